Background: an optimization exercise with open tools, aiming at small area. Do not read the settings as production practice.
At most, simulation tests tie the RTL to the original design; equivalence was not proved.
The runs stand in the order in which they began. Some may have run side by side, so a run need not build on the results above it, and the first need not be the original design.
Some runs may be left out. An edit can pass the tests and still lose a function that they never use.
No functional check of the RTL was part of runs 1, 2 and 5.
Power figures rest on the tool's default switching activity, not on a simulated workload.

### flow/run.sh
#!/bin/bash
# synth_recipe.tcl (not shown) runs the flow's synth.tcl, then flattens the netlist and writes it again
# the make line also repeats each setting of config.mk as NAME=value (left out here)
make -C /OpenROAD-flow-scripts/flow DESIGN_CONFIG=/design/flow/config.mk WORK_HOME=/design/flow/orfs CLKGATE_MAP_FILE= SYNTH_SCRIPT=/design/flow/synth_recipe.tcl finish
### flow/config.mk
export PLATFORM = sky130hd
export DESIGN_NAME = des_top
export DESIGN_NICKNAME = des_top
export VERILOG_FILES = /design/flow/design.v
export SDC_FILE = /design/flow/constraint.sdc
export NUM_CORES = 4
export LEC_CHECK = 0
export ABC_AREA = 1
export CAP_MARGIN = 20
export CORE_MARGIN = 2
export CORE_UTILIZATION = 60
export SLEW_MARGIN = 20
### flow/constraint.sdc
create_clock -name core_clock -period 4.0 [get_ports {clk}]
set_input_delay 0.8000 -clock core_clock [delete_from_list [all_inputs] [get_ports {clk}]]
set_output_delay 0.8000 -clock core_clock [all_outputs]
set_load 0.01 [all_outputs]
### flow/design.v
`default_nettype none
package des_pkg;
    localparam int block_w      = 64;
    localparam int half_w       = 32;
    localparam int key_w        = 64;   
    localparam int cd_w         = 28;
    localparam int subkey_w     = 48;
    localparam int num_rounds   = 16;
    localparam int num_sboxes   = 8;
    localparam logic [16:0] reg_at = 17'b0_0100_1001_0010_0100;
    localparam int state_w      = 1 + block_w + 2*cd_w;   
    localparam logic [8*(block_w)-1:0] ip_table = {
        8'd58, 8'd50, 8'd42, 8'd34, 8'd26, 8'd18, 8'd10, 8'd2, 8'd60, 8'd52, 8'd44, 8'd36, 8'd28, 8'd20, 8'd12, 8'd4, 8'd62, 8'd54, 8'd46, 8'd38, 8'd30, 8'd22, 8'd14, 8'd6, 8'd64, 8'd56, 8'd48, 8'd40, 8'd32, 8'd24, 8'd16, 8'd8, 8'd57, 8'd49, 8'd41, 8'd33, 8'd25, 8'd17, 8'd9, 8'd1, 8'd59, 8'd51, 8'd43, 8'd35, 8'd27, 8'd19, 8'd11, 8'd3, 8'd61, 8'd53, 8'd45, 8'd37, 8'd29, 8'd21, 8'd13, 8'd5, 8'd63, 8'd55, 8'd47, 8'd39, 8'd31, 8'd23, 8'd15, 8'd7
    };
    function automatic int ip_at(input int i);
        ip_at = ip_table[8*(block_w-1-i) +: 8];
    endfunction
    localparam logic [8*(block_w)-1:0] fp_table = {
        8'd40, 8'd8, 8'd48, 8'd16, 8'd56, 8'd24, 8'd64, 8'd32, 8'd39, 8'd7, 8'd47, 8'd15, 8'd55, 8'd23, 8'd63, 8'd31, 8'd38, 8'd6, 8'd46, 8'd14, 8'd54, 8'd22, 8'd62, 8'd30, 8'd37, 8'd5, 8'd45, 8'd13, 8'd53, 8'd21, 8'd61, 8'd29, 8'd36, 8'd4, 8'd44, 8'd12, 8'd52, 8'd20, 8'd60, 8'd28, 8'd35, 8'd3, 8'd43, 8'd11, 8'd51, 8'd19, 8'd59, 8'd27, 8'd34, 8'd2, 8'd42, 8'd10, 8'd50, 8'd18, 8'd58, 8'd26, 8'd33, 8'd1, 8'd41, 8'd9, 8'd49, 8'd17, 8'd57, 8'd25
    };
    function automatic int fp_at(input int i);
        fp_at = fp_table[8*(block_w-1-i) +: 8];
    endfunction
    localparam logic [8*(2*cd_w)-1:0] pc1_table = {
        8'd57, 8'd49, 8'd41, 8'd33, 8'd25, 8'd17, 8'd9, 8'd1, 8'd58, 8'd50, 8'd42, 8'd34, 8'd26, 8'd18, 8'd10, 8'd2, 8'd59, 8'd51, 8'd43, 8'd35, 8'd27, 8'd19, 8'd11, 8'd3, 8'd60, 8'd52, 8'd44, 8'd36, 8'd63, 8'd55, 8'd47, 8'd39, 8'd31, 8'd23, 8'd15, 8'd7, 8'd62, 8'd54, 8'd46, 8'd38, 8'd30, 8'd22, 8'd14, 8'd6, 8'd61, 8'd53, 8'd45, 8'd37, 8'd29, 8'd21, 8'd13, 8'd5, 8'd28, 8'd20, 8'd12, 8'd4
    };
    function automatic int pc1_at(input int i);
        pc1_at = pc1_table[8*(2*cd_w-1-i) +: 8];
    endfunction
    localparam logic [8*(subkey_w)-1:0] pc2_table = {
        8'd14, 8'd17, 8'd11, 8'd24, 8'd1, 8'd5, 8'd3, 8'd28, 8'd15, 8'd6, 8'd21, 8'd10, 8'd23, 8'd19, 8'd12, 8'd4, 8'd26, 8'd8, 8'd16, 8'd7, 8'd27, 8'd20, 8'd13, 8'd2, 8'd41, 8'd52, 8'd31, 8'd37, 8'd47, 8'd55, 8'd30, 8'd40, 8'd51, 8'd45, 8'd33, 8'd48, 8'd44, 8'd49, 8'd39, 8'd56, 8'd34, 8'd53, 8'd46, 8'd42, 8'd50, 8'd36, 8'd29, 8'd32
    };
    function automatic int pc2_at(input int i);
        pc2_at = pc2_table[8*(subkey_w-1-i) +: 8];
    endfunction
    localparam logic [8*(subkey_w)-1:0] e_table = {
        8'd32, 8'd1, 8'd2, 8'd3, 8'd4, 8'd5, 8'd4, 8'd5, 8'd6, 8'd7, 8'd8, 8'd9, 8'd8, 8'd9, 8'd10, 8'd11, 8'd12, 8'd13, 8'd12, 8'd13, 8'd14, 8'd15, 8'd16, 8'd17, 8'd16, 8'd17, 8'd18, 8'd19, 8'd20, 8'd21, 8'd20, 8'd21, 8'd22, 8'd23, 8'd24, 8'd25, 8'd24, 8'd25, 8'd26, 8'd27, 8'd28, 8'd29, 8'd28, 8'd29, 8'd30, 8'd31, 8'd32, 8'd1
    };
    function automatic int e_at(input int i);
        e_at = e_table[8*(subkey_w-1-i) +: 8];
    endfunction
    localparam logic [8*(half_w)-1:0] p_table = {
        8'd16, 8'd7, 8'd20, 8'd21, 8'd29, 8'd12, 8'd28, 8'd17, 8'd1, 8'd15, 8'd23, 8'd26, 8'd5, 8'd18, 8'd31, 8'd10, 8'd2, 8'd8, 8'd24, 8'd14, 8'd32, 8'd27, 8'd3, 8'd9, 8'd19, 8'd13, 8'd30, 8'd6, 8'd22, 8'd11, 8'd4, 8'd25
    };
    function automatic int p_at(input int i);
        p_at = p_table[8*(half_w-1-i) +: 8];
    endfunction
    localparam logic [8*(num_rounds)-1:0] shift_table = {
        8'd1, 8'd1, 8'd2, 8'd2, 8'd2, 8'd2, 8'd2, 8'd2, 8'd1, 8'd2, 8'd2, 8'd2, 8'd2, 8'd2, 8'd2, 8'd1
    };
    function automatic int shift_at(input int i);
        shift_at = shift_table[8*(num_rounds-1-i) +: 8];
    endfunction
    localparam logic [4*512-1:0] sbox_table = {
        4'd14, 4'd4, 4'd13, 4'd1, 4'd2, 4'd15, 4'd11, 4'd8, 4'd3, 4'd10, 4'd6, 4'd12, 4'd5, 4'd9, 4'd0, 4'd7,
        4'd0, 4'd15, 4'd7, 4'd4, 4'd14, 4'd2, 4'd13, 4'd1, 4'd10, 4'd6, 4'd12, 4'd11, 4'd9, 4'd5, 4'd3, 4'd8,
        4'd4, 4'd1, 4'd14, 4'd8, 4'd13, 4'd6, 4'd2, 4'd11, 4'd15, 4'd12, 4'd9, 4'd7, 4'd3, 4'd10, 4'd5, 4'd0,
        4'd15, 4'd12, 4'd8, 4'd2, 4'd4, 4'd9, 4'd1, 4'd7, 4'd5, 4'd11, 4'd3, 4'd14, 4'd10, 4'd0, 4'd6, 4'd13,
        4'd15, 4'd1, 4'd8, 4'd14, 4'd6, 4'd11, 4'd3, 4'd4, 4'd9, 4'd7, 4'd2, 4'd13, 4'd12, 4'd0, 4'd5, 4'd10,
        4'd3, 4'd13, 4'd4, 4'd7, 4'd15, 4'd2, 4'd8, 4'd14, 4'd12, 4'd0, 4'd1, 4'd10, 4'd6, 4'd9, 4'd11, 4'd5,
        4'd0, 4'd14, 4'd7, 4'd11, 4'd10, 4'd4, 4'd13, 4'd1, 4'd5, 4'd8, 4'd12, 4'd6, 4'd9, 4'd3, 4'd2, 4'd15,
        4'd13, 4'd8, 4'd10, 4'd1, 4'd3, 4'd15, 4'd4, 4'd2, 4'd11, 4'd6, 4'd7, 4'd12, 4'd0, 4'd5, 4'd14, 4'd9,
        4'd10, 4'd0, 4'd9, 4'd14, 4'd6, 4'd3, 4'd15, 4'd5, 4'd1, 4'd13, 4'd12, 4'd7, 4'd11, 4'd4, 4'd2, 4'd8,
        4'd13, 4'd7, 4'd0, 4'd9, 4'd3, 4'd4, 4'd6, 4'd10, 4'd2, 4'd8, 4'd5, 4'd14, 4'd12, 4'd11, 4'd15, 4'd1,
        4'd13, 4'd6, 4'd4, 4'd9, 4'd8, 4'd15, 4'd3, 4'd0, 4'd11, 4'd1, 4'd2, 4'd12, 4'd5, 4'd10, 4'd14, 4'd7,
        4'd1, 4'd10, 4'd13, 4'd0, 4'd6, 4'd9, 4'd8, 4'd7, 4'd4, 4'd15, 4'd14, 4'd3, 4'd11, 4'd5, 4'd2, 4'd12,
        4'd7, 4'd13, 4'd14, 4'd3, 4'd0, 4'd6, 4'd9, 4'd10, 4'd1, 4'd2, 4'd8, 4'd5, 4'd11, 4'd12, 4'd4, 4'd15,
        4'd13, 4'd8, 4'd11, 4'd5, 4'd6, 4'd15, 4'd0, 4'd3, 4'd4, 4'd7, 4'd2, 4'd12, 4'd1, 4'd10, 4'd14, 4'd9,
        4'd10, 4'd6, 4'd9, 4'd0, 4'd12, 4'd11, 4'd7, 4'd13, 4'd15, 4'd1, 4'd3, 4'd14, 4'd5, 4'd2, 4'd8, 4'd4,
        4'd3, 4'd15, 4'd0, 4'd6, 4'd10, 4'd1, 4'd13, 4'd8, 4'd9, 4'd4, 4'd5, 4'd11, 4'd12, 4'd7, 4'd2, 4'd14,
        4'd2, 4'd12, 4'd4, 4'd1, 4'd7, 4'd10, 4'd11, 4'd6, 4'd8, 4'd5, 4'd3, 4'd15, 4'd13, 4'd0, 4'd14, 4'd9,
        4'd14, 4'd11, 4'd2, 4'd12, 4'd4, 4'd7, 4'd13, 4'd1, 4'd5, 4'd0, 4'd15, 4'd10, 4'd3, 4'd9, 4'd8, 4'd6,
        4'd4, 4'd2, 4'd1, 4'd11, 4'd10, 4'd13, 4'd7, 4'd8, 4'd15, 4'd9, 4'd12, 4'd5, 4'd6, 4'd3, 4'd0, 4'd14,
        4'd11, 4'd8, 4'd12, 4'd7, 4'd1, 4'd14, 4'd2, 4'd13, 4'd6, 4'd15, 4'd0, 4'd9, 4'd10, 4'd4, 4'd5, 4'd3,
        4'd12, 4'd1, 4'd10, 4'd15, 4'd9, 4'd2, 4'd6, 4'd8, 4'd0, 4'd13, 4'd3, 4'd4, 4'd14, 4'd7, 4'd5, 4'd11,
        4'd10, 4'd15, 4'd4, 4'd2, 4'd7, 4'd12, 4'd9, 4'd5, 4'd6, 4'd1, 4'd13, 4'd14, 4'd0, 4'd11, 4'd3, 4'd8,
        4'd9, 4'd14, 4'd15, 4'd5, 4'd2, 4'd8, 4'd12, 4'd3, 4'd7, 4'd0, 4'd4, 4'd10, 4'd1, 4'd13, 4'd11, 4'd6,
        4'd4, 4'd3, 4'd2, 4'd12, 4'd9, 4'd5, 4'd15, 4'd10, 4'd11, 4'd14, 4'd1, 4'd7, 4'd6, 4'd0, 4'd8, 4'd13,
        4'd4, 4'd11, 4'd2, 4'd14, 4'd15, 4'd0, 4'd8, 4'd13, 4'd3, 4'd12, 4'd9, 4'd7, 4'd5, 4'd10, 4'd6, 4'd1,
        4'd13, 4'd0, 4'd11, 4'd7, 4'd4, 4'd9, 4'd1, 4'd10, 4'd14, 4'd3, 4'd5, 4'd12, 4'd2, 4'd15, 4'd8, 4'd6,
        4'd1, 4'd4, 4'd11, 4'd13, 4'd12, 4'd3, 4'd7, 4'd14, 4'd10, 4'd15, 4'd6, 4'd8, 4'd0, 4'd5, 4'd9, 4'd2,
        4'd6, 4'd11, 4'd13, 4'd8, 4'd1, 4'd4, 4'd10, 4'd7, 4'd9, 4'd5, 4'd0, 4'd15, 4'd14, 4'd2, 4'd3, 4'd12,
        4'd13, 4'd2, 4'd8, 4'd4, 4'd6, 4'd15, 4'd11, 4'd1, 4'd10, 4'd9, 4'd3, 4'd14, 4'd5, 4'd0, 4'd12, 4'd7,
        4'd1, 4'd15, 4'd13, 4'd8, 4'd10, 4'd3, 4'd7, 4'd4, 4'd12, 4'd5, 4'd6, 4'd11, 4'd0, 4'd14, 4'd9, 4'd2,
        4'd7, 4'd11, 4'd4, 4'd1, 4'd9, 4'd12, 4'd14, 4'd2, 4'd0, 4'd6, 4'd10, 4'd13, 4'd15, 4'd3, 4'd5, 4'd8,
        4'd2, 4'd1, 4'd14, 4'd7, 4'd4, 4'd10, 4'd8, 4'd13, 4'd15, 4'd12, 4'd9, 4'd0, 4'd3, 4'd5, 4'd6, 4'd11
    };
    typedef logic [block_w-1:0] des_block_t;
    typedef struct packed {
        logic [half_w-1:0] left;
        logic [half_w-1:0] right;
    } des_halves_t;
    typedef union packed {
        des_block_t  raw;
        des_halves_t halves;
    } des_block_u;
    typedef struct packed {
        logic [cd_w-1:0] c;
        logic [cd_w-1:0] d;
    } key_halves_t;
    typedef struct packed {
        logic        valid;
        des_block_u  block;
        key_halves_t key;
    } round_state_t;
endpackage
`default_nettype wire
`timescale 1ns/1ps
`default_nettype none
module des_input_stage (
    input  wire des_pkg::des_block_t  key,
    input  wire des_pkg::des_block_t  value,
    output logic [63:0]               lr_out,   
    output logic [55:0]               cd_out    
);
    always_comb
    begin
        for (int i = 0; i < des_pkg::block_w; i++)
        begin
            lr_out[des_pkg::block_w-1-i] = value[des_pkg::block_w - des_pkg::ip_at(i)];
        end
        for (int i = 0; i < 2*des_pkg::cd_w; i++)
        begin
            cd_out[2*des_pkg::cd_w-1-i] = key[des_pkg::key_w - des_pkg::pc1_at(i)];
        end
    end
endmodule
`default_nettype wire
`timescale 1ns/1ps
`default_nettype none
module des_feistel (
    input  wire logic [des_pkg::half_w-1:0]   half_in,
    input  wire logic [des_pkg::subkey_w-1:0] subkey,
    output logic [des_pkg::half_w-1:0]        f_out
);
    logic [des_pkg::subkey_w-1:0] e_bits;     
    logic [des_pkg::subkey_w-1:0] mixed;      
    logic [des_pkg::half_w-1:0]   sbox_out;   
    always_comb
    begin
        for (int i = 0; i < des_pkg::subkey_w; i++)
        begin
            e_bits[des_pkg::subkey_w-1-i] = half_in[des_pkg::half_w - des_pkg::e_at(i)];
        end
    end
    assign mixed = e_bits ^ subkey;
    for (genvar s = 0; s < des_pkg::num_sboxes; s++)
    begin : g_sbox
        logic [5:0] grp;
        logic [5:0] idx;   
        localparam logic [255:0] box_tab = des_pkg::sbox_table[256*(des_pkg::num_sboxes-1-s) +: 256];
        assign grp = mixed[des_pkg::subkey_w-1-6*s -: 6];
        assign idx = {grp[5], grp[0], grp[4:1]};
        assign sbox_out[des_pkg::half_w-1-4*s -: 4] = box_tab[4*(63 - idx) +: 4];
    end
    always_comb
    begin
        for (int i = 0; i < des_pkg::half_w; i++)
        begin
            f_out[des_pkg::half_w-1-i] = sbox_out[des_pkg::half_w - des_pkg::p_at(i)];
        end
    end
endmodule
`default_nettype wire
`timescale 1ns/1ps
`default_nettype none
module des_round #(
    parameter int round_idx = 0   
) (
    input  wire logic [63:0]  lr_in,    
    input  wire logic [55:0]  cd_in,    
    output logic [63:0]       lr_out,
    output logic [55:0]       cd_out
);
    localparam int sh = des_pkg::shift_at(round_idx);
    logic [27:0] c_in, d_in, c_rot, d_rot;
    logic [47:0] subkey;
    logic [31:0] f_res;
    assign c_in  = cd_in[55:28];
    assign d_in  = cd_in[27:0];
    assign c_rot = (c_in << sh) | (c_in >> (28 - sh));
    assign d_rot = (d_in << sh) | (d_in >> (28 - sh));
    assign cd_out = {c_rot, d_rot};
    always_comb
    begin
        for (int i = 0; i < des_pkg::subkey_w; i++)
        begin
            subkey[des_pkg::subkey_w-1-i] = cd_out[2*des_pkg::cd_w - des_pkg::pc2_at(i)];
        end
    end
    des_feistel u_feistel (
        .half_in (lr_in[31:0]),
        .subkey  (subkey),
        .f_out   (f_res)
    );
    assign lr_out = {lr_in[31:0], lr_in[63:32] ^ f_res};   
endmodule
`default_nettype wire
`timescale 1ns/1ps
`default_nettype none
module des_output_stage (
    input  wire logic [63:0]          lr_in,   
    input  wire logic                 valid_in,
    output logic                      out_valid,
    output des_pkg::des_block_t       msg
);
    logic [63:0] preout;   
    assign preout    = {lr_in[31:0], lr_in[63:32]};
    assign out_valid = valid_in;
    always_comb
    begin
        for (int i = 0; i < des_pkg::block_w; i++)
        begin
            msg[des_pkg::block_w-1-i] = preout[des_pkg::block_w - des_pkg::fp_at(i)];
        end
    end
endmodule
`default_nettype wire
`timescale 1ns/1ps
`default_nettype none
module des_top (
    input  wire logic                 clk,
    input  wire logic                 rst_n,
    input  wire logic                 in_valid,
    input  wire des_pkg::des_block_t  key,
    input  wire des_pkg::des_block_t  value,
    output logic                      out_valid,
    output des_pkg::des_block_t       msg
);
    localparam logic [16:0] reg_at = des_pkg::reg_at;
    logic [17*64-1:0] lr_bus;    
    logic [17*56-1:0] cd_bus;    
    logic [16:0]      v_bus;
    logic [63:0] ip_lr;
    logic [55:0] pc1_cd;
    des_input_stage u_input (
        .key    (key),
        .value  (value),
        .lr_out (ip_lr),
        .cd_out (pc1_cd)
    );
    for (genvar k = 0; k <= 16; k++)
    begin : g_node
        logic [63:0] lr_d;
        logic [55:0] cd_d;
        logic        v_d;
        if (k == 0)
        begin : g_in
            assign lr_d = ip_lr;
            assign cd_d = pc1_cd;
            assign v_d  = in_valid;
        end
        else
        begin : g_rnd
            des_round #(
                .round_idx (k-1)
            ) u_round (
                .lr_in  (lr_bus[(k-1)*64 +: 64]),
                .cd_in  (cd_bus[(k-1)*56 +: 56]),
                .lr_out (lr_d),
                .cd_out (cd_d)
            );
            assign v_d = v_bus[k-1];
        end
        if (reg_at[k])
        begin : g_reg
            logic [63:0] lr_q;
            logic [55:0] cd_q;
            logic        v_q;
            always_ff @(posedge clk or negedge rst_n)
            begin
                if (!rst_n)
                    v_q <= 1'b0;
                else
                    v_q <= v_d;
            end
            always_ff @(posedge clk)
            begin
                lr_q <= lr_d;
                cd_q <= cd_d;
            end
            assign lr_bus[k*64 +: 64] = lr_q;
            assign cd_bus[k*56 +: 56] = cd_q;
            assign v_bus[k]           = v_q;
        end
        else
        begin : g_wire
            assign lr_bus[k*64 +: 64] = lr_d;
            assign cd_bus[k*56 +: 56] = cd_d;
            assign v_bus[k]           = v_d;
        end
    end
    des_output_stage u_output (
        .lr_in     (lr_bus[16*64 +: 64]),
        .valid_in  (v_bus[16]),
        .out_valid (out_valid),
        .msg       (msg)
    );
endmodule
`default_nettype wire
==> results of run 1 <==
## cells by family after synthesis
kind of cell / synth area share [%]
adder cells (fa/ha/maj): 11.3
XOR/XNOR: 5.37
AND/OR/NAND/NOR: 56.5
multiplexers: 0.0190
buffers and inverters: 9.01
AO/OA/AOI/OAI: 6.25
flip-flops: 11.5
## what timing repair did
action | in CTS
gates cloned | 10
setup endpoints to repair | 228
setup buffers | 332
resized for setup | 2870
pin swaps | 963
endpoints found under the hold margin | 0
## worst max-delay path by stage
stage | start | end | slack, ns | depth (start not counted)
after floorplan | g_node[14].g_reg.cd_q[18] | msg[42] | -0.13 | 20
after global placement | g_node[11].g_reg.lr_q[4] | g_node[14].g_reg.lr_q[25] | -0.98 | 32
after detailed placement | g_node[14].g_reg.lr_q[24] | msg[28] | -1.12 | 21
after CTS | g_node[14].g_reg.cd_q[18] | msg[54] | -1.20 | 22
## metrics by stage
step / instance area, um2 / utilization (%) / std cells
3_5_place_dp: 148000 / 85.0 / 26200
2_1_floorplan: 108000 / - / 19300
3_3_place_gp: 148000 / 85.0 / 26200
4_1_cts: 164000 / 94.3 / 26700
## power by group through the flow
stage	clock, mW	sequential [mW]	combinational, mW
floorplan	0	10.4	168
global placement	0	11.2	288
CTS	8.36	11.5	330
detailed placement	0	11.3	296
## routing by layer
metal  overflow  track usage, %
met1        166            87.5
met2       6044             114
met3        187            81.5
met4       2280             104
met5         25            61.4
==> run notes, run 1 <==
=========================================================================================
Run status ................................................................. aborted with a tool error
Stage at which the flow ended ..............................................      5_1_grt
Stop Error ................................................................. [ERROR GRT-0116] Global routing finished with congestion. Check the congestion regions in the DRC Viewer.
Leading cell type by number of instances after synthesis ................... sky130_fd_sc_hd__nand2_1
Yosys warning total ........................................................           20
Cell types occupying the most area after synthesis ......................... sky130_fd_sc_hd__nand2_1 28%, sky130_fd_sc_hd__nand3_1 24%, sky130_fd_sc_hd__dfxtp_1 11%
Setup slack at placement ...................................................     -1.12 ns
Number of ports placed on the die boundary .................................          196
Number of synthesized flops with an enable pin .............................            0
Post-synth cell types ......................................................           59
Proportion of netlist area held by the largest area contributor ............        28.1%
Flip-flop and latch count after synthesis ..................................          605
Post-synth top cells ....................................................... 7888 x sky130_fd_sc_hd__nand2_1, 5072 x sky130_fd_sc_hd__nand3_1, 1704 x sky130_fd_sc_hd__inv_1
Sequential cell area fraction in the yosys report ..........................        11.5%
Global Route Usage Sum .....................................................        95.2%
Synth Cell Area ............................................................   105000 um2
Detailed Place HPWL ........................................................    430000 um
Port Buffer Count ..........................................................          187
Most used flip-flop cell after synthesis ................................... sky130_fd_sc_hd__dfxtp_1
Number of buffers inserted by hold repair at cts ...........................            0
Die X ......................................................................       423 um
Maximum number of pins on one net before global-route repair ...............           17
Cts bufs inserted ..........................................................           84
Synthesized netlist cell count .............................................        19300
Clock net sink count .......................................................          605
Number of global-route vias before repair ..................................       216000
H-Tree Level Count .........................................................            3
Global-route wire length before repair .....................................   1390000 um
Total overflow reported by the global router ...............................         8702
Clock root buffer .......................................................... sky130_fd_sc_hd__clkbuf_16
Proportion of register bits with asynchronous set or reset after synthesis .       0.826%
Yosys top cell by area ..................................................... sky130_fd_sc_hd__nand2_1
Post-synth net total .......................................................        20400
Clock Tree Buf Depth .......................................................            3
Syn Area/Cell ..............................................................     5.45 um2
Initial Utilization ........................................................        60.5%
Row count ..................................................................          153
RePlAce Congestion .........................................................         1.22
Vertical die dimension .....................................................       423 um
=========================================================================================
==> run 2: changes to the inputs <==
--- a/flow/design.v
+++ b/flow/design.v
@@ -8,5 +8,5 @@
     localparam int num_rounds   = 16;
     localparam int num_sboxes   = 8;
-    localparam logic [16:0] reg_at = 17'b0_0100_1001_0010_0100;
+    localparam logic [16:0] reg_at = 17'b1_1111_1111_1111_1110;
     localparam int state_w      = 1 + block_w + 2*cd_w;   
     localparam logic [8*(block_w)-1:0] ip_table = {
@@ -145,13 +145,12 @@
     end
     assign mixed = e_bits ^ subkey;
-    for (genvar s = 0; s < des_pkg::num_sboxes; s++)
-    begin : g_sbox
-        logic [5:0] grp;
-        logic [5:0] idx;   
-        localparam logic [255:0] box_tab = des_pkg::sbox_table[256*(des_pkg::num_sboxes-1-s) +: 256];
-        assign grp = mixed[des_pkg::subkey_w-1-6*s -: 6];
-        assign idx = {grp[5], grp[0], grp[4:1]};
-        assign sbox_out[des_pkg::half_w-1-4*s -: 4] = box_tab[4*(63 - idx) +: 4];
-    end
+    des_sbox0 u_s1 (.grp(mixed[47:42]), .o(sbox_out[31:28]));
+    des_sbox1 u_s2 (.grp(mixed[41:36]), .o(sbox_out[27:24]));
+    des_sbox2 u_s3 (.grp(mixed[35:30]), .o(sbox_out[23:20]));
+    des_sbox3 u_s4 (.grp(mixed[29:24]), .o(sbox_out[19:16]));
+    des_sbox4 u_s5 (.grp(mixed[23:18]), .o(sbox_out[15:12]));
+    des_sbox5 u_s6 (.grp(mixed[17:12]), .o(sbox_out[11:8]));
+    des_sbox6 u_s7 (.grp(mixed[11:6]),  .o(sbox_out[7:4]));
+    des_sbox7 u_s8 (.grp(mixed[5:0]),   .o(sbox_out[3:0]));
     always_comb
     begin
@@ -163,4 +162,1470 @@
 endmodule
 `default_nettype wire
+module des_sbox0(grp, o);
+  input [5:0] grp;
+  wire [5:0] grp;
+  output [3:0] o;
+  wire [3:0] o;
+  wire _000_;
+  wire _001_;
+  wire _002_;
+  wire _003_;
+  wire _004_;
+  wire _005_;
+  wire _006_;
+  wire _007_;
+  wire _008_;
+  wire _009_;
+  wire _010_;
+  wire _011_;
+  wire _012_;
+  wire _013_;
+  wire _014_;
+  wire _015_;
+  wire _016_;
+  wire _017_;
+  wire _018_;
+  wire _019_;
+  wire _020_;
+  wire _021_;
+  wire _022_;
+  wire _023_;
+  wire _024_;
+  wire _025_;
+  wire _026_;
+  wire _027_;
+  wire _028_;
+  wire _029_;
+  wire _030_;
+  wire _031_;
+  wire _032_;
+  wire _033_;
+  wire _034_;
+  wire _035_;
+  wire _036_;
+  wire _037_;
+  wire _038_;
+  wire _039_;
+  wire _040_;
+  wire _041_;
+  wire _042_;
+  wire _043_;
+  wire _044_;
+  wire _045_;
+  wire _046_;
+  wire _047_;
+  wire _048_;
+  wire _049_;
+  wire _050_;
+  wire _051_;
+  wire _052_;
+  wire _053_;
+  wire _054_;
+  wire _055_;
+  wire _056_;
+  wire _057_;
+  wire _058_;
+  wire _059_;
+  wire _060_;
+  wire _061_;
+  wire _062_;
+  wire _063_;
+  wire _064_;
+  wire _065_;
+  wire _066_;
+  wire _067_;
+  wire _068_;
+  wire _069_;
+  wire _070_;
+  wire _071_;
+  wire _072_;
+  wire _073_;
+  wire _074_;
+  wire _075_;
+  wire _076_;
+  wire _077_;
+  wire _078_;
+  wire _079_;
+  wire _080_;
+  wire _081_;
+  wire _082_;
+  wire _083_;
+  wire _084_;
+  wire _085_;
+  wire _086_;
+  wire _087_;
+  wire _088_;
+  wire _089_;
+  wire _090_;
+  wire _091_;
+  wire _092_;
+  wire [5:0] idx;
+  assign _007_ = ~grp[5];
+  assign _008_ = grp[3] & ~(grp[2]);
+  assign _009_ = ~_008_;
+  assign _010_ = ~grp[4];
+  assign _011_ = ~(grp[1] | grp[2]);
+  assign _012_ = ~_011_;
+  assign _013_ = ~grp[2];
+  assign _014_ = grp[1] & grp[2];
+  assign _015_ = grp[3] ? _013_ : _014_;
+  assign _016_ = _012_ & ~(_015_);
+  assign _017_ = _016_ | _010_;
+  assign _018_ = _010_ & ~(_008_);
+  assign _019_ = grp[2] & ~(grp[3]);
+  assign _020_ = _014_ | _011_;
+  assign _021_ = ~(_020_ | _019_);
+  assign _022_ = _021_ & ~(_018_);
+  assign _023_ = _017_ & ~(_022_);
+  assign _024_ = _009_ & ~(_023_);
+  assign _025_ = ~grp[0];
+  assign _026_ = ~(grp[2] & grp[3]);
+  assign _027_ = _011_ & ~(grp[3]);
+  assign _028_ = _014_ | grp[4];
+  assign _029_ = _028_ | _027_;
+  assign _030_ = _026_ & ~(_029_);
+  assign _031_ = _030_ | _025_;
+  assign _032_ = _031_ | _024_;
+  assign _033_ = grp[3] & ~(_020_);
+  assign _034_ = _033_ | _015_;
+  assign _035_ = grp[4] & ~(_034_);
+  assign _036_ = _010_ & ~(_019_);
+  assign _037_ = grp[1] & ~(_019_);
+  assign _038_ = _037_ & _018_;
+  assign _039_ = _036_ & ~(_038_);
+  assign _040_ = _025_ & ~(_039_);
+  assign _041_ = _040_ & ~(_035_);
+  assign _042_ = _032_ & ~(_041_);
+  assign _043_ = ~(grp[1] & grp[3]);
+  assign _044_ = _043_ & ~(_027_);
+  assign _045_ = grp[4] & ~(_044_);
+  assign _046_ = _029_ & ~(_045_);
+  assign _047_ = _046_ | _025_;
+  assign _048_ = grp[1] & ~(grp[3]);
+  assign _049_ = _048_ | grp[4];
+  assign _050_ = _012_ & ~(_049_);
+  assign _051_ = _050_ | grp[0];
+  assign _052_ = _017_ & ~(_051_);
+  assign _053_ = _047_ & ~(_052_);
+  assign o[1] = _007_ ? _042_ : _053_;
+  assign _054_ = grp[1] & ~(_023_);
+  assign _055_ = _018_ & ~(_048_);
+  assign _056_ = ~(_055_ | _054_);
+  assign _057_ = _036_ & ~(_056_);
+  assign _058_ = _035_ | _025_;
+  assign _059_ = _058_ | _057_;
+  assign _060_ = ~(_037_ ^ _018_);
+  assign _061_ = _025_ & ~(_060_);
+  assign _062_ = _061_ | _007_;
+  assign _063_ = _059_ & ~(_062_);
+  assign _064_ = _034_ & ~(_010_);
+  assign _065_ = _016_ & ~(grp[4]);
+  assign _066_ = _065_ | _025_;
+  assign _067_ = _066_ | _064_;
+  assign _068_ = _036_ & ~(_033_);
+  assign _069_ = _011_ | _010_;
+  assign _070_ = _069_ | ~(_043_);
+  assign _071_ = _070_ & ~(_068_);
+  assign _072_ = _025_ & ~(_071_);
+  assign _073_ = _072_ | grp[5];
+  assign _074_ = _067_ & ~(_073_);
+  assign o[0] = _074_ | _063_;
+  assign _075_ = _044_ & ~(_064_);
+  assign _076_ = _009_ & ~(_075_);
+  assign _077_ = _076_ | _068_;
+  assign _078_ = _026_ & ~(_049_);
+  assign _079_ = _078_ | _024_;
+  assign _080_ = grp[0] ? _077_ : _079_;
+  assign _081_ = _011_ ? grp[3] : _014_;
+  assign _082_ = ~(_081_ | _019_);
+  assign _083_ = grp[4] & ~(_082_);
+  assign _084_ = _026_ & ~(_081_);
+  assign _085_ = _084_ & ~(grp[4]);
+  assign _086_ = _085_ | grp[0];
+  assign _087_ = _086_ | _083_;
+  assign _088_ = _045_ & _034_;
+  assign _089_ = grp[0] & ~(_088_);
+  assign _090_ = _089_ & ~(_075_);
+  assign _091_ = _087_ & ~(_090_);
+  assign o[2] = grp[5] ? _080_ : _091_;
+  assign _092_ = _081_ | _048_;
+  assign _000_ = _010_ ? _084_ : _092_;
+  assign _001_ = ~_082_;
+  assign _002_ = _010_ ? _001_ : _084_;
+  assign _003_ = grp[0] ? _000_ : _002_;
+  assign _004_ = ~_056_;
+  assign _005_ = ~(_021_ ^ _018_);
+  assign _006_ = _025_ ? _004_ : _005_;
+  assign o[3] = grp[5] ? _003_ : _006_;
+  assign idx = { grp[5], grp[0], grp[4:1] };
+endmodule
+module des_sbox1(grp, o);
+  input [5:0] grp;
+  wire [5:0] grp;
+  output [3:0] o;
+  wire [3:0] o;
+  wire _000_;
+  wire _001_;
+  wire _002_;
+  wire _003_;
+  wire _004_;
+  wire _005_;
+  wire _006_;
+  wire _007_;
+  wire _008_;
+  wire _009_;
+  wire _010_;
+  wire _011_;
+  wire _012_;
+  wire _013_;
+  wire _014_;
+  wire _015_;
+  wire _016_;
+  wire _017_;
+  wire _018_;
+  wire _019_;
+  wire _020_;
+  wire _021_;
+  wire _022_;
+  wire _023_;
+  wire _024_;
+  wire _025_;
+  wire _026_;
+  wire _027_;
+  wire _028_;
+  wire _029_;
+  wire _030_;
+  wire _031_;
+  wire _032_;
+  wire _033_;
+  wire _034_;
+  wire _035_;
+  wire _036_;
+  wire _037_;
+  wire _038_;
+  wire _039_;
+  wire _040_;
+  wire _041_;
+  wire _042_;
+  wire _043_;
+  wire _044_;
+  wire _045_;
+  wire _046_;
+  wire _047_;
+  wire _048_;
+  wire _049_;
+  wire _050_;
+  wire _051_;
+  wire _052_;
+  wire _053_;
+  wire _054_;
+  wire _055_;
+  wire _056_;
+  wire _057_;
+  wire _058_;
+  wire _059_;
+  wire _060_;
+  wire _061_;
+  wire _062_;
+  wire _063_;
+  wire _064_;
+  wire _065_;
+  wire _066_;
+  wire _067_;
+  wire _068_;
+  wire _069_;
+  wire _070_;
+  wire _071_;
+  wire _072_;
+  wire _073_;
+  wire _074_;
+  wire _075_;
+  wire _076_;
+  wire _077_;
+  wire _078_;
+  wire _079_;
+  wire _080_;
+  wire _081_;
+  wire _082_;
+  wire _083_;
+  wire _084_;
+  wire _085_;
+  wire _086_;
+  wire _087_;
+  wire _088_;
+  wire _089_;
+  wire _090_;
+  wire _091_;
+  wire _092_;
+  wire _093_;
+  wire _094_;
+  wire [5:0] idx;
+  assign _009_ = grp[1] & ~(grp[2]);
+  assign _010_ = grp[2] & ~(grp[1]);
+  assign _011_ = ~(_010_ | _009_);
+  assign _012_ = grp[3] & ~(_011_);
+  assign _013_ = ~(grp[3] | grp[1]);
+  assign _014_ = _013_ & ~(grp[2]);
+  assign _015_ = grp[3] | ~(grp[4]);
+  assign _016_ = _015_ | _014_;
+  assign _017_ = ~grp[0];
+  assign _018_ = ~(grp[4] | grp[2]);
+  assign _019_ = _018_ & _013_;
+  assign _020_ = _019_ | _017_;
+  assign _021_ = _020_ | ~(_016_);
+  assign _022_ = ~(_021_ | _012_);
+  assign _023_ = ~grp[4];
+  assign _024_ = _023_ & ~(_011_);
+  assign _025_ = _017_ & ~(_024_);
+  assign _026_ = grp[3] & grp[1];
+  assign _027_ = ~(_026_ | _013_);
+  assign _028_ = grp[4] & ~(_027_);
+  assign _029_ = _028_ | ~(_025_);
+  assign _030_ = _022_ | ~(_029_);
+  assign _031_ = _030_ & ~(grp[5]);
+  assign _032_ = ~grp[2];
+  assign _033_ = _028_ & ~(_032_);
+  assign _034_ = _011_ & ~(_015_);
+  assign _035_ = _034_ | _033_;
+  assign _036_ = _025_ & ~(_035_);
+  assign _037_ = grp[5] & ~(_022_);
+  assign _038_ = _037_ & ~(_036_);
+  assign o[2] = _038_ | _031_;
+  assign _039_ = ~(grp[3] | grp[2]);
+  assign _040_ = _039_ | grp[4];
+  assign _041_ = ~(_040_ | _012_);
+  assign _042_ = _041_ ^ _027_;
+  assign _043_ = _042_ | _017_;
+  assign _044_ = _018_ | ~(_016_);
+  assign _045_ = _013_ | _032_;
+  assign _046_ = _026_ | _023_;
+  assign _047_ = ~(_046_ | _045_);
+  assign _048_ = _017_ & ~(_047_);
+  assign _049_ = _048_ & ~(_044_);
+  assign _050_ = _043_ & ~(_049_);
+  assign _051_ = grp[5] & ~(_050_);
+  assign _052_ = _045_ & ~(_014_);
+  assign _053_ = _052_ & ~(grp[1]);
+  assign _054_ = ~(_053_ | _026_);
+  assign _055_ = _054_ | _023_;
+  assign _056_ = _055_ & ~(_041_);
+  assign _057_ = _056_ | grp[0];
+  assign _058_ = grp[1] ? grp[3] : grp[2];
+  assign _059_ = _058_ | grp[4];
+  assign _060_ = _058_ & ~(_023_);
+  assign _061_ = _060_ | _017_;
+  assign _062_ = _059_ & ~(_061_);
+  assign _063_ = _062_ | grp[5];
+  assign _064_ = _057_ & ~(_063_);
+  assign o[0] = _064_ | _051_;
+  assign _065_ = _041_ & _027_;
+  assign _066_ = _009_ & ~(grp[3]);
+  assign _067_ = _023_ & ~(_066_);
+  assign _068_ = _053_ | ~(_067_);
+  assign _069_ = _068_ | _065_;
+  assign _070_ = _045_ & ~(_046_);
+  assign _071_ = _070_ | grp[0];
+  assign _072_ = _069_ & ~(_071_);
+  assign _073_ = ~(_054_ & _023_);
+  assign _074_ = grp[4] & ~(_010_);
+  assign _075_ = _074_ & ~(_039_);
+  assign _076_ = _075_ | _017_;
+  assign _077_ = _073_ & ~(_076_);
+  assign _078_ = _077_ | _072_;
+  assign _079_ = _023_ & ~(_045_);
+  assign _080_ = grp[0] & ~(_079_);
+  assign _081_ = _080_ | _022_;
+  assign _082_ = _027_ & ~(_039_);
+  assign _083_ = _069_ & ~(_082_);
+  assign _084_ = _081_ & ~(_083_);
+  assign _085_ = _027_ | _032_;
+  assign _086_ = _085_ & ~(_066_);
+  assign _087_ = _086_ ^ _023_;
+  assign _088_ = _017_ & ~(_087_);
+  assign _089_ = _088_ | _084_;
+  assign o[1] = grp[5] ? _078_ : _089_;
+  assign _090_ = _052_ & ~(_024_);
+  assign _091_ = _080_ & ~(_090_);
+  assign _092_ = grp[4] & grp[2];
+  assign _093_ = ~(_092_ | _027_);
+  assign _094_ = _048_ & ~(_093_);
+  assign _000_ = _094_ | _091_;
+  assign _001_ = ~(_011_ & grp[4]);
+  assign _002_ = grp[3] & ~(_009_);
+  assign _003_ = _067_ & ~(_002_);
+  assign _004_ = _001_ & ~(_003_);
+  assign _005_ = _004_ & ~(_021_);
+  assign _006_ = _017_ & ~(_004_);
+  assign _007_ = _006_ | _034_;
+  assign _008_ = _007_ | _005_;
+  assign o[3] = grp[5] ? _000_ : _008_;
+  assign idx = { grp[5], grp[0], grp[4:1] };
+endmodule
+module des_sbox2(grp, o);
+  input [5:0] grp;
+  wire [5:0] grp;
+  output [3:0] o;
+  wire [3:0] o;
+  wire _000_;
+  wire _001_;
+  wire _002_;
+  wire _003_;
+  wire _004_;
+  wire _005_;
+  wire _006_;
+  wire _007_;
+  wire _008_;
+  wire _009_;
+  wire _010_;
+  wire _011_;
+  wire _012_;
+  wire _013_;
+  wire _014_;
+  wire _015_;
+  wire _016_;
+  wire _017_;
+  wire _018_;
+  wire _019_;
+  wire _020_;
+  wire _021_;
+  wire _022_;
+  wire _023_;
+  wire _024_;
+  wire _025_;
+  wire _026_;
+  wire _027_;
+  wire _028_;
+  wire _029_;
+  wire _030_;
+  wire _031_;
+  wire _032_;
+  wire _033_;
+  wire _034_;
+  wire _035_;
+  wire _036_;
+  wire _037_;
+  wire _038_;
+  wire _039_;
+  wire _040_;
+  wire _041_;
+  wire _042_;
+  wire _043_;
+  wire _044_;
+  wire _045_;
+  wire _046_;
+  wire _047_;
+  wire _048_;
+  wire _049_;
+  wire _050_;
+  wire _051_;
+  wire _052_;
+  wire _053_;
+  wire _054_;
+  wire _055_;
+  wire _056_;
+  wire _057_;
+  wire _058_;
+  wire _059_;
+  wire _060_;
+  wire _061_;
+  wire _062_;
+  wire _063_;
+  wire _064_;
+  wire _065_;
+  wire _066_;
+  wire _067_;
+  wire _068_;
+  wire _069_;
+  wire _070_;
+  wire _071_;
+  wire _072_;
+  wire _073_;
+  wire _074_;
+  wire _075_;
+  wire _076_;
+  wire _077_;
+  wire _078_;
+  wire _079_;
+  wire _080_;
+  wire _081_;
+  wire _082_;
+  wire _083_;
+  wire _084_;
+  wire _085_;
+  wire _086_;
+  wire _087_;
+  wire _088_;
+  wire _089_;
+  wire _090_;
+  wire [5:0] idx;
+  assign _005_ = grp[1] ? grp[3] : grp[2];
+  assign _006_ = grp[0] ^ grp[4];
+  assign _007_ = _006_ ^ _005_;
+  assign _008_ = _007_ | grp[5];
+  assign _009_ = ~(grp[1] ^ grp[2]);
+  assign _010_ = ~(_009_ ^ grp[3]);
+  assign _011_ = _010_ & ~(grp[4]);
+  assign _012_ = ~_009_;
+  assign _013_ = grp[4] & grp[3];
+  assign _014_ = grp[4] & grp[2];
+  assign _015_ = _013_ ? _012_ : _014_;
+  assign _016_ = _015_ | grp[0];
+  assign _017_ = _016_ | _011_;
+  assign _018_ = ~grp[5];
+  assign _019_ = grp[1] & ~(grp[2]);
+  assign _020_ = grp[4] & ~(_019_);
+  assign _021_ = ~(grp[1] | grp[3]);
+  assign _022_ = ~(_021_ | _005_);
+  assign _023_ = _020_ & ~(_022_);
+  assign _024_ = ~grp[0];
+  assign _025_ = grp[1] & grp[3];
+  assign _026_ = ~grp[4];
+  assign _027_ = _026_ & ~(_021_);
+  assign _028_ = _027_ & ~(_025_);
+  assign _029_ = _028_ | _024_;
+  assign _030_ = ~(_029_ | _023_);
+  assign _031_ = _030_ | _018_;
+  assign _032_ = _017_ & ~(_031_);
+  assign o[0] = _008_ & ~(_032_);
+  assign _033_ = grp[3] & ~(grp[1]);
+  assign _034_ = grp[4] | grp[2];
+  assign _035_ = _033_ & ~(_034_);
+  assign _036_ = grp[4] & ~(_010_);
+  assign _037_ = grp[1] & ~(_010_);
+  assign _038_ = _027_ & ~(_037_);
+  assign _039_ = _038_ | _036_;
+  assign _040_ = ~(_039_ | _010_);
+  assign _041_ = _040_ | _035_;
+  assign _042_ = _041_ | grp[0];
+  assign _043_ = grp[1] ? grp[2] : grp[3];
+  assign _044_ = _043_ & ~(_025_);
+  assign _045_ = _044_ | _042_;
+  assign _046_ = grp[0] & ~(_039_);
+  assign _047_ = _045_ & ~(_046_);
+  assign _048_ = _047_ | grp[5];
+  assign _049_ = ~(_041_ | _011_);
+  assign _050_ = ~(_049_ | _019_);
+  assign _051_ = _022_ & ~(_026_);
+  assign _052_ = _051_ | grp[0];
+  assign _053_ = _052_ | _050_;
+  assign _054_ = _010_ & ~(_021_);
+  assign _055_ = ~(_054_ | _014_);
+  assign _056_ = _013_ & _009_;
+  assign _057_ = grp[0] & ~(_056_);
+  assign _058_ = _034_ & ~(_044_);
+  assign _059_ = _035_ | _024_;
+  assign _060_ = ~(_059_ | _058_);
+  assign _061_ = ~(_060_ | _057_);
+  assign _062_ = ~(_061_ | _055_);
+  assign _063_ = _062_ | _018_;
+  assign _064_ = _053_ & ~(_063_);
+  assign o[1] = _048_ & ~(_064_);
+  assign _065_ = ~(_013_ | _009_);
+  assign _066_ = _057_ & ~(_065_);
+  assign _067_ = _026_ & ~(_066_);
+  assign _068_ = ~(_060_ | _030_);
+  assign _069_ = _068_ | _067_;
+  assign _070_ = grp[2] & ~(_025_);
+  assign _071_ = _027_ & ~(_070_);
+  assign _072_ = _024_ & ~(_071_);
+  assign _073_ = _072_ & ~(_036_);
+  assign _074_ = _069_ & ~(_073_);
+  assign _075_ = _018_ & ~(_074_);
+  assign _076_ = _042_ | _036_;
+  assign _077_ = _066_ | _018_;
+  assign _078_ = _076_ & ~(_077_);
+  assign o[3] = _078_ | _075_;
+  assign _079_ = _026_ & ~(_043_);
+  assign _080_ = _024_ & ~(_079_);
+  assign _081_ = _043_ & ~(_026_);
+  assign _082_ = _081_ | ~(_080_);
+  assign _083_ = _082_ & ~(_060_);
+  assign _084_ = _083_ | _018_;
+  assign _085_ = _033_ | grp[2];
+  assign _086_ = _085_ & ~(_049_);
+  assign _087_ = grp[4] | ~(grp[0]);
+  assign _088_ = _062_ & ~(_019_);
+  assign _089_ = _087_ & ~(_088_);
+  assign _090_ = _089_ | _086_;
+  assign _000_ = grp[2] & ~(grp[3]);
+  assign _001_ = _020_ & ~(_000_);
+  assign _002_ = _080_ & ~(_001_);
+  assign _003_ = _002_ | grp[5];
+  assign _004_ = _090_ & ~(_003_);
+  assign o[2] = _084_ & ~(_004_);
+  assign idx = { grp[5], grp[0], grp[4:1] };
+endmodule
+module des_sbox3(grp, o);
+  input [5:0] grp;
+  wire [5:0] grp;
+  output [3:0] o;
+  wire [3:0] o;
+  wire _000_;
+  wire _001_;
+  wire _002_;
+  wire _003_;
+  wire _004_;
+  wire _005_;
+  wire _006_;
+  wire _007_;
+  wire _008_;
+  wire _009_;
+  wire _010_;
+  wire _011_;
+  wire _012_;
+  wire _013_;
+  wire _014_;
+  wire _015_;
+  wire _016_;
+  wire _017_;
+  wire _018_;
+  wire _019_;
+  wire _020_;
+  wire _021_;
+  wire _022_;
+  wire _023_;
+  wire _024_;
+  wire _025_;
+  wire _026_;
+  wire _027_;
+  wire _028_;
+  wire _029_;
+  wire _030_;
+  wire _031_;
+  wire _032_;
+  wire _033_;
+  wire _034_;
+  wire _035_;
+  wire _036_;
+  wire _037_;
+  wire _038_;
+  wire _039_;
+  wire _040_;
+  wire _041_;
+  wire _042_;
+  wire _043_;
+  wire _044_;
+  wire _045_;
+  wire _046_;
+  wire _047_;
+  wire _048_;
+  wire [5:0] idx;
+  assign _000_ = grp[3] & ~(grp[1]);
+  assign _001_ = ~(_000_ & grp[2]);
+  assign _002_ = ~grp[4];
+  assign _003_ = grp[1] & ~(grp[3]);
+  assign _004_ = _002_ & ~(_003_);
+  assign _005_ = ~(_004_ & _001_);
+  assign _006_ = _003_ & ~(grp[2]);
+  assign _007_ = grp[1] & grp[2];
+  assign _008_ = ~(grp[1] | grp[2]);
+  assign _009_ = _008_ | _007_;
+  assign _010_ = ~(_006_ | _000_);
+  assign _011_ = _009_ ? grp[3] : _010_;
+  assign _012_ = _011_ | _002_;
+  assign _013_ = ~(_012_ | _006_);
+  assign _014_ = _005_ & ~(_013_);
+  assign _015_ = grp[5] & ~(_014_);
+  assign _016_ = _003_ ^ grp[2];
+  assign _017_ = _002_ & ~(_016_);
+  assign _018_ = _017_ | grp[5];
+  assign _019_ = _012_ & ~(_018_);
+  assign _020_ = ~(_019_ | _015_);
+  assign _021_ = ~grp[5];
+  assign _022_ = grp[3] & ~(_008_);
+  assign _023_ = _022_ | _002_;
+  assign _024_ = ~(_023_ | _007_);
+  assign _025_ = grp[1] ? grp[2] : grp[3];
+  assign _026_ = ~(_025_ & _002_);
+  assign _027_ = _026_ & ~(_024_);
+  assign _028_ = ~(_009_ & grp[3]);
+  assign _029_ = ~(_010_ & _028_);
+  assign _030_ = grp[4] ? _009_ : _029_;
+  assign _031_ = _021_ ? _027_ : _030_;
+  assign o[2] = grp[0] ? _020_ : _031_;
+  assign _032_ = _004_ & ~(_008_);
+  assign _033_ = ~(_032_ | _024_);
+  assign _034_ = ~(_008_ | _007_);
+  assign _035_ = grp[4] ? _034_ : _011_;
+  assign _036_ = grp[5] ? _033_ : _035_;
+  assign _037_ = _029_ | _002_;
+  assign _038_ = _023_ & ~(_010_);
+  assign _039_ = _037_ & ~(_038_);
+  assign _040_ = _039_ | grp[5];
+  assign _041_ = _000_ ^ grp[2];
+  assign _042_ = _002_ & ~(_041_);
+  assign _043_ = _042_ | _021_;
+  assign _044_ = _037_ & ~(_043_);
+  assign _045_ = _040_ & ~(_044_);
+  assign o[1] = grp[0] ? _036_ : _045_;
+  assign _046_ = ~grp[0];
+  assign _047_ = ~_020_;
+  assign o[3] = _046_ ? _047_ : _031_;
+  assign _048_ = ~_036_;
+  assign o[0] = _046_ ? _048_ : _045_;
+  assign idx = { grp[5], grp[0], grp[4:1] };
+endmodule
+module des_sbox4(grp, o);
+  input [5:0] grp;
+  wire [5:0] grp;
+  output [3:0] o;
+  wire [3:0] o;
+  wire _000_;
+  wire _001_;
+  wire _002_;
+  wire _003_;
+  wire _004_;
+  wire _005_;
+  wire _006_;
+  wire _007_;
+  wire _008_;
+  wire _009_;
+  wire _010_;
+  wire _011_;
+  wire _012_;
+  wire _013_;
+  wire _014_;
+  wire _015_;
+  wire _016_;
+  wire _017_;
+  wire _018_;
+  wire _019_;
+  wire _020_;
+  wire _021_;
+  wire _022_;
+  wire _023_;
+  wire _024_;
+  wire _025_;
+  wire _026_;
+  wire _027_;
+  wire _028_;
+  wire _029_;
+  wire _030_;
+  wire _031_;
+  wire _032_;
+  wire _033_;
+  wire _034_;
+  wire _035_;
+  wire _036_;
+  wire _037_;
+  wire _038_;
+  wire _039_;
+  wire _040_;
+  wire _041_;
+  wire _042_;
+  wire _043_;
+  wire _044_;
+  wire _045_;
+  wire _046_;
+  wire _047_;
+  wire _048_;
+  wire _049_;
+  wire _050_;
+  wire _051_;
+  wire _052_;
+  wire _053_;
+  wire _054_;
+  wire _055_;
+  wire _056_;
+  wire _057_;
+  wire _058_;
+  wire _059_;
+  wire _060_;
+  wire _061_;
+  wire _062_;
+  wire _063_;
+  wire _064_;
+  wire _065_;
+  wire _066_;
+  wire _067_;
+  wire _068_;
+  wire _069_;
+  wire _070_;
+  wire _071_;
+  wire _072_;
+  wire _073_;
+  wire _074_;
+  wire _075_;
+  wire _076_;
+  wire _077_;
+  wire _078_;
+  wire _079_;
+  wire _080_;
+  wire _081_;
+  wire _082_;
+  wire _083_;
+  wire _084_;
+  wire _085_;
+  wire _086_;
+  wire _087_;
+  wire _088_;
+  wire _089_;
+  wire _090_;
+  wire _091_;
+  wire [5:0] idx;
+  assign _006_ = ~grp[5];
+  assign _007_ = grp[3] | grp[2];
+  assign _008_ = grp[1] & ~(grp[2]);
+  assign _009_ = grp[4] & ~(_008_);
+  assign _010_ = grp[2] & ~(grp[1]);
+  assign _011_ = ~(_010_ & grp[3]);
+  assign _012_ = ~(_011_ & _009_);
+  assign _013_ = _007_ & ~(_012_);
+  assign _014_ = ~grp[0];
+  assign _015_ = ~grp[4];
+  assign _016_ = grp[1] ? grp[2] : grp[3];
+  assign _017_ = _015_ & ~(_016_);
+  assign _018_ = _017_ | _014_;
+  assign _019_ = _018_ | _013_;
+  assign _020_ = grp[3] & grp[1];
+  assign _021_ = ~(grp[4] & grp[2]);
+  assign _022_ = _021_ | _020_;
+  assign _023_ = ~grp[2];
+  assign _024_ = ~(grp[3] | grp[1]);
+  assign _025_ = _024_ & ~(_023_);
+  assign _026_ = grp[1] & ~(grp[3]);
+  assign _027_ = _015_ & ~(_026_);
+  assign _028_ = _027_ & ~(_025_);
+  assign _029_ = _028_ | grp[0];
+  assign _030_ = _022_ & ~(_029_);
+  assign _031_ = _019_ & ~(_030_);
+  assign _032_ = _020_ ^ _023_;
+  assign _033_ = _020_ | _024_;
+  assign _034_ = grp[2] & ~(grp[4]);
+  assign _035_ = _034_ ^ _033_;
+  assign _036_ = grp[4] ? _032_ : _035_;
+  assign _037_ = _015_ & ~(_033_);
+  assign _038_ = grp[4] & ~(_026_);
+  assign _039_ = _010_ | ~(_038_);
+  assign _040_ = _037_ | ~(_039_);
+  assign _041_ = grp[0] ? _036_ : _040_;
+  assign o[1] = _006_ ? _031_ : _041_;
+  assign _042_ = grp[2] ? grp[3] : grp[1];
+  assign _043_ = _042_ & ~(grp[4]);
+  assign _044_ = grp[3] & grp[2];
+  assign _045_ = _038_ & ~(_044_);
+  assign _046_ = _045_ | _014_;
+  assign _047_ = _046_ | _043_;
+  assign _048_ = grp[1] | ~(grp[3]);
+  assign _049_ = _021_ & ~(_048_);
+  assign _050_ = ~(_049_ | _013_);
+  assign _051_ = _037_ & ~(_008_);
+  assign _052_ = _026_ & ~(_015_);
+  assign _053_ = _052_ | grp[0];
+  assign _054_ = _053_ | _051_;
+  assign _055_ = _050_ & ~(_054_);
+  assign _056_ = _047_ & ~(_055_);
+  assign _057_ = _056_ | grp[5];
+  assign _058_ = _034_ & _033_;
+  assign _059_ = _043_ & ~(_058_);
+  assign _060_ = _046_ | _025_;
+  assign _061_ = _060_ | _059_;
+  assign _062_ = _023_ & ~(_020_);
+  assign _063_ = grp[4] & ~(grp[3]);
+  assign _064_ = _062_ & ~(_063_);
+  assign _065_ = grp[1] ? grp[3] : grp[4];
+  assign _066_ = _065_ & ~(_023_);
+  assign _067_ = _066_ | _064_;
+  assign _068_ = _014_ & ~(_067_);
+  assign _069_ = _068_ | _006_;
+  assign _070_ = _061_ & ~(_069_);
+  assign o[0] = _057_ & ~(_070_);
+  assign _071_ = _022_ & ~(_045_);
+  assign _072_ = ~(_071_ | _024_);
+  assign _073_ = ~(_051_ | _035_);
+  assign _074_ = _073_ | _072_;
+  assign _075_ = _014_ ? _035_ : _074_;
+  assign _076_ = _006_ & ~(_075_);
+  assign _077_ = _050_ & ~(_064_);
+  assign _078_ = _077_ | _014_;
+  assign _079_ = _014_ & ~(_035_);
+  assign _080_ = _029_ & ~(_079_);
+  assign _081_ = _012_ & ~(_080_);
+  assign _082_ = _081_ | _006_;
+  assign _083_ = _078_ & ~(_082_);
+  assign o[2] = _083_ | _076_;
+  assign _084_ = ~(_032_ | _017_);
+  assign _085_ = _015_ & ~(_007_);
+  assign _086_ = _085_ | _014_;
+  assign _087_ = _086_ | _084_;
+  assign _088_ = _009_ & ~(_025_);
+  assign _089_ = _014_ & ~(_088_);
+  assign _090_ = _089_ & ~(_059_);
+  assign _091_ = _087_ & ~(_090_);
+  assign _000_ = _049_ | ~(_038_);
+  assign _001_ = _000_ & ~(_051_);
+  assign _002_ = grp[2] ? grp[1] : grp[3];
+  assign _003_ = _002_ | grp[4];
+  assign _004_ = _003_ & ~(_072_);
+  assign _005_ = grp[0] ? _001_ : _004_;
+  assign o[3] = _006_ ? _091_ : _005_;
+  assign idx = { grp[5], grp[0], grp[4:1] };
+endmodule
+module des_sbox5(grp, o);
+  input [5:0] grp;
+  wire [5:0] grp;
+  output [3:0] o;
+  wire [3:0] o;
+  wire _000_;
+  wire _001_;
+  wire _002_;
+  wire _003_;
+  wire _004_;
+  wire _005_;
+  wire _006_;
+  wire _007_;
+  wire _008_;
+  wire _009_;
+  wire _010_;
+  wire _011_;
+  wire _012_;
+  wire _013_;
+  wire _014_;
+  wire _015_;
+  wire _016_;
+  wire _017_;
+  wire _018_;
+  wire _019_;
+  wire _020_;
+  wire _021_;
+  wire _022_;
+  wire _023_;
+  wire _024_;
+  wire _025_;
+  wire _026_;
+  wire _027_;
+  wire _028_;
+  wire _029_;
+  wire _030_;
+  wire _031_;
+  wire _032_;
+  wire _033_;
+  wire _034_;
+  wire _035_;
+  wire _036_;
+  wire _037_;
+  wire _038_;
+  wire _039_;
+  wire _040_;
+  wire _041_;
+  wire _042_;
+  wire _043_;
+  wire _044_;
+  wire _045_;
+  wire _046_;
+  wire _047_;
+  wire _048_;
+  wire _049_;
+  wire _050_;
+  wire _051_;
+  wire _052_;
+  wire _053_;
+  wire _054_;
+  wire _055_;
+  wire _056_;
+  wire _057_;
+  wire _058_;
+  wire _059_;
+  wire _060_;
+  wire _061_;
+  wire _062_;
+  wire _063_;
+  wire _064_;
+  wire _065_;
+  wire _066_;
+  wire _067_;
+  wire _068_;
+  wire _069_;
+  wire _070_;
+  wire _071_;
+  wire _072_;
+  wire _073_;
+  wire _074_;
+  wire _075_;
+  wire _076_;
+  wire _077_;
+  wire _078_;
+  wire _079_;
+  wire _080_;
+  wire _081_;
+  wire _082_;
+  wire _083_;
+  wire _084_;
+  wire _085_;
+  wire _086_;
+  wire _087_;
+  wire _088_;
+  wire _089_;
+  wire _090_;
+  wire _091_;
+  wire _092_;
+  wire _093_;
+  wire _094_;
+  wire _095_;
+  wire _096_;
+  wire _097_;
+  wire _098_;
+  wire [5:0] idx;
+  assign _010_ = ~grp[5];
+  assign _014_ = ~grp[3];
+  assign _015_ = ~grp[4];
+  assign _016_ = ~(grp[3] | grp[1]);
+  assign _017_ = grp[1] & grp[2];
+  assign _018_ = ~(_017_ | _016_);
+  assign _019_ = _018_ ^ _015_;
+  assign _020_ = _014_ & ~(_019_);
+  assign _021_ = ~(grp[1] | grp[2]);
+  assign _022_ = ~(_021_ | _017_);
+  assign _023_ = _022_ & ~(_014_);
+  assign _024_ = _023_ | grp[0];
+  assign _025_ = _024_ | _020_;
+  assign _026_ = grp[1] ? grp[3] : grp[2];
+  assign _027_ = _026_ | grp[4];
+  assign _028_ = ~_026_;
+  assign _029_ = grp[3] & ~(grp[1]);
+  assign _030_ = _029_ ? grp[2] : _028_;
+  assign _031_ = _015_ & ~(_030_);
+  assign _032_ = _027_ & ~(_031_);
+  assign _033_ = ~(_029_ | grp[2]);
+  assign _034_ = _033_ | _032_;
+  assign _035_ = ~grp[0];
+  assign _036_ = _026_ & ~(_029_);
+  assign _037_ = grp[4] & ~(_017_);
+  assign _038_ = _037_ & ~(_036_);
+  assign _039_ = _038_ | _035_;
+  assign _040_ = _034_ & ~(_039_);
+  assign _041_ = _025_ & ~(_040_);
+  assign _042_ = _010_ & ~(_041_);
+  assign _043_ = grp[1] & ~(grp[2]);
+  assign _044_ = _015_ & ~(_043_);
+  assign _045_ = _044_ & ~(_016_);
+  assign _046_ = grp[3] & grp[2];
+  assign _047_ = ~(_046_ | _045_);
+  assign _048_ = _047_ & ~(_037_);
+  assign _049_ = _048_ | _024_;
+  assign _050_ = grp[4] & ~(grp[2]);
+  assign _051_ = _050_ & ~(grp[3]);
+  assign _052_ = _051_ | _035_;
+  assign _053_ = _047_ & ~(_052_);
+  assign _054_ = _053_ | _010_;
+  assign _055_ = _049_ & ~(_054_);
+  assign o[3] = _055_ | _042_;
+  assign _056_ = _044_ ^ _028_;
+  assign _057_ = _056_ | _035_;
+  assign _058_ = _014_ & ~(_022_);
+  assign _059_ = ~(_058_ | _023_);
+  assign _060_ = ~(_059_ & _015_);
+  assign _061_ = grp[4] & grp[2];
+  assign _062_ = _016_ ? _050_ : _061_;
+  assign _063_ = _062_ | grp[0];
+  assign _064_ = _060_ & ~(_063_);
+  assign _065_ = _057_ & ~(_064_);
+  assign _066_ = ~_022_;
+  assign _067_ = ~(_031_ & _066_);
+  assign _068_ = _030_ & ~(_045_);
+  assign _069_ = _068_ | grp[0];
+  assign _070_ = _067_ & ~(_069_);
+  assign _071_ = _015_ ? _026_ : _059_;
+  assign _072_ = grp[0] & ~(_071_);
+  assign _073_ = _072_ | _070_;
+  assign o[1] = grp[5] ? _065_ : _073_;
+  assign _074_ = _031_ ^ _066_;
+  assign _075_ = grp[0] & ~(_074_);
+  assign _076_ = _021_ | _015_;
+  assign _077_ = _076_ | _058_;
+  assign _078_ = _014_ ? grp[1] : _021_;
+  assign _079_ = _078_ & ~(grp[4]);
+  assign _080_ = _077_ & ~(_079_);
+  assign _081_ = _035_ & ~(_080_);
+  assign _082_ = _081_ | grp[5];
+  assign _083_ = _082_ | _075_;
+  assign _084_ = ~(_076_ | _023_);
+  assign _085_ = _018_ & ~(grp[4]);
+  assign _086_ = _085_ | grp[0];
+  assign _087_ = _086_ | _084_;
+  assign _088_ = grp[0] & ~(_019_);
+  assign _089_ = _088_ | _010_;
+  assign _090_ = _087_ & ~(_089_);
+  assign o[0] = _083_ & ~(_090_);
+  assign _091_ = _058_ | _032_;
+  assign _092_ = grp[1] & ~(grp[3]);
+  assign _093_ = _092_ | _015_;
+  assign _094_ = ~(_093_ | _018_);
+  assign _095_ = _091_ & ~(_094_);
+  assign _096_ = _095_ | grp[0];
+  assign _097_ = _020_ | _035_;
+  assign _098_ = _091_ & ~(_097_);
+  assign _000_ = _098_ | grp[5];
+  assign _001_ = _096_ & ~(_000_);
+  assign _002_ = _037_ & ~(_078_);
+  assign _003_ = _060_ & ~(_002_);
+  assign _004_ = _003_ | _035_;
+  assign _005_ = grp[3] & grp[1];
+  assign _006_ = _021_ | grp[4];
+  assign _007_ = _006_ | _005_;
+  assign _008_ = ~(_093_ | _029_);
+  assign _009_ = _008_ | grp[0];
+  assign _011_ = _007_ & ~(_009_);
+  assign _012_ = _011_ | _010_;
+  assign _013_ = _004_ & ~(_012_);
+  assign o[2] = _013_ | _001_;
+  assign idx = { grp[5], grp[0], grp[4:1] };
+endmodule
+module des_sbox6(grp, o);
+  input [5:0] grp;
+  wire [5:0] grp;
+  output [3:0] o;
+  wire [3:0] o;
+  wire _000_;
+  wire _001_;
+  wire _002_;
+  wire _003_;
+  wire _004_;
+  wire _005_;
+  wire _006_;
+  wire _007_;
+  wire _008_;
+  wire _009_;
+  wire _010_;
+  wire _011_;
+  wire _012_;
+  wire _013_;
+  wire _014_;
+  wire _015_;
+  wire _016_;
+  wire _017_;
+  wire _018_;
+  wire _019_;
+  wire _020_;
+  wire _021_;
+  wire _022_;
+  wire _023_;
+  wire _024_;
+  wire _025_;
+  wire _026_;
+  wire _027_;
+  wire _028_;
+  wire _029_;
+  wire _030_;
+  wire _031_;
+  wire _032_;
+  wire _033_;
+  wire _034_;
+  wire _035_;
+  wire _036_;
+  wire _037_;
+  wire _038_;
+  wire _039_;
+  wire _040_;
+  wire _041_;
+  wire _042_;
+  wire _043_;
+  wire _044_;
+  wire _045_;
+  wire _046_;
+  wire _047_;
+  wire _048_;
+  wire _049_;
+  wire _050_;
+  wire _051_;
+  wire _052_;
+  wire _053_;
+  wire _054_;
+  wire _055_;
+  wire _056_;
+  wire _057_;
+  wire _058_;
+  wire _059_;
+  wire _060_;
+  wire _061_;
+  wire _062_;
+  wire _063_;
+  wire _064_;
+  wire _065_;
+  wire _066_;
+  wire _067_;
+  wire _068_;
+  wire _069_;
+  wire _070_;
+  wire _071_;
+  wire _072_;
+  wire _073_;
+  wire _074_;
+  wire _075_;
+  wire _076_;
+  wire _077_;
+  wire _078_;
+  wire _079_;
+  wire _080_;
+  wire _081_;
+  wire _082_;
+  wire _083_;
+  wire _084_;
+  wire _085_;
+  wire _086_;
+  wire _087_;
+  wire _088_;
+  wire [5:0] idx;
+  assign _003_ = ~grp[5];
+  assign _004_ = ~(grp[3] & grp[1]);
+  assign _005_ = grp[0] & ~(_004_);
+  assign _006_ = grp[1] & ~(grp[2]);
+  assign _007_ = grp[2] & ~(grp[1]);
+  assign _008_ = ~(_007_ | _006_);
+  assign _009_ = _008_ & ~(_005_);
+  assign _010_ = _009_ | grp[4];
+  assign _011_ = grp[1] & ~(grp[3]);
+  assign _012_ = _011_ & ~(grp[2]);
+  assign _013_ = ~grp[0];
+  assign _014_ = grp[3] & ~(grp[1]);
+  assign _015_ = _014_ | _013_;
+  assign _016_ = _015_ | _012_;
+  assign _017_ = ~grp[4];
+  assign _018_ = ~(_014_ | _011_);
+  assign _019_ = _013_ & ~(_018_);
+  assign _020_ = _019_ | _017_;
+  assign _021_ = _016_ & ~(_020_);
+  assign _022_ = _010_ & ~(_021_);
+  assign _023_ = grp[2] & grp[1];
+  assign _024_ = grp[3] & ~(grp[2]);
+  assign _025_ = ~_024_;
+  assign _026_ = grp[1] ? grp[3] : _025_;
+  assign _027_ = _023_ | ~(_026_);
+  assign _028_ = _017_ ? _018_ : _027_;
+  assign _029_ = _018_ & ~(_023_);
+  assign _030_ = _017_ & ~(_029_);
+  assign _031_ = grp[4] & ~(_008_);
+  assign _032_ = _031_ & ~(_014_);
+  assign _033_ = _032_ | _030_;
+  assign _034_ = grp[0] ? _028_ : _033_;
+  assign o[2] = _003_ ? _022_ : _034_;
+  assign _035_ = ~(_014_ ^ grp[2]);
+  assign _036_ = _035_ | grp[4];
+  assign _037_ = _008_ ^ grp[3];
+  assign _038_ = _037_ & ~(_017_);
+  assign _039_ = grp[4] & ~(grp[3]);
+  assign _040_ = _006_ ? _039_ : _038_;
+  assign _041_ = _036_ & ~(_040_);
+  assign _042_ = _013_ & ~(_041_);
+  assign _043_ = _007_ | grp[4];
+  assign _044_ = _043_ | _011_;
+  assign _045_ = _031_ | _013_;
+  assign _046_ = _044_ & ~(_045_);
+  assign _047_ = _046_ | _003_;
+  assign _048_ = _047_ | _042_;
+  assign _049_ = _017_ ? _018_ : _037_;
+  assign _050_ = _013_ ? _033_ : _049_;
+  assign _051_ = _003_ & ~(_050_);
+  assign o[3] = _048_ & ~(_051_);
+  assign _052_ = _017_ & ~(_037_);
+  assign _053_ = _052_ | _013_;
+  assign _054_ = _053_ | _040_;
+  assign _055_ = ~grp[3];
+  assign _056_ = _055_ ? _006_ : _008_;
+  assign _057_ = ~(_056_ | _039_);
+  assign _058_ = _039_ & _006_;
+  assign _059_ = _058_ | grp[0];
+  assign _060_ = ~(_059_ | _057_);
+  assign _061_ = _060_ | _003_;
+  assign _062_ = _054_ & ~(_061_);
+  assign _063_ = _056_ | grp[4];
+  assign _064_ = _063_ & ~(_032_);
+  assign _065_ = _064_ | _013_;
+  assign _066_ = _065_ & ~(_060_);
+  assign _067_ = _003_ & ~(_066_);
+  assign o[0] = _067_ | _062_;
+  assign _068_ = _023_ & ~(_055_);
+  assign _069_ = _068_ | _017_;
+  assign _070_ = grp[2] & ~(_069_);
+  assign _071_ = grp[2] & ~(_014_);
+  assign _072_ = _017_ & ~(_071_);
+  assign _073_ = _072_ | _013_;
+  assign _074_ = _073_ | _070_;
+  assign _075_ = grp[2] & ~(grp[3]);
+  assign _076_ = _075_ | ~(_026_);
+  assign _077_ = grp[4] ? _037_ : _076_;
+  assign _078_ = _077_ & ~(grp[0]);
+  assign _079_ = _074_ & ~(_078_);
+  assign _080_ = _003_ & ~(_079_);
+  assign _081_ = _055_ & ~(_023_);
+  assign _082_ = _081_ | _069_;
+  assign _083_ = _004_ & ~(_043_);
+  assign _084_ = _082_ & ~(_083_);
+  assign _085_ = _084_ | grp[0];
+  assign _086_ = _075_ | grp[4];
+  assign _087_ = _025_ & ~(_086_);
+  assign _088_ = _087_ | _013_;
+  assign _000_ = _082_ & ~(_088_);
+  assign _001_ = _000_ | _003_;
+  assign _002_ = _085_ & ~(_001_);
+  assign o[1] = _002_ | _080_;
+  assign idx = { grp[5], grp[0], grp[4:1] };
+endmodule
+module des_sbox7(grp, o);
+  input [5:0] grp;
+  wire [5:0] grp;
+  output [3:0] o;
+  wire [3:0] o;
+  wire _000_;
+  wire _001_;
+  wire _002_;
+  wire _003_;
+  wire _004_;
+  wire _005_;
+  wire _006_;
+  wire _007_;
+  wire _008_;
+  wire _009_;
+  wire _010_;
+  wire _011_;
+  wire _012_;
+  wire _013_;
+  wire _014_;
+  wire _015_;
+  wire _016_;
+  wire _017_;
+  wire _018_;
+  wire _019_;
+  wire _020_;
+  wire _021_;
+  wire _022_;
+  wire _023_;
+  wire _024_;
+  wire _025_;
+  wire _026_;
+  wire _027_;
+  wire _028_;
+  wire _029_;
+  wire _030_;
+  wire _031_;
+  wire _032_;
+  wire _033_;
+  wire _034_;
+  wire _035_;
+  wire _036_;
+  wire _037_;
+  wire _038_;
+  wire _039_;
+  wire _040_;
+  wire _041_;
+  wire _042_;
+  wire _043_;
+  wire _044_;
+  wire _045_;
+  wire _046_;
+  wire _047_;
+  wire _048_;
+  wire _049_;
+  wire _050_;
+  wire _051_;
+  wire _052_;
+  wire _053_;
+  wire _054_;
+  wire _055_;
+  wire _056_;
+  wire _057_;
+  wire _058_;
+  wire _059_;
+  wire _060_;
+  wire _061_;
+  wire _062_;
+  wire _063_;
+  wire _064_;
+  wire _065_;
+  wire _066_;
+  wire _067_;
+  wire _068_;
+  wire _069_;
+  wire _070_;
+  wire _071_;
+  wire _072_;
+  wire _073_;
+  wire _074_;
+  wire _075_;
+  wire _076_;
+  wire [5:0] idx;
+  assign _000_ = grp[3] & ~(grp[1]);
+  assign _001_ = grp[1] & ~(grp[3]);
+  assign _002_ = ~(_001_ | _000_);
+  assign _003_ = grp[4] & ~(_002_);
+  assign _004_ = _000_ & ~(grp[2]);
+  assign _005_ = ~grp[4];
+  assign _006_ = grp[1] & grp[2];
+  assign _007_ = _005_ & ~(_006_);
+  assign _008_ = _001_ | ~(_007_);
+  assign _009_ = ~(_008_ | _004_);
+  assign _010_ = _009_ | grp[0];
+  assign _011_ = _010_ | _003_;
+  assign _012_ = ~grp[2];
+  assign _013_ = _000_ ^ _012_;
+  assign _014_ = _013_ ^ _005_;
+  assign _015_ = grp[0] & ~(_014_);
+  assign _016_ = _011_ & ~(_015_);
+  assign _017_ = ~grp[0];
+  assign _018_ = grp[3] & ~(grp[4]);
+  assign _019_ = grp[4] & ~(grp[3]);
+  assign _020_ = ~(_019_ | _018_);
+  assign _021_ = ~(_020_ | _003_);
+  assign _022_ = grp[2] & ~(_021_);
+  assign _023_ = _007_ | ~(_022_);
+  assign _024_ = grp[2] | ~(grp[1]);
+  assign _025_ = ~(_024_ | _018_);
+  assign _026_ = _012_ & ~(_019_);
+  assign _027_ = _026_ & ~(_025_);
+  assign _028_ = _023_ & ~(_027_);
+  assign _029_ = _028_ ^ _017_;
+  assign o[2] = grp[5] ? _016_ : _029_;
+  assign _030_ = _004_ | ~(_007_);
+  assign _031_ = ~grp[5];
+  assign _032_ = _003_ & ~(_027_);
+  assign _033_ = _031_ & ~(_032_);
+  assign _034_ = ~(_033_ & _030_);
+  assign _035_ = _008_ & ~(_032_);
+  assign _036_ = grp[5] & ~(_035_);
+  assign _037_ = _034_ & ~(_036_);
+  assign _038_ = grp[4] & ~(grp[1]);
+  assign _039_ = grp[1] & ~(grp[4]);
+  assign _040_ = _039_ | grp[2];
+  assign _041_ = _038_ ? _012_ : _040_;
+  assign _042_ = ~(_041_ ^ grp[3]);
+  assign _043_ = _031_ & ~(_042_);
+  assign _044_ = _028_ & ~(_039_);
+  assign _045_ = _044_ | grp[3];
+  assign _046_ = grp[3] & ~(_041_);
+  assign _047_ = _004_ | _031_;
+  assign _048_ = _047_ | _046_;
+  assign _049_ = _045_ & ~(_048_);
+  assign _050_ = ~(_049_ | _043_);
+  assign o[0] = grp[0] ? _037_ : _050_;
+  assign _051_ = ~(_050_ & grp[0]);
+  assign _052_ = _014_ | _010_;
+  assign _053_ = _024_ & ~(_000_);
+  assign _054_ = _005_ & ~(_053_);
+  assign _055_ = grp[0] | ~(grp[5]);
+  assign _056_ = _055_ | _054_;
+  assign _057_ = _052_ & ~(_056_);
+  assign _058_ = _019_ & ~(grp[2]);
+  assign _059_ = _058_ | _010_;
+  assign _060_ = _033_ & ~(_059_);
+  assign _061_ = _060_ | _057_;
+  assign o[3] = _051_ & ~(_061_);
+  assign _062_ = ~_053_;
+  assign _063_ = ~(_053_ & _017_);
+  assign _064_ = grp[0] & ~(_000_);
+  assign _065_ = _064_ & ~(_058_);
+  assign _066_ = _065_ | ~(_063_);
+  assign _067_ = _005_ ? _062_ : _066_;
+  assign _068_ = ~(_021_ & _012_);
+  assign _069_ = _022_ | grp[0];
+  assign _070_ = _068_ & ~(_069_);
+  assign _071_ = _020_ | _012_;
+  assign _072_ = _018_ & ~(grp[1]);
+  assign _073_ = _025_ | _017_;
+  assign _074_ = _073_ | _072_;
+  assign _075_ = _071_ & ~(_074_);
+  assign _076_ = _075_ | _070_;
+  assign o[1] = _031_ ? _067_ : _076_;
+  assign idx = { grp[5], grp[0], grp[4:1] };
+endmodule
 `timescale 1ns/1ps
 `default_nettype none
==> flow/flow/run.sh (new file) <==
#!/bin/bash
# Standard ORFS layout; only synthesis differs: an area-oriented ABC script
# (flow/my.abc) and no half-adder extraction. Registers are untouched.
# Port buffers are the smallest buffer (repair_design upsizes them if needed).
set -euo pipefail
W=$(pwd)
bash standard.sh SYNTH_SCRIPT=$W/flow/my_synth.tcl ADDER_MAP_FILE= \
  "BUFFER_PORTS_ARGS=-buffer_cell sky130_fd_sc_hd__buf_1" finish > $W/orfs_flow.log 2>&1
==> flow/flow/my.abc (new file) <==
strash
dch -f
amap
topo
==> flow/flow/my_synth.tcl (new file) <==
# synth_recipe.tcl with one change: the technology mapping step runs the
# ABC script in flow/my.abc instead of ORFS's abc_area.script
proc synth {args} { yosys synth -nofsm -noshare {*}$args }
proc abc {args} {
  set i [lsearch -exact $args -script]
  if { $i >= 0 } {
    set args [lreplace $args $i [expr {$i + 1}] -script [file dirname $::env(SYNTH_SCRIPT)]/my.abc]
  }
  yosys abc {*}$args
}
source $::env(SCRIPTS_DIR)/synth.tcl
# left out here: clear keep_hierarchy, flatten, clean up, hide names made inside functions, write 1_2_yosys.v
==> flow/standard.sh (new file) <==
#!/bin/bash
# synth_recipe.tcl (not shown) runs the flow's synth.tcl, then flattens the netlist and writes it again
# the make line also repeats each setting of config.mk as NAME=value (left out here)
make -C /OpenROAD-flow-scripts/flow DESIGN_CONFIG=/design/flow/config.mk WORK_HOME=/design/flow/orfs CLKGATE_MAP_FILE= SYNTH_SCRIPT=/design/flow/synth_recipe.tcl "${@:-finish}"
--- a/flow/config.mk
+++ b/flow/config.mk
@@ -7,6 +7,8 @@
 export LEC_CHECK = 0
 export ABC_AREA = 1
-export CAP_MARGIN = 20
+export CAP_MARGIN = 0
 export CORE_MARGIN = 2
-export CORE_UTILIZATION = 60
-export SLEW_MARGIN = 20
+export CORE_UTILIZATION = 65
+export CTS_BUF_LIST = sky130_fd_sc_hd__clkbuf_8
+export GPL_TIMING_DRIVEN = 0
+export SLEW_MARGIN = 0
removed: flow/run.sh
==> run notes, run 2 <==
=========================================================================================
Synth Cell Area ............................................................    91200 um2   -14%
Crit-path cells ............................................................ clkinv_1 -> o21ai_0 -> clkinv_1 -> nor2_1 -> nor2_1 -> clkinv_1 -> o22ai_1 -> nor2_1 -> nor4_1 -> o32ai_1 -> a21oi_1
Number of ports placed on the die boundary .................................          196   unchanged
Final critical-path required period ........................................      4.04 ns
Slew at the pin closest to its max-slew limit ..............................      1.41 ns
Proportion of register bits with asynchronous set or reset after synthesis .       0.855%   +0.028 points
# Max-Cap Violations .......................................................            0
Routed Antenna Nets ........................................................            0
Proportion of netlist area held by the largest area contributor ............        40.8%   +13 points
CTS tree ...................................................................        built
Data arrival time at the worst-slack endpoint ..............................      4.88 ns
Number of buffers inserted to repair setup after CTS .......................            0   -100%
Cell types occupying the most area after synthesis ......................... sky130_fd_sc_hd__dfxtp_1 41%, sky130_fd_sc_hd__nor2_1 14%, sky130_fd_sc_hd__a21oi_1 7.8%
Yosys warning total ........................................................           20   unchanged
Worst reg2reg startpoint ................................................... g_node[1].g_reg.lr_q[8]
Vertical die dimension .....................................................       379 um   -11%
Minimum setup slack among reg-to-reg paths .................................     -0.04 ns
Vias .......................................................................        97900
CP endpoint kind ...........................................................    flip-flop
Number of synthesized flops with an enable pin .............................            0   unchanged
Kind of critical path ......................................................      reg2reg
Global Route Usage Sum .....................................................        42.0%
Number of global-route vias before repair ..................................        88800
Synthesized netlist cell count .............................................        13000   -33%
Pwr Density ................................................................  1040 nW/um2
H-Tree Level Count .........................................................            5   +2
Most common cell after layout, fill and taps aside ......................... sky130_fd_sc_hd__nor2_1
Total power ................................................................       106 mW
Average via count per standard cell ........................................         6.24
Clock Tree Buf Depth .......................................................            4   +1
Initial antenna violation count ............................................            5
Tightest Hold Check Type ...................................................       in2reg
Post-Layout Cell Count .....................................................        15700
Post-synth top cells ....................................................... 3472 x sky130_fd_sc_hd__nor2_1, 1856 x sky130_fd_sc_hd__dfxtp_1, 1440 x sky130_fd_sc_hd__clkinv_1
Share of cells above drive strength 1 ......................................        3.43%
Peak clock frequency supported by timing ...................................    0.248 GHz
Cts bufs inserted ..........................................................          310   +270%
Initial Utilization ........................................................        65.4%   +4.9 points
CP max stage cell .......................................................... sky130_fd_sc_hd__o32ai_1
Flip-flop count of the largest register after layout .......................         1024
Die X ......................................................................       379 um   -11%
Maximum number of pins on one net before global-route repair ...............           17
Checks failing in the layout checks ........................................ negative setup slack
Detailed Place HPWL ........................................................    239000 um   -45%
Max rail drop VDD ..........................................................   0.000477 V
Area of the die ............................................................   143000 um2
Relative slew slack ........................................................        5.53%
Flip-flop and latch count after synthesis ..................................         1872   +210%
Post-synth cell types ......................................................           45   -24%
Count of unresolved DRC violations after routing ...........................            0
Register with the most flip-flops .......................................... g_node.g_reg.lr_q
Post-synth net total .......................................................        13100   -36%
Max incr delay on CP .......................................................      1.00 ns
Worst Hold Path EP ......................................................... g_node[1].g_reg.lr_q[5]
Most used flip-flop cell after synthesis ................................... sky130_fd_sc_hd__dfxtp_1
Worst-path clk slew ........................................................      0.06 ns
Global route hottest layer .................................................         met2
Top delay family on crit path .............................................. compound AO/OA/AOI/OAI gates
Nets .......................................................................        13700
RePlAce Congestion .........................................................         1.15   -6.3%
Met3 routing resource usage after global routing ...........................        6.71%
Global-route wire length before repair .....................................    476000 um
WL per Instance ............................................................      19.9 um
Cell total after placement .................................................        15000   -43%
Leading cell types in the layout, fill and taps excluded ................... 3470 x sky130_fd_sc_hd__nor2_1, 1853 x sky130_fd_sc_hd__dfxtp_1, 1440 x sky130_fd_sc_hd__clkinv_1
Total wire length ..........................................................    311000 um
Syn Area/Cell ..............................................................     7.03 um2   +29%
Clock net sink count .......................................................         1872   +210%
Total overflow reported by the global router ...............................            0
Clock root buffer .......................................................... sky130_fd_sc_hd__clkbuf_8
Core Footprint .............................................................   139000 um2
Port Buffer Count ..........................................................          187   unchanged
Run status ................................................................. failed layout checks
Worst Setup Slack, final ...................................................   -0.0373 ns
Global routing usage on met1 ...............................................        42.6%
Area of placed instances ...................................................    94300 um2   -36%
Layout Area Growth over Synthesis ..........................................        11.8%
Leading cell type by number of instances after synthesis ................... sky130_fd_sc_hd__nor2_1
Met2 track demand over resource in global routing ..........................        69.4%
Yosys top cell by area ..................................................... sky130_fd_sc_hd__dfxtp_1
DRT iter0 DRCs .............................................................        11200
Row count ..................................................................          137   -10%
Post-route cell area .......................................................   102000 um2
Share of the clock period used by the worst path after layout ..............         101%
Destination of the worst register-to-register timing path .................. g_node[2].g_reg.lr_q[21]
Min-delay src ..............................................................    value[16]
Sum of buffers and inverters on the critical path ..........................            3
Critical Path Start Type ...................................................    flip-flop
Registers with the most flip-flops ......................................... g_node.g_reg.lr_q x1024, g_node.g_reg.cd_q x832, g_node.g_reg.v_q x16
Crit-path max FO ...........................................................            7
Later-pin clock latency in the skew report .................................      1.04 ns
Total leakage power ........................................................      38.7 nW
Worst reg-to-reg path cell count ...........................................           11
Sequential cell area fraction in the yosys report ..........................        41.2%   +30 points
Cell count of the worst hold path ..........................................            2
Data required time of the critical path ....................................      4.84 ns
Fill cells .................................................................        10700
Final Max Tran Viols .......................................................            0
Final count of hold timing violations ......................................            0
Largest clock skew in the final design .....................................    0.0733 ns
Total setup violations reported at the end of the flow .....................            1
Number of detailed-route iterations in the first pass ......................           10
=========================================================================================
==> run 2: area by class of cell <==
type / count / area (um2) / area share, %
Timing Repair Buffer: 307 / 1880 / 1.84
Antenna cell: 5 / 12.5 / 0.0123
Tap cell: 1876 / 2350 / 2.30
Sequential cell: 1872 / 37600 / 36.8
Clock inverter: 144 / 1170 / 1.15
Inverter: 1440 / 5410 / 5.30
Clock buffer: 382 / 5260 / 5.16
Multi-Input combinational cell: 9657 / 48300 / 47.4
==> run 2: worst register-to-register path, stage by stage, from the launching register on <==
cell and delay [ns]:
sky130_fd_sc_hd__dfxtp_1 0.63, sky130_fd_sc_hd__clkinv_1 0.23, sky130_fd_sc_hd__o21ai_0 0.58, sky130_fd_sc_hd__clkinv_1 0.28, sky130_fd_sc_hd__nor2_1 0.31, sky130_fd_sc_hd__nor2_1 0.15, sky130_fd_sc_hd__clkinv_1 0.10, sky130_fd_sc_hd__o22ai_1 0.09
sky130_fd_sc_hd__nor2_1 0.18, sky130_fd_sc_hd__nor4_1 0.08, sky130_fd_sc_hd__o32ai_1 1.00, sky130_fd_sc_hd__a21oi_1 0.24
==> run 2: per-layer routing <==
metal / routed length [um] / part of all wire [%]
met5: 0 / 0
met4: 43400 / 14
met3: 24400 / 7.8
met2: 140000 / 45
met1: 104000 / 33
==> run 2: worst max-delay path by stage <==
stage	from	end	depth (start not counted)	slack [ns]
after floorplan	value[29]	g_node[1].g_reg.lr_q[2]	13	0.82
after global placement	g_node[10].g_reg.lr_q[20]	g_node[11].g_reg.lr_q[2]	15	-0.53
after detailed placement	g_node[14].g_reg.lr_q[20]	g_node[15].g_reg.lr_q[2]	15	-0.44
after CTS	g_node[14].g_reg.lr_q[20]	g_node[15].g_reg.lr_q[2]	15	-0.08
after global routing	g_node[3].g_reg.lr_q[3]	g_node[4].g_reg.lr_q[27]	15	-0.00003
final	g_node[1].g_reg.lr_q[8]	g_node[2].g_reg.lr_q[21]	11	-0.04
==> run 2: timing repair <==
item / CTS / global route
resized for setup: 9 / 42
gates cloned: 0 / 0
endpoints found under the setup margin: 10 / 48
hold buffers: 113 / 0
hold endpoints to repair: 128 / 0
==> run 2: kinds of logic after synthesis <==
kind of cell	synth area share, %
buf+inv	5.93
xor+xnor	0.192
simple gates	22.1
flops	41.2
compound gates	30.6
==> run 2: power by group <==
| part | leakage (nW) | internal [mW] | switching (mW) |
|---|---|---|---|
| combinational | 19.3 | 18.5 | 39.2 |
| clock | 3.61 | 9.94 | 7.59 |
| sequential | 15.8 | 24.6 | 5.90 |
| total | 38.7 | 53.0 | 52.7 |
==> run 2: stage by stage <==
stage	utilization, %	worst slack [ns]	hold slack (ns)	setup TNS (ns)
3_5_place_dp	67.6	-0.438	0.312	-1.56
5_1_grt	73.2	-0.0000311	0.00783	-0.0000311
2_1_floorplan	-	0.816	0.310	0
3_3_place_gp	67.6	-0.531	0.311	-2.13
4_1_cts	73.1	-0.0766	0.000242	-0.0766
6_report	73.2	-0.0373	0.0185	-0.0373
## Run 3: large edit since run 2, in outline
flow/design.v: 1765 -> 4553 lines; modules unchanged: 5
  des_sbox0: edited, 198 -> 636 lines, not shown
  des_sbox1: edited, 202 -> 588 lines, not shown
  des_sbox2: edited, 194 -> 668 lines, not shown
  des_sbox3: edited, 110 -> 390 lines
  des_sbox4: edited, 196 -> 698 lines, shown in part
  des_sbox5: edited, 210 -> 550 lines, not shown
  des_sbox6: edited, 190 -> 632 lines, not shown
  des_sbox7: edited, 166 -> 92 lines
==> module des_sbox3 as of run 3 <==
module des_sbox3(grp, o);
  input [5:0] grp;
  wire [5:0] grp;
  output [3:0] o;
  wire [3:0] o;
  wire _000_;
  wire _001_;
  wire _002_;
  wire _003_;
  wire _004_;
  wire _005_;
  wire _006_;
  wire _007_;
  wire _008_;
  wire _009_;
  wire _010_;
  wire _011_;
  wire _012_;
  wire _013_;
  wire _014_;
  wire _015_;
  wire _016_;
  wire _017_;
  wire _018_;
  wire _019_;
  wire _020_;
  wire _021_;
  wire _022_;
  wire _023_;
  wire _024_;
  wire _025_;
  wire _026_;
  wire _027_;
  wire _028_;
  wire _029_;
  wire _030_;
  wire _031_;
  wire _032_;
  wire _033_;
  wire _034_;
  wire _035_;
  wire _036_;
  wire _037_;
  wire _038_;
  wire _039_;
  wire _040_;
  wire _041_;
  wire _042_;
  wire _043_;
  wire _044_;
  wire _045_;
  wire _046_;
  wire _047_;
  wire _048_;
  wire _049_;
  wire _050_;
  wire _051_;
  wire _052_;
  wire _053_;
  wire _054_;
  wire _055_;
  wire _056_;
  wire _057_;
  wire _058_;
  wire _059_;
  wire _060_;
  wire _061_;
  wire _062_;
  wire _063_;
  wire _064_;
  wire _065_;
  wire _066_;
  wire _067_;
  wire _068_;
  wire _069_;
  wire _070_;
  wire _071_;
  wire _072_;
  wire _073_;
  wire _074_;
  wire _075_;
  wire _076_;
  wire _077_;
  wire _078_;
  wire _079_;
  wire _080_;
  wire _081_;
  wire _082_;
  wire _083_;
  wire _084_;
  wire _085_;
  wire _086_;
  wire _087_;
  wire _088_;
  wire _089_;
  wire _090_;
  wire _091_;
  wire _092_;
  wire _093_;
  wire _094_;
  wire _095_;
  wire _096_;
  wire _097_;
  wire _098_;
  wire _099_;
  wire _100_;
  wire _101_;
  wire _102_;
  wire _103_;
  wire _104_;
  wire _105_;
  wire _106_;
  wire _107_;
  wire _108_;
  wire _109_;
  wire _110_;
  wire _111_;
  wire _112_;
  wire _113_;
  wire _114_;
  wire _115_;
  wire _116_;
  wire _117_;
  wire _118_;
  wire _119_;
  wire _120_;
  wire _121_;
  wire _122_;
  wire _123_;
  wire _124_;
  wire _125_;
  wire _126_;
  wire _127_;
  wire _128_;
  wire _129_;
  wire _130_;
  wire _131_;
  wire _132_;
  wire _133_;
  wire _134_;
  wire _135_;
  wire _136_;
  wire _137_;
  wire _138_;
  wire _139_;
  wire _140_;
  wire _141_;
  wire _142_;
  wire _143_;
  wire _144_;
  wire _145_;
  wire _146_;
  wire _147_;
  wire _148_;
  wire _149_;
  wire _150_;
  wire _151_;
  wire _152_;
  wire _153_;
  wire _154_;
  wire _155_;
  wire _156_;
  wire _157_;
  wire _158_;
  wire _159_;
  wire _160_;
  wire _161_;
  wire _162_;
  wire _163_;
  wire _164_;
  wire _165_;
  wire _166_;
  wire _167_;
  wire _168_;
  wire _169_;
  wire _170_;
  wire _171_;
  wire _172_;
  wire _173_;
  wire _174_;
  wire _175_;
  wire _176_;
  wire _177_;
  wire _178_;
  wire _179_;
  wire _180_;
  wire _181_;
  wire _182_;
  wire _183_;
  wire _184_;
  wire _185_;
  wire _186_;
  wire _187_;
  wire _188_;
  wire [5:0] idx;
  assign _025_ = ~grp[0];
  assign _015_ = ~grp[5];
  assign _006_ = ~grp[4];
  assign _000_ = ~grp[3];
  assign _004_ = _042_ | _043_;
  assign _042_ = ~_000_;
  assign _043_ = ~grp[1];
  assign _001_ = ~grp[2];
  assign _002_ = _044_ & grp[1];
  assign _044_ = ~_001_;
  assign _003_ = _045_ & _046_;
  assign _045_ = ~_000_;
  assign _046_ = ~grp[1];
  assign _005_ = _047_ & _048_;
  assign _047_ = ~_002_;
  assign _048_ = ~_003_;
  assign _053_ = _049_ & _050_;
  assign _054_ = _051_ & _052_;
  assign _007_ = _053_ | _054_;
  assign _049_ = ~_000_;
  assign _050_ = ~_005_;
  assign _051_ = ~grp[2];
  assign _052_ = ~_004_;
  assign _010_ = _055_ & _056_;
  assign _055_ = ~_006_;
  assign _056_ = ~_007_;
  assign _008_ = _057_ & _058_;
  assign _057_ = ~grp[2];
  assign _058_ = ~_003_;
  assign _063_ = _059_ & _060_;
  assign _064_ = _061_ & _062_;
  assign _009_ = _063_ | _064_;
  assign _059_ = ~grp[2];
  assign _060_ = ~_008_;
  assign _061_ = ~_003_;
  assign _062_ = ~_008_;
  assign _011_ = _065_ & _066_;
  assign _065_ = ~grp[4];
  assign _066_ = ~_009_;
  assign _017_ = _067_ & _068_;
  assign _067_ = ~_010_;
  assign _068_ = ~_011_;
  assign _013_ = _069_ & _070_;
  assign _069_ = ~grp[2];
  assign _070_ = ~_004_;
  assign _012_ = _071_ & _072_;
  assign _071_ = ~grp[2];
  assign _072_ = ~grp[1];
  assign _076_ = _073_ & _074_;
  assign _014_ = _076_ | _075_;
  assign _073_ = ~_000_;
  assign _074_ = ~_012_;
  assign _075_ = ~grp[4];
  assign _080_ = _077_ & _078_;
  assign _016_ = _080_ | _079_;
  assign _077_ = ~_013_;
  assign _078_ = ~_003_;
  assign _079_ = ~_014_;
  assign _018_ = _081_ | _082_;
  assign _081_ = ~_015_;
  assign _082_ = ~_016_;
  assign _087_ = _083_ & _084_;
  assign _088_ = _085_ & _086_;
  assign _026_ = _087_ | _088_;
  assign _083_ = ~_010_;
  assign _084_ = ~_018_;
  assign _085_ = ~_015_;
  assign _086_ = ~_017_;
  assign _092_ = _089_ & _090_;
  assign _022_ = _092_ | _091_;
  assign _089_ = ~_002_;
  assign _090_ = ~_012_;
  assign _091_ = ~grp[4];
  assign _096_ = _093_ & _094_;
  assign _019_ = _096_ | _095_;
  assign _093_ = ~grp[1];
  assign _094_ = ~_009_;
  assign _095_ = ~_004_;
  assign _023_ = _097_ | _098_;
  assign _097_ = ~_006_;
  assign _098_ = ~_019_;
  assign _020_ = _099_ & _100_;
  assign _099_ = ~grp[4];
  assign _100_ = ~_012_;
  assign _021_ = _101_ & _102_;
  assign _101_ = ~_002_;
  assign _102_ = ~_014_;
  assign _109_ = _103_ & _104_;
  assign _110_ = _109_ & _105_;
  assign _111_ = _106_ & _107_;
  assign _112_ = _111_ & _108_;
  assign _024_ = _110_ | _112_;
  assign _103_ = ~_004_;
  assign _104_ = ~_015_;
  assign _105_ = ~_021_;
  assign _106_ = ~_020_;
  assign _107_ = ~_015_;
  assign _108_ = ~_021_;
  assign _119_ = _113_ & _114_;
  assign _120_ = _115_ & _116_;
  assign _121_ = _117_ & _118_;
  assign _122_ = _119_ | _120_;
  assign _027_ = _122_ | _121_;
  assign _113_ = ~_015_;
  assign _114_ = ~_024_;
  assign _115_ = ~_022_;
  assign _116_ = ~_024_;
  assign _117_ = ~_023_;
  assign _118_ = ~_024_;
  assign _123_ = _025_ & grp[0];
  assign _124_ = _026_ & grp[0];
  assign _125_ = _025_ & _027_;
  assign _126_ = _026_ & _027_;
  assign _127_ = _123_ | _124_;
  assign _128_ = _127_ | _125_;
  assign o[0] = _128_ | _126_;
  assign _028_ = _129_ & _130_;
  assign _129_ = ~_006_;
  assign _130_ = ~_019_;
  assign _029_ = _131_ & _132_;
  assign _131_ = ~_001_;
  assign _132_ = ~_023_;
  assign _137_ = _133_ & _134_;
  assign _138_ = _137_ & _135_;
  assign _033_ = _138_ & _136_;
  assign _133_ = ~_015_;
  assign _134_ = ~_013_;
  assign _135_ = ~_028_;
  assign _136_ = ~_029_;
  assign _030_ = ~_007_;
  assign _031_ = _139_ | _140_;
  assign _139_ = ~grp[1];
  assign _140_ = ~_030_;
  assign _145_ = _141_ & _142_;
  assign _146_ = _143_ & _144_;
  assign _032_ = _145_ | _146_;
  assign _141_ = ~_020_;
  assign _142_ = ~_028_;
  assign _143_ = ~_031_;
  assign _144_ = ~_028_;
  assign _034_ = _147_ & _148_;
  assign _147_ = ~grp[5];
  assign _148_ = ~_032_;
  assign _038_ = _149_ & _150_;
  assign _149_ = ~_033_;
  assign _150_ = ~_034_;
  assign _155_ = _151_ & _152_;
  assign _156_ = _153_ & _154_;
  assign _036_ = _155_ | _156_;
  assign _151_ = ~grp[4];
  assign _152_ = ~_005_;
  assign _153_ = ~_002_;
  assign _154_ = ~_014_;
  assign _160_ = _157_ & _158_;
  assign _035_ = _160_ | _159_;
  assign _157_ = ~grp[4];
  assign _158_ = ~_030_;
  assign _159_ = ~_022_;
  assign _037_ = _161_ | _162_;
  assign _161_ = ~grp[5];
  assign _162_ = ~_035_;
  assign _166_ = _163_ & _164_;
  assign _039_ = _166_ | _165_;
  assign _163_ = ~grp[5];
  assign _164_ = ~_036_;
  assign _165_ = ~_037_;
  assign _167_ = _025_ & grp[0];
  assign _168_ = _038_ & grp[0];
  assign _169_ = _025_ & _039_;
  assign _170_ = _038_ & _039_;
  assign _171_ = _167_ | _168_;
  assign _172_ = _171_ | _169_;
  assign o[2] = _172_ | _170_;
  assign _040_ = _173_ & _174_;
  assign _173_ = ~grp[0];
  assign _174_ = ~_026_;
  assign _179_ = _175_ & _176_;
  assign _180_ = _177_ & _178_;
  assign o[1] = _179_ | _180_;
  assign _175_ = ~grp[0];
  assign _176_ = ~_040_;
  assign _177_ = ~_027_;
  assign _178_ = ~_040_;
  assign _041_ = _181_ & _182_;
  assign _181_ = ~_025_;
  assign _182_ = ~_039_;
  assign _187_ = _183_ & _184_;
  assign _188_ = _185_ & _186_;
  assign o[3] = _187_ | _188_;
  assign _183_ = ~_025_;
  assign _184_ = ~_041_;
  assign _185_ = ~_038_;
  assign _186_ = ~_041_;
  assign idx = { grp[5], grp[0], grp[4:1] };
endmodule
==> module des_sbox4, changes in run 3, first 119 of 700 lines <==
@@ -96,101 +96,603 @@
   wire _090_;
   wire _091_;
+  wire _092_;
+  wire _093_;
+  wire _094_;
+  wire _095_;
+  wire _096_;
+  wire _097_;
+  wire _098_;
+  wire _099_;
+  wire _100_;
+  wire _101_;
+  wire _102_;
+  wire _103_;
+  wire _104_;
+  wire _105_;
+  wire _106_;
+  wire _107_;
+  wire _108_;
+  wire _109_;
+  wire _110_;
+  wire _111_;
+  wire _112_;
+  wire _113_;
+  wire _114_;
+  wire _115_;
+  wire _116_;
+  wire _117_;
+  wire _118_;
+  wire _119_;
+  wire _120_;
+  wire _121_;
+  wire _122_;
+  wire _123_;
+  wire _124_;
+  wire _125_;
+  wire _126_;
+  wire _127_;
+  wire _128_;
+  wire _129_;
+  wire _130_;
+  wire _131_;
+  wire _132_;
+  wire _133_;
+  wire _134_;
+  wire _135_;
+  wire _136_;
+  wire _137_;
+  wire _138_;
+  wire _139_;
+  wire _140_;
+  wire _141_;
+  wire _142_;
+  wire _143_;
+  wire _144_;
+  wire _145_;
+  wire _146_;
+  wire _147_;
+  wire _148_;
+  wire _149_;
+  wire _150_;
+  wire _151_;
+  wire _152_;
+  wire _153_;
+  wire _154_;
+  wire _155_;
+  wire _156_;
+  wire _157_;
+  wire _158_;
+  wire _159_;
+  wire _160_;
+  wire _161_;
+  wire _162_;
+  wire _163_;
+  wire _164_;
+  wire _165_;
+  wire _166_;
+  wire _167_;
+  wire _168_;
+  wire _169_;
+  wire _170_;
+  wire _171_;
+  wire _172_;
+  wire _173_;
+  wire _174_;
+  wire _175_;
+  wire _176_;
+  wire _177_;
+  wire _178_;
+  wire _179_;
+  wire _180_;
+  wire _181_;
+  wire _182_;
+  wire _183_;
+  wire _184_;
+  wire _185_;
+  wire _186_;
+  wire _187_;
+  wire _188_;
+  wire _189_;
+  wire _190_;
+  wire _191_;
+  wire _192_;
+  wire _193_;
+  wire _194_;
+  wire _195_;
+  wire _196_;
+  wire _197_;
+  wire _198_;
+  wire _199_;
+  wire _200_;
+  wire _201_;
+  wire _202_;
+  wire _203_;
+  wire _204_;
+  wire _205_;
+  wire _206_;
+  wire _207_;
==> module des_sbox7 as of run 3 <==
module des_sbox7(grp, o);
  input [5:0] grp;
  wire [5:0] grp;
  output [3:0] o;
  wire [3:0] o;
  wire _00_;
  wire _01_;
  wire _02_;
  wire _03_;
  wire _04_;
  wire _05_;
  wire _06_;
  wire _07_;
  wire _08_;
  wire _09_;
  wire _10_;
  wire _11_;
  wire _12_;
  wire _13_;
  wire _14_;
  wire _15_;
  wire _16_;
  wire _17_;
  wire _18_;
  wire _19_;
  wire _20_;
  wire _21_;
  wire _22_;
  wire _23_;
  wire _24_;
  wire _25_;
  wire _26_;
  wire _27_;
  wire _28_;
  wire _29_;
  wire _30_;
  wire _31_;
  wire _32_;
  wire _33_;
  wire _34_;
  wire _35_;
  wire _36_;
  wire _37_;
  wire _38_;
  wire _39_;
  wire [5:0] idx;
  assign _00_ = 4'h4 >> { grp[3], grp[4] };
  assign _01_ = 4'h1 >> { grp[1], grp[3] };
  assign _02_ = 4'he >> { grp[2], grp[4] };
  assign _03_ = 8'he0 >> { _02_, _01_, _00_ };
  assign _04_ = 8'h10 >> { grp[1], grp[2], _00_ };
  assign _05_ = 4'hb >> { grp[0], _04_ };
  assign _06_ = 4'h1 >> { _05_, _03_ };
  assign _07_ = 4'h1 >> { _03_, _04_ };
  assign _08_ = 4'h1 >> { _07_, grp[0] };
  assign _09_ = 4'h4 >> { grp[3], grp[1] };
  assign _10_ = 8'h8f >> { _02_, grp[4], grp[2] };
  assign _11_ = 16'h888f >> { _10_, _09_, _10_, _09_ };
  assign _12_ = 16'hf111 >> { grp[1], grp[3], grp[1], grp[3] };
  assign _13_ = 4'h4 >> { grp[4], _12_ };
  assign _14_ = 8'hf8 >> { grp[4], grp[1], grp[2] };
  assign _15_ = 4'h4 >> { _09_, grp[2] };
  assign _16_ = 16'hff01 >> { grp[0], _15_, _04_, _14_ };
  assign _17_ = 16'h444f >> { _16_, _13_, grp[0], _11_ };
  assign o[2] = 32'd16908033 >> { _17_, grp[5], _08_, _06_, grp[5] };
  assign _18_ = 8'h10 >> { grp[4], grp[2], grp[3] };
  assign _19_ = 32'd67118882 >> { _04_, grp[4], _09_, grp[0], _18_ };
  assign _20_ = 4'h1 >> { _14_, _01_ };
  assign _21_ = 8'h0d >> { _00_, grp[3], grp[4] };
  assign _22_ = 4'h1 >> { _21_, _13_ };
  assign _23_ = 4'h6 >> { grp[2], _22_ };
  assign _24_ = 8'h0e >> { _21_, grp[2], _09_ };
  assign _25_ = 32'd287309823 >> { grp[5], _24_, _05_, grp[0], _23_ };
  assign o[1] = 16'hfe00 >> { _25_, _20_, grp[5], _19_ };
  assign _26_ = 8'h10 >> { grp[4], _15_, _12_ };
  assign _27_ = 4'he >> { _26_, grp[5] };
  assign _28_ = 8'h01 >> { _16_, _27_, _18_ };
  assign _29_ = 4'h1 >> { _14_, _04_ };
  assign _30_ = 4'h1 >> { _11_, _29_ };
  assign _31_ = 16'h0100 >> { grp[5], _30_, _20_, grp[0] };
  assign _32_ = 8'hf8 >> { _10_, grp[1], grp[2] };
  assign _33_ = 4'h6 >> { _12_, _32_ };
  assign _34_ = 32'd3166484664 >> { grp[1], grp[5], _33_, grp[5], _03_ };
  assign _35_ = 4'h4 >> { grp[0], _34_ };
  assign o[3] = 8'h01 >> { _35_, _31_, _28_ };
  assign _36_ = 4'h1 >> { _14_, _15_ };
  assign _37_ = 4'h1 >> { _27_, _36_ };
  assign _38_ = 4'h1 >> { _26_, _29_ };
  assign _39_ = 4'h4 >> { grp[5], _38_ };
  assign o[0] = 32'd269488383 >> { grp[0], _34_, grp[0], _39_, _37_ };
  assign idx = { grp[5], grp[0], grp[4:1] };
endmodule
==> flow/flow/run.sh (replaced) <==
#!/bin/bash
# Standard ORFS layout; only these differ:
# - synthesis maps with an area-oriented ABC script (flow/my.abc) and skips
#   half-adder extraction; registers are untouched;
# - port buffers are the smallest buffer (repair_design upsizes them if needed);
# - clock tree: clkbuf_8 only, larger sink clusters.
set -euo pipefail
W=$(pwd)
bash standard.sh SYNTH_SCRIPT=$W/flow/my_synth.tcl ADDER_MAP_FILE= \
  "BUFFER_PORTS_ARGS=-buffer_cell sky130_fd_sc_hd__buf_1" \
  "CTS_ARGS=-sink_clustering_enable -repair_clock_nets -buf_list sky130_fd_sc_hd__clkbuf_8 -sink_clustering_size 17 -sink_clustering_max_diameter 55" \
  finish > $W/orfs_flow.log 2>&1
==> flow/flow/my.abc (replaced) <==
strash
dch -f
amap
strash
dch -f
map -a
strash
dch -f
amap
strash
dch -f
amap
strash
dch -f
amap
topo
--- a/flow/config.mk
+++ b/flow/config.mk
@@ -7,8 +7,9 @@
 export LEC_CHECK = 0
 export ABC_AREA = 1
-export CAP_MARGIN = 0
+export CAP_MARGIN = 10
 export CORE_MARGIN = 2
 export CORE_UTILIZATION = 65
 export CTS_BUF_LIST = sky130_fd_sc_hd__clkbuf_8
 export GPL_TIMING_DRIVEN = 0
-export SLEW_MARGIN = 0
+export SETUP_SLACK_MARGIN = 0.2
+export SLEW_MARGIN = 10
==> run notes, run 3 <==
=========================================================================================
Run status .................................................................  no timing/DRC/antenna violations
Global-route wire length before repair .....................................    455000 um   -4.6%
# Max-Cap Violations .......................................................            0   unchanged
Synthesized netlist cell count .............................................        12500   -3.8%
Synth Cell Area ............................................................    88900 um2   -2.5%
Destination of the worst register-to-register timing path .................. g_node[15].g_reg.lr_q[2]
Fill cells .................................................................        10800   +0.52%
Depth of the critical timing path with buffers and inverters included ......           16   +5
Crit-path cells ............................................................ nor2_1 -> a21oi_2 -> clkinv_1 -> nor2_2 -> clkinv_1 -> o21ai_0 -> nor2_1 -> a21oi_1 -> clkinv_1 -> nor2_1 -> o31ai_1 -> o21ai_0 -> nor2_1 -> o32ai_4 -> nor2_1 -> a21oi_2
Area of the die ............................................................   140000 um2   -2.5%
Peak clock frequency supported by timing ...................................    0.263 GHz   +6.4%
Most common cell after layout, fill and taps aside ......................... sky130_fd_sc_hd__nor2_1
Power share of the clock group .............................................        11.4%   -5.2 points
Sequential share of power ..................................................        32.1%   +3.3 points
Sum of buffers and inverters on the critical path ..........................            3   unchanged
Minimum setup slack among reg-to-reg paths .................................      0.20 ns   +0.24 ns
Final count of hold timing violations ......................................            0   unchanged
Layout Area Growth over Synthesis ..........................................        8.44%
Max incr delay on CP .......................................................      0.56 ns   -0.44 ns
Total setup violations reported at the end of the flow .....................            0   -1
Post-synth cell types ......................................................           51   +13%
Data required time of the critical path ....................................      4.88 ns   +0.04 ns
DRT iter0 DRCs .............................................................        10800   -3.7%
Net switching power figure .................................................      50.7 mW   -3.7%
Combinational cell fraction of total power .................................        56.5%   +1.9 points
Cts bufs inserted ..........................................................          149   -52%
Int Pwr ....................................................................      47.2 mW   -11%
Number of detailed-route iterations in the first pass ......................            9   -1
Die X ......................................................................       374 um   -1.2%
Flip-flop and latch count after synthesis ..................................         1872   unchanged
Critical Path Start Type ...................................................    flip-flop
Maximum number of pins on one net before global-route repair ...............           19   +2
Total leakage power ........................................................      36.1 nW   -6.7%
Clock root buffer .......................................................... sky130_fd_sc_hd__clkbuf_8
Largest clock skew in the final design .....................................    0.0551 ns   -0.0181 ns
CP max stage cell .......................................................... sky130_fd_sc_hd__dfxtp_2
Worst reg-to-reg path cell count ...........................................           16   +5
Initial antenna violation count ............................................            2   -3
CP endpoint kind ...........................................................    flip-flop
Clock Tree Buf Depth .......................................................            3   -1
Proportion of netlist area held by the largest area contributor ............        41.8%   +1.0 points
Worst Setup Slack, final ...................................................     0.204 ns   +0.241 ns
Cell total after placement .................................................        14400   -3.9%
Worst-path clk slew ........................................................      0.10 ns   +0.04 ns
Count of unresolved DRC violations after routing ...........................            0   unchanged
Unrepaired setup endpoints after global routing ............................         true
Cell occurring most often along the worst timing path ...................... sky130_fd_sc_hd__nor2_1
Vias .......................................................................        93400   -4.7%
Final Max Tran Viols .......................................................            0   unchanged
Row count ..................................................................          135   -1.5%
RePlAce Congestion .........................................................         1.10   -4.2%
Top delay family on crit path .............................................. compound AO/OA/AOI/OAI gates
Core Footprint .............................................................   136000 um2   -2.7%
Registers with the most flip-flops ......................................... g_node.g_reg.lr_q x1024, g_node.g_reg.cd_q x832, g_node.g_reg.v_q x16
Yosys top cell by area ..................................................... sky130_fd_sc_hd__dfxtp_1
H-Tree Level Count .........................................................            4   -1
Final-layout setup total negative slack ....................................         0 ns   +0.0373 ns
Syn Area/Cell ..............................................................     7.12 um2   +1.3%
Setup slack at placement ...................................................    -0.641 ns   -0.203 ns
Post-route cell area .......................................................    96400 um2   -5.5%
Relative slew slack ........................................................        21.5%   +16 points
Total overflow reported by the global router ...............................            0   unchanged
Worst hold-check slack .....................................................    0.0695 ns   +0.0510 ns
Port Buffer Count ..........................................................          187   unchanged
Share of the clock period used by the worst path after layout ..............        94.9%   -6.0 points
Footprint of the flip-flops and latches ....................................    37600 um2   about the same
Final critical-path required period ........................................      3.80 ns   -0.241 ns
Data arrival time at the worst-slack endpoint ..............................      4.68 ns   -0.20 ns
Sequential cell area fraction in the yosys report ..........................        42.3%   +1.1 points
Leading cell types in the layout, fill and taps excluded ................... 3569 x sky130_fd_sc_hd__nor2_1, 1846 x sky130_fd_sc_hd__dfxtp_1, 1531 x sky130_fd_sc_hd__a21oi_1
Nets .......................................................................        13100   -4.9%
Slew at the pin closest to its max-slew limit ..............................      1.17 ns   -0.246 ns
Vertical die dimension .....................................................       374 um   -1.2%
Total power ................................................................      98.0 mW   -7.3%
Tightest Hold Check Type ...................................................       in2reg
CTS tree ...................................................................        built
Post-synth top cells ....................................................... 3574 x sky130_fd_sc_hd__nor2_1, 1856 x sky130_fd_sc_hd__dfxtp_1, 1545 x sky130_fd_sc_hd__a21oi_1
Post-synth net total .......................................................        12600   -3.8%
Share of cells above drive strength 1 ......................................        2.23%   -1.2 points
Max rail drop VDD ..........................................................   0.000423 V   -11%
Number of synthesized flops with an enable pin .............................            0   unchanged
Clock net sink count .......................................................         1872   unchanged
Worst Hold Path EP ......................................................... g_node[1].g_reg.lr_q[23]
Min-delay src ..............................................................     value[4]
Cell types occupying the most area after synthesis ......................... sky130_fd_sc_hd__dfxtp_1 42%, sky130_fd_sc_hd__nor2_1 15%, sky130_fd_sc_hd__a21oi_1 8.7%
Post-Layout Cell Count .....................................................        14800   -5.7%
Kind of critical path ......................................................      reg2reg
Crit-path max FO ...........................................................            5   -2
Flip-flop count of the largest register after layout .......................         1024   unchanged
Worst reg2reg startpoint ................................................... g_node[14].g_reg.lr_q[20]
Number of ports placed on the die boundary .................................          196   unchanged
Most used flip-flop cell after synthesis ................................... sky130_fd_sc_hd__dfxtp_1
Register with the most flip-flops .......................................... g_node.g_reg.lr_q
Cell count of the worst hold path ..........................................            2   unchanged
Average via count per standard cell ........................................         6.31   +1.1%
Pwr Density ................................................................  1020 nW/um2   -2.0%
Core occupancy in the finished layout ......................................        71.1%   -2.1 points
Routed Antenna Nets ........................................................            0   unchanged
Initial Utilization ........................................................        65.5%   +0.11 points
Yosys warning total ........................................................           20   unchanged
Net switching share of the total power .....................................        51.8%   +1.9 points
WL per Instance ............................................................      20.1 um   +1.2%
Total wire length ..........................................................    297000 um   -4.5%
Area of the multi-input gates ..............................................    47300 um2   -2.0%
Later-pin clock latency in the skew report .................................      0.98 ns   -0.06 ns
Global Route Usage Sum .....................................................        41.0%   -1.1 points
Proportion of register bits with asynchronous set or reset after synthesis .       0.855%   unchanged
Detailed Place HPWL ........................................................    232000 um   -2.8%
Area of placed instances ...................................................    91900 um2   -2.5%
Leading cell type by number of instances after synthesis ................... sky130_fd_sc_hd__nor2_1
Number of global-route vias before repair ..................................        83900   -5.4%
=========================================================================================
-- run 3: changes by cell type after synthesis, moves of 86 or more --
cell,delta
sky130_fd_sc_hd__clkinv_1,-285
sky130_fd_sc_hd__o21ai_0,-279
sky130_fd_sc_hd__nand2_1,-193
sky130_fd_sc_hd__nor3_1,+189
sky130_fd_sc_hd__o22ai_1,-133
sky130_fd_sc_hd__a21oi_1,+128
sky130_fd_sc_hd__nor2_1,+102
sky130_fd_sc_hd__o32a_1,-86
-- run 3: logic make-up after synthesis --
kind of cell,Yosys count,synth area share [%]
xor gates and xnor gates,49,0.483
buffers and inverters,1155,4.88
DFF,1872,42.3
and+or+nand+nor,5144,23.4
AOI/OAI and AO/OA,4256,29.0
-- run 3: area by class of cell --
class                           count  area share (%)
Antenna cell                        5          0.0130
Clock buffer                      163            2.33
Clock inverter                     75           0.905
Inverter                         1155            4.50
Multi-Input combinational cell   9449            49.1
Sequential cell                  1872            39.0
Tap cell                         1781            2.31
Timing Repair Buffer              294            1.85
-- run 3: power groups by stage --
| stage | Sequential, mW | Clock [mW] | Combinational [mW] |
|---|---|---|---|
| after global routing | 31.6 | 11.9 | 61.0 |
| final | 31.5 | 11.2 | 55.3 |
| after floorplan | 27.7 | 0 | 39.6 |
| after global placement | 31.2 | 0 | 50.9 |
| after CTS | 30.9 | 11.2 | 52.8 |
| after detailed placement | 31.4 | 0 | 52.2 |
-- run 3: how the worst max path moves through the flow --
stage / slack, ns / startpoint / to
floorplan: 0.98 / value[3] / g_node[1].g_reg.lr_q[29]
global placement: -0.65 / g_node[12].g_reg.lr_q[28] / g_node[13].g_reg.lr_q[1]
detailed placement: -0.64 / g_node[14].g_reg.lr_q[20] / g_node[15].g_reg.lr_q[2]
CTS: 0.08 / g_node[14].g_reg.lr_q[20] / g_node[15].g_reg.lr_q[2]
global route: 0.04 / g_node[14].g_reg.lr_q[20] / g_node[15].g_reg.lr_q[2]
finish: 0.20 / g_node[14].g_reg.lr_q[20] / g_node[15].g_reg.lr_q[2]
-- run 3: what timing repair did --
item / CTS / global route
endpoints found under the setup margin: 13 / 59
pin swaps: 0 / 3
cloned: 0 / 0
setup buffers: 0 / 2
resized for setup: 18 / 53
hold buffers: 101 / 0
endpoints found under the hold margin: 116 / 0
-- run 3: routing by layer --
| metal | GRT usage (%) | wire length [um] | vias to the layer above |
|---|---|---|---|
| met5 | 0 | 0 | - |
| met4 | 46.6 | 41800 | 0 |
| met3 | 6.28 | 22200 | 1656 |
| met2 | 67.6 | 133000 | 5902 |
| met1 | 42.2 | 100000 | 40600 |
| li1 | - | - | 45200 |
==> run 4: changes to the inputs <==
--- a/flow/flow/run.sh
+++ b/flow/flow/run.sh
@@ -9,4 +9,4 @@
 bash standard.sh SYNTH_SCRIPT=$W/flow/my_synth.tcl ADDER_MAP_FILE= \
   "BUFFER_PORTS_ARGS=-buffer_cell sky130_fd_sc_hd__buf_1" \
-  "CTS_ARGS=-sink_clustering_enable -repair_clock_nets -buf_list sky130_fd_sc_hd__clkbuf_8 -sink_clustering_size 17 -sink_clustering_max_diameter 55" \
+  "CTS_ARGS=-sink_clustering_enable -repair_clock_nets -buf_list sky130_fd_sc_hd__clkbuf_8 -sink_clustering_size 14 -sink_clustering_max_diameter 70" \
   finish > $W/orfs_flow.log 2>&1
==> run notes, run 4 <==
=========================================================================================
Number of global-route vias before repair ..................................        84000   +0.017%
Crit-path cells ............................................................ nor2_1 -> a21oi_1 -> clkinv_1 -> nand2_1 -> o21ai_0 -> o21ai_0 -> nor2_1 -> o21ai_0 -> o41ai_1 -> a21oi_1 -> o21ai_0
Destination of the worst register-to-register timing path .................. g_node[15].g_reg.lr_q[6]
Total power ................................................................      96.7 mW   -1.3%
Final count of hold timing violations ......................................            0   unchanged
Cell occurring most often along the worst timing path ...................... sky130_fd_sc_hd__o21ai_0
Number of detailed-route iterations in the first pass ......................           10   +1
Worst-path clk slew ........................................................      0.09 ns   about the same
Average via count per standard cell ........................................         6.33   +0.31%
Share of the clock period used by the worst path after layout ..............        94.1%   -0.82 points
Detailed Place HPWL ........................................................    232000 um   unchanged
Total leakage power ........................................................      35.7 nW   -1.0%
Multiplexer area fraction after synthesis ..................................           0%   unchanged
Final critical-path required period ........................................      3.76 ns   -0.0327 ns
Proportion of netlist area held by the largest area contributor ............        41.8%   unchanged
Kind of critical path ......................................................      reg2reg
Min-delay src ..............................................................    value[56]
Tightest Hold Check Type ...................................................       in2reg
Max rail drop VDD ..........................................................   0.000453 V   +7.0%
Share of the synthesized area in compound gates (AO/OA/AOI/OAI) ............        29.0%   unchanged
Row count ..................................................................          135   unchanged
Peak clock frequency supported by timing ...................................    0.266 GHz   +0.87%
Total overflow reported by the global router ...............................            0   unchanged
Slew at the pin closest to its max-slew limit ..............................      1.29 ns   +0.124 ns
Cell total after placement .................................................        14400   unchanged
Register with the most flip-flops .......................................... g_node.g_reg.lr_q
CTS tree ...................................................................        built
Count of unresolved DRC violations after routing ...........................            0   unchanged
Routed Antenna Nets ........................................................            0   unchanged
Yosys warning total ........................................................           20   unchanged
Run status .................................................................  no timing/DRC/antenna violations
Dominant combinational cell family by area after synthesis ................. compound AO/OA/AOI/OAI gates
Number of synthesized flops with an enable pin .............................            0   unchanged
Data required time of the critical path ....................................      4.77 ns   -0.11 ns
Setup slack at placement ...................................................    -0.641 ns   unchanged
Cell types occupying the most area after synthesis ......................... sky130_fd_sc_hd__dfxtp_1 42%, sky130_fd_sc_hd__nor2_1 15%, sky130_fd_sc_hd__a21oi_1 8.7%
Post-Layout Cell Count .....................................................        14700   -0.45%
H-Tree Level Count .........................................................            4   unchanged
Total wire length ..........................................................    297000 um   about the same
Final Max Tran Viols .......................................................            0   unchanged
Worst Hold Path EP ......................................................... g_node[1].g_reg.lr_q[0]
Leading cell type by number of instances after synthesis ................... sky130_fd_sc_hd__nor2_1
Flip-flop and latch count after synthesis ..................................         1872   unchanged
Max incr delay on CP .......................................................      0.90 ns   +0.34 ns
Largest clock skew in the final design .....................................    0.0396 ns   -0.0156 ns
Vias .......................................................................        93200   -0.15%
Global Route Usage Sum .....................................................        40.9%   -0.065 points
Clock root buffer .......................................................... sky130_fd_sc_hd__clkbuf_8
Cts bufs inserted ..........................................................          154   +3.4%
DRT iter0 DRCs .............................................................        10300   -4.4%
Yosys top cell by area ..................................................... sky130_fd_sc_hd__dfxtp_1
Later-pin clock latency in the skew report .................................      0.98 ns   about the same
CP max stage cell .......................................................... sky130_fd_sc_hd__a21oi_1
Sequential cell area fraction in the yosys report ..........................        42.3%   unchanged
Sum of buffers and inverters on the critical path ..........................            1   -2
Initial antenna violation count ............................................            3   +1
Most common cell after layout, fill and taps aside ......................... sky130_fd_sc_hd__nor2_1
Clock net sink count .......................................................         1872   unchanged
Maximum number of pins on one net before global-route repair ...............           17   -2
Final-layout setup total negative slack ....................................         0 ns   unchanged
Port Buffer Count ..........................................................          187   unchanged
Unrepaired setup endpoints after global routing ............................        false
Relative slew slack ........................................................        13.0%   -8.5 points
Synth Cell Area ............................................................    88900 um2   unchanged
Post-synthesis xor/xnor area fraction ......................................       0.483%   unchanged
Cell count of the worst hold path ..........................................            2   unchanged
Leading cell types in the layout, fill and taps excluded ................... 3569 x sky130_fd_sc_hd__nor2_1, 1848 x sky130_fd_sc_hd__dfxtp_1, 1528 x sky130_fd_sc_hd__a21oi_1
Registers with the most flip-flops ......................................... g_node.g_reg.lr_q x1024, g_node.g_reg.cd_q x832, g_node.g_reg.v_q x16
Synthesized-area fraction occupied by adder cells ..........................           0%   unchanged
Die X ......................................................................       374 um   unchanged
Layout Area Growth over Synthesis ..........................................        7.60%
# Max-Cap Violations .......................................................            0   unchanged
Proportion of register bits with asynchronous set or reset after synthesis .       0.855%   unchanged
Pwr Density ................................................................  1010 nW/um2   -0.50%
Post-synth net total .......................................................        12600   unchanged
Synthesized netlist cell count .............................................        12500   unchanged
Vertical die dimension .....................................................       374 um   unchanged
Initial Utilization ........................................................        65.5%   unchanged
Data arrival time at the worst-slack endpoint ..............................      4.53 ns   -0.15 ns
Critical Path Start Type ...................................................    flip-flop
Total setup violations reported at the end of the flow .....................            0   unchanged
CP endpoint kind ...........................................................    flip-flop
Worst Setup Slack, final ...................................................     0.237 ns   +0.0327 ns
Nets .......................................................................        13000   -0.038%
Area of the die ............................................................   140000 um2   unchanged
Share of cells above drive strength 1 ......................................        1.87%   -0.36 points
Core Footprint .............................................................   136000 um2   unchanged
Most used flip-flop cell after synthesis ................................... sky130_fd_sc_hd__dfxtp_1
Number of ports placed on the die boundary .................................          196   unchanged
Syn Area/Cell ..............................................................     7.12 um2   unchanged
RePlAce Congestion .........................................................         1.10   unchanged
Flip-flop count of the largest register after layout .......................         1024   unchanged
Post-synth cell types ......................................................           51   unchanged
Post-synth top cells ....................................................... 3574 x sky130_fd_sc_hd__nor2_1, 1856 x sky130_fd_sc_hd__dfxtp_1, 1545 x sky130_fd_sc_hd__a21oi_1
Crit-path max FO ...........................................................            4   -1
WL per Instance ............................................................      20.2 um   +0.38%
Minimum setup slack among reg-to-reg paths .................................      0.24 ns   +0.03 ns
Global-route wire length before repair .....................................    454000 um   about the same
Simple-gate area share of the yosys netlist ................................        23.4%   unchanged
Worst reg2reg startpoint ................................................... g_node[14].g_reg.lr_q[17]
Top delay family on crit path .............................................. compound AO/OA/AOI/OAI gates
Clock Tree Buf Depth .......................................................            3   unchanged
Worst reg-to-reg path cell count ...........................................           11   -5
=========================================================================================
run 4: cell counts after synthesis:
No cell type changed its count.
run 4: how the worst max path moves through the flow:
| stage | from | end | slack (ns) | cells after the start |
|---|---|---|---|---|
| 2_1_floorplan | value[3] | g_node[1].g_reg.lr_q[29] | 0.98 | 11 |
| 3_3_place_gp | g_node[12].g_reg.lr_q[28] | g_node[13].g_reg.lr_q[1] | -0.65 | 14 |
| 3_5_place_dp | g_node[14].g_reg.lr_q[20] | g_node[15].g_reg.lr_q[2] | -0.64 | 16 |
| 4_1_cts | g_node[14].g_reg.lr_q[20] | g_node[15].g_reg.lr_q[2] | 0.08 | 16 |
| 5_1_grt | g_node[5].g_reg.cd_q[26] | g_node[6].g_reg.lr_q[20] | 0.19 | 12 |
| 6_report | g_node[14].g_reg.lr_q[17] | g_node[15].g_reg.lr_q[6] | 0.24 | 11 |
run 4: timing repair:
item	in CTS	in global routing
setup buffers	0	2
pin swaps	0	2
endpoints found under the setup margin	11	55
hold endpoints to repair	105	0
hold buffers	90	0
resized for setup	16	59
run 4: layout make-up:
class                           count  area [um2]
Inverter                         1155        4340
Multi-Input combinational cell   9449       47400
Clock inverter                     27         305
Timing Repair Buffer              284        1680
Antenna cell                        3        7.51
Tap cell                         1781        2230
Clock buffer                      156        2150
Fill cell                       10900       40000
Sequential cell                  1872       37600
run 4: layer usage:
metal  track usage, %  up-vias  routed length [um]
li1                 -    45200                   -
met1             42.2    40500              101000
met2             67.6     5899              133000
met3             6.16     1626               21900
met4             46.3        0               41100
met5                0        -                   0
run 4: stage by stage:
stage	cell area, um2	hold slack (ns)	util (%)
finish	95600	0.0577	70.5
global route	95600	0.0217	70.5
CTS	95400	0.00245	70.3
detailed placement	91900	0.312	67.7
global placement	91800	0.311	67.7
floorplan	88900	0.310	-
run 4: cell families after synthesis:
logic type / Yosys count
and+or+nand+nor: 5144
AOI/OAI and AO/OA: 4256
DFF: 1872
buffers and inverters: 1155
xor gates and xnor gates: 49
run 4: where the power goes:
part	internal, mW	leakage, nW	total, mW	switching, mW
sequential	24.5	15.8	31.5	6.91
combinational	18.2	18.6	55.3	37.2
clock	3.80	1.29	9.93	6.13
total	46.5	35.7	96.7	50.2
## Run 5: large edit since run 4, in outline
flow/design.v: 4553 -> 6088 lines; modules unchanged: 3
  des_feistel: edited, 32 -> 36 lines
  des_sbox0: edited, 636 -> 810 lines, shown in part
  des_sbox1: edited, 588 -> 746 lines, not shown
  des_sbox2: edited, 668 -> 768 lines, not shown
  des_sbox3: edited, 390 -> 582 lines
  des_sbox4: edited, 698 -> 790 lines, not shown
  des_sbox5: edited, 550 -> 674 lines, not shown
  des_sbox6: edited, 632 -> 754 lines, not shown
  des_sbox7: edited, 92 -> 660 lines, not shown
  des_round: edited, 31 -> 32 lines
==> module des_feistel as of run 5 <==
module des_feistel (
    input  wire logic [des_pkg::half_w-1:0]   half_in,   
    input  wire logic [des_pkg::subkey_w-1:0] subkey,
    input  wire logic [des_pkg::half_w-1:0]   l_in,      
    output logic [des_pkg::half_w-1:0]        r_out      
);
    logic [des_pkg::subkey_w-1:0] e_bits;   
    logic [des_pkg::half_w-1:0]   l_pre;    
    logic [des_pkg::half_w-1:0]   s_xl;     
    always_comb
    begin
        for (int i = 0; i < des_pkg::subkey_w; i++)
        begin
            e_bits[des_pkg::subkey_w-1-i] = half_in[des_pkg::half_w - des_pkg::e_at(i)];
        end
        for (int i = 0; i < des_pkg::half_w; i++)
        begin
            l_pre[des_pkg::half_w - des_pkg::p_at(i)] = l_in[des_pkg::half_w-1-i];
        end
    end
    des_sbox0 u_s1 (.e(e_bits[47:42]), .k(subkey[47:42]), .l(l_pre[31:28]), .o(s_xl[31:28]));
    des_sbox1 u_s2 (.e(e_bits[41:36]), .k(subkey[41:36]), .l(l_pre[27:24]), .o(s_xl[27:24]));
    des_sbox2 u_s3 (.e(e_bits[35:30]), .k(subkey[35:30]), .l(l_pre[23:20]), .o(s_xl[23:20]));
    des_sbox3 u_s4 (.e(e_bits[29:24]), .k(subkey[29:24]), .l(l_pre[19:16]), .o(s_xl[19:16]));
    des_sbox4 u_s5 (.e(e_bits[23:18]), .k(subkey[23:18]), .l(l_pre[15:12]), .o(s_xl[15:12]));
    des_sbox5 u_s6 (.e(e_bits[17:12]), .k(subkey[17:12]), .l(l_pre[11:8]),  .o(s_xl[11:8]));
    des_sbox6 u_s7 (.e(e_bits[11:6]),  .k(subkey[11:6]),  .l(l_pre[7:4]),   .o(s_xl[7:4]));
    des_sbox7 u_s8 (.e(e_bits[5:0]),   .k(subkey[5:0]),   .l(l_pre[3:0]),   .o(s_xl[3:0]));
    always_comb
    begin
        for (int i = 0; i < des_pkg::half_w; i++)
        begin
            r_out[des_pkg::half_w-1-i] = s_xl[des_pkg::half_w - des_pkg::p_at(i)];
        end
    end
endmodule
==> module des_sbox0, changes in run 5, first 91 of 820 lines <==
@@ -1,5 +1,9 @@
-module des_sbox0(grp, o);
-  input [5:0] grp;
-  wire [5:0] grp;
+module des_sbox0(e, k, l, o);
+  input [5:0] e;
+  wire [5:0] e;
+  input [5:0] k;
+  wire [5:0] k;
+  input [3:0] l;
+  wire [3:0] l;
   output [3:0] o;
   wire [3:0] o;
@@ -316,321 +320,491 @@
   wire _310_;
   wire _311_;
-  wire [5:0] idx;
-  assign _002_ = _078_ & _079_;
-  assign _078_ = ~grp[2];
-  assign _079_ = ~grp[1];
-  assign _000_ = ~grp[3];
-  assign _001_ = ~grp[1];
-  assign _003_ = _080_ & _081_;
-  assign _080_ = ~_000_;
-  assign _081_ = ~_001_;
-  assign _012_ = _082_ & _083_;
-  assign _082_ = ~_002_;
-  assign _083_ = ~_003_;
-  assign _004_ = ~grp[2];
-  assign _005_ = _084_ & _085_;
-  assign _084_ = ~grp[3];
-  assign _085_ = ~_004_;
-  assign _006_ = _086_ & _087_;
-  assign _086_ = ~grp[4];
-  assign _087_ = ~_005_;
-  assign _010_ = ~_006_;
-  assign _007_ = _088_ & _089_;
-  assign _088_ = ~_004_;
-  assign _089_ = ~_001_;
-  assign _008_ = _090_ & _091_;
-  assign _090_ = ~_002_;
-  assign _091_ = ~_007_;
-  assign _009_ = ~_008_;
-  assign _011_ = _092_ & _093_;
+  wire _312_;
+  wire _313_;
+  wire _314_;
+  wire _315_;
+  wire _316_;
+  wire _317_;
+  wire _318_;
+  wire _319_;
+  wire _320_;
+  wire _321_;
+  wire _322_;
+  wire _323_;
+  wire _324_;
+  wire _325_;
+  wire _326_;
+  wire _327_;
+  wire _328_;
+  wire _329_;
+  wire _330_;
+  wire _331_;
+  wire _332_;
+  wire _333_;
+  wire _334_;
+  wire _335_;
+  wire _336_;
+  wire _337_;
+  wire _338_;
+  wire _339_;
+  wire _340_;
+  wire _341_;
+  wire _342_;
+  wire _343_;
+  wire _344_;
+  wire _345_;
+  wire _346_;
+  wire _347_;
+  wire _348_;
+  wire _349_;
+  wire _350_;
+  wire _351_;
+  wire _352_;
+  wire _353_;
+  wire _354_;
+  wire _355_;
+  wire _356_;
+  wire _357_;
+  wire _358_;
==> module des_sbox3 as of run 5 <==
module des_sbox3(e, k, l, o);
  input [5:0] e;
  wire [5:0] e;
  input [5:0] k;
  wire [5:0] k;
  input [3:0] l;
  wire [3:0] l;
  output [3:0] o;
  wire [3:0] o;
  wire _000_;
  wire _001_;
  wire _002_;
  wire _003_;
  wire _004_;
  wire _005_;
  wire _006_;
  wire _007_;
  wire _008_;
  wire _009_;
  wire _010_;
  wire _011_;
  wire _012_;
  wire _013_;
  wire _014_;
  wire _015_;
  wire _016_;
  wire _017_;
  wire _018_;
  wire _019_;
  wire _020_;
  wire _021_;
  wire _022_;
  wire _023_;
  wire _024_;
  wire _025_;
  wire _026_;
  wire _027_;
  wire _028_;
  wire _029_;
  wire _030_;
  wire _031_;
  wire _032_;
  wire _033_;
  wire _034_;
  wire _035_;
  wire _036_;
  wire _037_;
  wire _038_;
  wire _039_;
  wire _040_;
  wire _041_;
  wire _042_;
  wire _043_;
  wire _044_;
  wire _045_;
  wire _046_;
  wire _047_;
  wire _048_;
  wire _049_;
  wire _050_;
  wire _051_;
  wire _052_;
  wire _053_;
  wire _054_;
  wire _055_;
  wire _056_;
  wire _057_;
  wire _058_;
  wire _059_;
  wire _060_;
  wire _061_;
  wire _062_;
  wire _063_;
  wire _064_;
  wire _065_;
  wire _066_;
  wire _067_;
  wire _068_;
  wire _069_;
  wire _070_;
  wire _071_;
  wire _072_;
  wire _073_;
  wire _074_;
  wire _075_;
  wire _076_;
  wire _077_;
  wire _078_;
  wire _079_;
  wire _080_;
  wire _081_;
  wire _082_;
  wire _083_;
  wire _084_;
  wire _085_;
  wire _086_;
  wire _087_;
  wire _088_;
  wire _089_;
  wire _090_;
  wire _091_;
  wire _092_;
  wire _093_;
  wire _094_;
  wire _095_;
  wire _096_;
  wire _097_;
  wire _098_;
  wire _099_;
  wire _100_;
  wire _101_;
  wire _102_;
  wire _103_;
  wire _104_;
  wire _105_;
  wire _106_;
  wire _107_;
  wire _108_;
  wire _109_;
  wire _110_;
  wire _111_;
  wire _112_;
  wire _113_;
  wire _114_;
  wire _115_;
  wire _116_;
  wire _117_;
  wire _118_;
  wire _119_;
  wire _120_;
  wire _121_;
  wire _122_;
  wire _123_;
  wire _124_;
  wire _125_;
  wire _126_;
  wire _127_;
  wire _128_;
  wire _129_;
  wire _130_;
  wire _131_;
  wire _132_;
  wire _133_;
  wire _134_;
  wire _135_;
  wire _136_;
  wire _137_;
  wire _138_;
  wire _139_;
  wire _140_;
  wire _141_;
  wire _142_;
  wire _143_;
  wire _144_;
  wire _145_;
  wire _146_;
  wire _147_;
  wire _148_;
  wire _149_;
  wire _150_;
  wire _151_;
  wire _152_;
  wire _153_;
  wire _154_;
  wire _155_;
  wire _156_;
  wire _157_;
  wire _158_;
  wire _159_;
  wire _160_;
  wire _161_;
  wire _162_;
  wire _163_;
  wire _164_;
  wire _165_;
  wire _166_;
  wire _167_;
  wire _168_;
  wire _169_;
  wire _170_;
  wire _171_;
  wire _172_;
  wire _173_;
  wire _174_;
  wire _175_;
  wire _176_;
  wire _177_;
  wire _178_;
  wire _179_;
  wire _180_;
  wire _181_;
  wire _182_;
  wire _183_;
  wire _184_;
  wire _185_;
  wire _186_;
  wire _187_;
  wire _188_;
  wire _189_;
  wire _190_;
  wire _191_;
  wire _192_;
  wire _193_;
  wire _194_;
  wire _195_;
  wire _196_;
  wire _197_;
  wire _198_;
  wire _199_;
  wire _200_;
  wire _201_;
  wire _202_;
  wire _203_;
  wire _204_;
  wire _205_;
  wire _206_;
  wire _207_;
  wire _208_;
  wire _209_;
  wire _210_;
  wire _211_;
  wire _212_;
  wire _213_;
  wire _214_;
  wire _215_;
  wire _216_;
  wire _217_;
  wire _218_;
  wire _219_;
  wire _220_;
  wire _221_;
  wire _222_;
  wire _223_;
  wire _224_;
  wire _225_;
  wire _226_;
  wire _227_;
  wire _228_;
  wire _229_;
  wire _230_;
  wire _231_;
  wire _232_;
  wire _233_;
  wire _234_;
  wire _235_;
  wire _236_;
  wire _237_;
  wire _238_;
  wire _239_;
  wire _240_;
  wire _241_;
  wire _242_;
  wire _243_;
  wire _244_;
  wire _245_;
  wire _246_;
  wire _247_;
  wire _248_;
  wire _249_;
  wire _250_;
  wire _251_;
  wire _252_;
  wire _253_;
  wire _254_;
  wire _255_;
  wire _256_;
  wire _257_;
  wire _258_;
  wire _259_;
  wire _260_;
  wire _261_;
  wire _262_;
  wire _263_;
  wire _264_;
  wire _265_;
  wire _266_;
  wire _267_;
  wire _268_;
  wire _269_;
  wire _270_;
  wire _271_;
  wire _272_;
  wire _273_;
  wire _274_;
  wire _275_;
  wire _276_;
  wire _277_;
  wire _278_;
  wire _279_;
  wire _280_;
  wire _281_;
  wire \u._123_ ;
  wire \u._167_ ;
  assign _000_ = _059_ & _060_;
  assign _059_ = ~k[0];
  assign _060_ = ~e[0];
  assign _065_ = _061_ & _062_;
  assign _066_ = _063_ & _064_;
  assign _001_ = _065_ | _066_;
  assign _061_ = ~k[0];
  assign _062_ = ~_000_;
  assign _063_ = ~e[0];
  assign _064_ = ~_000_;
  assign _039_ = ~_001_;
  assign _002_ = _067_ & _068_;
  assign _067_ = ~k[1];
  assign _068_ = ~e[1];
  assign _073_ = _069_ & _070_;
  assign _074_ = _071_ & _072_;
  assign _003_ = _073_ | _074_;
  assign _069_ = ~k[1];
  assign _070_ = ~_002_;
  assign _071_ = ~e[1];
  assign _072_ = ~_002_;
  assign _018_ = ~_003_;
  assign _004_ = _075_ & _076_;
  assign _075_ = ~k[2];
  assign _076_ = ~e[2];
  assign _081_ = _077_ & _078_;
  assign _082_ = _079_ & _080_;
  assign _005_ = _081_ | _082_;
  assign _077_ = ~k[2];
  assign _078_ = ~_004_;
  assign _079_ = ~e[2];
  assign _080_ = ~_004_;
  assign _015_ = ~_005_;
  assign _006_ = _083_ & _084_;
  assign _083_ = ~k[4];
  assign _084_ = ~e[4];
  assign _089_ = _085_ & _086_;
  assign _090_ = _087_ & _088_;
  assign _013_ = _089_ | _090_;
  assign _085_ = ~k[4];
  assign _086_ = ~_006_;
  assign _087_ = ~e[4];
  assign _088_ = ~_006_;
  assign _007_ = _091_ & _092_;
  assign _091_ = ~k[3];
  assign _092_ = ~e[3];
  assign _097_ = _093_ & _094_;
  assign _098_ = _095_ & _096_;
  assign _008_ = _097_ | _098_;
  assign _093_ = ~k[3];
  assign _094_ = ~_007_;
  assign _095_ = ~e[3];
  assign _096_ = ~_007_;
  assign _012_ = ~_008_;
  assign _009_ = _099_ & _100_;
  assign _099_ = ~k[5];
  assign _100_ = ~e[5];
  assign _105_ = _101_ & _102_;
  assign _106_ = _103_ & _104_;
  assign _010_ = _105_ | _106_;
  assign _101_ = ~k[5];
  assign _102_ = ~_009_;
  assign _103_ = ~e[5];
  assign _104_ = ~_009_;
  assign _011_ = ~_010_;
  assign _014_ = _107_ & _108_;
  assign _107_ = ~_011_;
  assign _108_ = ~_012_;
  assign _113_ = _109_ & _110_;
  assign _114_ = _111_ & _112_;
  assign _016_ = _113_ | _114_;
  assign _109_ = ~_013_;
  assign _110_ = ~_014_;
  assign _111_ = ~_012_;
  assign _112_ = ~_014_;
  assign _017_ = _115_ & _116_;
  assign _115_ = ~_015_;
  assign _116_ = ~_016_;
  assign _121_ = _117_ & _118_;
  assign _122_ = _119_ & _120_;
  assign _019_ = _121_ | _122_;
  assign _117_ = ~_015_;
  assign _118_ = ~_017_;
  assign _119_ = ~_016_;
  assign _120_ = ~_017_;
  assign _031_ = _123_ & _124_;
  assign _123_ = ~_018_;
  assign _124_ = ~_019_;
  assign _021_ = ~_013_;
  assign _020_ = _125_ & _126_;
  assign _125_ = ~_010_;
  assign _126_ = ~_008_;
  assign _022_ = _127_ & _128_;
  assign _127_ = ~_014_;
  assign _128_ = ~_020_;
  assign _023_ = _129_ & _130_;
  assign _129_ = ~_021_;
  assign _130_ = ~_022_;
  assign _135_ = _131_ & _132_;
  assign _136_ = _133_ & _134_;
  assign _024_ = _135_ | _136_;
  assign _131_ = ~_021_;
  assign _132_ = ~_023_;
  assign _133_ = ~_022_;
  assign _134_ = ~_023_;
  assign _140_ = _137_ & _138_;
  assign _025_ = _140_ | _139_;
  assign _137_ = ~_018_;
  assign _138_ = ~_014_;
  assign _139_ = ~_024_;
  assign _144_ = _141_ & _142_;
  assign _027_ = _144_ | _143_;
  assign _141_ = ~_018_;
  assign _142_ = ~_024_;
  assign _143_ = ~_025_;
  assign _026_ = _145_ & _146_;
  assign _145_ = ~_013_;
  assign _146_ = ~_010_;
  assign _028_ = _147_ & _148_;
  assign _147_ = ~_015_;
  assign _148_ = ~_026_;
  assign _032_ = _149_ | _150_;
  assign _149_ = ~_027_;
  assign _150_ = ~_028_;
  assign _029_ = _151_ & _152_;
  assign _151_ = ~_023_;
  assign _152_ = ~_026_;
  assign _030_ = _153_ & _154_;
  assign _153_ = ~_005_;
  assign _154_ = ~_029_;
  assign _159_ = _155_ & _156_;
  assign _160_ = _157_ & _158_;
  assign _033_ = _159_ | _160_;
  assign _155_ = ~_003_;
  assign _156_ = ~_030_;
  assign _157_ = ~_012_;
  assign _158_ = ~_030_;
  assign _169_ = _161_ & _162_;
  assign _170_ = _163_ & _164_;
  assign _171_ = _165_ & _166_;
  assign _172_ = _167_ & _168_;
  assign _173_ = _169_ | _170_;
  assign _174_ = _173_ | _171_;
  assign _041_ = _174_ | _172_;
  assign _161_ = ~_031_;
  assign _162_ = ~_032_;
  assign _163_ = ~_031_;
  assign _164_ = ~_033_;
  assign _165_ = ~_024_;
  assign _166_ = ~_032_;
  assign _167_ = ~_024_;
  assign _168_ = ~_033_;
  assign _034_ = _175_ & _176_;
  assign _175_ = ~_003_;
  assign _176_ = ~_011_;
  assign _035_ = _177_ & _178_;
  assign _177_ = ~_003_;
  assign _178_ = ~_022_;
  assign _182_ = _179_ & _180_;
  assign _036_ = _182_ & _181_;
  assign _179_ = ~_015_;
  assign _180_ = ~_034_;
  assign _181_ = ~_035_;
  assign _187_ = _183_ & _184_;
  assign _188_ = _185_ & _186_;
  assign _037_ = _187_ | _188_;
  assign _183_ = ~_015_;
  assign _184_ = ~_036_;
  assign _185_ = ~_034_;
  assign _186_ = ~_036_;
  assign _193_ = _189_ & _190_;
  assign _194_ = _191_ & _192_;
  assign _038_ = _193_ | _194_;
  assign _189_ = ~_021_;
  assign _190_ = ~_031_;
  assign _191_ = ~_035_;
  assign _192_ = ~_031_;
  assign _198_ = _195_ & _196_;
  assign _040_ = _198_ | _197_;
  assign _195_ = ~_021_;
  assign _196_ = ~_037_;
  assign _197_ = ~_038_;
  assign _042_ = _199_ & _200_;
  assign _199_ = ~_039_;
  assign _200_ = ~_040_;
  assign _205_ = _201_ & _202_;
  assign _206_ = _203_ & _204_;
  assign _043_ = _205_ | _206_;
  assign _201_ = ~_039_;
  assign _202_ = ~_042_;
  assign _203_ = ~_041_;
  assign _204_ = ~_042_;
  assign _044_ = _207_ & _208_;
  assign _207_ = ~l[3];
  assign _208_ = ~_043_;
  assign _213_ = _209_ & _210_;
  assign _214_ = _211_ & _212_;
  assign o[3] = _213_ | _214_;
  assign _209_ = ~l[3];
  assign _210_ = ~_044_;
  assign _211_ = ~_043_;
  assign _212_ = ~_044_;
  assign _218_ = _215_ & _216_;
  assign _045_ = _218_ | _217_;
  assign _215_ = ~_003_;
  assign _216_ = ~_012_;
  assign _217_ = ~_032_;
  assign _046_ = _219_ & _220_;
  assign _219_ = ~_037_;
  assign _220_ = ~_045_;
  assign _225_ = _221_ & _222_;
  assign _226_ = _223_ & _224_;
  assign _050_ = _225_ | _226_;
  assign _221_ = ~_037_;
  assign _222_ = ~_046_;
  assign _223_ = ~_027_;
  assign _224_ = ~_046_;
  assign _047_ = ~_025_;
  assign _227_ = _003_ & _020_;
  assign _048_ = _227_ | _019_;
  assign _233_ = _228_ & _229_;
  assign _234_ = _233_ & _230_;
  assign _235_ = _234_ | _231_;
  assign _049_ = _235_ | _232_;
  assign _228_ = ~_023_;
  assign _229_ = ~_026_;
  assign _230_ = ~_045_;
  assign _231_ = ~_019_;
  assign _232_ = ~_027_;
  assign _239_ = _236_ & _237_;
  assign _051_ = _239_ | _238_;
  assign _236_ = ~_047_;
  assign _237_ = ~_048_;
  assign _238_ = ~_049_;
  assign _244_ = _240_ & _241_;
  assign _245_ = _242_ & _243_;
  assign _052_ = _244_ | _245_;
  assign _240_ = ~_001_;
  assign _241_ = ~_051_;
  assign _242_ = ~_039_;
  assign _243_ = ~_050_;
  assign _053_ = _246_ & _247_;
  assign _246_ = ~l[0];
  assign _247_ = ~_052_;
  assign _252_ = _248_ & _249_;
  assign _253_ = _250_ & _251_;
  assign o[0] = _252_ | _253_;
  assign _248_ = ~l[0];
  assign _249_ = ~_053_;
  assign _250_ = ~_052_;
  assign _251_ = ~_053_;
  assign _054_ = _254_ & _255_;
  assign _254_ = ~_039_;
  assign _255_ = ~_051_;
  assign _260_ = _256_ & _257_;
  assign _261_ = _258_ & _259_;
  assign _055_ = _260_ | _261_;
  assign _256_ = ~_039_;
  assign _257_ = ~_054_;
  assign _258_ = ~_050_;
  assign _259_ = ~_054_;
  assign _056_ = _262_ & _263_;
  assign _262_ = ~l[1];
  assign _263_ = ~_055_;
  assign _268_ = _264_ & _265_;
  assign _269_ = _266_ & _267_;
  assign o[1] = _268_ | _269_;
  assign _264_ = ~l[1];
  assign _265_ = ~_056_;
  assign _266_ = ~_055_;
  assign _267_ = ~_056_;
  assign _274_ = _270_ & _271_;
  assign _275_ = _272_ & _273_;
  assign _057_ = _274_ | _275_;
  assign _270_ = ~_001_;
  assign _271_ = ~_040_;
  assign _272_ = ~_039_;
  assign _273_ = ~_041_;
  assign _058_ = _276_ | _277_;
  assign _276_ = ~l[2];
  assign _277_ = ~_057_;
  assign _281_ = _278_ & _279_;
  assign o[2] = _281_ | _280_;
  assign _278_ = ~l[2];
  assign _279_ = ~_057_;
  assign _280_ = ~_058_;
  assign \u._167_  = 1'h0;
  assign \u._123_  = 1'h0;
endmodule
==> module des_round, changes in run 5 <==
@@ -10,5 +10,5 @@
     logic [27:0] c_in, d_in, c_rot, d_rot;
     logic [47:0] subkey;
-    logic [31:0] f_res;
+    logic [31:0] r_new;
     assign c_in  = cd_in[55:28];
     assign d_in  = cd_in[27:0];
@@ -26,6 +26,7 @@
         .half_in (lr_in[31:0]),
         .subkey  (subkey),
-        .f_out   (f_res)
+        .l_in    (lr_in[63:32]),
+        .r_out   (r_new)
     );
-    assign lr_out = {lr_in[31:0], lr_in[63:32] ^ f_res};   
+    assign lr_out = {lr_in[31:0], r_new};   
 endmodule
==> flow/flow/my.abc (replaced) <==
strash
dch -f
map -a
strash
dch -f
amap
strash
dch -f
map -a
strash
dch -f
amap
topo
==> run notes, run 5 <==
=========================================================================================
Run status .................................................................  no timing/DRC/antenna violations
Post-synth cell types ......................................................           51   unchanged
Number of detailed-route iterations in the first pass ......................           10   unchanged
Critical Path Start Type ...................................................    flip-flop
Clock root buffer .......................................................... sky130_fd_sc_hd__clkbuf_8
Cell types occupying the most area after synthesis ......................... sky130_fd_sc_hd__dfxtp_1 43%, sky130_fd_sc_hd__nor2_1 15%, sky130_fd_sc_hd__a21oi_1 10%
Combinational cell fraction of total power .................................        57.1%   about the same
Sequential share of power ..................................................        32.7%   +0.2 points
Yosys top cell by area ..................................................... sky130_fd_sc_hd__dfxtp_1
Vertical die dimension .....................................................       371 um   -0.85%
Most common cell after layout, fill and taps aside ......................... sky130_fd_sc_hd__nor2_1
CP endpoint kind ...........................................................    flip-flop
Final-layout setup total negative slack ....................................         0 ns   unchanged
Crit-path max FO ...........................................................            6   +2
Number of ports placed on the die boundary .................................          196   unchanged
Relative slew slack ........................................................        7.00%   -6.0 points
Proportion of register bits with asynchronous set or reset after synthesis .       0.855%   unchanged
Total setup violations reported at the end of the flow .....................            0   unchanged
H-Tree Level Count .........................................................            4   unchanged
Final count of hold timing violations ......................................            0   unchanged
Total wire length ..........................................................    292000 um   -1.6%
Area of the multi-input gates ..............................................    45900 um2   -3.1%
Nets .......................................................................        12800   -1.6%
Later-pin clock latency in the skew report .................................      0.97 ns   about the same
Kind of critical path ......................................................      reg2reg
Flip-flop and latch count after synthesis ..................................         1872   unchanged
Global Route Usage Sum .....................................................        41.2%   +0.25 points
Worst Setup Slack, final ...................................................     0.242 ns   +0.00518 ns
Most used flip-flop cell after synthesis ................................... sky130_fd_sc_hd__dfxtp_1
Tightest Hold Check Type ...................................................       in2reg
DRT iter0 DRCs .............................................................        10900   +5.6%
Yosys warning total ........................................................           20   unchanged
Area of placed instances ...................................................    90300 um2   -1.7%
Initial antenna violation count ............................................            2   -1
Max rail drop VDD ..........................................................   0.000452 V   -0.15%
Vias .......................................................................        91300   -2.1%
Number of global-route vias before repair ..................................        82000   -2.3%
Setup slack at placement ...................................................   -0.0189 ns   +0.622 ns
Count of unresolved DRC violations after routing ...........................            0   unchanged
Cts bufs inserted ..........................................................          156   +1.3%
Share of cells above drive strength 1 ......................................        2.12%   +0.25 points
Register with the most flip-flops .......................................... g_node.g_reg.lr_q
Slew at the pin closest to its max-slew limit ..............................      1.39 ns   +0.0990 ns
Syn Area/Cell ..............................................................     7.11 um2   -0.14%
Fill cells .................................................................        10700   -1.1%
Leading cell types in the layout, fill and taps excluded ................... 3383 x sky130_fd_sc_hd__nor2_1, 1845 x sky130_fd_sc_hd__dfxtp_1, 1716 x sky130_fd_sc_hd__a21oi_1
Final Max Tran Viols .......................................................            0   unchanged
Data required time of the critical path ....................................      4.81 ns   +0.04 ns
Total leakage power ........................................................      35.1 nW   -1.8%
Largest clock skew in the final design .....................................    0.0389 ns   -0.000616 ns
Int Pwr ....................................................................      45.9 mW   -1.3%
WL per Instance ............................................................      20.2 um   about the same
Peak clock frequency supported by timing ...................................    0.266 GHz   +0.14%
Initial Utilization ........................................................        65.5%   about the same
Sequential cell area fraction in the yosys report ..........................        43.0%   +0.73 points
Number of synthesized flops with an enable pin .............................            0   unchanged
Synth Cell Area ............................................................    87400 um2   -1.7%
Proportion of netlist area held by the largest area contributor ............        42.5%   +0.72 points
Footprint of the flip-flops and latches ....................................    37600 um2   about the same
Net switching power figure .................................................      49.9 mW   -0.68%
Clock net sink count .......................................................         1872   unchanged
Row count ..................................................................          134   -0.74%
Share of the clock period used by the worst path after layout ..............        94.0%   -0.13 points
Total overflow reported by the global router ...............................            0   unchanged
Synthesized netlist cell count .............................................        12300   -1.6%
Data arrival time at the worst-slack endpoint ..............................      4.57 ns   +0.04 ns
Routed Antenna Nets ........................................................            0   unchanged
Net switching share of the total power .....................................        52.1%   +0.15 points
Port Buffer Count ..........................................................          187   unchanged
Detailed Place HPWL ........................................................    230000 um   -0.97%
Maximum number of pins on one net before global-route repair ...............           17   unchanged
Flip-flop count of the largest register after layout .......................         1024   unchanged
RePlAce Congestion .........................................................         1.12   +1.5%
Leading cell type by number of instances after synthesis ................... sky130_fd_sc_hd__nor2_1
Pwr Density ................................................................  1020 nW/um2   +0.91%
Worst-path clk slew ........................................................      0.10 ns   about the same
Clock Tree Buf Depth .......................................................            3   unchanged
Core Footprint .............................................................   133000 um2   -1.6%
Die X ......................................................................       371 um   -0.85%
Power share of the clock group .............................................        10.2%   about the same
Final critical-path required period ........................................      3.76 ns   -0.00517 ns
Post-synth net total .......................................................        12400   -1.5%
Average via count per standard cell ........................................         6.30   -0.55%
Layout Area Growth over Synthesis ..........................................        7.42%
Unrepaired setup endpoints after global routing ............................        false
Area of the die ............................................................   137000 um2   -1.7%
Post-synth top cells ....................................................... 3387 x sky130_fd_sc_hd__nor2_1, 1856 x sky130_fd_sc_hd__dfxtp_1, 1756 x sky130_fd_sc_hd__a21oi_1
# Max-Cap Violations .......................................................            0   unchanged
Post-route cell area .......................................................    93900 um2   -1.9%
Registers with the most flip-flops ......................................... g_node.g_reg.lr_q x1024, g_node.g_reg.cd_q x832, g_node.g_reg.v_q x16
CTS tree ...................................................................        built
Global-route wire length before repair .....................................    444000 um   -2.2%
=========================================================================================
run 5: changes by cell type in the layout (fill, tap and decap cells not counted), sizes merged, moves of 63 or more:
cell	delta
o31ai	-85
o32ai	-74
o32a	-63
o22ai	+73
nor3	-121
nor2	-187
a21oi	+211
run 5: what timing repair did:
item,in CTS,in global routing
setup buffers,0,0
hold endpoints to repair,90,0
gates cloned,0,0
gates resized for setup,11,97
hold buffers,75,0
endpoints found under the setup margin,9,69
run 5: cell type report:
type	instances	share of cell area [%]
inverters	1144	4.58
multi-input cells	9265	48.9
flip-flops and latches	1872	40.0
clock inverters	30	0.235
well taps	1768	2.36
diodes	2	0.00533
repair buffers	263	1.56
clock buffers	159	2.33
run 5: routing by layer:
metal / vias to the layer above / part of all wire (%) / global-route usage (%)
li1: 44300 / - / -
met3: 1635 / 7.7 / 6.46
met4: 4 / 14 / 47.8
met2: 5921 / 45 / 67.7
met1: 39500 / 33 / 41.9
met5: - / 0.0096 / 0.175
run 5: worst max-delay path, stage by stage, from the launching register on:
cell	delay, ns
sky130_fd_sc_hd__dfxtp_1	0.68
sky130_fd_sc_hd__nor2_1	0.10
sky130_fd_sc_hd__a21oi_1	0.66
sky130_fd_sc_hd__clkinv_1	0.32
sky130_fd_sc_hd__nor2_1	0.21
sky130_fd_sc_hd__nor2_1	0.09
sky130_fd_sc_hd__or3_1	0.36
sky130_fd_sc_hd__a32oi_1	1.02
sky130_fd_sc_hd__a21oi_1	0.16
run 5: cells by family (layout without fill, tap and decap cells):
logic type             count (synthesis)  count (layout)  synth area share [%]
AND/OR/NAND/NOR                     4892            4892                  22.6
AO/OA/AOI/OAI                       4371            4371                  29.5
flip-flops                          1872            1872                  43.0
buffers and inverters               1144            1596                  4.92
XOR/XNOR                               2               2                0.0201
other                                  0               2                     0
run 5: per-stage QoR:
step	utilization [%]	cells	total power, mW	hold slack [ns]
3_5_place_dp	67.7	14200	82.9	0.312
6_report	70.3	14500	95.8	0.0333
4_1_cts	70.1	14500	92.6	0.000229
2_1_floorplan	-	12300	66.8	0.310
5_1_grt	70.3	14500	102	0.0278
3_3_place_gp	67.6	14200	81.6	0.310
run 5: power groups by stage:
stage	Combinational (mW)	Sequential, mW	Clock [mW]
floorplan	39.1	27.7	0
global placement	50.5	31.1	0
detailed placement	51.6	31.3	0
CTS	52.0	30.8	9.77
global route	60.2	31.5	10.5
finish	54.7	31.3	9.79
run 5: worst paths after layout:
check,endpoint,cells past startpoint,startpoint,slack (ns)
hold / removal,g_node[1].g_reg.cd_q[36],1,key[37],0.03
hold reg to reg,g_node[9].g_reg.cd_q[31],0,g_node[8].g_reg.cd_q[30],0.32
min in group asynchronous,g_node[15].g_reg.v_q,2,rst_n,0.45
setup reg to reg,g_node[6].g_reg.lr_q[25],8,g_node[5].g_reg.lr_q[4],0.24
max in group asynchronous,g_node[6].g_reg.v_q,2,rst_n,3.04
setup / recovery,g_node[6].g_reg.lr_q[25],8,g_node[5].g_reg.lr_q[4],0.24
--- run 6: outline of the changes from run 5 ---
flow/design.v: 6088 -> 5900 lines; modules unchanged: 9
  des_sbox0: edited, 810 -> 736 lines, not shown
  des_sbox2: edited, 768 -> 700 lines, not shown
  des_sbox3: edited, 582 -> 500 lines
  des_sbox6: edited, 754 -> 790 lines, shown in part
==> module des_sbox3 as of run 6 <==
module des_sbox3(e, k, l, o);
  input [5:0] e;
  wire [5:0] e;
  input [5:0] k;
  wire [5:0] k;
  input [3:0] l;
  wire [3:0] l;
  output [3:0] o;
  wire [3:0] o;
  wire _000_;
  wire _001_;
  wire _002_;
  wire _003_;
  wire _004_;
  wire _005_;
  wire _006_;
  wire _007_;
  wire _008_;
  wire _009_;
  wire _010_;
  wire _011_;
  wire _012_;
  wire _013_;
  wire _014_;
  wire _015_;
  wire _016_;
  wire _017_;
  wire _018_;
  wire _019_;
  wire _020_;
  wire _021_;
  wire _022_;
  wire _023_;
  wire _024_;
  wire _025_;
  wire _026_;
  wire _027_;
  wire _028_;
  wire _029_;
  wire _030_;
  wire _031_;
  wire _032_;
  wire _033_;
  wire _034_;
  wire _035_;
  wire _036_;
  wire _037_;
  wire _038_;
  wire _039_;
  wire _040_;
  wire _041_;
  wire _042_;
  wire _043_;
  wire _044_;
  wire _045_;
  wire _046_;
  wire _047_;
  wire _048_;
  wire _049_;
  wire _050_;
  wire _051_;
  wire _052_;
  wire _053_;
  wire _054_;
  wire _055_;
  wire _056_;
  wire _057_;
  wire _058_;
  wire _059_;
  wire _060_;
  wire _061_;
  wire _062_;
  wire _063_;
  wire _064_;
  wire _065_;
  wire _066_;
  wire _067_;
  wire _068_;
  wire _069_;
  wire _070_;
  wire _071_;
  wire _072_;
  wire _073_;
  wire _074_;
  wire _075_;
  wire _076_;
  wire _077_;
  wire _078_;
  wire _079_;
  wire _080_;
  wire _081_;
  wire _082_;
  wire _083_;
  wire _084_;
  wire _085_;
  wire _086_;
  wire _087_;
  wire _088_;
  wire _089_;
  wire _090_;
  wire _091_;
  wire _092_;
  wire _093_;
  wire _094_;
  wire _095_;
  wire _096_;
  wire _097_;
  wire _098_;
  wire _099_;
  wire _100_;
  wire _101_;
  wire _102_;
  wire _103_;
  wire _104_;
  wire _105_;
  wire _106_;
  wire _107_;
  wire _108_;
  wire _109_;
  wire _110_;
  wire _111_;
  wire _112_;
  wire _113_;
  wire _114_;
  wire _115_;
  wire _116_;
  wire _117_;
  wire _118_;
  wire _119_;
  wire _120_;
  wire _121_;
  wire _122_;
  wire _123_;
  wire _124_;
  wire _125_;
  wire _126_;
  wire _127_;
  wire _128_;
  wire _129_;
  wire _130_;
  wire _131_;
  wire _132_;
  wire _133_;
  wire _134_;
  wire _135_;
  wire _136_;
  wire _137_;
  wire _138_;
  wire _139_;
  wire _140_;
  wire _141_;
  wire _142_;
  wire _143_;
  wire _144_;
  wire _145_;
  wire _146_;
  wire _147_;
  wire _148_;
  wire _149_;
  wire _150_;
  wire _151_;
  wire _152_;
  wire _153_;
  wire _154_;
  wire _155_;
  wire _156_;
  wire _157_;
  wire _158_;
  wire _159_;
  wire _160_;
  wire _161_;
  wire _162_;
  wire _163_;
  wire _164_;
  wire _165_;
  wire _166_;
  wire _167_;
  wire _168_;
  wire _169_;
  wire _170_;
  wire _171_;
  wire _172_;
  wire _173_;
  wire _174_;
  wire _175_;
  wire _176_;
  wire _177_;
  wire _178_;
  wire _179_;
  wire _180_;
  wire _181_;
  wire _182_;
  wire _183_;
  wire _184_;
  wire _185_;
  wire _186_;
  wire _187_;
  wire _188_;
  wire _189_;
  wire _190_;
  wire _191_;
  wire _192_;
  wire _193_;
  wire _194_;
  wire _195_;
  wire _196_;
  wire _197_;
  wire _198_;
  wire _199_;
  wire _200_;
  wire _201_;
  wire _202_;
  wire _203_;
  wire _204_;
  wire _205_;
  wire _206_;
  wire _207_;
  wire _208_;
  wire _209_;
  wire _210_;
  wire _211_;
  wire _212_;
  wire _213_;
  wire _214_;
  wire _215_;
  wire _216_;
  wire _217_;
  wire _218_;
  wire _219_;
  wire _220_;
  wire _221_;
  wire _222_;
  wire _223_;
  wire _224_;
  wire _225_;
  wire _226_;
  wire _227_;
  wire _228_;
  wire _229_;
  wire _230_;
  wire _231_;
  wire _232_;
  wire _233_;
  wire _234_;
  wire _235_;
  wire _236_;
  wire _237_;
  wire _238_;
  wire _239_;
  wire _240_;
  wire \u._123_ ;
  wire \u._167_ ;
  assign _000_ = k[3] | e[3];
  assign _001_ = _064_ | _065_;
  assign _064_ = ~k[3];
  assign _065_ = ~e[3];
  assign _002_ = _066_ | _067_;
  assign _066_ = ~_000_;
  assign _067_ = ~_001_;
  assign _006_ = ~_002_;
  assign _003_ = ~e[5];
  assign _004_ = k[5] | _003_;
  assign _005_ = _068_ | _069_;
  assign _068_ = ~_003_;
  assign _069_ = ~k[5];
  assign _007_ = _070_ | _071_;
  assign _070_ = ~_004_;
  assign _071_ = ~_005_;
  assign _023_ = _072_ | _073_;
  assign _072_ = ~_006_;
  assign _073_ = ~_007_;
  assign _008_ = ~e[1];
  assign _009_ = k[1] | _008_;
  assign _010_ = _074_ | _075_;
  assign _074_ = ~_008_;
  assign _075_ = ~k[1];
  assign _024_ = _076_ | _077_;
  assign _076_ = ~_009_;
  assign _077_ = ~_010_;
  assign _011_ = _078_ & _079_;
  assign _078_ = ~_002_;
  assign _079_ = ~_007_;
  assign _012_ = ~_011_;
  assign _013_ = _080_ | _081_;
  assign _080_ = ~_007_;
  assign _081_ = ~_002_;
  assign _017_ = _082_ | _083_;
  assign _082_ = ~_012_;
  assign _083_ = ~_013_;
  assign _014_ = ~e[4];
  assign _015_ = k[4] | _014_;
  assign _016_ = _084_ | _085_;
  assign _084_ = ~_014_;
  assign _085_ = ~k[4];
  assign _018_ = _086_ | _087_;
  assign _086_ = ~_015_;
  assign _087_ = ~_016_;
  assign _020_ = _088_ | _089_;
  assign _088_ = ~_017_;
  assign _089_ = ~_018_;
  assign _019_ = ~_018_;
  assign _093_ = _090_ | _091_;
  assign _021_ = _093_ | _092_;
  assign _090_ = ~_012_;
  assign _091_ = ~_013_;
  assign _092_ = ~_019_;
  assign _022_ = _094_ | _095_;
  assign _094_ = ~_020_;
  assign _095_ = ~_021_;
  assign _025_ = ~_022_;
  assign _100_ = _096_ & _097_;
  assign _101_ = _098_ & _099_;
  assign _030_ = _100_ | _101_;
  assign _096_ = ~_023_;
  assign _097_ = ~_025_;
  assign _098_ = ~_024_;
  assign _099_ = ~_025_;
  assign _104_ = _102_ & _103_;
  assign _105_ = k[2] & e[2];
  assign _026_ = _104_ | _105_;
  assign _102_ = ~k[2];
  assign _103_ = ~e[2];
  assign _109_ = _106_ & _107_;
  assign _027_ = _109_ | _108_;
  assign _106_ = ~_006_;
  assign _107_ = ~_019_;
  assign _108_ = ~_023_;
  assign _112_ = _026_ & _110_;
  assign _113_ = _111_ & _027_;
  assign _028_ = _112_ | _113_;
  assign _110_ = ~_027_;
  assign _111_ = ~_026_;
  assign _039_ = ~_028_;
  assign _029_ = ~_024_;
  assign _117_ = _114_ & _115_;
  assign _040_ = _117_ & _116_;
  assign _114_ = ~_007_;
  assign _115_ = ~_006_;
  assign _116_ = ~_029_;
  assign _031_ = _118_ & _119_;
  assign _118_ = ~_007_;
  assign _119_ = ~_018_;
  assign _124_ = _120_ & _121_;
  assign _125_ = _122_ & _123_;
  assign _032_ = _124_ | _125_;
  assign _120_ = ~_024_;
  assign _121_ = ~_030_;
  assign _122_ = ~_025_;
  assign _123_ = ~_030_;
  assign _129_ = _126_ & _127_;
  assign _033_ = _129_ & _128_;
  assign _126_ = ~_031_;
  assign _127_ = ~_026_;
  assign _128_ = ~_032_;
  assign _134_ = _130_ & _131_;
  assign _135_ = _132_ & _133_;
  assign _035_ = _134_ | _135_;
  assign _130_ = ~_006_;
  assign _131_ = ~_033_;
  assign _132_ = ~_029_;
  assign _133_ = ~_033_;
  assign _034_ = ~_007_;
  assign _139_ = _136_ & _137_;
  assign _036_ = _139_ | _138_;
  assign _136_ = ~_034_;
  assign _137_ = ~_018_;
  assign _138_ = ~_020_;
  assign _037_ = _140_ | _141_;
  assign _140_ = ~_035_;
  assign _141_ = ~_036_;
  assign _038_ = ~_032_;
  assign _145_ = _142_ | _143_;
  assign _041_ = _145_ | _144_;
  assign _142_ = ~_037_;
  assign _143_ = ~_038_;
  assign _144_ = ~_039_;
  assign _150_ = _146_ & _147_;
  assign _151_ = _150_ & _148_;
  assign _047_ = _151_ | _149_;
  assign _146_ = ~_030_;
  assign _147_ = ~_039_;
  assign _148_ = ~_040_;
  assign _149_ = ~_041_;
  assign _042_ = _152_ & _153_;
  assign _152_ = ~_024_;
  assign _153_ = ~_034_;
  assign _158_ = _154_ & _155_;
  assign _159_ = _156_ & _157_;
  assign _043_ = _158_ | _159_;
  assign _154_ = ~_012_;
  assign _155_ = ~_026_;
  assign _156_ = ~_029_;
  assign _157_ = ~_026_;
  assign _164_ = _160_ & _161_;
  assign _165_ = _162_ & _163_;
  assign _044_ = _164_ | _165_;
  assign _160_ = ~_026_;
  assign _161_ = ~_043_;
  assign _162_ = ~_042_;
  assign _163_ = ~_043_;
  assign _045_ = _166_ | _167_;
  assign _166_ = ~_032_;
  assign _167_ = ~_044_;
  assign _171_ = _168_ & _169_;
  assign _048_ = _171_ | _170_;
  assign _168_ = ~_044_;
  assign _169_ = ~_035_;
  assign _170_ = ~_045_;
  assign _174_ = _172_ & _173_;
  assign _175_ = k[0] & e[0];
  assign _046_ = _174_ | _175_;
  assign _172_ = ~k[0];
  assign _173_ = ~e[0];
  assign _049_ = ~_046_;
  assign _179_ = _176_ & _177_;
  assign _180_ = _178_ & _049_;
  assign _050_ = _179_ | _180_;
  assign _176_ = ~_047_;
  assign _177_ = ~_049_;
  assign _178_ = ~_048_;
  assign _183_ = l[0] & _181_;
  assign _184_ = _182_ & _050_;
  assign o[0] = _183_ | _184_;
  assign _181_ = ~_050_;
  assign _182_ = ~l[0];
  assign _051_ = ~_026_;
  assign _189_ = _185_ & _186_;
  assign _190_ = _187_ & _188_;
  assign _052_ = _189_ | _190_;
  assign _185_ = ~_051_;
  assign _186_ = ~_036_;
  assign _187_ = ~_006_;
  assign _188_ = ~_029_;
  assign _053_ = _191_ & _192_;
  assign _191_ = ~_029_;
  assign _192_ = ~_039_;
  assign _197_ = _052_ & _193_;
  assign _198_ = _052_ & _194_;
  assign _199_ = _033_ & _195_;
  assign _200_ = _033_ & _196_;
  assign _201_ = _197_ | _198_;
  assign _202_ = _201_ | _199_;
  assign _054_ = _202_ | _200_;
  assign _193_ = ~_022_;
  assign _194_ = ~_053_;
  assign _195_ = ~_022_;
  assign _196_ = ~_053_;
  assign _057_ = _203_ | _204_;
  assign _203_ = ~_054_;
  assign _204_ = ~_049_;
  assign _055_ = ~_053_;
  assign _210_ = _205_ & _206_;
  assign _211_ = _207_ & _208_;
  assign _212_ = _210_ | _211_;
  assign _056_ = _212_ | _209_;
  assign _205_ = ~_019_;
  assign _206_ = ~_044_;
  assign _207_ = ~_024_;
  assign _208_ = ~_021_;
  assign _209_ = ~_055_;
  assign _058_ = _213_ | _214_;
  assign _213_ = ~_056_;
  assign _214_ = ~_046_;
  assign _059_ = _215_ | _216_;
  assign _215_ = ~_057_;
  assign _216_ = ~_058_;
  assign _219_ = l[2] & _217_;
  assign _220_ = _218_ & _059_;
  assign o[2] = _219_ | _220_;
  assign _217_ = ~_059_;
  assign _218_ = ~l[2];
  assign _060_ = _221_ | _222_;
  assign _221_ = ~_048_;
  assign _222_ = ~_046_;
  assign _226_ = _223_ & _224_;
  assign _061_ = _226_ | _225_;
  assign _223_ = ~_046_;
  assign _224_ = ~_047_;
  assign _225_ = ~_060_;
  assign _229_ = _227_ & _228_;
  assign _230_ = l[1] & _061_;
  assign o[1] = _229_ | _230_;
  assign _227_ = ~l[1];
  assign _228_ = ~_061_;
  assign _062_ = _231_ | _232_;
  assign _231_ = ~_056_;
  assign _232_ = ~_049_;
  assign _236_ = _233_ & _234_;
  assign _063_ = _236_ | _235_;
  assign _233_ = ~_049_;
  assign _234_ = ~_054_;
  assign _235_ = ~_062_;
  assign _239_ = l[3] & _237_;
  assign _240_ = _238_ & _063_;
  assign o[3] = _239_ | _240_;
  assign _237_ = ~_063_;
  assign _238_ = ~l[3];
  assign \u._167_  = 1'h0;
  assign \u._123_  = 1'h0;
endmodule
==> module des_sbox6, changes in run 6, first 72 of 778 lines <==
@@ -378,148 +378,177 @@
   wire _368_;
   wire _369_;
-  assign _000_ = _079_ & _080_;
-  assign _079_ = ~k[5];
-  assign _080_ = ~e[5];
-  assign _085_ = _081_ & _082_;
-  assign _086_ = _083_ & _084_;
-  assign _001_ = _085_ | _086_;
-  assign _081_ = ~k[5];
-  assign _082_ = ~_000_;
-  assign _083_ = ~e[5];
-  assign _084_ = ~_000_;
-  assign _044_ = ~_001_;
-  assign _002_ = _087_ & _088_;
-  assign _087_ = ~k[3];
-  assign _088_ = ~e[3];
-  assign _093_ = _089_ & _090_;
-  assign _094_ = _091_ & _092_;
-  assign _018_ = _093_ | _094_;
-  assign _089_ = ~k[3];
-  assign _090_ = ~_002_;
-  assign _091_ = ~e[3];
-  assign _092_ = ~_002_;
-  assign _003_ = _095_ & _096_;
-  assign _095_ = ~k[0];
+  wire _370_;
+  wire _371_;
+  wire _372_;
+  wire _373_;
+  wire _374_;
+  wire _375_;
+  wire _376_;
+  wire _377_;
+  wire _378_;
+  wire _379_;
+  wire _380_;
+  wire _381_;
+  wire _382_;
+  wire _383_;
+  wire _384_;
+  wire _385_;
+  wire _386_;
+  wire _387_;
+  assign _000_ = _076_ & _077_;
+  assign _076_ = ~k[4];
+  assign _077_ = ~e[4];
+  assign _082_ = _078_ & _079_;
+  assign _083_ = _080_ & _081_;
+  assign _019_ = _082_ | _083_;
+  assign _078_ = ~k[4];
+  assign _079_ = ~_000_;
+  assign _080_ = ~e[4];
+  assign _081_ = ~_000_;
+  assign _001_ = _084_ & _085_;
+  assign _084_ = ~k[1];
+  assign _085_ = ~e[1];
+  assign _090_ = _086_ & _087_;
+  assign _091_ = _088_ & _089_;
+  assign _010_ = _090_ | _091_;
+  assign _086_ = ~k[1];
+  assign _087_ = ~_001_;
+  assign _088_ = ~e[1];
+  assign _089_ = ~_001_;
+  assign _002_ = _092_ & _093_;
+  assign _092_ = ~k[0];
+  assign _093_ = ~e[0];
+  assign _098_ = _094_ & _095_;
+  assign _099_ = _096_ & _097_;
+  assign _005_ = _098_ | _099_;
+  assign _094_ = ~k[0];
+  assign _095_ = ~_002_;
--- a/flow/flow/run.sh
+++ b/flow/flow/run.sh
@@ -9,4 +9,4 @@
 bash standard.sh SYNTH_SCRIPT=$W/flow/my_synth.tcl ADDER_MAP_FILE= \
   "BUFFER_PORTS_ARGS=-buffer_cell sky130_fd_sc_hd__buf_1" \
-  "CTS_ARGS=-sink_clustering_enable -repair_clock_nets -buf_list sky130_fd_sc_hd__clkbuf_8 -sink_clustering_size 14 -sink_clustering_max_diameter 70" \
+  "CTS_ARGS=-sink_clustering_enable -repair_clock_nets -buf_list {sky130_fd_sc_hd__clkbuf_4 sky130_fd_sc_hd__clkbuf_8} -sink_clustering_size 10 -sink_clustering_max_diameter 50" \
   finish > $W/orfs_flow.log 2>&1
--- a/flow/config.mk
+++ b/flow/config.mk
@@ -10,6 +10,6 @@
 export CORE_MARGIN = 2
 export CORE_UTILIZATION = 65
-export CTS_BUF_LIST = sky130_fd_sc_hd__clkbuf_8
+export CTS_BUF_LIST = sky130_fd_sc_hd__clkbuf_4 sky130_fd_sc_hd__clkbuf_8
 export GPL_TIMING_DRIVEN = 0
-export SETUP_SLACK_MARGIN = 0.2
+export SETUP_SLACK_MARGIN = 0.18
 export SLEW_MARGIN = 10
==> run notes, run 6 <==
=========================================================================================
Net switching power figure .................................................      49.5 mW   -0.74%
Relative slew slack ........................................................        12.5%   +5.5 points
Tightest Hold Check Type ...................................................       in2reg
Kind of critical path ......................................................      reg2reg
Footprint of the flip-flops and latches ....................................    37600 um2   about the same
Int Pwr ....................................................................      47.7 mW   +4.0%
Total power ................................................................      97.2 mW   +1.5%
Area of placed instances ...................................................    89800 um2   -0.53%
DRT iter0 DRCs .............................................................        10900   -0.26%
Proportion of register bits with asynchronous set or reset after synthesis .       0.855%   unchanged
CP max stage cell .......................................................... sky130_fd_sc_hd__o31ai_1
Initial Utilization ........................................................        65.3%   -0.14 points
Most common cell after layout, fill and taps aside ......................... sky130_fd_sc_hd__nor2_1
Yosys top cell by area ..................................................... sky130_fd_sc_hd__dfxtp_1
Nets .......................................................................        12700   -1.0%
Crit-path cells ............................................................ nor2_1 -> a21oi_1 -> clkinv_1 -> nor2_1 -> nor2_1 -> o21ai_0 -> o21bai_1 -> o311ai_0 -> o31ai_1 -> o21ai_0
Flip-flop and latch count after synthesis ..................................         1872   unchanged
Total overflow reported by the global router ...............................            0   unchanged
Layout Area Growth over Synthesis ..........................................        9.23%
Row count ..................................................................          134   unchanged
Vertical die dimension .....................................................       370 um   -0.30%
Yosys warning total ........................................................           20   unchanged
Global Route Usage Sum .....................................................        41.2%   +0.064 points
Max incr delay on CP .......................................................      1.03 ns   about the same
Number of synthesized flops with an enable pin .............................            0   unchanged
Largest clock skew in the final design .....................................    0.0584 ns   +0.0194 ns
WL per Instance ............................................................      20.1 um   about the same
Post-synth top cells ....................................................... 3208 x sky130_fd_sc_hd__nor2_1, 1856 x sky130_fd_sc_hd__dfxtp_1, 1706 x sky130_fd_sc_hd__a21oi_1
Final count of hold timing violations ......................................            0   unchanged
Routed Antenna Nets ........................................................            0   unchanged
Net switching share of the total power .....................................        50.9%   -1.2 points
Data arrival time at the worst-slack endpoint ..............................      4.60 ns   +0.03 ns
Later-pin clock latency in the skew report .................................      1.02 ns   +0.05 ns
Final critical-path required period ........................................      3.77 ns   +0.0146 ns
Number of global-route vias before repair ..................................        81400   -0.74%
Worst-path clk slew ........................................................      0.08 ns   -0.02 ns
Post-synth cell types ......................................................           54   +5.9%
Post-Layout Cell Count .....................................................        14400   -0.65%
Post-synth net total .......................................................        12200   -1.8%
Unrepaired setup endpoints after global routing ............................         true
Synthesized netlist cell count .............................................        12100   -1.8%
Number of buffers inserted to repair setup after CTS .......................            0   unchanged
Number of ports placed on the die boundary .................................          196   unchanged
Cell occurring most often along the worst timing path ...................... sky130_fd_sc_hd__nor2_1
Cell types occupying the most area after synthesis ......................... sky130_fd_sc_hd__dfxtp_1 43%, sky130_fd_sc_hd__nor2_1 14%, sky130_fd_sc_hd__a21oi_1 9.8%
Sequential cell area fraction in the yosys report ..........................        43.2%   +0.26 points
Registers with the most flip-flops ......................................... g_node.g_reg.lr_q x1024, g_node.g_reg.cd_q x832, g_node.g_reg.v_q x16
H-Tree Level Count .........................................................            4   unchanged
Global-route wire length before repair .....................................    442000 um   -0.40%
Cell total after placement .................................................        14000   -1.5%
Cts bufs inserted ..........................................................          215   +38%
# Max-Cap Violations .......................................................            0   unchanged
Flip-flop count of the largest register after layout .......................         1024   unchanged
Fill cells .................................................................        10600   -1.7%
Worst Setup Slack, final ...................................................     0.227 ns   -0.0146 ns
Clock net sink count .......................................................         1872   unchanged
Area of the multi-input gates ..............................................    44900 um2   -2.3%
Total wire length ..........................................................    290000 um   -0.74%
Share of cells above drive strength 1 ......................................        2.75%   +0.63 points
Peak clock frequency supported by timing ...................................    0.265 GHz   -0.39%
Setup slack at placement ...................................................    -0.154 ns   -0.135 ns
Average via count per standard cell ........................................         6.27   -0.44%
Minimum setup slack among reg-to-reg paths .................................      0.23 ns   about the same
Power share of the clock group .............................................        12.5%   +2.3 points
Core Footprint .............................................................   133000 um2   -0.38%
Worst reg-to-reg path cell count ...........................................           10   +2
Total leakage power ........................................................      35.4 nW   +0.83%
Slew at the pin closest to its max-slew limit ..............................      1.31 ns   -0.0776 ns
Most used flip-flop cell after synthesis ................................... sky130_fd_sc_hd__dfxtp_1
Combinational cell fraction of total power .................................        55.8%   -1.3 points
Syn Area/Cell ..............................................................     7.20 um2   +1.2%
Total setup violations reported at the end of the flow .....................            0   unchanged
CP endpoint kind ...........................................................    flip-flop
Share of the clock period used by the worst path after layout ..............        94.3%   +0.37 points
Count of unresolved DRC violations after routing ...........................            0   unchanged
Proportion of netlist area held by the largest area contributor ............        42.8%   +0.25 points
Number of detailed-route iterations in the first pass ......................           14   +4
CTS tree ...................................................................        built
Maximum number of pins on one net before global-route repair ...............           17   unchanged
Crit-path max FO ...........................................................            7   +1
Leading cell types in the layout, fill and taps excluded ................... 3208 x sky130_fd_sc_hd__nor2_1, 1850 x sky130_fd_sc_hd__dfxtp_1, 1679 x sky130_fd_sc_hd__a21oi_1
Die X ......................................................................       370 um   -0.30%
Area of the die ............................................................   137000 um2   -0.59%
Final Max Tran Viols .......................................................            0   unchanged
Clock root buffer .......................................................... sky130_fd_sc_hd__clkbuf_8
Cell count of the worst hold path ..........................................            2   +1
Post-route cell area .......................................................    94900 um2   +1.1%
Clock Tree Buf Depth .......................................................            3   unchanged
Max rail drop VDD ..........................................................   0.000475 V   +5.0%
Initial antenna violation count ............................................            5   +3
Critical Path Start Type ...................................................    flip-flop
Leading cell type by number of instances after synthesis ................... sky130_fd_sc_hd__nor2_1
Register with the most flip-flops .......................................... g_node.g_reg.lr_q
Port Buffer Count ..........................................................          187   unchanged
Run status .................................................................  no timing/DRC/antenna violations
Data required time of the critical path ....................................      4.83 ns   +0.02 ns
Vias .......................................................................        90300   -1.1%
RePlAce Congestion .........................................................         1.11   -0.65%
Pwr Density ................................................................  1030 nW/um2   +0.46%
Detailed Place HPWL ........................................................    225000 um   -2.1%
Synth Cell Area ............................................................    86800 um2   -0.60%
Sequential share of power ..................................................        31.7%   -1.0 points
=========================================================================================
[run 6: cell types whose count changed after synthesis, moves of 46 or more]
cell	before	now
sky130_fd_sc_hd__nor2_1	3387	3208
sky130_fd_sc_hd__clkinv_1	1144	1283
sky130_fd_sc_hd__nand2_1	708	613
sky130_fd_sc_hd__o21ai_0	1147	1080
sky130_fd_sc_hd__a21oi_1	1756	1706
sky130_fd_sc_hd__o22ai_1	376	329
sky130_fd_sc_hd__o31ai_1	23	70
sky130_fd_sc_hd__o32ai_1	208	254
[run 6: power groups by stage]
stage          logic (mW)  registers (mW)  clock network, mW
5_1_grt              59.7            31.0               13.0
4_1_cts              51.6            30.3               12.2
2_1_floorplan        38.6            27.5                  0
3_5_place_dp         51.2            30.8                  0
3_3_place_gp         49.9            30.6                  0
6_report             54.3            30.8               12.2
[run 6: routing by layer]
metal	share of wire [%]	GRT usage (%)	wire length, um	vias up
met5	0.0041	0	12	-
met4	14	47.7	41200	2
met3	7.8	7.32	22600	1590
met2	45	67.7	129000	5735
met1	33	41.6	97100	39100
li1	-	-	-	43900
[run 6: final cells by class]
class / count / share of cell area [%]
clock inverter: 27 / 0.314
inverter: 1283 / 5.08
clock buffer: 251 / 3.52
antenna: 7 / 0.0185
multi-input combinational: 8908 / 47.3
timing repair buffer: 293 / 1.86
sequential: 1872 / 39.6
tap: 1768 / 2.33
[run 6: final timing paths]
path / from / endpoint
max: g_node[5].g_reg.lr_q[4] / g_node[6].g_reg.lr_q[25]
min reg2reg: g_node[8].g_reg.cd_q[37] / g_node[9].g_reg.cd_q[38]
min: value[4] / g_node[1].g_reg.lr_q[23]
min in group asynchronous: rst_n / g_node[7].g_reg.v_q
max reg2reg: g_node[5].g_reg.lr_q[4] / g_node[6].g_reg.lr_q[25]
max in group asynchronous: rst_n / g_node[5].g_reg.v_q
[run 6: repair_timing]
action	CTS	global route
endpoints found under the setup margin	5	47
hold endpoints to repair	120	0
hold buffers	105	0
resized for setup	5	63
[run 6: worst max-delay path: cells and delay by family, from the launching register on]
kind | cells | cell delay (ns)
buf+inv | 1 | 0.34
flops | 1 | 0.63
simple gates | 3 | 0.41
compound gates | 6 | 2.21
[run 6: per-stage QoR]
stage | TNS (ns) | hold WS (ns) | util (%)
final | 0 | 0.0355 | 71.3
after global routing | 0 | 0.0172 | 71.3
after CTS | 0 | 0.000427 | 71.1
after detailed placement | -0.287 | 0.312 | 67.6
after global placement | -0.519 | 0.311 | 67.5
after floorplan | 0 | 0.310 | -
[run 6: kinds of logic (layout without fill, tap and decap cells)]
| kind of cell | after synthesis | in the layout | synth area share, % |
|---|---|---|---|
| compound gates | 4340 | 4340 | 29.9 |
| xor+xnor | 19 | 19 | 0.192 |
| buf+inv | 1283 | 1854 | 5.55 |
| flops | 1872 | 1872 | 43.2 |
| other cells | 0 | 7 | 0 |
| simple gates | 4549 | 4549 | 21.1 |
==> run 7: changes to the inputs <==
--- a/flow/flow/run.sh
+++ b/flow/flow/run.sh
@@ -9,4 +9,4 @@
 bash standard.sh SYNTH_SCRIPT=$W/flow/my_synth.tcl ADDER_MAP_FILE= \
   "BUFFER_PORTS_ARGS=-buffer_cell sky130_fd_sc_hd__buf_1" \
-  "CTS_ARGS=-sink_clustering_enable -repair_clock_nets -buf_list {sky130_fd_sc_hd__clkbuf_4 sky130_fd_sc_hd__clkbuf_8} -sink_clustering_size 10 -sink_clustering_max_diameter 50" \
+  "CTS_ARGS=-sink_clustering_enable -repair_clock_nets -buf_list sky130_fd_sc_hd__clkbuf_8 -sink_clustering_size 14 -sink_clustering_max_diameter 70 -dont_use_dummy_load" \
   finish > $W/orfs_flow.log 2>&1
--- a/flow/config.mk
+++ b/flow/config.mk
@@ -9,7 +9,7 @@
 export CAP_MARGIN = 10
 export CORE_MARGIN = 2
-export CORE_UTILIZATION = 65
-export CTS_BUF_LIST = sky130_fd_sc_hd__clkbuf_4 sky130_fd_sc_hd__clkbuf_8
+export CORE_UTILIZATION = 72
+export CTS_BUF_LIST = sky130_fd_sc_hd__clkbuf_8
 export GPL_TIMING_DRIVEN = 0
-export SETUP_SLACK_MARGIN = 0.18
+export SETUP_SLACK_MARGIN = 0.15
 export SLEW_MARGIN = 10
==> run notes, run 7 <==
=========================================================================================
Run status .................................................................  no timing/DRC/antenna violations
Relative slew slack ........................................................        5.05%   -7.4 points
Registers with the most flip-flops ......................................... g_node.g_reg.lr_q x1024, g_node.g_reg.cd_q x832, g_node.g_reg.v_q x16
Total power ................................................................      94.7 mW   -2.6%
Leading cell types in the layout, fill and taps excluded ................... 3207 x sky130_fd_sc_hd__nor2_1, 1853 x sky130_fd_sc_hd__dfxtp_1, 1681 x sky130_fd_sc_hd__a21oi_1
Worst Hold Path EP ......................................................... g_node[1].g_reg.lr_q[51]
Global-route wire length before repair .....................................    443000 um   about the same
Clock root buffer .......................................................... sky130_fd_sc_hd__clkbuf_8
Share of cells above drive strength 1 ......................................        1.73%   -1.0 points
Dominant combinational cell family by area after synthesis ................. compound AO/OA/AOI/OAI gates
Post-synth top cells ....................................................... 3208 x sky130_fd_sc_hd__nor2_1, 1856 x sky130_fd_sc_hd__dfxtp_1, 1706 x sky130_fd_sc_hd__a21oi_1
Pwr Density ................................................................  1030 nW/um2   +0.15%
Cts bufs inserted ..........................................................          153   -29%
Cell types occupying the most area after synthesis ......................... sky130_fd_sc_hd__dfxtp_1 43%, sky130_fd_sc_hd__nor2_1 14%, sky130_fd_sc_hd__a21oi_1 9.8%
Peak clock frequency supported by timing ...................................    0.258 GHz   -2.6%
Multiplexer area fraction after synthesis ..................................           0%   unchanged
Share of the clock period used by the worst path after layout ..............        96.9%   +2.6 points
Number of ports placed on the die boundary .................................          196   unchanged
Unrepaired setup endpoints after global routing ............................         true
Slew at the pin closest to its max-slew limit ..............................      1.42 ns   +0.107 ns
Worst reg2reg startpoint ................................................... g_node[1].g_reg.lr_q[4]
Power share of the clock group .............................................         9.8%   -2.7 points
Most used flip-flop cell after synthesis ................................... sky130_fd_sc_hd__dfxtp_1
CP endpoint kind ...........................................................    flip-flop
Core occupancy in the finished layout ......................................        77.0%   +5.6 points
Detailed Place HPWL ........................................................    224000 um   -0.31%
Most common cell after layout, fill and taps aside ......................... sky130_fd_sc_hd__nor2_1
Initial Utilization ........................................................        72.5%   +7.2 points
DRT iter0 DRCs .............................................................        13300   +22%
Destination of the worst register-to-register timing path .................. g_node[2].g_reg.lr_q[25]
Critical Path Start Type ...................................................    flip-flop
Total setup violations reported at the end of the flow .....................            0   unchanged
Max rail drop VDD ..........................................................   0.000511 V   +7.5%
Simple-gate area share of the yosys netlist ................................        21.1%   unchanged
Post-synth net total .......................................................        12200   unchanged
RePlAce Congestion .........................................................         1.15   +3.4%
Layout Area Growth over Synthesis ..........................................        6.21%
Initial antenna violation count ............................................            6   +1
Port Buffer Count ..........................................................          187   unchanged
Register with the most flip-flops .......................................... g_node.g_reg.lr_q
Data arrival time at the worst-slack endpoint ..............................      4.60 ns   about the same
Worst-path clk slew ........................................................      0.09 ns   about the same
Yosys warning total ........................................................           20   unchanged
Average via count per standard cell ........................................         6.54   +4.3%
Crit-path max FO ...........................................................            9   +2
Flip-flop and latch count after synthesis ..................................         1872   unchanged
Sequential cell area fraction in the yosys report ..........................        43.2%   unchanged
Final count of hold timing violations ......................................            0   unchanged
Minimum setup slack among reg-to-reg paths .................................      0.12 ns   -0.10 ns
Sequential share of power ..................................................        32.6%   +0.9 points
Number of synthesized flops with an enable pin .............................            0   unchanged
Proportion of register bits with asynchronous set or reset after synthesis .       0.855%   unchanged
Vertical die dimension .....................................................       351 um   -4.9%
Later-pin clock latency in the skew report .................................      0.91 ns   -0.11 ns
# Max-Cap Violations .......................................................            0   unchanged
Net switching power figure .................................................      49.3 mW   -0.37%
H-Tree Level Count .........................................................            4   unchanged
Kind of critical path ......................................................      reg2reg
Synthesized-area fraction occupied by adder cells ..........................           0%   unchanged
Global Route Usage Sum .....................................................        45.6%   +4.4 points
Worst reg-to-reg path cell count ...........................................            9   -1
Total leakage power ........................................................      34.3 nW   -3.2%
Row count ..................................................................          127   -5.2%
Data required time of the critical path ....................................      4.72 ns   -0.11 ns
Final critical-path required period ........................................      3.88 ns   +0.103 ns
Proportion of netlist area held by the largest area contributor ............        42.8%   unchanged
Number of detailed-route iterations in the first pass ......................           12   -2
Min-delay src ..............................................................    value[37]
Net switching share of the total power .....................................        52.1%   +1.2 points
WL per Instance ............................................................      20.6 um   +2.5%
Core Footprint .............................................................   120000 um2   -9.9%
Synthesized netlist cell count .............................................        12100   unchanged
Clock net sink count .......................................................         1872   unchanged
Int Pwr ....................................................................      45.4 mW   -4.9%
Total wire length ..........................................................    290000 um   about the same
Clock Tree Buf Depth .......................................................            3   unchanged
Maximum number of pins on one net before global-route repair ...............           17   unchanged
Post-synth cell types ......................................................           54   unchanged
Flip-flop count of the largest register after layout .......................         1024   unchanged
Leading cell type by number of instances after synthesis ................... sky130_fd_sc_hd__nor2_1
Total overflow reported by the global router ...............................            0   unchanged
Tightest Hold Check Type ...................................................       in2reg
CTS tree ...................................................................        built
Cell count of the worst hold path ..........................................            1   -1
Count of unresolved DRC violations after routing ...........................            0   unchanged
Combinational cell fraction of total power .................................        57.6%   +1.8 points
Share of the synthesized area in compound gates (AO/OA/AOI/OAI) ............        29.9%   unchanged
Syn Area/Cell ..............................................................     7.20 um2   unchanged
Nets .......................................................................        12600   -1.1%
Vias .......................................................................        91900   +1.7%
Area of the die ............................................................   123000 um2   -9.6%
Area of placed instances ...................................................    89600 um2   -0.26%
Die X ......................................................................       351 um   -4.9%
Yosys top cell by area ..................................................... sky130_fd_sc_hd__dfxtp_1
Number of global-route vias before repair ..................................        82000   +0.74%
Synth Cell Area ............................................................    86800 um2   unchanged
Final Max Tran Viols .......................................................            0   unchanged
Routed Antenna Nets ........................................................            0   unchanged
Post-route cell area .......................................................    92200 um2   -2.8%
Largest clock skew in the final design .....................................    0.0444 ns   -0.0140 ns
Post-synthesis xor/xnor area fraction ......................................       0.192%   unchanged
=========================================================================================
-- run 7: cell counts after synthesis --
Identical to the previous run, type by type.
-- run 7: logic make-up (layout without fill, tap and decap cells) --
group / count (synthesis) / after routing
flip-flops: 1872 / 1872
buffers and inverters: 1283 / 1650
AND/OR/NAND/NOR: 4549 / 4549
AO/OA/AOI/OAI: 4340 / 4340
other: 0 / 5
XOR/XNOR: 19 / 19
-- run 7: worst max-delay path by stage --
stage | start | to | cells after the start
after floorplan | value[45] | g_node[1].g_reg.lr_q[31] | 15
after global placement | g_node[14].g_reg.lr_q[30] | g_node[15].g_reg.lr_q[1] | 13
after detailed placement | g_node[14].g_reg.lr_q[30] | g_node[15].g_reg.lr_q[1] | 13
after CTS | g_node[11].g_reg.lr_q[12] | g_node[12].g_reg.lr_q[7] | 10
after global routing | g_node[13].g_reg.lr_q[30] | g_node[14].g_reg.lr_q[9] | 12
final | g_node[1].g_reg.lr_q[4] | g_node[2].g_reg.lr_q[25] | 9
-- run 7: per-stage QoR --
step,setup WS [ns],hold slack [ns],setup TNS [ns],cells
global route,0.0625,0.0514,0,14000
detailed placement,-0.0157,0.312,-0.0157,13900
floorplan,0.857,0.310,0,12100
global placement,-0.0308,0.312,-0.0308,13900
CTS,0.165,0.000249,0,14000
finish,0.125,0.0379,0,14000
-- run 7: power groups by stage --
stage	registers (mW)	clock network, mW	logic [mW]
final	30.9	9.26	54.6
after global routing	31.0	9.88	59.8
after CTS	30.2	9.17	51.3
after detailed placement	30.7	0	50.9
after global placement	30.4	0	49.1
after floorplan	27.5	0	38.6
-- run 7: critical path: stages, from the launching register on --
cell	delay, ns
sky130_fd_sc_hd__dfxtp_1	0.70
sky130_fd_sc_hd__clkinv_1	0.28
sky130_fd_sc_hd__a21oi_1	0.58
sky130_fd_sc_hd__nor2_1	0.15
sky130_fd_sc_hd__nor2_1	0.19
sky130_fd_sc_hd__o21ai_0	0.16
sky130_fd_sc_hd__o21ai_0	0.27
sky130_fd_sc_hd__clkinv_1	0.10
sky130_fd_sc_hd__o32ai_1	0.97
sky130_fd_sc_hd__o21ai_0	0.28
-- run 7: final cells by class --
| cell class | instances | area (um2) |
|---|---|---|
| fill | 8789 | 27600 |
| multi-input combinational | 8908 | 44800 |
| antenna | 5 | 12.5 |
| tap | 1612 | 2020 |
| timing repair buffer | 214 | 963 |
| sequential | 1872 | 37600 |
| inverter | 1283 | 4820 |
| clock buffer | 153 | 2110 |
-- run 7: what timing repair did --
action                                  CTS  global route
setup buffers                             0             0
hold buffers                             14             9
endpoints found under the hold margin    29             9
endpoints found under the setup margin    3            51
resized for setup                         3            58
-- run 7: per-layer routing --
layer | routed length (um) | track usage [%]
met4 | 41900 | 52.1
met3 | 27000 | 10.5
met1 | 93100 | 45.8
met2 | 128000 | 73.9
met5 | 81 | 0.471
==> run 8: changes to the inputs <==
--- a/flow/config.mk
+++ b/flow/config.mk
@@ -9,5 +9,5 @@
 export CAP_MARGIN = 10
 export CORE_MARGIN = 2
-export CORE_UTILIZATION = 72
+export CORE_UTILIZATION = 78
 export CTS_BUF_LIST = sky130_fd_sc_hd__clkbuf_8
 export GPL_TIMING_DRIVEN = 0
==> run notes, run 8 <==
=========================================================================================
RePlAce Congestion .........................................................         1.21   +5.3%
Multiplexer area fraction after synthesis ..................................           0%   unchanged
Dominant combinational cell family by area after synthesis ................. compound AO/OA/AOI/OAI gates
Vertical die dimension .....................................................       338 um   -3.9%
Syn Area/Cell ..............................................................     7.20 um2   unchanged
Row count ..................................................................          122   -3.9%
Simple-gate area share of the yosys netlist ................................        21.1%   unchanged
Post-synth cell types ......................................................           54   unchanged
Stage at which the flow ended ..............................................      5_1_grt
Detailed Place HPWL ........................................................    220000 um   -1.9%
Post-synth net total .......................................................        12200   unchanged
Share of the synthesized area in compound gates (AO/OA/AOI/OAI) ............        29.9%   unchanged
Synthesized-area fraction occupied by adder cells ..........................           0%   unchanged
Number of ports placed on the die boundary .................................          196   unchanged
H-Tree Level Count .........................................................            4   unchanged
Post-synthesis xor/xnor area fraction ......................................       0.192%   unchanged
Post-synth top cells ....................................................... 3208 x sky130_fd_sc_hd__nor2_1, 1856 x sky130_fd_sc_hd__dfxtp_1, 1706 x sky130_fd_sc_hd__a21oi_1
Synthesized netlist cell count .............................................        12100   unchanged
Yosys warning total ........................................................           20   unchanged
Number of synthesized flops with an enable pin .............................            0   unchanged
Cell types occupying the most area after synthesis ......................... sky130_fd_sc_hd__dfxtp_1 43%, sky130_fd_sc_hd__nor2_1 14%, sky130_fd_sc_hd__a21oi_1 9.8%
Run status ................................................................. aborted with a tool error
Leading cell type by number of instances after synthesis ................... sky130_fd_sc_hd__nor2_1
Clock net sink count .......................................................         1872   unchanged
Yosys top cell by area ..................................................... sky130_fd_sc_hd__dfxtp_1
Stop Error ................................................................. [ERROR GRT-0116] Global routing finished with congestion. Check the congestion regions in the DRC Viewer.
Die X ......................................................................       338 um   -3.9%
Most used flip-flop cell after synthesis ................................... sky130_fd_sc_hd__dfxtp_1
Initial Utilization ........................................................        78.6%   +6.1 points
Proportion of netlist area held by the largest area contributor ............        42.8%   unchanged
Port Buffer Count ..........................................................          187   unchanged
Number of buffers inserted to repair setup after CTS .......................            0   unchanged
Cell total after placement .................................................        13700   -0.89%
Maximum number of pins on one net before global-route repair ...............           17
Clock Tree Buf Depth .......................................................            3   unchanged
Proportion of register bits with asynchronous set or reset after synthesis .       0.855%   unchanged
Flip-flop and latch count after synthesis ..................................         1872   unchanged
Synth Cell Area ............................................................    86800 um2   unchanged
Clock root buffer .......................................................... sky130_fd_sc_hd__clkbuf_8
Sequential cell area fraction in the yosys report ..........................        43.2%   unchanged
Cts bufs inserted ..........................................................          151   -1.3%
=========================================================================================
[run 8: logic make-up after synthesis]
kind of cell	Yosys count
AO/OA/AOI/OAI	4340
buffers and inverters	1283
flip-flops	1872
AND/OR/NAND/NOR	4549
XOR/XNOR	19
[run 8: repair_timing]
action / in CTS
hold buffers: 20
endpoints found under the hold margin: 35
setup endpoints to repair: 4
resized for setup: 4
[run 8: power groups by stage]
stage | combinational, mW | sequential [mW] | clock, mW
after global placement | 48.5 | 30.3 | 0
after detailed placement | 51.1 | 30.5 | 0
after floorplan | 38.6 | 27.5 | 0
after CTS | 51.6 | 30.1 | 9.13
[run 8: worst min-delay path by stage]
stage,endpoint,cells past startpoint,startpoint,slack [ns]
floorplan,g_node[10].g_reg.cd_q[13],0,g_node[9].g_reg.cd_q[11],0.31
global placement,g_node[3].g_reg.cd_q[13],0,g_node[2].g_reg.cd_q[11],0.31
detailed placement,g_node[6].g_reg.cd_q[34],0,g_node[5].g_reg.cd_q[32],0.31
CTS,g_node[1].g_reg.cd_q[31],1,key[12],0.0004
[run 8: per-stage QoR]
stage               instance area, um2  total power [mW]  util (%)  worst slack (ns)
CTS                              91700              90.8      83.0             0.170
detailed placement               89400              81.6      80.9            -0.166
global placement                 89400              78.8      80.9           -0.0257
floorplan                        86800              66.2         -             0.857
## Run 9: large edit since run 8, in outline
flow/design.v: 5900 -> 6024 lines; modules unchanged: 6
  des_sbox0: edited, 736 -> 744 lines, not shown
  des_sbox1: edited, 746 -> 682 lines, not shown
  des_sbox2: edited, 700 -> 730 lines, not shown
  des_sbox3: edited, 500 -> 620 lines
  des_sbox4: edited, 790 -> 864 lines, shown in part
  des_sbox5: edited, 674 -> 662 lines, not shown
  des_sbox7: edited, 660 -> 628 lines, not shown
==> module des_sbox3 as of run 9 <==
module des_sbox3(e, k, l, o);
  input [5:0] e;
  wire [5:0] e;
  input [5:0] k;
  wire [5:0] k;
  input [3:0] l;
  wire [3:0] l;
  output [3:0] o;
  wire [3:0] o;
  wire _000_;
  wire _001_;
  wire _002_;
  wire _003_;
  wire _004_;
  wire _005_;
  wire _006_;
  wire _007_;
  wire _008_;
  wire _009_;
  wire _010_;
  wire _011_;
  wire _012_;
  wire _013_;
  wire _014_;
  wire _015_;
  wire _016_;
  wire _017_;
  wire _018_;
  wire _019_;
  wire _020_;
  wire _021_;
  wire _022_;
  wire _023_;
  wire _024_;
  wire _025_;
  wire _026_;
  wire _027_;
  wire _028_;
  wire _029_;
  wire _030_;
  wire _031_;
  wire _032_;
  wire _033_;
  wire _034_;
  wire _035_;
  wire _036_;
  wire _037_;
  wire _038_;
  wire _039_;
  wire _040_;
  wire _041_;
  wire _042_;
  wire _043_;
  wire _044_;
  wire _045_;
  wire _046_;
  wire _047_;
  wire _048_;
  wire _049_;
  wire _050_;
  wire _051_;
  wire _052_;
  wire _053_;
  wire _054_;
  wire _055_;
  wire _056_;
  wire _057_;
  wire _058_;
  wire _059_;
  wire _060_;
  wire _061_;
  wire _062_;
  wire _063_;
  wire _064_;
  wire _065_;
  wire _066_;
  wire _067_;
  wire _068_;
  wire _069_;
  wire _070_;
  wire _071_;
  wire _072_;
  wire _073_;
  wire _074_;
  wire _075_;
  wire _076_;
  wire _077_;
  wire _078_;
  wire _079_;
  wire _080_;
  wire _081_;
  wire _082_;
  wire _083_;
  wire _084_;
  wire _085_;
  wire _086_;
  wire _087_;
  wire _088_;
  wire _089_;
  wire _090_;
  wire _091_;
  wire _092_;
  wire _093_;
  wire _094_;
  wire _095_;
  wire _096_;
  wire _097_;
  wire _098_;
  wire _099_;
  wire _100_;
  wire _101_;
  wire _102_;
  wire _103_;
  wire _104_;
  wire _105_;
  wire _106_;
  wire _107_;
  wire _108_;
  wire _109_;
  wire _110_;
  wire _111_;
  wire _112_;
  wire _113_;
  wire _114_;
  wire _115_;
  wire _116_;
  wire _117_;
  wire _118_;
  wire _119_;
  wire _120_;
  wire _121_;
  wire _122_;
  wire _123_;
  wire _124_;
  wire _125_;
  wire _126_;
  wire _127_;
  wire _128_;
  wire _129_;
  wire _130_;
  wire _131_;
  wire _132_;
  wire _133_;
  wire _134_;
  wire _135_;
  wire _136_;
  wire _137_;
  wire _138_;
  wire _139_;
  wire _140_;
  wire _141_;
  wire _142_;
  wire _143_;
  wire _144_;
  wire _145_;
  wire _146_;
  wire _147_;
  wire _148_;
  wire _149_;
  wire _150_;
  wire _151_;
  wire _152_;
  wire _153_;
  wire _154_;
  wire _155_;
  wire _156_;
  wire _157_;
  wire _158_;
  wire _159_;
  wire _160_;
  wire _161_;
  wire _162_;
  wire _163_;
  wire _164_;
  wire _165_;
  wire _166_;
  wire _167_;
  wire _168_;
  wire _169_;
  wire _170_;
  wire _171_;
  wire _172_;
  wire _173_;
  wire _174_;
  wire _175_;
  wire _176_;
  wire _177_;
  wire _178_;
  wire _179_;
  wire _180_;
  wire _181_;
  wire _182_;
  wire _183_;
  wire _184_;
  wire _185_;
  wire _186_;
  wire _187_;
  wire _188_;
  wire _189_;
  wire _190_;
  wire _191_;
  wire _192_;
  wire _193_;
  wire _194_;
  wire _195_;
  wire _196_;
  wire _197_;
  wire _198_;
  wire _199_;
  wire _200_;
  wire _201_;
  wire _202_;
  wire _203_;
  wire _204_;
  wire _205_;
  wire _206_;
  wire _207_;
  wire _208_;
  wire _209_;
  wire _210_;
  wire _211_;
  wire _212_;
  wire _213_;
  wire _214_;
  wire _215_;
  wire _216_;
  wire _217_;
  wire _218_;
  wire _219_;
  wire _220_;
  wire _221_;
  wire _222_;
  wire _223_;
  wire _224_;
  wire _225_;
  wire _226_;
  wire _227_;
  wire _228_;
  wire _229_;
  wire _230_;
  wire _231_;
  wire _232_;
  wire _233_;
  wire _234_;
  wire _235_;
  wire _236_;
  wire _237_;
  wire _238_;
  wire _239_;
  wire _240_;
  wire _241_;
  wire _242_;
  wire _243_;
  wire _244_;
  wire _245_;
  wire _246_;
  wire _247_;
  wire _248_;
  wire _249_;
  wire _250_;
  wire _251_;
  wire _252_;
  wire _253_;
  wire _254_;
  wire _255_;
  wire _256_;
  wire _257_;
  wire _258_;
  wire _259_;
  wire _260_;
  wire _261_;
  wire _262_;
  wire _263_;
  wire _264_;
  wire _265_;
  wire _266_;
  wire _267_;
  wire _268_;
  wire _269_;
  wire _270_;
  wire _271_;
  wire _272_;
  wire _273_;
  wire _274_;
  wire _275_;
  wire _276_;
  wire _277_;
  wire _278_;
  wire _279_;
  wire _280_;
  wire _281_;
  wire _282_;
  wire _283_;
  wire _284_;
  wire _285_;
  wire _286_;
  wire _287_;
  wire _288_;
  wire _289_;
  wire _290_;
  wire _291_;
  wire _292_;
  wire _293_;
  wire _294_;
  wire _295_;
  wire _296_;
  wire _297_;
  wire _298_;
  wire _299_;
  wire _300_;
  wire \u._123_ ;
  wire \u._167_ ;
  assign _000_ = _055_ & _056_;
  assign _055_ = ~k[1];
  assign _056_ = ~e[1];
  assign _061_ = _057_ & _058_;
  assign _062_ = _059_ & _060_;
  assign _010_ = _061_ | _062_;
  assign _057_ = ~k[1];
  assign _058_ = ~_000_;
  assign _059_ = ~e[1];
  assign _060_ = ~_000_;
  assign _001_ = _063_ & _064_;
  assign _063_ = ~k[3];
  assign _064_ = ~e[3];
  assign _069_ = _065_ & _066_;
  assign _070_ = _067_ & _068_;
  assign _003_ = _069_ | _070_;
  assign _065_ = ~k[3];
  assign _066_ = ~_001_;
  assign _067_ = ~e[3];
  assign _068_ = ~_001_;
  assign _002_ = _071_ & _072_;
  assign _071_ = ~e[5];
  assign _072_ = ~k[5];
  assign _077_ = _073_ & _074_;
  assign _078_ = _075_ & _076_;
  assign _004_ = _077_ | _078_;
  assign _073_ = ~e[5];
  assign _074_ = ~_002_;
  assign _075_ = ~k[5];
  assign _076_ = ~_002_;
  assign _006_ = _079_ | _080_;
  assign _079_ = ~_003_;
  assign _080_ = ~_004_;
  assign _005_ = _081_ & _082_;
  assign _081_ = ~k[4];
  assign _082_ = ~e[4];
  assign _087_ = _083_ & _084_;
  assign _088_ = _085_ & _086_;
  assign _007_ = _087_ | _088_;
  assign _083_ = ~k[4];
  assign _084_ = ~_005_;
  assign _085_ = ~e[4];
  assign _086_ = ~_005_;
  assign _092_ = _089_ & _090_;
  assign _008_ = _092_ | _091_;
  assign _089_ = ~_003_;
  assign _090_ = ~_004_;
  assign _091_ = ~_006_;
  assign _009_ = _093_ | _094_;
  assign _093_ = ~_007_;
  assign _094_ = ~_008_;
  assign _098_ = _095_ & _096_;
  assign _011_ = _098_ | _097_;
  assign _095_ = ~_007_;
  assign _096_ = ~_008_;
  assign _097_ = ~_009_;
  assign _103_ = _099_ & _100_;
  assign _104_ = _101_ & _102_;
  assign _020_ = _103_ | _104_;
  assign _099_ = ~_010_;
  assign _100_ = ~_011_;
  assign _101_ = ~_006_;
  assign _102_ = ~_011_;
  assign _012_ = _105_ & _106_;
  assign _105_ = ~e[2];
  assign _106_ = ~k[2];
  assign _111_ = _107_ & _108_;
  assign _112_ = _109_ & _110_;
  assign _013_ = _111_ | _112_;
  assign _107_ = ~e[2];
  assign _108_ = ~_012_;
  assign _109_ = ~k[2];
  assign _110_ = ~_012_;
  assign _015_ = ~_013_;
  assign _014_ = ~_007_;
  assign _116_ = _113_ & _114_;
  assign _016_ = _116_ | _115_;
  assign _113_ = ~_003_;
  assign _114_ = ~_014_;
  assign _115_ = ~_006_;
  assign _017_ = _117_ & _118_;
  assign _117_ = ~_015_;
  assign _118_ = ~_016_;
  assign _123_ = _119_ & _120_;
  assign _124_ = _121_ & _122_;
  assign _018_ = _123_ | _124_;
  assign _119_ = ~_015_;
  assign _120_ = ~_017_;
  assign _121_ = ~_016_;
  assign _122_ = ~_017_;
  assign _021_ = ~_018_;
  assign _019_ = ~_010_;
  assign _128_ = _125_ & _126_;
  assign _022_ = _128_ & _127_;
  assign _125_ = ~_003_;
  assign _126_ = ~_019_;
  assign _127_ = ~_004_;
  assign _132_ = _129_ & _130_;
  assign _034_ = _132_ & _131_;
  assign _129_ = ~_020_;
  assign _130_ = ~_021_;
  assign _131_ = ~_022_;
  assign _023_ = _133_ & _134_;
  assign _133_ = ~k[0];
  assign _134_ = ~e[0];
  assign _139_ = _135_ & _136_;
  assign _140_ = _137_ & _138_;
  assign _024_ = _139_ | _140_;
  assign _135_ = ~k[0];
  assign _136_ = ~_023_;
  assign _137_ = ~e[0];
  assign _138_ = ~_023_;
  assign _035_ = ~_024_;
  assign _025_ = _141_ & _142_;
  assign _141_ = ~_007_;
  assign _142_ = ~_004_;
  assign _147_ = _143_ & _144_;
  assign _148_ = _145_ & _146_;
  assign _026_ = _147_ | _148_;
  assign _143_ = ~_010_;
  assign _144_ = ~_020_;
  assign _145_ = ~_011_;
  assign _146_ = ~_020_;
  assign _152_ = _149_ & _150_;
  assign _027_ = _152_ & _151_;
  assign _149_ = ~_015_;
  assign _150_ = ~_025_;
  assign _151_ = ~_026_;
  assign _157_ = _153_ & _154_;
  assign _158_ = _155_ & _156_;
  assign _028_ = _157_ | _158_;
  assign _153_ = ~_003_;
  assign _154_ = ~_027_;
  assign _155_ = ~_019_;
  assign _156_ = ~_027_;
  assign _163_ = _159_ & _160_;
  assign _164_ = _161_ & _162_;
  assign _029_ = _163_ | _164_;
  assign _159_ = ~_007_;
  assign _160_ = ~_025_;
  assign _161_ = ~_008_;
  assign _162_ = ~_025_;
  assign _171_ = _165_ & _166_;
  assign _172_ = _171_ & _167_;
  assign _173_ = _168_ & _169_;
  assign _174_ = _173_ & _170_;
  assign _036_ = _172_ | _174_;
  assign _165_ = ~_028_;
  assign _166_ = ~_026_;
  assign _167_ = ~_018_;
  assign _168_ = ~_029_;
  assign _169_ = ~_026_;
  assign _170_ = ~_018_;
  assign _030_ = ~_003_;
  assign _178_ = _175_ & _176_;
  assign _031_ = _178_ | _177_;
  assign _175_ = ~_030_;
  assign _176_ = ~_004_;
  assign _177_ = ~_019_;
  assign _191_ = _179_ & _180_;
  assign _192_ = _181_ & _182_;
  assign _193_ = _183_ & _184_;
  assign _194_ = _185_ & _186_;
  assign _195_ = _187_ & _188_;
  assign _196_ = _189_ & _190_;
  assign _197_ = _191_ | _192_;
  assign _198_ = _197_ | _193_;
  assign _199_ = _198_ | _194_;
  assign _200_ = _199_ | _195_;
  assign _032_ = _200_ | _196_;
  assign _179_ = ~_019_;
  assign _180_ = ~_013_;
  assign _181_ = ~_019_;
  assign _182_ = ~_031_;
  assign _183_ = ~_004_;
  assign _184_ = ~_013_;
  assign _185_ = ~_015_;
  assign _186_ = ~_013_;
  assign _187_ = ~_004_;
  assign _188_ = ~_031_;
  assign _189_ = ~_015_;
  assign _190_ = ~_031_;
  assign _033_ = _201_ & _202_;
  assign _201_ = ~_028_;
  assign _202_ = ~_032_;
  assign _207_ = _203_ & _204_;
  assign _208_ = _205_ & _206_;
  assign _037_ = _207_ | _208_;
  assign _203_ = ~_026_;
  assign _204_ = ~_033_;
  assign _205_ = ~_032_;
  assign _206_ = ~_033_;
  assign _214_ = _209_ & _210_;
  assign _215_ = _214_ & _211_;
  assign _216_ = _212_ & _213_;
  assign _038_ = _215_ | _216_;
  assign _209_ = ~_034_;
  assign _210_ = ~_035_;
  assign _211_ = ~_036_;
  assign _212_ = ~_024_;
  assign _213_ = ~_037_;
  assign _039_ = _217_ | _218_;
  assign _217_ = ~l[1];
  assign _218_ = ~_038_;
  assign _222_ = _219_ & _220_;
  assign o[1] = _222_ | _221_;
  assign _219_ = ~l[1];
  assign _220_ = ~_038_;
  assign _221_ = ~_039_;
  assign _040_ = ~_037_;
  assign _228_ = _223_ & _224_;
  assign _229_ = _228_ & _225_;
  assign _230_ = _226_ & _227_;
  assign _041_ = _229_ | _230_;
  assign _223_ = ~_036_;
  assign _224_ = ~_024_;
  assign _225_ = ~_034_;
  assign _226_ = ~_035_;
  assign _227_ = ~_040_;
  assign _042_ = _231_ & _232_;
  assign _231_ = ~l[0];
  assign _232_ = ~_041_;
  assign _237_ = _233_ & _234_;
  assign _238_ = _235_ & _236_;
  assign o[0] = _237_ | _238_;
  assign _233_ = ~l[0];
  assign _234_ = ~_042_;
  assign _235_ = ~_041_;
  assign _236_ = ~_042_;
  assign _043_ = _239_ & _240_;
  assign _239_ = ~_014_;
  assign _240_ = ~_032_;
  assign _044_ = _241_ & _242_;
  assign _241_ = ~_019_;
  assign _242_ = ~_021_;
  assign _252_ = _243_ & _244_;
  assign _253_ = _252_ & _245_;
  assign _254_ = _246_ & _247_;
  assign _255_ = _254_ & _248_;
  assign _256_ = _249_ & _250_;
  assign _257_ = _256_ & _251_;
  assign _258_ = _253_ | _255_;
  assign _049_ = _258_ | _257_;
  assign _243_ = ~_019_;
  assign _244_ = ~_043_;
  assign _245_ = ~_044_;
  assign _246_ = ~_014_;
  assign _247_ = ~_043_;
  assign _248_ = ~_044_;
  assign _249_ = ~_008_;
  assign _250_ = ~_043_;
  assign _251_ = ~_044_;
  assign _045_ = _259_ & _260_;
  assign _259_ = ~_003_;
  assign _260_ = ~_019_;
  assign _046_ = _261_ & _262_;
  assign _261_ = ~_013_;
  assign _262_ = ~_029_;
  assign _047_ = ~_044_;
  assign _268_ = _263_ & _264_;
  assign _269_ = _268_ & _265_;
  assign _270_ = _266_ & _267_;
  assign _048_ = _269_ | _270_;
  assign _263_ = ~_045_;
  assign _264_ = ~_046_;
  assign _265_ = ~_027_;
  assign _266_ = ~_011_;
  assign _267_ = ~_047_;
  assign _050_ = _271_ & _272_;
  assign _271_ = ~_024_;
  assign _272_ = ~_048_;
  assign _277_ = _273_ & _274_;
  assign _278_ = _275_ & _276_;
  assign _051_ = _277_ | _278_;
  assign _273_ = ~_024_;
  assign _274_ = ~_050_;
  assign _275_ = ~_049_;
  assign _276_ = ~_050_;
  assign _052_ = _279_ & _280_;
  assign _279_ = ~l[3];
  assign _280_ = ~_051_;
  assign _285_ = _281_ & _282_;
  assign _286_ = _283_ & _284_;
  assign o[3] = _285_ | _286_;
  assign _281_ = ~l[3];
  assign _282_ = ~_052_;
  assign _283_ = ~_051_;
  assign _284_ = ~_052_;
  assign _291_ = _287_ & _288_;
  assign _292_ = _289_ & _290_;
  assign _053_ = _291_ | _292_;
  assign _287_ = ~_035_;
  assign _288_ = ~_048_;
  assign _289_ = ~_024_;
  assign _290_ = ~_049_;
  assign _054_ = _293_ & _294_;
  assign _293_ = ~l[2];
  assign _294_ = ~_053_;
  assign _299_ = _295_ & _296_;
  assign _300_ = _297_ & _298_;
  assign o[2] = _299_ | _300_;
  assign _295_ = ~l[2];
  assign _296_ = ~_054_;
  assign _297_ = ~_053_;
  assign _298_ = ~_054_;
  assign \u._167_  = 1'h0;
  assign \u._123_  = 1'h0;
endmodule
==> module des_sbox4 as of run 9, first 125 of 864 lines <==
module des_sbox4(e, k, l, o);
  input [5:0] e;
  wire [5:0] e;
  input [5:0] k;
  wire [5:0] k;
  input [3:0] l;
  wire [3:0] l;
  output [3:0] o;
  wire [3:0] o;
  wire _000_;
  wire _001_;
  wire _002_;
  wire _003_;
  wire _004_;
  wire _005_;
  wire _006_;
  wire _007_;
  wire _008_;
  wire _009_;
  wire _010_;
  wire _011_;
  wire _012_;
  wire _013_;
  wire _014_;
  wire _015_;
  wire _016_;
  wire _017_;
  wire _018_;
  wire _019_;
  wire _020_;
  wire _021_;
  wire _022_;
  wire _023_;
  wire _024_;
  wire _025_;
  wire _026_;
  wire _027_;
  wire _028_;
  wire _029_;
  wire _030_;
  wire _031_;
  wire _032_;
  wire _033_;
  wire _034_;
  wire _035_;
  wire _036_;
  wire _037_;
  wire _038_;
  wire _039_;
  wire _040_;
  wire _041_;
  wire _042_;
  wire _043_;
  wire _044_;
  wire _045_;
  wire _046_;
  wire _047_;
  wire _048_;
  wire _049_;
  wire _050_;
  wire _051_;
  wire _052_;
  wire _053_;
  wire _054_;
  wire _055_;
  wire _056_;
  wire _057_;
  wire _058_;
  wire _059_;
  wire _060_;
  wire _061_;
  wire _062_;
  wire _063_;
  wire _064_;
  wire _065_;
  wire _066_;
  wire _067_;
  wire _068_;
  wire _069_;
  wire _070_;
  wire _071_;
  wire _072_;
  wire _073_;
  wire _074_;
  wire _075_;
  wire _076_;
  wire _077_;
  wire _078_;
  wire _079_;
  wire _080_;
  wire _081_;
  wire _082_;
  wire _083_;
  wire _084_;
  wire _085_;
  wire _086_;
  wire _087_;
  wire _088_;
  wire _089_;
  wire _090_;
  wire _091_;
  wire _092_;
  wire _093_;
  wire _094_;
  wire _095_;
  wire _096_;
  wire _097_;
  wire _098_;
  wire _099_;
  wire _100_;
  wire _101_;
  wire _102_;
  wire _103_;
  wire _104_;
  wire _105_;
  wire _106_;
  wire _107_;
  wire _108_;
  wire _109_;
  wire _110_;
  wire _111_;
  wire _112_;
  wire _113_;
  wire _114_;
  wire _115_;
--- a/flow/config.mk
+++ b/flow/config.mk
@@ -9,5 +9,5 @@
 export CAP_MARGIN = 10
 export CORE_MARGIN = 2
-export CORE_UTILIZATION = 78
+export CORE_UTILIZATION = 72
 export CTS_BUF_LIST = sky130_fd_sc_hd__clkbuf_8
 export GPL_TIMING_DRIVEN = 0
==> run notes, run 9 <==
=========================================================================================
Yosys top cell by area ..................................................... sky130_fd_sc_hd__dfxtp_1
Proportion of netlist area held by the largest area contributor ............        43.7%   +0.89 points
CP max stage cell .......................................................... sky130_fd_sc_hd__dfxtp_1
Syn Area/Cell ..............................................................     7.18 um2   -0.21%
Die X ......................................................................       348 um   +3.0%
Cell count of the worst hold path ..........................................            1
Most used flip-flop cell after synthesis ................................... sky130_fd_sc_hd__dfxtp_1
Total setup violations reported at the end of the flow .....................            0
Relative slew slack ........................................................        19.9%
Number of synthesized flops with an enable pin .............................            0   unchanged
Global-route wire length before repair .....................................    424000 um
Synthesized netlist cell count .............................................        11800   -1.8%
Later-pin clock latency in the skew report .................................      0.90 ns
Maximum number of pins on one net before global-route repair ...............           17
Layout Area Growth over Synthesis ..........................................        6.23%
Flip-flop count of the largest register after layout .......................         1024
Cell occurring most often along the worst timing path ...................... sky130_fd_sc_hd__nor2_1
Final critical-path required period ........................................      3.87 ns
Vias .......................................................................        88500
Row count ..................................................................          126   +3.3%
Number of ports placed on the die boundary .................................          196   unchanged
Total power ................................................................      92.4 mW
Routed Antenna Nets ........................................................            0
Share of cells above drive strength 1 ......................................        1.65%
Core Footprint .............................................................   118000 um2
# Max-Cap Violations .......................................................            0
Area of the die ............................................................   121000 um2
Worst reg-to-reg path cell count ...........................................           15
Register with the most flip-flops .......................................... g_node.g_reg.lr_q
Critical Path Start Type ...................................................    flip-flop
Nets .......................................................................        12300
Detailed Place HPWL ........................................................    215000 um   -2.1%
Number of detailed-route iterations in the first pass ......................           19
Pwr Density ................................................................  1020 nW/um2
Worst reg2reg startpoint ................................................... g_node[10].g_reg.lr_q[20]
Number of global-route vias before repair ..................................        79200
Crit-path max FO ...........................................................            5
Post-synth top cells ....................................................... 3244 x sky130_fd_sc_hd__nor2_1, 1856 x sky130_fd_sc_hd__dfxtp_1, 1774 x sky130_fd_sc_hd__a21oi_1
Total leakage power ........................................................      33.9 nW
Worst-path clk slew ........................................................      0.09 ns
Final-layout setup total negative slack ....................................         0 ns
Run status .................................................................  no timing/DRC/antenna violations
H-Tree Level Count .........................................................            4   unchanged
Max incr delay on CP .......................................................      0.72 ns
Data required time of the critical path ....................................      4.68 ns
Proportion of register bits with asynchronous set or reset after synthesis .       0.855%   unchanged
Leading cell types in the layout, fill and taps excluded ................... 3244 x sky130_fd_sc_hd__nor2_1, 1850 x sky130_fd_sc_hd__dfxtp_1, 1753 x sky130_fd_sc_hd__a21oi_1
Sum of buffers and inverters on the critical path ..........................            1
Crit-path cells ............................................................ nor2_1 -> a21oi_2 -> clkinv_1 -> nor2_1 -> nor2_1 -> o21ai_0 -> a21oi_1 -> o22ai_1 -> o21a_1 -> or2_0 -> nor2_1 -> a21oi_1 -> nor2_1 -> o32ai_1 -> o21ai_0
Clock Tree Buf Depth .......................................................            3   unchanged
Share of the clock period used by the worst path after layout ..............        96.8%
Worst Hold Path EP ......................................................... g_node[1].g_reg.cd_q[29]
DRT iter0 DRCs .............................................................        11400
Clock root buffer .......................................................... sky130_fd_sc_hd__clkbuf_8
Minimum setup slack among reg-to-reg paths .................................      0.13 ns
Tightest Hold Check Type ...................................................       in2reg
Cell types occupying the most area after synthesis ......................... sky130_fd_sc_hd__dfxtp_1 44%, sky130_fd_sc_hd__nor2_1 14%, sky130_fd_sc_hd__a21oi_1 10%
Post-synth net total .......................................................        12000   -1.8%
Fill cells .................................................................         8716
Footprint of the flip-flops and latches ....................................    37600 um2
Max rail drop VDD ..........................................................   0.000535 V
Initial Utilization ........................................................        72.3%   -6.2 points
Area of the multi-input gates ..............................................    43200 um2
Destination of the worst register-to-register timing path .................. g_node[11].g_reg.lr_q[2]
Yosys warning total ........................................................           20   unchanged
Initial antenna violation count ............................................            3
Most common cell after layout, fill and taps aside ......................... sky130_fd_sc_hd__nor2_1
Final Max Tran Viols .......................................................            0
Leading cell type by number of instances after synthesis ................... sky130_fd_sc_hd__nor2_1
Clock net sink count .......................................................         1872   unchanged
Kind of critical path ......................................................      reg2reg
Cts bufs inserted ..........................................................          153   +1.3%
RePlAce Congestion .........................................................         1.15   -5.0%
CTS tree ...................................................................        built
Total wire length ..........................................................    277000 um
Post-route cell area .......................................................    90400 um2
Flip-flop and latch count after synthesis ..................................         1872   unchanged
Slew at the pin closest to its max-slew limit ..............................      1.20 ns
Number of buffers inserted to repair setup after CTS .......................            0   unchanged
Top delay family on crit path .............................................. compound AO/OA/AOI/OAI gates
Min-delay src ..............................................................      key[28]
Data arrival time at the worst-slack endpoint ..............................      4.56 ns
Count of unresolved DRC violations after routing ...........................            0
Registers with the most flip-flops ......................................... g_node.g_reg.lr_q x1024, g_node.g_reg.cd_q x832, g_node.g_reg.v_q x16
Area of placed instances ...................................................    87700 um2   -1.9%
Largest clock skew in the final design .....................................    0.0543 ns
Peak clock frequency supported by timing ...................................    0.258 GHz
CP endpoint kind ...........................................................    flip-flop
Vertical die dimension .....................................................       348 um   +3.0%
Synth Cell Area ............................................................    85100 um2   -2.0%
Final count of hold timing violations ......................................            0
Post-synth cell types ......................................................           52   -3.7%
Total overflow reported by the global router ...............................            0
Port Buffer Count ..........................................................          187   unchanged
Global Route Usage Sum .....................................................        44.2%
Average via count per standard cell ........................................         6.43
WL per Instance ............................................................      20.1 um
Unrepaired setup endpoints after global routing ............................         true
Sequential cell area fraction in the yosys report ..........................        44.1%   +0.90 points
=========================================================================================
run 9: cell count changes after synthesis, moves of 36 or more:
cell | before | now
sky130_fd_sc_hd__a21oi_1 | 1706 | 1774
sky130_fd_sc_hd__a221oi_1 | 43 | 82
sky130_fd_sc_hd__a31oi_1 | 144 | 102
sky130_fd_sc_hd__clkinv_1 | 1283 | 1224
sky130_fd_sc_hd__nand2_1 | 613 | 671
sky130_fd_sc_hd__nor2_1 | 3208 | 3244
sky130_fd_sc_hd__nor3_1 | 440 | 360
sky130_fd_sc_hd__o21a_1 | 101 | 43
run 9: report_power, final:
group / internal, mW / leakage, nW / total [mW] / switching [mW]
Clock: 3.42 / 1.10 / 9.21 / 5.79
Combinational: 16.5 / 17.0 / 51.6 / 35.1
Sequential: 24.6 / 15.8 / 31.6 / 6.99
run 9: per-stage QoR:
step | hold WS, ns | std cells | util [%] | setup WS (ns)
after floorplan | 0.310 | 11800 | - | 0.908
after global placement | 0.310 | 13600 | 74.6 | 0.118
after detailed placement | 0.312 | 13600 | 74.6 | 0.0892
after CTS | 0.000381 | 13700 | 76.4 | 0.233
after global routing | 0.0481 | 13800 | 76.8 | 0.0447
final | 0.0563 | 13800 | 76.8 | 0.128
run 9: cell type report:
cell class | count | area share (%)
multi-input cells | 8746 | 47.8
flip-flops and latches | 1872 | 41.6
inverters | 1224 | 5.08
clock buffers | 153 | 2.33
well taps | 1536 | 2.13
repair buffers | 219 | 1.13
diodes | 6 | 0.0166
run 9: cell families after synthesis:
group           count (synthesis)  share of synthesized area [%]
compound gates               4199                           29.1
xor+xnor                        8                         0.0824
buf+inv                      1224                           5.40
flops                        1872                           44.1
simple gates                 4539                           21.2
run 9: routing by layer:
metal | GRT usage [%] | vias to the layer above | part of all wire, %
li1 | - | 42400 | -
met1 | 44.8 | 38200 | 33
met2 | 71.3 | 6009 | 44
met3 | 8.80 | 1784 | 8.6
met4 | 52.1 | 2 | 15
met5 | 0.200 | - | 0.010
run 9: worst max path at each step:
stage	start	to	cells after the start
floorplan	value[59]	g_node[1].g_reg.lr_q[13]	15
global placement	g_node[3].g_reg.lr_q[20]	g_node[4].g_reg.lr_q[8]	15
detailed placement	value[29]	g_node[1].g_reg.lr_q[8]	16
CTS	g_node[6].g_reg.lr_q[8]	g_node[7].g_reg.lr_q[13]	15
global route	g_node[10].g_reg.lr_q[20]	g_node[11].g_reg.lr_q[2]	15
finish	g_node[10].g_reg.lr_q[20]	g_node[11].g_reg.lr_q[2]	15
run 9: timing repair:
action	4_1_cts	5_1_grt
hold buffers	7	24
endpoints found under the setup margin	0	48
endpoints found under the hold margin	22	24
gates resized for setup	0	48
==> run 10: changes to the inputs <==
--- a/flow/config.mk
+++ b/flow/config.mk
@@ -9,5 +9,5 @@
 export CAP_MARGIN = 10
 export CORE_MARGIN = 2
-export CORE_UTILIZATION = 72
+export CORE_UTILIZATION = 75
 export CTS_BUF_LIST = sky130_fd_sc_hd__clkbuf_8
 export GPL_TIMING_DRIVEN = 0
==> run notes, run 10 <==
=========================================================================================
Max incr delay on CP .......................................................      0.81 ns   +0.09 ns
Relative slew slack ........................................................        8.57%   -11 points
Count of unresolved DRC violations after routing ...........................            0   unchanged
Flip-flop count of the largest register after layout .......................         1024   unchanged
Final count of hold timing violations ......................................            0   unchanged
Clock net sink count .......................................................         1872   unchanged
Max rail drop VDD ..........................................................   0.000451 V   -16%
Cts bufs inserted ..........................................................          153   unchanged
CTS tree ...................................................................        built
RePlAce Congestion .........................................................         1.19   +3.6%
Total overflow reported by the global router ...............................            0   unchanged
Synthesized netlist cell count .............................................        11800   unchanged
Cell types occupying the most area after synthesis ......................... sky130_fd_sc_hd__dfxtp_1 44%, sky130_fd_sc_hd__nor2_1 14%, sky130_fd_sc_hd__a21oi_1 10%
Number of global-route vias before repair ..................................        80000   +1.1%
# Max-Cap Violations .......................................................            0   unchanged
Clock root buffer .......................................................... sky130_fd_sc_hd__clkbuf_8
Cell total after placement .................................................        13500   -0.27%
Layout Area Growth over Synthesis ..........................................        5.91%
Global-route wire length before repair .....................................    429000 um   +1.3%
Share of the clock period used by the worst path after layout ..............        95.2%   -1.6 points
Flip-flop and latch count after synthesis ..................................         1872   unchanged
Post-Layout Cell Count .....................................................        13700   -0.47%
Number of synthesized flops with an enable pin .............................            0   unchanged
Number of ports placed on the die boundary .................................          196   unchanged
Pwr Density ................................................................  1030 nW/um2   +0.77%
DRT iter0 DRCs .............................................................        11500   +1.5%
Initial antenna violation count ............................................            5   +2
Worst Setup Slack, final ...................................................     0.194 ns   +0.0660 ns
Sequential share of power ..................................................        34.1%   about the same
Core occupancy in the finished layout ......................................        80.1%   +3.2 points
Post-synth top cells ....................................................... 3244 x sky130_fd_sc_hd__nor2_1, 1856 x sky130_fd_sc_hd__dfxtp_1, 1774 x sky130_fd_sc_hd__a21oi_1
Area of placed instances ...................................................    87700 um2   about the same
Detailed Place HPWL ........................................................    210000 um   -2.5%
Kind of critical path ......................................................      reg2reg
Post-route cell area .......................................................    90100 um2   -0.31%
CP max stage cell .......................................................... sky130_fd_sc_hd__a32oi_1
Syn Area/Cell ..............................................................     7.18 um2   unchanged
Most common cell after layout, fill and taps aside ......................... sky130_fd_sc_hd__nor2_1
Vertical die dimension .....................................................       341 um   -2.0%
Routed Antenna Nets ........................................................            0   unchanged
Post-synth cell types ......................................................           52   unchanged
Final-layout setup total negative slack ....................................         0 ns   unchanged
Core Footprint .............................................................   112000 um2   -4.3%
Most used flip-flop cell after synthesis ................................... sky130_fd_sc_hd__dfxtp_1
Average via count per standard cell ........................................         6.51   +1.3%
Area of the die ............................................................   116000 um2   -4.0%
Final critical-path required period ........................................      3.81 ns   -0.0660 ns
Setup slack at placement ...................................................     0.155 ns   +0.0655 ns
Yosys warning total ........................................................           20   unchanged
Data arrival time at the worst-slack endpoint ..............................      4.63 ns   +0.07 ns
Proportion of register bits with asynchronous set or reset after synthesis .       0.855%   unchanged
Run status .................................................................  no timing/DRC/antenna violations
Unrepaired setup endpoints after global routing ............................        false
Combinational cell fraction of total power .................................        56.0%   about the same
Int Pwr ....................................................................      44.6 mW   about the same
Leading cell types in the layout, fill and taps excluded ................... 3244 x sky130_fd_sc_hd__nor2_1, 1846 x sky130_fd_sc_hd__dfxtp_1, 1751 x sky130_fd_sc_hd__a21oi_1
Total wire length ..........................................................    276000 um   -0.42%
Maximum number of pins on one net before global-route repair ...............           17   unchanged
Slew at the pin closest to its max-slew limit ..............................      1.37 ns   +0.169 ns
Tightest Hold Check Type ...................................................       in2reg
Later-pin clock latency in the skew report .................................      0.92 ns   +0.02 ns
WL per Instance ............................................................      20.2 um   about the same
Nets .......................................................................        12300   -0.20%
Net switching power figure .................................................      48.3 mW   +0.82%
Die X ......................................................................       341 um   -2.0%
Largest clock skew in the final design .....................................    0.0685 ns   +0.0142 ns
Sequential cell area fraction in the yosys report ..........................        44.1%   unchanged
Register with the most flip-flops .......................................... g_node.g_reg.lr_q
Initial Utilization ........................................................        75.6%   +3.3 points
Net switching share of the total power .....................................        52.0%   +0.18 points
Row count ..................................................................          123   -2.4%
Global Route Usage Sum .....................................................        46.4%   +2.2 points
Number of detailed-route iterations in the first pass ......................           22   +3
Port Buffer Count ..........................................................          187   unchanged
Yosys top cell by area ..................................................... sky130_fd_sc_hd__dfxtp_1
Total setup violations reported at the end of the flow .....................            0   unchanged
Worst-path clk slew ........................................................      0.09 ns   about the same
Post-synth net total .......................................................        12000   unchanged
Final Max Tran Viols .......................................................            0   unchanged
Proportion of netlist area held by the largest area contributor ............        43.7%   unchanged
Critical Path Start Type ...................................................    flip-flop
Power share of the clock group .............................................         9.9%   about the same
Registers with the most flip-flops ......................................... g_node.g_reg.lr_q x1024, g_node.g_reg.cd_q x832, g_node.g_reg.v_q x16
Leading cell type by number of instances after synthesis ................... sky130_fd_sc_hd__nor2_1
Total power ................................................................      92.8 mW   +0.46%
Worst hold-check slack .....................................................  0.000482 ns   -0.0558 ns
Data required time of the critical path ....................................      4.83 ns   +0.15 ns
Clock Tree Buf Depth .......................................................            3   unchanged
Crit-path cells ............................................................ clkinv_1 -> a21oi_1 -> clkinv_1 -> nor2_1 -> nor2_1 -> o21ai_0 -> a21oi_1 -> nor3_1 -> nor2b_1 -> a32oi_1 -> nor2_1 -> a21oi_1
Crit-path max FO ...........................................................            7   +2
Peak clock frequency supported by timing ...................................    0.263 GHz   +1.7%
Share of cells above drive strength 1 ......................................        1.71%   +0.069 points
CP endpoint kind ...........................................................    flip-flop
Total leakage power ........................................................      33.8 nW   -0.27%
Vias .......................................................................        89200   +0.81%
H-Tree Level Count .........................................................            4   unchanged
Synth Cell Area ............................................................    85100 um2   unchanged
=========================================================================================
-- run 10: final timing paths --
check                                         start                   endpoint  slack, ns  cells after the start
setup / recovery           g_node[12].g_reg.lr_q[4]  g_node[13].g_reg.lr_q[25]       0.19                     12
min in group asynchronous                     rst_n        g_node[8].g_reg.v_q       0.51                      2
hold / removal                              key[21]   g_node[1].g_reg.cd_q[38]     0.0005                      1
setup reg to reg           g_node[12].g_reg.lr_q[4]  g_node[13].g_reg.lr_q[25]       0.19                     12
max in group asynchronous                     rst_n       g_node[15].g_reg.v_q       2.98                      2
hold reg to reg            g_node[6].g_reg.cd_q[19]   g_node[7].g_reg.cd_q[21]       0.32                      0
-- run 10: cells by family after synthesis --
logic type / count (synthesis) / synth area share [%]
DFF: 1872 / 44.1
buffers and inverters: 1224 / 5.40
AOI/OAI and AO/OA: 4199 / 29.1
and+or+nand+nor: 4539 / 21.2
xor gates and xnor gates: 8 / 0.0824
-- run 10: timing repair --
action / 4_1_cts / 5_1_grt
setup endpoints to repair: 0 / 50
resized for setup: 0 / 55
endpoints found under the hold margin: 19 / 0
setup buffers: 0 / 2
hold buffers: 4 / 0
-- run 10: final cells by class --
class | instances | area (um2)
diodes | 3 | 7.51
clock buffers | 153 | 2110
fillers | 7873 | 22400
inverters | 1224 | 4590
multi-input cells | 8746 | 43200
flip-flops and latches | 1872 | 37600
well taps | 1500 | 1880
repair buffers | 194 | 764
-- run 10: power groups by stage --
stage	Clock, mW	Combinational, mW	Sequential, mW
final	9.23	52.0	31.6
after global routing	9.92	57.1	31.8
after CTS	9.14	48.7	30.6
after detailed placement	0	48.4	31.1
after global placement	0	46.1	30.8
after floorplan	0	37.1	27.7
-- run 10: critical path, delay by kind of cell, from the launching register on --
family | cells | cell delay, ns
DFF | 1 | 0.56
buffers and inverters | 2 | 0.52
and+or+nand+nor | 5 | 0.88
AOI/OAI and AO/OA | 5 | 1.75
-- run 10: layer usage --
| metal | vias up | GRT usage, % | wire length, um |
|---|---|---|---|
| li1 | 42400 | - | - |
| met1 | 38100 | 47.2 | 88500 |
| met2 | 6625 | 73.9 | 119000 |
| met3 | 2081 | 12.4 | 28500 |
| met4 | 4 | 51.4 | 39900 |
| met5 | - | 0 | 27 |
==> run 11: changes to the inputs <==
--- a/flow/design.v
+++ b/flow/design.v
@@ -1248,347 +1248,337 @@
   wire _327_;
   wire _328_;
-  wire _329_;
-  wire _330_;
-  wire _331_;
-  wire _332_;
-  wire _333_;
-  assign _000_ = _075_ & _076_;
-  assign _075_ = ~k[4];
-  assign _076_ = ~e[4];
-  assign _081_ = _077_ & _078_;
-  assign _082_ = _079_ & _080_;
-  assign _001_ = _081_ | _082_;
-  assign _077_ = ~k[4];
-  assign _078_ = ~_000_;
-  assign _079_ = ~e[4];
-  assign _080_ = ~_000_;
-  assign _003_ = ~_001_;
-  assign _002_ = _083_ & _084_;
-  assign _083_ = ~e[0];
-  assign _084_ = ~k[0];
-  assign _089_ = _085_ & _086_;
-  assign _090_ = _087_ & _088_;
-  assign _004_ = _089_ | _090_;
-  assign _085_ = ~e[0];
-  assign _086_ = ~_002_;
-  assign _087_ = ~k[0];
-  assign _088_ = ~_002_;
-  assign _009_ = _091_ & _092_;
-  assign _091_ = ~_003_;
-  assign _092_ = ~_004_;
-  assign _005_ = _093_ & _094_;
-  assign _093_ = ~k[5];
-  assign _094_ = ~e[5];
-  assign _099_ = _095_ & _096_;
-  assign _100_ = _097_ & _098_;
-  assign _007_ = _099_ | _100_;
-  assign _095_ = ~k[5];
-  assign _096_ = ~_005_;
-  assign _097_ = ~e[5];
-  assign _098_ = ~_005_;
-  assign _006_ = _101_ & _102_;
-  assign _101_ = ~e[3];
-  assign _102_ = ~k[3];
-  assign _107_ = _103_ & _104_;
-  assign _108_ = _105_ & _106_;
-  assign _008_ = _107_ | _108_;
-  assign _103_ = ~e[3];
-  assign _104_ = ~_006_;
-  assign _105_ = ~k[3];
-  assign _106_ = ~_006_;
-  assign _010_ = _109_ & _110_;
-  assign _109_ = ~_007_;
-  assign _110_ = ~_008_;
-  assign _011_ = _111_ | _112_;
-  assign _111_ = ~_009_;
-  assign _112_ = ~_010_;
-  assign _016_ = ~_011_;
-  assign _012_ = _113_ & _114_;
-  assign _113_ = ~k[1];
-  assign _114_ = ~e[1];
-  assign _119_ = _115_ & _116_;
-  assign _120_ = _117_ & _118_;
-  assign _014_ = _119_ | _120_;
-  assign _115_ = ~k[1];
-  assign _116_ = ~_012_;
-  assign _117_ = ~e[1];
-  assign _118_ = ~_012_;
-  assign _013_ = _121_ & _122_;
-  assign _121_ = ~k[2];
-  assign _122_ = ~e[2];
-  assign _127_ = _123_ & _124_;
-  assign _128_ = _125_ & _126_;
-  assign _015_ = _127_ | _128_;
-  assign _123_ = ~k[2];
-  assign _124_ = ~_013_;
-  assign _125_ = ~e[2];
-  assign _126_ = ~_013_;
-  assign _017_ = _129_ & _130_;
-  assign _129_ = ~_014_;
-  assign _130_ = ~_015_;
-  assign _018_ = _131_ & _132_;
-  assign _131_ = ~_016_;
-  assign _132_ = ~_017_;
-  assign _042_ = ~_018_;
-  assign _019_ = _133_ | _134_;
-  assign _133_ = ~_014_;
-  assign _134_ = ~_015_;
-  assign _023_ = ~_019_;
-  assign _021_ = ~_014_;
-  assign _020_ = ~_007_;
-  assign _022_ = _135_ & _136_;
-  assign _135_ = ~_020_;
-  assign _136_ = ~_004_;
-  assign _140_ = _137_ & _138_;
-  assign _024_ = _140_ & _139_;
+  assign _000_ = _068_ & _069_;
+  assign _068_ = ~e[3];
+  assign _069_ = ~k[3];
+  assign _074_ = _070_ & _071_;
+  assign _075_ = _072_ & _073_;
+  assign _001_ = _074_ | _075_;
+  assign _070_ = ~e[3];
+  assign _071_ = ~_000_;
+  assign _072_ = ~k[3];
+  assign _073_ = ~_000_;
+  assign _008_ = ~_001_;
+  assign _002_ = _076_ & _077_;
+  assign _076_ = ~k[1];
+  assign _077_ = ~e[1];
+  assign _082_ = _078_ & _079_;
+  assign _083_ = _080_ & _081_;
+  assign _003_ = _082_ | _083_;
+  assign _078_ = ~k[1];
+  assign _079_ = ~_002_;
+  assign _080_ = ~e[1];
+  assign _081_ = ~_002_;
+  assign _006_ = ~_003_;
+  assign _004_ = _084_ & _085_;
+  assign _084_ = ~k[5];
+  assign _085_ = ~e[5];
+  assign _090_ = _086_ & _087_;
+  assign _091_ = _088_ & _089_;
+  assign _005_ = _090_ | _091_;
+  assign _086_ = ~k[5];
+  assign _087_ = ~_004_;
+  assign _088_ = ~e[5];
+  assign _089_ = ~_004_;
+  assign _007_ = ~_005_;
+  assign _024_ = _092_ & _093_;
+  assign _092_ = ~_006_;
+  assign _093_ = ~_007_;
+  assign _015_ = _094_ & _095_;
+  assign _094_ = ~_003_;
+  assign _095_ = ~_008_;
+  assign _009_ = _096_ & _097_;
+  assign _096_ = ~e[0];
+  assign _097_ = ~k[0];
+  assign _102_ = _098_ & _099_;
+  assign _103_ = _100_ & _101_;
+  assign _010_ = _102_ | _103_;
+  assign _098_ = ~e[0];
+  assign _099_ = ~_009_;
+  assign _100_ = ~k[0];
+  assign _101_ = ~_009_;
+  assign _016_ = _104_ & _105_;
+  assign _104_ = ~_010_;
+  assign _105_ = ~_007_;
+  assign _011_ = _106_ & _107_;
+  assign _106_ = ~e[4];
+  assign _107_ = ~k[4];
+  assign _112_ = _108_ & _109_;
+  assign _113_ = _110_ & _111_;
+  assign _012_ = _112_ | _113_;
+  assign _108_ = ~e[4];
+  assign _109_ = ~_011_;
+  assign _110_ = ~k[4];
+  assign _111_ = ~_011_;
+  assign _013_ = ~_012_;
+  assign _014_ = _114_ & _115_;
+  assign _114_ = ~_010_;
+  assign _115_ = ~_013_;
+  assign _120_ = _116_ & _117_;
+  assign _121_ = _118_ & _119_;
+  assign _017_ = _120_ | _121_;
+  assign _116_ = ~_010_;
+  assign _117_ = ~_014_;
+  assign _118_ = ~_013_;
+  assign _119_ = ~_014_;
+  assign _122_ = _015_ & _017_;
+  assign _123_ = _016_ & _017_;
+  assign _025_ = _122_ | _123_;
+  assign _018_ = _124_ & _125_;
+  assign _124_ = ~_001_;
+  assign _125_ = ~_005_;
+  assign _019_ = _126_ | _127_;
+  assign _126_ = ~_014_;
+  assign _127_ = ~_018_;
+  assign _022_ = ~_019_;
+  assign _020_ = _128_ & _129_;
+  assign _128_ = ~_012_;
+  assign _129_ = ~_008_;
+  assign _134_ = _130_ & _131_;
+  assign _135_ = _132_ & _133_;
+  assign _021_ = _134_ | _135_;
+  assign _130_ = ~_013_;
+  assign _131_ = ~_001_;
+  assign _132_ = ~_010_;
+  assign _133_ = ~_013_;
+  assign _142_ = _136_ & _137_;
+  assign _143_ = _138_ & _139_;
+  assign _144_ = _140_ & _141_;
+  assign _145_ = _142_ | _143_;
+  assign _023_ = _145_ | _144_;
+  assign _136_ = ~_010_;
   assign _137_ = ~_021_;
-  assign _138_ = ~_015_;
-  assign _139_ = ~_022_;
-  assign _144_ = _141_ & _142_;
-  assign _025_ = _144_ | _143_;
-  assign _141_ = ~_020_;
-  assign _142_ = ~_014_;
-  assign _143_ = ~_003_;
-  assign _150_ = _145_ & _146_;
-  assign _151_ = _150_ & _147_;
-  assign _152_ = _148_ & _149_;
-  assign _043_ = _151_ | _152_;
-  assign _145_ = ~_003_;
-  assign _146_ = ~_017_;
-  assign _147_ = ~_023_;
-  assign _148_ = ~_024_;
-  assign _149_ = ~_025_;
-  assign _026_ = ~_008_;
-  assign _030_ = _153_ & _154_;
-  assign _153_ = ~_001_;
-  assign _154_ = ~_026_;
-  assign _034_ = _155_ & _156_;
-  assign _155_ = ~_003_;
-  assign _156_ = ~_008_;
-  assign _027_ = ~_004_;
-  assign _028_ = _157_ & _158_;
-  assign _157_ = ~_020_;
-  assign _158_ = ~_021_;
-  assign _163_ = _159_ & _160_;
-  assign _164_ = _161_ & _162_;
-  assign _035_ = _163_ | _164_;
-  assign _159_ = ~_015_;
-  assign _160_ = ~_028_;
-  assign _161_ = ~_027_;
-  assign _162_ = ~_021_;
-  assign _029_ = ~_009_;
-  assign _168_ = _165_ & _166_;
-  assign _031_ = _168_ | _167_;
-  assign _165_ = ~_003_;
-  assign _166_ = ~_008_;
-  assign _167_ = ~_029_;
-  assign _169_ = _004_ & _014_;
-  assign _170_ = _169_ & _030_;
-  assign _032_ = _170_ | _031_;
-  assign _033_ = _171_ & _172_;
-  assign _171_ = ~_020_;
-  assign _172_ = ~_027_;
-  assign _176_ = _173_ | _174_;
-  assign _036_ = _176_ | _175_;
-  assign _173_ = ~_019_;
-  assign _174_ = ~_032_;
-  assign _175_ = ~_033_;
-  assign _182_ = _177_ & _178_;
-  assign _183_ = _182_ & _179_;
-  assign _184_ = _183_ & _180_;
-  assign _044_ = _184_ | _181_;
-  assign _177_ = ~_030_;
-  assign _178_ = ~_034_;
-  assign _179_ = ~_035_;
-  assign _180_ = ~_020_;
-  assign _181_ = ~_036_;
-  assign _037_ = _185_ & _186_;
-  assign _185_ = ~_026_;
-  assign _186_ = ~_014_;
-  assign _190_ = _187_ & _188_;
-  assign _038_ = _190_ | _189_;
-  assign _187_ = ~_001_;
-  assign _188_ = ~_027_;
-  assign _189_ = ~_029_;
-  assign _193_ = _191_ & _192_;
-  assign _039_ = _193_ | _038_;
-  assign _191_ = ~_022_;
-  assign _192_ = ~_037_;
-  assign _040_ = _194_ | _195_;
-  assign _194_ = ~_030_;
-  assign _195_ = ~_035_;
-  assign _199_ = _196_ & _197_;
-  assign _045_ = _199_ | _198_;
-  assign _196_ = ~_007_;
-  assign _197_ = ~_039_;
-  assign _198_ = ~_040_;
-  assign _041_ = _200_ & _201_;
-  assign _200_ = ~_009_;
-  assign _201_ = ~_010_;
-  assign _205_ = _202_ & _203_;
-  assign _046_ = _205_ & _204_;
-  assign _202_ = ~_041_;
-  assign _203_ = ~_016_;
-  assign _204_ = ~_019_;
-  assign _214_ = _206_ & _207_;
-  assign _215_ = _214_ & _208_;
-  assign _216_ = _215_ & _209_;
-  assign _217_ = _210_ & _211_;
-  assign _218_ = _217_ & _212_;
-  assign _219_ = _218_ & _213_;
-  assign _047_ = _216_ | _219_;
-  assign _206_ = ~_042_;
-  assign _207_ = ~_044_;
-  assign _208_ = ~_045_;
-  assign _209_ = ~_046_;
-  assign _210_ = ~_043_;
-  assign _211_ = ~_044_;
-  assign _212_ = ~_045_;
-  assign _213_ = ~_046_;
-  assign _048_ = _220_ | _221_;
-  assign _220_ = ~l[1];
-  assign _221_ = ~_047_;
-  assign _225_ = _222_ & _223_;
-  assign o[1] = _225_ | _224_;
-  assign _222_ = ~l[1];
-  assign _223_ = ~_047_;
-  assign _224_ = ~_048_;
-  assign _049_ = ~_028_;
-  assign _229_ = _226_ & _227_;
-  assign _050_ = _229_ | _228_;
-  assign _226_ = ~_008_;
-  assign _227_ = ~_049_;
-  assign _228_ = ~_039_;
-  assign _236_ = _230_ & _231_;
-  assign _237_ = _232_ & _233_;
-  assign _238_ = _234_ & _235_;
-  assign _239_ = _236_ | _237_;
-  assign _055_ = _239_ | _238_;
-  assign _230_ = ~_020_;
-  assign _231_ = ~_050_;
-  assign _232_ = ~_011_;
-  assign _233_ = ~_050_;
-  assign _234_ = ~_032_;
-  assign _235_ = ~_050_;
-  assign _051_ = _240_ & _241_;
-  assign _240_ = ~_014_;
-  assign _241_ = ~_033_;
-  assign _246_ = _242_ & _243_;
-  assign _247_ = _244_ & _245_;
-  assign _052_ = _246_ | _247_;
-  assign _242_ = ~_020_;
-  assign _243_ = ~_001_;
-  assign _244_ = ~_004_;
-  assign _245_ = ~_001_;
-  assign _251_ = _248_ & _249_;
-  assign _053_ = _251_ | _250_;
-  assign _248_ = ~_051_;
-  assign _249_ = ~_052_;
-  assign _250_ = ~_015_;
-  assign _054_ = _252_ & _253_;
-  assign _252_ = ~l[0];
-  assign _253_ = ~_053_;
-  assign _258_ = _254_ & _255_;
-  assign _259_ = _256_ & _257_;
-  assign _056_ = _258_ | _259_;
-  assign _254_ = ~l[0];
-  assign _255_ = ~_054_;
-  assign _256_ = ~_053_;
-  assign _257_ = ~_054_;
-  assign _057_ = _260_ | _261_;
-  assign _260_ = ~_055_;
-  assign _261_ = ~_056_;
+  assign _138_ = ~_003_;
+  assign _139_ = ~_021_;
+  assign _140_ = ~_020_;
+  assign _141_ = ~_021_;
+  assign _149_ = _146_ & _147_;
+  assign _026_ = _149_ & _148_;
+  assign _146_ = ~_005_;
+  assign _147_ = ~_022_;
+  assign _148_ = ~_023_;
+  assign _156_ = _150_ & _151_;
+  assign _157_ = _156_ & _152_;
+  assign _158_ = _153_ & _154_;
+  assign _159_ = _158_ & _155_;
+  assign _033_ = _157_ | _159_;
+  assign _150_ = ~_008_;
+  assign _151_ = ~_025_;
+  assign _152_ = ~_026_;
+  assign _153_ = ~_024_;
+  assign _154_ = ~_025_;
+  assign _155_ = ~_026_;
+  assign _164_ = _160_ & _161_;
+  assign _165_ = _162_ & _163_;
+  assign _028_ = _164_ | _165_;
+  assign _160_ = ~_010_;
+  assign _161_ = ~_012_;
+  assign _162_ = ~_007_;
+  assign _163_ = ~_012_;
+  assign _170_ = _166_ & _167_;
+  assign _171_ = _168_ & _169_;
+  assign _029_ = _170_ | _171_;
+  assign _166_ = ~_010_;
+  assign _167_ = ~_003_;
+  assign _168_ = ~_005_;
+  assign _169_ = ~_003_;
+  assign _027_ = _172_ & _173_;
+  assign _172_ = ~k[2];
+  assign _173_ = ~e[2];
+  assign _178_ = _174_ & _175_;
+  assign _179_ = _176_ & _177_;
+  assign _030_ = _178_ | _179_;
+  assign _174_ = ~k[2];
+  assign _175_ = ~_027_;
+  assign _176_ = ~e[2];
+  assign _177_ = ~_027_;
+  assign _183_ = _180_ & _181_;
+  assign _031_ = _183_ | _182_;
+  assign _180_ = ~_028_;
+  assign _181_ = ~_029_;
+  assign _182_ = ~_030_;
+  assign _032_ = _184_ & _185_;
+  assign _184_ = ~l[0];
+  assign _185_ = ~_031_;
+  assign _190_ = _186_ & _187_;
+  assign _191_ = _188_ & _189_;
+  assign _034_ = _190_ | _191_;
+  assign _186_ = ~l[0];
+  assign _187_ = ~_032_;
+  assign _188_ = ~_031_;
+  assign _189_ = ~_032_;
+  assign _035_ = _192_ | _193_;
+  assign _192_ = ~_033_;
+  assign _193_ = ~_034_;
+  assign _197_ = _194_ & _195_;
+  assign o[0] = _197_ | _196_;
+  assign _194_ = ~_033_;
+  assign _195_ = ~_034_;
+  assign _196_ = ~_035_;
+  assign _036_ = ~_010_;
+  assign _038_ = _198_ & _199_;
+  assign _198_ = ~_036_;
+  assign _199_ = ~_024_;
+  assign _037_ = _200_ & _201_;
+  assign _200_ = ~_036_;
+  assign _201_ = ~_001_;
+  assign _039_ = _202_ & _203_;
+  assign _202_ = ~_022_;
+  assign _203_ = ~_037_;
+  assign _207_ = _204_ & _205_;
+  assign _047_ = _207_ | _206_;
+  assign _204_ = ~_008_;
+  assign _205_ = ~_038_;
+  assign _206_ = ~_039_;
+  assign _041_ = _208_ & _209_;
+  assign _208_ = ~_003_;
+  assign _209_ = ~_030_;
+  assign _040_ = _210_ | _211_;
+  assign _210_ = ~_003_;
+  assign _211_ = ~_030_;
+  assign _042_ = ~_040_;
+  assign _215_ = _212_ & _213_;
+  assign _043_ = _215_ & _214_;
+  assign _212_ = ~_006_;
+  assign _213_ = ~_030_;
+  assign _214_ = ~_016_;
+  assign _219_ = _216_ & _217_;
+  assign _044_ = _219_ | _218_;
+  assign _216_ = ~_003_;
+  assign _217_ = ~_007_;
+  assign _218_ = ~_013_;
+  assign _225_ = _220_ & _221_;
+  assign _226_ = _225_ & _222_;
+  assign _227_ = _223_ & _224_;
+  assign _045_ = _226_ | _227_;
+  assign _220_ = ~_013_;
+  assign _221_ = ~_041_;
+  assign _222_ = ~_042_;
+  assign _223_ = ~_043_;
+  assign _224_ = ~_044_;
+  assign _046_ = _228_ & _229_;
+  assign _228_ = ~l[3];
+  assign _229_ = ~_045_;
+  assign _234_ = _230_ & _231_;
+  assign _235_ = _232_ & _233_;
+  assign _048_ = _234_ | _235_;
+  assign _230_ = ~l[3];
+  assign _231_ = ~_046_;
+  assign _232_ = ~_045_;
+  assign _233_ = ~_046_;
+  assign _049_ = _236_ & _237_;
+  assign _236_ = ~_047_;
+  assign _237_ = ~_048_;
+  assign _242_ = _238_ & _239_;
+  assign _243_ = _240_ & _241_;
+  assign o[3] = _242_ | _243_;
+  assign _238_ = ~_047_;
+  assign _239_ = ~_049_;
+  assign _240_ = ~_048_;
+  assign _241_ = ~_049_;
+  assign _050_ = _244_ & _245_;
+  assign _244_ = ~_014_;
+  assign _245_ = ~_018_;
+  assign _249_ = _246_ & _247_;
+  assign _054_ = _249_ & _248_;
+  assign _246_ = ~_022_;
+  assign _247_ = ~_050_;
+  assign _248_ = ~_040_;
+  assign _254_ = _250_ & _251_;
+  assign _255_ = _254_ & _252_;
+  assign _055_ = _255_ & _253_;
+  assign _250_ = ~_036_;
+  assign _251_ = ~_007_;
+  assign _252_ = ~_042_;
+  assign _253_ = ~_023_;
+  assign _260_ = _256_ & _257_;
+  assign _261_ = _258_ & _259_;
+  assign _051_ = _260_ | _261_;
+  assign _256_ = ~_024_;
+  assign _257_ = ~_030_;
+  assign _258_ = ~_036_;
+  assign _259_ = ~_006_;
   assign _265_ = _262_ & _263_;
-  assign o[0] = _265_ | _264_;
-  assign _262_ = ~_055_;
-  assign _263_ = ~_056_;
-  assign _264_ = ~_057_;
-  assign _058_ = _266_ & _267_;
-  assign _266_ = ~_014_;
-  assign _267_ = ~_030_;
-  assign _062_ = _268_ & _269_;
-  assign _268_ = ~_018_;
-  assign _269_ = ~_058_;
-  assign _273_ = _270_ & _271_;
-  assign _063_ = _273_ & _272_;
-  assign _270_ = ~_014_;
-  assign _271_ = ~_015_;
-  assign _272_ = ~_038_;
-  assign _059_ = _274_ & _275_;
-  assign _274_ = ~_037_;
-  assign _275_ = ~_028_;
-  assign _279_ = _276_ & _277_;
-  assign _064_ = _279_ & _278_;
-  assign _276_ = ~_029_;
-  assign _277_ = ~_059_;
-  assign _278_ = ~_023_;
-  assign _060_ = _280_ & _281_;
-  assign _280_ = ~_027_;
-  assign _281_ = ~_008_;
-  assign _061_ = _282_ & _283_;
-  assign _282_ = ~_023_;
-  assign _283_ = ~_060_;
-  assign _287_ = _284_ & _285_;
-  assign _065_ = _287_ & _286_;
-  assign _284_ = ~_017_;
-  assign _285_ = ~_061_;
-  assign _286_ = ~_031_;
-  assign _292_ = _288_ & _289_;
-  assign _293_ = _292_ & _290_;
-  assign _067_ = _293_ & _291_;
-  assign _288_ = ~_062_;
-  assign _289_ = ~_063_;
-  assign _290_ = ~_064_;
-  assign _291_ = ~_065_;
-  assign _066_ = _294_ & _295_;
-  assign _294_ = ~l[2];
-  assign _295_ = ~_020_;
-  assign _300_ = _296_ & _297_;
-  assign _301_ = _298_ & _299_;
-  assign _068_ = _300_ | _301_;
-  assign _296_ = ~l[2];
-  assign _297_ = ~_066_;
-  assign _298_ = ~_020_;
-  assign _299_ = ~_066_;
-  assign _069_ = _302_ & _303_;
-  assign _302_ = ~_067_;
-  assign _303_ = ~_068_;
-  assign _308_ = _304_ & _305_;
-  assign _309_ = _306_ & _307_;
-  assign o[2] = _308_ | _309_;
-  assign _304_ = ~_067_;
-  assign _305_ = ~_069_;
-  assign _306_ = ~_068_;
-  assign _307_ = ~_069_;
-  assign _314_ = _310_ & _311_;
-  assign _315_ = _312_ & _313_;
-  assign _070_ = _314_ | _315_;
-  assign _310_ = ~_004_;
-  assign _311_ = ~_026_;
-  assign _312_ = ~_049_;
-  assign _313_ = ~_026_;
-  assign _319_ = _316_ & _317_;
-  assign _072_ = _319_ & _318_;
-  assign _316_ = ~_016_;
-  assign _317_ = ~_070_;
-  assign _318_ = ~_060_;
-  assign _071_ = _320_ & _321_;
-  assign _320_ = ~l[3];
-  assign _321_ = ~_043_;
-  assign _326_ = _322_ & _323_;
-  assign _327_ = _324_ & _325_;
-  assign _073_ = _326_ | _327_;
-  assign _322_ = ~l[3];
-  assign _323_ = ~_071_;
-  assign _324_ = ~_043_;
-  assign _325_ = ~_071_;
-  assign _074_ = _328_ | _329_;
-  assign _328_ = ~_072_;
-  assign _329_ = ~_073_;
-  assign _333_ = _330_ & _331_;
-  assign o[3] = _333_ | _332_;
-  assign _330_ = ~_072_;
-  assign _331_ = ~_073_;
-  assign _332_ = ~_074_;
+  assign _052_ = _265_ | _264_;
+  assign _262_ = ~_003_;
+  assign _263_ = ~_030_;
+  assign _264_ = ~_019_;
+  assign _274_ = _266_ & _267_;
+  assign _275_ = _274_ & _268_;
+  assign _276_ = _275_ & _269_;
+  assign _277_ = _270_ & _271_;
+  assign _278_ = _277_ & _272_;
+  assign _279_ = _278_ & _273_;
+  assign _053_ = _276_ | _279_;
+  assign _266_ = ~_012_;
+  assign _267_ = ~_020_;
+  assign _268_ = ~_007_;
+  assign _269_ = ~_051_;
+  assign _270_ = ~_008_;
+  assign _271_ = ~_020_;
+  assign _272_ = ~_007_;
+  assign _273_ = ~_051_;
+  assign _280_ = _045_ & _052_;
+  assign _281_ = _020_ & _051_;
+  assign _282_ = _280_ | _281_;
+  assign _056_ = _282_ | _053_;
+  assign _291_ = _283_ & _284_;
+  assign _292_ = _291_ & _285_;
+  assign _293_ = _292_ & _286_;
+  assign _294_ = _287_ & _288_;
+  assign _295_ = _294_ & _289_;
+  assign _296_ = _295_ & _290_;
+  assign _057_ = _293_ | _296_;
+  assign _283_ = ~_007_;
+  assign _284_ = ~_054_;
+  assign _285_ = ~_055_;
+  assign _286_ = ~_056_;
+  assign _287_ = ~_025_;
+  assign _288_ = ~_054_;
+  assign _289_ = ~_055_;
+  assign _290_ = ~_056_;
+  assign _058_ = _297_ | _298_;
+  assign _297_ = ~l[1];
+  assign _298_ = ~_057_;
+  assign _302_ = _299_ & _300_;
+  assign o[1] = _302_ | _301_;
+  assign _299_ = ~l[1];
+  assign _300_ = ~_057_;
+  assign _301_ = ~_058_;
+  assign _303_ = _003_ & _052_;
+  assign _304_ = _017_ & _052_;
+  assign _061_ = _303_ | _304_;
+  assign _059_ = _021_ | _041_;
+  assign _060_ = _305_ & _306_;
+  assign _305_ = ~_037_;
+  assign _306_ = ~_042_;
+  assign _062_ = _307_ & _308_;
+  assign _307_ = ~_059_;
+  assign _308_ = ~_060_;
+  assign _309_ = _015_ & _060_;
+  assign _310_ = _309_ & _059_;
+  assign _311_ = _024_ & _060_;
+  assign _312_ = _311_ & _059_;
+  assign _063_ = _310_ | _312_;
+  assign _316_ = _313_ & _314_;
+  assign _065_ = _316_ & _315_;
+  assign _313_ = ~_061_;
+  assign _314_ = ~_062_;
+  assign _315_ = ~_063_;
+  assign _064_ = _317_ | _318_;
+  assign _317_ = ~l[2];
+  assign _318_ = ~_007_;
+  assign _322_ = _319_ & _320_;
+  assign _066_ = _322_ | _321_;
+  assign _319_ = ~l[2];
+  assign _320_ = ~_007_;
+  assign _321_ = ~_064_;
+  assign _067_ = _323_ | _324_;
+  assign _323_ = ~_065_;
+  assign _324_ = ~_066_;
+  assign _328_ = _325_ & _326_;
+  assign o[2] = _328_ | _327_;
+  assign _325_ = ~_065_;
+  assign _326_ = ~_066_;
+  assign _327_ = ~_067_;
 endmodule
 module des_sbox2(e, k, l, o);
@@ -4864,397 +4854,395 @@
   wire _385_;
   wire _386_;
-  wire _387_;
-  assign _000_ = _076_ & _077_;
-  assign _076_ = ~k[4];
-  assign _077_ = ~e[4];
-  assign _082_ = _078_ & _079_;
-  assign _083_ = _080_ & _081_;
-  assign _019_ = _082_ | _083_;
-  assign _078_ = ~k[4];
-  assign _079_ = ~_000_;
-  assign _080_ = ~e[4];
-  assign _081_ = ~_000_;
-  assign _001_ = _084_ & _085_;
-  assign _084_ = ~k[1];
-  assign _085_ = ~e[1];
-  assign _090_ = _086_ & _087_;
-  assign _091_ = _088_ & _089_;
-  assign _010_ = _090_ | _091_;
-  assign _086_ = ~k[1];
-  assign _087_ = ~_001_;
-  assign _088_ = ~e[1];
-  assign _089_ = ~_001_;
-  assign _002_ = _092_ & _093_;
-  assign _092_ = ~k[0];
-  assign _093_ = ~e[0];
-  assign _098_ = _094_ & _095_;
-  assign _099_ = _096_ & _097_;
-  assign _005_ = _098_ | _099_;
-  assign _094_ = ~k[0];
-  assign _095_ = ~_002_;
-  assign _096_ = ~e[0];
-  assign _097_ = ~_002_;
-  assign _003_ = _100_ & _101_;
-  assign _100_ = ~k[3];
-  assign _101_ = ~e[3];
-  assign _106_ = _102_ & _103_;
-  assign _107_ = _104_ & _105_;
-  assign _004_ = _106_ | _107_;
-  assign _102_ = ~k[3];
-  assign _103_ = ~_003_;
-  assign _104_ = ~e[3];
-  assign _105_ = ~_003_;
-  assign _006_ = ~_004_;
-  assign _008_ = _108_ & _109_;
-  assign _108_ = ~_005_;
-  assign _109_ = ~_006_;
+  assign _000_ = _073_ & _074_;
+  assign _073_ = ~e[5];
+  assign _074_ = ~k[5];
+  assign _079_ = _075_ & _076_;
+  assign _080_ = _077_ & _078_;
+  assign _037_ = _079_ | _080_;
+  assign _075_ = ~e[5];
+  assign _076_ = ~_000_;
+  assign _077_ = ~k[5];
+  assign _078_ = ~_000_;
+  assign _001_ = _081_ & _082_;
+  assign _081_ = ~k[4];
+  assign _082_ = ~e[4];
+  assign _087_ = _083_ & _084_;
+  assign _088_ = _085_ & _086_;
+  assign _002_ = _087_ | _088_;
+  assign _083_ = ~k[4];
+  assign _084_ = ~_001_;
+  assign _085_ = ~e[4];
+  assign _086_ = ~_001_;
+  assign _018_ = ~_002_;
+  assign _003_ = _089_ & _090_;
+  assign _089_ = ~e[2];
+  assign _090_ = ~k[2];
+  assign _095_ = _091_ & _092_;
+  assign _096_ = _093_ & _094_;
+  assign _006_ = _095_ | _096_;
+  assign _091_ = ~e[2];
+  assign _092_ = ~_003_;
+  assign _093_ = ~k[2];
+  assign _094_ = ~_003_;
+  assign _004_ = _097_ & _098_;
+  assign _097_ = ~e[1];
+  assign _098_ = ~k[1];
+  assign _103_ = _099_ & _100_;
+  assign _104_ = _101_ & _102_;
+  assign _005_ = _103_ | _104_;
+  assign _099_ = ~e[1];
+  assign _100_ = ~_004_;
+  assign _101_ = ~k[1];
+  assign _102_ = ~_004_;
   assign _007_ = ~_005_;
-  assign _009_ = _110_ & _111_;
-  assign _110_ = ~_007_;
-  assign _111_ = ~_004_;
-  assign _011_ = _112_ & _113_;
-  assign _112_ = ~_008_;
-  assign _113_ = ~_009_;
-  assign _012_ = _114_ | _115_;
-  assign _114_ = ~_010_;
-  assign _115_ = ~_011_;
-  assign _119_ = _116_ & _117_;
-  assign _025_ = _119_ | _118_;
-  assign _116_ = ~_010_;
-  assign _117_ = ~_011_;
-  assign _118_ = ~_012_;
-  assign _017_ = ~_010_;
-  assign _013_ = _120_ & _121_;
-  assign _120_ = ~k[2];
-  assign _121_ = ~e[2];
-  assign _126_ = _122_ & _123_;
-  assign _127_ = _124_ & _125_;
-  assign _014_ = _126_ | _127_;
-  assign _122_ = ~k[2];
-  assign _123_ = ~_013_;
-  assign _124_ = ~e[2];
-  assign _125_ = ~_013_;
-  assign _015_ = ~_014_;
-  assign _016_ = _128_ & _129_;
-  assign _128_ = ~_007_;
-  assign _129_ = ~_006_;
-  assign _134_ = _130_ & _131_;
-  assign _135_ = _132_ & _133_;
-  assign _018_ = _134_ | _135_;
-  assign _130_ = ~_014_;
-  assign _131_ = ~_016_;
-  assign _132_ = ~_007_;
-  assign _133_ = ~_015_;
-  assign _029_ = _136_ & _137_;
-  assign _136_ = ~_017_;
-  assign _137_ = ~_018_;
-  assign _020_ = ~_019_;
-  assign _142_ = _138_ & _139_;
-  assign _143_ = _140_ & _141_;
-  assign _021_ = _142_ | _143_;
-  assign _138_ = ~_019_;
-  assign _139_ = ~_005_;
-  assign _140_ = ~_020_;
-  assign _141_ = ~_007_;
-  assign _022_ = _144_ & _145_;
+  assign _009_ = _105_ & _106_;
+  assign _105_ = ~_006_;
+  assign _106_ = ~_007_;
+  assign _008_ = ~_006_;
+  assign _010_ = _107_ & _108_;
+  assign _107_ = ~_008_;
+  assign _108_ = ~_005_;
+  assign _028_ = _109_ & _110_;
+  assign _109_ = ~_009_;
+  assign _110_ = ~_010_;
+  assign _011_ = _111_ & _112_;
+  assign _111_ = ~e[0];
+  assign _112_ = ~k[0];
+  assign _117_ = _113_ & _114_;
+  assign _118_ = _115_ & _116_;
+  assign _012_ = _117_ | _118_;
+  assign _113_ = ~e[0];
+  assign _114_ = ~_011_;
+  assign _115_ = ~k[0];
+  assign _116_ = ~_011_;
+  assign _015_ = ~_012_;
+  assign _013_ = _119_ & _120_;
+  assign _119_ = ~k[3];
+  assign _120_ = ~e[3];
+  assign _125_ = _121_ & _122_;
+  assign _126_ = _123_ & _124_;
+  assign _014_ = _125_ | _126_;
+  assign _121_ = ~k[3];
+  assign _122_ = ~_013_;
+  assign _123_ = ~e[3];
+  assign _124_ = ~_013_;
+  assign _016_ = ~_014_;
+  assign _017_ = _127_ & _128_;
+  assign _127_ = ~_015_;
+  assign _128_ = ~_016_;
+  assign _132_ = _129_ & _130_;
+  assign _029_ = _132_ | _131_;
+  assign _129_ = ~_002_;
+  assign _130_ = ~_006_;
+  assign _131_ = ~_017_;
+  assign _137_ = _133_ & _134_;
+  assign _138_ = _135_ & _136_;
+  assign _019_ = _137_ | _138_;
+  assign _133_ = ~_018_;
+  assign _134_ = ~_015_;
+  assign _135_ = ~_002_;
+  assign _136_ = ~_012_;
+  assign _020_ = _139_ & _140_;
+  assign _139_ = ~_019_;
+  assign _140_ = ~_016_;
+  assign _021_ = _141_ & _019_;
+  assign _141_ = ~_006_;
+  assign _145_ = _142_ & _143_;
+  assign _026_ = _145_ & _144_;
+  assign _142_ = ~_020_;
+  assign _143_ = ~_007_;
   assign _144_ = ~_021_;
-  assign _145_ = ~_006_;
-  assign _023_ = _146_ & _021_;
-  assign _146_ = ~_014_;
-  assign _150_ = _147_ & _148_;
-  assign _024_ = _150_ & _149_;
-  assign _147_ = ~_022_;
-  assign _148_ = ~_023_;
-  assign _149_ = ~_017_;
-  assign _026_ = _151_ & _152_;
-  assign _151_ = ~_024_;
-  assign _152_ = ~_025_;
-  assign _027_ = _153_ & _154_;
-  assign _153_ = ~_020_;
-  assign _154_ = ~_026_;
-  assign _030_ = ~_027_;
-  assign _028_ = _155_ & _156_;
-  assign _155_ = ~_010_;
-  assign _156_ = ~_015_;
-  assign _031_ = ~_028_;
-  assign _162_ = _157_ & _158_;
-  assign _163_ = _162_ & _159_;
-  assign _164_ = _160_ & _161_;
-  assign _038_ = _163_ | _164_;
-  assign _157_ = ~_019_;
-  assign _158_ = ~_025_;
-  assign _159_ = ~_029_;
-  assign _160_ = ~_030_;
-  assign _161_ = ~_031_;
-  assign _169_ = _165_ & _166_;
-  assign _170_ = _167_ & _168_;
-  assign _033_ = _169_ | _170_;
-  assign _165_ = ~_017_;
+  assign _022_ = _146_ & _147_;
+  assign _146_ = ~_012_;
+  assign _147_ = ~_016_;
+  assign _023_ = _148_ & _149_;
+  assign _148_ = ~_015_;
+  assign _149_ = ~_014_;
+  assign _024_ = _150_ & _151_;
+  assign _150_ = ~_022_;
+  assign _151_ = ~_023_;
+  assign _025_ = _152_ & _153_;
+  assign _152_ = ~_007_;
+  assign _153_ = ~_024_;
+  assign _158_ = _154_ & _155_;
+  assign _159_ = _156_ & _157_;
+  assign _027_ = _158_ | _159_;
+  assign _154_ = ~_007_;
+  assign _155_ = ~_025_;
+  assign _156_ = ~_024_;
+  assign _157_ = ~_025_;
+  assign _030_ = _026_ | _027_;
+  assign _172_ = _160_ & _161_;
+  assign _173_ = _162_ & _163_;
+  assign _174_ = _164_ & _165_;
+  assign _175_ = _166_ & _167_;
+  assign _176_ = _168_ & _169_;
+  assign _177_ = _170_ & _171_;
+  assign _178_ = _172_ | _173_;
+  assign _179_ = _178_ | _174_;
+  assign _180_ = _179_ | _175_;
+  assign _181_ = _180_ | _176_;
+  assign _039_ = _181_ | _177_;
+  assign _160_ = ~_018_;
+  assign _161_ = ~_002_;
+  assign _162_ = ~_018_;
+  assign _163_ = ~_030_;
+  assign _164_ = ~_028_;
+  assign _165_ = ~_002_;
   assign _166_ = ~_029_;
-  assign _167_ = ~_018_;
-  assign _168_ = ~_029_;
-  assign _032_ = _171_ & _172_;
-  assign _171_ = ~k[5];
-  assign _172_ = ~e[5];
-  assign _177_ = _173_ & _174_;
-  assign _178_ = _175_ & _176_;
-  assign _034_ = _177_ | _178_;
-  assign _173_ = ~k[5];
-  assign _174_ = ~_032_;
-  assign _175_ = ~e[5];
-  assign _176_ = ~_032_;
-  assign _182_ = _179_ & _180_;
-  assign _039_ = _182_ | _181_;
-  assign _179_ = ~_020_;
-  assign _180_ = ~_033_;
-  assign _181_ = ~_034_;
-  assign _035_ = _183_ & _184_;
-  assign _183_ = ~_017_;
-  assign _184_ = ~_014_;
-  assign _036_ = _185_ & _186_;
-  assign _185_ = ~_028_;
-  assign _186_ = ~_035_;
-  assign _190_ = _187_ & _188_;
-  assign _037_ = _190_ | _189_;
-  assign _187_ = ~_019_;
-  assign _188_ = ~_014_;
-  assign _189_ = ~_016_;
-  assign _197_ = _191_ & _192_;
-  assign _198_ = _193_ & _194_;
-  assign _199_ = _195_ & _196_;
-  assign _200_ = _197_ | _198_;
-  assign _040_ = _200_ | _199_;
-  assign _191_ = ~_020_;
-  assign _192_ = ~_027_;
-  assign _193_ = ~_036_;
-  assign _194_ = ~_027_;
-  assign _195_ = ~_037_;
-  assign _196_ = ~_027_;
-  assign _205_ = _201_ & _202_;
-  assign _206_ = _203_ & _204_;
-  assign _041_ = _205_ | _206_;
-  assign _201_ = ~_034_;
-  assign _202_ = ~_040_;
-  assign _203_ = ~_038_;
-  assign _204_ = ~_039_;
-  assign _042_ = _207_ & _208_;
-  assign _207_ = ~l[2];
-  assign _208_ = ~_041_;
-  assign _213_ = _209_ & _210_;
-  assign _214_ = _211_ & _212_;
-  assign o[2] = _213_ | _214_;
-  assign _209_ = ~l[2];
-  assign _210_ = ~_042_;
-  assign _211_ = ~_041_;
-  assign _212_ = ~_042_;
-  assign _058_ = ~_034_;
-  assign _218_ = _215_ | _216_;
-  assign _044_ = _218_ | _217_;
-  assign _215_ = ~_019_;
-  assign _216_ = ~_010_;
-  assign _217_ = ~_005_;
-  assign _043_ = _219_ & _220_;
-  assign _219_ = ~_005_;
-  assign _220_ = ~_010_;
-  assign _045_ = _221_ & _222_;
-  assign _221_ = ~_015_;
-  assign _222_ = ~_043_;
+  assign _167_ = ~_002_;
+  assign _168_ = ~_028_;
+  assign _169_ = ~_030_;
+  assign _170_ = ~_029_;
+  assign _171_ = ~_030_;
+  assign _186_ = _182_ & _183_;
+  assign _187_ = _184_ & _185_;
+  assign _031_ = _186_ | _187_;
+  assign _182_ = ~_018_;
+  assign _183_ = ~_008_;
+  assign _184_ = ~_002_;
+  assign _185_ = ~_006_;
+  assign _188_ = _012_ | _016_;
+  assign _032_ = _188_ | _031_;
+  assign _033_ = _189_ | _190_;
+  assign _189_ = ~_018_;
+  assign _190_ = ~_032_;
+  assign _194_ = _191_ | _192_;
+  assign _034_ = _194_ | _193_;
+  assign _191_ = ~_002_;
+  assign _192_ = ~_010_;
+  assign _193_ = ~_030_;
+  assign _198_ = _195_ & _196_;
+  assign _040_ = _198_ | _197_;
+  assign _195_ = ~_027_;
+  assign _196_ = ~_033_;
+  assign _197_ = ~_034_;
+  assign _203_ = _199_ & _200_;
+  assign _204_ = _201_ & _202_;
+  assign _035_ = _203_ | _204_;
+  assign _199_ = ~_015_;
+  assign _200_ = ~_008_;
+  assign _201_ = ~_006_;
+  assign _202_ = ~_017_;
+  assign _036_ = _205_ | _206_;
+  assign _205_ = ~_005_;
+  assign _206_ = ~_035_;
+  assign _211_ = _207_ & _208_;
+  assign _212_ = _211_ | _209_;
+  assign _038_ = _212_ | _210_;
+  assign _207_ = ~_005_;
+  assign _208_ = ~_035_;
+  assign _209_ = ~_002_;
+  assign _210_ = ~_036_;
+  assign _041_ = _213_ | _214_;
+  assign _213_ = ~_037_;
+  assign _214_ = ~_038_;
+  assign _219_ = _215_ & _216_;
+  assign _220_ = _217_ & _218_;
+  assign _042_ = _219_ | _220_;
+  assign _215_ = ~_040_;
+  assign _216_ = ~_041_;
+  assign _217_ = ~_037_;
+  assign _218_ = ~_039_;
+  assign _043_ = _221_ & _222_;
+  assign _221_ = ~l[2];
+  assign _222_ = ~_042_;
   assign _227_ = _223_ & _224_;
   assign _228_ = _225_ & _226_;
-  assign _046_ = _227_ | _228_;
-  assign _223_ = ~_044_;
-  assign _224_ = ~_023_;
-  assign _225_ = ~_045_;
-  assign _226_ = ~_023_;
-  assign _233_ = _229_ & _230_;
-  assign _234_ = _231_ & _232_;
-  assign _047_ = _233_ | _234_;
-  assign _229_ = ~_019_;
-  assign _230_ = ~_015_;
-  assign _231_ = ~_043_;
-  assign _232_ = ~_046_;
-  assign _235_ = _004_ & _006_;
-  assign _236_ = _046_ & _006_;
-  assign _237_ = _004_ & _047_;
-  assign _238_ = _046_ & _047_;
-  assign _239_ = _235_ | _236_;
-  assign _240_ = _239_ | _237_;
-  assign _053_ = _240_ | _238_;
-  assign _245_ = _241_ & _242_;
-  assign _246_ = _243_ & _244_;
-  assign _048_ = _245_ | _246_;
-  assign _241_ = ~_020_;
-  assign _242_ = ~_014_;
-  assign _243_ = ~_019_;
-  assign _244_ = ~_015_;
-  assign _050_ = _247_ | _248_;
-  assign _247_ = ~_008_;
-  assign _248_ = ~_048_;
-  assign _049_ = ~_048_;
-  assign _252_ = _249_ & _250_;
-  assign _051_ = _252_ | _251_;
-  assign _249_ = ~_005_;
-  assign _250_ = ~_006_;
-  assign _251_ = ~_049_;
-  assign _259_ = _253_ & _254_;
-  assign _260_ = _255_ & _256_;
-  assign _261_ = _257_ & _258_;
-  assign _262_ = _259_ | _260_;
-  assign _054_ = _262_ | _261_;
-  assign _253_ = ~_017_;
-  assign _254_ = ~_024_;
-  assign _255_ = ~_050_;
-  assign _256_ = ~_024_;
-  assign _257_ = ~_051_;
-  assign _258_ = ~_024_;
-  assign _266_ = _263_ | _264_;
-  assign _055_ = _266_ | _265_;
-  assign _263_ = ~_019_;
-  assign _264_ = ~_015_;
+  assign o[2] = _227_ | _228_;
+  assign _223_ = ~l[2];
+  assign _224_ = ~_043_;
+  assign _225_ = ~_042_;
+  assign _226_ = ~_043_;
+  assign _044_ = ~_037_;
+  assign _232_ = _229_ & _230_;
+  assign _053_ = _232_ | _231_;
+  assign _229_ = ~_010_;
+  assign _230_ = ~_029_;
+  assign _231_ = ~_044_;
+  assign _237_ = _233_ & _234_;
+  assign _238_ = _235_ & _236_;
+  assign _045_ = _237_ | _238_;
+  assign _233_ = ~_002_;
+  assign _234_ = ~_012_;
+  assign _235_ = ~_008_;
+  assign _236_ = ~_012_;
+  assign _046_ = _239_ & _240_;
+  assign _239_ = ~_015_;
+  assign _240_ = ~_031_;
+  assign _241_ = _005_ & _045_;
+  assign _242_ = _012_ & _010_;
+  assign _243_ = _241_ | _242_;
+  assign _047_ = _243_ | _046_;
+  assign _248_ = _244_ & _245_;
+  assign _249_ = _246_ & _247_;
+  assign _048_ = _248_ | _249_;
+  assign _244_ = ~_018_;
+  assign _245_ = ~_047_;
+  assign _246_ = ~_006_;
+  assign _247_ = ~_047_;
+  assign _255_ = _250_ & _251_;
+  assign _256_ = _255_ & _252_;
+  assign _257_ = _253_ & _254_;
+  assign _050_ = _256_ | _257_;
+  assign _250_ = ~_014_;
+  assign _251_ = ~_021_;
+  assign _252_ = ~_047_;
+  assign _253_ = ~_016_;
+  assign _254_ = ~_048_;
+  assign _261_ = _258_ & _259_;
+  assign _049_ = _261_ | _260_;
+  assign _258_ = ~_012_;
+  assign _259_ = ~_016_;
+  assign _260_ = ~_031_;
+  assign _268_ = _262_ & _263_;
+  assign _269_ = _264_ & _265_;
+  assign _270_ = _266_ & _267_;
+  assign _271_ = _268_ | _269_;
+  assign _051_ = _271_ | _270_;
+  assign _262_ = ~_032_;
+  assign _263_ = ~_026_;
+  assign _264_ = ~_049_;
   assign _265_ = ~_026_;
-  assign _052_ = _267_ & _268_;
-  assign _267_ = ~_028_;
-  assign _268_ = ~_037_;
-  assign _056_ = _269_ & _270_;
-  assign _269_ = ~_034_;
-  assign _270_ = ~_052_;
-  assign _274_ = _271_ | _272_;
-  assign _057_ = _274_ | _273_;
-  assign _271_ = ~_020_;
-  assign _272_ = ~_006_;
-  assign _273_ = ~_047_;
-  assign _280_ = _275_ & _276_;
-  assign _281_ = _280_ | _277_;
-  assign _282_ = _281_ | _278_;
-  assign _059_ = _282_ | _279_;
-  assign _275_ = ~_053_;
-  assign _276_ = ~_054_;
-  assign _277_ = ~_055_;
-  assign _278_ = ~_056_;
-  assign _279_ = ~_057_;
-  assign _286_ = _283_ & _284_;
-  assign _060_ = _286_ | _285_;
-  assign _283_ = ~_058_;
+  assign _266_ = ~_007_;
+  assign _267_ = ~_026_;
+  assign _052_ = _272_ | _273_;
+  assign _272_ = ~_018_;
+  assign _273_ = ~_016_;
+  assign _278_ = _274_ & _275_;
+  assign _279_ = _276_ & _277_;
+  assign _054_ = _278_ | _279_;
+  assign _274_ = ~_048_;
+  assign _275_ = ~_052_;
+  assign _276_ = ~_050_;
+  assign _277_ = ~_051_;
+  assign _283_ = _280_ & _281_;
+  assign _055_ = _283_ & _282_;
+  assign _280_ = ~_018_;
+  assign _281_ = ~_006_;
+  assign _282_ = ~_030_;
+  assign _289_ = _284_ & _285_;
+  assign _290_ = _289_ & _286_;
+  assign _291_ = _287_ & _288_;
+  assign _056_ = _290_ | _291_;
   assign _284_ = ~_053_;
-  assign _285_ = ~_059_;
-  assign _061_ = _287_ | _288_;
-  assign _287_ = ~l[1];
-  assign _288_ = ~_060_;
-  assign _292_ = _289_ & _290_;
-  assign o[1] = _292_ | _291_;
-  assign _289_ = ~l[1];
-  assign _290_ = ~_060_;
-  assign _291_ = ~_061_;
-  assign _293_ = _007_ | _049_;
-  assign _069_ = _293_ | _036_;
-  assign _298_ = _294_ & _295_;
-  assign _299_ = _296_ & _297_;
-  assign _062_ = _298_ | _299_;
-  assign _294_ = ~_020_;
-  assign _295_ = ~_006_;
-  assign _296_ = ~_019_;
-  assign _297_ = ~_004_;
-  assign _303_ = _300_ & _301_;
-  assign _063_ = _303_ | _302_;
-  assign _300_ = ~_007_;
-  assign _301_ = ~_062_;
-  assign _302_ = ~_036_;
-  assign _310_ = _304_ & _305_;
-  assign _311_ = _306_ & _307_;
-  assign _312_ = _308_ & _309_;
-  assign _313_ = _310_ | _311_;
-  assign _064_ = _313_ | _312_;
-  assign _304_ = ~_020_;
-  assign _305_ = ~_063_;
-  assign _306_ = ~_006_;
-  assign _307_ = ~_063_;
-  assign _308_ = ~_007_;
-  assign _309_ = ~_063_;
-  assign _320_ = _314_ & _315_;
-  assign _321_ = _320_ & _316_;
-  assign _322_ = _317_ & _318_;
-  assign _323_ = _322_ & _319_;
-  assign _065_ = _321_ | _323_;
-  assign _314_ = ~_019_;
-  assign _315_ = ~_014_;
-  assign _316_ = ~_012_;
-  assign _317_ = ~_007_;
-  assign _318_ = ~_014_;
-  assign _319_ = ~_012_;
-  assign _327_ = _324_ & _325_;
-  assign _066_ = _327_ & _326_;
-  assign _324_ = ~_008_;
-  assign _325_ = ~_031_;
-  assign _326_ = ~_062_;
-  assign _331_ = _328_ & _329_;
-  assign _068_ = _331_ & _330_;
-  assign _328_ = ~_064_;
-  assign _329_ = ~_065_;
-  assign _330_ = ~_066_;
+  assign _285_ = ~_054_;
+  assign _286_ = ~_055_;
+  assign _287_ = ~_044_;
+  assign _288_ = ~_050_;
+  assign _057_ = _292_ | _293_;
+  assign _292_ = ~l[1];
+  assign _293_ = ~_056_;
+  assign _297_ = _294_ & _295_;
+  assign o[1] = _297_ | _296_;
+  assign _294_ = ~l[1];
+  assign _295_ = ~_056_;
+  assign _296_ = ~_057_;
+  assign _301_ = _298_ & _299_;
+  assign _067_ = _301_ | _300_;
+  assign _298_ = ~_009_;
+  assign _299_ = ~_010_;
+  assign _300_ = ~_046_;
+  assign _305_ = _302_ & _303_;
+  assign _058_ = _305_ | _304_;
+  assign _302_ = ~_018_;
+  assign _303_ = ~_016_;
+  assign _304_ = ~_052_;
+  assign _309_ = _306_ & _307_;
+  assign _061_ = _309_ | _308_;
+  assign _306_ = ~_015_;
+  assign _307_ = ~_058_;
+  assign _308_ = ~_028_;
+  assign _062_ = _310_ & _311_;
+  assign _310_ = ~_012_;
+  assign _311_ = ~_052_;
+  assign _315_ = _312_ & _313_;
+  assign _059_ = _315_ | _314_;
+  assign _312_ = ~_012_;
+  assign _313_ = ~_052_;
+  assign _314_ = ~_016_;
+  assign _319_ = _316_ & _317_;
+  assign _060_ = _319_ & _318_;
+  assign _316_ = ~_008_;
+  assign _317_ = ~_005_;
+  assign _318_ = ~_058_;
+  assign _324_ = _320_ & _321_;
+  assign _325_ = _322_ & _323_;
+  assign _063_ = _324_ | _325_;
+  assign _320_ = ~_009_;
+  assign _321_ = ~_060_;
+  assign _322_ = ~_059_;
+  assign _323_ = ~_060_;
+  assign _326_ = _061_ & _022_;
+  assign _327_ = _062_ & _022_;
+  assign _328_ = _061_ & _063_;
+  assign _329_ = _062_ & _063_;
+  assign _330_ = _326_ | _327_;
+  assign _331_ = _330_ | _328_;
+  assign _065_ = _331_ | _329_;
   assign _336_ = _332_ & _333_;
   assign _337_ = _334_ & _335_;
-  assign _067_ = _336_ | _337_;
-  assign _332_ = ~_009_;
-  assign _333_ = ~_034_;
-  assign _334_ = ~_035_;
-  assign _335_ = ~_034_;
+  assign _064_ = _336_ | _337_;
+  assign _332_ = ~_023_;
+  assign _333_ = ~_037_;
+  assign _334_ = ~_009_;
+  assign _335_ = ~_037_;
   assign _341_ = _338_ & _339_;
-  assign _070_ = _341_ | _340_;
-  assign _338_ = ~_020_;
-  assign _339_ = ~_063_;
-  assign _340_ = ~_067_;
-  assign _071_ = _342_ & _343_;
-  assign _342_ = ~_056_;
-  assign _343_ = ~_068_;
-  assign _356_ = _344_ & _345_;
-  assign _357_ = _346_ & _347_;
-  assign _358_ = _348_ & _349_;
-  assign _359_ = _350_ & _351_;
-  assign _360_ = _352_ & _353_;
-  assign _361_ = _354_ & _355_;
-  assign _362_ = _356_ | _357_;
+  assign _066_ = _341_ | _340_;
+  assign _338_ = ~_018_;
+  assign _339_ = ~_061_;
+  assign _340_ = ~_064_;
+  assign _068_ = _342_ & _066_;
+  assign _342_ = ~_065_;
+  assign _355_ = _343_ & _344_;
+  assign _356_ = _345_ & _346_;
+  assign _357_ = _347_ & _348_;
+  assign _358_ = _349_ & _350_;
+  assign _359_ = _351_ & _352_;
+  assign _360_ = _353_ & _354_;
+  assign _361_ = _355_ | _356_;
+  assign _362_ = _361_ | _357_;
   assign _363_ = _362_ | _358_;
   assign _364_ = _363_ | _359_;
-  assign _365_ = _364_ | _360_;
-  assign _072_ = _365_ | _361_;
-  assign _344_ = ~_058_;
-  assign _345_ = ~_070_;
-  assign _346_ = ~_058_;
-  assign _347_ = ~_071_;
-  assign _348_ = ~_069_;
-  assign _349_ = ~_070_;
-  assign _350_ = ~_068_;
-  assign _351_ = ~_070_;
-  assign _352_ = ~_069_;
-  assign _353_ = ~_071_;
+  assign _069_ = _364_ | _360_;
+  assign _343_ = ~_044_;
+  assign _344_ = ~_053_;
+  assign _345_ = ~_044_;
+  assign _346_ = ~_068_;
+  assign _347_ = ~_067_;
+  assign _348_ = ~_053_;
+  assign _349_ = ~_065_;
+  assign _350_ = ~_053_;
+  assign _351_ = ~_067_;
+  assign _352_ = ~_068_;
+  assign _353_ = ~_065_;
   assign _354_ = ~_068_;
-  assign _355_ = ~_071_;
-  assign _073_ = _366_ & _367_;
-  assign _366_ = ~l[0];
-  assign _367_ = ~_072_;
-  assign _372_ = _368_ & _369_;
-  assign _373_ = _370_ & _371_;
-  assign o[0] = _372_ | _373_;
-  assign _368_ = ~l[0];
-  assign _369_ = ~_073_;
-  assign _370_ = ~_072_;
-  assign _371_ = ~_073_;
-  assign _378_ = _374_ & _375_;
-  assign _379_ = _376_ & _377_;
-  assign _074_ = _378_ | _379_;
-  assign _374_ = ~_038_;
-  assign _375_ = ~_070_;
-  assign _376_ = ~_058_;
-  assign _377_ = ~_054_;
-  assign _075_ = _380_ & _381_;
-  assign _380_ = ~l[3];
-  assign _381_ = ~_074_;
-  assign _386_ = _382_ & _383_;
-  assign _387_ = _384_ & _385_;
-  assign o[3] = _386_ | _387_;
-  assign _382_ = ~l[3];
-  assign _383_ = ~_075_;
-  assign _384_ = ~_074_;
-  assign _385_ = ~_075_;
+  assign _070_ = _365_ & _366_;
+  assign _365_ = ~l[0];
+  assign _366_ = ~_069_;
+  assign _371_ = _367_ & _368_;
+  assign _372_ = _369_ & _370_;
+  assign o[0] = _371_ | _372_;
+  assign _367_ = ~l[0];
+  assign _368_ = ~_070_;
+  assign _369_ = ~_069_;
+  assign _370_ = ~_070_;
+  assign _377_ = _373_ & _374_;
+  assign _378_ = _375_ & _376_;
+  assign _071_ = _377_ | _378_;
+  assign _373_ = ~_040_;
+  assign _374_ = ~_066_;
+  assign _375_ = ~_044_;
+  assign _376_ = ~_051_;
+  assign _072_ = _379_ & _380_;
+  assign _379_ = ~l[3];
+  assign _380_ = ~_071_;
+  assign _385_ = _381_ & _382_;
+  assign _386_ = _383_ & _384_;
+  assign o[3] = _385_ | _386_;
+  assign _381_ = ~l[3];
+  assign _382_ = ~_072_;
+  assign _383_ = ~_071_;
+  assign _384_ = ~_072_;
 endmodule
 module des_sbox7(e, k, l, o);
@@ -5574,315 +5562,323 @@
   wire _305_;
   wire _306_;
-  assign _000_ = _070_ & _071_;
-  assign _070_ = ~e[0];
-  assign _071_ = ~k[0];
-  assign _076_ = _072_ & _073_;
-  assign _077_ = _074_ & _075_;
-  assign _001_ = _076_ | _077_;
-  assign _072_ = ~e[0];
-  assign _073_ = ~_000_;
-  assign _074_ = ~k[0];
-  assign _075_ = ~_000_;
-  assign _038_ = ~_001_;
-  assign _002_ = _078_ & _079_;
-  assign _078_ = ~k[5];
-  assign _079_ = ~e[5];
-  assign _084_ = _080_ & _081_;
-  assign _085_ = _082_ & _083_;
-  assign _020_ = _084_ | _085_;
-  assign _080_ = ~k[5];
-  assign _081_ = ~_002_;
-  assign _082_ = ~e[5];
-  assign _083_ = ~_002_;
-  assign _003_ = _086_ & _087_;
-  assign _086_ = ~k[2];
-  assign _087_ = ~e[2];
-  assign _092_ = _088_ & _089_;
-  assign _093_ = _090_ & _091_;
-  assign _004_ = _092_ | _093_;
-  assign _088_ = ~k[2];
-  assign _089_ = ~_003_;
-  assign _090_ = ~e[2];
-  assign _091_ = ~_003_;
-  assign _013_ = ~_004_;
-  assign _005_ = _094_ & _095_;
-  assign _094_ = ~k[1];
-  assign _095_ = ~e[1];
-  assign _100_ = _096_ & _097_;
-  assign _101_ = _098_ & _099_;
-  assign _008_ = _100_ | _101_;
-  assign _096_ = ~k[1];
-  assign _097_ = ~_005_;
-  assign _098_ = ~e[1];
-  assign _099_ = ~_005_;
-  assign _006_ = _102_ & _103_;
-  assign _102_ = ~e[3];
-  assign _103_ = ~k[3];
-  assign _108_ = _104_ & _105_;
-  assign _109_ = _106_ & _107_;
-  assign _007_ = _108_ | _109_;
-  assign _104_ = ~e[3];
-  assign _105_ = ~_006_;
-  assign _106_ = ~k[3];
-  assign _107_ = ~_006_;
-  assign _009_ = ~_007_;
-  assign _010_ = _110_ & _111_;
-  assign _110_ = ~_008_;
-  assign _111_ = ~_009_;
-  assign _017_ = ~_010_;
-  assign _011_ = _112_ & _113_;
-  assign _112_ = ~k[4];
-  assign _113_ = ~e[4];
-  assign _118_ = _114_ & _115_;
-  assign _119_ = _116_ & _117_;
-  assign _012_ = _118_ | _119_;
-  assign _114_ = ~k[4];
-  assign _115_ = ~_011_;
-  assign _116_ = ~e[4];
-  assign _117_ = ~_011_;
-  assign _015_ = ~_012_;
-  assign _016_ = _120_ | _121_;
-  assign _120_ = ~_008_;
-  assign _121_ = ~_009_;
-  assign _014_ = ~_008_;
-  assign _126_ = _122_ & _123_;
-  assign _127_ = _126_ | _124_;
-  assign _018_ = _127_ | _125_;
-  assign _122_ = ~_013_;
-  assign _123_ = ~_014_;
-  assign _124_ = ~_015_;
-  assign _125_ = ~_016_;
-  assign _133_ = _128_ & _129_;
+  wire _307_;
+  wire _308_;
+  wire _309_;
+  wire _310_;
+  assign _000_ = _064_ & _065_;
+  assign _064_ = ~k[5];
+  assign _065_ = ~e[5];
+  assign _070_ = _066_ & _067_;
+  assign _071_ = _068_ & _069_;
+  assign _021_ = _070_ | _071_;
+  assign _066_ = ~k[5];
+  assign _067_ = ~_000_;
+  assign _068_ = ~e[5];
+  assign _069_ = ~_000_;
+  assign _001_ = _072_ & _073_;
+  assign _072_ = ~k[3];
+  assign _073_ = ~e[3];
+  assign _078_ = _074_ & _075_;
+  assign _079_ = _076_ & _077_;
+  assign _002_ = _078_ | _079_;
+  assign _074_ = ~k[3];
+  assign _075_ = ~_001_;
+  assign _076_ = ~e[3];
+  assign _077_ = ~_001_;
+  assign _006_ = ~_002_;
+  assign _003_ = _080_ & _081_;
+  assign _080_ = ~k[2];
+  assign _081_ = ~e[2];
+  assign _086_ = _082_ & _083_;
+  assign _087_ = _084_ & _085_;
+  assign _004_ = _086_ | _087_;
+  assign _082_ = ~k[2];
+  assign _083_ = ~_003_;
+  assign _084_ = ~e[2];
+  assign _085_ = ~_003_;
+  assign _009_ = ~_004_;
+  assign _005_ = _088_ & _089_;
+  assign _088_ = ~k[1];
+  assign _089_ = ~e[1];
+  assign _094_ = _090_ & _091_;
+  assign _095_ = _092_ & _093_;
+  assign _007_ = _094_ | _095_;
+  assign _090_ = ~k[1];
+  assign _091_ = ~_005_;
+  assign _092_ = ~e[1];
+  assign _093_ = ~_005_;
+  assign _008_ = _096_ & _097_;
+  assign _096_ = ~_006_;
+  assign _097_ = ~_007_;
+  assign _010_ = ~_008_;
+  assign _102_ = _098_ & _099_;
+  assign _103_ = _100_ & _101_;
+  assign _019_ = _102_ | _103_;
+  assign _098_ = ~_004_;
+  assign _099_ = ~_008_;
+  assign _100_ = ~_009_;
+  assign _101_ = ~_010_;
+  assign _011_ = _104_ & _105_;
+  assign _104_ = ~k[4];
+  assign _105_ = ~e[4];
+  assign _110_ = _106_ & _107_;
+  assign _111_ = _108_ & _109_;
+  assign _012_ = _110_ | _111_;
+  assign _106_ = ~k[4];
+  assign _107_ = ~_011_;
+  assign _108_ = ~e[4];
+  assign _109_ = ~_011_;
+  assign _120_ = _112_ & _113_;
+  assign _121_ = _114_ & _115_;
+  assign _122_ = _116_ & _117_;
+  assign _123_ = _118_ & _119_;
+  assign _124_ = _120_ | _121_;
+  assign _125_ = _124_ | _122_;
+  assign _013_ = _125_ | _123_;
+  assign _112_ = ~_002_;
+  assign _113_ = ~_006_;
+  assign _114_ = ~_002_;
+  assign _115_ = ~_007_;
+  assign _116_ = ~_012_;
+  assign _117_ = ~_006_;
+  assign _118_ = ~_012_;
+  assign _119_ = ~_007_;
+  assign _129_ = _126_ & _127_;
+  assign _016_ = _129_ | _128_;
+  assign _126_ = ~_004_;
+  assign _127_ = ~_012_;
+  assign _128_ = ~_013_;
+  assign _014_ = ~_012_;
   assign _134_ = _130_ & _131_;
-  assign _135_ = _133_ | _134_;
-  assign _021_ = _135_ | _132_;
-  assign _128_ = ~_015_;
-  assign _129_ = ~_016_;
-  assign _130_ = ~_013_;
-  assign _131_ = ~_017_;
-  assign _132_ = ~_018_;
-  assign _140_ = _136_ & _137_;
-  assign _141_ = _138_ & _139_;
-  assign _019_ = _140_ | _141_;
-  assign _136_ = ~_004_;
-  assign _137_ = ~_010_;
-  assign _138_ = ~_013_;
-  assign _139_ = ~_017_;
-  assign _024_ = _142_ & _019_;
-  assign _142_ = ~_012_;
-  assign _022_ = ~_020_;
-  assign _146_ = _143_ & _144_;
-  assign _023_ = _146_ | _145_;
-  assign _143_ = ~_004_;
-  assign _144_ = ~_017_;
-  assign _145_ = ~_021_;
-  assign _025_ = _147_ | _148_;
-  assign _147_ = ~_022_;
-  assign _148_ = ~_023_;
-  assign _026_ = _149_ & _150_;
-  assign _149_ = ~_024_;
-  assign _150_ = ~_025_;
-  assign _155_ = _151_ & _152_;
-  assign _156_ = _153_ & _154_;
-  assign _039_ = _155_ | _156_;
-  assign _151_ = ~_020_;
-  assign _152_ = ~_026_;
-  assign _153_ = ~_021_;
-  assign _154_ = ~_026_;
-  assign _027_ = _157_ & _158_;
-  assign _157_ = ~_015_;
-  assign _158_ = ~_007_;
-  assign _028_ = _159_ & _160_;
-  assign _159_ = ~_013_;
-  assign _160_ = ~_012_;
-  assign _164_ = _161_ & _162_;
-  assign _036_ = _164_ | _163_;
-  assign _161_ = ~_027_;
-  assign _162_ = ~_028_;
-  assign _163_ = ~_016_;
-  assign _029_ = _165_ & _166_;
-  assign _165_ = ~_012_;
-  assign _166_ = ~_009_;
-  assign _030_ = _167_ & _168_;
-  assign _167_ = ~_027_;
-  assign _168_ = ~_029_;
-  assign _031_ = _169_ & _170_;
-  assign _169_ = ~_013_;
-  assign _170_ = ~_030_;
-  assign _174_ = _171_ & _172_;
-  assign _032_ = _174_ & _173_;
-  assign _171_ = ~_027_;
-  assign _172_ = ~_029_;
-  assign _173_ = ~_004_;
-  assign _033_ = _175_ & _176_;
-  assign _175_ = ~_031_;
-  assign _176_ = ~_032_;
-  assign _034_ = _177_ & _178_;
-  assign _177_ = ~_014_;
-  assign _178_ = ~_028_;
-  assign _035_ = _179_ | _180_;
-  assign _179_ = ~_033_;
-  assign _180_ = ~_034_;
-  assign _184_ = _181_ & _182_;
-  assign _037_ = _184_ | _183_;
-  assign _181_ = ~_033_;
-  assign _182_ = ~_034_;
-  assign _183_ = ~_035_;
-  assign _185_ = _020_ & _036_;
-  assign _186_ = _185_ & _035_;
-  assign _187_ = _022_ & _037_;
-  assign _040_ = _186_ | _187_;
-  assign _192_ = _188_ & _189_;
-  assign _193_ = _190_ & _191_;
-  assign _041_ = _192_ | _193_;
-  assign _188_ = ~_001_;
-  assign _189_ = ~_040_;
-  assign _190_ = ~_038_;
-  assign _191_ = ~_039_;
-  assign _042_ = _194_ | _195_;
-  assign _194_ = ~l[0];
-  assign _195_ = ~_041_;
-  assign _199_ = _196_ & _197_;
-  assign o[0] = _199_ | _198_;
-  assign _196_ = ~l[0];
-  assign _197_ = ~_041_;
-  assign _198_ = ~_042_;
-  assign _203_ = _200_ & _201_;
-  assign _043_ = _203_ & _202_;
-  assign _200_ = ~_004_;
-  assign _201_ = ~_014_;
-  assign _202_ = ~_029_;
-  assign _044_ = _204_ & _036_;
-  assign _204_ = ~_043_;
-  assign _051_ = _205_ & _206_;
-  assign _205_ = ~_020_;
-  assign _206_ = ~_044_;
-  assign _210_ = _207_ & _208_;
-  assign _045_ = _210_ | _209_;
-  assign _207_ = ~_015_;
-  assign _208_ = ~_019_;
-  assign _209_ = ~_020_;
-  assign _052_ = _211_ & _212_;
-  assign _211_ = ~_024_;
-  assign _212_ = ~_045_;
-  assign _219_ = _213_ & _214_;
-  assign _220_ = _219_ & _215_;
-  assign _221_ = _216_ & _217_;
-  assign _222_ = _221_ & _218_;
-  assign _046_ = _220_ | _222_;
-  assign _213_ = ~_015_;
-  assign _214_ = ~_031_;
-  assign _215_ = ~_043_;
-  assign _216_ = ~_010_;
-  assign _217_ = ~_031_;
-  assign _218_ = ~_043_;
-  assign _047_ = ~_046_;
-  assign _048_ = _223_ & _224_;
-  assign _223_ = ~_001_;
-  assign _224_ = ~_032_;
-  assign _228_ = _225_ & _226_;
-  assign _049_ = _228_ | _227_;
-  assign _225_ = ~_047_;
-  assign _226_ = ~_048_;
-  assign _227_ = ~_020_;
-  assign _050_ = _229_ | _230_;
-  assign _229_ = ~_044_;
-  assign _230_ = ~_049_;
-  assign _234_ = _231_ & _232_;
-  assign _053_ = _234_ | _233_;
-  assign _231_ = ~_023_;
-  assign _232_ = ~_049_;
-  assign _233_ = ~_050_;
-  assign _240_ = _235_ & _236_;
-  assign _241_ = _240_ & _237_;
-  assign _242_ = _238_ & _239_;
-  assign _054_ = _241_ | _242_;
-  assign _235_ = ~_038_;
-  assign _236_ = ~_051_;
-  assign _237_ = ~_052_;
-  assign _238_ = ~_001_;
-  assign _239_ = ~_053_;
-  assign _055_ = _243_ | _244_;
-  assign _243_ = ~l[2];
-  assign _244_ = ~_054_;
-  assign _248_ = _245_ & _246_;
-  assign o[2] = _248_ | _247_;
-  assign _245_ = ~l[2];
-  assign _246_ = ~_054_;
-  assign _247_ = ~_055_;
-  assign _252_ = _249_ & _250_;
-  assign _060_ = _252_ & _251_;
-  assign _249_ = ~_001_;
-  assign _250_ = ~_044_;
-  assign _251_ = ~_046_;
-  assign _258_ = _253_ & _254_;
-  assign _259_ = _255_ & _256_;
-  assign _260_ = _258_ | _259_;
-  assign _056_ = _260_ | _257_;
-  assign _253_ = ~_038_;
-  assign _254_ = ~_009_;
-  assign _255_ = ~_001_;
-  assign _256_ = ~_008_;
-  assign _257_ = ~_013_;
-  assign _264_ = _261_ | _262_;
-  assign _058_ = _264_ | _263_;
-  assign _261_ = ~_012_;
-  assign _262_ = ~_056_;
-  assign _263_ = ~_017_;
-  assign _057_ = _265_ & _266_;
-  assign _265_ = ~_004_;
-  assign _266_ = ~_014_;
-  assign _270_ = _267_ & _268_;
-  assign _059_ = _270_ | _269_;
-  assign _267_ = ~_010_;
-  assign _268_ = ~_057_;
-  assign _269_ = ~_015_;
+  assign _135_ = _132_ & _133_;
+  assign _015_ = _134_ | _135_;
+  assign _130_ = ~_002_;
+  assign _131_ = ~_012_;
+  assign _132_ = ~_006_;
+  assign _133_ = ~_014_;
+  assign _017_ = ~_015_;
+  assign _018_ = _136_ | _137_;
+  assign _136_ = ~_016_;
+  assign _137_ = ~_017_;
+  assign _143_ = _138_ & _139_;
+  assign _144_ = _140_ & _141_;
+  assign _145_ = _143_ | _144_;
+  assign _020_ = _145_ | _142_;
+  assign _138_ = ~_007_;
+  assign _139_ = ~_012_;
+  assign _140_ = ~_009_;
+  assign _141_ = ~_010_;
+  assign _142_ = ~_018_;
+  assign _149_ = _146_ & _147_;
+  assign _022_ = _149_ | _148_;
+  assign _146_ = ~_006_;
+  assign _147_ = ~_019_;
+  assign _148_ = ~_020_;
+  assign _034_ = _150_ & _151_;
+  assign _150_ = ~_021_;
+  assign _151_ = ~_022_;
+  assign _023_ = _152_ | _153_;
+  assign _152_ = ~_009_;
+  assign _153_ = ~_007_;
+  assign _158_ = _154_ & _155_;
+  assign _159_ = _156_ & _157_;
+  assign _024_ = _158_ | _159_;
+  assign _154_ = ~_010_;
+  assign _155_ = ~_012_;
+  assign _156_ = ~_023_;
+  assign _157_ = ~_012_;
+  assign _025_ = _160_ & _161_;
+  assign _160_ = ~_021_;
+  assign _161_ = ~_024_;
+  assign _035_ = _162_ & _163_;
+  assign _162_ = ~_020_;
+  assign _163_ = ~_025_;
+  assign _026_ = _164_ & _165_;
+  assign _164_ = ~e[0];
+  assign _165_ = ~k[0];
+  assign _170_ = _166_ & _167_;
+  assign _171_ = _168_ & _169_;
+  assign _027_ = _170_ | _171_;
+  assign _166_ = ~e[0];
+  assign _167_ = ~_026_;
+  assign _168_ = ~k[0];
+  assign _169_ = ~_026_;
+  assign _036_ = ~_027_;
+  assign _031_ = ~_021_;
+  assign _175_ = _172_ & _173_;
+  assign _028_ = _175_ | _174_;
+  assign _172_ = ~_009_;
+  assign _173_ = ~_012_;
+  assign _174_ = ~_007_;
+  assign _180_ = _176_ & _177_;
+  assign _181_ = _178_ & _179_;
+  assign _029_ = _180_ | _181_;
+  assign _176_ = ~_004_;
+  assign _177_ = ~_017_;
+  assign _178_ = ~_009_;
+  assign _179_ = ~_015_;
+  assign _030_ = _028_ | _029_;
+  assign _032_ = _182_ | _183_;
+  assign _182_ = ~_028_;
+  assign _183_ = ~_029_;
+  assign _188_ = _184_ & _185_;
+  assign _189_ = _186_ & _187_;
+  assign _033_ = _188_ | _189_;
+  assign _184_ = ~_016_;
+  assign _185_ = ~_031_;
+  assign _186_ = ~_030_;
+  assign _187_ = ~_031_;
+  assign _196_ = _190_ & _191_;
+  assign _197_ = _192_ & _193_;
+  assign _198_ = _194_ & _195_;
+  assign _199_ = _196_ | _197_;
+  assign _037_ = _199_ | _198_;
+  assign _190_ = ~_031_;
+  assign _191_ = ~_033_;
+  assign _192_ = ~_030_;
+  assign _193_ = ~_033_;
+  assign _194_ = ~_032_;
+  assign _195_ = ~_033_;
+  assign _205_ = _200_ & _201_;
+  assign _206_ = _205_ & _202_;
+  assign _207_ = _203_ & _204_;
+  assign _038_ = _206_ | _207_;
+  assign _200_ = ~_034_;
+  assign _201_ = ~_035_;
+  assign _202_ = ~_036_;
+  assign _203_ = ~_027_;
+  assign _204_ = ~_037_;
+  assign _039_ = _208_ | _209_;
+  assign _208_ = ~l[0];
+  assign _209_ = ~_038_;
+  assign _213_ = _210_ & _211_;
+  assign o[0] = _213_ | _212_;
+  assign _210_ = ~l[0];
+  assign _211_ = ~_038_;
+  assign _212_ = ~_039_;
+  assign _217_ = _214_ & _215_;
+  assign _040_ = _217_ | _216_;
+  assign _214_ = ~_019_;
+  assign _215_ = ~_014_;
+  assign _216_ = ~_021_;
+  assign _043_ = _218_ & _219_;
+  assign _218_ = ~_024_;
+  assign _219_ = ~_040_;
+  assign _041_ = _220_ & _221_;
+  assign _220_ = ~_016_;
+  assign _221_ = ~_029_;
+  assign _042_ = ~_022_;
+  assign _225_ = _222_ & _223_;
+  assign _044_ = _225_ & _224_;
+  assign _222_ = ~_021_;
+  assign _223_ = ~_041_;
+  assign _224_ = ~_042_;
+  assign _231_ = _226_ & _227_;
+  assign _232_ = _231_ & _228_;
+  assign _233_ = _229_ & _230_;
+  assign _045_ = _232_ | _233_;
+  assign _226_ = ~_027_;
+  assign _227_ = ~_043_;
+  assign _228_ = ~_044_;
+  assign _229_ = ~_036_;
+  assign _230_ = ~_037_;
+  assign _046_ = _234_ & _235_;
+  assign _234_ = ~l[3];
+  assign _235_ = ~_045_;
+  assign _240_ = _236_ & _237_;
+  assign _241_ = _238_ & _239_;
+  assign o[3] = _240_ | _241_;
+  assign _236_ = ~l[3];
+  assign _237_ = ~_046_;
+  assign _238_ = ~_045_;
+  assign _239_ = ~_046_;
+  assign _047_ = _242_ & _243_;
+  assign _242_ = ~_013_;
+  assign _243_ = ~_023_;
+  assign _248_ = _244_ & _245_;
+  assign _249_ = _246_ & _247_;
+  assign _048_ = _248_ | _249_;
+  assign _244_ = ~_009_;
+  assign _245_ = ~_015_;
+  assign _246_ = ~_010_;
+  assign _247_ = ~_015_;
+  assign _049_ = _250_ & _251_;
+  assign _250_ = ~_047_;
+  assign _251_ = ~_048_;
+  assign _255_ = _252_ & _253_;
+  assign _050_ = _255_ | _254_;
+  assign _252_ = ~_027_;
+  assign _253_ = ~_029_;
+  assign _254_ = ~_049_;
+  assign _054_ = _256_ | _257_;
+  assign _256_ = ~_021_;
+  assign _257_ = ~_050_;
+  assign _051_ = _258_ & _016_;
+  assign _258_ = ~_047_;
+  assign _262_ = _259_ & _260_;
+  assign _055_ = _262_ & _261_;
+  assign _259_ = ~_049_;
+  assign _260_ = ~_051_;
+  assign _261_ = ~_027_;
+  assign _268_ = _263_ & _264_;
+  assign _269_ = _265_ & _266_;
+  assign _270_ = _268_ | _269_;
+  assign _052_ = _270_ | _267_;
+  assign _263_ = ~_027_;
+  assign _264_ = ~_007_;
+  assign _265_ = ~_036_;
+  assign _266_ = ~_006_;
+  assign _267_ = ~_009_;
   assign _274_ = _271_ | _272_;
-  assign _061_ = _274_ | _273_;
-  assign _271_ = ~_058_;
-  assign _272_ = ~_059_;
-  assign _273_ = ~_022_;
-  assign _278_ = _275_ & _276_;
-  assign _062_ = _278_ | _277_;
-  assign _275_ = ~_049_;
-  assign _276_ = ~_060_;
-  assign _277_ = ~_061_;
-  assign _063_ = _279_ | _280_;
-  assign _279_ = ~l[1];
-  assign _280_ = ~_062_;
-  assign _284_ = _281_ & _282_;
-  assign o[1] = _284_ | _283_;
+  assign _053_ = _274_ | _273_;
+  assign _271_ = ~_010_;
+  assign _272_ = ~_012_;
+  assign _273_ = ~_052_;
+  assign _056_ = _275_ | _276_;
+  assign _275_ = ~_025_;
+  assign _276_ = ~_053_;
+  assign _280_ = _277_ & _278_;
+  assign _057_ = _280_ | _279_;
+  assign _277_ = ~_054_;
+  assign _278_ = ~_055_;
+  assign _279_ = ~_056_;
+  assign _058_ = _281_ | _282_;
   assign _281_ = ~l[1];
-  assign _282_ = ~_062_;
-  assign _283_ = ~_063_;
-  assign _064_ = _285_ & _286_;
-  assign _285_ = ~_036_;
-  assign _286_ = ~_037_;
-  assign _066_ = _287_ & _288_;
-  assign _287_ = ~_025_;
-  assign _288_ = ~_064_;
-  assign _065_ = ~_059_;
-  assign _292_ = _289_ & _290_;
-  assign _067_ = _292_ | _291_;
-  assign _289_ = ~_045_;
-  assign _290_ = ~_065_;
-  assign _291_ = ~_038_;
-  assign _297_ = _293_ & _294_;
-  assign _298_ = _295_ & _296_;
-  assign _068_ = _297_ | _298_;
-  assign _293_ = ~_066_;
-  assign _294_ = ~_067_;
-  assign _295_ = ~_038_;
-  assign _296_ = ~_040_;
-  assign _069_ = _299_ & _300_;
-  assign _299_ = ~l[3];
-  assign _300_ = ~_068_;
-  assign _305_ = _301_ & _302_;
-  assign _306_ = _303_ & _304_;
-  assign o[3] = _305_ | _306_;
-  assign _301_ = ~l[3];
-  assign _302_ = ~_069_;
-  assign _303_ = ~_068_;
-  assign _304_ = ~_069_;
+  assign _282_ = ~_057_;
+  assign _286_ = _283_ & _284_;
+  assign o[1] = _286_ | _285_;
+  assign _283_ = ~l[1];
+  assign _284_ = ~_057_;
+  assign _285_ = ~_058_;
+  assign _059_ = _287_ & _288_;
+  assign _287_ = ~_021_;
+  assign _288_ = ~_051_;
+  assign _061_ = _289_ & _290_;
+  assign _289_ = ~_042_;
+  assign _290_ = ~_054_;
+  assign _295_ = _291_ & _292_;
+  assign _296_ = _293_ & _294_;
+  assign _060_ = _295_ | _296_;
+  assign _291_ = ~_019_;
+  assign _292_ = ~_040_;
+  assign _293_ = ~_014_;
+  assign _294_ = ~_040_;
+  assign _062_ = _297_ & _298_;
+  assign _297_ = ~_059_;
+  assign _298_ = ~_060_;
+  assign _304_ = _299_ & _300_;
+  assign _305_ = _304_ & _301_;
+  assign _306_ = _302_ & _303_;
+  assign _063_ = _305_ | _306_;
+  assign _299_ = ~_027_;
+  assign _300_ = ~_059_;
+  assign _301_ = ~_061_;
+  assign _302_ = ~_036_;
+  assign _303_ = ~_062_;
+  assign _309_ = l[2] & _307_;
+  assign _310_ = _308_ & _063_;
+  assign o[2] = _309_ | _310_;
+  assign _307_ = ~_063_;
+  assign _308_ = ~l[2];
 endmodule
 `timescale 1ns/1ps
==> run notes, run 11 <==
=========================================================================================
Leading cell types in the layout, fill and taps excluded ................... 3103 x sky130_fd_sc_hd__nor2_1, 1855 x sky130_fd_sc_hd__dfxtp_1, 1723 x sky130_fd_sc_hd__a21oi_1
Proportion of netlist area held by the largest area contributor ............        43.8%   +0.13 points
Final Max Tran Viols .......................................................            0   unchanged
Global-route wire length before repair .....................................    423000 um   -1.5%
Nets .......................................................................        12200   -0.70%
Initial Utilization ........................................................        75.5%   -0.12 points
Fill cells .................................................................         7811   -0.79%
Share of cells above drive strength 1 ......................................        1.69%   -0.021 points
Global Route Usage Sum .....................................................        45.9%   -0.55 points
Leading cell type by number of instances after synthesis ................... sky130_fd_sc_hd__nor2_1
Total overflow reported by the global router ...............................            0   unchanged
Cts bufs inserted ..........................................................          152   -0.65%
Initial antenna violation count ............................................            6   +1
Slew at the pin closest to its max-slew limit ..............................      1.38 ns   +0.00887 ns
# Max-Cap Violations .......................................................            0   unchanged
Vertical die dimension .....................................................       340 um   -0.15%
Maximum number of pins on one net before global-route repair ...............           17   unchanged
Total power ................................................................      91.9 mW   -0.95%
Relative slew slack ........................................................        7.48%   -1.1 points
Post-synth cell types ......................................................           50   -3.8%
Post-synth top cells ....................................................... 3103 x sky130_fd_sc_hd__nor2_1, 1856 x sky130_fd_sc_hd__dfxtp_1, 1752 x sky130_fd_sc_hd__a21oi_1
Cell occurring most often along the worst timing path ...................... sky130_fd_sc_hd__a21oi_1
Kind of critical path ......................................................      reg2reg
Layout Area Growth over Synthesis ..........................................        6.12%
Final-layout setup total negative slack ....................................         0 ns   unchanged
DRT iter0 DRCs .............................................................        11800   +2.2%
Flip-flop and latch count after synthesis ..................................         1872   unchanged
Number of synthesized flops with an enable pin .............................            0   unchanged
Most common cell after layout, fill and taps aside ......................... sky130_fd_sc_hd__nor2_1
Total setup violations reported at the end of the flow .....................            0   unchanged
Post-synth net total .......................................................        11900   -0.87%
Average via count per standard cell ........................................         6.52   about the same
Post-Layout Cell Count .....................................................        13600   -0.58%
Critical Path Start Type ...................................................    flip-flop
Count of unresolved DRC violations after routing ...........................            0   unchanged
Post-synthesis xor/xnor area fraction ......................................      0.0103%   -0.072 points
Most used flip-flop cell after synthesis ................................... sky130_fd_sc_hd__dfxtp_1
Pwr Density ................................................................  1020 nW/um2   -0.86%
Cell total after placement .................................................        13400   -0.76%
Unrepaired setup endpoints after global routing ............................         true
Dominant combinational cell family by area after synthesis ................. compound AO/OA/AOI/OAI gates
Run status .................................................................  no timing/DRC/antenna violations
Registers with the most flip-flops ......................................... g_node.g_reg.lr_q x1024, g_node.g_reg.cd_q x832, g_node.g_reg.v_q x16
Clock net sink count .......................................................         1872   unchanged
CP endpoint kind ...........................................................    flip-flop
Yosys top cell by area ..................................................... sky130_fd_sc_hd__dfxtp_1
Crit-path max FO ...........................................................            7   unchanged
Number of global-route vias before repair ..................................        79500   -0.63%
WL per Instance ............................................................      20.1 um   about the same
Later-pin clock latency in the skew report .................................      0.96 ns   +0.04 ns
Final critical-path required period ........................................      3.73 ns   -0.0742 ns
RePlAce Congestion .........................................................         1.20   +0.66%
Vias .......................................................................        88700   -0.49%
Clock Tree Buf Depth .......................................................            3   unchanged
Synth Cell Area ............................................................    84800 um2   -0.30%
Data required time of the critical path ....................................      4.83 ns   about the same
Syn Area/Cell ..............................................................     7.23 um2   +0.59%
Detailed Place HPWL ........................................................    210000 um   -0.11%
CP max stage cell .......................................................... sky130_fd_sc_hd__o22ai_1
Peak clock frequency supported by timing ...................................    0.268 GHz   +2.0%
Simple-gate area share of the yosys netlist ................................        20.7%   -0.50 points
Port Buffer Count ..........................................................          187   unchanged
Number of ports placed on the die boundary .................................          196   unchanged
Row count ..................................................................          123   unchanged
H-Tree Level Count .........................................................            4   unchanged
Cell types occupying the most area after synthesis ......................... sky130_fd_sc_hd__dfxtp_1 44%, sky130_fd_sc_hd__nor2_1 14%, sky130_fd_sc_hd__a21oi_1 10%
Die X ......................................................................       340 um   -0.15%
Clock root buffer .......................................................... sky130_fd_sc_hd__clkbuf_8
Largest clock skew in the final design .....................................    0.0789 ns   +0.0104 ns
Synthesized netlist cell count .............................................        11700   -0.88%
Worst hold-check slack .....................................................    0.0287 ns   +0.0282 ns
Core occupancy in the finished layout ......................................        80.1%   about the same
Routed Antenna Nets ........................................................            0   unchanged
Max incr delay on CP .......................................................      0.82 ns   about the same
Crit-path cells ............................................................ clkinv_1 -> a21oi_2 -> clkinv_1 -> a21oi_1 -> nor2_1 -> a21oi_1 -> nor2_1 -> a21oi_1 -> o22ai_1 -> o32a_1 -> o22ai_1 -> nor2_1 -> a21oi_1
Worst-path clk slew ........................................................      0.08 ns   about the same
Tightest Hold Check Type ...................................................       in2reg
Core Footprint .............................................................   112000 um2   -0.14%
CTS tree ...................................................................        built
Data arrival time at the worst-slack endpoint ..............................      4.56 ns   -0.07 ns
Sequential cell area fraction in the yosys report ..........................        44.3%   +0.13 points
Proportion of register bits with asynchronous set or reset after synthesis .       0.855%   unchanged
Share of the clock period used by the worst path after layout ..............        93.3%   -1.9 points
Number of detailed-route iterations in the first pass ......................           10   -55%
Final count of hold timing violations ......................................            0   unchanged
Total wire length ..........................................................    274000 um   -0.65%
Synthesized-area fraction occupied by adder cells ..........................           0%   unchanged
Multiplexer area fraction after synthesis ..................................           0%   unchanged
Total leakage power ........................................................      33.6 nW   -0.61%
Yosys warning total ........................................................           20   unchanged
Register with the most flip-flops .......................................... g_node.g_reg.lr_q
Share of the synthesized area in compound gates (AO/OA/AOI/OAI) ............        29.6%   +0.51 points
Max rail drop VDD ..........................................................   0.000517 V   +15%
Area of the die ............................................................   116000 um2   -0.29%
Flip-flop count of the largest register after layout .......................         1024   unchanged
=========================================================================================
[run 11: cell types whose count changed after synthesis, moves of 22 or more]
cell / previous run / this run
sky130_fd_sc_hd__a21oi_1: 1774 / 1752
sky130_fd_sc_hd__o32ai_1: 220 / 248
sky130_fd_sc_hd__and3_1: 32 / 5
sky130_fd_sc_hd__nor2_1: 3244 / 3103
sky130_fd_sc_hd__or2_0: 44 / 87
sky130_fd_sc_hd__nand3_1: 67 / 116
sky130_fd_sc_hd__nor3_1: 360 / 330
[run 11: where the power goes]
group          internal [mW]  leakage (nW)  total, mW  switching (mW)
Clock                   3.40          1.09       9.23            5.83
Combinational           16.4          16.7       51.4            35.0
Sequential              24.6          15.8       31.3            6.77
Total                   44.3          33.6       91.9            47.6
[run 11: final timing paths]
| path | from | end | slack, ns | cells past startpoint |
|---|---|---|---|---|
| setup / recovery | g_node[1].g_reg.lr_q[8] | g_node[2].g_reg.lr_q[21] | 0.27 | 13 |
| max in group asynchronous | rst_n | g_node[8].g_reg.v_q | 2.93 | 2 |
| min in group asynchronous | rst_n | g_node[9].g_reg.v_q | 0.53 | 2 |
| setup reg to reg | g_node[1].g_reg.lr_q[8] | g_node[2].g_reg.lr_q[21] | 0.27 | 13 |
| hold reg to reg | g_node[12].g_reg.cd_q[16] | g_node[13].g_reg.cd_q[18] | 0.27 | 0 |
| hold / removal | key[5] | g_node[1].g_reg.cd_q[40] | 0.03 | 1 |
[run 11: per-layer routing]
metal	vias to the layer above	GRT usage, %	share of wire [%]
li1	42200	-	-
met1	38200	46.0	32
met2	6382	74.9	44
met3	1918	10.9	9.6
met4	0	50.7	15
met5	-	0.327	0
[run 11: layout make-up]
cell class | instances | area, um2 | area share, %
repair buffers | 213 | 955 | 1.06
inverters | 1204 | 4520 | 5.02
diodes | 9 | 22.5 | 0.0250
clock buffers | 152 | 2090 | 2.32
flip-flops and latches | 1872 | 37600 | 41.7
multi-input cells | 8662 | 43000 | 47.8
well taps | 1500 | 1880 | 2.09
[run 11: timing repair]
action,in CTS,in global routing
setup endpoints to repair,0,40
setup buffers,0,0
gates resized for setup,0,47
hold endpoints to repair,24,14
hold buffers,9,14
[run 11: cells by family after synthesis]
family                 count (synthesis)
buffers and inverters               1204
AND/OR/NAND/NOR                     4416
flip-flops                          1872
AO/OA/AOI/OAI                       4245
XOR/XNOR                               1
[run 11: per-stage QoR]
stage	worst slack, ns	instance area (um2)
finish	0.268	90000
global route	0.0632	90000
CTS	0.316	89600
detailed placement	-0.245	87400
global placement	-0.125	87400
floorplan	0.933	84800
[run 11: worst max-delay path: cells and delay by family (launching register included)]
| family | cells | cell delay [ns] |
|---|---|---|
| compound gates | 8 | 2.28 |
| buf+inv | 2 | 0.48 |
| flops | 1 | 0.61 |
| simple gates | 3 | 0.28 |

-- re-timing with driven ports --
The flow's constraints put no driver on any port. The routed layouts listed below were extracted and timed again, unchanged, in two steps.
Step 1 (the two cells are an assumption about what drives the block):
set clk [get_ports {clk}]
set_driving_cell -lib_cell sky130_fd_sc_hd__clkbuf_16 $clk
set_driving_cell -lib_cell sky130_fd_sc_hd__buf_2 [delete_from_list [all_inputs] $clk]
Step 2 times the ports against the registers' clock, not the clock port: input delays grow and output delays shrink by t, the midpoint of the rising clock arrivals with the driver on.
Slacks: ideal / step 1 / step 2; pairs: ideal / step 1.
run | t, ns | slack for setup (ns) | hold WS [ns] | worst setup path after step 2
run 2 | 1.086 | -0.037 / -0.037 / -0.711 | 0.019 / -0.037 / 0.293 | input to register
run 3 | 1.040 | 0.204 / 0.204 / -0.553 | 0.069 / 0.006 / 0.321 | input to register
run 4 | 1.049 | 0.237 / 0.237 / -0.725 | 0.058 / -0.004 / 0.309 | input to register
run 5 | 1.040 | 0.242 / 0.242 / -0.566 | 0.033 / -0.040 / 0.324 | input to register
run 6 | 1.079 | 0.227 / 0.227 / -0.559 | 0.035 / -0.029 / 0.310 | input to register
run 7 | 0.974 | 0.125 / 0.125 / -0.475 | 0.038 / -0.024 / 0.314 | input to register
run 9 | 0.953 | 0.128 / 0.128 / -0.339 | 0.056 / -0.005 / 0.316 | input to register
run 10 | 0.976 | 0.194 / 0.194 / -0.060 | 0.000 / -0.055 / 0.316 | input to register
run 11 | 0.996 | 0.268 / 0.268 / -0.548 | 0.029 / -0.030 / 0.273 | input to register
With both steps, setup timing fails in 8 of these runs, where it was met with ideal ports. For run 4, which loses most, drivers alone change the setup slack by 0.000 ns; drivers and shift together by -0.962 ns.
